What follows belongs to an exercise in optimizing a design on an open flow for small area, a short achievable clock period and few clock cycles; a production flow would make more cautious choices.
At most, simulation tests tie the RTL to the original design; equivalence was not proved.
Runs are listed by start time; runs that overlapped did not see each other's results, and the first one shown may already differ from the original design.
The series may have gaps, and a smaller design here may also do less where the tests do not look.
The RTL of runs 4 to 6, 9, 12 to 18, 21 to 26, 28, 29, 35 and 37 was laid out without a check of its function.

File: run.sh
#!/bin/bash
# synth_recipe.tcl (not shown) runs the flow's synth.tcl, then flattens the netlist and writes it again
# the make line also repeats each setting of config.mk as NAME=value (left out here)
make -C /OpenROAD-flow-scripts/flow DESIGN_CONFIG=/design/flow/config.mk WORK_HOME=/design/flow/orfs CLKGATE_MAP_FILE= SYNTH_SCRIPT=/design/flow/synth_recipe.tcl finish
File: config.mk
export PLATFORM = sky130hd
export DESIGN_NAME = char_lcs_edit_script_unit
export DESIGN_NICKNAME = char_lcs_edit_script_unit
export VERILOG_FILES = /design/flow/design.v
export SDC_FILE = /design/flow/constraint.sdc
export NUM_CORES = 4
export LEC_CHECK = 0
export CAP_MARGIN = 20
export CORE_MARGIN = 2
export CORE_UTILIZATION = 40
export SLEW_MARGIN = 20
File: constraint.sdc
create_clock -name core_clock -period 7.5 [get_ports {clk}]
set_input_delay 1.5000 -clock core_clock [delete_from_list [all_inputs] [get_ports {clk}]]
set_output_delay 1.5000 -clock core_clock [all_outputs]
set_load 0.01 [all_outputs]
File: design.v
package cled_pkg;
  localparam int MaxLen = 16;
  localparam int LenW = $clog2(MaxLen + 1);
  localparam int IdxW = (MaxLen > 1) ? $clog2(MaxLen) : 1;
  typedef enum logic [1:0] {
    OP_APPEND_A = 2'd0,
    OP_APPEND_B = 2'd1,
    OP_RUN      = 2'd2,
    OP_NONE     = 2'd3
  } op_t;
  typedef enum logic [1:0] {
    TAG_EQUAL  = 2'd0,
    TAG_DELETE = 2'd1,
    TAG_INSERT = 2'd2,
    TAG_WHOLE  = 2'd3
  } tag_t;
endpackage
module cled_ram #(
  parameter int Width = 8,
  parameter int Depth = 32
) (
  input  logic                     clk,
  input  logic                     we,
  input  logic [$clog2(Depth)-1:0] waddr,
  input  logic [Width-1:0]         wdata,
  input  logic [$clog2(Depth)-1:0] raddr,
  output logic [Width-1:0]         rdata
);
  logic [Width-1:0] mem [Depth];
  always_ff @(posedge clk) begin
    if (we) begin
      mem[waddr] <= wdata;
    end
    rdata <= mem[raddr];
  end
endmodule
module char_lcs_edit_script_unit (
  input  logic       clk,
  input  logic       rst,
  input  logic       start,
  output logic       busy,
  input  logic [1:0] op,
  input  logic [7:0] ch,
  output logic       strobe,
  output logic [1:0] tag,
  output logic [7:0] ch_res,
  output logic       last,
  output logic       overflow
);
  localparam int ML = cled_pkg::MaxLen;
  typedef enum logic [2:0] {
    S_IDLE,
    S_REF0,
    S_REF,
    S_TRACE,
    S_EMIT,
    S_FINAL
  } st_t;
  st_t state;
  logic        busy_r, strobe_r, last_r, dropped, tab_ok, pa_v, pb_v, all_d;
  logic [1:0]  tag_r;
  logic [7:0]  chres_r, ch_r;
  logic [4:0]  len_a, len_b, ra, ei;
  logic [3:0]  wslot;
  logic [15:0] prev_v;
  logic [16:0] mask;
  logic [7:0]  mem_a [ML];
  logic [7:0]  mem_b [ML];
  logic [15:0] tab [ML];
  logic acc, acc_a, acc_b, acc_run, app_a, app_b;
  assign acc = start & ~busy_r & ~rst;
  assign acc_a = acc & (op == cled_pkg::OP_APPEND_A);
  assign acc_b = acc & (op == cled_pkg::OP_APPEND_B);
  assign acc_run = acc & (op == cled_pkg::OP_RUN);
  assign app_a = acc_a & ~len_a[4];
  assign app_b = acc_b & ~len_b[4];
  logic [15:0] mt;
  always_comb begin
    for (int k = 0; k < ML; k++) mt[k] = (mem_a[k] == ch_r);
  end
  logic [15:0] vl, vnew, hc;
  logic [15:0] gg [5];
  logic [15:0] pp [5];
  always_comb begin
    vl = (wslot == 4'd0) ? 16'd0 : prev_v;
    gg[0] = mt & ~vl;
    pp[0] = ~vl;
    for (int l = 0; l < 4; l++) begin
      for (int k = 0; k < ML; k++) begin
        if (k >= (1 << l)) begin
          gg[l+1][k] = gg[l][k] | (pp[l][k] & gg[l][k-(1<<l)]);
          pp[l+1][k] = pp[l][k] & pp[l][k-(1<<l)];
        end else begin
          gg[l+1][k] = gg[l][k];
          pp[l+1][k] = pp[l][k];
        end
      end
    end
    hc = gg[4];
    vnew[0] = mt[0] | vl[0];
    for (int k = 1; k < ML; k++) vnew[k] = ~hc[k-1] & (mt[k] | vl[k]);
  end
  logic [16:0] sq, tt, hh, newmask;
  logic        d;
  logic [4:0]  rbin;
  always_comb begin
    sq = {mt | prev_v, 1'b1} & mask;
    tt = sq;
    tt = tt | (tt >> 1);
    tt = tt | (tt >> 2);
    tt = tt | (tt >> 4);
    tt = tt | (tt >> 8);
    tt = tt | (tt >> 16);
    hh = tt & ~(tt >> 1);
    d = |(hh[16:1] & mt);
    for (int b = 0; b < 5; b++) begin
      rbin[b] = 1'b0;
      for (int k = 0; k < 17; k++) if (((k >> b) & 1) == 1) rbin[b] = rbin[b] | hh[k];
    end
    newmask = d ? (tt >> 1) : tt;
  end
  logic [15:0] rec;
  logic [4:0]  ei1, ra1, ni, nj;
  logic        at_m, del, eqs, lastn, ident;
  logic [1:0]  etag;
  logic [7:0]  ech;
  always_comb begin
    rec = tab[ra[3:0]];
    ei1 = ei + 5'd1;
    ra1 = ra + 5'd1;
    at_m = (ra == len_b);
    if (at_m) del = (ei < len_a);
    else if (rec[5]) del = (ei1 < rec[4:0]);
    else del = (ei < rec[4:0]);
    eqs = ~del & rec[5];
    ni = (del | eqs) ? ei1 : ei;
    nj = del ? ra : ra1;
    lastn = (ni == len_a) && (nj == len_b);
    ech = (del | eqs) ? mem_a[ei[3:0]] : mem_b[ra[3:0]];
    etag = del ? cled_pkg::TAG_DELETE : (eqs ? cled_pkg::TAG_EQUAL : cled_pkg::TAG_INSERT);
    ident = all_d & ~mask[1] & (len_a == len_b);
  end
  logic tab_we;
  logic [15:0] tab_wd;
  assign tab_we = pb_v | (state == S_REF) | (state == S_TRACE);
  assign tab_wd = (state == S_TRACE) ? {10'd0, d, rbin} : vnew;
  always_ff @(posedge clk) begin
    if (rst) begin
      state <= S_IDLE;
      busy_r <= 1'b0;
      strobe_r <= 1'b0;
      len_a <= '0;
      len_b <= '0;
      dropped <= 1'b0;
      tab_ok <= 1'b1;
      pa_v <= 1'b0;
      pb_v <= 1'b0;
    end else begin
      pa_v <= app_a;
      pb_v <= app_b;
      if (app_a) begin
        len_a <= len_a + 5'd1;
        if (len_b != '0) tab_ok <= 1'b0;
      end
      if (app_b) len_b <= len_b + 5'd1;
      if ((acc_a & len_a[4]) | (acc_b & len_b[4])) dropped <= 1'b1;
      case (state)
        S_IDLE:
          if (acc_run) begin
            busy_r <= 1'b1;
            if (len_b == '0) state <= S_EMIT;
            else if (tab_ok) state <= S_TRACE;
            else state <= S_REF0;
          end
        S_REF0: state <= S_REF;
        S_REF: if ({1'b0, wslot} == len_b - 5'd1) state <= S_TRACE;
        S_TRACE: if (wslot == 4'd0) state <= S_EMIT;
        S_EMIT: begin
          strobe_r <= 1'b1;
          if (ident || lastn) state <= S_FINAL;
        end
        S_FINAL: begin
          strobe_r <= 1'b0;
          busy_r <= 1'b0;
          state <= S_IDLE;
          len_a <= '0;
          len_b <= '0;
          dropped <= 1'b0;
          tab_ok <= 1'b1;
        end
        default: state <= S_IDLE;
      endcase
    end
  end
  always_ff @(posedge clk) begin
    if (pa_v) mem_a[wslot] <= ch_r;
    if (pb_v) mem_b[wslot] <= ch_r;
    if (tab_we) tab[wslot] <= tab_wd;
    if (pb_v) prev_v <= vnew;
    case (state)
      S_IDLE: begin
        if (app_a) begin
          ch_r <= ch;
          wslot <= len_a[3:0];
        end else if (app_b) begin
          ch_r <= ch;
          wslot <= len_b[3:0];
        end
        for (int k = 0; k < 17; k++) mask[k] <= (5'(k) <= len_a);
        all_d <= 1'b1;
        ei <= '0;
        ra <= (tab_ok && len_b != '0) ? len_b - 5'd2 : '0;
      end
      S_REF0: begin
        ch_r <= mem_b[ra[3:0]];
        ra <= ra + 5'd1;
        wslot <= '0;
      end
      S_REF: begin
        prev_v <= vnew;
        if ({1'b0, wslot} == len_b - 5'd1) begin
          ra <= {1'b0, wslot} - 5'd1;
        end else begin
          ch_r <= mem_b[ra[3:0]];
          ra <= ra + 5'd1;
          wslot <= wslot + 4'd1;
        end
      end
      S_TRACE: begin
        prev_v <= tab[ra[3:0]];
        ch_r <= mem_b[ra[3:0]];
        wslot <= wslot - 4'd1;
        mask <= newmask;
        all_d <= all_d & d;
        if (wslot == 4'd0) ra <= '0;
        else ra <= ra - 5'd1;
      end
      S_EMIT: begin
        ei <= ni;
        ra <= nj;
        if (ident) begin
          tag_r <= cled_pkg::TAG_WHOLE;
          chres_r <= '0;
          last_r <= 1'b1;
        end else begin
          tag_r <= etag;
          chres_r <= ech;
          last_r <= lastn;
        end
      end
      default: ;
    endcase
  end
  assign busy = busy_r;
  assign strobe = strobe_r;
  assign tag = tag_r;
  assign ch_res = chres_r;
  assign last = last_r;
  assign overflow = dropped;
endmodule
==> flow_summary.ini, run 1 <==
[grt]
grt_antenna_before_repair = 1
grt_max_degree = 57
grt_overflow_total = 0
grt_pass1_wl_um = 106000
grt_pass1_vias = 15923
grt_util_all_layers_pct = 20.4

[sta]
drv_slew = 0
rsz0062_at_grt = no
finalSetupViolations = 0
skew_ns = 0.0176
finalHoldViolCount = 0
period_share_pct = 60.8
max_freq_ghz = 0.219
fin_crit_ns = 4.56
worstMarginPinSlew_ns = 1.21
maxSlewHeadroom_pct = 19.4
timing.setup.tns_ns = 0

[drt]
finalWirelength_um = 71400
drc = 0
drt-met1-wl_um = 30700
dr.pass1.iters = 8
highest_layer = met5
vias = 15840
vias_per_cell = 5.85
initialDrtViolationCount = 1760
wl_met3_um = 4690
final_antenna_net_count = 0
avgRoutedWirePerCell_um = 26.4
dr_wl_met2_um = 34300

[yosys]
synth_common_cells = edfxtp_1, mux4_2, xnor2_1
netlist-cell-type-count = 78
synth_nets = 1767
muxShareOfSynthArea_pct = 14.0
synth_adder_area_share_pct = 1.39
synth_edf_count = 578
synth_most_common_cell = edfxtp_1
yosys_warnings = 3
synth_compound_area_share_pct = 5.44
synth_comb_area_leader = multiplexers
synthArstFlopShare_pct = 0
syn_inst = 1724
syn_avg_cell_area_um2 = 16.0
yosys.area.top_type_share_pct = 63.1
synth_xor_area_share_pct = 5.74
synth_top_flop_cell = edfxtp_1
synth_seq_area_share_pct = 65.1
ys_ff_latch = 605
synth_top_area_cell = edfxtp_1
syn_area_um2 = 27500
yosys.area_share.simple_pct = 6.33
synth_area_leaders = edfxtp_1, mux4_2, xnor2_1

[critical_path]
cp.required_ns = 7.74
path_buf_inv = 1
crit_slowest_cell = edfxtp_1
critical-path-max-stage-delay_ns = 0.88
crit_fanout = 30
critPathTopFamily = compound AO/OA/AOI/OAI gates
cp_num_cells = 10
end_kind = register
worst_setup_path_start_kind = register
rr_worst_depth = 10
arrival_ns = 4.80
path_class = register to register
crit_top_cell = nor3_1
cp_cell_sequence = buf_4 -> xnor2_1 -> nand4_1 -> o21bai_1 -> a222oi_1 -> and3_1 -> nand2_1 -> nor3_1 -> nor3_1 -> a21oi_1

[clock_tree]
post-cts-setup-buffer-count = 0
hold_buffers = 0
clk_pin_slew_ns = 0.06
cts_max_path_buffers = 3
root_buffer = clkbuf_16
cts_sinks = 605
cts-htree-levels = 3
cts_resized = 0
worstSkewPairLatency_ns = 0.61
numCtsBuffers = 66
cts_tree = done

[cells_and_area]
num_antenna_cells = 0
multiInputGateArea_um2 = 9150
area_delta_synth_final_pct = 12.9
stdcell_area_um2 = 31100
nets = 1820
drive_gt1_share_pct = 19.5
n_fill_cell = 5891
ff_latch_area_um2 = 17900

[flow_run]
cap_violations = 0

[floorplanning]
rows = 96
ios = 27
die_area_um2 = 70900
start_util_pct = 40.3
core_um2 = 68300
die_w_um = 266
die_h_um = 266

[placement]
io_buffers = 26
gp_congestion = 0.937
hpwl_um = 46300
post_dp_cell_area_um2 = 29000

[status]
status = complete, no violations

[hold_path]
hp-class = register to register
hold_path_depth = 2
==> path summary, 6_finish.rpt <==
kind                                  end     start  slack (ns)
worst min-delay path             strobe_r  strobe_r        0.45
worst min register to register   strobe_r  strobe_r        0.45
worst max register to register  tab[2][0]   ch_r[0]        2.94
worst max-delay path            tab[2][0]   ch_r[0]        2.94
==> routing by layer <==
layer,track usage (%),up-vias
met1,28.2,8241
met4,6.65,2
li1,-,6883
met3,3.80,113
met2,32.6,601
met5,0,-
==> kinds of logic (layout without fill, tap and decap cells) <==
logic type	after synthesis	in the layout
flops	605	605
xor+xnor	175	175
simple gates	367	367
buf+inv	137	240
compound gates	222	222
fa+ha+maj	30	30
mux	188	188
==> area by class of cell <==
cell class | instances | share of cell area, %
clock buffer | 79 | 5.54
tap | 882 | 3.55
timing repair buffer | 78 | 2.09
inverter | 44 | 0.532
clock inverter | 39 | 1.17
multi-input combinational | 982 | 29.5
sequential | 605 | 57.6
==> registers in the layout, summed over array words and instances, names as in the netlist, 2 cells and up, named ones only <==
signal,flops
len_b,5
mask,16
mem_a,128
ei,5
state,3
wslot,4
ch_r,8
tab,256
mem_b,128
prev_v,16
len_a,5
ra,5
tag_r,2
chres_r,8
==> through the flow <==
stage,util [%],setup WS [ns],std cells,hold WS (ns)
6_report,45.4,2.94,2709,0.452
3_3_place_gp,42.4,2.99,2591,0.452
4_1_cts,45.4,2.80,2709,0.453
5_1_grt,45.4,2.61,2709,0.487
2_1_floorplan,-,2.64,1724,0.449
3_5_place_dp,42.4,2.85,2591,0.444
==> layout by cell type (no fill, tap or decap), types with 12 or more instances in the layout <==
cell | netlist | routed
clkbuf_1 | 52 | 12
and2_1 | 12 | 12
nor4_1 | 17 | 16
a21oi_1 | 56 | 56
buf_4 | 0 | 52
edfxtp_1 | 578 | 578
dfxtp_1 | 27 | 23
clkinv_1 | 1 | 13
inv_1 | 41 | 40
ha_1 | 29 | 29
clkdlybuf4s50_1 | 0 | 26
nand2b_1 | 16 | 16
nand2_1 | 100 | 100
nor3_1 | 29 | 23
o21ai_0 | 27 | 27
nand4_1 | 25 | 25
nor2_2 | 1 | 13
mux2_2 | 13 | 13
xor2_1 | 58 | 58
o31ai_1 | 16 | 16
clkbuf_16 | 0 | 67
o22ai_1 | 18 | 18
mux4_2 | 157 | 157
a21o_1 | 16 | 16
nor2_1 | 113 | 101
nand3_1 | 19 | 19
xnor2_1 | 114 | 114
mux2i_1 | 17 | 17
==> tightest hold or removal path: stages (launching register included) <==
cell and delay, ns:
dfxtp_1 0.31, inv_1 0.05, o22ai_1 0.05
Testbench counts, summed over its fixed seeds: cycles 15,956.
Power of run 1 is not shown: the default activity estimate is doubtful for this run.
==> run 2, diff against run 1 <==
--- a/config.mk
+++ b/config.mk
@@ -10,2 +10,3 @@
 export CORE_UTILIZATION = 40
+export SETUP_SLACK_MARGIN = 5
 export SLEW_MARGIN = 20
==> run 2 against run 1 <==
  * Still clean
  * Area after synthesis unchanged
  * Die area stayed put
  * First-iteration DRC count decreased by 0.28%
  * Critical path depth rose by 4
  * Register-to-register slack better by 0.69 ns
  * Non-clock buffer count grew 205
  * Count of clock-buffer cells in the layout rose by 6
==> flow_summary.ini, run 2 <==
[yosys]
syn_inst = 1724
yosys.area.top_type_share_pct = 63.1
muxShareOfSynthArea_pct = 14.0
synth_common_cells = edfxtp_1, mux4_2, xnor2_1
synth_most_common_cell = edfxtp_1
synth_compound_area_share_pct = 5.44
synth_top_flop_cell = edfxtp_1
synth_seq_area_share_pct = 65.1
yosys.area_share.simple_pct = 6.33
netlist-cell-type-count = 78
synth_nets = 1767
synth_comb_area_leader = multiplexers
yosys_warnings = 3
ys_ff_latch = 605
synth_top_area_cell = edfxtp_1
synth_xor_area_share_pct = 5.74
synth_adder_area_share_pct = 1.39
synth_area_leaders = edfxtp_1, mux4_2, xnor2_1
synthArstFlopShare_pct = 0
synth_edf_count = 578
syn_area_um2 = 27500
syn_avg_cell_area_um2 = 16.0

[placement]
io_buffers = 26
gp_congestion = 0.943
hpwl_um = 45900

[critical_path]
crit_fanout = 8
critPathTopFamily = compound AO/OA/AOI/OAI gates
path_class = register to register
critical-path-max-stage-delay_ns = 0.53
end_kind = register
cp.required_ns = 8.01
rrSetupSlack_ns = 3.63
arrival_ns = 4.38
worst_setup_path_start_kind = register
cp_cell_sequence = buf_12 -> mux4_2 -> mux4_2 -> inv_2 -> ha_4 -> a21oi_2 -> o21ai_1 -> a21oi_2 -> o21ai_4 -> o2111a_2 -> xnor2_1 -> a2111o_1 -> or3_4 -> a311oi_2
cp_num_cells = 14
rr_worst_depth = 14
crit_slowest_cell = mux4_2
path_buf_inv = 2

[hold_path]
hold_path_depth = 2
hp-class = register to register

[clock_tree]
worstSkewPairLatency_ns = 0.61
cts-htree-levels = 3
hold_buffers = 0
root_buffer = clkbuf_16
cts_sinks = 605
cts_tree = done
cts_max_path_buffers = 3
numCtsBuffers = 66
clk_pin_slew_ns = 0.06

[grt]
grt_pass1_vias = 17262
grt_pass1_wl_um = 116000
grt_antenna_before_repair = 0
grt_util_all_layers_pct = 22.4
grt_overflow_total = 0
grt-busiest-layer = met2
grt_max_degree = 49
use_met3_pct = 3.48
grt_use_met1_pct = 30.5
gr-usage-met2_pct = 35.8

[sta]
rsz0062_at_grt = yes
worstMarginPinSlew_ns = 1.14
timing.setup.tns_ns = 0
skew_ns = 0.0251
fin_crit_ns = 3.87
period_share_pct = 51.6
drv_slew = 0
maxSlewHeadroom_pct = 23.6
max_freq_ghz = 0.258
finalHoldViolCount = 0
finalSetupViolations = 0

[drt]
vias = 17256
drc = 0
finalWirelength_um = 80100
dr.pass1.iters = 7
final_antenna_net_count = 0
vias_per_cell = 5.91
initialDrtViolationCount = 1755
avgRoutedWirePerCell_um = 27.4

[floorplanning]
core_um2 = 68300
die_h_um = 266
start_util_pct = 40.3
rows = 96
ios = 27
die_area_um2 = 70900
die_w_um = 266

[cells_and_area]
n_fill_cell = 5421
top_register = tab
layout.cells.most_common = edfxtp_1
ff_latch_area_um2 = 17900
drive_gt1_share_pct = 39.9
nets = 2029
mostFrequentLayoutCells = edfxtp_1, mux4_2, buf_4, xnor2_1, nand2_1
area_delta_synth_final_pct = 29.5
multiInputGateArea_um2 = 11100
num_antenna_cells = 0
largest_reg_flops = 256

[status]
status = complete, no violations

[flow_run]
cap_violations = 0
[run 2: cell counts after synthesis]
Identical to the previous run, type by type.
[run 2: routing by layer]
metal	routed length [um]	part of all wire, %	up-vias
li1	-	-	7340
met1	33100	41	9028
met2	38500	48	731
met3	5390	6.7	157
met4	3080	3.8	0
met5	0	0	-
[run 2: worst register-to-register path, stage by stage (launching register included)]
cell      delay [ns]
dfxtp_4         0.39
buf_12          0.15
mux4_2          0.51
mux4_2          0.53
inv_2           0.11
ha_4            0.20
a21oi_2         0.12
o21ai_1         0.08
a21oi_2         0.15
o21ai_4         0.11
o2111a_2        0.28
xnor2_1         0.12
a2111o_1        0.42
or3_4           0.36
a311oi_2        0.24
[run 2: path summary, 6_finish.rpt]
path                               start       end
worst min register to register  strobe_r  strobe_r
worst min-delay path            strobe_r  strobe_r
worst max register to register  register  state[0]
worst max-delay path            register  state[0]
[run 2: cell families after synthesis]
logic type | after synthesis
AO/OA/AOI/OAI | 222
XOR/XNOR | 175
adder cells (fa/ha/maj) | 30
buffers and inverters | 137
flip-flops | 605
multiplexers | 188
AND/OR/NAND/NOR | 367
[run 2: final cells by class]
class                   count  share of cell area, %
flip-flops and latches    605                   50.3
clock buffers              85                   4.98
clock inverters            33                  0.790
inverters                  44                  0.520
well taps                 882                   3.10
multi-input cells         986                   31.1
repair buffers            283                   9.22
[run 2: stage by stage]
step           utilization, %  hold WS [ns]  setup WS (ns)  cell area (um2)  cells
2_1_floorplan               -         0.453           3.57            28300   1724
3_3_place_gp             43.1         0.448           3.08            29500   2581
3_5_place_dp             43.1         0.458           2.97            29500   2581
4_1_cts                  50.2         0.468           3.59            34300   2844
5_1_grt                  52.1         0.492           3.50            35600   2918
6_report                 52.1         0.466           3.63            35600   2918
[run 2: what timing repair did]
item	in CTS	in global routing
gates resized for setup	305	143
setup endpoints to repair	756	457
gates cloned	23	4
setup buffers	122	70
pin swaps	70	74
Power of run 2 is not shown: the default activity estimate is doubtful for this run.
==> run 3, diff against run 2 <==
--- a/config.mk
+++ b/config.mk
@@ -7,2 +7,3 @@
 export LEC_CHECK = 0
+export ABC_CLOCK_PERIOD_IN_PS = 2000
 export CAP_MARGIN = 20
==> run 3 against run 2 <==
  * Still clean on timing, DRC and antenna
  * Sequential share of layout area unchanged
  * Die area unchanged
  * Worst setup slack unchanged
  * Clock skew unchanged
  * Register-to-register slack about the same
  * Core utilization unchanged
  * Hold slack unchanged
  * Final cell count unchanged
  * Count of clock-buffer cells in the layout unchanged
  * Wire length unchanged
  * Global-route usage unchanged
  * Critical endpoint unchanged
==> flow_summary.ini, run 3 <==
[cells_and_area]
num_antenna_cells = 0
top_register = tab
fin_cells = 2918
layout.cells.most_common = edfxtp_1
mostFrequentLayoutCells = edfxtp_1, mux4_2, buf_4, xnor2_1, nand2_1
nets = 2029
largest_reg_flops = 256
drive_gt1_share_pct = 39.9
n_fill_cell = 5421
area_delta_synth_final_pct = 29.5

[floorplanning]
rows = 96
die_area_um2 = 70900
ios = 27
start_util_pct = 40.3
die_h_um = 266
core_um2 = 68300
die_w_um = 266

[yosys]
ys_ff_latch = 605
syn_area_um2 = 27500
synth_area_leaders = edfxtp_1, mux4_2, xnor2_1
synth_edf_count = 578
synth_common_cells = edfxtp_1, mux4_2, xnor2_1
synthArstFlopShare_pct = 0
synth_most_common_cell = edfxtp_1
synth_seq_area_share_pct = 65.1
yosys_warnings = 3
synth_top_area_cell = edfxtp_1
syn_inst = 1724
synth_nets = 1767
netlist-cell-type-count = 78
syn_avg_cell_area_um2 = 16.0
yosys.area.top_type_share_pct = 63.1
synth_top_flop_cell = edfxtp_1

[sta]
skew_ns = 0.0251
period_share_pct = 51.6
drv_slew = 0
finalHoldViolCount = 0
rsz0062_at_grt = yes
maxSlewHeadroom_pct = 23.6
worstMarginPinSlew_ns = 1.14
timing.setup.tns_ns = 0
fin_crit_ns = 3.87
finalSetupViolations = 0
max_freq_ghz = 0.258

[drt]
dr.pass1.iters = 7
vias_per_cell = 5.91
final_antenna_net_count = 0
drc = 0
finalWirelength_um = 80100
initialDrtViolationCount = 1755
avgRoutedWirePerCell_um = 27.4
vias = 17256

[flow_run]
cap_violations = 0

[grt]
grt_util_all_layers_pct = 22.4
grt_overflow_total = 0
grt_max_degree = 49
grt_antenna_before_repair = 0
grt_pass1_vias = 17262
grt_pass1_wl_um = 116000

[clock_tree]
root_buffer = clkbuf_16
clk_pin_slew_ns = 0.06
cts_max_path_buffers = 3
cts_tree = done
hold_buffers = 0
cts_sinks = 605
cts-htree-levels = 3
numCtsBuffers = 66
worstSkewPairLatency_ns = 0.61

[critical_path]
end_kind = register
arrival_ns = 4.38
rrSetupSlack_ns = 3.63
path_class = register to register
worst_setup_path_start_kind = register
cp.required_ns = 8.01
crit_fanout = 8

[hold_path]
hp-class = register to register

[placement]
gp_congestion = 0.943
io_buffers = 26
hpwl_um = 45900
dp_cells = 2581

[status]
status = complete, no violations
run 3: cells by family (layout without fill, tap and decap cells):
group	count (synthesis)	count (layout)	share of synthesized area [%]
xor+xnor	175	175	5.74
flops	605	605	65.1
simple gates	367	368	6.33
compound gates	222	225	5.44
mux	188	188	14.0
fa+ha+maj	30	30	1.39
buf+inv	137	445	2.00
run 3: area by class of cell:
| type | instances | area (um2) | share of cell area, % |
|---|---|---|---|
| Tap cell | 882 | 1100 | 3.10 |
| Clock inverter | 33 | 282 | 0.790 |
| Timing Repair Buffer | 283 | 3290 | 9.22 |
| Sequential cell | 605 | 17900 | 50.3 |
| Clock buffer | 85 | 1780 | 4.98 |
| Inverter | 44 | 185 | 0.520 |
| Multi-Input combinational cell | 986 | 11100 | 31.1 |
run 3: critical path, stage by stage, from the launching register on:
cell	delay (ns)
dfxtp_4	0.39
buf_12	0.15
mux4_2	0.50
mux4_2	0.53
inv_2	0.11
ha_4	0.20
a21oi_2	0.12
o21ai_1	0.08
a21oi_2	0.15
o21ai_4	0.11
o2111a_2	0.28
xnor2_1	0.12
a2111o_1	0.42
or3_4	0.36
a311oi_2	0.24
run 3: per-layer routing:
metal | track usage (%) | vias up | share of wire (%)
met5 | 0 | - | 0
met4 | 9.57 | 0 | 3.8
met3 | 3.48 | 157 | 6.7
met2 | 35.8 | 731 | 48
met1 | 30.5 | 9028 | 41
li1 | - | 7340 | -
run 3: per-stage QoR:
step | cell area [um2] | hold WS (ns) | util [%] | worst slack, ns
after floorplan | 28300 | 0.453 | - | 3.57
after global placement | 29500 | 0.448 | 43.1 | 3.08
after detailed placement | 29500 | 0.458 | 43.1 | 2.97
after CTS | 34300 | 0.468 | 50.2 | 3.59
after global routing | 35600 | 0.492 | 52.1 | 3.50
final | 35600 | 0.466 | 52.1 | 3.63
run 3: final timing paths:
| check | start | endpoint | cells after the start |
|---|---|---|---|
| worst max-delay path | register | state[0] | 14 |
| worst min-delay path | strobe_r | strobe_r | 2 |
| worst min register to register | strobe_r | strobe_r | 2 |
| worst max register to register | register | state[0] | 14 |
run 3: what timing repair did:
action / CTS / global route
pin swaps: 70 / 74
resized for setup: 305 / 143
cloned: 23 / 4
setup buffers: 122 / 70
endpoints found under the setup margin: 756 / 457
Power of run 3 is not shown: the default activity estimate is doubtful for this run.
==> run 4, diff against run 3 <==
--- a/design.v
+++ b/design.v
@@ -62,3 +62,4 @@
   logic [7:0]  chres_r, ch_r;
-  logic [4:0]  len_a, len_b, ra, ei;
+  logic [4:0]  len_a, len_b, ba, ta, ei, cur_top;
+  logic        cur_k, at_m;
   logic [3:0]  wslot;
@@ -104,3 +105,3 @@
   logic        d;
-  logic [4:0]  rbin;
+  logic [4:0]  rbin, rbin1, newi;
   always_comb begin
@@ -117,24 +118,23 @@
       rbin[b] = 1'b0;
+      rbin1[b] = 1'b0;
       for (int k = 0; k < 17; k++) if (((k >> b) & 1) == 1) rbin[b] = rbin[b] | hh[k];
-    end
+      for (int k = 1; k < 17; k++) if ((((k - 1) >> b) & 1) == 1) rbin1[b] = rbin1[b] | hh[k];
+    end
+    newi = d ? rbin1 : rbin;
     newmask = d ? (tt >> 1) : tt;
   end
-  logic [15:0] rec;
-  logic [4:0]  ei1, ra1, ni, nj;
-  logic        at_m, del, eqs, lastn, ident;
+  logic [4:0]  ei1, ni;
+  logic        del, eqs, step, lastn, ident;
   logic [1:0]  etag;
   logic [7:0]  ech;
-  always_comb begin
-    rec = tab[ra[3:0]];
+  logic [15:0] rec;
+  always_comb begin
+    rec = tab[ta[3:0]];
     ei1 = ei + 5'd1;
-    ra1 = ra + 5'd1;
-    at_m = (ra == len_b);
-    if (at_m) del = (ei < len_a);
-    else if (rec[5]) del = (ei1 < rec[4:0]);
-    else del = (ei < rec[4:0]);
-    eqs = ~del & rec[5];
+    del = at_m ? (ei < len_a) : (ei < cur_top);
+    eqs = ~del & cur_k;
+    step = ~del;
     ni = (del | eqs) ? ei1 : ei;
-    nj = del ? ra : ra1;
-    lastn = (ni == len_a) && (nj == len_b);
-    ech = (del | eqs) ? mem_a[ei[3:0]] : mem_b[ra[3:0]];
+    lastn = ((del | eqs) ? (ei1 == len_a) : (ei == len_a)) && (step ? (ta == len_b) : at_m);
+    ech = (del | eqs) ? mem_a[ei[3:0]] : mem_b[ba[3:0]];
     etag = del ? cled_pkg::TAG_DELETE : (eqs ? cled_pkg::TAG_EQUAL : cled_pkg::TAG_INSERT);
@@ -145,3 +145,3 @@
   assign tab_we = pb_v | (state == S_REF) | (state == S_TRACE);
-  assign tab_wd = (state == S_TRACE) ? {10'd0, d, rbin} : vnew;
+  assign tab_wd = (state == S_TRACE) ? {10'd0, d, newi} : vnew;
   always_ff @(posedge clk) begin
@@ -211,7 +211,14 @@
         ei <= '0;
-        ra <= (tab_ok && len_b != '0) ? len_b - 5'd2 : '0;
+        if (tab_ok && len_b != '0) begin
+          ba <= len_b - 5'd2;
+          ta <= len_b - 5'd2;
+        end else begin
+          ba <= '0;
+          ta <= 5'd1;
+        end
+        at_m <= (len_b == '0);
       end
       S_REF0: begin
-        ch_r <= mem_b[ra[3:0]];
-        ra <= ra + 5'd1;
+        ch_r <= mem_b[ba[3:0]];
+        ba <= ba + 5'd1;
         wslot <= '0;
@@ -221,6 +228,7 @@
         if ({1'b0, wslot} == len_b - 5'd1) begin
-          ra <= {1'b0, wslot} - 5'd1;
-        end else begin
-          ch_r <= mem_b[ra[3:0]];
-          ra <= ra + 5'd1;
+          ba <= {1'b0, wslot} - 5'd1;
+          ta <= {1'b0, wslot} - 5'd1;
+        end else begin
+          ch_r <= mem_b[ba[3:0]];
+          ba <= ba + 5'd1;
           wslot <= wslot + 4'd1;
@@ -229,4 +237,4 @@
       S_TRACE: begin
-        prev_v <= tab[ra[3:0]];
-        ch_r <= mem_b[ra[3:0]];
+        prev_v <= rec;
+        ch_r <= mem_b[ba[3:0]];
         wslot <= wslot - 4'd1;
@@ -234,4 +242,12 @@
         all_d <= all_d & d;
-        if (wslot == 4'd0) ra <= '0;
-        else ra <= ra - 5'd1;
+        if (wslot == 4'd0) begin
+          ba <= '0;
+          ta <= 5'd1;
+          cur_top <= newi;
+          cur_k <= d;
+          at_m <= 1'b0;
+        end else begin
+          ba <= ba - 5'd1;
+          ta <= ta - 5'd1;
+        end
       end
@@ -239,3 +255,9 @@
         ei <= ni;
-        ra <= nj;
+        if (step) begin
+          ba <= ta;
+          ta <= ta + 5'd1;
+          cur_top <= rec[4:0];
+          cur_k <= rec[5];
+          at_m <= (ta == len_b);
+        end
         if (ident) begin
--- a/config.mk
+++ b/config.mk
@@ -7,3 +7,2 @@
 export LEC_CHECK = 0
-export ABC_CLOCK_PERIOD_IN_PS = 2000
 export CAP_MARGIN = 20
==> run 4 against run 3 <==
  * Flip-flop and latch count is 15 higher
  * Die area grew 2.3%
  * Sequential share of layout area is 1.7 points higher
  * Fmax rose by 4.5%
  * Global-route usage down 1.3 points
  * Wire length shrank 1.8%
  * Area after synthesis up 2.4%
  * Final cell count up 2.2%
  * Critical endpoint is now tab[4][3]
  * Highest routed layer unchanged
==> flow_summary.ini, run 4 <==
[yosys]
yosys_warnings = 3
syn_inst = 1740
synth_area_leaders = edfxtp_1, mux4_2, xnor2_1
synth_common_cells = edfxtp_1, mux4_2, xnor2_1
yosys.area.top_type_share_pct = 62.8
synth_nets = 1782
netlist-cell-type-count = 83
synthArstFlopShare_pct = 0
synth_most_common_cell = edfxtp_1
synth_top_area_cell = edfxtp_1
ys_ff_latch = 620
syn_avg_cell_area_um2 = 16.2
synth_top_flop_cell = edfxtp_1
syn_area_um2 = 28200
synth_seq_area_share_pct = 65.0
synth_edf_count = 589

[drt]
vias = 17231
drc = 0
vias_per_cell = 5.78
finalWirelength_um = 78600
dr.pass1.iters = 6
initialDrtViolationCount = 1734
avgRoutedWirePerCell_um = 26.4
final_antenna_net_count = 0

[critical_path]
cp.required_ns = 7.84
rrSetupSlack_ns = 3.80
crit_top_cell = buf_4
cp_cell_sequence = buf_8 -> buf_4 -> xnor2_1 -> nand4_1 -> o21bai_2 -> and2_4 -> a211o_4 -> a211o_1 -> o211ai_2 -> buf_4 -> nor3_4 -> buf_6 -> a221o_2 -> a21o_4
rr_worst_depth = 14
critical-path-max-stage-delay_ns = 0.50
arrival_ns = 4.04
crit_slowest_cell = edfxtp_1
worst_setup_path_start_kind = register
path_class = register to register
timing.rr.start = ch_r[0]
r2r_end = tab[4][3]
end_kind = register
crit_fanout = 13

[cells_and_area]
drive_gt1_share_pct = 36.7
num_antenna_cells = 0
nets = 2027
largest_reg_flops = 256
mostFrequentLayoutCells = edfxtp_1, mux4_2, buf_4, xnor2_1, nor2_1
layout.cells.most_common = edfxtp_1
area_delta_synth_final_pct = 25.2
top_register = tab
stdcell_area_um2 = 35300

[placement]
place_ws_ns = 2.43
io_buffers = 26
gp_congestion = 0.878
hpwl_um = 45800
post_dp_cell_area_um2 = 29800

[floorplanning]
start_util_pct = 40.3
die_area_um2 = 72500
die_w_um = 269
core_um2 = 69900
die_h_um = 269
rows = 97
ios = 27

[sta]
drv_slew = 0
period_share_pct = 49.4
fin_crit_ns = 3.70
rsz0062_at_grt = yes
worstMarginPinSlew_ns = 1.12
skew_ns = 0.0215
finalSetupViolations = 0
timing.setup.tns_ns = 0
finalHoldViolCount = 0
maxSlewHeadroom_pct = 24.9
layout_setup_ws_ns = 3.80
max_freq_ghz = 0.270

[hold_path]
worstHoldStart = strobe_r
hp-class = register to register
hold_end = strobe_r
hold_path_depth = 2

[clock_tree]
cts_sinks = 620
cts_tree = done
root_buffer = clkbuf_16
hold_buffers = 0
worstSkewPairLatency_ns = 0.61
numCtsBuffers = 69
clk_pin_slew_ns = 0.06
cts-htree-levels = 3
cts_max_path_buffers = 3

[flow_run]
cap_violations = 0

[grt]
grt_util_all_layers_pct = 21.1
grt_pass1_wl_um = 114000
grt_pass1_vias = 16863
grt_overflow_total = 0
grt_max_degree = 65
grt_antenna_before_repair = 0

[status]
status = complete, no violations
run 4: changes by cell type in the layout (fill, tap and decap cells not counted), moves of 10 or more:
cell,before,now
nor2_2,29,16
edfxtp_1,578,589
buf_6,57,46
xor2_1,49,39
nor2_4,13,3
and3_1,2,17
nor2_1,72,88
xnor2_1,93,113
run 4: worst max-delay path: cells and delay by family (launching register included):
family	cells	cell delay, ns
compound gates	6	1.66
xor+xnor	1	0.14
buf+inv	4	0.68
flops	1	0.50
simple gates	3	0.42
run 4: cell families after synthesis:
group | after synthesis | synth area share (%)
AOI/OAI and AO/OA | 231 | 5.61
muxes | 198 | 14.2
xor gates and xnor gates | 168 | 5.22
and+or+nand+nor | 362 | 6.29
adders and majority gates | 29 | 1.32
DFF | 620 | 65.0
buffers and inverters | 132 | 2.32
run 4: final cells by class:
| class | instances | area, um2 |
|---|---|---|
| clock buffer | 81 | 1800 |
| clock inverter | 46 | 393 |
| fill | 5757 | 34600 |
| inverter | 36 | 155 |
| multi-input combinational | 990 | 10500 |
| sequential | 620 | 18400 |
| tap | 940 | 1180 |
| timing repair buffer | 268 | 2880 |
run 4: how the worst max path moves through the flow:
stage / slack [ns] / end / depth (start not counted) / start
finish: 3.80 / tab[4][3] / 14 / ch_r[0]
global route: 3.70 / tab[4][3] / 15 / ch_r[7]
CTS: 3.89 / tab[11][3] / 15 / ch_r[2]
detailed placement: 2.43 / tab[3][0] / 12 / ch_r[7]
global placement: 2.63 / tab[8][0] / 12 / ch_r[6]
floorplan: 3.82 / tab[0][0] / 12 / ch_r[0]
run 4: through the flow:
stage	utilization, %	hold WS, ns	instances
floorplan	-	0.444	1740
global placement	42.5	0.454	2650
detailed placement	42.6	0.472	2650
CTS	48.6	0.477	2901
global route	50.4	0.508	2981
finish	50.4	0.477	2981
run 4: repair_timing:
action / CTS / global route
gates cloned: 8 / 5
hold endpoints to repair: 0 / 0
setup endpoints to repair: 496 / 621
resized for setup: 264 / 106
setup buffers: 116 / 74
pin swaps: 58 / 56
run 4: per-layer routing:
| metal | up-vias | wire [um] | GRT usage (%) |
|---|---|---|---|
| li1 | 7372 | - | - |
| met1 | 8988 | 32900 | 29.3 |
| met2 | 709 | 37300 | 33.4 |
| met3 | 162 | 5460 | 3.76 |
| met4 | 0 | 3010 | 7.53 |
| met5 | - | 0 | 0 |
Power of run 4 is not shown: the default activity estimate is doubtful for this run.
==> run 5, diff against run 4 <==
--- a/design.v
+++ b/design.v
@@ -59,9 +59,8 @@
   st_t state;
-  logic        busy_r, strobe_r, last_r, dropped, tab_ok, pa_v, pb_v, all_d;
+  logic        busy_r, strobe_r, last_r, dropped, tab_ok, pb_v, all_d, cur_k, at_m;
   logic [1:0]  tag_r;
-  logic [7:0]  chres_r, ch_r;
+  logic [7:0]  chres_r;
   logic [4:0]  len_a, len_b, ba, ta, ei, cur_top;
-  logic        cur_k, at_m;
   logic [3:0]  wslot;
-  logic [15:0] prev_v;
+  logic [15:0] prev_v, mt_r;
   logic [16:0] mask;
@@ -77,5 +76,8 @@
   assign app_b = acc_b & ~len_b[4];
+  logic [7:0]  cmp_ch, rd_b;
   logic [15:0] mt;
   always_comb begin
-    for (int k = 0; k < ML; k++) mt[k] = (mem_a[k] == ch_r);
+    rd_b = mem_b[ba[3:0]];
+    cmp_ch = (state == S_IDLE) ? ch : rd_b;
+    for (int k = 0; k < ML; k++) mt[k] = (mem_a[k] == cmp_ch);
   end
@@ -85,4 +87,4 @@
   always_comb begin
-    vl = (wslot == 4'd0) ? 16'd0 : prev_v;
-    gg[0] = mt & ~vl;
+    vl = prev_v;
+    gg[0] = mt_r & ~vl;
     pp[0] = ~vl;
@@ -100,6 +102,6 @@
     hc = gg[4];
-    vnew[0] = mt[0] | vl[0];
-    for (int k = 1; k < ML; k++) vnew[k] = ~hc[k-1] & (mt[k] | vl[k]);
-  end
-  logic [16:0] sq, tt, hh, newmask;
+    vnew[0] = mt_r[0] | vl[0];
+    for (int k = 1; k < ML; k++) vnew[k] = ~hc[k-1] & (mt_r[k] | vl[k]);
+  end
+  logic [16:0] mrow, sq, tt, hh, newmask;
   logic        d;
@@ -107,3 +109,4 @@
   always_comb begin
-    sq = {mt | prev_v, 1'b1} & mask;
+    mrow = {mt_r, 1'b0};
+    sq = {mt_r | prev_v, 1'b1} & mask;
     tt = sq;
@@ -115,3 +118,4 @@
     hh = tt & ~(tt >> 1);
-    d = |(hh[16:1] & mt);
+    d = |(hh & mrow);
+    newmask = (tt >> 1) | (sq & ~mrow);
     for (int b = 0; b < 5; b++) begin
@@ -123,3 +127,2 @@
     newi = d ? rbin1 : rbin;
-    newmask = d ? (tt >> 1) : tt;
   end
@@ -138,5 +141,16 @@
     lastn = ((del | eqs) ? (ei1 == len_a) : (ei == len_a)) && (step ? (ta == len_b) : at_m);
-    ech = (del | eqs) ? mem_a[ei[3:0]] : mem_b[ba[3:0]];
+    ech = (del | eqs) ? mem_a[ei[3:0]] : rd_b;
     etag = del ? cled_pkg::TAG_DELETE : (eqs ? cled_pkg::TAG_EQUAL : cled_pkg::TAG_INSERT);
     ident = all_d & ~mask[1] & (len_a == len_b);
+  end
+  logic       f_del, f_eq, f_ident, f_last;
+  logic [1:0] f_tag;
+  logic [7:0] f_ch;
+  always_comb begin
+    f_del = newmask[1];
+    f_eq = ~f_del & d;
+    f_ident = all_d & d & ~newmask[1] & (len_a == len_b);
+    f_last = ~f_del && (len_b == 5'd1) && (f_eq ? (len_a == 5'd1) : (len_a == '0));
+    f_ch = (f_del | f_eq) ? mem_a[0] : mem_b[0];
+    f_tag = f_del ? cled_pkg::TAG_DELETE : (f_eq ? cled_pkg::TAG_EQUAL : cled_pkg::TAG_INSERT);
   end
@@ -155,6 +169,4 @@
       tab_ok <= 1'b1;
-      pa_v <= 1'b0;
       pb_v <= 1'b0;
     end else begin
-      pa_v <= app_a;
       pb_v <= app_b;
@@ -176,3 +188,7 @@
         S_REF: if ({1'b0, wslot} == len_b - 5'd1) state <= S_TRACE;
-        S_TRACE: if (wslot == 4'd0) state <= S_EMIT;
+        S_TRACE:
+          if (wslot == 4'd0) begin
+            strobe_r <= 1'b1;
+            state <= (f_ident || f_last) ? S_FINAL : S_EMIT;
+          end
         S_EMIT: begin
@@ -195,13 +211,11 @@
   always_ff @(posedge clk) begin
-    if (pa_v) mem_a[wslot] <= ch_r;
-    if (pb_v) mem_b[wslot] <= ch_r;
+    if (app_a) mem_a[len_a[3:0]] <= ch;
+    if (app_b) mem_b[len_b[3:0]] <= ch;
     if (tab_we) tab[wslot] <= tab_wd;
-    if (pb_v) prev_v <= vnew;
+    if (state == S_IDLE && len_b == '0) prev_v <= '0;
+    else if (pb_v) prev_v <= vnew;
     case (state)
       S_IDLE: begin
-        if (app_a) begin
-          ch_r <= ch;
-          wslot <= len_a[3:0];
-        end else if (app_b) begin
-          ch_r <= ch;
+        if (app_b) begin
+          mt_r <= mt;
           wslot <= len_b[3:0];
@@ -221,3 +235,4 @@
       S_REF0: begin
-        ch_r <= mem_b[ba[3:0]];
+        prev_v <= '0;
+        mt_r <= mt;
         ba <= ba + 5'd1;
@@ -231,3 +246,3 @@
         end else begin
-          ch_r <= mem_b[ba[3:0]];
+          mt_r <= mt;
           ba <= ba + 5'd1;
@@ -238,3 +253,3 @@
         prev_v <= rec;
-        ch_r <= mem_b[ba[3:0]];
+        mt_r <= mt;
         wslot <= wslot - 4'd1;
@@ -243,7 +258,25 @@
         if (wslot == 4'd0) begin
-          ba <= '0;
-          ta <= 5'd1;
-          cur_top <= newi;
-          cur_k <= d;
-          at_m <= 1'b0;
+          ei <= (f_del | f_eq) ? 5'd1 : 5'd0;
+          if (f_del) begin
+            ba <= '0;
+            ta <= 5'd1;
+            cur_top <= newi;
+            cur_k <= d;
+            at_m <= 1'b0;
+          end else begin
+            ba <= 5'd1;
+            ta <= 5'd2;
+            cur_top <= tab[1][4:0];
+            cur_k <= tab[1][5];
+            at_m <= (len_b == 5'd1);
+          end
+          if (f_ident) begin
+            tag_r <= cled_pkg::TAG_WHOLE;
+            chres_r <= '0;
+            last_r <= 1'b1;
+          end else begin
+            tag_r <= f_tag;
+            chres_r <= f_ch;
+            last_r <= f_last;
+          end
         end else begin
==> run 5 against run 4 <==
  * Critical endpoint is now mt_r[6]
  * Die area up 2.2%
  * Largest cell class unchanged
  * Design area up 4.6%
  * Critical path type unchanged
  * Flip-flop and latch count rose by 7
==> flow_summary.ini, run 5 <==
[status]
status = complete, no violations

[cells_and_area]
n_fill_cell = 5668
largest_reg_flops = 256
fin_util_pct = 51.7
stdcell_area_um2 = 36900
top_register = tab
drive_gt1_share_pct = 34.8
area_delta_synth_final_pct = 28.0
mostFrequentLayoutCells = edfxtp_1, buf_4, xor2_1, mux4_2, nor2_1
num_antenna_cells = 0
nets = 2193
layout.cells.most_common = edfxtp_1

[grt]
grt_pass1_wl_um = 122000
grt_max_degree = 65
grt_overflow_total = 0
grt_util_all_layers_pct = 22.3
grt_antenna_before_repair = 1
grt_pass1_vias = 18356

[yosys]
syn_avg_cell_area_um2 = 15.4
netlist-cell-type-count = 76
synth_common_cells = edfxtp_1, xor2_1, mux4_2
syn_inst = 1875
muxShareOfSynthArea_pct = 13.1
yosys.area_share.simple_pct = 7.53
synth_compound_area_share_pct = 6.42
synth_top_area_cell = edfxtp_1
synth_nets = 1921
ys_ff_latch = 627
synth_top_flop_cell = edfxtp_1
synth_comb_area_leader = multiplexers
synth_area_leaders = edfxtp_1, mux4_2, xor2_1
syn_area_um2 = 28800
synth_edf_count = 597
synthArstFlopShare_pct = 0
synth_seq_area_share_pct = 64.3
synth_most_common_cell = edfxtp_1
yosys_warnings = 3
synth_xor_area_share_pct = 5.11
synth_adder_area_share_pct = 1.46
yosys.area.top_type_share_pct = 62.2

[drt]
vias_per_cell = 5.96
dr.pass1.iters = 6
final_antenna_net_count = 0
avgRoutedWirePerCell_um = 26.8
drc = 0
initialDrtViolationCount = 1945
finalWirelength_um = 84300
vias = 18784

[sta]
worstMarginPinSlew_ns = 0.996
rsz0062_at_grt = yes
timing.setup.tns_ns = 0
fin_crit_ns = 2.81
whs_ns = 0.515
finalSetupViolations = 0
drv_slew = 0
maxSlewHeadroom_pct = 32.9
skew_ns = 0.0252
period_share_pct = 37.5
max_freq_ghz = 0.356
finalHoldViolCount = 0

[flow_run]
cap_violations = 0

[clock_tree]
cts_tree = done
cts-htree-levels = 3
root_buffer = clkbuf_16
numCtsBuffers = 66
cts_sinks = 627
worstSkewPairLatency_ns = 0.63
clk_pin_slew_ns = 0.06
cts_max_path_buffers = 3

[critical_path]
rr_worst_depth = 12
crit_fanout = 8
path_class = register to register
cp.required_ns = 7.96
worst_setup_path_start_kind = register
rrSetupSlack_ns = 4.69
end_kind = register
arrival_ns = 3.27

[floorplanning]
rows = 98
die_area_um2 = 74200
start_util_pct = 40.4
core_um2 = 71400
die_w_um = 272
die_h_um = 272
ios = 27

[placement]
hpwl_um = 48400
io_buffers = 26
gp_congestion = 0.915
post_dp_cell_area_um2 = 30500

[hold_path]
hold_path_depth = 2
hp-class = register to register
[run 5: timing repair]
action	4_1_cts	5_1_grt
setup endpoints to repair	925	581
gates cloned	23	3
setup buffers	123	72
hold buffers	0	0
pin swaps	50	61
gates resized for setup	372	82
[run 5: worst max-delay path, stage by stage (launching register included)]
cell and delay, ns:
dfxtp_4 0.39, buf_6 0.11, buf_12 0.13, buf_12 0.11, mux4_2 0.52, mux2i_4 0.22
nor3_4 0.08, a211oi_4 0.24, buf_6 0.17, buf_16 0.15, xor2_1 0.15, nand4_1 0.16
nor2_4 0.20
[run 5: area by class of cell]
cell class	count	area, um2	share of cell area, %
repair buffers	294	3550	9.64
clock inverters	37	444	1.20
inverters	38	161	0.438
multi-input cells	1120	11100	30.2
flip-flops and latches	627	18600	50.4
well taps	950	1190	3.22
clock buffers	84	1770	4.80
[run 5: per-stage QoR]
stage,cells,worst slack (ns)
floorplan,1875,4.52
global placement,2807,3.33
detailed placement,2808,3.27
CTS,3075,4.76
global route,3150,4.64
finish,3150,4.69
[run 5: kinds of logic (layout without fill, tap and decap cells)]
kind of cell             Yosys count  after routing
XOR/XNOR                         168            168
AO/OA/AOI/OAI                    267            268
adder cells (fa/ha/maj)           33             33
flip-flops                       627            627
multiplexers                     202            202
buffers and inverters            130            453
AND/OR/NAND/NOR                  448            449
[run 5: worst paths after layout]
check,from,endpoint
max,register,mt_r[6]
min,dropped,dropped
max reg2reg,register,mt_r[6]
min reg2reg,dropped,dropped
[run 5: routing by layer]
layer  GRT usage, %  vias up  wire, um
met5              0        -         0
met4           7.29        0      2600
met3           3.41      175      6270
met2           35.8      860     40500
met1           31.1     9813     35000
li1               -     7936         -
Power of run 5 is not shown: the default activity estimate is doubtful for this run.
==> run 6, diff against run 5 <==
--- a/config.mk
+++ b/config.mk
@@ -10,3 +10,3 @@
 export CORE_UTILIZATION = 40
-export SETUP_SLACK_MARGIN = 5
+export SETUP_SLACK_MARGIN = 4.5
 export SLEW_MARGIN = 20
==> run 6 against run 5 <==
  * Final cell count fell by 5.3%
  * Area after synthesis did not move
  * Non-clock buffer count is 167 lower
  * Global-route usage down 2.2 points
  * Critical endpoint is now mt_r[4]
  * Still clean
==> flow_summary.ini, run 6 <==
[grt]
grt_use_met1_pct = 26.9
grt_overflow_total = 0
grt_antenna_before_repair = 2
grt_util_all_layers_pct = 20.1
grt-busiest-layer = met2
grt_pass1_vias = 17428
gr-usage-met2_pct = 33.3
use_met3_pct = 3.13
grt_pass1_wl_um = 111000
grt_max_degree = 65

[yosys]
synth_most_common_cell = edfxtp_1
yosys.area.top_type_share_pct = 62.2
netlist-cell-type-count = 76
synth_top_flop_cell = edfxtp_1
ys_ff_latch = 627
synth_area_leaders = edfxtp_1, mux4_2, xor2_1
syn_area_um2 = 28800
synth_edf_count = 597
synth_common_cells = edfxtp_1, xor2_1, mux4_2
synth_seq_area_share_pct = 64.3
yosys_warnings = 3
syn_inst = 1875
synth_top_area_cell = edfxtp_1
synth_nets = 1921
synthArstFlopShare_pct = 0
syn_avg_cell_area_um2 = 15.4

[drt]
drc = 0
vias_per_cell = 5.79
finalWirelength_um = 74800
avgRoutedWirePerCell_um = 25.1
vias = 17273
initialDrtViolationCount = 1601
final_antenna_net_count = 0
dr.pass1.iters = 5

[critical_path]
worst_setup_path_start_kind = primary input
arrival_ns = 3.38
crit_fanout = 33
cp.required_ns = 7.88
end_kind = register
rr_worst_depth = 8
timing.rr.start = prev_v[12]
crit_slowest_cell = clkdlybuf4s50_1
rrSetupSlack_ns = 4.61
path_class = primary input to register
critical-path-max-stage-delay_ns = 0.39
cp_cell_sequence = clkdlybuf4s50_1 -> buf_4 -> a211oi_4 -> buf_8 -> xor2_1 -> nand4_1 -> nor2_2
r2r_end = tab[1][3]

[hold_path]
hp-class = register to register
hold_path_depth = 2
worstHoldStart = dropped
hold_end = dropped

[status]
status = complete, no violations

[floorplanning]
core_um2 = 71400
ios = 27
rows = 98
die_h_um = 272
start_util_pct = 40.4
die_w_um = 272
die_area_um2 = 74200

[placement]
gp_congestion = 0.916
io_buffers = 26
post_dp_cell_area_um2 = 30500
hpwl_um = 47900

[clock_tree]
cts_max_path_buffers = 3
cts_tree = done
cts_sinks = 627
clk_pin_slew_ns = 0.06
worstSkewPairLatency_ns = 0.62
root_buffer = clkbuf_16
numCtsBuffers = 68
hold_buffers = 0
cts-htree-levels = 3

[cells_and_area]
drive_gt1_share_pct = 24.4
top_register = tab
area_delta_synth_final_pct = 17.8
layout.cells.most_common = edfxtp_1
fin_util_pct = 47.5
n_fill_cell = 6109
mostFrequentLayoutCells = edfxtp_1, xor2_1, mux4_2, nor2_1, nand2_1
num_antenna_cells = 0
stdcell_area_um2 = 33900
largest_reg_flops = 256
nets = 2026

[sta]
fin_crit_ns = 2.99
period_share_pct = 39.9
timing.setup.tns_ns = 0
rsz0062_at_grt = no
drv_slew = 0
max_freq_ghz = 0.334
maxSlewHeadroom_pct = 32.8
finalSetupViolations = 0
whs_ns = 0.463
skew_ns = 0.0380
finalHoldViolCount = 0
worstMarginPinSlew_ns = 1.01

[flow_run]
cap_violations = 0
[run 6: cell count changes in the layout (fill, tap and decap cells not counted), moves of 14 or more]
cell / delta
buf_4: -85
buf_12: -35
buf_6: -30
buf_16: -14
[run 6: critical path, delay by kind of cell]
kind,cells,cell delay (ns)
simple gates,2,0.43
buf+inv,3,0.95
compound gates,1,0.30
xor+xnor,1,0.17
[run 6: repair_timing]
item / CTS / global route
cloned: 1 / 2
setup buffers: 28 / 13
hold endpoints to repair: 0 / 0
pin swaps: 14 / 9
gates resized for setup: 100 / 64
setup endpoints to repair: 677 / 532
[run 6: routing by layer]
layer  vias to the layer above  routed length, um
met2                       653              36300
met5                         -                  0
li1                       7574                  -
met4                         0               2430
met1                      8888              31300
met3                       158               4690
[run 6: how the worst max path moves through the flow]
stage	start	endpoint	cells after the start
4_1_cts	len_a[4]	register	9
6_report	ch[0]	mt_r[4]	7
3_3_place_gp	rst	mt_r[12]	7
3_5_place_dp	rst	mem_a[9][5]	6
2_1_floorplan	rst	mem_b[10][0]	6
5_1_grt	register	cur_top[2]	5
[run 6: cell type report]
cell class / count / area, um2 / share of cell area (%)
tap: 950 / 1190 / 3.50
multi-input combinational: 1118 / 10400 / 30.7
clock inverter: 39 / 490 / 1.45
clock buffer: 83 / 1790 / 5.27
sequential: 627 / 18600 / 54.7
inverter: 38 / 143 / 0.420
timing repair buffer: 127 / 1350 / 3.98
[run 6: kinds of logic (layout without fill, tap and decap cells)]
group / after synthesis / in the layout / share of synthesized area (%)
adder cells (fa/ha/maj): 33 / 33 / 1.46
buffers and inverters: 130 / 287 / 2.09
AO/OA/AOI/OAI: 267 / 267 / 6.42
multiplexers: 202 / 202 / 13.1
flip-flops: 627 / 627 / 64.3
XOR/XNOR: 168 / 168 / 5.11
AND/OR/NAND/NOR: 448 / 448 / 7.53
[run 6: stage by stage]
step | instances | setup WS, ns
CTS | 2967 | 4.44
finish | 2982 | 4.51
global route | 2982 | 4.43
detailed placement | 2816 | 3.43
global placement | 2816 | 3.48
floorplan | 1875 | 4.49
Power of run 6 is not shown: the default activity estimate is doubtful for this run.
==> run 7, diff against run 6 <==
--- a/design.v
+++ b/design.v
@@ -60,8 +60,9 @@
   logic        busy_r, strobe_r, last_r, dropped, tab_ok, pb_v, all_d, cur_k, at_m;
+  logic        tw_v, tw_rec, d_r;
   logic [1:0]  tag_r;
   logic [7:0]  chres_r;
-  logic [4:0]  len_a, len_b, ba, ta, ei, cur_top;
-  logic [3:0]  wslot;
+  logic [4:0]  len_a, len_b, ba, ta, ei;
+  logic [3:0]  wslot, tw_slot;
   logic [15:0] prev_v, mt_r;
-  logic [16:0] mask;
+  logic [16:0] mask, cur_mask;
   logic [7:0]  mem_a [ML];
@@ -83,3 +84,3 @@
   end
-  logic [15:0] vl, vnew, hc;
+  logic [15:0] vnew, hc;
   logic [15:0] gg [5];
@@ -87,5 +88,4 @@
   always_comb begin
-    vl = prev_v;
-    gg[0] = mt_r & ~vl;
-    pp[0] = ~vl;
+    gg[0] = mt_r & ~prev_v;
+    pp[0] = ~prev_v;
     for (int l = 0; l < 4; l++) begin
@@ -102,8 +102,7 @@
     hc = gg[4];
-    vnew[0] = mt_r[0] | vl[0];
-    for (int k = 1; k < ML; k++) vnew[k] = ~hc[k-1] & (mt_r[k] | vl[k]);
+    vnew[0] = mt_r[0] | prev_v[0];
+    for (int k = 1; k < ML; k++) vnew[k] = ~hc[k-1] & (mt_r[k] | prev_v[k]);
   end
-  logic [16:0] mrow, sq, tt, hh, newmask;
+  logic [16:0] mrow, sq, tt, newmask;
   logic        d;
-  logic [4:0]  rbin, rbin1, newi;
   always_comb begin
@@ -117,12 +116,24 @@
     tt = tt | (tt >> 16);
-    hh = tt & ~(tt >> 1);
-    d = |(hh & mrow);
+    d = |(sq & mrow & ~(tt >> 1));
     newmask = (tt >> 1) | (sq & ~mrow);
+  end
+  logic [16:0] moh;
+  logic [4:0]  mbin;
+  always_comb begin
+    moh = mask & ~(mask >> 1);
     for (int b = 0; b < 5; b++) begin
-      rbin[b] = 1'b0;
-      rbin1[b] = 1'b0;
-      for (int k = 0; k < 17; k++) if (((k >> b) & 1) == 1) rbin[b] = rbin[b] | hh[k];
-      for (int k = 1; k < 17; k++) if ((((k - 1) >> b) & 1) == 1) rbin1[b] = rbin1[b] | hh[k];
+      mbin[b] = 1'b0;
+      for (int k = 0; k < 17; k++) if (((k >> b) & 1) == 1) mbin[b] = mbin[b] | moh[k];
     end
-    newi = d ? rbin1 : rbin;
+  end
+  logic       f_del, f_eq, f_ident, f_last;
+  logic [1:0] f_tag;
+  logic [7:0] f_ch;
+  always_comb begin
+    f_del = newmask[1];
+    f_eq = ~tt[2] & sq[1] & mrow[1];
+    f_ident = all_d & f_eq & (len_a == len_b);
+    f_last = ~f_del && (len_b == 5'd1) && (f_eq ? (len_a == 5'd1) : (len_a == '0));
+    f_ch = (f_del | f_eq) ? mem_a[0] : mem_b[0];
+    f_tag = f_del ? cled_pkg::TAG_DELETE : (f_eq ? cled_pkg::TAG_EQUAL : cled_pkg::TAG_INSERT);
   end
@@ -133,6 +144,8 @@
   logic [15:0] rec;
+  logic [16:0] rec_mask;
   always_comb begin
     rec = tab[ta[3:0]];
+    for (int k = 0; k < 17; k++) rec_mask[k] = (5'(k) <= rec[4:0]);
     ei1 = ei + 5'd1;
-    del = at_m ? (ei < len_a) : (ei < cur_top);
+    del = at_m ? (ei < len_a) : (cur_mask[ei1[3:0]] & ~ei1[4]) | (cur_mask[16] & ei1 == 5'd16);
     eqs = ~del & cur_k;
@@ -145,17 +158,2 @@
   end
-  logic       f_del, f_eq, f_ident, f_last;
-  logic [1:0] f_tag;
-  logic [7:0] f_ch;
-  always_comb begin
-    f_del = newmask[1];
-    f_eq = ~f_del & d;
-    f_ident = all_d & d & ~newmask[1] & (len_a == len_b);
-    f_last = ~f_del && (len_b == 5'd1) && (f_eq ? (len_a == 5'd1) : (len_a == '0));
-    f_ch = (f_del | f_eq) ? mem_a[0] : mem_b[0];
-    f_tag = f_del ? cled_pkg::TAG_DELETE : (f_eq ? cled_pkg::TAG_EQUAL : cled_pkg::TAG_INSERT);
-  end
-  logic tab_we;
-  logic [15:0] tab_wd;
-  assign tab_we = pb_v | (state == S_REF) | (state == S_TRACE);
-  assign tab_wd = (state == S_TRACE) ? {10'd0, d, newi} : vnew;
   always_ff @(posedge clk) begin
@@ -211,5 +209,10 @@
   always_ff @(posedge clk) begin
+    if (tw_v) tab[tw_slot] <= tw_rec ? {10'd0, d_r, mbin} : prev_v;
+    tw_v <= pb_v | (state == S_REF) | (state == S_TRACE);
+    tw_slot <= wslot;
+    tw_rec <= (state == S_TRACE);
+  end
+  always_ff @(posedge clk) begin
     if (app_a) mem_a[len_a[3:0]] <= ch;
     if (app_b) mem_b[len_b[3:0]] <= ch;
-    if (tab_we) tab[wslot] <= tab_wd;
     if (state == S_IDLE && len_b == '0) prev_v <= '0;
@@ -256,2 +259,3 @@
         mask <= newmask;
+        d_r <= d;
         all_d <= all_d & d;
@@ -262,3 +266,3 @@
             ta <= 5'd1;
-            cur_top <= newi;
+            cur_mask <= newmask;
             cur_k <= d;
@@ -268,4 +272,4 @@
             ta <= 5'd2;
-            cur_top <= tab[1][4:0];
-            cur_k <= tab[1][5];
+            cur_mask <= mask;
+            cur_k <= d_r;
             at_m <= (len_b == 5'd1);
@@ -291,3 +295,3 @@
           ta <= ta + 5'd1;
-          cur_top <= rec[4:0];
+          cur_mask <= rec_mask;
           cur_k <= rec[5];
--- a/config.mk
+++ b/config.mk
@@ -10,3 +10,3 @@
 export CORE_UTILIZATION = 40
-export SETUP_SLACK_MARGIN = 4.5
+export SETUP_SLACK_MARGIN = 5
 export SLEW_MARGIN = 20
==> run 7 against run 6 <==
  * Worst setup slack improved by 0.011 ns
  * Clock skew fell by 0.018 ns
  * Sequential share of layout area decreased by 2.4 points
  * Core utilization up 2.8 points
  * Via count increased by 5.5%
  * Largest cell class unchanged
==> flow_summary.ini, run 7 <==
[sta]
finalSetupViolations = 0
max_freq_ghz = 0.335
layout_setup_ws_ns = 4.52
worstMarginPinSlew_ns = 1.00
rsz0062_at_grt = yes
drv_slew = 0
skew_ns = 0.0202
maxSlewHeadroom_pct = 33.0
fin_crit_ns = 2.98
timing.setup.tns_ns = 0
finalHoldViolCount = 0
period_share_pct = 39.8

[clock_tree]
clk_pin_slew_ns = 0.07
cts-htree-levels = 3
cts_tree = done
cts_sinks = 647
numCtsBuffers = 68
cts_max_path_buffers = 3
worstSkewPairLatency_ns = 0.61
hold_buffers = 0
root_buffer = clkbuf_16

[yosys]
yosys.area.top_type_share_pct = 62.7
netlist-cell-type-count = 72
synth_edf_count = 611
synth_top_flop_cell = edfxtp_1
syn_area_um2 = 29300
ys_ff_latch = 647
synth_top_area_cell = edfxtp_1
synth_most_common_cell = edfxtp_1
syn_inst = 1891
synth_nets = 1931
syn_avg_cell_area_um2 = 15.5
yosys_warnings = 3
synthArstFlopShare_pct = 0
synth_area_leaders = edfxtp_1, mux4_2, xor2_1
synth_seq_area_share_pct = 65.1
synth_common_cells = edfxtp_1, nor2_1, mux4_2

[placement]
place_ws_ns = 3.50
io_buffers = 26
post_dp_cell_area_um2 = 31200
hpwl_um = 48900
gp_congestion = 0.901

[cells_and_area]
stdcell_area_um2 = 36600
num_antenna_cells = 0
multiInputGateArea_um2 = 10900
mostFrequentLayoutCells = edfxtp_1, mux4_2, xor2_1, buf_4, nor2_1
largest_reg_flops = 256
drive_gt1_share_pct = 34.2
fin_util_pct = 50.3
ff_latch_area_um2 = 19100
layout.cells.most_common = edfxtp_1
area_delta_synth_final_pct = 24.9
top_register = tab
n_fill_cell = 5856
nets = 2165

[flow_run]
cap_violations = 0

[grt]
grt_pass1_wl_um = 119000
grt_util_all_layers_pct = 21.3
grt_max_degree = 41
grt_overflow_total = 0
grt_pass1_vias = 17791
grt_antenna_before_repair = 3

[drt]
final_antenna_net_count = 0
finalWirelength_um = 81500
drc = 0
vias = 18222
vias_per_cell = 5.81
dr.pass1.iters = 5
avgRoutedWirePerCell_um = 26.0
initialDrtViolationCount = 1949

[critical_path]
arrival_ns = 3.46
path_class = register to register
worst_setup_path_start_kind = register
cp.required_ns = 7.98
crit_fanout = 8
rrSetupSlack_ns = 4.52
end_kind = register

[floorplanning]
die_area_um2 = 75400
die_w_um = 275
start_util_pct = 40.3
core_um2 = 72700
rows = 99
die_h_um = 275
ios = 27

[status]
status = complete, no violations

[hold_path]
hp-class = register to register
-- run 7: cell count changes after synthesis, sizes merged, moves of 9 or more --
cell    previous run  this run
mux4             136       157
nor3              60        37
o21ai             81        62
a21oi             35        69
a211oi            20         6
nor2             136       178
clkbuf            46        61
edfxtp           597       611
mux2i             40        28
nand2b            19        10
-- run 7: area by class of cell --
class	count	area share [%]
tap	959	3.28
clock buffer	83	4.92
clock inverter	40	1.07
sequential	647	52.2
multi-input combinational	1102	29.7
inverter	43	0.462
timing repair buffer	263	8.32
-- run 7: per-stage QoR --
step | instances | hold slack (ns)
2_1_floorplan | 1891 | 0.403
3_3_place_gp | 2823 | 0.459
3_5_place_dp | 2824 | 0.461
4_1_cts | 3081 | 0.477
5_1_grt | 3137 | 0.495
6_report | 3137 | 0.473
-- run 7: final timing paths --
kind	start	end	depth (start not counted)
max	ei[1]	register	8
min	strobe_r	strobe_r	2
max reg2reg	ei[1]	register	8
min reg2reg	strobe_r	strobe_r	2
-- run 7: cell families after synthesis --
logic type	Yosys count	synth area share, %
adders and majority gates	27	1.18
muxes	203	13.7
DFF	647	65.1
and+or+nand+nor	442	6.99
AOI/OAI and AO/OA	261	5.87
xor gates and xnor gates	169	5.06
buffers and inverters	142	2.05
-- run 7: metal layers --
| layer | vias up | track usage [%] | part of all wire, % |
|---|---|---|---|
| met5 | - | 0 | 0.018 |
| met4 | 2 | 5.59 | 2.1 |
| met3 | 111 | 2.82 | 6.7 |
| met2 | 764 | 34.3 | 48 |
| met1 | 9478 | 30.5 | 43 |
| li1 | 7867 | - | - |
-- run 7: repair_timing --
action | 4_1_cts | 5_1_grt
setup buffers | 127 | 50
setup endpoints to repair | 471 | 301
resized for setup | 258 | 107
cloned | 7 | 6
pin swaps | 60 | 58
hold endpoints to repair | 0 | 0
-- run 7: worst max-delay path: stages (launching register included) --
cell and delay [ns]:
edfxtp_1 0.51, ha_4 0.37, mux4_2 0.33, mux4_2 0.52, a21oi_4 0.19, o211ai_1 0.10, a221o_1 0.36, inv_4 0.15
mux2_4 0.31
Testbench counts for the RTL of run 7, summed over its fixed seeds: cycles 15,636.
Power of run 7 is not shown: the default activity estimate is doubtful for this run.
==> run 8, diff against run 7 <==
--- a/config.mk
+++ b/config.mk
@@ -10,3 +10,3 @@
 export CORE_UTILIZATION = 40
-export SETUP_SLACK_MARGIN = 5
+export SETUP_SLACK_MARGIN = 4.6
 export SLEW_MARGIN = 20
==> run 8 against run 7 <==
  * Sequential share of layout area grew 2.5 points
  * Worst setup slack improved by 0.066 ns
  * Die area did not move
  * Non-clock buffer count down 111
  * Critical path depth increased by 1
==> flow_summary.ini, run 8 <==
[status]
status = complete, no violations

[critical_path]
crit_slowest_cell = mux4_2
cp_cell_sequence = ha_4 -> mux4_2 -> mux4_2 -> a21oi_4 -> o211ai_1 -> buf_6 -> mux2i_2 -> a21oi_2 -> nor2_1
critical-path-max-stage-delay_ns = 0.50
end_kind = register
cp.required_ns = 7.85
cp_num_cells = 9
critPathTopFamily = multiplexers
arrival_ns = 3.27
path_class = register to register
crit_fanout = 8
crit_top_cell = mux4_2
path_buf_inv = 1
worst_setup_path_start_kind = register
rr_worst_depth = 9

[yosys]
yosys.area.top_type_share_pct = 62.7
yosys_warnings = 3
synth_most_common_cell = edfxtp_1
synthArstFlopShare_pct = 0
synth_top_flop_cell = edfxtp_1
netlist-cell-type-count = 72
synth_top_area_cell = edfxtp_1
syn_inst = 1891
ys_ff_latch = 647
synth_common_cells = edfxtp_1, nor2_1, mux4_2
synth_nets = 1931
synth_area_leaders = edfxtp_1, mux4_2, xor2_1
synth_edf_count = 611
syn_area_um2 = 29300
synth_seq_area_share_pct = 65.1
syn_avg_cell_area_um2 = 15.5

[cells_and_area]
multiInputGateArea_um2 = 10300
ff_latch_area_um2 = 19100
mostFrequentLayoutCells = edfxtp_1, mux4_2, xor2_1, nor2_1
layout.cells.most_common = edfxtp_1
drive_gt1_share_pct = 26.9
area_delta_synth_final_pct = 19.0
nets = 2056
n_fill_cell = 6034
largest_reg_flops = 256
top_register = tab
num_antenna_cells = 0

[floorplanning]
core_um2 = 72700
die_w_um = 275
die_h_um = 275
rows = 99
ios = 27
start_util_pct = 40.3
die_area_um2 = 75400

[grt]
grt_max_degree = 65
grt_pass1_vias = 17589
grt_pass1_wl_um = 115000
grt_antenna_before_repair = 1
grt_util_all_layers_pct = 20.7
grt_overflow_total = 0

[sta]
drv_slew = 0
maxSlewHeadroom_pct = 31.0
worstMarginPinSlew_ns = 1.01
finalSetupViolations = 0
skew_ns = 0.0296
timing.setup.tns_ns = 0
finalHoldViolCount = 0
rsz0062_at_grt = yes
fin_crit_ns = 2.92
period_share_pct = 38.9
max_freq_ghz = 0.343

[drt]
vias = 17764
vias_per_cell = 5.86
drc = 0
initialDrtViolationCount = 1898
finalWirelength_um = 78500
avgRoutedWirePerCell_um = 25.9
dr.pass1.iters = 5
final_antenna_net_count = 0

[clock_tree]
numCtsBuffers = 69
hold_buffers = 0
cts_max_path_buffers = 3
worstSkewPairLatency_ns = 0.62
cts_sinks = 647
cts-htree-levels = 3
clk_pin_slew_ns = 0.06
root_buffer = clkbuf_16
cts_tree = done

[placement]
io_buffers = 26
hpwl_um = 48800
gp_congestion = 0.906

[flow_run]
cap_violations = 0

[hold_path]
hp-class = register to register
hold_path_depth = 2
[run 8: cell counts after synthesis]
No cell type changed its count.
[run 8: routing by layer]
layer	up-vias	global-route usage [%]	part of all wire, %
li1	7669	-	-
met1	9139	28.8	42
met2	797	32.8	47
met3	157	3.67	8.0
met4	2	7.74	3.1
met5	-	0	0.015
[run 8: what timing repair did]
action | 4_1_cts | 5_1_grt
setup buffers | 55 | 13
resized for setup | 112 | 65
endpoints found under the setup margin | 427 | 263
cloned | 3 | 4
pin swaps | 24 | 15
[run 8: kinds of logic after synthesis]
group           count (synthesis)  share of synthesized area [%]
flops                         647                           65.1
xor+xnor                      169                           5.06
simple gates                  442                           6.99
fa+ha+maj                      27                           1.18
mux                           203                           13.7
buf+inv                       142                           2.05
compound gates                261                           5.87
[run 8: cell type report]
class / instances / share of cell area, %
clock buffers: 87 / 5.48
flip-flops and latches: 647 / 54.8
multi-input cells: 1102 / 29.7
inverters: 43 / 0.492
clock inverters: 38 / 1.38
well taps: 959 / 3.44
repair buffers: 152 / 4.69
repair inverters: 1 / 0.0144
[run 8: stage by stage]
step | hold slack (ns) | cells | utilization, % | area, um2 | setup slack (ns)
4_1_cts | 0.504 | 3012 | 47.3 | 34400 | 4.56
3_3_place_gp | 0.468 | 2829 | 42.6 | 31000 | 3.32
2_1_floorplan | 0.403 | 1891 | - | 29500 | 4.55
5_1_grt | 0.532 | 3029 | 47.9 | 34800 | 4.51
6_report | 0.487 | 3029 | 47.9 | 34800 | 4.58
3_5_place_dp | 0.496 | 2829 | 42.6 | 31000 | 3.30
[run 8: tightest hold or removal path: stages (launching register included)]
cell	delay, ns
dfxtp_1	0.32
nor2_1	0.05
nor2_1	0.07
[run 8: path summary, 6_finish.rpt]
| path | from | to | slack (ns) |
|---|---|---|---|
| worst min register to register | strobe_r | strobe_r | 0.49 |
| worst min-delay path | strobe_r | strobe_r | 0.49 |
| worst max-delay path | ei[0] | last_r | 4.58 |
| worst max register to register | ei[0] | last_r | 4.58 |
Power of run 8 is not shown: the default activity estimate is doubtful for this run.
==> run 9, diff against run 8 <==
--- a/design.v
+++ b/design.v
@@ -54,2 +54,3 @@
     S_REF,
+    S_TR0,
     S_TRACE,
@@ -63,5 +64,5 @@
   logic [7:0]  chres_r;
-  logic [4:0]  len_a, len_b, ba, ta, ei;
+  logic [4:0]  len_a, len_b, ba, ta, tq, ei;
   logic [3:0]  wslot, tw_slot;
-  logic [15:0] prev_v, mt_r;
+  logic [15:0] prev_v, mt_r, mt_pre, tv_pre;
   logic [16:0] mask, cur_mask;
@@ -69,3 +70,3 @@
   logic [7:0]  mem_b [ML];
-  logic [15:0] tab [ML];
+  logic [15:0] tab [ML/2];
   logic acc, acc_a, acc_b, acc_run, app_a, app_b;
@@ -105,2 +106,23 @@
   end
+  logic [15:0] vodd, hc2;
+  logic [15:0] g2 [5];
+  logic [15:0] p2 [5];
+  always_comb begin
+    g2[0] = mt_pre & ~tv_pre;
+    p2[0] = ~tv_pre;
+    for (int l = 0; l < 4; l++) begin
+      for (int k = 0; k < ML; k++) begin
+        if (k >= (1 << l)) begin
+          g2[l+1][k] = g2[l][k] | (p2[l][k] & g2[l][k-(1<<l)]);
+          p2[l+1][k] = p2[l][k] & p2[l][k-(1<<l)];
+        end else begin
+          g2[l+1][k] = g2[l][k];
+          p2[l+1][k] = p2[l][k];
+        end
+      end
+    end
+    hc2 = g2[4];
+    vodd[0] = mt_pre[0] | tv_pre[0];
+    for (int k = 1; k < ML; k++) vodd[k] = ~hc2[k-1] & (mt_pre[k] | tv_pre[k]);
+  end
   logic [16:0] mrow, sq, tt, newmask;
@@ -139,2 +161,8 @@
   end
+  logic [2:0]  tra;
+  logic [15:0] trd;
+  always_comb begin
+    tra = (state == S_EMIT) ? ta[3:1] : (tq[3:1] - 3'd1);
+    trd = tab[tra];
+  end
   logic [4:0]  ei1, ni;
@@ -146,3 +174,3 @@
   always_comb begin
-    rec = tab[ta[3:0]];
+    rec = ta[0] ? {10'd0, trd[11:6]} : {10'd0, trd[5:0]};
     for (int k = 0; k < 17; k++) rec_mask[k] = (5'(k) <= rec[4:0]);
@@ -181,3 +209,3 @@
             if (len_b == '0) state <= S_EMIT;
-            else if (tab_ok) state <= S_TRACE;
+            else if (tab_ok) state <= S_TR0;
             else state <= S_REF0;
@@ -185,3 +213,4 @@
         S_REF0: state <= S_REF;
-        S_REF: if ({1'b0, wslot} == len_b - 5'd1) state <= S_TRACE;
+        S_REF: if ({1'b0, wslot} == len_b - 5'd1) state <= S_TR0;
+        S_TR0: state <= S_TRACE;
         S_TRACE:
@@ -209,3 +238,5 @@
   always_ff @(posedge clk) begin
-    if (tw_v) tab[tw_slot] <= tw_rec ? {10'd0, d_r, mbin} : prev_v;
+    if (tw_v && !tw_rec && tw_slot[0]) tab[tw_slot[3:1]] <= prev_v;
+    if (tw_v && tw_rec && !tw_slot[0]) tab[tw_slot[3:1]][5:0] <= {d_r, mbin};
+    if (tw_v && tw_rec && tw_slot[0]) tab[tw_slot[3:1]][11:6] <= {d_r, mbin};
     tw_v <= pb_v | (state == S_REF) | (state == S_TRACE);
@@ -230,3 +261,3 @@
           ba <= len_b - 5'd2;
-          ta <= len_b - 5'd2;
+          tq <= len_b - 5'd1;
         end else begin
@@ -247,3 +278,3 @@
           ba <= {1'b0, wslot} - 5'd1;
-          ta <= {1'b0, wslot} - 5'd1;
+          tq <= {1'b0, wslot};
         end else begin
@@ -254,5 +285,14 @@
       end
+      S_TR0: begin
+        mt_pre <= mt;
+        tv_pre <= (tq[4:1] == 4'd0) ? 16'd0 : trd;
+        ba <= ba - 5'd1;
+        tq <= tq - 5'd1;
+      end
       S_TRACE: begin
-        prev_v <= rec;
-        mt_r <= mt;
+        prev_v <= wslot[0] ? vodd : tv_pre;
+        mt_r <= mt_pre;
+        mt_pre <= mt;
+        tv_pre <= (tq[4:1] == 4'd0) ? 16'd0 : trd;
+        tq <= tq - 5'd1;
         wslot <= wslot - 4'd1;
@@ -287,3 +327,2 @@
           ba <= ba - 5'd1;
-          ta <= ta - 5'd1;
         end
==> run 9 against run 8 <==
  * Critical path type unchanged
  * Via count rose by 11%
  * Critical path depth unchanged
  * Critical endpoint is now chres_r[6]
  * Area after synthesis is 6.5% lower
  * Design area fell by 0.99%
  * Global-route usage up 3.4 points
  * Hold slack worse by 0.0095 ns
  * Clock skew increased by 0.0025 ns
  * Largest cell class unchanged
  * Wire length grew 13%
  * Core utilization rose by 3.2 points
  * Non-clock buffer count increased by 102
==> flow_summary.ini, run 9 <==
[status]
status = complete, no violations

[yosys]
syn_area_um2 = 27400
syn_inst = 2136
synth_top_flop_cell = edfxtp_1
ys_ff_latch = 552
synth_seq_area_share_pct = 59.4
yosys_warnings = 5
synth_nets = 2182
netlist-cell-type-count = 90
synth_common_cells = edfxtp_1, nor2_1, nand2_1
synth_area_leaders = edfxtp_1, mux4_2, xor2_1
synthArstFlopShare_pct = 0
syn_avg_cell_area_um2 = 12.8
synth_most_common_cell = edfxtp_1
yosys.area.top_type_share_pct = 57.0
synth_edf_count = 520
synth_top_area_cell = edfxtp_1

[clock_tree]
hold_buffers = 0
numCtsBuffers = 58
cts-htree-levels = 2
cts_tree = done
cts_sinks = 552
cts_max_path_buffers = 3
clk_pin_slew_ns = 0.07
root_buffer = clkbuf_16
worstSkewPairLatency_ns = 0.65

[grt]
grt_max_degree = 49
grt_util_all_layers_pct = 24.1
grt_pass1_vias = 18958
grt_antenna_before_repair = 0
grt_overflow_total = 0
grt_pass1_wl_um = 126000

[sta]
worstMarginPinSlew_ns = 1.08
finalHoldViolCount = 0
period_share_pct = 39.6
rsz0062_at_grt = yes
maxSlewHeadroom_pct = 27.4
timing.setup.tns_ns = 0
finalSetupViolations = 0
layout_setup_ws_ns = 4.53
drv_slew = 0
max_freq_ghz = 0.337
skew_ns = 0.0322
fin_crit_ns = 2.97

[cells_and_area]
drive_gt1_share_pct = 28.6
mostFrequentLayoutCells = edfxtp_1, nand2_1, nor2_1, buf_4, xor2_1
multiInputGateArea_um2 = 11900
area_delta_synth_final_pct = 26.0
n_fill_cell = 5571
ff_latch_area_um2 = 16300
layout.cells.most_common = edfxtp_1
nets = 2399
num_antenna_cells = 0

[critical_path]
worst_setup_path_start_kind = register
crit_fanout = 6
critical-path-max-stage-delay_ns = 0.52
cp_cell_sequence = ha_4 -> mux4_2 -> inv_2 -> mux4_2 -> o21a_4 -> o21ai_4 -> nand2b_4 -> nor3_1 -> o32ai_1
crit_top_cell = mux4_2
cp.required_ns = 7.94
crit_slowest_cell = mux4_2
end_kind = register
path_class = register to register
arrival_ns = 3.41

[floorplanning]
die_h_um = 266
core_um2 = 67500
die_area_um2 = 70600
start_util_pct = 40.6
rows = 95
ios = 27
die_w_um = 266

[drt]
drc = 0
initialDrtViolationCount = 2247
final_antenna_net_count = 0
dr.pass1.iters = 5
vias = 19635
finalWirelength_um = 88900
vias_per_cell = 6.00
avgRoutedWirePerCell_um = 27.2

[hold_path]
hp-class = register to register

[placement]
gp_congestion = 0.934
place_ws_ns = 3.09
hpwl_um = 54900
io_buffers = 26

[flow_run]
cap_violations = 0
run 9: cell types whose count changed in the layout (fill, tap and decap cells not counted), sizes merged, moves of 18 or more:
cell	change
buf	+94
clkbuf	-20
edfxtp	-91
mux2	+39
mux2i	+51
mux4	-98
nand2	+98
nand3	+57
nand4	-18
nor2	+21
nor3	+22
xnor2	+46
xor2	-39
run 9: logic make-up (layout without fill, tap and decap cells):
group           Yosys count  in the layout  synth area share [%]
compound gates          364            366                  9.28
xor+xnor                176            176                  5.63
fa+ha+maj                33             33                  1.54
buf+inv                 156            412                  2.60
flops                   552            552                  59.4
mux                     192            195                  10.0
simple gates            663            668                  11.6
run 9: timing repair:
| action | in CTS | in global routing |
|---|---|---|
| gates cloned | 19 | 8 |
| setup endpoints to repair | 477 | 336 |
| pin swaps | 47 | 41 |
| resized for setup | 240 | 138 |
| setup buffers | 101 | 75 |
run 9: layer usage:
| metal | routed length [um] | part of all wire [%] | global-route usage [%] | vias up |
|---|---|---|---|---|
| met5 | 0 | 0 | 0 | - |
| met1 | 34800 | 39 | 31.5 | 9867 |
| met3 | 7090 | 8.0 | 3.68 | 211 |
| met4 | 3880 | 4.4 | 9.51 | 0 |
| met2 | 43200 | 49 | 40.6 | 994 |
| li1 | - | - | - | 8563 |
run 9: worst max-delay path, delay by kind of cell, from the launching register on:
kind	cells	cell delay [ns]
flip-flops	1	0.51
multiplexers	2	0.75
buffers and inverters	1	0.04
AND/OR/NAND/NOR	2	0.33
adder cells (fa/ha/maj)	1	0.38
AO/OA/AOI/OAI	3	0.76
run 9: per-stage QoR:
stage               cells  hold slack (ns)  utilization [%]  area [um2]
CTS                  3192            0.479             49.1       33200
floorplan            2136            0.346                -       27700
global placement     2963            0.457             42.6       28800
global route         3275            0.510             51.1       34500
detailed placement   2963            0.469             42.6       28800
finish               3275            0.478             51.1       34500
run 9: worst paths after layout:
kind | startpoint | endpoint | slack [ns] | cells past startpoint
setup reg to reg | ei[0] | chres_r[6] | 4.53 | 9
hold / removal | strobe_r | strobe_r | 0.48 | 2
hold reg to reg | strobe_r | strobe_r | 0.48 | 2
setup / recovery | ei[0] | chres_r[6] | 4.53 | 9
run 9: final cells by class:
| cell class | count | area share, % |
|---|---|---|
| Sequential cell | 552 | 47.2 |
| Multi-Input combinational cell | 1438 | 34.5 |
| Timing Repair Buffer | 254 | 8.85 |
| Clock buffer | 63 | 4.26 |
| Tap cell | 873 | 3.17 |
| Clock inverter | 46 | 1.36 |
| Inverter | 48 | 0.559 |
| Timing Repair inverter | 1 | 0.0145 |
Power of run 9 is not shown: the default activity estimate is doubtful for this run.
==> run 10, diff against run 9 <==
==> design.v: back to that of run 7 <==
--- a/config.mk
+++ b/config.mk
@@ -9,3 +9,3 @@
 export CORE_MARGIN = 2
-export CORE_UTILIZATION = 40
+export CORE_UTILIZATION = 65
 export SETUP_SLACK_MARGIN = 4.6
==> run 10 against run 9 <==
  * Design area decreased by 1.6%
  * Critical path depth decreased by 1
  * Fmax increased by 0.48%
  * Highest routed layer unchanged
  * Via count decreased by 7.8%
  * Area after synthesis increased by 6.9%
  * Sequential share of layout area increased by 9.0 points
  * Count of clock-buffer cells in the layout increased by 29
  * Worst setup slack improved by 0.014 ns
  * Synthesized cell count decreased by 11%
  * Flip-flop and latch count increased by 95
  * Wire length decreased by 14%
==> flow_summary.ini, run 10 <==
[status]
status = complete, no violations

[cells_and_area]
drive_gt1_share_pct = 25.4
num_antenna_cells = 0
nets = 2044
top_register = tab
mostFrequentLayoutCells = edfxtp_1, mux4_2, xor2_1, nor2_1, buf_4
area_delta_synth_final_pct = 15.9
layout.cells.most_common = edfxtp_1
largest_reg_flops = 256

[sta]
max_freq_ghz = 0.338
fin_crit_ns = 2.96
worstMarginPinSlew_ns = 1.10
rsz0062_at_grt = yes
finalSetupViolations = 0
timing.setup.tns_ns = 0
drv_slew = 0
period_share_pct = 39.4
maxSlewHeadroom_pct = 26.4
finalHoldViolCount = 0
skew_ns = 0.0175

[floorplanning]
core_um2 = 44300
ios = 27
die_h_um = 216
die_w_um = 216
rows = 77
start_util_pct = 66.1
die_area_um2 = 46800

[placement]
io_buffers = 26
gp_congestion = 0.980
hpwl_um = 47400

[grt]
grt_pass1_wl_um = 113000
grt_pass1_vias = 17915
grt_max_degree = 65
grt_antenna_before_repair = 0
grt_overflow_total = 0
grt_util_all_layers_pct = 33.0

[yosys]
synth_top_flop_cell = edfxtp_1
yosys.area.top_type_share_pct = 62.7
synth_nets = 1931
synth_most_common_cell = edfxtp_1
yosys_warnings = 3
netlist-cell-type-count = 72
synth_top_area_cell = edfxtp_1
synth_area_leaders = edfxtp_1, mux4_2, xor2_1
syn_avg_cell_area_um2 = 15.5
synth_seq_area_share_pct = 65.1
synthArstFlopShare_pct = 0
syn_area_um2 = 29300
synth_edf_count = 611
ys_ff_latch = 647
synth_common_cells = edfxtp_1, nor2_1, mux4_2
syn_inst = 1891

[critical_path]
arrival_ns = 3.38
cp.required_ns = 7.93
end_kind = register
r2r_end = mt_r[14]
rr_worst_depth = 11
crit_fanout = 33
path_class = primary input to register
worst_setup_path_start_kind = primary input
rrSetupSlack_ns = 4.56

[hold_path]
hp-class = register to register
worstHoldStart = strobe_r
hold_end = strobe_r
hold_path_depth = 2

[drt]
vias_per_cell = 6.84
drc = 0
avgRoutedWirePerCell_um = 28.7
final_antenna_net_count = 0
initialDrtViolationCount = 2513
dr.pass1.iters = 8
vias = 18109
finalWirelength_um = 76100

[clock_tree]
clk_pin_slew_ns = 0.06
cts_max_path_buffers = 3
worstSkewPairLatency_ns = 0.60
cts-htree-levels = 3
cts_tree = done
root_buffer = clkbuf_16
numCtsBuffers = 66
cts_sinks = 647

[flow_run]
cap_violations = 0
run 10: cell types whose count changed after synthesis, moves of 15 or more:
cell      delta
mux2i_1     -50
nand3_1     -57
nor3_2      -15
nand2_1     -96
xnor2_1     -46
mux4_2      +98
mux2_2      -35
edfxtp_1    +91
xor2_1      +39
nor2_1      -19
nand4_1     +18
o21ai_0     -16
run 10: cell families after synthesis:
family / Yosys count / share of synthesized area (%)
flops: 647 / 65.1
fa+ha+maj: 27 / 1.18
buf+inv: 142 / 2.05
compound gates: 261 / 5.87
simple gates: 442 / 6.99
xor+xnor: 169 / 5.06
mux: 203 / 13.7
run 10: critical path, stage by stage:
cell and delay (ns):
clkdlybuf4s50_1 0.45, buf_4 0.40, a21oi_2 0.15, buf_12 0.20, buf_4 0.15, xor2_1 0.19, nand4_1 0.12, nor2_1 0.17
run 10: how the worst max path moves through the flow:
| stage | from | endpoint | slack, ns | cells after the start |
|---|---|---|---|---|
| final | ch[0] | mt_r[14] | 4.54 | 8 |
| after global routing | register | mt_r[14] | 4.49 | 11 |
| after CTS | register | cur_mask[5] | 4.55 | 6 |
| after detailed placement | rst | mem_a[2][2] | 3.31 | 6 |
| after global placement | rst | mem_a[2][1] | 3.38 | 6 |
| after floorplan | rst | mem_b[3][0] | 4.55 | 5 |
run 10: final cells by class:
class / count / area (um2)
multi-input cells: 1103 / 10300
flip-flops and latches: 647 / 19100
repair inverters: 1 / 7.51
fillers: 2576 / 10400
clock buffers: 92 / 1910
well taps: 592 / 741
inverters: 43 / 168
repair buffers: 142 / 1470
clock inverters: 27 / 289
run 10: stage by stage:
step | hold slack, ns | cell area, um2 | setup WS (ns) | std cells | utilization (%)
final | 0.492 | 33900 | 4.54 | 2647 | 76.6
after global routing | 0.513 | 33900 | 4.49 | 2647 | 76.6
after CTS | 0.497 | 33500 | 4.55 | 2619 | 75.6
after detailed placement | 0.488 | 30500 | 3.31 | 2461 | 68.8
after global placement | 0.456 | 30500 | 3.38 | 2461 | 68.8
after floorplan | 0.403 | 29500 | 4.55 | 1891 | -
run 10: routing by layer:
metal | GRT usage, % | up-vias | part of all wire [%]
li1 | - | 7622 | -
met1 | 48.5 | 9206 | 39
met2 | 51.5 | 1143 | 48
met3 | 5.33 | 138 | 10
met4 | 10.9 | 0 | 2.7
met5 | 0 | - | 0
run 10: repair_timing:
action | 4_1_cts | 5_1_grt
setup buffers | 36 | 26
resized for setup | 108 | 44
hold buffers | 0 | 0
setup endpoints to repair | 438 | 283
pin swaps | 26 | 13
gates cloned | 3 | 2
Testbench counts for the RTL of run 10, summed over its fixed seeds: cycles 15,636.
Power of run 10 is not shown: the default activity estimate is doubtful for this run.
==> run 11, diff against run 10 <==
--- a/design.v
+++ b/design.v
@@ -145,2 +145,3 @@
   logic [16:0] rec_mask;
+  logic [15:0] cm_hi;
   always_comb begin
@@ -149,3 +150,4 @@
     ei1 = ei + 5'd1;
-    del = at_m ? (ei < len_a) : (cur_mask[ei1[3:0]] & ~ei1[4]) | (cur_mask[16] & ei1 == 5'd16);
+    cm_hi = cur_mask[16:1];
+    del = at_m ? (ei < len_a) : (cm_hi[ei[3:0]] & ~ei[4]);
     eqs = ~del & cur_k;
--- a/config.mk
+++ b/config.mk
@@ -9,3 +9,3 @@
 export CORE_MARGIN = 2
-export CORE_UTILIZATION = 65
+export CORE_UTILIZATION = 40
 export SETUP_SLACK_MARGIN = 4.6
==> run 11 against run 10 <==
  * Count of clock-buffer cells in the layout shrank 8
  * Die area grew 62%
  * Largest cell class unchanged
  * Clock skew up 0.0041 ns
  * Synthesized cell count is 0.16% lower
  * Highest routed layer is now met5
==> flow_summary.ini, run 11 <==
[grt]
grt_max_degree = 65
grt_antenna_before_repair = 1
grt_util_all_layers_pct = 20.1
grt_pass1_vias = 17431
grt_overflow_total = 0
grt_pass1_wl_um = 113000

[floorplanning]
die_h_um = 275
core_um2 = 72800
ios = 27
die_w_um = 275
start_util_pct = 40.4
rows = 99
die_area_um2 = 75700

[drt]
finalWirelength_um = 76100
vias = 17367
dr.pass1.iters = 6
vias_per_cell = 5.83
avgRoutedWirePerCell_um = 25.6
initialDrtViolationCount = 1725
drc = 0
final_antenna_net_count = 0

[cells_and_area]
stdcell_area_um2 = 33900
largest_reg_flops = 256
mostFrequentLayoutCells = edfxtp_1, mux4_2, xor2_1, nor2_1, nand2_1
fin_cells = 2977
drive_gt1_share_pct = 23.3
layout.cells.most_common = edfxtp_1
top_register = tab
nets = 2006
area_delta_synth_final_pct = 15.3
num_antenna_cells = 0

[clock_tree]
cts_tree = done
cts_max_path_buffers = 3
worstSkewPairLatency_ns = 0.62
clk_pin_slew_ns = 0.06
root_buffer = clkbuf_16
numCtsBuffers = 67
hold_buffers = 0
cts-htree-levels = 3
cts_sinks = 645

[placement]
gp_congestion = 0.915
post_dp_cell_area_um2 = 31000
io_buffers = 26
dp_cells = 2820
place_ws_ns = 3.46
hpwl_um = 48800

[sta]
layout_setup_ws_ns = 4.64
max_freq_ghz = 0.349
fin_crit_ns = 2.86
period_share_pct = 38.2
skew_ns = 0.0216
finalSetupViolations = 0
rsz0062_at_grt = yes
timing.setup.tns_ns = 0
maxSlewHeadroom_pct = 35.0
finalHoldViolCount = 0
worstMarginPinSlew_ns = 0.974
drv_slew = 0

[yosys]
synth_top_area_cell = edfxtp_1
ys_ff_latch = 645
synth_top_flop_cell = edfxtp_1
yosys_warnings = 3
netlist-cell-type-count = 90
synth_nets = 1927
synth_common_cells = edfxtp_1, nor2_1, mux4_2
synth_area_leaders = edfxtp_1, mux4_2, xor2_1
yosys.area.top_type_share_pct = 62.2
synth_most_common_cell = edfxtp_1
syn_inst = 1888
syn_avg_cell_area_um2 = 15.6
syn_area_um2 = 29400
synthArstFlopShare_pct = 0
synth_edf_count = 609
synth_seq_area_share_pct = 64.6

[critical_path]
crit_fanout = 33
cp.required_ns = 7.94
rr_worst_depth = 9
arrival_ns = 3.31
path_class = primary input to register
worst_setup_path_start_kind = primary input
end_kind = register

[flow_run]
cap_violations = 0

[hold_path]
hold_path_depth = 2
hp-class = register to register

[status]
status = complete, no violations
run 11: through the flow:
stage | hold slack [ns] | utilization (%)
2_1_floorplan | 0.378 | -
3_3_place_gp | 0.462 | 42.5
3_5_place_dp | 0.470 | 42.5
4_1_cts | 0.482 | 46.1
5_1_grt | 0.516 | 46.5
6_report | 0.481 | 46.5
run 11: worst paths after layout:
check                 from       end  slack [ns]
setup / recovery     ch[2]  mt_r[11]        4.64
hold / removal    strobe_r  strobe_r        0.48
setup reg to reg  len_b[1]  register        4.68
hold reg to reg   strobe_r  strobe_r        0.48
run 11: worst max-delay path: stages:
cell and delay (ns):
clkdlybuf4s50_1 0.42, buf_6 0.22, a221oi_4 0.40, buf_8 0.25
xor2_1 0.19, nand4_1 0.11, nor2_1 0.18
run 11: logic make-up after synthesis:
group,synth area share [%]
DFF,64.6
and+or+nand+nor,7.20
AOI/OAI and AO/OA,6.41
muxes,13.4
xor gates and xnor gates,5.03
buffers and inverters,2.12
adders and majority gates,1.13
run 11: layout make-up:
cell class | instances | area [um2]
clock inverters | 36 | 362
fillers | 6204 | 38900
repair buffers | 108 | 1130
multi-input cells | 1109 | 10200
inverters | 36 | 143
flip-flops and latches | 645 | 19000
well taps | 959 | 1200
clock buffers | 84 | 1770
run 11: layer usage:
layer	global-route usage, %	part of all wire (%)
met4	5.53	2.2
met1	27.5	42
met5	0	0.016
met2	33.3	49
met3	3.51	6.6
run 11: timing repair:
item / CTS / global route
gates cloned: 1 / 0
pin swaps: 10 / 8
setup endpoints to repair: 398 / 203
gates resized for setup: 71 / 43
setup buffers: 19 / 17
Testbench counts for the RTL of run 11, summed over its fixed seeds: cycles 15,636.
Power of run 11 is not shown: the default activity estimate is doubtful for this run.
==> run 12, diff against run 11 <==
--- a/design.v
+++ b/design.v
@@ -59,3 +59,5 @@
   st_t state;
-  logic        busy_r, strobe_r, last_r, dropped, tab_ok, pb_v, all_d, cur_k, at_m;
+  logic        busy_r, strobe_r, last_r, dropped, tab_ok, all_d, cur_k, at_m;
+  logic        pa, pb, pr, pb2;
+  logic [7:0]  ch_r;
   logic        tw_v, tw_rec, d_r;
@@ -70,3 +72,5 @@
   logic [15:0] tab [ML];
-  logic acc, acc_a, acc_b, acc_run, app_a, app_b;
+  logic acc, acc_a, acc_b, acc_run, app_a, app_b, full_a, full_b;
+  assign full_a = len_a[4] | ((len_a == 5'd15) & pa);
+  assign full_b = len_b[4] | ((len_b == 5'd15) & pb);
   assign acc = start & ~busy_r & ~rst;
@@ -75,4 +79,4 @@
   assign acc_run = acc & (op == cled_pkg::OP_RUN);
-  assign app_a = acc_a & ~len_a[4];
-  assign app_b = acc_b & ~len_b[4];
+  assign app_a = acc_a & ~full_a;
+  assign app_b = acc_b & ~full_b;
   logic [7:0]  cmp_ch, rd_b;
@@ -81,3 +85,3 @@
     rd_b = mem_b[ba[3:0]];
-    cmp_ch = (state == S_IDLE) ? ch : rd_b;
+    cmp_ch = (state == S_IDLE) ? ch_r : rd_b;
     for (int k = 0; k < ML; k++) mt[k] = (mem_a[k] == cmp_ch);
@@ -169,6 +173,13 @@
       tab_ok <= 1'b1;
-      pb_v <= 1'b0;
+      pa <= 1'b0;
+      pb <= 1'b0;
+      pr <= 1'b0;
+      pb2 <= 1'b0;
     end else begin
-      pb_v <= app_b;
-      if (app_a) begin
+      pa <= app_a;
+      pb <= app_b;
+      pr <= acc_run;
+      pb2 <= pb;
+      if (acc_run) busy_r <= 1'b1;
+      if (pa) begin
         len_a <= len_a + 5'd1;
@@ -176,8 +187,7 @@
       end
-      if (app_b) len_b <= len_b + 5'd1;
-      if ((acc_a & len_a[4]) | (acc_b & len_b[4])) dropped <= 1'b1;
+      if (pb) len_b <= len_b + 5'd1;
+      if ((acc_a & full_a) | (acc_b & full_b)) dropped <= 1'b1;
       case (state)
         S_IDLE:
-          if (acc_run) begin
-            busy_r <= 1'b1;
+          if (pr) begin
             if (len_b == '0) state <= S_EMIT;
@@ -212,3 +222,3 @@
     if (tw_v) tab[tw_slot] <= tw_rec ? {10'd0, d_r, mbin} : prev_v;
-    tw_v <= pb_v | (state == S_REF) | (state == S_TRACE);
+    tw_v <= pb2 | (state == S_REF) | (state == S_TRACE);
     tw_slot <= wslot;
@@ -217,9 +227,10 @@
   always_ff @(posedge clk) begin
-    if (app_a) mem_a[len_a[3:0]] <= ch;
-    if (app_b) mem_b[len_b[3:0]] <= ch;
+    ch_r <= ch;
+    if (pa) mem_a[len_a[3:0]] <= ch_r;
+    if (pb) mem_b[len_b[3:0]] <= ch_r;
     if (state == S_IDLE && len_b == '0) prev_v <= '0;
-    else if (pb_v) prev_v <= vnew;
+    else if (pb2) prev_v <= vnew;
     case (state)
       S_IDLE: begin
-        if (app_b) begin
+        if (pb) begin
           mt_r <= mt;
--- a/config.mk
+++ b/config.mk
@@ -10,3 +10,3 @@
 export CORE_UTILIZATION = 40
-export SETUP_SLACK_MARGIN = 4.6
+export SETUP_SLACK_MARGIN = 4.8
 export SLEW_MARGIN = 20
==> run 12 against run 11 <==
  * Still clean on timing, DRC and antenna
  * Wire length rose by 1.3%
  * Non-clock buffer count rose by 65
  * Register-to-register slack barely moved
==> flow_summary.ini, run 12 <==
[status]
status = complete, no violations

[clock_tree]
hold_buffers = 0
cts_tree = done
cts_sinks = 656
numCtsBuffers = 67
cts-htree-levels = 3
worstSkewPairLatency_ns = 0.61
root_buffer = clkbuf_16
clk_pin_slew_ns = 0.06
cts_max_path_buffers = 3

[drt]
vias = 17426
avgRoutedWirePerCell_um = 25.6
final_antenna_net_count = 0
initialDrtViolationCount = 1688
dr.pass1.iters = 16
finalWirelength_um = 77100
vias_per_cell = 5.80
drc = 0

[critical_path]
cp_cell_sequence = buf_6 -> buf_16 -> mux4_2 -> mux2i_4 -> mux2i_2 -> mux2i_4 -> buf_12 -> buf_4 -> xor2_1 -> nand4_1 -> nor2_2
crit_slowest_cell = mux4_2
path_class = register to register
critPathTopFamily = multiplexers
cp.required_ns = 7.92
path_buf_inv = 4
critical-path-max-stage-delay_ns = 0.53
end_kind = register
worst_setup_path_start_kind = register
crit_top_cell = mux2i_4
crit_fanout = 14
arrival_ns = 3.24

[placement]
dp_cells = 2778
hpwl_um = 48300
io_buffers = 26
gp_congestion = 0.912

[sta]
rsz0062_at_grt = yes
drv_slew = 0
skew_ns = 0.0237
maxSlewHeadroom_pct = 24.4
finalSetupViolations = 0
timing.setup.tns_ns = 0
period_share_pct = 37.6
fin_crit_ns = 2.82
finalHoldViolCount = 0
max_freq_ghz = 0.354
whs_ns = 0.460
worstMarginPinSlew_ns = 1.13

[yosys]
synth_area_leaders = edfxtp_1, mux4_2, xor2_1
ys_ff_latch = 656
synthArstFlopShare_pct = 0
synth_edf_count = 609
synth_top_area_cell = edfxtp_1
yosys_warnings = 3
synth_nets = 1892
synth_seq_area_share_pct = 64.9
netlist-cell-type-count = 78
syn_area_um2 = 29600
synth_common_cells = edfxtp_1, mux4_2, xor2_1
syn_avg_cell_area_um2 = 16.0
synth_top_flop_cell = edfxtp_1
syn_inst = 1852
yosys.area.top_type_share_pct = 61.8
synth_most_common_cell = edfxtp_1

[hold_path]
hp-class = register to register

[cells_and_area]
multiInputGateArea_um2 = 10200
top_register = tab
fin_cells = 3007
layout.cells.most_common = edfxtp_1
area_delta_synth_final_pct = 17.5
n_fill_cell = 6236
drive_gt1_share_pct = 27.3
mostFrequentLayoutCells = edfxtp_1, mux4_2, xor2_1, buf_4, nand2_1
num_antenna_cells = 0
largest_reg_flops = 256
ff_latch_area_um2 = 19300
nets = 2034

[grt]
grt_max_degree = 40
grt_antenna_before_repair = 0
grt_pass1_vias = 17526
grt_pass1_wl_um = 115000
grt_util_all_layers_pct = 20.0
grt_overflow_total = 0

[floorplanning]
core_um2 = 73100
die_h_um = 276
ios = 27
die_area_um2 = 76200
die_w_um = 276
start_util_pct = 40.5
rows = 99

[flow_run]
cap_violations = 0
## run 12: cell count changes in the layout (fill, tap and decap cells not counted), sizes merged, moves of 8 or more
cell and delta:
nand2 -35, xor2 +38, o211ai +8, nand4 +8, and2 +23, xnor2 -35
dlygate4sd2 -17, mux2i +16, nor2 -58, dfxtp +11, buf +78, and3 +10
## run 12: area by class of cell
class                   count  area share, %
repair buffers            173           4.91
inverters                  43          0.521
clock inverters            39           1.22
multi-input cells        1053           29.4
clock buffers              84           5.15
flip-flops and latches    656           55.4
well taps                 959           3.45
## run 12: worst paths after layout
path	from	endpoint	slack (ns)	cells after the start
worst min-delay path	pb2	tw_v	0.46	1
worst max-delay path	register	mt_r[4]	4.68	11
worst max register to register	register	mt_r[4]	4.68	11
worst min register to register	pb2	tw_v	0.46	1
## run 12: per-stage QoR
step	cell area (um2)	setup slack, ns	util [%]
finish	34800	4.68	47.6
global route	34800	4.56	47.6
CTS	34200	4.66	46.8
detailed placement	31000	3.88	42.4
global placement	31000	3.85	42.4
floorplan	29600	4.85	-
## run 12: cell families (layout without fill, tap and decap cells)
logic type	after synthesis	in the layout	synth area share, %
flops	656	656	64.9
simple gates	376	376	6.42
compound gates	254	254	5.69
mux	224	224	14.5
xor+xnor	172	172	5.09
buf+inv	143	339	2.16
fa+ha+maj	27	27	1.17
## run 12: repair_timing
| action | CTS | global route |
|---|---|---|
| gates resized for setup | 146 | 47 |
| pin swaps | 23 | 19 |
| setup buffers | 57 | 42 |
| gates cloned | 6 | 1 |
| endpoints found under the setup margin | 175 | 119 |
## run 12: metal layers
metal	vias to the layer above	wire (um)	track usage, %
li1	7601	-	-
met1	9046	32600	27.2
met2	638	37800	33.5
met3	141	4260	2.69
met4	0	2410	6.53
met5	-	0	0
Power of run 12 is not shown: the default activity estimate is doubtful for this run.
==> run 13, diff against run 12 <==
--- a/config.mk
+++ b/config.mk
@@ -10,3 +10,3 @@
 export CORE_UTILIZATION = 40
-export SETUP_SLACK_MARGIN = 4.8
+export SETUP_SLACK_MARGIN = 5
 export SLEW_MARGIN = 20
==> run 13 against run 12 <==
  * Still clean
  * Critical path depth shrank 2
  * Global-route usage grew 0.26 points
  * Design area grew 4.1%
  * Via count grew 2.5%
  * First-iteration DRC count grew 4.1%
  * Flip-flop and latch count is the same
  * Worst setup slack gained 0.068 ns
==> flow_summary.ini, run 13 <==
[status]
status = complete, no violations

[yosys]
synth_common_cells = edfxtp_1, mux4_2, xor2_1
synthArstFlopShare_pct = 0
synth_edf_count = 609
synth_area_leaders = edfxtp_1, mux4_2, xor2_1
synth_most_common_cell = edfxtp_1
syn_area_um2 = 29600
synth_top_flop_cell = edfxtp_1
ys_ff_latch = 656
yosys_warnings = 3
syn_avg_cell_area_um2 = 16.0
synth_nets = 1892
synth_seq_area_share_pct = 64.9
syn_inst = 1852
synth_top_area_cell = edfxtp_1
yosys.area.top_type_share_pct = 61.8
netlist-cell-type-count = 78

[clock_tree]
root_buffer = clkbuf_16
clk_pin_slew_ns = 0.06
cts-htree-levels = 3
cts_max_path_buffers = 3
cts_tree = done
hold_buffers = 0
cts_sinks = 656
numCtsBuffers = 67
worstSkewPairLatency_ns = 0.62

[cells_and_area]
mostFrequentLayoutCells = edfxtp_1, mux4_2, buf_4, xor2_1
largest_reg_flops = 256
top_register = tab
nets = 2106
layout.cells.most_common = edfxtp_1
num_antenna_cells = 0
drive_gt1_share_pct = 32.7
area_delta_synth_final_pct = 22.4

[floorplanning]
die_h_um = 276
core_um2 = 73100
rows = 99
die_w_um = 276
ios = 27
start_util_pct = 40.5
die_area_um2 = 76200

[critical_path]
worst_setup_path_start_kind = register
critical-path-max-stage-delay_ns = 0.55
path_class = register to register
cp_cell_sequence = buf_16 -> mux4_2 -> mux2i_2 -> mux2i_4 -> mux2i_4 -> buf_8 -> xor2_1 -> nand4_1 -> nor2_2
crit_top_cell = mux2i_4
crit_fanout = 10
end_kind = register
crit_slowest_cell = mux4_2
arrival_ns = 3.18
cp.required_ns = 7.93

[drt]
finalWirelength_um = 78200
final_antenna_net_count = 0
drc = 0
vias = 17869
avgRoutedWirePerCell_um = 25.4
vias_per_cell = 5.81
dr.pass1.iters = 19
initialDrtViolationCount = 1757

[placement]
io_buffers = 26
hpwl_um = 47800
gp_congestion = 0.902

[sta]
period_share_pct = 36.7
worstMarginPinSlew_ns = 1.08
timing.setup.tns_ns = 0
max_freq_ghz = 0.363
rsz0062_at_grt = yes
skew_ns = 0.0223
finalHoldViolCount = 0
fin_crit_ns = 2.76
drv_slew = 0
finalSetupViolations = 0
maxSlewHeadroom_pct = 27.9

[grt]
grt_pass1_wl_um = 116000
grt_overflow_total = 0
grt_util_all_layers_pct = 20.3
grt_max_degree = 64
grt_pass1_vias = 17960
grt_antenna_before_repair = 0

[flow_run]
cap_violations = 0

[hold_path]
hp-class = register to register
run 13: layer usage:
metal | vias up | part of all wire (%) | track usage [%]
li1 | 7757 | - | -
met1 | 9258 | 42 | 27.5
met2 | 689 | 49 | 33.3
met3 | 165 | 6.0 | 3.26
met4 | 0 | 3.5 | 7.17
met5 | - | 0 | 0
run 13: what timing repair did:
action | in CTS | in global routing
gates cloned | 8 | 3
pin swaps | 40 | 49
endpoints found under the setup margin | 205 | 182
gates resized for setup | 233 | 93
setup buffers | 104 | 64
run 13: per-stage QoR:
stage / utilization, % / hold WS, ns / setup slack (ns) / instances / instance area, um2
finish: 49.6 / 0.442 / 4.74 / 3078 / 36200
global route: 49.6 / 0.473 / 4.62 / 3078 / 36200
CTS: 48.2 / 0.446 / 4.74 / 3011 / 35200
detailed placement: 42.4 / 0.426 / 3.76 / 2777 / 31000
global placement: 42.4 / 0.433 / 3.63 / 2777 / 31000
floorplan: - / 0.375 / 4.96 / 1852 / 29700
run 13: path summary, 6_finish.rpt:
kind / from / endpoint / slack, ns / cells after the start
setup / recovery: register / mt_r[14] / 4.74 / 9
hold / removal: pb2 / tw_v / 0.44 / 1
setup reg to reg: register / mt_r[14] / 4.74 / 9
hold reg to reg: pb2 / tw_v / 0.44 / 1
run 13: worst max-delay path, delay by kind of cell (launching register included):
| kind | cells | cell delay [ns] |
|---|---|---|
| xor+xnor | 1 | 0.16 |
| buf+inv | 2 | 0.37 |
| flops | 1 | 0.47 |
| mux | 4 | 1.18 |
| simple gates | 2 | 0.40 |
run 13: cell families (layout without fill, tap and decap cells):
logic type	Yosys count	count (layout)	synth area share [%]
fa+ha+maj	27	27	1.17
compound gates	254	254	5.69
simple gates	376	377	6.42
buf+inv	143	409	2.16
mux	224	224	14.5
flops	656	656	64.9
xor+xnor	172	172	5.09
run 13: cell type report:
type	instances	area, um2
clock buffers	76	1750
clock inverters	46	652
fillers	6055	36900
inverters	43	184
multi-input cells	1054	10700
flip-flops and latches	656	19300
well taps	959	1200
repair buffers	244	2480
Power of run 13 is not shown: the default activity estimate is doubtful for this run.
==> run 14, diff against run 13 <==
--- a/design.v
+++ b/design.v
@@ -60,3 +60,3 @@
   logic        busy_r, strobe_r, last_r, dropped, tab_ok, all_d, cur_k, at_m;
-  logic        pa, pb, pr, pb2;
+  logic        pa, pb, del_r;
   logic [7:0]  ch_r;
@@ -66,3 +66,3 @@
   logic [4:0]  len_a, len_b, ba, ta, ei;
-  logic [3:0]  wslot, tw_slot;
+  logic [3:0]  wslot, tw_slot, lbm1;
   logic [15:0] prev_v, mt_r;
@@ -81,2 +81,11 @@
   assign app_b = acc_b & ~full_b;
+  logic   lb_zero_nx, tab_ok_nx;
+  st_t    run_st;
+  always_comb begin
+    lb_zero_nx = (len_b == '0) & ~pb;
+    tab_ok_nx = tab_ok & ~(pa & (len_b != '0));
+    if (lb_zero_nx) run_st = S_EMIT;
+    else if (tab_ok_nx) run_st = S_TRACE;
+    else run_st = S_REF0;
+  end
   logic [7:0]  cmp_ch, rd_b;
@@ -88,3 +97,3 @@
   end
-  logic [15:0] vnew, hc;
+  logic [15:0] vnew, hc, em;
   logic [15:0] gg [5];
@@ -92,3 +101,4 @@
   always_comb begin
-    gg[0] = mt_r & ~prev_v;
+    em = pb ? mt : mt_r;
+    gg[0] = em & ~prev_v;
     pp[0] = ~prev_v;
@@ -106,4 +116,4 @@
     hc = gg[4];
-    vnew[0] = mt_r[0] | prev_v[0];
-    for (int k = 1; k < ML; k++) vnew[k] = ~hc[k-1] & (mt_r[k] | prev_v[k]);
+    vnew[0] = em[0] | prev_v[0];
+    for (int k = 1; k < ML; k++) vnew[k] = ~hc[k-1] & (em[k] | prev_v[k]);
   end
@@ -143,4 +153,5 @@
   end
-  logic [4:0]  ei1, ni;
-  logic        del, eqs, step, lastn, ident;
+  logic [4:0]  ei1, ei2, ni;
+  logic        del, eqs, step, lastn, ident, tam, c1, c2, c3, del_nx;
+  logic [14:0] cm_lo;
   logic [1:0]  etag;
@@ -149,3 +160,2 @@
   logic [16:0] rec_mask;
-  logic [15:0] cm_hi;
   always_comb begin
@@ -154,4 +164,10 @@
     ei1 = ei + 5'd1;
-    cm_hi = cur_mask[16:1];
-    del = at_m ? (ei < len_a) : (cm_hi[ei[3:0]] & ~ei[4]);
+    ei2 = ei + 5'd2;
+    cm_lo = cur_mask[16:2];
+    tam = (ta == len_b);
+    c1 = at_m ? (ei1 < len_a) : ((ei[3:0] != 4'd15) & ~ei[4] & cm_lo[ei[3:0]]);
+    c2 = tam ? (ei1 < len_a) : (ei2 <= rec[4:0]);
+    c3 = tam ? (ei < len_a) : (ei1 <= rec[4:0]);
+    del = del_r;
+    del_nx = del ? c1 : (cur_k ? c2 : c3);
     eqs = ~del & cur_k;
@@ -175,4 +191,2 @@
       pb <= 1'b0;
-      pr <= 1'b0;
-      pb2 <= 1'b0;
     end else begin
@@ -180,4 +194,2 @@
       pb <= app_b;
-      pr <= acc_run;
-      pb2 <= pb;
       if (acc_run) busy_r <= 1'b1;
@@ -187,13 +199,11 @@
       end
-      if (pb) len_b <= len_b + 5'd1;
+      if (pb) begin
+        len_b <= len_b + 5'd1;
+        lbm1 <= len_b[3:0];
+      end
       if ((acc_a & full_a) | (acc_b & full_b)) dropped <= 1'b1;
       case (state)
-        S_IDLE:
-          if (pr) begin
-            if (len_b == '0) state <= S_EMIT;
-            else if (tab_ok) state <= S_TRACE;
-            else state <= S_REF0;
-          end
+        S_IDLE: if (acc_run) state <= run_st;
         S_REF0: state <= S_REF;
-        S_REF: if ({1'b0, wslot} == len_b - 5'd1) state <= S_TRACE;
+        S_REF: if (wslot == lbm1) state <= S_TRACE;
         S_TRACE:
@@ -222,4 +232,4 @@
     if (tw_v) tab[tw_slot] <= tw_rec ? {10'd0, d_r, mbin} : prev_v;
-    tw_v <= pb2 | (state == S_REF) | (state == S_TRACE);
-    tw_slot <= wslot;
+    tw_v <= pb | (state == S_REF) | (state == S_TRACE);
+    tw_slot <= pb ? len_b[3:0] : wslot;
     tw_rec <= (state == S_TRACE);
@@ -230,4 +240,4 @@
     if (pb) mem_b[len_b[3:0]] <= ch_r;
-    if (state == S_IDLE && len_b == '0) prev_v <= '0;
-    else if (pb2) prev_v <= vnew;
+    if (pb) prev_v <= vnew;
+    else if (state == S_IDLE && len_b == '0) prev_v <= '0;
     case (state)
@@ -238,8 +248,8 @@
         end
-        for (int k = 0; k < 17; k++) mask[k] <= (5'(k) <= len_a);
+        for (int k = 0; k < 17; k++) mask[k] <= (5'(k) <= len_a) | (pa & (5'(k) == len_a + 5'd1));
         all_d <= 1'b1;
         ei <= '0;
-        if (tab_ok && len_b != '0) begin
-          ba <= len_b - 5'd2;
-          ta <= len_b - 5'd2;
+        if (tab_ok_nx && !lb_zero_nx) begin
+          ba <= pb ? len_b - 5'd1 : len_b - 5'd2;
+          ta <= pb ? len_b - 5'd1 : len_b - 5'd2;
         end else begin
@@ -248,3 +258,4 @@
         end
-        at_m <= (len_b == '0);
+        at_m <= lb_zero_nx;
+        del_r <= (len_a != '0) | pa;
       end
@@ -258,3 +269,3 @@
         prev_v <= vnew;
-        if ({1'b0, wslot} == len_b - 5'd1) begin
+        if (wslot == lbm1) begin
           ba <= {1'b0, wslot} - 5'd1;
@@ -282,2 +293,3 @@
             at_m <= 1'b0;
+            del_r <= newmask[2];
           end else begin
@@ -288,2 +300,4 @@
             at_m <= (len_b == 5'd1);
+            if (len_b == 5'd1) del_r <= f_eq ? (len_a > 5'd1) : (len_a != '0);
+            else del_r <= f_eq ? mask[2] : mask[1];
           end
@@ -305,2 +319,3 @@
         ei <= ni;
+        del_r <= del_nx;
         if (step) begin
--- a/config.mk
+++ b/config.mk
@@ -10,3 +10,3 @@
 export CORE_UTILIZATION = 40
-export SETUP_SLACK_MARGIN = 5
+export SETUP_SLACK_MARGIN = 4.6
 export SLEW_MARGIN = 20
==> run 14 against run 13 <==
  * Hold slack gained 0.047 ns
  * Design area increased by 7.9%
  * Fmax fell by 32%
  * Non-clock buffer count rose by 12
  * Register-to-register slack lost 1.3 ns
  * Critical path depth increased by 5
  * Highest routed layer is now met5
  * Critical path type unchanged
  * Core utilization shrank 0.97 points
  * Worst setup slack lost 1.3 ns
==> flow_summary.ini, run 14 <==
[status]
status = complete, no violations

[yosys]
yosys.area_share.simple_pct = 8.58
ys_ff_latch = 658
syn_avg_cell_area_um2 = 13.7
synth_most_common_cell = edfxtp_1
synth_compound_area_share_pct = 10.4
syn_area_um2 = 32500
synth_comb_area_leader = multiplexers
synth_edf_count = 613
netlist-cell-type-count = 93
synthArstFlopShare_pct = 0
yosys.area.top_type_share_pct = 56.7
synth_seq_area_share_pct = 59.5
muxShareOfSynthArea_pct = 12.0
synth_nets = 2431
synth_xor_area_share_pct = 5.37
syn_inst = 2373
synth_common_cells = edfxtp_1, nand2_1, nor2_1
synth_top_flop_cell = edfxtp_1
yosys_warnings = 3
synth_area_leaders = edfxtp_1, mux4_2, xor2_1
synth_adder_area_share_pct = 1.76
synth_top_area_cell = edfxtp_1

[drt]
vias = 22634
finalWirelength_um = 102000
initialDrtViolationCount = 2739
dr.pass1.iters = 8
final_antenna_net_count = 0
avgRoutedWirePerCell_um = 27.5
drc = 0
vias_per_cell = 6.13

[sta]
rsz0062_at_grt = yes
period_share_pct = 54.0
maxSlewHeadroom_pct = 25.1
finalHoldViolCount = 0
finalSetupViolations = 0
skew_ns = 0.0312
timing.setup.tns_ns = 0
fin_crit_ns = 4.05
max_freq_ghz = 0.247
drv_slew = 0
worstMarginPinSlew_ns = 1.12

[cells_and_area]
area_delta_synth_final_pct = 20.3
top_register = tab
largest_reg_flops = 256
mostFrequentLayoutCells = edfxtp_1, buf_4, nand2_1, mux4_2, nor2_1
n_fill_cell = 6879
multiInputGateArea_um2 = 13600
ff_latch_area_um2 = 19300
drive_gt1_share_pct = 27.4
layout.cells.most_common = edfxtp_1
fin_util_pct = 48.6
nets = 2634

[clock_tree]
worstSkewPairLatency_ns = 0.64
cts_max_path_buffers = 3
hold_buffers = 0
numCtsBuffers = 72
cts_tree = done
cts-htree-levels = 3
cts_sinks = 658
root_buffer = clkbuf_16
clk_pin_slew_ns = 0.06

[critical_path]
arrival_ns = 4.52
end_kind = register
crit_slowest_cell = a21oi_1
path_class = register to register
critPathTopFamily = compound AO/OA/AOI/OAI gates
cp.required_ns = 7.97
cp_cell_sequence = buf_12 -> mux2i_1 -> a22oi_1 -> a21oi_1 -> a22o_1 -> o31ai_1 -> and2_1 -> a32o_2 -> a211oi_4 -> nand2_2 -> a31oi_4 -> buf_6 -> nor2_2 -> o21ai_1
rr_worst_depth = 14
cp_num_cells = 14
crit_fanout = 6
path_buf_inv = 2
worst_setup_path_start_kind = register
critical-path-max-stage-delay_ns = 0.66

[floorplanning]
ios = 27
rows = 104
die_w_um = 289
die_area_um2 = 83500
core_um2 = 80400
die_h_um = 289
start_util_pct = 40.4

[placement]
gp_congestion = 1.02
io_buffers = 26
hpwl_um = 65700

[grt]
grt_max_degree = 38
grt_pass1_wl_um = 146000
grt_pass1_vias = 21667
grt_overflow_total = 0
grt_antenna_before_repair = 2
grt_util_all_layers_pct = 23.7

[hold_path]
hp-class = register to register
hold_path_depth = 2

[flow_run]
cap_violations = 0
## run 14: cell types whose count changed after synthesis, moves of 20 or more
cell      before  now
nand3_1       21   53
mux4_2       155  126
mux2i_1       44   77
o21ai_0       55  112
buf_1         12   33
nand2_1       78  153
clkbuf_1      53   76
xnor2_1       23   92
nand4_1       48   23
a21oi_1       46  108
xor2_1       149  107
a22oi_1        2   22
nor2_1        98  143
## run 14: logic make-up (layout without fill, tap and decap cells)
logic type               Yosys count  in the layout
AND/OR/NAND/NOR                  572            573
AO/OA/AOI/OAI                    489            490
multiplexers                     230            230
XOR/XNOR                         199            199
flip-flops                       658            658
adder cells (fa/ha/maj)           45             45
other                              0              1
buffers and inverters            180            434
## run 14: final timing paths
| path | startpoint | to | slack [ns] |
|---|---|---|---|
| min | strobe_r | strobe_r | 0.49 |
| max | register | prev_v[9] | 3.45 |
| min reg2reg | strobe_r | strobe_r | 0.49 |
| max reg2reg | register | prev_v[9] | 3.45 |
## run 14: worst min-delay path: stages (launching register included)
cell,delay [ns]
dfxtp_1,0.33
nor2_1,0.05
nor2_1,0.08
## run 14: stage by stage
| stage | instances | setup slack (ns) | hold WS [ns] | area, um2 |
|---|---|---|---|---|
| 2_1_floorplan | 2373 | 4.08 | 0.432 | 32600 |
| 3_3_place_gp | 3394 | 2.39 | 0.453 | 34100 |
| 3_5_place_dp | 3394 | 2.33 | 0.469 | 34100 |
| 4_1_cts | 3613 | 3.59 | 0.485 | 37800 |
| 5_1_grt | 3689 | 3.39 | 0.516 | 39100 |
| 6_report | 3690 | 3.45 | 0.489 | 39100 |
## run 14: routing by layer
layer  global-route usage [%]  up-vias  part of all wire (%)
met4                     8.78        2                   4.5
met2                     39.0     1253                    48
met5                        0        -                 0.011
met1                     32.0    11401                    40
li1                         -     9684                     -
met3                     3.25      294                   7.9
## run 14: what timing repair did
| action | CTS | global route |
|---|---|---|
| resized for setup | 153 | 131 |
| gates cloned | 2 | 7 |
| pin swaps | 32 | 53 |
| setup buffers | 90 | 68 |
| endpoints found under the setup margin | 167 | 80 |
## run 14: area by class of cell
| class | count | area share, % |
|---|---|---|
| clock buffer | 91 | 4.87 |
| antenna | 1 | 0.00640 |
| multi-input combinational | 1537 | 34.7 |
| clock inverter | 36 | 0.996 |
| timing repair buffer | 256 | 5.95 |
| inverter | 51 | 0.560 |
| sequential | 658 | 49.5 |
| tap | 1060 | 3.39 |
Power of run 14 is not shown: the default activity estimate is doubtful for this run.
==> run 15, diff against run 14 <==
--- a/config.mk
+++ b/config.mk
@@ -10,3 +10,3 @@
 export CORE_UTILIZATION = 40
-export SETUP_SLACK_MARGIN = 4.6
+export SETUP_SLACK_MARGIN = 4.8
 export SLEW_MARGIN = 20
==> run 15 against run 14 <==
  * Worst setup slack better by 0.12 ns
  * Non-clock buffer count is 52 higher
  * Synthesized cell count stayed put
  * Register-to-register slack better by 0.12 ns
  * Sequential share of layout area is 1.8 points lower
  * Area after synthesis stayed put
  * Fmax is 3.1% higher
  * Wire length is 2.5% higher
  * Clock skew is 0.0019 ns lower
  * Still clean on timing, DRC and antenna
  * Design area is 3.7% higher
  * First-iteration DRC count is 1.5% higher
  * Flip-flop and latch count stayed put
==> flow_summary.ini, run 15 <==
[clock_tree]
worstSkewPairLatency_ns = 0.63
cts-htree-levels = 3
cts_sinks = 658
root_buffer = clkbuf_16
numCtsBuffers = 70
clk_pin_slew_ns = 0.06
hold_buffers = 0
cts_max_path_buffers = 3
cts_tree = done

[sta]
period_share_pct = 52.4
finalSetupViolations = 0
skew_ns = 0.0293
finalHoldViolCount = 0
drv_slew = 0
timing.setup.tns_ns = 0
worstMarginPinSlew_ns = 1.14
max_freq_ghz = 0.255
maxSlewHeadroom_pct = 24.2
rsz0062_at_grt = yes
whs_ns = 0.467
fin_crit_ns = 3.93

[yosys]
syn_inst = 2373
synth_area_leaders = edfxtp_1, mux4_2, xor2_1
synth_edf_count = 613
yosys.area.top_type_share_pct = 56.7
netlist-cell-type-count = 93
ys_ff_latch = 658
syn_area_um2 = 32500
synthArstFlopShare_pct = 0
synth_common_cells = edfxtp_1, nand2_1, nor2_1
synth_seq_area_share_pct = 59.5
synth_nets = 2431
synth_most_common_cell = edfxtp_1
yosys_warnings = 3
syn_avg_cell_area_um2 = 13.7
synth_top_flop_cell = edfxtp_1
synth_top_area_cell = edfxtp_1

[cells_and_area]
stdcell_area_um2 = 40500
area_delta_synth_final_pct = 24.9
top_register = tab
nets = 2687
drive_gt1_share_pct = 32.6
largest_reg_flops = 256
n_fill_cell = 6770
layout.cells.most_common = edfxtp_1
mostFrequentLayoutCells = edfxtp_1, buf_4, nand2_1, mux4_2, nor2_1

[critical_path]
path_class = register to register
end_kind = register
cp.required_ns = 7.86
rrSetupSlack_ns = 3.57
r2r_end = prev_v[15]
rr_worst_depth = 16
worst_setup_path_start_kind = register
arrival_ns = 4.29
crit_fanout = 9

[drt]
drc = 0
finalWirelength_um = 104000
initialDrtViolationCount = 2781
final_antenna_net_count = 0
avgRoutedWirePerCell_um = 27.8
vias_per_cell = 6.12
vias = 22930
dr.pass1.iters = 6

[hold_path]
hold_end = dropped
hp-class = register to register
worstHoldStart = dropped
hold_path_depth = 2

[placement]
post_dp_cell_area_um2 = 34100
io_buffers = 26
hpwl_um = 65700
gp_congestion = 1.03

[grt]
grt_max_degree = 43
grt_pass1_wl_um = 151000
grt_pass1_vias = 22375
grt_overflow_total = 0
grt_util_all_layers_pct = 24.5
grt_antenna_before_repair = 1

[floorplanning]
rows = 104
core_um2 = 80400
die_w_um = 289
start_util_pct = 40.4
die_h_um = 289
ios = 27
die_area_um2 = 83500

[flow_run]
cap_violations = 0

[status]
status = complete, no violations
[run 15: metrics by stage]
step                      instances  setup slack [ns]  util [%]
final                          3747              3.57      50.4
after CTS                      3674              3.61      48.7
after detailed placement       3387              2.30      42.4
after global routing           3746              3.45      50.4
after global placement         3386              2.33      42.4
after floorplan                2373              4.08         -
[run 15: layout make-up]
class / count / area (um2) / share of cell area, %
antenna: 1 / 2.50 / 0.00617
clock buffer: 83 / 1810 / 4.47
clock inverter: 46 / 617 / 1.52
inverter: 51 / 243 / 0.599
multi-input combinational: 1539 / 14300 / 35.2
sequential: 658 / 19400 / 47.7
tap: 1060 / 1330 / 3.27
timing repair buffer: 308 / 2920 / 7.20
timing repair inverter: 1 / 11.3 / 0.0278
[run 15: cells by family (layout without fill, tap and decap cells)]
| logic type | after synthesis | after routing | share of synthesized area, % |
|---|---|---|---|
| AOI/OAI and AO/OA | 489 | 489 | 10.4 |
| adders and majority gates | 45 | 45 | 1.76 |
| and+or+nand+nor | 572 | 576 | 8.58 |
| DFF | 658 | 658 | 59.5 |
| xor gates and xnor gates | 199 | 199 | 5.37 |
| other | 0 | 1 | 0 |
| muxes | 230 | 230 | 12.0 |
| buffers and inverters | 180 | 489 | 2.40 |
[run 15: per-layer routing]
| layer | vias up | track usage (%) | part of all wire, % |
|---|---|---|---|
| li1 | 9788 | - | - |
| met5 | - | 0 | 0 |
| met1 | 11689 | 32.6 | 40 |
| met4 | 0 | 8.78 | 4.2 |
| met3 | 281 | 3.65 | 7.3 |
| met2 | 1172 | 40.8 | 48 |
[run 15: repair_timing]
action | in CTS | in global routing
setup buffers | 148 | 67
hold endpoints to repair | 0 | 0
pin swaps | 82 | 75
gates cloned | 10 | 4
gates resized for setup | 327 | 167
setup endpoints to repair | 223 | 116
[run 15: worst max-delay path, cell delays in order, from the launching register on]
cell and delay (ns):
dfxtp_4 0.43, buf_4 0.16, and2b_1 0.32, a22oi_2 0.21
a22oi_4 0.33, buf_4 0.17, buf_12 0.11, nor2_1 0.05
a2111oi_2 0.37, a21oi_2 0.12, a211oi_2 0.20, buf_4 0.16
o31ai_1 0.11, or4_1 0.41, a311o_1 0.29, a21oi_2 0.12
o31ai_1 0.08
[run 15: worst max-delay path by stage]
stage | to | slack, ns | startpoint
2_1_floorplan | prev_v[15] | 4.08 | register
3_3_place_gp | prev_v[15] | 2.33 | register
3_5_place_dp | prev_v[15] | 2.30 | register
4_1_cts | prev_v[15] | 3.61 | register
5_1_grt | prev_v[15] | 3.45 | register
6_report | prev_v[15] | 3.57 | register
Power of run 15 is not shown: the default activity estimate is doubtful for this run.
==> run 16, diff against run 15 <==
--- a/design.v
+++ b/design.v
@@ -59,6 +59,4 @@
   st_t state;
-  logic        busy_r, strobe_r, last_r, dropped, tab_ok, all_d, cur_k, at_m;
-  logic        pa, pb, del_r;
-  logic [7:0]  ch_r;
-  logic        tw_v, tw_rec, d_r;
+  logic        busy_r, strobe_r, last_r, dropped, tab_ok, pb_v, all_d, cur_k, at_m;
+  logic        tw_v, tw_rec, d_r, del_r;
   logic [1:0]  tag_r;
@@ -72,5 +70,3 @@
   logic [15:0] tab [ML];
-  logic acc, acc_a, acc_b, acc_run, app_a, app_b, full_a, full_b;
-  assign full_a = len_a[4] | ((len_a == 5'd15) & pa);
-  assign full_b = len_b[4] | ((len_b == 5'd15) & pb);
+  logic acc, acc_a, acc_b, acc_run, app_a, app_b;
   assign acc = start & ~busy_r & ~rst;
@@ -79,13 +75,4 @@
   assign acc_run = acc & (op == cled_pkg::OP_RUN);
-  assign app_a = acc_a & ~full_a;
-  assign app_b = acc_b & ~full_b;
-  logic   lb_zero_nx, tab_ok_nx;
-  st_t    run_st;
-  always_comb begin
-    lb_zero_nx = (len_b == '0) & ~pb;
-    tab_ok_nx = tab_ok & ~(pa & (len_b != '0));
-    if (lb_zero_nx) run_st = S_EMIT;
-    else if (tab_ok_nx) run_st = S_TRACE;
-    else run_st = S_REF0;
-  end
+  assign app_a = acc_a & ~len_a[4];
+  assign app_b = acc_b & ~len_b[4];
   logic [7:0]  cmp_ch, rd_b;
@@ -94,6 +81,6 @@
     rd_b = mem_b[ba[3:0]];
-    cmp_ch = (state == S_IDLE) ? ch_r : rd_b;
+    cmp_ch = (state == S_IDLE) ? ch : rd_b;
     for (int k = 0; k < ML; k++) mt[k] = (mem_a[k] == cmp_ch);
   end
-  logic [15:0] vnew, hc, em;
+  logic [15:0] vnew, hc;
   logic [15:0] gg [5];
@@ -101,4 +88,3 @@
   always_comb begin
-    em = pb ? mt : mt_r;
-    gg[0] = em & ~prev_v;
+    gg[0] = mt_r & ~prev_v;
     pp[0] = ~prev_v;
@@ -116,4 +102,4 @@
     hc = gg[4];
-    vnew[0] = em[0] | prev_v[0];
-    for (int k = 1; k < ML; k++) vnew[k] = ~hc[k-1] & (em[k] | prev_v[k]);
+    vnew[0] = mt_r[0] | prev_v[0];
+    for (int k = 1; k < ML; k++) vnew[k] = ~hc[k-1] & (mt_r[k] | prev_v[k]);
   end
@@ -189,9 +175,6 @@
       tab_ok <= 1'b1;
-      pa <= 1'b0;
-      pb <= 1'b0;
+      pb_v <= 1'b0;
     end else begin
-      pa <= app_a;
-      pb <= app_b;
-      if (acc_run) busy_r <= 1'b1;
-      if (pa) begin
+      pb_v <= app_b;
+      if (app_a) begin
         len_a <= len_a + 5'd1;
@@ -199,3 +182,3 @@
       end
-      if (pb) begin
+      if (app_b) begin
         len_b <= len_b + 5'd1;
@@ -203,5 +186,11 @@
       end
-      if ((acc_a & full_a) | (acc_b & full_b)) dropped <= 1'b1;
+      if ((acc_a & len_a[4]) | (acc_b & len_b[4])) dropped <= 1'b1;
       case (state)
-        S_IDLE: if (acc_run) state <= run_st;
+        S_IDLE:
+          if (acc_run) begin
+            busy_r <= 1'b1;
+            if (len_b == '0) state <= S_EMIT;
+            else if (tab_ok) state <= S_TRACE;
+            else state <= S_REF0;
+          end
         S_REF0: state <= S_REF;
@@ -232,4 +221,4 @@
     if (tw_v) tab[tw_slot] <= tw_rec ? {10'd0, d_r, mbin} : prev_v;
-    tw_v <= pb | (state == S_REF) | (state == S_TRACE);
-    tw_slot <= pb ? len_b[3:0] : wslot;
+    tw_v <= pb_v | (state == S_REF) | (state == S_TRACE);
+    tw_slot <= wslot;
     tw_rec <= (state == S_TRACE);
@@ -237,10 +226,9 @@
   always_ff @(posedge clk) begin
-    ch_r <= ch;
-    if (pa) mem_a[len_a[3:0]] <= ch_r;
-    if (pb) mem_b[len_b[3:0]] <= ch_r;
-    if (pb) prev_v <= vnew;
-    else if (state == S_IDLE && len_b == '0) prev_v <= '0;
+    if (app_a) mem_a[len_a[3:0]] <= ch;
+    if (app_b) mem_b[len_b[3:0]] <= ch;
+    if (state == S_IDLE && len_b == '0) prev_v <= '0;
+    else if (pb_v) prev_v <= vnew;
     case (state)
       S_IDLE: begin
-        if (pb) begin
+        if (app_b) begin
           mt_r <= mt;
@@ -248,8 +236,8 @@
         end
-        for (int k = 0; k < 17; k++) mask[k] <= (5'(k) <= len_a) | (pa & (5'(k) == len_a + 5'd1));
+        for (int k = 0; k < 17; k++) mask[k] <= (5'(k) <= len_a);
         all_d <= 1'b1;
         ei <= '0;
-        if (tab_ok_nx && !lb_zero_nx) begin
-          ba <= pb ? len_b - 5'd1 : len_b - 5'd2;
-          ta <= pb ? len_b - 5'd1 : len_b - 5'd2;
+        if (tab_ok && len_b != '0) begin
+          ba <= len_b - 5'd2;
+          ta <= len_b - 5'd2;
         end else begin
@@ -258,4 +246,4 @@
         end
-        at_m <= lb_zero_nx;
-        del_r <= (len_a != '0) | pa;
+        at_m <= (len_b == '0);
+        del_r <= (len_a != '0);
       end
==> run 16 against run 15 <==
  * Critical path type unchanged
  * Wire length down 21%
  * First-iteration DRC count down 25%
  * Worst setup slack gained 0.66 ns
  * Highest routed layer is now met5
  * Non-clock buffer count is 114 lower
  * Register-to-register slack improved by 0.66 ns
  * Final cell count fell by 17%
  * Global-route usage shrank 3.3 points
  * Sequential share of layout area is 5.7 points higher
==> flow_summary.ini, run 16 <==
[status]
status = complete, no violations

[yosys]
synth_area_leaders = edfxtp_1, mux4_2, xor2_1
synth_top_area_cell = edfxtp_1
syn_area_um2 = 29800
synth_nets = 1977
yosys_warnings = 3
ys_ff_latch = 649
synth_common_cells = edfxtp_1, nor2_1, mux4_2
synth_seq_area_share_pct = 64.2
synth_most_common_cell = edfxtp_1
synth_top_flop_cell = edfxtp_1
syn_avg_cell_area_um2 = 15.5
yosys.area.top_type_share_pct = 61.8
synthArstFlopShare_pct = 0
netlist-cell-type-count = 73
synth_edf_count = 613
syn_inst = 1923

[critical_path]
rr_worst_depth = 12
end_kind = register
cp_cell_sequence = buf_8 -> mux4_2 -> mux4_2 -> inv_4 -> ha_1 -> nand2b_1 -> a21oi_2 -> o21a_1 -> o22ai_1 -> mux4_2 -> nand2_1 -> o211ai_1
crit_fanout = 9
critical-path-max-stage-delay_ns = 0.58
path_buf_inv = 2
rrSetupSlack_ns = 4.23
arrival_ns = 3.61
crit_top_cell = mux4_2
r2r_end = del_r
cp.required_ns = 7.84
crit_slowest_cell = mux4_2
path_class = register to register
critPathTopFamily = multiplexers
worst_setup_path_start_kind = register

[cells_and_area]
layout.cells.most_common = edfxtp_1
n_fill_cell = 6276
area_delta_synth_final_pct = 20.3
num_antenna_cells = 0
largest_reg_flops = 256
nets = 2141
mostFrequentLayoutCells = edfxtp_1, mux4_2, xor2_1, buf_4, nand2_1
top_register = tab
drive_gt1_share_pct = 29.7

[grt]
use_met3_pct = 3.70
grt_pass1_vias = 17931
grt_antenna_before_repair = 1
grt_util_all_layers_pct = 21.2
grt-busiest-layer = met2
grt_pass1_wl_um = 120000
gr-usage-met2_pct = 33.4
grt_overflow_total = 0
grt_max_degree = 41
grt_use_met1_pct = 30.4

[sta]
worstMarginPinSlew_ns = 1.04
period_share_pct = 43.6
maxSlewHeadroom_pct = 30.6
max_freq_ghz = 0.306
skew_ns = 0.0243
timing.setup.tns_ns = 0
finalHoldViolCount = 0
fin_crit_ns = 3.27
finalSetupViolations = 0
rsz0062_at_grt = yes
drv_slew = 0

[placement]
gp_congestion = 0.919
io_buffers = 26
hpwl_um = 50500

[floorplanning]
rows = 100
ios = 27
core_um2 = 74100
die_w_um = 277
die_area_um2 = 76700
die_h_um = 277
start_util_pct = 40.2

[drt]
initialDrtViolationCount = 2086
drc = 0
vias_per_cell = 5.91
final_antenna_net_count = 0
finalWirelength_um = 82100
avgRoutedWirePerCell_um = 26.4
vias = 18356
dr.pass1.iters = 6

[hold_path]
worstHoldStart = wslot[0]
hold_path_depth = 0
hold_end = tw_slot[0]
hp-class = register to register

[clock_tree]
worstSkewPairLatency_ns = 0.61
numCtsBuffers = 69
cts_tree = done
cts_max_path_buffers = 3
cts_sinks = 649
hold_buffers = 0
cts-htree-levels = 3
clk_pin_slew_ns = 0.06
root_buffer = clkbuf_16

[flow_run]
cap_violations = 0
-- run 16: cell families (layout without fill, tap and decap cells) --
| logic type | after synthesis | after routing | share of synthesized area [%] |
|---|---|---|---|
| buffers and inverters | 148 | 363 | 2.27 |
| DFF | 649 | 649 | 64.2 |
| AOI/OAI and AO/OA | 283 | 283 | 6.36 |
| xor gates and xnor gates | 165 | 165 | 5.10 |
| muxes | 202 | 202 | 13.5 |
| adders and majority gates | 41 | 41 | 1.75 |
| and+or+nand+nor | 435 | 436 | 6.84 |
-- run 16: worst max-delay path by stage --
stage	cells past startpoint	from	end
CTS	13	register	del_r
global placement	12	register	del_r
global route	13	register	del_r
detailed placement	12	register	del_r
floorplan	5	rst	mem_b[3][0]
finish	12	register	del_r
-- run 16: layer usage --
layer / share of wire [%] / routed length [um]
met1: 43 / 35200
met2: 47 / 38700
met3: 7.9 / 6450
met4: 2.0 / 1670
met5: 0.022 / 18
-- run 16: what timing repair did --
action                                  CTS  global route
endpoints found under the setup margin  404           326
gates cloned                             13             1
pin swaps                                43            24
gates resized for setup                 204            72
setup buffers                            79            26
-- run 16: final cells by class --
| type | count | area, um2 | area share (%) |
|---|---|---|---|
| clock buffer | 90 | 1830 | 5.09 |
| clock inverter | 33 | 345 | 0.964 |
| inverter | 46 | 180 | 0.503 |
| multi-input combinational | 1127 | 10800 | 30.2 |
| sequential | 649 | 19200 | 53.5 |
| tap | 969 | 1210 | 3.38 |
| timing repair buffer | 194 | 2280 | 6.35 |
-- run 16: per-stage QoR --
| step | area, um2 | hold slack [ns] | utilization [%] | worst slack (ns) | instances |
|---|---|---|---|---|---|
| global route | 35800 | 0.437 | 48.4 | 4.13 | 3108 |
| finish | 35800 | 0.437 | 48.4 | 4.23 | 3108 |
| CTS | 35400 | 0.486 | 47.8 | 4.25 | 3081 |
| global placement | 31600 | 0.459 | 42.7 | 3.19 | 2866 |
| floorplan | 30200 | 0.403 | - | 4.45 | 1923 |
| detailed placement | 31600 | 0.469 | 42.7 | 3.14 | 2866 |
Power of run 16 is not shown: the default activity estimate is doubtful for this run.
==> run 17, diff against run 16 <==
--- a/design.v
+++ b/design.v
@@ -59,4 +59,6 @@
   st_t state;
-  logic        busy_r, strobe_r, last_r, dropped, tab_ok, pb_v, all_d, cur_k, at_m;
-  logic        tw_v, tw_rec, d_r, del_r;
+  logic        busy_r, strobe_r, last_r, dropped, tab_ok, all_d, cur_k, at_m;
+  logic        pa, pb, pr, pb2, del_r;
+  logic [7:0]  ch_r;
+  logic        tw_v, tw_rec, d_r;
   logic [1:0]  tag_r;
@@ -70,3 +72,5 @@
   logic [15:0] tab [ML];
-  logic acc, acc_a, acc_b, acc_run, app_a, app_b;
+  logic acc, acc_a, acc_b, acc_run, app_a, app_b, full_a, full_b;
+  assign full_a = len_a[4] | ((len_a == 5'd15) & pa);
+  assign full_b = len_b[4] | ((len_b == 5'd15) & pb);
   assign acc = start & ~busy_r & ~rst;
@@ -75,4 +79,4 @@
   assign acc_run = acc & (op == cled_pkg::OP_RUN);
-  assign app_a = acc_a & ~len_a[4];
-  assign app_b = acc_b & ~len_b[4];
+  assign app_a = acc_a & ~full_a;
+  assign app_b = acc_b & ~full_b;
   logic [7:0]  cmp_ch, rd_b;
@@ -81,3 +85,3 @@
     rd_b = mem_b[ba[3:0]];
-    cmp_ch = (state == S_IDLE) ? ch : rd_b;
+    cmp_ch = (state == S_IDLE) ? ch_r : rd_b;
     for (int k = 0; k < ML; k++) mt[k] = (mem_a[k] == cmp_ch);
@@ -175,6 +179,13 @@
       tab_ok <= 1'b1;
-      pb_v <= 1'b0;
+      pa <= 1'b0;
+      pb <= 1'b0;
+      pr <= 1'b0;
+      pb2 <= 1'b0;
     end else begin
-      pb_v <= app_b;
-      if (app_a) begin
+      pa <= app_a;
+      pb <= app_b;
+      pr <= acc_run;
+      pb2 <= pb;
+      if (acc_run) busy_r <= 1'b1;
+      if (pa) begin
         len_a <= len_a + 5'd1;
@@ -182,3 +193,3 @@
       end
-      if (app_b) begin
+      if (pb) begin
         len_b <= len_b + 5'd1;
@@ -186,7 +197,6 @@
       end
-      if ((acc_a & len_a[4]) | (acc_b & len_b[4])) dropped <= 1'b1;
+      if ((acc_a & full_a) | (acc_b & full_b)) dropped <= 1'b1;
       case (state)
         S_IDLE:
-          if (acc_run) begin
-            busy_r <= 1'b1;
+          if (pr) begin
             if (len_b == '0) state <= S_EMIT;
@@ -221,3 +231,3 @@
     if (tw_v) tab[tw_slot] <= tw_rec ? {10'd0, d_r, mbin} : prev_v;
-    tw_v <= pb_v | (state == S_REF) | (state == S_TRACE);
+    tw_v <= pb2 | (state == S_REF) | (state == S_TRACE);
     tw_slot <= wslot;
@@ -226,9 +236,10 @@
   always_ff @(posedge clk) begin
-    if (app_a) mem_a[len_a[3:0]] <= ch;
-    if (app_b) mem_b[len_b[3:0]] <= ch;
+    ch_r <= ch;
+    if (pa) mem_a[len_a[3:0]] <= ch_r;
+    if (pb) mem_b[len_b[3:0]] <= ch_r;
     if (state == S_IDLE && len_b == '0) prev_v <= '0;
-    else if (pb_v) prev_v <= vnew;
+    else if (pb2) prev_v <= vnew;
     case (state)
       S_IDLE: begin
-        if (app_b) begin
+        if (pb) begin
           mt_r <= mt;
==> run 17 against run 16 <==
  * Flip-flop and latch count is 11 higher
  * First-iteration DRC count is 26% higher
  * Register-to-register slack better by 0.26 ns
  * Global-route usage is 1.4 points higher
  * Final cell count is 8.8% higher
  * Fmax is 8.5% higher
  * Worst setup slack better by 0.26 ns
  * Via count is 12% higher
  * Non-clock buffer count is 9 lower
  * Design area is 3.6% higher
  * Die area is 5.4% higher
  * Critical path depth is 1 lower
  * Critical path type unchanged
  * Largest cell class unchanged
  * Highest routed layer is now met4
==> flow_summary.ini, run 17 <==
[critical_path]
arrival_ns = 3.46
path_class = register to register
end_kind = register
crit_fanout = 7
worst_setup_path_start_kind = register
cp.required_ns = 7.95

[yosys]
synth_top_area_cell = edfxtp_1
syn_inst = 2146
synthArstFlopShare_pct = 0
synth_seq_area_share_pct = 61.6
netlist-cell-type-count = 80
synth_edf_count = 613
synth_common_cells = edfxtp_1, nor2_1, mux4_2
ys_ff_latch = 660
yosys_warnings = 3
synth_most_common_cell = edfxtp_1
synth_nets = 2201
synth_top_flop_cell = edfxtp_1
syn_area_um2 = 31400
yosys.area.top_type_share_pct = 58.6
synth_area_leaders = edfxtp_1, mux4_2, dfxtp_1
syn_avg_cell_area_um2 = 14.6

[placement]
hpwl_um = 59500
dp_cells = 3145
gp_congestion = 0.949
io_buffers = 26

[cells_and_area]
n_fill_cell = 6687
top_register = tab
layout.cells.most_common = edfxtp_1
mostFrequentLayoutCells = edfxtp_1, mux4_2, nor2_1, buf_4, nand2_1
drive_gt1_share_pct = 25.5
nets = 2340
num_antenna_cells = 0
fin_cells = 3381
area_delta_synth_final_pct = 18.2
fin_util_pct = 47.9
largest_reg_flops = 256

[sta]
finalHoldViolCount = 0
finalSetupViolations = 0
worstMarginPinSlew_ns = 1.08
timing.setup.tns_ns = 0
drv_slew = 0
maxSlewHeadroom_pct = 27.7
rsz0062_at_grt = yes
max_freq_ghz = 0.332
fin_crit_ns = 3.01
skew_ns = 0.0342
period_share_pct = 40.2

[floorplanning]
die_h_um = 284
die_w_um = 284
start_util_pct = 40.5
rows = 102
ios = 27
die_area_um2 = 80800
core_um2 = 77600

[hold_path]
hp-class = register to register

[status]
status = complete, no violations

[drt]
initialDrtViolationCount = 2626
vias = 20562
avgRoutedWirePerCell_um = 27.5
final_antenna_net_count = 0
dr.pass1.iters = 6
finalWirelength_um = 93000
drc = 0
vias_per_cell = 6.08

[clock_tree]
worstSkewPairLatency_ns = 0.64
cts_tree = done
cts_sinks = 660
root_buffer = clkbuf_16
cts_max_path_buffers = 3
hold_buffers = 0
cts-htree-levels = 3
clk_pin_slew_ns = 0.06
numCtsBuffers = 70

[grt]
grt_pass1_wl_um = 136000
grt_antenna_before_repair = 1
grt_overflow_total = 0
grt_pass1_vias = 20059
grt_max_degree = 49
grt_util_all_layers_pct = 22.6

[flow_run]
cap_violations = 0
## run 17: path summary, 6_finish.rpt
kind	start	end	slack [ns]	cells past startpoint
max reg2reg	register	del_r	4.49	11
min	tab_ok	tab_ok	0.49	1
max	register	del_r	4.49	11
min reg2reg	tab_ok	tab_ok	0.49	1
## run 17: worst max-delay path: stages, from the launching register on
cell	delay, ns
dfxtp_4	0.42
mux4_2	0.51
mux4_2	0.56
inv_4	0.11
ha_4	0.20
nor2b_4	0.12
o21a_1	0.16
o211ai_1	0.20
a21oi_2	0.09
a21oi_2	0.21
a31oi_1	0.12
o211ai_1	0.12
## run 17: kinds of logic (layout without fill, tap and decap cells)
group | count (synthesis) | in the layout | share of synthesized area, %
xor+xnor | 165 | 165 | 4.74
compound gates | 421 | 421 | 9.05
flops | 660 | 660 | 61.6
mux | 213 | 213 | 13.0
simple gates | 466 | 466 | 7.50
fa+ha+maj | 42 | 42 | 1.70
buf+inv | 179 | 374 | 2.44
## run 17: routing by layer
metal  global-route usage, %  up-vias  share of wire (%)
met4                    7.38        0                3.0
met2                    34.3     1085                 45
met5                       0        -                  0
met3                    3.92      182                8.7
li1                        -     8756                  -
met1                    33.0    10539                 43
## run 17: metrics by stage
stage	hold WS (ns)	area [um2]	setup WS, ns
after floorplan	0.409	31400	4.55
after global placement	0.453	32900	3.52
after CTS	0.496	36500	4.50
final	0.490	37100	4.49
after detailed placement	0.462	32900	3.44
after global routing	0.516	37100	4.39
## run 17: final cells by class
type	instances	area (um2)	area share (%)
inverter	61	231	0.623
timing repair buffer	185	1860	5.00
tap	1040	1300	3.50
clock buffer	91	1880	5.07
sequential	660	19400	52.2
multi-input combinational	1307	12000	32.3
clock inverter	37	505	1.36
## run 17: repair_timing
action                                  4_1_cts  5_1_grt
endpoints found under the setup margin      147       65
pin swaps                                    36       30
gates cloned                                  3        1
resized for setup                           207       56
setup buffers                                72       31
Power of run 17 is not shown: the default activity estimate is doubtful for this run.
==> run 18, diff against run 17 <==
--- a/design.v
+++ b/design.v
@@ -54,2 +54,3 @@
     S_REF,
+    S_TR0,
     S_TRACE,
@@ -60,4 +61,4 @@
   logic        busy_r, strobe_r, last_r, dropped, tab_ok, all_d, cur_k, at_m;
-  logic        pa, pb, pr, pb2, del_r;
-  logic [7:0]  ch_r;
+  logic        pa, pb, pr, pb2;
+  logic [7:0]  ch_r, bch;
   logic        tw_v, tw_rec, d_r;
@@ -66,3 +67,3 @@
   logic [4:0]  len_a, len_b, ba, ta, ei;
-  logic [3:0]  wslot, tw_slot, lbm1;
+  logic [3:0]  wslot, tw_slot;
   logic [15:0] prev_v, mt_r;
@@ -82,6 +83,9 @@
   logic [7:0]  cmp_ch, rd_b;
+  logic [4:0]  idle_addr, rb_addr;
   logic [15:0] mt;
   always_comb begin
-    rd_b = mem_b[ba[3:0]];
-    cmp_ch = (state == S_IDLE) ? ch_r : rd_b;
+    idle_addr = (tab_ok && len_b != '0) ? len_b - 5'd2 : '0;
+    rb_addr = (state == S_IDLE) ? idle_addr : ba;
+    rd_b = mem_b[rb_addr[3:0]];
+    cmp_ch = (state == S_IDLE) ? ch_r : bch;
     for (int k = 0; k < ML; k++) mt[k] = (mem_a[k] == cmp_ch);
@@ -143,5 +147,4 @@
   end
-  logic [4:0]  ei1, ei2, ni;
-  logic        del, eqs, step, lastn, ident, tam, c1, c2, c3, del_nx;
-  logic [14:0] cm_lo;
+  logic [4:0]  ei1, ni;
+  logic        del, eqs, step, lastn, ident;
   logic [1:0]  etag;
@@ -150,2 +153,3 @@
   logic [16:0] rec_mask;
+  logic [15:0] cm_hi;
   always_comb begin
@@ -154,10 +158,4 @@
     ei1 = ei + 5'd1;
-    ei2 = ei + 5'd2;
-    cm_lo = cur_mask[16:2];
-    tam = (ta == len_b);
-    c1 = at_m ? (ei1 < len_a) : ((ei[3:0] != 4'd15) & ~ei[4] & cm_lo[ei[3:0]]);
-    c2 = tam ? (ei1 < len_a) : (ei2 <= rec[4:0]);
-    c3 = tam ? (ei < len_a) : (ei1 <= rec[4:0]);
-    del = del_r;
-    del_nx = del ? c1 : (cur_k ? c2 : c3);
+    cm_hi = cur_mask[16:1];
+    del = at_m ? (ei < len_a) : (cm_hi[ei[3:0]] & ~ei[4]);
     eqs = ~del & cur_k;
@@ -193,6 +191,3 @@
       end
-      if (pb) begin
-        len_b <= len_b + 5'd1;
-        lbm1 <= len_b[3:0];
-      end
+      if (pb) len_b <= len_b + 5'd1;
       if ((acc_a & full_a) | (acc_b & full_b)) dropped <= 1'b1;
@@ -206,3 +201,4 @@
         S_REF0: state <= S_REF;
-        S_REF: if (wslot == lbm1) state <= S_TRACE;
+        S_REF: if ({1'b0, wslot} == len_b - 5'd1) state <= S_TR0;
+        S_TR0: state <= S_TRACE;
         S_TRACE:
@@ -237,2 +233,3 @@
     ch_r <= ch;
+    bch <= rd_b;
     if (pa) mem_a[len_a[3:0]] <= ch_r;
@@ -251,6 +248,6 @@
         if (tab_ok && len_b != '0) begin
-          ba <= len_b - 5'd2;
+          ba <= len_b - 5'd3;
           ta <= len_b - 5'd2;
         end else begin
-          ba <= '0;
+          ba <= (len_b == '0) ? 5'd0 : 5'd1;
           ta <= 5'd1;
@@ -258,3 +255,2 @@
         at_m <= (len_b == '0);
-        del_r <= (len_a != '0);
       end
@@ -268,3 +264,3 @@
         prev_v <= vnew;
-        if (wslot == lbm1) begin
+        if ({1'b0, wslot} == len_b - 5'd1) begin
           ba <= {1'b0, wslot} - 5'd1;
@@ -277,2 +273,3 @@
       end
+      S_TR0: ba <= ba - 5'd1;
       S_TRACE: begin
@@ -292,3 +289,2 @@
             at_m <= 1'b0;
-            del_r <= newmask[2];
           end else begin
@@ -299,4 +295,2 @@
             at_m <= (len_b == 5'd1);
-            if (len_b == 5'd1) del_r <= f_eq ? (len_a > 5'd1) : (len_a != '0);
-            else del_r <= f_eq ? mask[2] : mask[1];
           end
@@ -318,3 +312,2 @@
         ei <= ni;
-        del_r <= del_nx;
         if (step) begin
==> run 18 against run 17 <==
  * Global-route usage is 1.6 points lower
  * Wire length shrank 12%
  * Synthesized cell count decreased by 7.6%
  * Count of clock-buffer cells in the layout is 4 lower
  * Critical path depth shrank 1
  * Highest routed layer unchanged
==> flow_summary.ini, run 18 <==
[status]
status = complete, no violations

[hold_path]
hold_end = strobe_r
hold_path_depth = 2
hp-class = register to register
worstHoldStart = strobe_r

[sta]
fin_crit_ns = 3.12
drv_slew = 0
finalHoldViolCount = 0
maxSlewHeadroom_pct = 30.7
timing.setup.tns_ns = 0
skew_ns = 0.0264
rsz0062_at_grt = yes
max_freq_ghz = 0.321
period_share_pct = 41.6
finalSetupViolations = 0
worstMarginPinSlew_ns = 1.04

[clock_tree]
hold_buffers = 0
numCtsBuffers = 70
root_buffer = clkbuf_16
worstSkewPairLatency_ns = 0.62
cts-htree-levels = 3
clk_pin_slew_ns = 0.06
cts_max_path_buffers = 3
cts_tree = done
cts_sinks = 660

[critical_path]
cp.required_ns = 7.87
critical-path-max-stage-delay_ns = 0.51
critPathTopFamily = compound AO/OA/AOI/OAI gates
timing.rr.start = len_b[0]
path_class = register to register
crit_fanout = 5
arrival_ns = 3.49
path_buf_inv = 2
r2r_end = chres_r[4]
rrSetupSlack_ns = 4.38
worst_setup_path_start_kind = register
crit_slowest_cell = or4b_4
rr_worst_depth = 10
end_kind = register
cp_cell_sequence = inv_4 -> ha_4 -> or4b_4 -> nand2_8 -> o21a_4 -> buf_12 -> mux4_2 -> a22o_1 -> a211o_1 -> a221o_1

[floorplanning]
die_h_um = 277
die_w_um = 277
rows = 100
ios = 27
die_area_um2 = 76900
core_um2 = 74200
start_util_pct = 40.3

[yosys]
synthArstFlopShare_pct = 0
synth_top_area_cell = edfxtp_1
synth_common_cells = edfxtp_1, xor2_1, mux4_2
synth_top_flop_cell = edfxtp_1
synth_seq_area_share_pct = 64.6
syn_area_um2 = 29900
netlist-cell-type-count = 73
synth_area_leaders = edfxtp_1, mux4_2, xor2_1
synth_edf_count = 609
synth_nets = 2024
syn_avg_cell_area_um2 = 15.1
yosys.area.top_type_share_pct = 61.2
ys_ff_latch = 660
yosys_warnings = 3
syn_inst = 1983
synth_most_common_cell = edfxtp_1

[drt]
vias = 18504
initialDrtViolationCount = 1974
drc = 0
final_antenna_net_count = 0
dr.pass1.iters = 6
avgRoutedWirePerCell_um = 25.8
vias_per_cell = 5.86
finalWirelength_um = 81500

[grt]
grt_overflow_total = 0
grt_util_all_layers_pct = 20.9
grt_max_degree = 37
grt_pass1_vias = 18291
grt_antenna_before_repair = 0
grt_pass1_wl_um = 120000

[cells_and_area]
fin_util_pct = 47.7
mostFrequentLayoutCells = edfxtp_1, xor2_1, mux4_2, buf_4, nand2_1
stdcell_area_um2 = 35400
top_register = tab
nets = 2174
drive_gt1_share_pct = 25.3
layout.cells.most_common = edfxtp_1
area_delta_synth_final_pct = 18.4
num_antenna_cells = 0
multiInputGateArea_um2 = 10500
largest_reg_flops = 256
ff_latch_area_um2 = 19400
n_fill_cell = 6226

[placement]
hpwl_um = 50700
post_dp_cell_area_um2 = 31500
io_buffers = 26
gp_congestion = 0.877

[flow_run]
cap_violations = 0
==> run 18: cell count changes in the layout (fill, tap and decap cells not counted), sizes merged, moves of 23 or more <==
cell   change
nor4      -23
xnor2     -64
xor2      +72
nand4     +28
o21ai     -32
==> run 18: worst reg2reg max path, cell delays in order, from the launching register on <==
cell,delay [ns]
dfxtp_4,0.36
inv_4,0.06
ha_4,0.14
or4b_4,0.51
nand2_8,0.12
o21a_4,0.16
buf_12,0.12
mux4_2,0.51
a22o_1,0.23
a211o_1,0.32
a221o_1,0.36
==> run 18: per-stage QoR <==
step | setup WS (ns) | hold slack [ns] | instances
6_report | 4.38 | 0.470 | 3158
5_1_grt | 4.34 | 0.498 | 3158
4_1_cts | 4.39 | 0.479 | 3117
3_5_place_dp | 3.52 | 0.460 | 2927
3_3_place_gp | 3.57 | 0.466 | 2927
2_1_floorplan | 4.44 | 0.346 | 1983
==> run 18: area by class of cell <==
class,instances,area share (%)
clock buffer,87,5.28
clock inverter,41,1.08
inverter,45,0.527
multi-input combinational,1174,29.6
sequential,660,54.7
tap,969,3.43
timing repair buffer,181,5.31
timing repair inverter,1,0.0141
==> run 18: how the worst max path moves through the flow <==
| stage | cells past startpoint | slack, ns | startpoint | endpoint |
|---|---|---|---|---|
| 2_1_floorplan | 11 | 4.44 | len_b[1] | chres_r[4] |
| 6_report | 10 | 4.38 | len_b[0] | chres_r[4] |
| 3_3_place_gp | 7 | 3.57 | register | cur_mask[1] |
| 5_1_grt | 10 | 4.34 | len_b[0] | chres_r[5] |
| 4_1_cts | 10 | 4.39 | len_b[0] | chres_r[4] |
| 3_5_place_dp | 7 | 3.52 | register | cur_mask[1] |
==> run 18: cell families (layout without fill, tap and decap cells) <==
kind of cell               count (synthesis)  after routing  synth area share [%]
AOI/OAI and AO/OA                        311            311                  7.07
xor gates and xnor gates                 173            173                  5.07
adders and majority gates                 28             28                  1.20
buffers and inverters                    150            355                  2.03
DFF                                      660            660                  64.6
muxes                                    189            189                  12.2
and+or+nand+nor                          472            473                  7.79
==> run 18: repair_timing <==
item | in CTS | in global routing
setup buffers | 52 | 37
gates cloned | 10 | 2
pin swaps | 19 | 17
setup endpoints to repair | 182 | 107
resized for setup | 162 | 57
==> run 18: metal layers <==
metal | global-route usage, % | part of all wire, % | up-vias
met4 | 5.62 | 2.2 | 0
met1 | 29.5 | 43 | 9536
li1 | - | - | 8071
met3 | 2.65 | 6.5 | 128
met2 | 34.4 | 49 | 769
met5 | 0 | 0 | -
Power of run 18 is not shown: the default activity estimate is doubtful for this run.
==> run 19, diff against run 18 <==
==> design.v: back to that of run 11 <==
--- a/config.mk
+++ b/config.mk
@@ -12 +12,2 @@
 export SLEW_MARGIN = 20
+export TNS_END_PERCENT = 10
==> run 19 against run 18 <==
  * Still clean on timing, DRC and antenna
  * Core utilization grew 0.14 points
  * Wire length shrank 0.79%
  * Synthesized cell count shrank 4.8%
  * Final cell count shrank 4.1%
  * Fmax grew 13%
  * Flip-flop and latch count shrank 15
  * Sequential share of layout area is essentially flat
  * Worst setup slack gained 0.37 ns
  * Hold slack gained 0.010 ns
  * First-iteration DRC count shrank 6.5%
  * Area after synthesis shrank 1.6%
  * Largest cell class unchanged
==> flow_summary.ini, run 19 <==
[yosys]
synth_edf_count = 609
synth_nets = 1927
synthArstFlopShare_pct = 0
syn_area_um2 = 29400
synth_area_leaders = edfxtp_1, mux4_2, xor2_1
syn_inst = 1888
yosys_warnings = 3
synth_most_common_cell = edfxtp_1
syn_avg_cell_area_um2 = 15.6
yosys.area.top_type_share_pct = 62.2
ys_ff_latch = 645
synth_top_area_cell = edfxtp_1
netlist-cell-type-count = 90
synth_top_flop_cell = edfxtp_1
synth_seq_area_share_pct = 64.6
synth_common_cells = edfxtp_1, nor2_1, mux4_2

[critical_path]
cp.required_ns = 6.00
rrSetupSlack_ns = 4.75
critPathTopFamily = flip-flops
arrival_ns = 1.25
crit_fanout = 1
path_buf_inv = 1
end_kind = output pin
worst_setup_path_start_kind = register
crit_slowest_cell = edfxtp_1
critical-path-max-stage-delay_ns = 0.36
path_class = register to output pin
cp_cell_sequence = dlygate4sd2_1

[sta]
worstMarginPinSlew_ns = 1.07
rsz0062_at_grt = yes
drv_slew = 0
timing.setup.tns_ns = 0
maxSlewHeadroom_pct = 28.3
finalHoldViolCount = 0
max_freq_ghz = 0.363
period_share_pct = 36.7
fin_crit_ns = 2.75
finalSetupViolations = 0
skew_ns = 0.0380
layout_setup_ws_ns = 4.75

[cells_and_area]
mostFrequentLayoutCells = edfxtp_1, mux4_2, xor2_1, nor2_1, nand2_1
multiInputGateArea_um2 = 10400
ff_latch_area_um2 = 19100
drive_gt1_share_pct = 25.7
n_fill_cell = 6120
stdcell_area_um2 = 34800
largest_reg_flops = 256
fin_cells = 3028
nets = 2055
area_delta_synth_final_pct = 18.5
top_register = tab
layout.cells.most_common = edfxtp_1

[floorplanning]
die_h_um = 275
ios = 27
die_w_um = 275
die_area_um2 = 75700
core_um2 = 72800
start_util_pct = 40.4
rows = 99

[drt]
finalWirelength_um = 80900
drc = 0
vias = 17905
final_antenna_net_count = 0
initialDrtViolationCount = 1845
vias_per_cell = 5.91
dr.pass1.iters = 6
avgRoutedWirePerCell_um = 26.7

[grt]
grt_pass1_wl_um = 115000
grt_overflow_total = 0
grt_pass1_vias = 17770
grt_max_degree = 43
grt_util_all_layers_pct = 20.6
grt_antenna_before_repair = 1

[clock_tree]
cts-htree-levels = 3
hold_buffers = 0
clk_pin_slew_ns = 0.05
cts_sinks = 645
worstSkewPairLatency_ns = 0.62
numCtsBuffers = 68
root_buffer = clkbuf_16
cts_tree = done
cts_max_path_buffers = 3

[placement]
io_buffers = 26
place_ws_ns = 3.47
post_dp_cell_area_um2 = 31000
dp_cells = 2819
gp_congestion = 0.874
hpwl_um = 49200

[hold_path]
hp-class = register to register

[status]
status = complete, no violations

[flow_run]
cap_violations = 0
## run 19: metal layers
layer  GRT usage [%]  wire length (um)
met4            6.43              1760
met1            28.0             33600
met3            2.99              5680
met5               0                 0
met2            34.3             39800
## run 19: kinds of logic (layout without fill, tap and decap cells)
group / count (synthesis) / in the layout / share of synthesized area (%)
adder cells (fa/ha/maj): 26 / 26 / 1.13
AND/OR/NAND/NOR: 442 / 443 / 7.20
buffers and inverters: 134 / 312 / 2.12
multiplexers: 205 / 205 / 13.4
other: 0 / 1 / 0
AO/OA/AOI/OAI: 267 / 268 / 6.41
XOR/XNOR: 169 / 169 / 5.03
flip-flops: 645 / 645 / 64.6
## run 19: through the flow
stage / hold slack (ns) / util (%)
2_1_floorplan: 0.378 / -
3_3_place_gp: 0.460 / 42.5
3_5_place_dp: 0.480 / 42.5
4_1_cts: 0.487 / 46.7
5_1_grt: 0.527 / 47.8
6_report: 0.480 / 47.8
## run 19: layout make-up
cell class,count,area share [%]
timing repair buffer,154,5.55
inverter,36,0.399
clock inverter,35,0.826
clock buffer,87,5.15
antenna,1,0.00718
sequential,645,54.7
tap,959,3.44
multi-input combinational,1111,29.9
## run 19: final timing paths
check | from | end | depth (start not counted)
worst max-delay path | tag_r[0] | tag[0] | 1
worst min-delay path | strobe_r | strobe_r | 2
worst max register to register | register | cur_mask[7] | 8
worst min register to register | strobe_r | strobe_r | 2
## run 19: repair_timing
action / in CTS / in global routing
setup buffers: 40 / 28
cloned: 5 / 13
endpoints found under the setup margin: 412 / 312
pin swaps: 30 / 14
gates resized for setup: 107 / 86
Testbench counts for the RTL of run 19, summed over its fixed seeds: cycles 15,636.
Power of run 19 is not shown: the default activity estimate is doubtful for this run.
==> run 20, diff against run 19 <==
--- a/config.mk
+++ b/config.mk
@@ -10,4 +10,4 @@
 export CORE_UTILIZATION = 40
-export SETUP_SLACK_MARGIN = 4.8
+export SETUP_SLACK_MARGIN = 5
 export SLEW_MARGIN = 20
-export TNS_END_PERCENT = 10
+export TNS_END_PERCENT = 5
==> run 20 against run 19 <==
  * Still clean on timing, DRC and antenna
  * Critical path depth is the same
  * Clock skew is essentially flat
  * Sequential share of layout area shrank 1.3 points
  * Design area grew 2.5%
  * Non-clock buffer count grew 59
==> flow_summary.ini, run 20 <==
[yosys]
synth_top_flop_cell = edfxtp_1
synth_nets = 1927
synthArstFlopShare_pct = 0
yosys_warnings = 3
synth_edf_count = 609
syn_avg_cell_area_um2 = 15.6
synth_seq_area_share_pct = 64.6
syn_area_um2 = 29400
syn_inst = 1888
ys_ff_latch = 645
netlist-cell-type-count = 90
synth_most_common_cell = edfxtp_1
yosys.area.top_type_share_pct = 62.2
synth_area_leaders = edfxtp_1, mux4_2, xor2_1
synth_common_cells = edfxtp_1, nor2_1, mux4_2
synth_top_area_cell = edfxtp_1

[cells_and_area]
layout.cells.most_common = edfxtp_1
ff_latch_area_um2 = 19100
drive_gt1_share_pct = 30.7
top_register = tab
fin_util_pct = 49.0
multiInputGateArea_um2 = 10700
n_fill_cell = 6038
area_delta_synth_final_pct = 21.5
nets = 2114
mostFrequentLayoutCells = edfxtp_1, mux4_2, buf_4, xor2_1, nor2_1
largest_reg_flops = 256

[floorplanning]
die_w_um = 275
die_area_um2 = 75700
core_um2 = 72800
start_util_pct = 40.4
ios = 27
die_h_um = 275
rows = 99

[clock_tree]
cts_sinks = 645
clk_pin_slew_ns = 0.06
cts_tree = done
cts-htree-levels = 3
worstSkewPairLatency_ns = 0.62
cts_max_path_buffers = 3
hold_buffers = 0
numCtsBuffers = 68
root_buffer = clkbuf_16

[critical_path]
end_kind = output pin
critical_path.startpoint = chres_r[5]
path_class = register to output pin
critical-path-max-stage-delay_ns = 0.38
r2r_end = cur_mask[8]
crit_slowest_cell = edfxtp_1
crit_end = ch_res[5]
rr_worst_depth = 7
critPathTopFamily = flip-flops
path_buf_inv = 1
arrival_ns = 1.17
cp.required_ns = 6.00
cp_num_cells = 1
crit_fanout = 1
worst_setup_path_start_kind = register
cp_cell_sequence = buf_2
rrSetupSlack_ns = 4.86

[sta]
maxSlewHeadroom_pct = 30.6
finalHoldViolCount = 0
drv_slew = 0
worstMarginPinSlew_ns = 1.04
rsz0062_at_grt = yes
skew_ns = 0.0379
period_share_pct = 35.5
fin_crit_ns = 2.67
max_freq_ghz = 0.375
timing.setup.tns_ns = 0
finalSetupViolations = 0

[grt]
grt_antenna_before_repair = 2
grt_overflow_total = 0
grt_max_degree = 43
grt_pass1_vias = 18124
grt_util_all_layers_pct = 21.4
grt_pass1_wl_um = 119000

[placement]
io_buffers = 26
hpwl_um = 49200
gp_congestion = 0.874

[drt]
dr.pass1.iters = 5
vias_per_cell = 5.92
initialDrtViolationCount = 1883
vias = 18260
avgRoutedWirePerCell_um = 27.0
final_antenna_net_count = 0
drc = 0
finalWirelength_um = 83300

[hold_path]
worstHoldStart = strobe_r
hp-class = register to register
hold_path_depth = 2

[flow_run]
cap_violations = 0

[status]
status = complete, no violations
-- run 20: changes by cell type in the layout (fill, tap and decap cells not counted), moves of 6 or more --
cell	previous run	this run
xor2_1	111	100
buf_4	74	116
buf_6	8	17
xor2_2	0	11
dlygate4sd2_1	10	3
clkdlybuf4s15_1	6	0
nand2_1	102	94
nor2_2	19	25
buf_2	0	14
-- run 20: worst min path at each step --
| stage | to |
|---|---|
| 2_1_floorplan | tw_slot[2] |
| 5_1_grt | tab_ok |
| 3_3_place_gp | strobe_r |
| 3_5_place_dp | strobe_r |
| 4_1_cts | strobe_r |
| 6_report | strobe_r |
-- run 20: kinds of logic (layout without fill, tap and decap cells) --
kind of cell,after synthesis,in the layout,share of synthesized area (%)
flip-flops,645,645,64.6
buffers and inverters,134,371,2.12
AND/OR/NAND/NOR,442,443,7.20
adder cells (fa/ha/maj),26,26,1.13
XOR/XNOR,169,169,5.03
other,0,1,0
AO/OA/AOI/OAI,267,268,6.41
multiplexers,205,205,13.4
-- run 20: worst reg2reg max path, stage by stage, from the launching register on --
cell	delay, ns
dfxtp_4	0.39
buf_12	0.14
mux4_2	0.50
mux4_2	0.58
or2_4	0.30
nor2_4	0.24
buf_12	0.15
a41oi_2	0.04
-- run 20: final cells by class --
class                           instances  area share (%)
Clock buffer                           87            5.02
Tap cell                              959            3.36
Timing Repair Buffer                  213            6.93
Multi-Input combinational cell       1111            30.1
Antenna cell                            1         0.00701
Inverter                               36           0.417
Sequential cell                       645            53.4
Clock inverter                         35           0.806
-- run 20: stage by stage --
step / worst slack [ns] / hold WS [ns] / instance area (um2) / std cells
after global placement: 3.46 / 0.460 / 31000 / 2819
after detailed placement: 3.47 / 0.480 / 31000 / 2819
after global routing: 4.75 / 0.533 / 35700 / 3086
after floorplan: 4.54 / 0.378 / 29600 / 1888
final: 4.83 / 0.478 / 35700 / 3087
after CTS: 4.81 / 0.487 / 34800 / 3037
-- run 20: metal layers --
layer	track usage (%)	wire [um]	vias to the layer above	part of all wire, %
met5	0	0	-	0
met4	6.97	2330	0	2.8
met3	2.94	6490	146	7.8
met2	35.2	40500	798	49
met1	29.3	34000	9535	41
li1	-	-	7781	-
-- run 20: what timing repair did --
action                     4_1_cts  5_1_grt
gates resized for setup        217      108
gates cloned                    12        7
setup endpoints to repair      449      401
setup buffers                   84       42
pin swaps                       40       27
Power of run 20 is not shown: the default activity estimate is doubtful for this run.
==> run 21, diff against run 20 <==
--- a/design.v
+++ b/design.v
@@ -217,4 +217,4 @@
   always_ff @(posedge clk) begin
-    if (app_a) mem_a[len_a[3:0]] <= ch;
-    if (app_b) mem_b[len_b[3:0]] <= ch;
+    if (!len_a[4]) mem_a[len_a[3:0]] <= ch;
+    if (!len_b[4]) mem_b[len_b[3:0]] <= ch;
     if (state == S_IDLE && len_b == '0) prev_v <= '0;
--- a/config.mk
+++ b/config.mk
@@ -10,4 +10,4 @@
 export CORE_UTILIZATION = 40
-export SETUP_SLACK_MARGIN = 5
+export SETUP_SLACK_MARGIN = 4.8
 export SLEW_MARGIN = 20
-export TNS_END_PERCENT = 5
+export TNS_END_PERCENT = 10
==> run 21 against run 20 <==
  * Clock skew is 0.012 ns lower
  * Critical endpoint is now mt_r[7]
  * Count of clock-buffer cells in the layout is 5 lower
  * Hold slack worse by 0.0085 ns
  * Non-clock buffer count is 58 lower
  * Sequential share of layout area is 2.6 points higher
  * Core utilization is 2.2 points lower
  * Still clean
  * Via count is 6.4% lower
  * First-iteration DRC count is 13% lower
  * Global-route usage is 1.5 points lower
  * Register-to-register slack worse by 0.28 ns
==> flow_summary.ini, run 21 <==
[drt]
vias_per_cell = 5.77
avgRoutedWirePerCell_um = 25.0
dr.pass1.iters = 5
final_antenna_net_count = 0
vias = 17094
initialDrtViolationCount = 1634
drc = 0
finalWirelength_um = 74000

[yosys]
synthArstFlopShare_pct = 0
synth_common_cells = edfxtp_1, mux4_2, xor2_1
synth_most_common_cell = edfxtp_1
synth_area_leaders = edfxtp_1, mux4_2, xor2_1
yosys.area.top_type_share_pct = 62.5
netlist-cell-type-count = 78
yosys_warnings = 3
syn_inst = 1835
syn_avg_cell_area_um2 = 15.9
synth_seq_area_share_pct = 65.0
synth_nets = 1876
synth_top_flop_cell = edfxtp_1
ys_ff_latch = 645
synth_top_area_cell = edfxtp_1
syn_area_um2 = 29200
synth_edf_count = 609

[floorplanning]
start_util_pct = 40.2
ios = 27
die_h_um = 274
die_area_um2 = 75300
die_w_um = 274
core_um2 = 72700
rows = 99

[clock_tree]
worstSkewPairLatency_ns = 0.61
hold_buffers = 0
numCtsBuffers = 66
cts_sinks = 645
cts_tree = done
cts_max_path_buffers = 3
cts-htree-levels = 3
root_buffer = clkbuf_16
clk_pin_slew_ns = 0.06

[sta]
drv_slew = 0
finalHoldViolCount = 0
period_share_pct = 38.9
timing.setup.tns_ns = 0
maxSlewHeadroom_pct = 25.4
skew_ns = 0.0263
rsz0062_at_grt = yes
max_freq_ghz = 0.343
fin_crit_ns = 2.92
worstMarginPinSlew_ns = 1.11
finalSetupViolations = 0

[critical_path]
arrival_ns = 3.35
rr_worst_depth = 9
crit_fanout = 7
rrSetupSlack_ns = 4.58
path_class = register to register
cp_cell_sequence = buf_12 -> buf_16 -> mux4_2 -> mux4_2 -> mux2i_4 -> buf_12 -> xor2_1 -> nand4_1 -> nor4_2
end_kind = register
r2r_end = mt_r[7]
crit_slowest_cell = mux4_2
critical-path-max-stage-delay_ns = 0.53
cp.required_ns = 7.93
worst_setup_path_start_kind = register

[grt]
grt_pass1_vias = 17373
grt_max_degree = 65
grt_pass1_wl_um = 111000
grt_util_all_layers_pct = 19.9
grt_antenna_before_repair = 0
grt_overflow_total = 0

[hold_path]
hp-class = register to register
hold_end = strobe_r
hold_path_depth = 2
worstHoldStart = strobe_r

[cells_and_area]
mostFrequentLayoutCells = edfxtp_1, mux4_2, xor2_1, buf_4, nor2_1
top_register = tab
n_fill_cell = 6212
nets = 2002
multiInputGateArea_um2 = 9970
drive_gt1_share_pct = 24.9
largest_reg_flops = 256
ff_latch_area_um2 = 19000
stdcell_area_um2 = 34000
layout.cells.most_common = edfxtp_1
num_antenna_cells = 0
area_delta_synth_final_pct = 16.4

[flow_run]
cap_violations = 0

[placement]
hpwl_um = 46900
post_dp_cell_area_um2 = 30700
gp_congestion = 0.901
io_buffers = 26

[status]
status = complete, no violations
[run 21: cell count changes in the layout (fill, tap and decap cells not counted), sizes merged, moves of 14 or more]
| cell | delta |
|---|---|
| buf | -61 |
| nand2 | -25 |
| clkbuf | -14 |
| xnor2 | -26 |
| xor2 | +27 |
| nor2 | -43 |
[run 21: per-stage QoR]
stage          hold slack (ns)  utilization [%]  worst slack [ns]  instances
6_report                 0.469             46.8              4.58       2963
2_1_floorplan            0.371                -              4.45       1835
3_5_place_dp             0.463             42.2              3.44       2764
5_1_grt                  0.512             46.8              4.52       2963
4_1_cts                  0.473             46.2              4.64       2931
3_3_place_gp             0.472             42.2              3.52       2764
[run 21: final cells by class]
type,instances,share of cell area (%)
Timing Repair Buffer,155,4.69
Tap cell,959,3.53
Clock buffer,82,5.15
Multi-Input combinational cell,1051,29.3
Clock inverter,29,0.827
Inverter,42,0.540
Sequential cell,645,56.0
[run 21: repair_timing]
action | in CTS | in global routing
gates resized for setup | 67 | 46
endpoints found under the setup margin | 201 | 154
setup buffers | 51 | 31
pin swaps | 18 | 11
cloned | 5 | 1
[run 21: how the worst max path moves through the flow]
stage,to,startpoint
2_1_floorplan,mt_r[0],rst
3_3_place_gp,mt_r[9],rst
3_5_place_dp,mt_r[9],rst
4_1_cts,mt_r[14],register
5_1_grt,mt_r[14],register
6_report,mt_r[7],register
[run 21: routing by layer]
metal,up-vias,wire length [um],global-route usage (%)
li1,7481,-,-
met3,134,4550,3.07
met4,0,2020,5.84
met1,8865,31200,27.4
met2,614,36200,32.7
met5,-,0,0
[run 21: cell families after synthesis]
logic type,share of synthesized area (%)
xor+xnor,5.09
compound gates,5.69
buf+inv,1.99
fa+ha+maj,1.22
flops,65.0
mux,14.3
simple gates,6.71
[run 21: worst max-delay path, delay by kind of cell, from the launching register on]
family	cells	cell delay (ns)
XOR/XNOR	1	0.17
multiplexers	3	1.24
flip-flops	1	0.42
buffers and inverters	3	0.41
AND/OR/NAND/NOR	2	0.49
Power of run 21 is not shown: the default activity estimate is doubtful for this run.
==> run 22, diff against run 21 <==
--- a/config.mk
+++ b/config.mk
@@ -10,4 +10,4 @@
 export CORE_UTILIZATION = 40
-export SETUP_SLACK_MARGIN = 4.8
+export SETUP_SLACK_MARGIN = 5
 export SLEW_MARGIN = 20
-export TNS_END_PERCENT = 10
+export TNS_END_PERCENT = 5
==> run 22 against run 21 <==
  * Design area rose by 1.1%
  * Global-route usage increased by 0.053 points
  * Flip-flop and latch count stayed put
  * Still clean
  * Synthesized cell count did not move
  * Count of clock-buffer cells in the layout stayed put
==> flow_summary.ini, run 22 <==
[critical_path]
crit_slowest_cell = mux4_2
cp_cell_sequence = buf_12 -> buf_16 -> mux4_2 -> mux4_2 -> mux2i_4 -> buf_12 -> buf_4 -> xor2_1 -> nand4_1 -> nor2_1
end_kind = register
crit_fanout = 7
critical-path-max-stage-delay_ns = 0.53
path_class = register to register
worst_setup_path_start_kind = register
arrival_ns = 3.37
cp.required_ns = 7.95

[cells_and_area]
nets = 2021
layout.cells.most_common = edfxtp_1
top_register = tab
num_antenna_cells = 0
drive_gt1_share_pct = 26.5
largest_reg_flops = 256
area_delta_synth_final_pct = 17.7
mostFrequentLayoutCells = edfxtp_1, mux4_2, xor2_1, buf_4, nor2_1

[sta]
maxSlewHeadroom_pct = 26.4
rsz0062_at_grt = yes
finalSetupViolations = 0
fin_crit_ns = 2.92
skew_ns = 0.0260
finalHoldViolCount = 0
drv_slew = 0
timing.setup.tns_ns = 0
period_share_pct = 38.9
whs_ns = 0.469
max_freq_ghz = 0.343
worstMarginPinSlew_ns = 1.10

[drt]
initialDrtViolationCount = 1745
final_antenna_net_count = 0
drc = 0
avgRoutedWirePerCell_um = 25.0
finalWirelength_um = 74600
vias = 17264
dr.pass1.iters = 5
vias_per_cell = 5.79

[grt]
grt_pass1_vias = 17393
use_met3_pct = 3.20
grt_util_all_layers_pct = 19.9
grt_pass1_wl_um = 112000
grt_antenna_before_repair = 0
grt-busiest-layer = met2
grt_max_degree = 65
gr-usage-met2_pct = 32.7
grt_use_met1_pct = 27.4
grt_overflow_total = 0

[yosys]
netlist-cell-type-count = 78
synth_comb_area_leader = multiplexers
synth_compound_area_share_pct = 5.69
synth_nets = 1876
synth_area_leaders = edfxtp_1, mux4_2, xor2_1
ys_ff_latch = 645
syn_avg_cell_area_um2 = 15.9
synthArstFlopShare_pct = 0
synth_edf_count = 609
synth_adder_area_share_pct = 1.22
synth_top_area_cell = edfxtp_1
synth_common_cells = edfxtp_1, mux4_2, xor2_1
syn_inst = 1835
synth_xor_area_share_pct = 5.09
synth_top_flop_cell = edfxtp_1
synth_most_common_cell = edfxtp_1
synth_seq_area_share_pct = 65.0
muxShareOfSynthArea_pct = 14.3
yosys_warnings = 3
yosys.area.top_type_share_pct = 62.5
syn_area_um2 = 29200
yosys.area_share.simple_pct = 6.71

[clock_tree]
cts_sinks = 645
cts_tree = done
hold_buffers = 0
root_buffer = clkbuf_16
cts-htree-levels = 3
clk_pin_slew_ns = 0.06
cts_max_path_buffers = 3
numCtsBuffers = 66
worstSkewPairLatency_ns = 0.61

[placement]
gp_congestion = 0.901
io_buffers = 26
hpwl_um = 46900

[floorplanning]
die_area_um2 = 75300
ios = 27
start_util_pct = 40.2
core_um2 = 72700
die_w_um = 274
rows = 99
die_h_um = 274

[hold_path]
hp-class = register to register

[status]
status = complete, no violations

[flow_run]
cap_violations = 0
run 22: stage by stage:
| step | cells | area [um2] | setup WS, ns | util, % |
|---|---|---|---|---|
| floorplan | 1835 | 29300 | 4.45 | - |
| global placement | 2764 | 30700 | 3.52 | 42.2 |
| detailed placement | 2764 | 30700 | 3.44 | 42.2 |
| CTS | 2938 | 33700 | 4.64 | 46.4 |
| global route | 2982 | 34400 | 4.52 | 47.3 |
| finish | 2982 | 34400 | 4.58 | 47.3 |
run 22: path summary, 6_finish.rpt:
kind / from / end / slack (ns) / cells after the start
max: register / mt_r[11] / 4.58 / 10
min: strobe_r / strobe_r / 0.47 / 2
max reg2reg: register / mt_r[11] / 4.58 / 10
min reg2reg: strobe_r / strobe_r / 0.47 / 2
run 22: logic make-up (layout without fill, tap and decap cells):
kind of cell             count (synthesis)  count (layout)
AO/OA/AOI/OAI                          252             252
XOR/XNOR                               170             170
adder cells (fa/ha/maj)                 28              28
buffers and inverters                  139             327
flip-flops                             645             645
multiplexers                           208             208
AND/OR/NAND/NOR                        393             393
run 22: worst max-delay path: cells and delay by family, from the launching register on:
kind                   cells  cell delay [ns]
AND/OR/NAND/NOR            2             0.31
buffers and inverters      4             0.55
multiplexers               3             1.24
flip-flops                 1             0.42
XOR/XNOR                   1             0.25
run 22: area by class of cell:
cell class | count | area, um2
Clock buffer | 82 | 1750
Clock inverter | 29 | 282
Fill cell | 6180 | 38300
Inverter | 42 | 186
Multi-Input combinational cell | 1051 | 10100
Sequential cell | 645 | 19100
Tap cell | 959 | 1200
Timing Repair Buffer | 174 | 1830
run 22: repair_timing:
action                     4_1_cts  5_1_grt
pin swaps                       18       16
cloned                           5        2
setup buffers                   58       42
setup endpoints to repair      225      207
gates resized for setup         83       82
run 22: routing by layer:
metal / vias up / part of all wire, %
li1: 7521 / -
met1: 8982 / 43
met2: 617 / 49
met3: 144 / 5.6
met4: 0 / 2.7
met5: - / 0
Power of run 22 is not shown: the default activity estimate is doubtful for this run.
==> run 23, diff against run 22 <==
--- a/config.mk
+++ b/config.mk
@@ -10,4 +10,6 @@
 export CORE_UTILIZATION = 40
-export SETUP_SLACK_MARGIN = 5
+export CTS_BUF_LIST = sky130_fd_sc_hd__clkbuf_4 sky130_fd_sc_hd__clkbuf_8
+export CTS_CLUSTER_SIZE = 30
+export SETUP_SLACK_MARGIN = 4.8
 export SLEW_MARGIN = 20
-export TNS_END_PERCENT = 5
+export TNS_END_PERCENT = 10
==> run 23 against run 22 <==
  * Wire length fell by 0.58%
  * Clock skew rose by 0.022 ns
  * Largest cell class unchanged
  * Fmax fell by 2.3%
  * Final cell count rose by 1.7%
  * Area after synthesis did not move
  * Core utilization fell by 0.56 points
  * Count of clock-buffer cells in the layout rose by 56
  * Hold slack got worse by 0.0012 ns
  * Global-route usage barely moved
  * Worst setup slack got worse by 0.068 ns
  * Synthesized cell count did not move
==> flow_summary.ini, run 23 <==
[drt]
dr.pass1.iters = 5
vias_per_cell = 5.68
avgRoutedWirePerCell_um = 24.4
initialDrtViolationCount = 1585
drc = 0
finalWirelength_um = 74100
vias = 17247
final_antenna_net_count = 0

[clock_tree]
cts_tree = done
cts_sinks = 645
numCtsBuffers = 102
worstSkewPairLatency_ns = 0.71
cts_max_path_buffers = 3
root_buffer = clkbuf_8
cts-htree-levels = 3
clk_pin_slew_ns = 0.06

[grt]
grt_overflow_total = 0
grt_pass1_wl_um = 112000
grt_pass1_vias = 17722
grt_util_all_layers_pct = 19.9
grt_max_degree = 65
grt_antenna_before_repair = 1

[cells_and_area]
nets = 2030
area_delta_synth_final_pct = 16.3
mostFrequentLayoutCells = edfxtp_1, mux4_2, xor2_1, clkbuf_8, nor2_1
n_fill_cell = 6243
largest_reg_flops = 256
layout.cells.most_common = edfxtp_1
drive_gt1_share_pct = 27.4
top_register = tab

[yosys]
synth_most_common_cell = edfxtp_1
synth_top_area_cell = edfxtp_1
netlist-cell-type-count = 78
synth_area_leaders = edfxtp_1, mux4_2, xor2_1
syn_avg_cell_area_um2 = 15.9
syn_area_um2 = 29200
yosys_warnings = 3
ys_ff_latch = 645
synth_common_cells = edfxtp_1, mux4_2, xor2_1
syn_inst = 1835
yosys.area.top_type_share_pct = 62.5
synth_top_flop_cell = edfxtp_1
synth_nets = 1876
synthArstFlopShare_pct = 0
synth_seq_area_share_pct = 65.0
synth_edf_count = 609

[critical_path]
cp.required_ns = 8.02
worst_setup_path_start_kind = register
path_class = register to register
r2r_end = mt_r[6]
rrSetupSlack_ns = 4.51
crit_end = mt_r[6]
end_kind = register
rr_worst_depth = 10
arrival_ns = 3.51
crit_fanout = 8

[floorplanning]
core_um2 = 72700
die_w_um = 274
start_util_pct = 40.2
die_h_um = 274
rows = 99
ios = 27
die_area_um2 = 75300

[sta]
worstMarginPinSlew_ns = 1.08
timing.setup.tns_ns = 0
drv_slew = 0
period_share_pct = 39.8
finalHoldViolCount = 0
skew_ns = 0.0478
finalSetupViolations = 0
rsz0062_at_grt = yes
maxSlewHeadroom_pct = 27.9
max_freq_ghz = 0.335
fin_crit_ns = 2.99

[placement]
io_buffers = 26
hpwl_um = 46900
gp_congestion = 0.901

[hold_path]
hp-class = register to register
worstHoldStart = strobe_r

[status]
status = complete, no violations

[flow_run]
cap_violations = 0
run 23: cell counts after synthesis:
No cell type changed its count.
run 23: per-layer routing:
layer  part of all wire, %  track usage, %
met4                   2.5            5.91
met5                     0               0
met1                    42            27.0
met2                    49            32.9
met3                   6.8            3.67
run 23: cells by family after synthesis:
group	synth area share (%)
flip-flops	65.0
AND/OR/NAND/NOR	6.71
AO/OA/AOI/OAI	5.69
multiplexers	14.3
XOR/XNOR	5.09
buffers and inverters	1.99
adder cells (fa/ha/maj)	1.22
run 23: how the worst min path moves through the flow:
stage	cells past startpoint	to	slack (ns)
2_1_floorplan	0	tw_slot[2]	0.37
3_3_place_gp	2	strobe_r	0.47
3_5_place_dp	2	strobe_r	0.46
4_1_cts	2	strobe_r	0.47
5_1_grt	2	strobe_r	0.51
6_report	2	strobe_r	0.47
run 23: repair_timing:
action	in CTS	in global routing
setup endpoints to repair	199	160
endpoints found under the hold margin	0	0
pin swaps	18	14
gates resized for setup	75	48
setup buffers	44	31
hold buffers	0	0
cloned	5	0
run 23: cell type report:
| cell class | count | area (um2) | share of cell area, % |
|---|---|---|---|
| multi-input combinational | 1051 | 10000 | 29.4 |
| tap | 959 | 1200 | 3.53 |
| sequential | 645 | 19000 | 56.0 |
| clock inverter | 51 | 304 | 0.894 |
| antenna | 1 | 2.50 | 0.00736 |
| timing repair buffer | 147 | 1550 | 4.57 |
| clock buffer | 138 | 1710 | 5.03 |
| inverter | 42 | 184 | 0.541 |
run 23: through the flow:
stage	std cells	setup slack (ns)	area, um2	utilization (%)	hold WS (ns)
2_1_floorplan	1835	4.45	29300	-	0.371
3_3_place_gp	2764	3.52	30700	42.2	0.472
3_5_place_dp	2764	3.44	30700	42.2	0.463
4_1_cts	3002	4.57	33500	46.1	0.472
5_1_grt	3034	4.49	34000	46.8	0.512
6_report	3034	4.51	34000	46.8	0.468
run 23: worst max-delay path, cell delays in order, from the launching register on:
cell and delay [ns]:
dfxtp_4 0.41, buf_6 0.12, buf_12 0.13, mux4_2 0.52, mux4_2 0.55, mux2i_4 0.21, buf_6 0.15, buf_16 0.12
xor2_1 0.14, nand4_1 0.23, nor2_2 0.20
Power of run 23 is not shown: the default activity estimate is doubtful for this run.
==> run 24, diff against run 23 <==
==> flow/run.sh (new file) <==
#!/bin/bash
# the standard layout, with the port buffers taken from the plain buffer family
# (buf_4) instead of the delay cells buffer_ports picks by default; every input and
# output still gets its own buffer
set -o pipefail
cp standard.sh standard_sh_copy.txt
export BUFFER_PORTS_ARGS="-buffer_cell sky130_fd_sc_hd__buf_4"
bash standard.sh > standard_flow.log 2>&1
==> standard.sh (new file) <==
#!/bin/bash
# synth_recipe.tcl (not shown) runs the flow's synth.tcl, then flattens the netlist and writes it again
# the make line also repeats each setting of config.mk as NAME=value (left out here)
make -C /OpenROAD-flow-scripts/flow DESIGN_CONFIG=/design/flow/config.mk WORK_HOME=/design/flow/orfs CLKGATE_MAP_FILE= SYNTH_SCRIPT=/design/flow/synth_recipe.tcl "${@:-finish}"
--- a/config.mk
+++ b/config.mk
@@ -10,4 +10,2 @@
 export CORE_UTILIZATION = 40
-export CTS_BUF_LIST = sky130_fd_sc_hd__clkbuf_4 sky130_fd_sc_hd__clkbuf_8
-export CTS_CLUSTER_SIZE = 30
 export SETUP_SLACK_MARGIN = 4.8
removed: run.sh
==> run 24 against run 23 <==
  * Still clean
  * First-iteration DRC count up 3.3%
  * Critical path type unchanged
  * Clock skew is 0.028 ns lower
  * Worst setup slack gained 0.14 ns
  * Global-route usage up 0.12 points
  * Wire length rose by 1.4%
  * Flip-flop and latch count did not move
==> flow_summary.ini, run 24 <==
[status]
status = complete, no violations

[critical_path]
cp.required_ns = 7.95
critPathTopFamily = multiplexers
crit_slowest_cell = mux4_2
path_buf_inv = 3
critical-path-max-stage-delay_ns = 0.55
end_kind = register
path_class = register to register
worst_setup_path_start_kind = register
crit_fanout = 9
cp_cell_sequence = clkbuf_16 -> mux4_2 -> mux4_2 -> mux2i_4 -> buf_12 -> buf_12 -> xor2_1 -> nand2_1 -> nor4_2
arrival_ns = 3.30

[drt]
vias_per_cell = 5.77
avgRoutedWirePerCell_um = 25.4
vias = 17052
finalWirelength_um = 75200
dr.pass1.iters = 5
final_antenna_net_count = 0
drc = 0
initialDrtViolationCount = 1637

[clock_tree]
cts_tree = done
cts-htree-levels = 3
cts_max_path_buffers = 3
numCtsBuffers = 69
clk_pin_slew_ns = 0.06
cts_sinks = 645
worstSkewPairLatency_ns = 0.62
root_buffer = clkbuf_16

[sta]
period_share_pct = 38.0
skew_ns = 0.0193
timing.setup.tns_ns = 0
worstMarginPinSlew_ns = 1.14
layout_setup_ws_ns = 4.65
maxSlewHeadroom_pct = 23.5
fin_crit_ns = 2.85
finalHoldViolCount = 0
drv_slew = 0
rsz0062_at_grt = yes
finalSetupViolations = 0
max_freq_ghz = 0.351

[yosys]
yosys.area.top_type_share_pct = 62.5
synth_top_area_cell = edfxtp_1
ys_ff_latch = 645
synth_top_flop_cell = edfxtp_1
synth_most_common_cell = edfxtp_1
netlist-cell-type-count = 78
syn_avg_cell_area_um2 = 15.9
synth_edf_count = 609
synth_common_cells = edfxtp_1, mux4_2, xor2_1
syn_inst = 1835
syn_area_um2 = 29200
synthArstFlopShare_pct = 0
yosys_warnings = 3
synth_area_leaders = edfxtp_1, mux4_2, xor2_1
synth_seq_area_share_pct = 65.0
synth_nets = 1876

[floorplanning]
start_util_pct = 40.2
die_area_um2 = 75300
die_w_um = 274
ios = 27
die_h_um = 274
rows = 99
core_um2 = 72700

[cells_and_area]
area_delta_synth_final_pct = 15.7
largest_reg_flops = 256
layout.cells.most_common = edfxtp_1
top_register = tab
nets = 1983
mostFrequentLayoutCells = edfxtp_1, mux4_2, xor2_1, buf_4, nor2_1
n_fill_cell = 6214
drive_gt1_share_pct = 25.2
num_antenna_cells = 0

[grt]
grt_max_degree = 65
grt_antenna_before_repair = 0
grt_util_all_layers_pct = 20.1
grt_overflow_total = 0
grt_pass1_wl_um = 112000
grt_pass1_vias = 17250

[hold_path]
hp-class = register to register

[placement]
io_buffers = 26
place_ws_ns = 3.74
gp_congestion = 0.892
hpwl_um = 47700

[flow_run]
cap_violations = 0
==> run 24: cell counts after synthesis <==
No cell type changed its count.
==> run 24: stage by stage <==
| stage | instance area [um2] | hold slack (ns) | cells | util [%] |
|---|---|---|---|---|
| after global placement | 30600 | 0.469 | 2759 | 42.1 |
| after detailed placement | 30600 | 0.471 | 2762 | 42.1 |
| after CTS | 33400 | 0.486 | 2933 | 45.9 |
| after floorplan | 29300 | 0.371 | 1835 | - |
| final | 33800 | 0.476 | 2957 | 46.6 |
| after global routing | 33800 | 0.544 | 2957 | 46.6 |
==> run 24: worst reg2reg max path: cells and delay by family (launching register included) <==
family                    cells  cell delay, ns
muxes                         3            1.24
buffers and inverters         3            0.49
DFF                           1            0.41
and+or+nand+nor               2            0.37
xor gates and xnor gates      1            0.15
==> run 24: path summary, 6_finish.rpt <==
path | start | endpoint | slack [ns] | cells after the start
max | register | mt_r[7] | 4.65 | 9
min reg2reg | strobe_r | strobe_r | 0.48 | 2
max reg2reg | register | mt_r[7] | 4.65 | 9
min | strobe_r | strobe_r | 0.48 | 2
==> run 24: per-layer routing <==
| metal | global-route usage [%] | wire (um) |
|---|---|---|
| met5 | 0 | 0 |
| met4 | 5.76 | 1870 |
| met3 | 2.92 | 4390 |
| met2 | 33.0 | 36800 |
| met1 | 27.8 | 32100 |
==> run 24: final cells by class <==
type                    count  area, um2  share of cell area (%)
well taps                 959       1200                    3.54
clock inverters            37        398                    1.18
flip-flops and latches    645      19000                    56.3
repair buffers            133       1250                    3.69
inverters                  42        170                   0.503
multi-input cells        1051       9980                    29.5
clock buffers              90       1810                    5.33
==> run 24: logic make-up (layout without fill, tap and decap cells) <==
group                    after synthesis  in the layout  share of synthesized area, %
flip-flops                           645            645                          65.0
AND/OR/NAND/NOR                      393            393                          6.71
AO/OA/AOI/OAI                        252            252                          5.69
multiplexers                         208            208                          14.3
XOR/XNOR                             170            170                          5.09
buffers and inverters                139            302                          1.99
adder cells (fa/ha/maj)               28             28                          1.22
==> run 24: timing repair <==
| item | in CTS | in global routing |
|---|---|---|
| setup buffers | 44 | 22 |
| setup endpoints to repair | 169 | 167 |
| gates resized for setup | 24 | 48 |
| hold buffers | 0 | 0 |
| endpoints found under the hold margin | 0 | 0 |
| pin swaps | 5 | 20 |
| gates cloned | 0 | 2 |
Power of run 24 is not shown: the default activity estimate is doubtful for this run.
==> run 25, diff against run 24 <==
--- a/config.mk
+++ b/config.mk
@@ -10,4 +10,4 @@
 export CORE_UTILIZATION = 40
-export SETUP_SLACK_MARGIN = 4.8
+export SETUP_SLACK_MARGIN = 5
 export SLEW_MARGIN = 20
-export TNS_END_PERCENT = 10
+export TNS_END_PERCENT = 5
==> run 25 against run 24 <==
  * Still clean on timing, DRC and antenna
  * Register-to-register slack barely moved
  * Critical path depth did not move
  * Synthesized cell count did not move
  * Die area did not move
  * Clock skew barely moved
  * Fmax rose by 0.15%
  * Wire length rose by 1.1%
  * Area after synthesis did not move
  * Core utilization rose by 0.54 points
  * Critical endpoint unchanged
  * Highest routed layer unchanged
==> flow_summary.ini, run 25 <==
[cells_and_area]
nets = 2021
stdcell_area_um2 = 34200
area_delta_synth_final_pct = 17.1
num_antenna_cells = 0
layout.cells.most_common = edfxtp_1
largest_reg_flops = 256
top_register = tab
mostFrequentLayoutCells = edfxtp_1, mux4_2, buf_4, xor2_1, nor2_1
fin_cells = 2995
drive_gt1_share_pct = 27.0

[grt]
grt_util_all_layers_pct = 20.3
grt_antenna_before_repair = 0
grt_pass1_vias = 17373
grt_pass1_wl_um = 113000
grt_overflow_total = 0
grt_max_degree = 65

[yosys]
synth_seq_area_share_pct = 65.0
netlist-cell-type-count = 78
synth_nets = 1876
syn_area_um2 = 29200
yosys_warnings = 3
syn_avg_cell_area_um2 = 15.9
yosys.area.top_type_share_pct = 62.5
syn_inst = 1835
synth_most_common_cell = edfxtp_1
synth_edf_count = 609
ys_ff_latch = 645
synth_common_cells = edfxtp_1, mux4_2, xor2_1
synth_top_area_cell = edfxtp_1
synth_area_leaders = edfxtp_1, mux4_2, xor2_1
synth_top_flop_cell = edfxtp_1
synthArstFlopShare_pct = 0

[placement]
post_dp_cell_area_um2 = 30600
hpwl_um = 47700
dp_cells = 2762
gp_congestion = 0.892
io_buffers = 26

[critical_path]
crit_fanout = 9
path_class = register to register
arrival_ns = 3.29
worst_setup_path_start_kind = register
end_kind = register
cp.required_ns = 7.95

[clock_tree]
cts-htree-levels = 3
root_buffer = clkbuf_16
worstSkewPairLatency_ns = 0.62
cts_max_path_buffers = 3
numCtsBuffers = 69
clk_pin_slew_ns = 0.06
cts_sinks = 645
cts_tree = done

[sta]
finalHoldViolCount = 0
max_freq_ghz = 0.352
timing.setup.tns_ns = 0
drv_slew = 0
skew_ns = 0.0193
finalSetupViolations = 0
fin_crit_ns = 2.84
maxSlewHeadroom_pct = 25.9
worstMarginPinSlew_ns = 1.11
whs_ns = 0.482
rsz0062_at_grt = yes
period_share_pct = 37.9

[floorplanning]
die_h_um = 274
ios = 27
core_um2 = 72700
rows = 99
die_area_um2 = 75300
die_w_um = 274
start_util_pct = 40.2

[drt]
dr.pass1.iters = 5
vias_per_cell = 5.77
initialDrtViolationCount = 1760
finalWirelength_um = 76000
avgRoutedWirePerCell_um = 25.4
drc = 0
vias = 17279
final_antenna_net_count = 0

[hold_path]
hp-class = register to register

[flow_run]
cap_violations = 0

[status]
status = complete, no violations
-- run 25: changes by cell type in the layout (fill, tap and decap cells not counted), moves of 3 or more --
cell     previous run  this run
buf_4             110       142
buf_6               5         9
dfxtp_4             8        11
mux2_2              8         5
xor2_1            128       134
xor2_2             10         4
-- run 25: layer usage --
layer	vias to the layer above	wire [um]	GRT usage [%]
met4	0	1840	5.78
met5	-	0	0
met1	8994	32600	28.0
met3	128	4350	3.11
li1	7538	-	-
met2	619	37200	33.5
-- run 25: through the flow --
stage | setup slack (ns) | utilization (%)
floorplan | 4.45 | -
global placement | 3.63 | 42.1
detailed placement | 3.74 | 42.1
CTS | 4.69 | 46.3
global route | 4.59 | 47.1
finish | 4.66 | 47.1
-- run 25: final timing paths --
check / startpoint / to / slack, ns / cells after the start
setup / recovery: register / mt_r[7] / 4.66 / 9
hold reg to reg: strobe_r / strobe_r / 0.48 / 2
hold / removal: strobe_r / strobe_r / 0.48 / 2
setup reg to reg: register / mt_r[7] / 4.66 / 9
-- run 25: kinds of logic after synthesis --
| logic type | synth area share, % |
|---|---|
| adders and majority gates | 1.22 |
| muxes | 14.3 |
| DFF | 65.0 |
| and+or+nand+nor | 6.71 |
| xor gates and xnor gates | 5.09 |
| AOI/OAI and AO/OA | 5.69 |
| buffers and inverters | 1.99 |
-- run 25: layout make-up --
cell class	instances	area (um2)
multi-input cells	1051	10000
well taps	959	1200
inverters	42	188
flip-flops and latches	645	19100
fillers	6179	38500
clock inverters	37	398
clock buffers	90	1810
repair buffers	171	1580
-- run 25: worst max-delay path, stage by stage (launching register included) --
cell and delay (ns):
dfxtp_4 0.42, buf_16 0.16, mux4_2 0.49, mux4_2 0.57, mux2i_4 0.20, buf_12 0.16, buf_12 0.12, xor2_1 0.15
nand2_1 0.12, nor4_2 0.25
-- run 25: repair_timing --
item	CTS	global route
resized for setup	54	45
setup endpoints to repair	207	203
setup buffers	56	48
gates cloned	2	0
pin swaps	11	11
hold buffers	0	0
Power of run 25 is not shown: the default activity estimate is doubtful for this run.
==> run 26, diff against run 25 <==
--- a/design.v
+++ b/design.v
@@ -54,2 +54,3 @@
     S_REF,
+    S_TR0,
     S_TRACE,
@@ -62,3 +63,3 @@
   logic [1:0]  tag_r;
-  logic [7:0]  chres_r;
+  logic [7:0]  chres_r, bch;
   logic [4:0]  len_a, len_b, ba, ta, ei;
@@ -78,6 +79,9 @@
   logic [7:0]  cmp_ch, rd_b;
+  logic [4:0]  idle_addr, rb_addr;
   logic [15:0] mt;
   always_comb begin
-    rd_b = mem_b[ba[3:0]];
-    cmp_ch = (state == S_IDLE) ? ch : rd_b;
+    idle_addr = (tab_ok && len_b != '0) ? len_b - 5'd2 : '0;
+    rb_addr = (state == S_IDLE) ? idle_addr : ba;
+    rd_b = mem_b[rb_addr[3:0]];
+    cmp_ch = (state == S_IDLE) ? ch : bch;
     for (int k = 0; k < ML; k++) mt[k] = (mem_a[k] == cmp_ch);
@@ -187,3 +191,4 @@
         S_REF0: state <= S_REF;
-        S_REF: if ({1'b0, wslot} == len_b - 5'd1) state <= S_TRACE;
+        S_REF: if ({1'b0, wslot} == len_b - 5'd1) state <= S_TR0;
+        S_TR0: state <= S_TRACE;
         S_TRACE:
@@ -217,2 +222,3 @@
   always_ff @(posedge clk) begin
+    bch <= rd_b;
     if (!len_a[4]) mem_a[len_a[3:0]] <= ch;
@@ -231,6 +237,6 @@
         if (tab_ok && len_b != '0) begin
-          ba <= len_b - 5'd2;
+          ba <= len_b - 5'd3;
           ta <= len_b - 5'd2;
         end else begin
-          ba <= '0;
+          ba <= (len_b == '0) ? 5'd0 : 5'd1;
           ta <= 5'd1;
@@ -256,2 +262,3 @@
       end
+      S_TR0: ba <= ba - 5'd1;
       S_TRACE: begin
--- a/config.mk
+++ b/config.mk
@@ -10,4 +10,4 @@
 export CORE_UTILIZATION = 40
-export SETUP_SLACK_MARGIN = 5
+export SETUP_SLACK_MARGIN = 4.8
 export SLEW_MARGIN = 20
-export TNS_END_PERCENT = 5
+export TNS_END_PERCENT = 10
==> run 26 against run 25 <==
  * Clock skew is 0.0064 ns higher
  * Critical path depth is 3 higher
  * Design area is 0.36% lower
  * Still clean
  * Largest cell class unchanged
  * Critical endpoint is now chres_r[1]
==> flow_summary.ini, run 26 <==
[critical_path]
r2r_end = chres_r[1]
crit_fanout = 16
end_kind = register
cp.required_ns = 7.85
rrSetupSlack_ns = 4.54
timing.rr.start = len_b[0]
path_class = register to register
arrival_ns = 3.32
rr_worst_depth = 12
worst_setup_path_start_kind = register

[clock_tree]
worstSkewPairLatency_ns = 0.62
numCtsBuffers = 68
hold_buffers = 0
cts-htree-levels = 3
cts_sinks = 649
clk_pin_slew_ns = 0.06
root_buffer = clkbuf_16
cts_tree = done
cts_max_path_buffers = 3

[sta]
fin_crit_ns = 2.96
maxSlewHeadroom_pct = 25.3
period_share_pct = 39.5
worstMarginPinSlew_ns = 1.12
timing.setup.tns_ns = 0
finalHoldViolCount = 0
max_freq_ghz = 0.337
skew_ns = 0.0257
finalSetupViolations = 0
rsz0062_at_grt = yes
drv_slew = 0

[drt]
initialDrtViolationCount = 1710
drc = 0
vias_per_cell = 5.83
avgRoutedWirePerCell_um = 25.6
dr.pass1.iters = 5
vias = 17895
finalWirelength_um = 78600
final_antenna_net_count = 0

[yosys]
synth_edf_count = 609
synthArstFlopShare_pct = 0
synth_common_cells = edfxtp_1, nor2_1, xor2_1
synth_area_leaders = edfxtp_1, mux4_2, xor2_1
synth_top_area_cell = edfxtp_1
yosys.area.top_type_share_pct = 61.7
ys_ff_latch = 649
synth_most_common_cell = edfxtp_1
syn_avg_cell_area_um2 = 15.0
yosys_warnings = 3
syn_area_um2 = 29600
synth_top_flop_cell = edfxtp_1
syn_inst = 1976
netlist-cell-type-count = 79
synth_nets = 2021
synth_seq_area_share_pct = 64.4

[placement]
gp_congestion = 0.877
hpwl_um = 50400
dp_cells = 2908
io_buffers = 26

[grt]
use_met3_pct = 3.76
grt-busiest-layer = met2
gr-usage-met2_pct = 32.9
grt_pass1_wl_um = 117000
grt_util_all_layers_pct = 20.4
grt_use_met1_pct = 28.2
grt_max_degree = 65
grt_antenna_before_repair = 1
grt_overflow_total = 0
grt_pass1_vias = 18136

[cells_and_area]
largest_reg_flops = 256
top_register = tab
area_delta_synth_final_pct = 15.2
layout.cells.most_common = edfxtp_1
drive_gt1_share_pct = 21.6
fin_cells = 3067
num_antenna_cells = 0
nets = 2099
mostFrequentLayoutCells = edfxtp_1, xor2_1, nor2_1, mux4_2, nand2_1

[hold_path]
worstHoldStart = pb_v
hold_end = tw_v
hold_path_depth = 1
hp-class = register to register

[flow_run]
cap_violations = 0

[floorplanning]
rows = 99
die_area_um2 = 76300
die_w_um = 276
ios = 27
core_um2 = 73100
die_h_um = 276
start_util_pct = 40.5

[status]
status = complete, no violations
-- run 26: how the worst max path moves through the flow --
stage                   from    endpoint  slack [ns]  depth (start not counted)
floorplan           len_b[0]  chres_r[0]        4.40                         14
global placement    len_b[0]  chres_r[0]        3.57                         10
detailed placement  len_b[0]  chres_r[2]        3.42                         10
CTS                 register  prev_v[10]        4.54                          6
global route        len_b[0]  chres_r[1]        4.41                         12
finish              len_b[0]  chres_r[1]        4.54                         12
-- run 26: cells by family (layout without fill, tap and decap cells) --
family | Yosys count | after routing | synth area share (%)
AND/OR/NAND/NOR | 448 | 448 | 7.43
AO/OA/AOI/OAI | 313 | 313 | 6.88
buffers and inverters | 142 | 274 | 2.09
flip-flops | 649 | 649 | 64.4
adder cells (fa/ha/maj) | 32 | 32 | 1.38
XOR/XNOR | 170 | 170 | 5.03
multiplexers | 222 | 222 | 12.8
-- run 26: per-stage QoR --
step	hold WS, ns	utilization [%]	area, um2	setup slack [ns]
final	0.480	46.7	34100	4.54
after global routing	0.522	46.7	34100	4.41
after CTS	0.486	46.6	34000	4.54
after detailed placement	0.468	42.6	31100	3.42
after global placement	0.463	42.6	31100	3.57
after floorplan	0.375	-	29800	4.40
-- run 26: worst max-delay path: stages, from the launching register on --
cell and delay (ns):
dfxtp_4 0.35, inv_4 0.06, ha_4 0.13, or4b_4 0.54, nand4_4 0.11, o21ai_4 0.07, buf_12 0.15, buf_6 0.12
buf_16 0.16, mux2i_1 0.17, o22ai_1 0.10, or4_4 0.49, a311o_1 0.27
-- run 26: timing repair --
action | CTS | global route
setup buffers | 26 | 4
gates cloned | 5 | 0
gates resized for setup | 77 | 10
pin swaps | 12 | 7
endpoints found under the setup margin | 165 | 126
-- run 26: layout make-up --
class	count	area, um2
fillers	6343	39000
inverters	45	189
repair buffers	105	1060
well taps	959	1200
clock inverters	40	425
multi-input cells	1185	10300
flip-flops and latches	649	19100
clock buffers	84	1770
-- run 26: routing by layer --
metal  vias up  wire [um]
li1       7884          -
met1      9219      34300
met2       643      37500
met3       149       4530
met4         0       2260
met5         -          0
Power of run 26 is not shown: the default activity estimate is doubtful for this run.
==> run 27, diff against run 26 <==
--- a/design.v
+++ b/design.v
@@ -54,3 +54,2 @@
     S_REF,
-    S_TR0,
     S_TRACE,
@@ -63,3 +62,3 @@
   logic [1:0]  tag_r;
-  logic [7:0]  chres_r, bch;
+  logic [7:0]  chres_r;
   logic [4:0]  len_a, len_b, ba, ta, ei;
@@ -79,9 +78,6 @@
   logic [7:0]  cmp_ch, rd_b;
-  logic [4:0]  idle_addr, rb_addr;
   logic [15:0] mt;
   always_comb begin
-    idle_addr = (tab_ok && len_b != '0) ? len_b - 5'd2 : '0;
-    rb_addr = (state == S_IDLE) ? idle_addr : ba;
-    rd_b = mem_b[rb_addr[3:0]];
-    cmp_ch = (state == S_IDLE) ? ch : bch;
+    rd_b = mem_b[ba[3:0]];
+    cmp_ch = (state == S_IDLE) ? ch : rd_b;
     for (int k = 0; k < ML; k++) mt[k] = (mem_a[k] == cmp_ch);
@@ -191,4 +187,3 @@
         S_REF0: state <= S_REF;
-        S_REF: if ({1'b0, wslot} == len_b - 5'd1) state <= S_TR0;
-        S_TR0: state <= S_TRACE;
+        S_REF: if ({1'b0, wslot} == len_b - 5'd1) state <= S_TRACE;
         S_TRACE:
@@ -222,5 +217,4 @@
   always_ff @(posedge clk) begin
-    bch <= rd_b;
-    if (!len_a[4]) mem_a[len_a[3:0]] <= ch;
-    if (!len_b[4]) mem_b[len_b[3:0]] <= ch;
+    if (app_a) mem_a[len_a[3:0]] <= ch;
+    if (app_b) mem_b[len_b[3:0]] <= ch;
     if (state == S_IDLE && len_b == '0) prev_v <= '0;
@@ -237,6 +231,6 @@
         if (tab_ok && len_b != '0) begin
-          ba <= len_b - 5'd3;
+          ba <= len_b - 5'd2;
           ta <= len_b - 5'd2;
         end else begin
-          ba <= (len_b == '0) ? 5'd0 : 5'd1;
+          ba <= '0;
           ta <= 5'd1;
@@ -262,3 +256,2 @@
       end
-      S_TR0: ba <= ba - 5'd1;
       S_TRACE: begin
==> run 27 against run 26 <==
  * Die area shrank 0.75%
  * Core utilization shrank 0.17 points
  * Critical path depth shrank 11
  * Largest cell class unchanged
  * Sequential share of layout area grew 0.17 points
  * Critical path type is now register to output pin
==> flow_summary.ini, run 27 <==
[sta]
rsz0062_at_grt = yes
maxSlewHeadroom_pct = 30.8
worstMarginPinSlew_ns = 1.04
finalHoldViolCount = 0
timing.setup.tns_ns = 0
drv_slew = 0
max_freq_ghz = 0.364
layout_setup_ws_ns = 4.75
period_share_pct = 36.6
skew_ns = 0.0250
finalSetupViolations = 0
fin_crit_ns = 2.75

[status]
status = complete, no violations

[drt]
avgRoutedWirePerCell_um = 26.0
initialDrtViolationCount = 1999
finalWirelength_um = 77500
drc = 0
vias = 17423
vias_per_cell = 5.86
dr.pass1.iters = 5
final_antenna_net_count = 0

[critical_path]
path_buf_inv = 1
worst_setup_path_start_kind = register
cp.required_ns = 6.00
crit_slowest_cell = dfxtp_1
path_class = register to output pin
rr_worst_depth = 7
critical-path-max-stage-delay_ns = 0.46
critPathTopFamily = flip-flops
rrSetupSlack_ns = 4.80
cp_cell_sequence = buf_4
r2r_end = cur_mask[5]
arrival_ns = 1.25
end_kind = output pin
crit_fanout = 4

[clock_tree]
cts_tree = done
hold_buffers = 0
worstSkewPairLatency_ns = 0.62
cts_sinks = 645
root_buffer = clkbuf_16
cts_max_path_buffers = 3
numCtsBuffers = 68
clk_pin_slew_ns = 0.06
cts-htree-levels = 3

[cells_and_area]
area_delta_synth_final_pct = 15.2
fin_util_pct = 46.5
layout.cells.most_common = edfxtp_1
largest_reg_flops = 256
mostFrequentLayoutCells = edfxtp_1, mux4_2, xor2_1, nor2_1, nand2_1
num_antenna_cells = 0
drive_gt1_share_pct = 24.4
nets = 2000
top_register = tab

[yosys]
synthArstFlopShare_pct = 0
syn_area_um2 = 29400
yosys.area.top_type_share_pct = 62.2
synth_top_area_cell = edfxtp_1
yosys_warnings = 3
syn_avg_cell_area_um2 = 15.6
netlist-cell-type-count = 90
synth_edf_count = 609
synth_most_common_cell = edfxtp_1
synth_nets = 1927
synth_area_leaders = edfxtp_1, mux4_2, xor2_1
synth_top_flop_cell = edfxtp_1
synth_common_cells = edfxtp_1, nor2_1, mux4_2
synth_seq_area_share_pct = 64.6
ys_ff_latch = 645
syn_inst = 1888

[floorplanning]
core_um2 = 72800
start_util_pct = 40.4
ios = 27
die_h_um = 275
rows = 99
die_w_um = 275
die_area_um2 = 75700

[placement]
place_ws_ns = 3.97
io_buffers = 26
gp_congestion = 0.918
hpwl_um = 49200

[grt]
grt_max_degree = 65
grt_overflow_total = 0
grt_antenna_before_repair = 0
grt_pass1_vias = 17294
grt_util_all_layers_pct = 20.6
grt_pass1_wl_um = 115000

[flow_run]
cap_violations = 0

[hold_path]
hold_path_depth = 2
hp-class = register to register
worstHoldStart = strobe_r
hold_end = strobe_r
run 27: changes by cell type in the layout (fill, tap and decap cells not counted), sizes merged, moves of 8 or more:
cell / delta
and2: -10
a21oi: -15
xor2: -34
mux2i: -49
nand2: +10
xnor2: +33
o21ai: +10
o22ai: -39
mux4: +27
a311o: -8
run 27: final cells by class:
class,count,area [um2]
fill,6208,39000
clock buffer,80,1760
sequential,645,19000
clock inverter,44,515
inverter,36,135
multi-input combinational,1111,10200
tap,959,1200
timing repair buffer,99,1020
run 27: through the flow:
step,instance area (um2),hold slack [ns],cells
after floorplan,29600,0.378,1888
after global placement,30800,0.476,2814
after detailed placement,30800,0.485,2814
after CTS,33600,0.498,2957
after global routing,33900,0.535,2974
final,33900,0.502,2974
run 27: how the worst max path moves through the flow:
stage	start	end	slack, ns	depth (start not counted)
finish	busy_r	busy	4.75	1
global route	register	cur_mask[2]	4.69	6
CTS	prev_v[6]	prev_v[15]	4.63	7
detailed placement	rst	mem_a[5][0]	3.97	6
global placement	rst	mem_a[5][0]	3.97	6
floorplan	len_b[0]	register	4.54	10
run 27: cells by family after synthesis:
family                     after synthesis  synth area share, %
xor gates and xnor gates               169                 5.03
buffers and inverters                  134                 2.12
and+or+nand+nor                        442                 7.20
adders and majority gates               26                 1.13
muxes                                  205                 13.4
DFF                                    645                 64.6
AOI/OAI and AO/OA                      267                 6.41
run 27: layer usage:
metal  vias to the layer above  share of wire (%)  wire (um)  track usage (%)
li1                       7561                  -          -                -
met1                      9005                 43      33000             28.7
met2                       727                 48      37400             33.5
met3                       130                6.7       5190             3.05
met4                         0                2.4       1880             5.79
met5                         -                  0          0                0
run 27: what timing repair did:
item / CTS / global route
setup endpoints to repair: 296 / 205
cloned: 3 / 1
gates resized for setup: 57 / 23
setup buffers: 16 / 14
pin swaps: 5 / 10
Testbench counts for the RTL of run 27, summed over its fixed seeds: cycles 15,636.
Power of run 27 is not shown: the default activity estimate is doubtful for this run.
==> run 28, diff against run 27 <==
--- a/design.v
+++ b/design.v
@@ -66,3 +66,3 @@
   logic [15:0] prev_v, mt_r;
-  logic [16:0] mask, cur_mask;
+  logic [16:0] mask, cur_mask, ei_oh;
   logic [7:0]  mem_a [ML];
@@ -151,3 +151,3 @@
     cm_hi = cur_mask[16:1];
-    del = at_m ? (ei < len_a) : (cm_hi[ei[3:0]] & ~ei[4]);
+    del = at_m ? (ei < len_a) : |(cm_hi & ei_oh[15:0]);
     eqs = ~del & cur_k;
@@ -230,2 +230,3 @@
         ei <= '0;
+        ei_oh <= 17'd1;
         if (tab_ok && len_b != '0) begin
@@ -265,2 +266,3 @@
           ei <= (f_del | f_eq) ? 5'd1 : 5'd0;
+          ei_oh <= (f_del | f_eq) ? 17'd2 : 17'd1;
           if (f_del) begin
@@ -294,2 +296,3 @@
         ei <= ni;
+        if (del | eqs) ei_oh <= ei_oh << 1;
         if (step) begin
==> run 28 against run 27 <==
  * Critical path type is now primary input to register
  * Wire length rose by 1.6%
  * Design area is 2.1% higher
  * Core utilization hardly changed
  * Largest cell class unchanged
  * Area after synthesis rose by 1.9%
  * Still clean on timing, DRC and antenna
==> flow_summary.ini, run 28 <==
[drt]
initialDrtViolationCount = 2020
finalWirelength_um = 78700
dr.pass1.iters = 7
final_antenna_net_count = 0
avgRoutedWirePerCell_um = 26.0
vias_per_cell = 5.88
drc = 0
vias = 17777

[yosys]
yosys.area.top_type_share_pct = 62.6
yosys_warnings = 3
netlist-cell-type-count = 74
synth_seq_area_share_pct = 65.1
syn_avg_cell_area_um2 = 15.5
synth_most_common_cell = edfxtp_1
syn_inst = 1927
syn_area_um2 = 30000
synth_top_flop_cell = edfxtp_1
synth_common_cells = edfxtp_1, mux4_2, nor2_1
synthArstFlopShare_pct = 0
synth_area_leaders = edfxtp_1, mux4_2, xor2_1
synth_nets = 1966
synth_edf_count = 625
ys_ff_latch = 661
synth_top_area_cell = edfxtp_1

[status]
status = complete, no violations

[critical_path]
worst_setup_path_start_kind = primary input
arrival_ns = 3.06
path_class = primary input to register
crit_fanout = 9
cp.required_ns = 7.73
r2r_end = mt_r[7]
end_kind = register
rrSetupSlack_ns = 4.73
rr_worst_depth = 9

[clock_tree]
cts_tree = done
root_buffer = clkbuf_16
cts_sinks = 661
hold_buffers = 0
cts_max_path_buffers = 3
numCtsBuffers = 71
cts-htree-levels = 3
clk_pin_slew_ns = 0.06
worstSkewPairLatency_ns = 0.62

[cells_and_area]
layout.cells.most_common = edfxtp_1
multiInputGateArea_um2 = 10300
num_antenna_cells = 0
largest_reg_flops = 256
top_register = tab
drive_gt1_share_pct = 23.8
n_fill_cell = 6354
ff_latch_area_um2 = 19500
mostFrequentLayoutCells = edfxtp_1, mux4_2, xor2_1, nor2_1, nand2_1
nets = 2040
area_delta_synth_final_pct = 15.4

[floorplanning]
core_um2 = 74300
die_w_um = 278
ios = 27
start_util_pct = 40.3
rows = 100
die_area_um2 = 77100
die_h_um = 278

[hold_path]
hold_end = dropped
worstHoldStart = dropped
hold_path_depth = 2
hp-class = register to register

[placement]
gp_congestion = 0.917
hpwl_um = 51400
io_buffers = 26

[sta]
finalSetupViolations = 0
fin_crit_ns = 2.83
drv_slew = 0
worstMarginPinSlew_ns = 1.10
max_freq_ghz = 0.353
rsz0062_at_grt = yes
skew_ns = 0.0307
timing.setup.tns_ns = 0
maxSlewHeadroom_pct = 26.4
period_share_pct = 37.7
finalHoldViolCount = 0

[grt]
grt_overflow_total = 0
grt_antenna_before_repair = 1
grt_pass1_vias = 17555
grt_pass1_wl_um = 117000
grt_max_degree = 65
grt_util_all_layers_pct = 20.3

[flow_run]
cap_violations = 0
## run 28: cells by family (layout without fill, tap and decap cells)
logic type | count (synthesis) | after routing | share of synthesized area (%)
DFF | 661 | 661 | 65.1
and+or+nand+nor | 428 | 428 | 6.83
AOI/OAI and AO/OA | 284 | 284 | 6.32
muxes | 211 | 211 | 13.5
xor gates and xnor gates | 170 | 170 | 4.97
buffers and inverters | 147 | 272 | 2.20
adders and majority gates | 26 | 26 | 1.11
## run 28: how the worst max path moves through the flow
stage | start | to | cells past startpoint
2_1_floorplan | rst | mt_r[0] | 6
3_3_place_gp | len_a[3] | register | 9
3_5_place_dp | len_a[3] | register | 9
4_1_cts | op[1] | mem_a[3][3] | 6
5_1_grt | len_a[3] | register | 9
6_report | rst | mem_a[8][7] | 5
## run 28: final cells by class
class | count | area share [%]
clock inverter | 43 | 1.01
inverter | 41 | 0.507
clock buffer | 81 | 5.28
tap | 969 | 3.51
sequential | 661 | 56.5
timing repair buffer | 107 | 3.51
multi-input combinational | 1119 | 29.7
## run 28: metal layers
| metal | vias up | routed length, um | track usage [%] |
|---|---|---|---|
| li1 | 7722 | - | - |
| met1 | 9246 | 34400 | 29.5 |
| met2 | 673 | 37200 | 32.0 |
| met3 | 136 | 5460 | 3.29 |
| met4 | 0 | 1650 | 5.09 |
| met5 | - | 0 | 0 |
## run 28: through the flow
stage	util, %	std cells	instance area, um2	hold slack (ns)	setup WS, ns
after floorplan	-	1927	30200	0.371	4.41
after global placement	42.2	2849	31400	0.483	3.62
after detailed placement	42.2	2850	31400	0.489	3.47
after CTS	46.0	3003	34200	0.505	4.51
after global routing	46.5	3021	34600	0.525	4.57
final	46.5	3021	34600	0.498	4.67
## run 28: critical path, cell delays in order
cell and delay [ns]:
buf_4 0.15, nor4b_4 0.24, buf_4 0.18, nand2_1 0.11, nor2_1 0.86
## run 28: repair_timing
action                     CTS  global route
resized for setup           82            15
pin swaps                    5            18
setup endpoints to repair  444           356
setup buffers               26            18
cloned                       3             0
Power of run 28 is not shown: the default activity estimate is doubtful for this run.
==> run 29, diff against run 28 <==
--- a/design.v
+++ b/design.v
@@ -54,2 +54,3 @@
     S_REF,
+    S_TR0,
     S_TRACE,
@@ -62,3 +63,3 @@
   logic [1:0]  tag_r;
-  logic [7:0]  chres_r;
+  logic [7:0]  chres_r, bch;
   logic [4:0]  len_a, len_b, ba, ta, ei;
@@ -78,6 +79,9 @@
   logic [7:0]  cmp_ch, rd_b;
+  logic [4:0]  idle_addr, rb_addr;
   logic [15:0] mt;
   always_comb begin
-    rd_b = mem_b[ba[3:0]];
-    cmp_ch = (state == S_IDLE) ? ch : rd_b;
+    idle_addr = (tab_ok && len_b != '0) ? len_b - 5'd2 : '0;
+    rb_addr = (state == S_IDLE) ? idle_addr : ba;
+    rd_b = mem_b[rb_addr[3:0]];
+    cmp_ch = (state == S_IDLE) ? ch : bch;
     for (int k = 0; k < ML; k++) mt[k] = (mem_a[k] == cmp_ch);
@@ -187,3 +191,4 @@
         S_REF0: state <= S_REF;
-        S_REF: if ({1'b0, wslot} == len_b - 5'd1) state <= S_TRACE;
+        S_REF: if ({1'b0, wslot} == len_b - 5'd1) state <= S_TR0;
+        S_TR0: state <= S_TRACE;
         S_TRACE:
@@ -217,2 +222,3 @@
   always_ff @(posedge clk) begin
+    bch <= rd_b;
     if (app_a) mem_a[len_a[3:0]] <= ch;
@@ -232,6 +238,6 @@
         if (tab_ok && len_b != '0) begin
-          ba <= len_b - 5'd2;
+          ba <= len_b - 5'd3;
           ta <= len_b - 5'd2;
         end else begin
-          ba <= '0;
+          ba <= (len_b == '0) ? 5'd0 : 5'd1;
           ta <= 5'd1;
@@ -257,2 +263,3 @@
       end
+      S_TR0: ba <= ba - 5'd1;
       S_TRACE: begin
==> run 29 against run 28 <==
  * Still clean on timing, DRC and antenna
  * Final cell count is 7.5% higher
  * Clock skew is 0.0063 ns lower
  * Hold slack better by 0.0035 ns
  * Flip-flop and latch count is 4 higher
  * Sequential share of layout area is 1.0 points lower
  * Synthesized cell count is 10% higher
  * Worst setup slack worse by 0.064 ns
  * Design area is 2.2% higher
  * Non-clock buffer count is 23 higher
  * First-iteration DRC count is 10% lower
  * Area after synthesis is 1.6% higher
  * Critical path depth stayed put
  * Critical endpoint is now mt_r[12]
  * Largest cell class unchanged
  * Highest routed layer unchanged
==> flow_summary.ini, run 29 <==
[status]
status = complete, no violations

[drt]
vias_per_cell = 5.85
finalWirelength_um = 81800
final_antenna_net_count = 0
vias = 18985
dr.pass1.iters = 7
initialDrtViolationCount = 1810
avgRoutedWirePerCell_um = 25.2
drc = 0

[yosys]
synth_top_flop_cell = edfxtp_1
synth_top_area_cell = edfxtp_1
yosys_warnings = 3
ys_ff_latch = 665
syn_inst = 2121
syn_avg_cell_area_um2 = 14.4
synth_edf_count = 625
yosys.area.top_type_share_pct = 61.6
synth_nets = 2165
synth_seq_area_share_pct = 64.3
syn_area_um2 = 30400
synth_area_leaders = edfxtp_1, mux4_2, xor2_1
synth_most_common_cell = edfxtp_1
synth_common_cells = edfxtp_1, nor2_1, nand2_1
synthArstFlopShare_pct = 0
netlist-cell-type-count = 80

[critical_path]
timing.rr.start = state[1]
path_class = primary input to register
rr_worst_depth = 10
rrSetupSlack_ns = 4.67
worst_setup_path_start_kind = primary input
crit_fanout = 33
cp.required_ns = 7.87
arrival_ns = 3.27
end_kind = register
r2r_end = chres_r[6]

[grt]
grt_overflow_total = 0
grt_max_degree = 65
grt_util_all_layers_pct = 20.8
grt_antenna_before_repair = 2
grt_pass1_vias = 18777
grt_pass1_wl_um = 121000

[sta]
drv_slew = 0
finalHoldViolCount = 0
period_share_pct = 38.6
maxSlewHeadroom_pct = 34.8
max_freq_ghz = 0.346
timing.setup.tns_ns = 0
fin_crit_ns = 2.89
skew_ns = 0.0245
finalSetupViolations = 0
rsz0062_at_grt = yes
worstMarginPinSlew_ns = 0.976

[clock_tree]
clk_pin_slew_ns = 0.06
root_buffer = clkbuf_16
cts_sinks = 665
numCtsBuffers = 69
cts-htree-levels = 3
hold_buffers = 0
cts_max_path_buffers = 3
cts_tree = done
worstSkewPairLatency_ns = 0.62

[floorplanning]
core_um2 = 75700
die_area_um2 = 78300
die_h_um = 280
rows = 101
die_w_um = 280
ios = 27
start_util_pct = 40.2

[hold_path]
hold_path_depth = 2
hp-class = register to register
hold_end = strobe_r
worstHoldStart = strobe_r

[placement]
io_buffers = 26
hpwl_um = 50800
gp_congestion = 0.899

[cells_and_area]
nets = 2259
area_delta_synth_final_pct = 16.1
mostFrequentLayoutCells = edfxtp_1, nand2_1, nor2_1, xor2_1, mux4_2
layout.cells.most_common = edfxtp_1
largest_reg_flops = 256
top_register = tab
num_antenna_cells = 0
drive_gt1_share_pct = 22.7

[flow_run]
cap_violations = 0
==> run 29: worst max path at each step <==
| stage | start | endpoint | slack, ns | depth (start not counted) |
|---|---|---|---|---|
| CTS | rst | mem_b[13][7] | 4.58 | 7 |
| finish | ch[2] | mt_r[12] | 4.61 | 5 |
| floorplan | state[2] | wslot[3] | 4.41 | 13 |
| global placement | len_b[1] | chres_r[0] | 3.72 | 10 |
| detailed placement | len_b[1] | chres_r[0] | 3.64 | 10 |
| global route | len_b[0] | chres_r[0] | 4.58 | 11 |
==> run 29: routing by layer <==
metal / wire [um] / track usage (%) / up-vias
met2: 39600 / 33.9 / 712
met5: 0 / 0 / -
met4: 2220 / 6.38 / 0
li1: - / - / 8322
met1: 35000 / 28.9 / 9810
met3: 5010 / 2.99 / 141
==> run 29: metrics by stage <==
step           hold WS, ns  worst slack (ns)  cell area, um2  utilization, %  cells
5_1_grt              0.546              4.58           35300            46.7   3247
2_1_floorplan        0.346              4.41           30700               -   2121
4_1_cts              0.507              4.58           35000            46.2   3221
3_5_place_dp         0.490              3.64           32000            42.2   3058
6_report             0.501              4.61           35300            46.7   3247
3_3_place_gp         0.487              3.72           32000            42.2   3058
==> run 29: kinds of logic (layout without fill, tap and decap cells) <==
group | count (synthesis) | in the layout | share of synthesized area, %
flip-flops | 665 | 665 | 64.3
AND/OR/NAND/NOR | 622 | 625 | 9.65
AO/OA/AOI/OAI | 316 | 316 | 7.04
XOR/XNOR | 172 | 172 | 4.95
multiplexers | 166 | 166 | 10.6
buffers and inverters | 149 | 294 | 2.24
adder cells (fa/ha/maj) | 31 | 31 | 1.30
==> run 29: repair_timing <==
action                                  CTS  global route
endpoints found under the setup margin  412           344
cloned                                    9             1
pin swaps                                18            12
gates resized for setup                  98            36
setup buffers                            29            25
==> run 29: final cells by class <==
type                       instances  area, um2
clock buffer                      94       1910
tap                              978       1220
multi-input combinational       1310      10900
fill                            6459      40400
inverter                          39        171
sequential                       665      19600
clock inverter                    31        243
timing repair buffer             130       1310
==> run 29: worst max-delay path: stages <==
cell	delay [ns]
buf_4	0.25
mux2i_4	0.78
xor2_1	0.24
nand4_1	0.12
nor2_1	0.32
Power of run 29 is not shown: the default activity estimate is doubtful for this run.
==> run 30, diff against run 29 <==
--- a/design.v
+++ b/design.v
@@ -54,3 +54,2 @@
     S_REF,
-    S_TR0,
     S_TRACE,
@@ -63,3 +62,3 @@
   logic [1:0]  tag_r;
-  logic [7:0]  chres_r, bch;
+  logic [7:0]  chres_r;
   logic [4:0]  len_a, len_b, ba, ta, ei;
@@ -67,3 +66,3 @@
   logic [15:0] prev_v, mt_r;
-  logic [16:0] mask, cur_mask, ei_oh;
+  logic [16:0] mask, cur_mask;
   logic [7:0]  mem_a [ML];
@@ -79,9 +78,6 @@
   logic [7:0]  cmp_ch, rd_b;
-  logic [4:0]  idle_addr, rb_addr;
   logic [15:0] mt;
   always_comb begin
-    idle_addr = (tab_ok && len_b != '0) ? len_b - 5'd2 : '0;
-    rb_addr = (state == S_IDLE) ? idle_addr : ba;
-    rd_b = mem_b[rb_addr[3:0]];
-    cmp_ch = (state == S_IDLE) ? ch : bch;
+    rd_b = mem_b[ba[3:0]];
+    cmp_ch = (state == S_IDLE) ? ch : rd_b;
     for (int k = 0; k < ML; k++) mt[k] = (mem_a[k] == cmp_ch);
@@ -155,3 +151,3 @@
     cm_hi = cur_mask[16:1];
-    del = at_m ? (ei < len_a) : |(cm_hi & ei_oh[15:0]);
+    del = at_m ? (ei < len_a) : (cm_hi[ei[3:0]] & ~ei[4]);
     eqs = ~del & cur_k;
@@ -191,4 +187,3 @@
         S_REF0: state <= S_REF;
-        S_REF: if ({1'b0, wslot} == len_b - 5'd1) state <= S_TR0;
-        S_TR0: state <= S_TRACE;
+        S_REF: if ({1'b0, wslot} == len_b - 5'd1) state <= S_TRACE;
         S_TRACE:
@@ -222,3 +217,2 @@
   always_ff @(posedge clk) begin
-    bch <= rd_b;
     if (app_a) mem_a[len_a[3:0]] <= ch;
@@ -236,8 +230,7 @@
         ei <= '0;
-        ei_oh <= 17'd1;
         if (tab_ok && len_b != '0) begin
-          ba <= len_b - 5'd3;
+          ba <= len_b - 5'd2;
           ta <= len_b - 5'd2;
         end else begin
-          ba <= (len_b == '0) ? 5'd0 : 5'd1;
+          ba <= '0;
           ta <= 5'd1;
@@ -263,3 +256,2 @@
       end
-      S_TR0: ba <= ba - 5'd1;
       S_TRACE: begin
@@ -273,3 +265,2 @@
           ei <= (f_del | f_eq) ? 5'd1 : 5'd0;
-          ei_oh <= (f_del | f_eq) ? 17'd2 : 17'd1;
           if (f_del) begin
@@ -303,3 +294,2 @@
         ei <= ni;
-        if (del | eqs) ei_oh <= ei_oh << 1;
         if (step) begin
--- a/config.mk
+++ b/config.mk
@@ -10,2 +10,4 @@
 export CORE_UTILIZATION = 40
+export CTS_CLUSTER_DIAMETER = 80
+export CTS_CLUSTER_SIZE = 24
 export SETUP_SLACK_MARGIN = 4.8
==> run 30 against run 29 <==
  * Hold slack better by 0.0088 ns
  * Clock skew up 0.014 ns
  * Register-to-register slack better by 0.13 ns
  * Worst setup slack better by 0.15 ns
  * Flip-flop and latch count down 20
  * Final cell count down 10%
  * Largest cell class unchanged
==> flow_summary.ini, run 30 <==
[sta]
timing.setup.tns_ns = 0
fin_crit_ns = 2.74
max_freq_ghz = 0.365
finalSetupViolations = 0
finalHoldViolCount = 0
period_share_pct = 36.5
drv_slew = 0
rsz0062_at_grt = yes
maxSlewHeadroom_pct = 29.4
worstMarginPinSlew_ns = 1.06
skew_ns = 0.0380

[drt]
dr.pass1.iters = 5
dr_wl_met2_um = 37800
highest_layer = met4
vias_per_cell = 5.90
vias = 17182
finalWirelength_um = 77300
avgRoutedWirePerCell_um = 26.5
initialDrtViolationCount = 1735
drc = 0
drt-met1-wl_um = 32700
final_antenna_net_count = 0
wl_met3_um = 4960

[cells_and_area]
nets = 1973
ff_latch_area_um2 = 19000
drive_gt1_share_pct = 22.5
area_delta_synth_final_pct = 11.2
n_fill_cell = 6324
largest_reg_flops = 256
mostFrequentLayoutCells = edfxtp_1, mux4_2, nor2_1, xor2_1, nand2_1
num_antenna_cells = 0
top_register = tab
multiInputGateArea_um2 = 10200
layout.cells.most_common = edfxtp_1

[yosys]
yosys_warnings = 3
synth_most_common_cell = edfxtp_1
yosys.area.top_type_share_pct = 62.2
ys_ff_latch = 645
synth_top_area_cell = edfxtp_1
synthArstFlopShare_pct = 0
synth_nets = 1927
synth_seq_area_share_pct = 64.6
synth_common_cells = edfxtp_1, nor2_1, mux4_2
syn_inst = 1888
netlist-cell-type-count = 90
synth_top_flop_cell = edfxtp_1
synth_area_leaders = edfxtp_1, mux4_2, xor2_1
synth_edf_count = 609
syn_area_um2 = 29400
syn_avg_cell_area_um2 = 15.6

[floorplanning]
start_util_pct = 40.4
ios = 27
core_um2 = 72800
rows = 99
die_area_um2 = 75700
die_h_um = 275
die_w_um = 275

[critical_path]
arrival_ns = 1.24
cp_cell_sequence = buf_4
path_class = register to output pin
worst_setup_path_start_kind = register
critPathTopFamily = flip-flops
crit_fanout = 4
end_kind = output pin
path_buf_inv = 1
critical-path-max-stage-delay_ns = 0.48
cp.required_ns = 6.00
crit_slowest_cell = dfxtp_1

[placement]
io_buffers = 26
hpwl_um = 49200
gp_congestion = 0.918

[clock_tree]
worstSkewPairLatency_ns = 0.59
clk_pin_slew_ns = 0.09
cts_tree = done
root_buffer = clkbuf_16
cts_sinks = 645
numCtsBuffers = 35
cts-htree-levels = 2
hold_buffers = 0
cts_max_path_buffers = 3

[grt]
grt_util_all_layers_pct = 20.3
grt_overflow_total = 0
grt_antenna_before_repair = 0
grt_max_degree = 65
grt_pass1_wl_um = 114000
grt_pass1_vias = 17046

[hold_path]
hp-class = register to register

[flow_run]
cap_violations = 0

[status]
status = complete, no violations
-- run 30: worst reg2reg max path: stages, from the launching register on --
cell     delay, ns
dfxtp_4       0.40
buf_12        0.15
mux4_2        0.51
mux4_2        0.59
or2_1         0.33
nor2_1        0.31
a41oi_1       0.12
-- run 30: final timing paths --
path	start	cells past startpoint	slack [ns]	end
worst max register to register	register	6	4.80	cur_mask[4]
worst min-delay path	strobe_r	2	0.51	strobe_r
worst max-delay path	busy_r	1	4.76	busy
worst min register to register	strobe_r	2	0.51	strobe_r
-- run 30: per-stage QoR --
| stage | hold WS, ns | worst slack [ns] | std cells | area (um2) | utilization, % |
|---|---|---|---|---|---|
| detailed placement | 0.485 | 3.97 | 2814 | 30800 | 42.4 |
| floorplan | 0.378 | 4.54 | 1888 | 29600 | - |
| finish | 0.510 | 4.76 | 2914 | 32700 | 44.9 |
| CTS | 0.504 | 4.64 | 2894 | 32400 | 44.5 |
| global placement | 0.476 | 3.97 | 2814 | 30800 | 42.4 |
| global route | 0.542 | 4.67 | 2914 | 32700 | 44.9 |
-- run 30: per-layer routing --
layer / track usage [%] / vias to the layer above
met1: 28.6 / 8961
met5: 0 / -
li1: - / 7445
met3: 2.34 / 101
met4: 4.74 / 0
met2: 33.9 / 675
-- run 30: cell type report --
cell class | count | share of cell area (%)
clock buffers | 48 | 2.92
clock inverters | 10 | 0.321
inverters | 36 | 0.413
multi-input cells | 1111 | 31.2
flip-flops and latches | 645 | 58.2
well taps | 959 | 3.67
repair buffers | 105 | 3.21
-- run 30: logic make-up after synthesis --
logic type / share of synthesized area, %
AND/OR/NAND/NOR: 7.20
adder cells (fa/ha/maj): 1.13
multiplexers: 13.4
buffers and inverters: 2.12
AO/OA/AOI/OAI: 6.41
XOR/XNOR: 5.03
flip-flops: 64.6
-- run 30: repair_timing --
| item | in CTS | in global routing |
|---|---|---|
| setup buffers | 19 | 17 |
| pin swaps | 5 | 6 |
| setup endpoints to repair | 315 | 209 |
| resized for setup | 60 | 17 |
| gates cloned | 3 | 2 |
| endpoints found under the hold margin | 0 | 0 |
Testbench counts for the RTL of run 30, summed over its fixed seeds: cycles 15,636.
Power of run 30 is not shown: the default activity estimate is doubtful for this run.
==> run 31, diff against run 30 <==
--- a/config.mk
+++ b/config.mk
@@ -10,4 +10,4 @@
 export CORE_UTILIZATION = 40
-export CTS_CLUSTER_DIAMETER = 80
-export CTS_CLUSTER_SIZE = 24
+export CTS_CLUSTER_DIAMETER = 85
+export CTS_CLUSTER_SIZE = 28
 export SETUP_SLACK_MARGIN = 4.8
==> run 31 against run 30 <==
  * Non-clock buffer count grew 16
  * Fmax shrank 1.1%
  * Global-route usage shrank 0.13 points
  * Wire length grew 0.68%
  * Area after synthesis is the same
  * Hold slack gained 0.00094 ns
  * Critical path type unchanged
  * Largest cell class unchanged
  * Flip-flop and latch count is the same
  * Worst setup slack lost 0.031 ns
  * Die area is the same
  * Final cell count grew 0.24%
  * Design area grew 0.73%
==> flow_summary.ini, run 31 <==
[grt]
grt_pass1_wl_um = 114000
grt_util_all_layers_pct = 20.2
grt_antenna_before_repair = 0
grt_overflow_total = 0
grt_pass1_vias = 16895
grt_max_degree = 65

[yosys]
synth_most_common_cell = edfxtp_1
synth_top_area_cell = edfxtp_1
synth_area_leaders = edfxtp_1, mux4_2, xor2_1
ys_ff_latch = 645
syn_area_um2 = 29400
netlist-cell-type-count = 90
synthArstFlopShare_pct = 0
yosys.area.top_type_share_pct = 62.2
synth_nets = 1927
synth_seq_area_share_pct = 64.6
synth_common_cells = edfxtp_1, nor2_1, mux4_2
syn_avg_cell_area_um2 = 15.6
synth_top_flop_cell = edfxtp_1
syn_inst = 1888
synth_edf_count = 609
yosys_warnings = 3

[floorplanning]
die_h_um = 275
rows = 99
die_area_um2 = 75700
die_w_um = 275
ios = 27
core_um2 = 72800
start_util_pct = 40.4

[hold_path]
hp-class = register to register
hold_path_depth = 2
hold_end = strobe_r
worstHoldStart = strobe_r

[clock_tree]
cts_tree = done
cts_sinks = 645
cts_max_path_buffers = 3
numCtsBuffers = 30
root_buffer = clkbuf_16
clk_pin_slew_ns = 0.10
hold_buffers = 0
worstSkewPairLatency_ns = 0.63
cts-htree-levels = 1

[cells_and_area]
top_register = tab
area_delta_synth_final_pct = 12.0
layout.cells.most_common = edfxtp_1
n_fill_cell = 6306
nets = 1984
num_antenna_cells = 0
mostFrequentLayoutCells = edfxtp_1, mux4_2, xor2_1, nor2_1, nand2_1
drive_gt1_share_pct = 23.8
ff_latch_area_um2 = 19100
multiInputGateArea_um2 = 10300
largest_reg_flops = 256

[drt]
finalWirelength_um = 77800
highest_layer = met4
drt-met1-wl_um = 33000
drc = 0
wl_met3_um = 4990
final_antenna_net_count = 0
initialDrtViolationCount = 1931
avgRoutedWirePerCell_um = 26.6
dr.pass1.iters = 6
vias = 17303
vias_per_cell = 5.92
dr_wl_met2_um = 38200

[critical_path]
cp_cell_sequence = buf_4
crit_slowest_cell = dfxtp_1
crit_fanout = 4
end_kind = output pin
rrSetupSlack_ns = 4.82
critPathTopFamily = flip-flops
rr_worst_depth = 7
cp.required_ns = 6.00
r2r_end = cur_mask[5]
critical-path-max-stage-delay_ns = 0.48
path_buf_inv = 1
path_class = register to output pin
worst_setup_path_start_kind = register
arrival_ns = 1.27

[sta]
max_freq_ghz = 0.361
maxSlewHeadroom_pct = 29.8
period_share_pct = 37.0
fin_crit_ns = 2.77
drv_slew = 0
skew_ns = 0.0206
finalHoldViolCount = 0
timing.setup.tns_ns = 0
finalSetupViolations = 0
worstMarginPinSlew_ns = 1.05
rsz0062_at_grt = yes

[flow_run]
cap_violations = 0

[placement]
gp_congestion = 0.918
hpwl_um = 49200
io_buffers = 26

[status]
status = complete, no violations
## run 31: tightest hold or removal path, stage by stage, from the launching register on
cell	delay, ns
dfxtp_1	0.34
nor2_1	0.10
nor2_1	0.04
## run 31: worst max-delay path by stage
stage	end	cells after the start	startpoint
final	busy	1	busy_r
after global routing	mem_b[12][4]	6	rst
after CTS	tag_r[1]	6	mt_r[8]
after detailed placement	mem_a[5][0]	6	rst
after global placement	mem_a[5][0]	6	rst
after floorplan	register	10	len_b[0]
## run 31: final cells by class
cell class / count / area share (%)
sequential: 645 / 57.8
multi-input combinational: 1111 / 31.2
timing repair buffer: 121 / 3.99
tap: 959 / 3.64
clock buffer: 38 / 2.50
inverter: 36 / 0.410
clock inverter: 11 / 0.387
## run 31: repair_timing
action | in CTS | in global routing
endpoints found under the setup margin | 299 | 188
hold endpoints to repair | 0 | 0
resized for setup | 63 | 40
pin swaps | 5 | 10
gates cloned | 4 | 4
setup buffers | 19 | 29
## run 31: cell families (layout without fill, tap and decap cells)
logic type / after synthesis / in the layout / synth area share, %
xor+xnor: 169 / 169 / 5.03
mux: 205 / 205 / 13.4
fa+ha+maj: 26 / 26 / 1.13
flops: 645 / 645 / 64.6
compound gates: 267 / 268 / 6.41
simple gates: 442 / 443 / 7.20
buf+inv: 134 / 206 / 2.12
## run 31: layer usage
layer	global-route usage (%)	vias up
met1	28.7	9001
met3	1.88	103
li1	-	7468
met4	4.34	0
met2	33.8	731
met5	0	-
## run 31: through the flow
step / area (um2) / utilization (%) / std cells / setup slack (ns) / hold slack [ns]
final: 32900 / 45.2 / 2921 / 4.73 / 0.511
after global routing: 32900 / 45.2 / 2921 / 4.69 / 0.544
after CTS: 32400 / 44.5 / 2886 / 4.67 / 0.505
after detailed placement: 30800 / 42.4 / 2814 / 3.97 / 0.485
after global placement: 30800 / 42.4 / 2814 / 3.97 / 0.476
after floorplan: 29600 / - / 1888 / 4.54 / 0.378
Power of run 31 is not shown: the default activity estimate is doubtful for this run.
==> run 32, diff against run 31 <==
--- a/config.mk
+++ b/config.mk
@@ -10,6 +10,6 @@
 export CORE_UTILIZATION = 40
-export CTS_CLUSTER_DIAMETER = 85
-export CTS_CLUSTER_SIZE = 28
-export SETUP_SLACK_MARGIN = 4.8
+export CTS_CLUSTER_DIAMETER = 80
+export CTS_CLUSTER_SIZE = 24
+export SETUP_SLACK_MARGIN = 5
 export SLEW_MARGIN = 20
-export TNS_END_PERCENT = 10
+export TNS_END_PERCENT = 5
==> run 32 against run 31 <==
  * Worst setup slack improved by 0.056 ns
  * Critical path type unchanged
  * Clock skew rose by 0.017 ns
  * Via count rose by 1.3%
  * Critical path depth did not move
  * Largest cell class unchanged
  * Non-clock buffer count rose by 30
  * Design area rose by 2.3%
  * Flip-flop and latch count did not move
  * Critical endpoint is now tag[0]
  * Wire length rose by 2.7%
  * First-iteration DRC count fell by 4.8%
  * Final cell count rose by 1.3%
  * Count of clock-buffer cells in the layout rose by 10
  * Hold slack got worse by 0.0044 ns
==> flow_summary.ini, run 32 <==
[status]
status = complete, no violations

[critical_path]
cp.required_ns = 6.00
end_kind = output pin
cp_cell_sequence = buf_4
critical-path-max-stage-delay_ns = 0.45
crit_fanout = 1
path_class = register to output pin
worst_setup_path_start_kind = register
path_buf_inv = 1
critPathTopFamily = flip-flops
arrival_ns = 1.22
crit_slowest_cell = edfxtp_1
rr_worst_depth = 11
cp_num_cells = 1

[yosys]
yosys.area.top_type_share_pct = 62.2
netlist-cell-type-count = 90
synthArstFlopShare_pct = 0
syn_inst = 1888
synth_top_area_cell = edfxtp_1
synth_common_cells = edfxtp_1, nor2_1, mux4_2
synth_edf_count = 609
synth_most_common_cell = edfxtp_1
synth_top_flop_cell = edfxtp_1
ys_ff_latch = 645
synth_seq_area_share_pct = 64.6
synth_area_leaders = edfxtp_1, mux4_2, xor2_1
syn_area_um2 = 29400
synth_nets = 1927
yosys_warnings = 3
syn_avg_cell_area_um2 = 15.6

[clock_tree]
cts-htree-levels = 2
cts_max_path_buffers = 3
clk_pin_slew_ns = 0.10
cts_tree = done
numCtsBuffers = 35
root_buffer = clkbuf_16
cts_sinks = 645
worstSkewPairLatency_ns = 0.59

[floorplanning]
rows = 99
ios = 27
die_h_um = 275
core_um2 = 72800
start_util_pct = 40.4
die_w_um = 275
die_area_um2 = 75700

[drt]
avgRoutedWirePerCell_um = 27.0
dr.pass1.iters = 5
vias_per_cell = 5.92
drc = 0
initialDrtViolationCount = 1839
finalWirelength_um = 79900
vias = 17523
final_antenna_net_count = 0

[grt]
use_met3_pct = 2.84
grt_pass1_wl_um = 118000
grt-busiest-layer = met2
grt_overflow_total = 0
grt_max_degree = 40
grt_use_met1_pct = 29.8
grt_antenna_before_repair = 0
gr-usage-met2_pct = 35.0
grt_pass1_vias = 17520
grt_util_all_layers_pct = 21.2

[cells_and_area]
layout.cells.most_common = edfxtp_1
mostFrequentLayoutCells = edfxtp_1, mux4_2, xor2_1, buf_4, nor2_1
ff_latch_area_um2 = 19100
drive_gt1_share_pct = 26.3
nets = 2019
stdcell_area_um2 = 33700
multiInputGateArea_um2 = 10500
top_register = tab
area_delta_synth_final_pct = 14.6
fin_cells = 2960
largest_reg_flops = 256
n_fill_cell = 6213
num_antenna_cells = 0

[sta]
max_freq_ghz = 0.368
timing.setup.tns_ns = 0
finalSetupViolations = 0
rsz0062_at_grt = yes
skew_ns = 0.0371
drv_slew = 0
maxSlewHeadroom_pct = 29.1
period_share_pct = 36.2
finalHoldViolCount = 0
worstMarginPinSlew_ns = 1.06
fin_crit_ns = 2.72

[placement]
io_buffers = 26
hpwl_um = 49200
post_dp_cell_area_um2 = 30800
gp_congestion = 0.918
dp_cells = 2814

[hold_path]
hold_path_depth = 2
hp-class = register to register

[flow_run]
cap_violations = 0
-- run 32: routing by layer --
metal	vias up	routed length (um)
met4	0	1990
met5	-	0
met2	782	38900
met1	9053	33100
met3	130	5880
li1	7558	-
-- run 32: per-stage QoR --
stage	setup slack, ns	hold slack [ns]	utilization (%)
after floorplan	4.54	0.378	-
after global placement	3.97	0.476	42.4
after detailed placement	3.97	0.485	42.4
after CTS	4.78	0.504	45.9
after global routing	4.76	0.538	46.3
final	4.78	0.507	46.3
-- run 32: cell families after synthesis --
kind of cell	synth area share, %
mux	13.4
xor+xnor	5.03
flops	64.6
compound gates	6.41
buf+inv	2.12
simple gates	7.20
fa+ha+maj	1.13
-- run 32: final cells by class --
| class | count | share of cell area (%) |
|---|---|---|
| tap | 959 | 3.56 |
| timing repair buffer | 151 | 5.10 |
| sequential | 645 | 56.5 |
| clock inverter | 10 | 0.312 |
| clock buffer | 48 | 2.84 |
| inverter | 36 | 0.408 |
| multi-input combinational | 1111 | 31.2 |
-- run 32: final timing paths --
| kind | from | end | slack (ns) |
|---|---|---|---|
| hold / removal | strobe_r | strobe_r | 0.51 |
| setup reg to reg | register | mt_r[13] | 4.85 |
| hold reg to reg | strobe_r | strobe_r | 0.51 |
| setup / recovery | tag_r[0] | tag[0] | 4.78 |
-- run 32: repair_timing --
item / CTS / global route
pin swaps: 27 / 11
gates resized for setup: 135 / 40
setup buffers: 61 / 12
cloned: 14 / 0
hold buffers: 0 / 0
endpoints found under the setup margin: 454 / 399
-- run 32: worst register-to-register path: cells and delay by family (launching register included) --
family                    cells  cell delay, ns
DFF                           1            0.41
buffers and inverters         4            0.54
AOI/OAI and AO/OA             2            0.36
xor gates and xnor gates      1            0.17
muxes                         2            0.70
and+or+nand+nor               2            0.32
Power of run 32 is not shown: the default activity estimate is doubtful for this run.
==> run 33, diff against run 32 <==
--- a/config.mk
+++ b/config.mk
@@ -9,7 +9,7 @@
 export CORE_MARGIN = 2
-export CORE_UTILIZATION = 40
+export CORE_UTILIZATION = 55
 export CTS_CLUSTER_DIAMETER = 80
 export CTS_CLUSTER_SIZE = 24
-export SETUP_SLACK_MARGIN = 5
+export SETUP_SLACK_MARGIN = 4.8
 export SLEW_MARGIN = 20
-export TNS_END_PERCENT = 5
+export TNS_END_PERCENT = 10
==> run 33 against run 32 <==
  * Clock skew shrank 0.016 ns
  * Fmax shrank 6.3%
  * Still clean
  * Hold slack lost 0.011 ns
  * Via count shrank 1.0%
  * Final cell count shrank 10%
  * Core utilization grew 16 points
  * Synthesized cell count is the same
  * First-iteration DRC count grew 2.0%
  * Flip-flop and latch count is the same
==> flow_summary.ini, run 33 <==
[yosys]
synth_common_cells = edfxtp_1, nor2_1, mux4_2
synth_top_flop_cell = edfxtp_1
yosys.area_share.simple_pct = 7.20
synth_comb_area_leader = multiplexers
synth_edf_count = 609
yosys_warnings = 3
synth_area_leaders = edfxtp_1, mux4_2, xor2_1
netlist-cell-type-count = 90
muxShareOfSynthArea_pct = 13.4
synth_seq_area_share_pct = 64.6
synth_most_common_cell = edfxtp_1
synth_adder_area_share_pct = 1.13
syn_avg_cell_area_um2 = 15.6
ys_ff_latch = 645
synth_nets = 1927
synth_compound_area_share_pct = 6.41
syn_area_um2 = 29400
synth_top_area_cell = edfxtp_1
syn_inst = 1888
yosys.area.top_type_share_pct = 62.2
synth_xor_area_share_pct = 5.03
synthArstFlopShare_pct = 0

[floorplanning]
die_area_um2 = 55300
die_h_um = 235
rows = 84
ios = 27
core_um2 = 52700
start_util_pct = 55.8
die_w_um = 235

[drt]
avgRoutedWirePerCell_um = 29.2
final_antenna_net_count = 0
initialDrtViolationCount = 1876
dr.pass1.iters = 6
vias = 17345
vias_per_cell = 6.51
drc = 0
finalWirelength_um = 77700

[sta]
worstMarginPinSlew_ns = 1.06
finalSetupViolations = 0
fin_crit_ns = 2.90
maxSlewHeadroom_pct = 29.1
period_share_pct = 38.7
drv_slew = 0
skew_ns = 0.0207
max_freq_ghz = 0.345
finalHoldViolCount = 0
rsz0062_at_grt = yes
timing.setup.tns_ns = 0

[clock_tree]
cts_sinks = 645
root_buffer = clkbuf_16
cts_max_path_buffers = 3
numCtsBuffers = 37
cts-htree-levels = 2
clk_pin_slew_ns = 0.10
worstSkewPairLatency_ns = 0.59
cts_tree = done

[grt]
grt_antenna_before_repair = 1
grt_max_degree = 34
grt_overflow_total = 0
grt_pass1_vias = 17226
grt_util_all_layers_pct = 28.1
grt_pass1_wl_um = 115000

[cells_and_area]
mostFrequentLayoutCells = edfxtp_1, mux4_2, nor2_1, xor2_1, nand2_1
layout.cells.most_common = edfxtp_1
num_antenna_cells = 0
largest_reg_flops = 256
area_delta_synth_final_pct = 11.3
drive_gt1_share_pct = 23.4
top_register = tab
nets = 1992

[critical_path]
worst_setup_path_start_kind = primary input
arrival_ns = 3.10
path_class = primary input to register
critical-path-max-stage-delay_ns = 0.82
path_buf_inv = 1
cp_cell_sequence = buf_4 -> nor2b_4 -> nand3_2 -> nor2_4 -> nand2_1 -> nor2_1
crit_fanout = 9
critPathTopFamily = simple AND/OR/NAND/NOR gates
cp.required_ns = 7.70
crit_slowest_cell = nor2_1
end_kind = register

[status]
status = complete, no violations

[hold_path]
hp-class = register to register

[placement]
io_buffers = 26
hpwl_um = 49600
gp_congestion = 0.913

[flow_run]
cap_violations = 0
-- run 33: changes by cell type in the layout (fill, tap and decap cells not counted), moves of 7 or more --
cell / before / now
buf_6: 12 / 2
nor2_1: 101 / 111
buf_16: 12 / 3
buf_4: 106 / 97
nor2_4: 31 / 22
buf_12: 18 / 11
nand2_1: 99 / 106
-- run 33: final cells by class --
cell class                      count  area [um2]
Tap cell                          688         861
Timing Repair inverter              1        5.00
Clock inverter                     15         230
Fill cell                        3931       19900
Timing Repair Buffer              120        1200
Sequential cell                   645       19000
Inverter                           36         139
Clock buffer                       48         977
Multi-Input combinational cell   1112       10300
-- run 33: repair_timing --
| action | CTS | global route |
|---|---|---|
| cloned | 6 | 1 |
| resized for setup | 47 | 30 |
| endpoints found under the setup margin | 358 | 215 |
| setup buffers | 41 | 15 |
| pin swaps | 9 | 4 |
| hold buffers | 0 | 0 |
-- run 33: through the flow --
| stage | hold slack [ns] | area (um2) | utilization (%) | std cells | setup slack (ns) |
|---|---|---|---|---|---|
| 3_5_place_dp | 0.478 | 30500 | 57.9 | 2539 | 3.89 |
| 6_report | 0.496 | 32700 | 62.1 | 2665 | 4.60 |
| 3_3_place_gp | 0.471 | 30500 | 57.9 | 2539 | 3.91 |
| 5_1_grt | 0.514 | 32700 | 62.1 | 2665 | 4.50 |
| 4_1_cts | 0.502 | 32400 | 61.5 | 2649 | 4.61 |
| 2_1_floorplan | 0.378 | 29600 | - | 1888 | 4.54 |
-- run 33: kinds of logic (layout without fill, tap and decap cells) --
group / after synthesis / count (layout)
XOR/XNOR: 169 / 169
multiplexers: 205 / 205
flip-flops: 645 / 645
adder cells (fa/ha/maj): 26 / 26
AO/OA/AOI/OAI: 267 / 269
buffers and inverters: 134 / 220
AND/OR/NAND/NOR: 442 / 443
-- run 33: final timing paths --
| path | cells past startpoint | to | from | slack (ns) |
|---|---|---|---|---|
| min reg2reg | 1 | tab_ok | tab_ok | 0.50 |
| min | 1 | tab_ok | tab_ok | 0.50 |
| max | 6 | mem_b[12][4] | rst | 4.60 |
| max reg2reg | 8 | register | len_b[1] | 4.70 |
-- run 33: metal layers --
metal / up-vias / track usage (%) / part of all wire [%]
li1: 7503 / - / -
met1: 9036 / 42.7 / 45
met2: 711 / 43.7 / 46
met3: 95 / 4.13 / 6.8
met4: 0 / 5.89 / 2.0
met5: - / 0 / 0
-- run 33: worst register-to-register path, delay by kind of cell, from the launching register on --
| kind | cells | cell delay [ns] |
|---|---|---|
| buffers and inverters | 1 | 0.23 |
| flip-flops | 1 | 0.41 |
| adder cells (fa/ha/maj) | 1 | 0.21 |
| AND/OR/NAND/NOR | 5 | 1.56 |
| multiplexers | 1 | 0.28 |
Power of run 33 is not shown: the default activity estimate is doubtful for this run.
==> run 34, diff against run 33 <==
--- a/config.mk
+++ b/config.mk
@@ -9,6 +9,6 @@
 export CORE_MARGIN = 2
-export CORE_UTILIZATION = 55
+export CORE_UTILIZATION = 40
 export CTS_CLUSTER_DIAMETER = 80
 export CTS_CLUSTER_SIZE = 24
-export SETUP_SLACK_MARGIN = 4.8
+export SETUP_SLACK_MARGIN = 4.7
 export SLEW_MARGIN = 20
==> run 34 against run 33 <==
  * Synthesized cell count stayed put
  * Register-to-register slack worse by 0.02 ns
  * Via count is 1.4% lower
  * Critical path depth is 1 higher
  * Non-clock buffer count is 32 lower
  * Worst setup slack better by 0.077 ns
  * Final cell count is 8.7% higher
  * Sequential share of layout area is 0.50 points higher
  * Fmax is 2.7% higher
  * Highest routed layer unchanged
==> flow_summary.ini, run 34 <==
[grt]
grt_pass1_wl_um = 113000
grt_overflow_total = 0
grt_antenna_before_repair = 0
grt_pass1_vias = 16929
grt_util_all_layers_pct = 20.2
grt_max_degree = 65

[yosys]
syn_avg_cell_area_um2 = 15.6
yosys_warnings = 3
synth_top_flop_cell = edfxtp_1
synth_xor_area_share_pct = 5.03
synth_area_leaders = edfxtp_1, mux4_2, xor2_1
syn_inst = 1888
yosys.area.top_type_share_pct = 62.2
netlist-cell-type-count = 90
synth_edf_count = 609
synthArstFlopShare_pct = 0
synth_adder_area_share_pct = 1.13
muxShareOfSynthArea_pct = 13.4
syn_area_um2 = 29400
synth_compound_area_share_pct = 6.41
synth_seq_area_share_pct = 64.6
synth_comb_area_leader = multiplexers
yosys.area_share.simple_pct = 7.20
synth_most_common_cell = edfxtp_1
synth_common_cells = edfxtp_1, nor2_1, mux4_2
ys_ff_latch = 645
synth_nets = 1927
synth_top_area_cell = edfxtp_1

[cells_and_area]
largest_reg_flops = 256
nets = 1955
fin_util_pct = 44.5
drive_gt1_share_pct = 21.3
n_fill_cell = 6348
mostFrequentLayoutCells = edfxtp_1, mux4_2, nor2_1, xor2_1, nand2_1
layout.cells.most_common = edfxtp_1
num_antenna_cells = 0
top_register = tab
area_delta_synth_final_pct = 10.3

[sta]
drv_slew = 0
worstMarginPinSlew_ns = 1.03
finalSetupViolations = 0
max_freq_ghz = 0.354
timing.setup.tns_ns = 0
rsz0062_at_grt = yes
maxSlewHeadroom_pct = 31.1
skew_ns = 0.0368
period_share_pct = 37.6
finalHoldViolCount = 0
fin_crit_ns = 2.82

[critical_path]
crit_top_cell = nor2_1
cp.required_ns = 7.96
end_kind = register
cp_cell_sequence = nor2_1 -> nand2_1 -> buf_4 -> nand3_1 -> nor2_1 -> or4_1 -> mux2_2
crit_fanout = 27
path_class = register to register
rrSetupSlack_ns = 4.68
rr_worst_depth = 7
arrival_ns = 3.29
crit_slowest_cell = nor2_1
critical-path-max-stage-delay_ns = 0.74
worst_setup_path_start_kind = register

[clock_tree]
clk_pin_slew_ns = 0.10
cts_max_path_buffers = 3
numCtsBuffers = 35
root_buffer = clkbuf_16
worstSkewPairLatency_ns = 0.59
cts_tree = done
cts_sinks = 645
cts-htree-levels = 2

[placement]
io_buffers = 26
gp_congestion = 0.918
hpwl_um = 49200

[drt]
vias = 17104
finalWirelength_um = 76700
avgRoutedWirePerCell_um = 26.5
drc = 0
final_antenna_net_count = 0
dr.pass1.iters = 6
vias_per_cell = 5.91
initialDrtViolationCount = 1796

[floorplanning]
die_w_um = 275
die_h_um = 275
ios = 27
die_area_um2 = 75700
rows = 99
start_util_pct = 40.4
core_um2 = 72800

[flow_run]
cap_violations = 0

[status]
status = complete, no violations

[hold_path]
hold_path_depth = 2
hp-class = register to register
-- run 34: logic make-up after synthesis --
group           count (synthesis)
compound gates                267
xor+xnor                      169
fa+ha+maj                      26
buf+inv                       134
flops                         645
mux                           205
simple gates                  442
-- run 34: worst paths after layout --
check,startpoint,endpoint
setup / recovery,state[0],register
hold / removal,strobe_r,strobe_r
setup reg to reg,state[0],register
hold reg to reg,strobe_r,strobe_r
-- run 34: layout make-up --
type / count / area, um2 / share of cell area (%)
Clock inverter: 10 / 105 / 0.324
Inverter: 36 / 135 / 0.416
Multi-Input combinational cell: 1110 / 10100 / 31.2
Timing Repair Buffer: 88 / 865 / 2.66
Tap cell: 959 / 1200 / 3.70
Clock buffer: 48 / 956 / 2.95
Sequential cell: 645 / 19000 / 58.7
-- run 34: layer usage --
metal	up-vias	wire length, um	track usage (%)
li1	7411	-	-
met1	8902	32700	28.5
met2	683	37600	33.6
met3	108	4750	2.32
met4	0	1710	4.71
met5	-	0	0
-- run 34: timing repair --
item / CTS / global route
setup buffers: 12 / 8
hold buffers: 0 / 0
gates cloned: 1 / 2
pin swaps: 3 / 6
setup endpoints to repair: 272 / 142
resized for setup: 37 / 20
-- run 34: critical path, delay by kind of cell, from the launching register on --
kind,cells,cell delay (ns)
flip-flops,1,0.46
buffers and inverters,1,0.30
AND/OR/NAND/NOR,5,1.66
multiplexers,1,0.28
-- run 34: stage by stage --
stage / instance area (um2) / cells / setup WS (ns) / hold slack (ns)
finish: 32400 / 2896 / 4.68 / 0.510
global route: 32400 / 2896 / 4.59 / 0.542
CTS: 32200 / 2885 / 4.64 / 0.504
detailed placement: 30800 / 2814 / 3.97 / 0.485
global placement: 30800 / 2814 / 3.97 / 0.476
floorplan: 29600 / 1888 / 4.54 / 0.378
Power of run 34 is not shown: the default activity estimate is doubtful for this run.
==> run 35, diff against run 34 <==
--- a/design.v
+++ b/design.v
@@ -217,4 +217,4 @@
   always_ff @(posedge clk) begin
-    if (app_a) mem_a[len_a[3:0]] <= ch;
-    if (app_b) mem_b[len_b[3:0]] <= ch;
+    if (!len_a[4]) mem_a[len_a[3:0]] <= ch;
+    if (!len_b[4]) mem_b[len_b[3:0]] <= ch;
     if (state == S_IDLE && len_b == '0) prev_v <= '0;
--- a/config.mk
+++ b/config.mk
@@ -12,3 +12,3 @@
 export CTS_CLUSTER_SIZE = 24
-export SETUP_SLACK_MARGIN = 4.7
+export SETUP_SLACK_MARGIN = 4.8
 export SLEW_MARGIN = 20
==> run 35 against run 34 <==
  * Synthesized cell count decreased by 2.8%
  * Register-to-register slack got worse by 0.10 ns
  * Die area decreased by 0.53%
  * Still clean
  * Flip-flop and latch count unchanged
==> flow_summary.ini, run 35 <==
[floorplanning]
ios = 27
die_area_um2 = 75300
rows = 99
die_w_um = 274
start_util_pct = 40.2
die_h_um = 274
core_um2 = 72700

[yosys]
synth_most_common_cell = edfxtp_1
yosys.area.top_type_share_pct = 62.5
synth_area_leaders = edfxtp_1, mux4_2, xor2_1
syn_inst = 1835
syn_avg_cell_area_um2 = 15.9
syn_area_um2 = 29200
synth_nets = 1876
synth_top_area_cell = edfxtp_1
synth_seq_area_share_pct = 65.0
yosys_warnings = 3
synth_common_cells = edfxtp_1, mux4_2, xor2_1
synth_edf_count = 609
netlist-cell-type-count = 78
ys_ff_latch = 645
synthArstFlopShare_pct = 0
synth_top_flop_cell = edfxtp_1

[critical_path]
arrival_ns = 3.35
worst_setup_path_start_kind = register
r2r_end = mt_r[0]
rr_worst_depth = 10
crit_fanout = 8
rrSetupSlack_ns = 4.58
end_kind = register
path_class = register to register
cp.required_ns = 7.93

[hold_path]
hold_path_depth = 2
hp-class = register to register
hold_end = strobe_r
worstHoldStart = strobe_r

[sta]
worstMarginPinSlew_ns = 1.14
period_share_pct = 39.0
finalSetupViolations = 0
max_freq_ghz = 0.342
timing.setup.tns_ns = 0
maxSlewHeadroom_pct = 23.5
drv_slew = 0
fin_crit_ns = 2.92
rsz0062_at_grt = yes
finalHoldViolCount = 0
skew_ns = 0.0260

[cells_and_area]
num_antenna_cells = 0
largest_reg_flops = 256
top_register = tab
nets = 1977
stdcell_area_um2 = 33000
ff_latch_area_um2 = 19100
n_fill_cell = 6262
area_delta_synth_final_pct = 12.8
layout.cells.most_common = edfxtp_1
mostFrequentLayoutCells = edfxtp_1, mux4_2, buf_4, xor2_1, nor2_1
multiInputGateArea_um2 = 10000
drive_gt1_share_pct = 25.1

[clock_tree]
worstSkewPairLatency_ns = 0.58
cts_sinks = 645
cts_tree = done
numCtsBuffers = 35
cts-htree-levels = 2
cts_max_path_buffers = 3
clk_pin_slew_ns = 0.10
root_buffer = clkbuf_16

[placement]
post_dp_cell_area_um2 = 30600
io_buffers = 26
gp_congestion = 0.892
hpwl_um = 47700

[drt]
vias = 16860
dr.pass1.iters = 5
drc = 0
vias_per_cell = 5.79
final_antenna_net_count = 0
initialDrtViolationCount = 1694
avgRoutedWirePerCell_um = 25.5
finalWirelength_um = 74300

[grt]
grt_overflow_total = 0
grt_pass1_vias = 16893
grt_antenna_before_repair = 0
grt_pass1_wl_um = 111000
grt_max_degree = 65
grt_util_all_layers_pct = 19.8

[status]
status = complete, no violations

[flow_run]
cap_violations = 0
-- run 35: cell count changes after synthesis, sizes merged, moves of 9 or more --
cell and change:
xor2 +27, xnor2 -26, nor2 -42, mux4 +10, nand2 -25, nor2b -9
-- run 35: routing by layer --
layer  vias to the layer above  GRT usage (%)  part of all wire [%]
li1                       7390              -                     -
met1                      8833           27.8                    43
met2                       544           33.2                    49
met3                        93           2.21                   5.4
met4                         0           4.63                   2.2
met5                         -              0                     0
-- run 35: cell type report --
class                      count  share of cell area [%]
sequential                   645                    57.7
clock buffer                  45                    2.83
inverter                      42                   0.523
timing repair buffer         161                    4.64
tap                          959                    3.64
clock inverter                11                   0.288
multi-input combinational   1051                    30.4
-- run 35: worst max-delay path by stage --
stage | end | slack [ns] | cells after the start
floorplan | mt_r[0] | 4.45 | 6
CTS | register | 4.49 | 8
global placement | mt_r[13] | 3.63 | 7
finish | mt_r[0] | 4.58 | 10
global route | mt_r[14] | 4.54 | 9
detailed placement | cur_mask[9] | 3.74 | 7
-- run 35: worst max-delay path, stage by stage (launching register included) --
cell	delay (ns)
dfxtp_4	0.44
buf_12	0.16
mux4_2	0.49
mux4_2	0.57
mux2i_4	0.20
buf_12	0.15
buf_6	0.15
buf_4	0.12
xor2_1	0.13
nand4_1	0.18
nor2_1	0.17
-- run 35: kinds of logic (layout without fill, tap and decap cells) --
kind of cell             Yosys count  after routing  share of synthesized area, %
AO/OA/AOI/OAI                    252            252                          5.69
XOR/XNOR                         170            170                          5.09
adder cells (fa/ha/maj)           28             28                          1.22
buffers and inverters            139            259                          1.99
flip-flops                       645            645                          65.0
multiplexers                     208            208                          14.3
AND/OR/NAND/NOR                  393            393                          6.71
-- run 35: repair_timing --
item | CTS | global route
hold buffers | 0 | 0
gates cloned | 1 | 1
resized for setup | 55 | 43
endpoints found under the setup margin | 171 | 150
pin swaps | 19 | 16
endpoints found under the hold margin | 0 | 0
setup buffers | 68 | 26
-- run 35: per-stage QoR --
stage,setup slack (ns),hold WS [ns],utilization [%],instances
floorplan,4.45,0.371,-,1835
global placement,3.63,0.469,42.1,2759
detailed placement,3.74,0.471,42.1,2762
CTS,4.49,0.494,44.8,2887
global route,4.54,0.553,45.4,2914
finish,4.58,0.486,45.4,2914
Power of run 35 is not shown: the default activity estimate is doubtful for this run.
==> run 36, diff against run 35 <==
--- a/design.v
+++ b/design.v
@@ -217,4 +217,4 @@
   always_ff @(posedge clk) begin
-    if (!len_a[4]) mem_a[len_a[3:0]] <= ch;
-    if (!len_b[4]) mem_b[len_b[3:0]] <= ch;
+    if (app_a) mem_a[len_a[3:0]] <= ch;
+    if (app_b) mem_b[len_b[3:0]] <= ch;
     if (state == S_IDLE && len_b == '0) prev_v <= '0;
--- a/config.mk
+++ b/config.mk
@@ -7,3 +7,3 @@
 export LEC_CHECK = 0
-export CAP_MARGIN = 20
+export CAP_MARGIN = 10
 export CORE_MARGIN = 2
@@ -13,3 +13,3 @@
 export SETUP_SLACK_MARGIN = 4.8
-export SLEW_MARGIN = 20
+export SLEW_MARGIN = 10
 export TNS_END_PERCENT = 10
==> run 36 against run 35 <==
  * Worst setup slack gained 0.18 ns
  * Design area fell by 0.94%
  * Synthesized cell count rose by 2.9%
  * Core utilization fell by 0.50 points
  * Hold slack improved by 0.024 ns
  * Area after synthesis grew 0.54%
  * Sequential share of layout area rose by 0.54 points
  * Via count up 1.9%
==> flow_summary.ini, run 36 <==
[yosys]
synth_nets = 1927
synth_area_leaders = edfxtp_1, mux4_2, xor2_1
synth_top_flop_cell = edfxtp_1
ys_ff_latch = 645
synth_top_area_cell = edfxtp_1
syn_avg_cell_area_um2 = 15.6
synth_seq_area_share_pct = 64.6
synthArstFlopShare_pct = 0
yosys.area.top_type_share_pct = 62.2
synth_edf_count = 609
netlist-cell-type-count = 90
yosys_warnings = 3
synth_common_cells = edfxtp_1, nor2_1, mux4_2
synth_most_common_cell = edfxtp_1
syn_area_um2 = 29400
syn_inst = 1888

[critical_path]
critical-path-max-stage-delay_ns = 0.48
path_class = register to output pin
cp.required_ns = 6.00
cp_num_cells = 1
rr_worst_depth = 8
crit_slowest_cell = dfxtp_1
crit_fanout = 4
cp_cell_sequence = buf_4
arrival_ns = 1.24
worst_setup_path_start_kind = register
path_buf_inv = 1
end_kind = output pin
critPathTopFamily = flip-flops

[placement]
hpwl_um = 49200
gp_congestion = 0.918
io_buffers = 26

[grt]
grt_util_all_layers_pct = 20.3
grt_overflow_total = 0
grt_pass1_wl_um = 114000
grt_pass1_vias = 17046
grt_antenna_before_repair = 0
grt_max_degree = 65

[sta]
finalHoldViolCount = 0
rsz0062_at_grt = yes
maxSlewHeadroom_pct = 20.9
max_freq_ghz = 0.365
skew_ns = 0.0366
fin_crit_ns = 2.74
worstMarginPinSlew_ns = 1.18
period_share_pct = 36.6
drv_slew = 0
timing.setup.tns_ns = 0
finalSetupViolations = 0

[drt]
vias_per_cell = 5.90
vias = 17177
final_antenna_net_count = 0
finalWirelength_um = 77300
initialDrtViolationCount = 1811
dr.pass1.iters = 5
avgRoutedWirePerCell_um = 26.5
drc = 0

[clock_tree]
numCtsBuffers = 35
cts-htree-levels = 2
cts_max_path_buffers = 3
clk_pin_slew_ns = 0.09
cts_tree = done
cts_sinks = 645
root_buffer = clkbuf_16
worstSkewPairLatency_ns = 0.59
hold_buffers = 0

[cells_and_area]
nets = 1972
mostFrequentLayoutCells = edfxtp_1, mux4_2, nor2_1, xor2_1, nand2_1
largest_reg_flops = 256
num_antenna_cells = 0
multiInputGateArea_um2 = 10200
area_delta_synth_final_pct = 11.2
layout.cells.most_common = edfxtp_1
ff_latch_area_um2 = 19000
n_fill_cell = 6325
top_register = tab
drive_gt1_share_pct = 22.3

[hold_path]
hold_path_depth = 2
hp-class = register to register

[floorplanning]
die_w_um = 275
core_um2 = 72800
die_area_um2 = 75700
die_h_um = 275
start_util_pct = 40.4
rows = 99
ios = 27

[status]
status = complete, no violations

[flow_run]
cap_violations = 0
run 36: logic make-up after synthesis:
group                      count (synthesis)  share of synthesized area, %
AOI/OAI and AO/OA                        267                          6.41
xor gates and xnor gates                 169                          5.03
adders and majority gates                 26                          1.13
buffers and inverters                    134                          2.12
DFF                                      645                          64.6
muxes                                    205                          13.4
and+or+nand+nor                          442                          7.20
run 36: path summary, 6_finish.rpt:
kind | slack (ns) | to | start
worst max-delay path | 4.76 | busy | busy_r
worst min-delay path | 0.51 | strobe_r | strobe_r
worst max register to register | 4.79 | register | wslot[0]
worst min register to register | 0.51 | strobe_r | strobe_r
run 36: repair_timing:
item                                    4_1_cts  5_1_grt
pin swaps                                     5        6
gates resized for setup                      60       17
endpoints found under the setup margin      315      209
setup buffers                                19       17
cloned                                        3        2
run 36: per-stage QoR:
step	setup slack [ns]	cells	util [%]	hold slack (ns)	cell area, um2
3_3_place_gp	3.97	2814	42.4	0.476	30800
2_1_floorplan	4.54	1888	-	0.378	29600
6_report	4.76	2913	44.9	0.510	32700
4_1_cts	4.64	2894	44.5	0.504	32400
5_1_grt	4.67	2913	44.9	0.542	32700
3_5_place_dp	3.97	2814	42.4	0.485	30800
run 36: per-layer routing:
| metal | up-vias | wire, um | GRT usage [%] |
|---|---|---|---|
| met1 | 8933 | 32900 | 28.6 |
| li1 | 7455 | - | - |
| met3 | 99 | 4760 | 2.34 |
| met5 | - | 0 | 0 |
| met4 | 0 | 1800 | 4.74 |
| met2 | 690 | 37800 | 33.9 |
run 36: final cells by class:
class,count,share of cell area (%)
flip-flops and latches,645,58.3
multi-input cells,1111,31.2
well taps,959,3.67
repair buffers,104,3.19
clock buffers,48,2.92
inverters,36,0.413
clock inverters,10,0.322
Testbench counts for the RTL of run 36, summed over its fixed seeds: cycles 15,636.
Power of run 36 is not shown: the default activity estimate is doubtful for this run.
==> run 37, diff against run 36 <==
--- a/design.v
+++ b/design.v
@@ -70,3 +70,4 @@
   logic [15:0] tab [ML];
-  logic acc, acc_a, acc_b, acc_run, app_a, app_b;
+  logic acc, acc_a, acc_b, acc_run, app_a, app_b, can_a, can_b;
+  logic busy_nx, fa_nx, fb_nx;
   assign acc = start & ~busy_r & ~rst;
@@ -75,4 +76,11 @@
   assign acc_run = acc & (op == cled_pkg::OP_RUN);
-  assign app_a = acc_a & ~len_a[4];
-  assign app_b = acc_b & ~len_b[4];
+  assign app_a = start & ~rst & (op == cled_pkg::OP_APPEND_A) & can_a;
+  assign app_b = start & ~rst & (op == cled_pkg::OP_APPEND_B) & can_b;
+  assign busy_nx = ~rst & ((busy_r & (state != S_FINAL)) | acc_run);
+  assign fa_nx = ~rst & (state != S_FINAL) & (len_a[4] | (app_a & (len_a == 5'd15)));
+  assign fb_nx = ~rst & (state != S_FINAL) & (len_b[4] | (app_b & (len_b == 5'd15)));
+  always_ff @(posedge clk) begin
+    can_a <= ~busy_nx & ~fa_nx;
+    can_b <= ~busy_nx & ~fb_nx;
+  end
   logic [7:0]  cmp_ch, rd_b;
--- a/config.mk
+++ b/config.mk
@@ -7,3 +7,3 @@
 export LEC_CHECK = 0
-export CAP_MARGIN = 10
+export CAP_MARGIN = 20
 export CORE_MARGIN = 2
@@ -13,3 +13,3 @@
 export SETUP_SLACK_MARGIN = 4.8
-export SLEW_MARGIN = 10
+export SLEW_MARGIN = 20
 export TNS_END_PERCENT = 10
==> run 37 against run 36 <==
  * Fmax decreased by 5.3%
  * Die area is 0.47% lower
  * Flip-flop and latch count rose by 2
  * Area after synthesis decreased by 0.48%
==> flow_summary.ini, run 37 <==
[status]
status = complete, no violations

[cells_and_area]
drive_gt1_share_pct = 26.9
fin_util_pct = 46.1
largest_reg_flops = 256
area_delta_synth_final_pct = 14.4
num_antenna_cells = 0
top_register = tab
layout.cells.most_common = edfxtp_1
stdcell_area_um2 = 33500
n_fill_cell = 6215
nets = 2006
mostFrequentLayoutCells = edfxtp_1, mux4_2, xor2_1, buf_4, nor2_1

[drt]
vias = 17269
initialDrtViolationCount = 1688
vias_per_cell = 5.87
avgRoutedWirePerCell_um = 26.4
drc = 0
final_antenna_net_count = 0
finalWirelength_um = 77700
dr.pass1.iters = 5

[sta]
worstMarginPinSlew_ns = 1.04
max_freq_ghz = 0.345
finalSetupViolations = 0
finalHoldViolCount = 0
rsz0062_at_grt = yes
maxSlewHeadroom_pct = 30.7
period_share_pct = 38.6
skew_ns = 0.0394
timing.setup.tns_ns = 0
drv_slew = 0
fin_crit_ns = 2.89

[clock_tree]
clk_pin_slew_ns = 0.09
cts_sinks = 647
cts-htree-levels = 2
worstSkewPairLatency_ns = 0.60
root_buffer = clkbuf_16
cts_tree = done
numCtsBuffers = 37
cts_max_path_buffers = 3

[critical_path]
end_kind = register
cp.required_ns = 7.92
arrival_ns = 3.32
path_buf_inv = 3
path_class = register to register
worst_setup_path_start_kind = register
crit_fanout = 8
critPathTopFamily = multiplexers
cp_num_cells = 9
cp_cell_sequence = buf_12 -> buf_4 -> mux4_2 -> mux4_2 -> mux2i_4 -> buf_12 -> xor2_1 -> nand4_1 -> nor2_2
critical-path-max-stage-delay_ns = 0.56
rr_worst_depth = 9
crit_slowest_cell = mux4_2

[floorplanning]
ios = 27
start_util_pct = 40.2
rows = 99
die_area_um2 = 75300
die_h_um = 274
core_um2 = 72700
die_w_um = 274

[grt]
grt_antenna_before_repair = 0
grt_pass1_vias = 17118
grt_max_degree = 38
grt_util_all_layers_pct = 20.5
grt_pass1_wl_um = 114000
grt_overflow_total = 0

[yosys]
yosys.area.top_type_share_pct = 62.5
synth_comb_area_leader = multiplexers
syn_area_um2 = 29300
synth_nets = 1911
syn_avg_cell_area_um2 = 15.6
synth_top_flop_cell = edfxtp_1
ys_ff_latch = 647
netlist-cell-type-count = 72
synth_seq_area_share_pct = 65.1
yosys.area_share.simple_pct = 6.58
muxShareOfSynthArea_pct = 14.6
synth_most_common_cell = edfxtp_1
synth_common_cells = edfxtp_1, mux4_2, nor2_1
synthArstFlopShare_pct = 0
synth_adder_area_share_pct = 1.18
syn_inst = 1871
synth_area_leaders = edfxtp_1, mux4_2, xor2_1
yosys_warnings = 3
synth_xor_area_share_pct = 5.15
synth_compound_area_share_pct = 5.35
synth_top_area_cell = edfxtp_1
synth_edf_count = 609

[placement]
post_dp_cell_area_um2 = 30800
gp_congestion = 0.886
io_buffers = 26
hpwl_um = 48500

[hold_path]
hold_path_depth = 2
hp-class = register to register

[flow_run]
cap_violations = 0
-- run 37: cell type report --
type / instances / area, um2 / area share (%)
clock buffer: 41 / 941 / 2.81
clock inverter: 17 / 193 / 0.575
inverter: 43 / 178 / 0.531
multi-input combinational: 1082 / 10400 / 30.9
sequential: 647 / 19100 / 57.0
tap: 959 / 1200 / 3.58
timing repair buffer: 155 / 1540 / 4.61
-- run 37: worst paths after layout --
| check | start | end | slack [ns] |
|---|---|---|---|
| max | register | mt_r[10] | 4.61 |
| min | strobe_r | strobe_r | 0.50 |
| max reg2reg | register | mt_r[10] | 4.61 |
| min reg2reg | strobe_r | strobe_r | 0.50 |
-- run 37: per-stage QoR --
step / hold slack [ns] / instances / worst slack, ns
after global routing: 0.550 / 2944 / 4.55
after detailed placement: 0.487 / 2788 / 3.71
after floorplan: 0.375 / 1871 / 4.66
final: 0.501 / 2944 / 4.61
after CTS: 0.509 / 2914 / 4.59
after global placement: 0.479 / 2787 / 3.79
-- run 37: cell families after synthesis --
logic type | Yosys count
buffers and inverters | 143
and+or+nand+nor | 411
muxes | 219
adders and majority gates | 27
DFF | 647
AOI/OAI and AO/OA | 252
xor gates and xnor gates | 172
-- run 37: what timing repair did --
item / CTS / global route
cloned: 6 / 0
resized for setup: 97 / 42
setup buffers: 62 / 30
setup endpoints to repair: 337 / 340
pin swaps: 18 / 20
hold buffers: 0 / 0
-- run 37: layer usage --
layer	part of all wire, %	vias up	GRT usage, %
li1	-	7467	-
met4	2.7	0	5.33
met1	42	9098	28.3
met3	5.3	117	2.20
met5	0	-	0
met2	50	587	34.8
-- run 37: worst register-to-register path, stage by stage (launching register included) --
cell	delay, ns
dfxtp_4	0.44
buf_12	0.16
buf_4	0.13
mux4_2	0.49
mux4_2	0.56
mux2i_4	0.23
buf_12	0.18
xor2_1	0.15
nand4_1	0.20
nor2_2	0.19
Power of run 37 is not shown: the default activity estimate is doubtful for this run.

==> port drivers added, routing unchanged <==
Ports are ideal in the flow. The routed layouts listed here were re-timed in OpenROAD.
Step 1 sets driving cells, clkbuf_16 on the clock port and buf_2 on the other inputs (assumed; they add their load-dependent delay and slew).
Step 2, shift: input delay + t, output delay - t, t = (earliest + latest rising clock arrival at the registers) / 2. This alone moves slack from input paths to output paths.
Three values: ideal, step 1, step 2; two values: the first two.
run	t, ns	slack for setup (ns)	worst hold slack (ns)
run 1	0.662	2.939 / 2.939 / 2.939	0.452 / 0.452 / 0.452
run 2	0.658	3.629 / 3.629 / 3.629	0.466 / 0.466 / 0.466
run 3	0.658	3.629 / 3.629 / 3.629	0.466 / 0.466 / 0.466
run 4	0.671	3.797 / 3.797 / 3.797	0.477 / 0.477 / 0.477
run 5	0.683	4.691 / 4.691 / 4.101	0.515 / 0.515 / 0.515
run 6	0.665	4.506 / 4.543 / 3.877	0.463 / 0.463 / 0.463
run 7	0.665	4.516 / 4.516 / 4.153	0.473 / 0.473 / 0.473
run 8	0.671	4.583 / 4.581 / 3.998	0.487 / 0.487 / 0.487
run 9	0.694	4.530 / 4.530 / 3.978	0.478 / 0.478 / 0.478
run 10	0.650	4.544 / 4.559 / 3.928	0.492 / 0.492 / 0.492
run 11	0.666	4.635 / 4.619 / 4.005	0.481 / 0.481 / 0.481
run 12	0.661	4.677 / 4.677 / 4.642	0.460 / 0.460 / 0.460
run 13	0.662	4.744 / 4.729 / 4.606	0.442 / 0.442 / 0.442
run 14	0.693	3.448 / 3.448 / 3.448	0.489 / 0.489 / 0.489
run 15	0.685	3.572 / 3.572 / 3.572	0.467 / 0.467 / 0.467
run 16	0.669	4.233 / 4.233 / 4.112	0.437 / 0.437 / 0.437
run 17	0.680	4.488 / 4.488 / 4.488	0.490 / 0.490 / 0.490
run 18	0.676	4.382 / 4.382 / 4.382	0.470 / 0.470 / 0.470
run 19	0.667	4.747 / 4.685 / 4.113	0.480 / 0.480 / 0.480
run 20	0.670	4.835 / 4.768 / 4.226	0.478 / 0.478 / 0.478
run 21	0.653	4.581 / 4.581 / 4.018	0.469 / 0.469 / 0.469
run 22	0.653	4.582 / 4.582 / 4.020	0.469 / 0.469 / 0.469
run 23	0.741	4.514 / 4.514 / 3.930	0.468 / 0.468 / 0.468
run 24	0.676	4.652 / 4.652 / 4.058	0.476 / 0.476 / 0.476
run 25	0.677	4.656 / 4.656 / 4.064	0.482 / 0.482 / 0.482
run 26	0.669	4.536 / 4.536 / 4.100	0.480 / 0.480 / 0.480
run 27	0.671	4.753 / 4.689 / 4.167	0.502 / 0.502 / 0.502
run 28	0.671	4.671 / 4.695 / 4.036	0.498 / 0.498 / 0.498
run 29	0.671	4.607 / 4.609 / 3.983	0.501 / 0.501 / 0.501
run 30	0.639	4.760 / 4.696 / 4.184	0.510 / 0.510 / 0.510
run 31	0.682	4.728 / 4.664 / 4.182	0.511 / 0.511 / 0.511
run 32	0.639	4.784 / 4.721 / 4.285	0.507 / 0.507 / 0.507
run 33	0.634	4.601 / 4.635 / 4.001	0.496 / 0.496 / 0.496
run 34	0.641	4.678 / 4.678 / 4.169	0.510 / 0.510 / 0.510
run 35	0.629	4.578 / 4.578 / 4.068	0.486 / 0.486 / 0.486
run 36	0.639	4.759 / 4.695 / 4.179	0.510 / 0.510 / 0.510
run 37	0.643	4.605 / 4.605 / 4.023	0.501 / 0.501 / 0.501
After both steps setup and hold are still met in every run listed. For run 28, which loses most, drivers alone change the setup slack by +0.024 ns; drivers and shift together by -0.635 ns.
